Background: an optimization exercise with open tools, aiming at small area, a short achievable clock period and few clock cycles per item. Do not read the settings as production practice.
Only simulation tests tie the RTL to the original design; equivalence was not proved.
The runs stand in the order in which they began. Some may have run side by side, so a run need not build on the results above it, and the first need not be the original design.
Not every run is shown, and edits may drop behaviour that the tests do not exercise.
Power figures rest on the tool's default switching activity, not on a simulated workload.

### flow/run.sh
#!/bin/bash
# synth_recipe.tcl (not shown) runs the flow's synth.tcl, then flattens the netlist and writes it again
# the make line also repeats each setting of config.mk as NAME=value (left out here)
make -C /OpenROAD-flow-scripts/flow DESIGN_CONFIG=/design/flow/config.mk WORK_HOME=/design/flow/orfs CLKGATE_MAP_FILE= SYNTH_SCRIPT=/design/flow/synth_recipe.tcl finish
### flow/config.mk
export PLATFORM = sky130hd
export DESIGN_NAME = linear_chirp_period_generator
export DESIGN_NICKNAME = linear_chirp_period_generator
export VERILOG_FILES = /design/flow/design.v
export SDC_FILE = /design/flow/constraint.sdc
export NUM_CORES = 4
export LEC_CHECK = 0
export CAP_MARGIN = 20
export CORE_MARGIN = 2
export CORE_UTILIZATION = 40
export SLEW_MARGIN = 20
### flow/constraint.sdc
create_clock -name core_clock -period 7.0 [get_ports {clk}]
set_input_delay 1.4000 -clock core_clock [delete_from_list [all_inputs] [get_ports {clk}]]
set_output_delay 1.4000 -clock core_clock [all_outputs]
set_load 0.01 [all_outputs]
### flow/design.v
`timescale 1ns / 1ps
package lcpg_pkg;
  localparam int FREQ_W   = 20;
  localparam int DUR_W    = 19;
  localparam int IDX_W    = 16;
  localparam int STEPS_W  = 17;
  localparam int RELOAD_W = 16;
  localparam int FREQ_MIN_HZ     = 4000;
  localparam int FREQ_MAX_HZ     = 500000;
  localparam int DURATION_MIN_US = 100;
  localparam int STEPS_MAX       = 65536;
  localparam int SLOPE_Q_W = $clog2(FREQ_MAX_HZ / DURATION_MIN_US + 1);
  localparam int START_FREQ_RST = 10000;
  localparam int STOP_FREQ_RST  = 200000;
  localparam int DURATION_RST   = 1000;
  localparam int CFG_IDX_W = 2;
  typedef logic [CFG_IDX_W-1:0] cfg_idx_t;
  localparam cfg_idx_t CFG_START_FREQ = 2'd0;
  localparam cfg_idx_t CFG_STOP_FREQ  = 2'd1;
  localparam cfg_idx_t CFG_DURATION   = 2'd2;
  typedef enum logic [2:0] {
    ST_IDLE,
    ST_DIV,
    ST_MUL,
    ST_RLD,
    ST_PUSH
  } state_t;
endpackage
`timescale 1ns / 1ps
module lcpg_div #(
  parameter int DVD_W = 20,
  parameter int DVS_W = 19,
  parameter int Q_W   = 13
) (
  input  logic             clk,
  input  logic             rst_n,
  input  logic             start,
  input  logic [DVD_W-1:0] dividend,
  input  logic [DVS_W-1:0] divisor,
  output logic [Q_W-1:0]   quotient,
  output logic             done
);
  localparam int CNT_W = $clog2(Q_W);
  logic [DVS_W-1:0] rem_r, rem_nxt;
  logic [DVS_W-1:0] dvs_r;
  logic [Q_W-1:0]   q_r, q_nxt;
  logic [CNT_W-1:0] cnt_r;
  logic             busy_r;
  logic             done_r;
  logic [DVS_W:0]   trial;
  logic             q_bit;
  always_comb begin
    trial   = {rem_r, q_r[Q_W-1]} - {1'b0, dvs_r};
    q_bit   = ~trial[DVS_W];
    rem_nxt = q_bit ? trial[DVS_W-1:0] : {rem_r[DVS_W-2:0], q_r[Q_W-1]};
    q_nxt   = {q_r[Q_W-2:0], q_bit};
  end
  always_ff @(posedge clk) begin
    if (start) begin
      rem_r <= DVS_W'(dividend >> Q_W);
      q_r   <= dividend[Q_W-1:0];
      dvs_r <= divisor;
      cnt_r <= '0;
    end else if (busy_r) begin
      rem_r <= rem_nxt;
      q_r   <= q_nxt;
      cnt_r <= cnt_r + CNT_W'(1);
    end
  end
  always_ff @(posedge clk) begin
    if (!rst_n) begin
      busy_r <= 1'b0;
      done_r <= 1'b0;
    end else begin
      done_r <= busy_r && (cnt_r == CNT_W'(Q_W - 1));
      if (start) begin
        busy_r <= 1'b1;
      end else if (busy_r && (cnt_r == CNT_W'(Q_W - 1))) begin
        busy_r <= 1'b0;
      end
    end
  end
  assign quotient = q_r;
  assign done     = done_r;
endmodule
`timescale 1ns / 1ps
import lcpg_pkg::*;
module lcpg_mul (
  input  logic                        clk,
  input  logic                        rst_n,
  input  logic                        start,
  input  logic [lcpg_pkg::FREQ_W-1:0] mcand,
  input  logic [lcpg_pkg::IDX_W-1:0]  mplier,
  output logic [lcpg_pkg::FREQ_W-1:0] product,
  output logic                        done
);
  localparam int CNT_W = $clog2(IDX_W);
  logic [FREQ_W-1:0] mcand_r;
  logic [FREQ_W-1:0] acc_r, acc_nxt;
  logic [IDX_W-1:0]  mpl_r;
  logic [CNT_W-1:0]  cnt_r;
  logic              busy_r;
  logic              done_r;
  always_comb begin
    acc_nxt = {acc_r[FREQ_W-2:0], 1'b0} + (mpl_r[IDX_W-1] ? mcand_r : '0);
  end
  always_ff @(posedge clk) begin
    if (start) begin
      mcand_r <= mcand;
      mpl_r   <= mplier;
      acc_r   <= '0;
      cnt_r   <= '0;
    end else if (busy_r) begin
      acc_r   <= acc_nxt;
      mpl_r   <= {mpl_r[IDX_W-2:0], 1'b0};
      cnt_r   <= cnt_r + CNT_W'(1);
    end
  end
  always_ff @(posedge clk) begin
    if (!rst_n) begin
      busy_r <= 1'b0;
      done_r <= 1'b0;
    end else begin
      done_r <= busy_r && (cnt_r == CNT_W'(IDX_W - 1));
      if (start) begin
        busy_r <= 1'b1;
      end else if (busy_r && (cnt_r == CNT_W'(IDX_W - 1))) begin
        busy_r <= 1'b0;
      end
    end
  end
  assign product = acc_r;
  assign done    = done_r;
endmodule
`timescale 1ns / 1ps
import lcpg_pkg::*;
module linear_chirp_period_generator #(
  parameter int TIMER_CLOCK_HZ = 168000000,
  parameter int STEP_US        = 10
) (
  input  logic                          clk,
  input  logic                          rst_n,
  input  logic                          cfg_we,
  input  lcpg_pkg::cfg_idx_t            cfg_index,
  input  logic [lcpg_pkg::FREQ_W-1:0]   cfg_data,
  input  logic                          in_valid,
  output logic                          in_stall,
  input  logic                          in_restart,
  output logic                          out_valid,
  input  logic                          out_stall,
  output logic [lcpg_pkg::RELOAD_W-1:0] out_reload_value,
  output logic [lcpg_pkg::RELOAD_W-2:0] out_compare_value,
  output logic [lcpg_pkg::IDX_W-1:0]    out_step_number,
  output logic                          out_last_step
);
  localparam int STP_W     = $clog2(STEP_US + 1);
  localparam int STP_Q_W   = $clog2(((2 ** DUR_W) - 1) / STEP_US + 1);
  localparam int STP_EXT_W = (STP_Q_W > STEPS_W) ? STP_Q_W : STEPS_W;
  localparam int TCK_W     = $clog2(TIMER_CLOCK_HZ + 1);
  localparam int RLD_Q_W   = $clog2(TIMER_CLOCK_HZ / FREQ_MIN_HZ + 1);
  localparam int RLD_EXT_W = (RLD_Q_W > RELOAD_W) ? RLD_Q_W : RELOAD_W;
  localparam int MC_W      = SLOPE_Q_W + STP_W;
  logic [FREQ_W-1:0] start_freq_r;
  logic [FREQ_W-1:0] stop_freq_r;
  logic [DUR_W-1:0]  duration_r;
  logic [FREQ_W-1:0] lo_c, hi_c, diff_c;
  logic [DUR_W-1:0]  dur_c;
  lcpg_pkg::state_t state_r, state_nxt;
  logic              restart_r;
  logic [IDX_W-1:0]  sweep_index_r;
  logic [IDX_W-1:0]  idx_r;
  logic              last_r;
  logic              slope_done_r;
  logic              steps_done_r;
  logic              in_accept;
  logic              div_start, mul_start, rld_start, out_load;
  logic [SLOPE_Q_W-1:0] slope_q;
  logic                 slope_done;
  logic [STP_Q_W-1:0]   steps_q;
  logic                 steps_done;
  logic [FREQ_W-1:0]    mul_prod;
  logic                 mul_done;
  logic [RLD_Q_W-1:0]   rld_q;
  logic                 rld_done;
  logic [STP_EXT_W-1:0] steps_ext;
  logic [STEPS_W-1:0]   steps_c;
  logic [IDX_W-1:0]     idx_raw, idx_c;
  logic                 last_c;
  logic [MC_W-1:0]      mcand_full;
  logic [FREQ_W-1:0]    freq_c;
  logic [RLD_EXT_W-1:0] rld_ext;
  logic [RELOAD_W-1:0]  reload_c;
  logic                 out_valid_r;
  logic [RELOAD_W-1:0]  out_reload_r;
  logic [IDX_W-1:0]     out_step_r;
  logic                 out_last_r;
  always_ff @(posedge clk) begin
    if (!rst_n) begin
      start_freq_r <= FREQ_W'(START_FREQ_RST);
      stop_freq_r  <= FREQ_W'(STOP_FREQ_RST);
      duration_r   <= DUR_W'(DURATION_RST);
    end else if (cfg_we) begin
      case (cfg_index)
        CFG_START_FREQ: start_freq_r <= cfg_data;
        CFG_STOP_FREQ:  stop_freq_r  <= cfg_data;
        CFG_DURATION:   duration_r   <= cfg_data[DUR_W-1:0];
        default:        ;
      endcase
    end
  end
  always_comb begin
    lo_c = (start_freq_r > stop_freq_r) ? stop_freq_r : start_freq_r;
    hi_c = (start_freq_r > stop_freq_r) ? start_freq_r : stop_freq_r;
    if (lo_c <= FREQ_W'(FREQ_MIN_HZ)) begin
      lo_c = FREQ_W'(FREQ_MIN_HZ);
    end
    if (hi_c >= FREQ_W'(FREQ_MAX_HZ)) begin
      hi_c = FREQ_W'(FREQ_MAX_HZ);
    end
    diff_c = (hi_c > lo_c) ? (hi_c - lo_c) : '0;
    dur_c  = (duration_r <= DUR_W'(DURATION_MIN_US)) ? DUR_W'(DURATION_MIN_US)
                                                     : duration_r;
  end
  lcpg_div #(
    .DVD_W (FREQ_W),
    .DVS_W (DUR_W),
    .Q_W   (SLOPE_Q_W)
  ) u_slope_div (
    .clk      (clk),
    .rst_n    (rst_n),
    .start    (div_start),
    .dividend (diff_c),
    .divisor  (dur_c),
    .quotient (slope_q),
    .done     (slope_done)
  );
  lcpg_div #(
    .DVD_W (DUR_W),
    .DVS_W (STP_W),
    .Q_W   (STP_Q_W)
  ) u_steps_div (
    .clk      (clk),
    .rst_n    (rst_n),
    .start    (div_start),
    .dividend (dur_c),
    .divisor  (STP_W'(STEP_US)),
    .quotient (steps_q),
    .done     (steps_done)
  );
  always_comb begin
    steps_ext = STP_EXT_W'(steps_q);
    if (steps_ext == '0) begin
      steps_c = STEPS_W'(1);
    end else if (steps_ext > STP_EXT_W'(STEPS_MAX)) begin
      steps_c = STEPS_W'(STEPS_MAX);
    end else begin
      steps_c = STEPS_W'(steps_ext);
    end
  end
  always_comb begin
    idx_raw = restart_r ? '0 : sweep_index_r;
    idx_c   = ({1'b0, idx_raw} >= steps_c) ? '0 : idx_raw;
    last_c  = (({1'b0, idx_c} + STEPS_W'(1)) == steps_c);
  end
  assign mcand_full = MC_W'(slope_q) * MC_W'(STEP_US);
  lcpg_mul u_mul (
    .clk     (clk),
    .rst_n   (rst_n),
    .start   (mul_start),
    .mcand   (FREQ_W'(mcand_full)),
    .mplier  (idx_r),
    .product (mul_prod),
    .done    (mul_done)
  );
  assign freq_c = mul_prod + lo_c;
  lcpg_div #(
    .DVD_W (TCK_W),
    .DVS_W (FREQ_W),
    .Q_W   (RLD_Q_W)
  ) u_rld_div (
    .clk      (clk),
    .rst_n    (rst_n),
    .start    (rld_start),
    .dividend (TCK_W'(TIMER_CLOCK_HZ)),
    .divisor  (freq_c),
    .quotient (rld_q),
    .done     (rld_done)
  );
  always_comb begin
    rld_ext  = RLD_EXT_W'(rld_q);
    reload_c = (rld_ext > RLD_EXT_W'((2 ** RELOAD_W) - 1)) ? '1
                                                         : RELOAD_W'(rld_ext);
  end
  assign in_accept = in_valid && !in_stall;
  always_ff @(posedge clk) begin
    if (!rst_n) begin
      state_r <= ST_IDLE;
    end else begin
      state_r <= state_nxt;
    end
  end
  always_comb begin
    state_nxt = state_r;
    div_start = 1'b0;
    mul_start = 1'b0;
    rld_start = 1'b0;
    out_load  = 1'b0;
    in_stall  = 1'b1;
    case (state_r)
      ST_IDLE: begin
        in_stall = 1'b0;
        if (in_valid) begin
          div_start = 1'b1;
          state_nxt = ST_DIV;
        end
      end
      ST_DIV: begin
        if ((slope_done_r || slope_done) && (steps_done_r || steps_done)) begin
          state_nxt = ST_MUL;
        end
      end
      ST_MUL: begin
        mul_start = !slope_done_r;
        if (mul_done) begin
          rld_start = 1'b1;
          state_nxt = ST_RLD;
        end
      end
      ST_RLD: begin
        if (rld_done) begin
          state_nxt = ST_PUSH;
        end
      end
      ST_PUSH: begin
        if (!out_valid_r || !out_stall) begin
          out_load  = 1'b1;
          state_nxt = ST_IDLE;
        end
      end
      default: begin
        state_nxt = ST_IDLE;
      end
    endcase
  end
  always_ff @(posedge clk) begin
    if (!rst_n) begin
      slope_done_r  <= 1'b0;
      steps_done_r  <= 1'b0;
      sweep_index_r <= '0;
      restart_r     <= 1'b0;
    end else begin
      if (in_accept) begin
        restart_r    <= in_restart;
        slope_done_r <= 1'b0;
        steps_done_r <= 1'b0;
      end else if (state_r == ST_DIV) begin
        if (state_nxt == ST_MUL) begin
          slope_done_r  <= 1'b0;
          sweep_index_r <= last_c ? '0 : (idx_c + IDX_W'(1));
        end else if (slope_done) begin
          slope_done_r <= 1'b1;
        end
        if (steps_done) begin
          steps_done_r <= 1'b1;
        end
      end else if (mul_start) begin
        slope_done_r <= 1'b1;
      end
    end
  end
  always_ff @(posedge clk) begin
    if ((state_r == ST_DIV) && (state_nxt == ST_MUL)) begin
      idx_r  <= idx_c;
      last_r <= last_c;
    end
  end
  always_ff @(posedge clk) begin
    if (!rst_n) begin
      out_valid_r <= 1'b0;
    end else if (out_load) begin
      out_valid_r <= 1'b1;
    end else if (!out_stall) begin
      out_valid_r <= 1'b0;
    end
  end
  always_ff @(posedge clk) begin
    if (out_load) begin
      out_reload_r <= reload_c;
      out_step_r   <= idx_r;
      out_last_r   <= last_r;
    end
  end
  assign out_valid         = out_valid_r;
  assign out_reload_value  = out_reload_r;
  assign out_compare_value = out_reload_r[RELOAD_W-1:1];
  assign out_step_number   = out_step_r;
  assign out_last_step     = out_last_r;
endmodule
==> metrics.log, run 1 <==
INFO  metric number_of_antenna_diodes = 0
INFO  metric syn-cell-area = roughly 20000 µm²
INFO  metric grt_pass1_vias = between 15000 and 20000
INFO  metric fp-row-count = 82
INFO  metric holdCritStartpoint = last_r
INFO  metric syn-mean-instance-area = 9.25 µm²
INFO  metric top_level_ports = 78
INFO  metric detailed_place.area = 21400 µm²
INFO  metric synth-seq-area-share = 0.413
INFO  metric final_util = 0.456
INFO  metric yosys-top-cells-area = sky130_fd_sc_hd__edfxtp_1, sky130_fd_sc_hd__dfxtp_1, sky130_fd_sc_hd__ha_1
INFO  metric count_of_fill_cells_added_during_filler_insertion = 4789
INFO  metric grt_max_degree = 65
INFO  metric main_combinational_cell_family_by_area_after_synthesis = simple AND/OR/NAND/NOR gates
INFO  metric p_per_area = 249 nW/µm²
INFO  metric min_period_over_period = 0.909
INFO  metric worst_skew_pair.late_latency = 560 ps
INFO  metric totalWireLength = 47.8 mm
INFO  metric achievable-frequency = roughly 160 MHz
INFO  metric hold_class = flip-flop to flip-flop
INFO  metric worst-endpoint-arrival = 6670 ps
INFO  metric dieArea = 52000 µm²
INFO  metric run_status = finished clean
INFO  metric final_antenna_net_count = 0
INFO  metric leakage = 0.00927 µW
INFO  metric skew = approximately 13 ps
INFO  metric ff2ff_path_depth = 25
INFO  metric synth_simple_gate_area_frac = 0.169
INFO  metric grtUsageTotal = 0.184
INFO  metric area.growth.synth_to_final = 13.3%
INFO  metric crit_path_start_kind = flip-flop
INFO  metric wire_length_of_the_first_global_routing_pass = 78.8 mm
INFO  metric yosys_most_used_dff = sky130_fd_sc_hd__dfxtp_1
INFO  metric min_delay_path_depth = 0
INFO  metric syn_nets = 2361
INFO  metric drive_gt1_frac = 0.0656
INFO  metric initial_core_util = 0.403
INFO  metric postSynth.asyncResetShare = 0
INFO  metric final.setup.tns = 0 ps
INFO  metric placeableCoreArea = ~50000 µm²
INFO  metric cp-end-kind = flip-flop
INFO  metric cts_max_path_buffers = 3
INFO  metric die_w = between 200 and 250 µm
INFO  metric totalPowerFinal = between 5000 and 6000 µW
INFO  metric rsz0062_at_grt = no
INFO  metric timing_worst_setup_path_type = flip-flop to flip-flop
INFO  metric slew_violations = 0
INFO  metric yosys-top-cells-count = sky130_fd_sc_hd__nand2_1, sky130_fd_sc_hd__nor2_1, sky130_fd_sc_hd__dfxtp_1
INFO  metric numPortBuffers = 77
INFO  metric drv.max_cap_violation_count = 0
INFO  metric timing.final.crit_period = 6360 ps
INFO  metric reg2reg_to = u_slope_div.q_r[6]
INFO  metric total_area_of_multi_input_combinational_cells = 10800 µm²
INFO  metric adder_and_majority_cell_fraction_of_the_synthesized_area = 0.104
INFO  metric drt_first_iter_violations = 920
INFO  metric final_weighted_congestion_in_routability_driven_placement = 0.897
INFO  metric cts.root.buffer_cell = sky130_fd_sc_hd__clkbuf_16
INFO  metric die_y = 228 µm
INFO  metric clkSinkCount = 334
INFO  metric drt_pass1_iterations = 5
INFO  metric maxSlewHeadroom = 0.354
INFO  metric cts_max_level = 2
INFO  metric globalRouteOverflowTotal = 0
INFO  metric dr_vias = roughly 16000
INFO  metric detail_route.drc_violations = 0
INFO  metric finalNetCount = 2387
INFO  metric cp-startpoint = stop_freq_r[15]
INFO  metric setup_viol = 0
INFO  metric storage_element_area = about 8300 µm²
INFO  metric cts_made_buffers = 39
INFO  metric timing.final.hold_violations = 0
INFO  metric rr_startpoint = stop_freq_r[15]
INFO  metric multiplexer_area_fraction_after_synthesis = 0.0496
INFO  metric final_cell_area = 22700 µm²
INFO  metric grt_antenna_before_repair = 0
INFO  metric crit_path_max_incr_delay = 450 ps
INFO  metric slowest_stage = sky130_fd_sc_hd__dfxtp_1
INFO  metric worst-slew-pin-transition = 969 ps
INFO  metric hold_path_end = out_last_r
INFO  metric cp_num_cells = 25
INFO  metric synth_seq_cells = around 330
INFO  metric xor_xnor_fraction_of_synth_area = 0.0515
INFO  metric irDropWorstVdd = 0.000182 V
INFO  metric critical-path-top-delay-family = compound AO/OA/AOI/OAI gates
INFO  metric critical_path_required = 7310 ps
INFO  metric synth_top_area_cell = sky130_fd_sc_hd__edfxtp_1
INFO  metric cts_tree = built
INFO  metric cpMostUsedCell = sky130_fd_sc_hd__a21o_1
INFO  metric synth-compound-area-share = 0.162
INFO  metric synth_warnings = 5
INFO  metric synth_cells = 2170
INFO  metric post-cts-setup-buffer-count = 0
INFO  metric netlist-cell-type-count = slightly above 80
INFO  metric synth-edff-count = 160
INFO  metric worst_slack = 640 ps
INFO  metric wire_per_inst = 16.5 µm
INFO  metric critical_path_buf_inv_count = 3
INFO  metric worst_slack_placed = 256 ps
INFO  metric synth.top_cell.area_share = 0.239
INFO  metric clkTransAtPathRegs = 60 ps
INFO  metric cell_with_the_most_instances_after_synthesis = sky130_fd_sc_hd__nand2_1
INFO  metric detail_route.vias_per_cell = 5.36
INFO  metric critical_path_peak_fanout = 40
INFO  metric worst-r2r-setup-slack = 640 ps
INFO  metric detailedPlacementHpwl = 35.4 mm
-- metrics by stage --
stage / hold slack, ps / cells
3_3_place_gp: 402 / 2826
3_5_place_dp: 405 / 2826
4_1_cts: 419 / 2898
5_1_grt: 425 / 2899
2_1_floorplan: 400 / 2170
6_report: 418 / 2899
-- kinds of logic after synthesis --
kind of cell               Yosys count
AOI/OAI and AO/OA                  495
xor gates and xnor gates           118
adders and majority gates          163
buffers and inverters              249
DFF                                334
muxes                               97
other                                1
and+or+nand+nor                    713
-- sequential cells by signal, summed over array words and instances, names as in the netlist, 13 cells and up --
register	flops
start_freq_r	20
stop_freq_r	20
u_rld_div.dvs_r	20
u_rld_div.rem_r	20
duration_r	19
u_mul.acc_r	19
u_slope_div.dvs_r	19
u_slope_div.rem_r	19
idx_r	16
out_reload_r	16
out_step_r	16
sweep_index_r	16
u_mul.mcand_r	16
u_mul.mpl_r	16
u_rld_div.q_r	16
u_steps_div.q_r	16
u_slope_div.q_r	13
-- cells in the final DEF (no fill, tap or decap), types with 11 or more instances in the layout --
cell	instances
sky130_fd_sc_hd__nand2_1	223
sky130_fd_sc_hd__nor2_1	180
sky130_fd_sc_hd__dfxtp_1	173
sky130_fd_sc_hd__edfxtp_1	160
sky130_fd_sc_hd__ha_1	157
sky130_fd_sc_hd__inv_1	134
sky130_fd_sc_hd__a21oi_1	127
sky130_fd_sc_hd__o21ai_0	90
sky130_fd_sc_hd__xnor2_1	82
sky130_fd_sc_hd__mux2i_1	78
sky130_fd_sc_hd__clkdlybuf4s50_1	76
sky130_fd_sc_hd__nand3_1	61
sky130_fd_sc_hd__a21boi_0	51
sky130_fd_sc_hd__nor3_1	46
sky130_fd_sc_hd__clkbuf_16	43
sky130_fd_sc_hd__a21o_1	40
sky130_fd_sc_hd__xor2_1	35
sky130_fd_sc_hd__nand2b_1	32
sky130_fd_sc_hd__nor2b_1	32
sky130_fd_sc_hd__and2_1	26
sky130_fd_sc_hd__nand4_1	25
sky130_fd_sc_hd__buf_4	21
sky130_fd_sc_hd__a211oi_1	19
sky130_fd_sc_hd__mux2_2	19
sky130_fd_sc_hd__o22ai_1	19
sky130_fd_sc_hd__o211ai_1	18
sky130_fd_sc_hd__or2_2	18
sky130_fd_sc_hd__a31oi_1	17
sky130_fd_sc_hd__nor4_1	15
sky130_fd_sc_hd__a41oi_1	13
sky130_fd_sc_hd__and3_1	11
sky130_fd_sc_hd__o21bai_1	11
sky130_fd_sc_hd__o21a_1	11
-- routing by layer --
layer / part of all wire / track usage / wire, µm / vias up
met5: 0 / 0 / 0 / -
met4: 0.019 / 0.0509 / 919 / 0
met3: 0.042 / 0.0271 / 2030 / 64
met2: 0.45 / 0.296 / 21400 / 295
met1: 0.49 / 0.256 / 23400 / 7377
li1: - / - / - / 7805
-- cell type report --
class,instances,area share
well taps,672,0.0370
clock inverters,13,0.00484
clock buffers,59,0.0536
flip-flops and latches,334,0.364
inverters,135,0.0223
multi-input cells,1587,0.476
repair buffers,99,0.0418
-- worst max-delay path by stage --
stage                                endpoint  slack, ps
after floorplan            u_slope_div.q_r[4]        920
after global placement    u_slope_div.q_r[12]        570
after detailed placement   u_slope_div.q_r[4]        260
after CTS                 u_slope_div.q_r[12]        200
after global routing       u_slope_div.q_r[7]         70
final                      u_slope_div.q_r[6]        640
-- power breakdown --
group	internal, µW	switching, µW	leakage [µW]
sequential	2210	112	0.00294
combinational	577	718	0.00568
clock	1220	840	0.000660
total	4000	1670	0.00927
-- what timing repair did --
item	CTS	global route
hold buffers	0	0
resized for setup	0	4
setup endpoints to repair	0	20
Testbench counts, summed over its fixed seeds: cycles 145,408, items 2,688.
==> run 2, diff against run 1 <==
==> flow/design.v (replaced) <==
`timescale 1ns / 1ps
package lcpg_pkg;
  localparam int FREQ_W   = 20;
  localparam int DUR_W    = 19;
  localparam int IDX_W    = 16;
  localparam int STEPS_W  = 17;
  localparam int RELOAD_W = 16;
  localparam int FREQ_MIN_HZ     = 4000;
  localparam int FREQ_MAX_HZ     = 500000;
  localparam int DURATION_MIN_US = 100;
  localparam int STEPS_MAX       = 65536;
  localparam int SLOPE_Q_W = $clog2(FREQ_MAX_HZ / DURATION_MIN_US + 1);
  localparam int START_FREQ_RST = 10000;
  localparam int STOP_FREQ_RST  = 200000;
  localparam int DURATION_RST   = 1000;
  localparam int CFG_IDX_W = 2;
  typedef logic [CFG_IDX_W-1:0] cfg_idx_t;
  localparam cfg_idx_t CFG_START_FREQ = 2'd0;
  localparam cfg_idx_t CFG_STOP_FREQ  = 2'd1;
  localparam cfg_idx_t CFG_DURATION   = 2'd2;
  typedef enum logic [2:0] {
    ST_IDLE,
    ST_DIV,
    ST_MUL,
    ST_RLD,
    ST_PUSH
  } state_t;
endpackage
`timescale 1ns / 1ps
module lcpg_div #(
  parameter int DVD_W = 20,
  parameter int DVS_W = 19,
  parameter int Q_W   = 13
) (
  input  logic             clk,
  input  logic             rst_n,
  input  logic             start,
  input  logic [DVD_W-1:0] dividend,
  input  logic [DVS_W-1:0] divisor,
  output logic [Q_W-1:0]   quotient,
  output logic             done
);
  localparam int CNT_W = $clog2(Q_W);
  logic [DVS_W-1:0] rem_r, rem_nxt;
  logic [DVS_W-1:0] dvs_r;
  logic [Q_W-1:0]   q_r, q_nxt;
  logic [CNT_W-1:0] cnt_r;
  logic             busy_r;
  logic             done_r;
  logic [DVS_W:0]   trial;
  logic             q_bit;
  always_comb begin
    trial   = {rem_r, q_r[Q_W-1]} - {1'b0, dvs_r};
    q_bit   = ~trial[DVS_W];
    rem_nxt = q_bit ? trial[DVS_W-1:0] : {rem_r[DVS_W-2:0], q_r[Q_W-1]};
    q_nxt   = {q_r[Q_W-2:0], q_bit};
  end
  always_ff @(posedge clk) begin
    if (start) begin
      rem_r <= DVS_W'(dividend >> Q_W);
      q_r   <= dividend[Q_W-1:0];
      dvs_r <= divisor;
      cnt_r <= '0;
    end else if (busy_r) begin
      rem_r <= rem_nxt;
      q_r   <= q_nxt;
      cnt_r <= cnt_r + CNT_W'(1);
    end
  end
  always_ff @(posedge clk) begin
    if (!rst_n) begin
      busy_r <= 1'b0;
      done_r <= 1'b0;
    end else begin
      done_r <= busy_r && (cnt_r == CNT_W'(Q_W - 1));
      if (start) begin
        busy_r <= 1'b1;
      end else if (busy_r && (cnt_r == CNT_W'(Q_W - 1))) begin
        busy_r <= 1'b0;
      end
    end
  end
  assign quotient = q_r;
  assign done     = done_r;
endmodule
`timescale 1ns / 1ps
import lcpg_pkg::*;
module lcpg_mul (
  input  logic                        clk,
  input  logic                        rst_n,
  input  logic                        start,
  input  logic [lcpg_pkg::FREQ_W-1:0] mcand,
  input  logic [lcpg_pkg::IDX_W-1:0]  mplier,
  output logic [lcpg_pkg::FREQ_W-1:0] product,
  output logic                        done
);
  localparam int CNT_W = $clog2(IDX_W);
  logic [FREQ_W-1:0] mcand_r;
  logic [FREQ_W-1:0] acc_r, acc_nxt;
  logic [IDX_W-1:0]  mpl_r;
  logic [CNT_W-1:0]  cnt_r;
  logic              busy_r;
  logic              done_r;
  always_comb begin
    acc_nxt = {acc_r[FREQ_W-2:0], 1'b0} + (mpl_r[IDX_W-1] ? mcand_r : '0);
  end
  always_ff @(posedge clk) begin
    if (start) begin
      mcand_r <= mcand;
      mpl_r   <= mplier;
      acc_r   <= '0;
      cnt_r   <= '0;
    end else if (busy_r) begin
      acc_r   <= acc_nxt;
      mpl_r   <= {mpl_r[IDX_W-2:0], 1'b0};
      cnt_r   <= cnt_r + CNT_W'(1);
    end
  end
  always_ff @(posedge clk) begin
    if (!rst_n) begin
      busy_r <= 1'b0;
      done_r <= 1'b0;
    end else begin
      done_r <= busy_r && (cnt_r == CNT_W'(IDX_W - 1));
      if (start) begin
        busy_r <= 1'b1;
      end else if (busy_r && (cnt_r == CNT_W'(IDX_W - 1))) begin
        busy_r <= 1'b0;
      end
    end
  end
  assign product = acc_r;
  assign done    = done_r;
endmodule
`timescale 1ns / 1ps
import lcpg_pkg::*;
module linear_chirp_period_generator #(
  parameter int TIMER_CLOCK_HZ = 168000000,
  parameter int STEP_US        = 10
) (
  input  logic                          clk,
  input  logic                          rst_n,
  input  logic                          cfg_we,
  input  lcpg_pkg::cfg_idx_t            cfg_index,
  input  logic [lcpg_pkg::FREQ_W-1:0]   cfg_data,
  input  logic                          in_valid,
  output logic                          in_stall,
  input  logic                          in_restart,
  output logic                          out_valid,
  input  logic                          out_stall,
  output logic [lcpg_pkg::RELOAD_W-1:0] out_reload_value,
  output logic [lcpg_pkg::RELOAD_W-2:0] out_compare_value,
  output logic [lcpg_pkg::IDX_W-1:0]    out_step_number,
  output logic                          out_last_step
);
  localparam int NQ   = 16;
  localparam int CK_W = $clog2(TIMER_CLOCK_HZ + 1);
  localparam logic [CK_W-1:0] CK = CK_W'(TIMER_CLOCK_HZ);
  localparam logic [NQ-1:0] CUT_K = 16'h7FFE;
  localparam int SB   = 1;
  localparam int SQ   = 13;
  localparam int SU_N = (SQ + SB - 1) / SB;
  localparam int G_W  = DUR_W;
  function automatic int rem_w(input int i);
    rem_w = FREQ_W;
    for (int b = FREQ_W; b >= 1; b--) begin
      if ((TIMER_CLOCK_HZ >> i) < (1 << b)) rem_w = b;
    end
  endfunction
  logic [FREQ_W-1:0] start_freq_r;
  logic [FREQ_W-1:0] stop_freq_r;
  logic [DUR_W-1:0]  duration_r;
  logic              su_busy_r;
  logic [3:0]        su_cnt_r;
  logic [FREQ_W-1:0] lo_r;           
  logic [FREQ_W-1:0] f_r;            
  logic [IDX_W-1:0]  delta_r;        
  logic [G_W-1:0]    g_r;            
  logic              z_r;            
  logic              w_r;            
  logic [1:0]        pq_cnt_r;
  logic              pq0_r, pq1_r;   
  logic [1:0]        of_cnt_r;
  logic              of_wp_r, of_rp_r;
  logic [NQ-1:0]     of_q0_r, of_q1_r;
  logic              of_l0_r, of_l1_r;
  logic              of_z0_r, of_z1_r;
  logic [IDX_W-1:0]  step_r;         
  logic              consume;
  logic              in_accept;
  logic              ring_r;
  logic              recirc;
  logic              of_write, of_pop, of_full;
  logic [IDX_W-1:0]  step_inc;
  logic [IDX_W-1:0]  cur_i;
  logic [FREQ_W-1:0] lo_c, hi_c, diff_c;
  logic [DUR_W-1:0]  dur_c;
  always_comb begin
    lo_c = (start_freq_r > stop_freq_r) ? stop_freq_r : start_freq_r;
    hi_c = (start_freq_r > stop_freq_r) ? start_freq_r : stop_freq_r;
    if (lo_c <= FREQ_W'(FREQ_MIN_HZ)) lo_c = FREQ_W'(FREQ_MIN_HZ);
    if (hi_c >= FREQ_W'(FREQ_MAX_HZ)) hi_c = FREQ_W'(FREQ_MAX_HZ);
    diff_c = (hi_c > lo_c) ? (hi_c - lo_c) : '0;
    dur_c  = (duration_r <= DUR_W'(DURATION_MIN_US)) ? DUR_W'(DURATION_MIN_US)
                                                     : duration_r;
  end
  always_ff @(posedge clk) begin
    if (!rst_n) begin
      start_freq_r <= FREQ_W'(START_FREQ_RST);
      stop_freq_r  <= FREQ_W'(STOP_FREQ_RST);
      duration_r   <= DUR_W'(DURATION_RST);
    end else if (cfg_we) begin
      case (cfg_index)
        CFG_START_FREQ: start_freq_r <= cfg_data;
        CFG_STOP_FREQ:  stop_freq_r  <= cfg_data;
        CFG_DURATION:   duration_r   <= cfg_data[DUR_W-1:0];
        default:        ;
      endcase
    end else if (su_busy_r && (su_cnt_r == 4'd0)) begin
      duration_r <= dur_c;
    end
  end
  assign step_inc = step_r + IDX_W'(1);
  assign cur_i    = z_r ? '0 : step_inc;
  logic [G_W-1:0]    sd_r [0:SB];
  logic [SB-1:0]     sd_q;
  logic [IDX_W-1:0]  hz_add, hz_acc;
  logic [G_W+1:0]    g_fin;
  assign sd_r[0] = g_r;
  genvar k;
  generate
    for (k = 0; k < SB; k++) begin : g_sd
      logic [G_W:0] t;
      logic [G_W:0] d;
      always_comb begin
        t = {sd_r[k], delta_r[SQ-1-k]};
        d = t - {1'b0, duration_r};
        sd_q[SB-1-k] = ~d[G_W];
        sd_r[k+1]    = d[G_W] ? t[G_W-1:0] : d[G_W-1:0];
      end
    end
  endgenerate
  always_comb begin
    hz_add = '0;
    for (int b = 0; b < SB; b++) begin
      if (delta_r[b]) hz_add = hz_add + (cur_i << b);
    end
    hz_acc = (f_r[IDX_W-1:0] << SB) + hz_add;
    g_fin  = (G_W+2)'(duration_r) - (G_W+2)'(cur_i) * (G_W+2)'(STEP_US);
  end
  always_ff @(posedge clk) begin
    if (!rst_n) begin
      su_busy_r <= 1'b1;
      su_cnt_r  <= 4'd0;
    end else if (cfg_we) begin
      su_busy_r <= 1'b1;
      su_cnt_r  <= 4'd0;
    end else if (su_busy_r) begin
      su_cnt_r <= su_cnt_r + 4'd1;
      if (su_cnt_r == 4'(SU_N + 1)) su_busy_r <= 1'b0;
    end
  end
  logic              zero_b, last_b;
  logic [FREQ_W-1:0] f_b;
  logic [G_W-1:0]    g_b;
  always_comb begin
    zero_b = pq0_r || z_r || w_r;
    f_b    = zero_b ? lo_r : f_r;
    g_b    = zero_b ? duration_r : g_r;
    last_b = (g_b < G_W'(2 * STEP_US));
  end
  always_ff @(posedge clk) begin
    if (!rst_n) begin
      z_r <= 1'b1;
      w_r <= 1'b0;
    end else if (su_busy_r) begin
      if (!cfg_we && (su_cnt_r == 4'(SU_N + 1))) begin
        w_r <= g_fin[G_W+1] || (g_fin < (G_W+2)'(STEP_US));
      end
    end else if (consume) begin
      z_r <= last_b;
      w_r <= 1'b0;
    end
  end
  always_ff @(posedge clk) begin
    if (su_busy_r) begin
      if (su_cnt_r == 4'd0) begin
        lo_r    <= lo_c;
        g_r     <= G_W'(diff_c >> SQ);
        delta_r <= IDX_W'(diff_c[SQ-1:0]);
        f_r     <= '0;
      end else if (su_cnt_r <= 4'(SU_N)) begin
        g_r     <= sd_r[SB];
        delta_r <= {delta_r[IDX_W-SB-1:0], sd_q};
        f_r     <= (su_cnt_r == 4'd1) ? '0 : FREQ_W'(hz_acc);
      end else begin
        f_r     <= lo_r + FREQ_W'(hz_acc) * FREQ_W'(STEP_US);
        delta_r <= IDX_W'(delta_r[SQ-1:0]) * IDX_W'(STEP_US);
        g_r     <= g_fin[G_W-1:0];
      end
    end else if (consume) begin
      f_r <= f_b + FREQ_W'(delta_r);
      g_r <= g_b - G_W'(STEP_US);
    end
  end
  assign in_stall  = pq_cnt_r[1];
  assign in_accept = in_valid && !pq_cnt_r[1];
  assign consume   = (pq_cnt_r != 2'd0) && !su_busy_r && !recirc && !ring_r;
  always_ff @(posedge clk) begin
    if (!rst_n) begin
      pq_cnt_r <= 2'd0;
    end else begin
      pq_cnt_r <= pq_cnt_r + 2'(in_accept) - 2'(consume);
    end
  end
  always_ff @(posedge clk) begin
    if (consume) begin
      pq0_r <= (pq_cnt_r == 2'd2) ? pq1_r : in_restart;
    end else if (in_accept && (pq_cnt_r == 2'd0)) begin
      pq0_r <= in_restart;
    end
    if (in_accept) begin
      pq1_r <= in_restart;
    end
  end
  logic [FREQ_W-1:0] dv_r [0:NQ];
  logic [FREQ_W-1:0] dv_f [0:NQ];
  logic [NQ-1:0]     dv_q [0:NQ];
  logic              dv_v [0:NQ];
  logic              dv_z [0:NQ];
  logic              dv_l [0:NQ];
  logic              dv_h [0:NQ];
  assign dv_r[0] = FREQ_W'(TIMER_CLOCK_HZ >> NQ);
  assign dv_q[0] = '0;
  assign dv_f[0] = recirc ? dv_f[NQ] : f_b;
  assign dv_v[0] = recirc || consume;
  assign dv_z[0] = recirc ? dv_z[NQ] : zero_b;
  assign dv_l[0] = recirc ? dv_l[NQ] : last_b;
  assign dv_h[0] = recirc && (!ring_r || dv_h[NQ]);
  generate
    for (k = 0; k < NQ; k++) begin : g_stage
      localparam int BI = NQ - 1 - k;
      localparam int RW = rem_w(BI);
      logic [FREQ_W:0]   t;
      logic [FREQ_W:0]   d;
      logic              ge;
      logic [FREQ_W-1:0] rn;
      logic [NQ-1:0]     qn;
      always_comb begin
        t  = {dv_r[k], CK[BI]};
        d  = t - {1'b0, dv_f[k]};
        ge = ~d[FREQ_W];
        rn = FREQ_W'(RW'(ge ? d[FREQ_W-1:0] : t[FREQ_W-1:0]));
        qn = {dv_q[k][NQ-2:0], ge};
      end
      if (CUT_K[k] && (k < NQ - 1)) begin : g_reg
        logic [FREQ_W-1:0] r_q;
        logic [FREQ_W-1:0] f_q;
        logic [NQ-1:0]     q_q;
        logic              v_q, z_q, l_q, h_q;
        always_ff @(posedge clk) begin
          if (!rst_n) begin
            v_q <= 1'b0;
          end else begin
            v_q <= dv_v[k];
          end
        end
        always_ff @(posedge clk) begin
          r_q <= rn;
          f_q <= dv_f[k];
          q_q <= qn;
          z_q <= dv_z[k];
          l_q <= dv_l[k];
          h_q <= dv_h[k];
        end
        assign dv_r[k+1] = r_q;
        assign dv_f[k+1] = f_q;
        assign dv_q[k+1] = q_q;
        assign dv_v[k+1] = v_q;
        assign dv_z[k+1] = z_q;
        assign dv_l[k+1] = l_q;
        assign dv_h[k+1] = h_q;
      end else begin : g_wire
        assign dv_r[k+1] = rn;
        assign dv_f[k+1] = dv_f[k];
        assign dv_q[k+1] = qn;
        assign dv_v[k+1] = dv_v[k];
        assign dv_z[k+1] = dv_z[k];
        assign dv_l[k+1] = dv_l[k];
        assign dv_h[k+1] = dv_h[k];
      end
    end
  endgenerate
  assign of_full  = of_cnt_r[1];
  assign recirc   = dv_v[NQ] && (of_full || (ring_r && !dv_h[NQ]));
  assign of_write = dv_v[NQ] && !recirc;
  always_ff @(posedge clk) begin
    if (!rst_n) begin
      ring_r <= 1'b0;
    end else if (ring_r) begin
      if (dv_v[NQ] && dv_h[NQ] && !of_full) ring_r <= 1'b0;
    end else begin
      ring_r <= recirc;
    end
  end
  logic new_head, new_head_z;
  assign out_valid = (of_cnt_r != 2'd0);
  assign of_pop    = out_valid && !out_stall;
  always_comb begin
    if (of_pop) begin
      new_head   = (of_cnt_r == 2'd2) || of_write;
      new_head_z = (of_cnt_r == 2'd2) ? (of_rp_r ? of_z0_r : of_z1_r) : dv_z[NQ];
    end else begin
      new_head   = (of_cnt_r == 2'd0) && of_write;
      new_head_z = dv_z[NQ];
    end
  end
  always_ff @(posedge clk) begin
    if (!rst_n) begin
      of_cnt_r <= 2'd0;
      of_wp_r  <= 1'b0;
      of_rp_r  <= 1'b0;
    end else begin
      of_cnt_r <= of_cnt_r + 2'(of_write) - 2'(of_pop);
      if (of_write) of_wp_r <= ~of_wp_r;
      if (of_pop)   of_rp_r <= ~of_rp_r;
    end
  end
  always_ff @(posedge clk) begin
    if (of_write && !of_wp_r) begin
      of_q0_r <= dv_q[NQ];
      of_l0_r <= dv_l[NQ];
      of_z0_r <= dv_z[NQ];
    end
    if (of_write && of_wp_r) begin
      of_q1_r <= dv_q[NQ];
      of_l1_r <= dv_l[NQ];
      of_z1_r <= dv_z[NQ];
    end
    if (new_head) begin
      step_r <= new_head_z ? '0 : step_inc;
    end
  end
  assign out_reload_value  = of_rp_r ? of_q1_r : of_q0_r;
  assign out_compare_value = out_reload_value[NQ-1:1];
  assign out_step_number   = step_r;
  assign out_last_step     = of_rp_r ? of_l1_r : of_l0_r;
endmodule
==> run 2 against run 1 <==
Against the previous run:
- final cell count rose by 140%
- fmax fell by 2.4%
- critical path type unchanged
- synthesized cell count up 130%
- critical path depth grew 5
- largest cell class unchanged
- register-to-register slack worse by 150 ps
- clock-buffer cell count up 75
- setup slack got worse by 150 ps
- first-iteration DRC count grew 120%
- sequential power rose to 3.3 times the previous value
- sequential share of layout area is 0.22 points lower
- clock skew up 38 ps
==> metrics.log, run 2 <==
INFO  metric storage_element_area = 19600 µm² (was 8290 µm²)
INFO  metric detail_route.vias_per_cell = 5.10 (was 5.36)
INFO  metric fp-row-count = 127 (was 82)
INFO  metric worst-slew-pin-transition = 1060 ps (was 969 ps)
INFO  metric die_y = 350 µm (was 228 µm)
INFO  metric cts_max_level = 3 (was 2)
INFO  metric critical-path-top-delay-family = compound AO/OA/AOI/OAI gates (unchanged)
INFO  metric hold_class = flip-flop to flip-flop (unchanged)
INFO  metric syn-cell-area = 47900 µm² (was 20100 µm²)
INFO  metric irDropWorstVdd = 0.000255 V (was 0.000182 V)
INFO  metric yosys-top-cells-area = sky130_fd_sc_hd__dfxtp_1, sky130_fd_sc_hd__ha_1, sky130_fd_sc_hd__edfxtp_1 (was sky130_fd_sc_hd__edfxtp_1, sky130_fd_sc_hd__dfxtp_1, sky130_fd_sc_hd__ha_1)
INFO  metric timing.final.crit_period = 6510 ps (was 6360 ps)
INFO  metric die_w = 350 µm (was 228 µm)
INFO  metric cts_max_path_buffers = 3 (unchanged)
INFO  metric dieArea = 123000 µm² (was 52000 µm²)
INFO  metric worst-endpoint-arrival = 6910 ps (was 6670 ps)
INFO  metric final_weighted_congestion_in_routability_driven_placement = 0.919 (was 0.897)
INFO  metric crit_path_max_incr_delay = 460 ps (was 450 ps)
INFO  metric synth-edff-count = 129 (was 160)
INFO  metric maxSlewHeadroom = 0.294 (was 0.354)
INFO  metric flip_flop_count_of_the_largest_register_all_copies_and_words_added = 280
INFO  metric main_combinational_cell_family_by_area_after_synthesis = compound AO/OA/AOI/OAI gates (was simple AND/OR/NAND/NOR gates)
INFO  metric cts_tree = built (unchanged)
INFO  metric syn-mean-instance-area = 9.51 µm² (was 9.25 µm²)
INFO  metric synth_warnings = 9 (was 5)
INFO  metric critical_path_buf_inv_count = 2 (was 3)
INFO  metric cts.root.buffer_cell = sky130_fd_sc_hd__clkbuf_16 (unchanged)
INFO  metric rsz0062_at_grt = no (unchanged)
INFO  metric xor_xnor_fraction_of_synth_area = 0.0638 (was 0.0515)
INFO  metric critical_path_required = 7400 ps (was 7310 ps)
INFO  metric slew_violations = 0 (unchanged)
INFO  metric setup_viol = 0 (unchanged)
INFO  metric grt_max_degree = 64 (was 65)
INFO  metric multiplexer_area_fraction_after_synthesis = 0.0709 (was 0.0496)
INFO  metric drt_first_iter_violations = 2047 (was 920)
INFO  metric synth_simple_gate_area_frac = 0.130 (was 0.169)
INFO  metric drv.max_cap_violation_count = 0 (unchanged)
INFO  metric synth-seq-area-share = 0.409 (was 0.413)
INFO  metric netlist-cell-type-count = 92 (was 81)
INFO  metric dr_vias = 34900 (was 15500)
INFO  metric critical_path_peak_fanout = 5 (was 40)
INFO  metric final_common_cell = sky130_fd_sc_hd__dfxtp_1 (was sky130_fd_sc_hd__nand2_1)
INFO  metric placeableCoreArea = 119000 µm² (was 49900 µm²)
INFO  metric p_per_area = 442 nW/µm² (was 249 nW/µm²)
INFO  metric detailedPlacementHpwl = 85.1 mm (was 35.4 mm)
INFO  metric globalRouteOverflowTotal = 0 (unchanged)
INFO  metric numPortBuffers = 77 (unchanged)
INFO  metric detail_route.drc_violations = 0 (unchanged)
INFO  metric top_level_ports = 78 (unchanged)
INFO  metric yosys-top-cells-count = sky130_fd_sc_hd__dfxtp_1, sky130_fd_sc_hd__ha_1, sky130_fd_sc_hd__inv_1 (was sky130_fd_sc_hd__nand2_1, sky130_fd_sc_hd__nor2_1, sky130_fd_sc_hd__dfxtp_1)
INFO  metric finalNetCount = 5664 (was 2387)
INFO  metric clkSinkCount = 916 (was 334)
INFO  metric min_period_over_period = 0.930 (was 0.909)
INFO  metric grtUsageTotal = 0.181 (was 0.184)
INFO  metric worst_skew_pair.late_latency = 720 ps (was 560 ps)
INFO  metric clkTransAtPathRegs = 60 ps (about the same)
INFO  metric largest-register = g_stage.g_reg.f_q
INFO  metric crit_path_start_kind = flip-flop (unchanged)
INFO  metric wire_length_of_the_first_global_routing_pass = 179 mm (was 78.8 mm)
INFO  metric synth-compound-area-share = 0.144 (was 0.162)
INFO  metric area.growth.synth_to_final = 13.0% (was 13.3%)
INFO  metric leakage = 0.0237 µW (was 0.00927 µW)
INFO  metric cpMostUsedCell = sky130_fd_sc_hd__ha_1 (was sky130_fd_sc_hd__a21o_1)
INFO  metric synth_top_area_cell = sky130_fd_sc_hd__dfxtp_1 (was sky130_fd_sc_hd__edfxtp_1)
INFO  metric final_antenna_net_count = 0 (unchanged)
INFO  metric most-common-layout-cells = sky130_fd_sc_hd__dfxtp_1, sky130_fd_sc_hd__ha_1, sky130_fd_sc_hd__inv_1 (was sky130_fd_sc_hd__nand2_1, sky130_fd_sc_hd__nor2_1, sky130_fd_sc_hd__dfxtp_1)
INFO  metric cp-end-kind = flip-flop (unchanged)
INFO  metric cts_made_buffers = 98 (was 39)
INFO  metric grt_pass1_vias = 34000 (was 15100)
INFO  metric final.setup.tns = 0 ps (unchanged)
INFO  metric yosys_most_used_dff = sky130_fd_sc_hd__dfxtp_1 (unchanged)
INFO  metric synth_seq_cells = 916 (was 334)
INFO  metric synth_cells = 5042 (was 2170)
INFO  metric adder_and_majority_cell_fraction_of_the_synthesized_area = 0.133 (was 0.104)
INFO  metric count_of_fill_cells_added_during_filler_insertion = 11400 (was 4789)
INFO  metric synth.top_cell.area_share = 0.329 (was 0.239)
INFO  metric total_area_of_multi_input_combinational_cells = 26200 µm² (was 10800 µm²)
INFO  metric totalPowerFinal = 24000 µW (was 5670 µW)
INFO  metric postSynth.asyncResetShare = 0 (unchanged)
INFO  metric drive_gt1_frac = 0.0990 (was 0.0656)
INFO  metric timing.final.hold_violations = 0 (unchanged)
INFO  metric worst_hold_slack = 285 ps (was 418 ps)
INFO  metric skew = 51.8 ps (was 13.3 ps)
INFO  metric run_status = finished clean (unchanged)
INFO  metric drt_pass1_iterations = 5 (unchanged)
INFO  metric syn_nets = 5567 (was 2361)
INFO  metric totalWireLength = 111 mm (was 47.8 mm)
INFO  metric initial_core_util = 0.402 (was 0.403)
INFO  metric stdcell_count = 6835 (was 2899)
INFO  metric placed_cells_incl_taps = 6647 (was 2826)
INFO  metric timing_worst_setup_path_type = flip-flop to flip-flop (unchanged)
INFO  metric achievable-frequency = 154 MHz (was 157 MHz)
INFO  metric grt_antenna_before_repair = 1 (was 0)
INFO  metric cell_with_the_most_instances_after_synthesis = sky130_fd_sc_hd__dfxtp_1 (was sky130_fd_sc_hd__nand2_1)
INFO  metric wire_per_inst = 16.2 µm (was 16.5 µm)
INFO  metric slowest_stage = sky130_fd_sc_hd__edfxtp_1 (was sky130_fd_sc_hd__dfxtp_1)
[run 2: worst paths after layout]
check | startpoint | end | slack [ps] | depth (start not counted)
max | step_r[1] | f_r[19] | 490 | 30
min | dv_q[8][3] | dv_q[9][4] | 280 | 0
max reg2reg | step_r[1] | f_r[19] | 490 | 30
min reg2reg | dv_q[8][3] | dv_q[9][4] | 280 | 0
[run 2: cell families after synthesis]
family                   Yosys count
AND/OR/NAND/NOR                 1318
AO/OA/AOI/OAI                   1076
flip-flops                       916
buffers and inverters            577
adder cells (fa/ha/maj)          497
XOR/XNOR                         349
multiplexers                     308
other                              1
[run 2: repair_timing]
item                                    CTS  global route
endpoints found under the setup margin    0             1
hold buffers                              0             0
gates resized for setup                   0             7
setup buffers                             0             0
endpoints found under the hold margin     0             0
[run 2: final cells by class]
cell class / count / area share
Antenna cell: 1 / 0.0000462
Clock buffer: 134 / 0.0541
Clock inverter: 49 / 0.0115
Inverter: 460 / 0.0319
Multi-Input combinational cell: 3549 / 0.483
Sequential cell: 916 / 0.362
Tap cell: 1612 / 0.0372
Timing Repair Buffer: 114 / 0.0196
[run 2: worst reg2reg max path: cells and delay by family (launching register included)]
kind,cells,cell delay (ps)
simple gates,5,860
flops,1,460
fa+ha+maj,6,1980
xor+xnor,4,650
compound gates,13,2120
buf+inv,2,150
[run 2: layer usage]
layer	part of all wire	GRT usage	wire length, µm	vias up
met4	0.019	0.0467	2150	0
met1	0.50	0.253	55000	16300
met3	0.043	0.0267	4770	140
li1	-	-	-	17900
met2	0.44	0.291	49100	613
met5	0	0	0	-
[run 2: power by group]
part | total [µW] | internal [µW] | leakage, µW | switching (µW)
combinational | 10800 | 5370 | 0.0141 | 5400
sequential | 7660 | 6770 | 0.00790 | 889
clock | 5520 | 3300 | 0.00175 | 2220
total | 24000 | 15400 | 0.0237 | 8510
[run 2: through the flow]
| stage | util | instance area [µm²] | setup slack, ps |
|---|---|---|---|
| floorplan | - | 47900 | 875 |
| global placement | 0.424 | 50500 | 430 |
| detailed placement | 0.424 | 50600 | 341 |
| CTS | 0.453 | 54100 | 322 |
| global route | 0.454 | 54200 | 11.1 |
| finish | 0.454 | 54200 | 487 |
Testbench counts for the RTL of run 2, summed over its fixed seeds: cycles 4,800, items 2,688.
==> run 3, diff against run 2 <==
--- a/flow/design.v
+++ b/flow/design.v
@@ -156,9 +156,9 @@
   localparam int NQ   = 16;
   localparam int CK_W = $clog2(TIMER_CLOCK_HZ + 1);
   localparam logic [CK_W-1:0] CK = CK_W'(TIMER_CLOCK_HZ);
-  localparam logic [NQ-1:0] CUT_K = 16'h7FFE;
-  localparam int SB   = 1;
-  localparam int SQ   = 13;
+  localparam logic [NQ-1:0] CUT_K = 16'h2AAA;
+  localparam int SB   = 2;
+  localparam int SQ   = 14;
   localparam int SU_N = (SQ + SB - 1) / SB;
   localparam int G_W  = DUR_W;
   function automatic int rem_w(input int i);
==> run 3 against run 2 <==
Against the previous run:
- still clean on timing, DRC and antenna
- sequential cell count fell by 362
- final cell count is 7.6% lower
- routed wire length up 1.4%
- setup slack worse by 180 ps
- highest routed layer unchanged
==> metrics.log, run 3 <==
INFO  metric yosys_most_used_dff = sky130_fd_sc_hd__dfxtp_1 (unchanged)
INFO  metric grt_use_met1 = 0.299 (was 0.253)
INFO  metric wire_length_of_the_first_global_routing_pass = 180 mm (was 179 mm)
INFO  metric grt_antenna_before_repair = 2 (was 1)
INFO  metric final_weighted_congestion_in_routability_driven_placement = 0.927 (was 0.919)
INFO  metric syn-cell-area = 42000 µm² (was 47900 µm²)
INFO  metric detail_route.vias_per_cell = 5.42 (was 5.10)
INFO  metric final_antenna_net_count = 0 (unchanged)
INFO  metric critical-path-top-delay-family = compound AO/OA/AOI/OAI gates (unchanged)
INFO  metric cts_max_path_buffers = 3 (unchanged)
INFO  metric drt_pass1_iterations = 5 (unchanged)
INFO  metric crit_path_max_incr_delay = 430 ps (was 460 ps)
INFO  metric drt_first_iter_violations = 2265 (was 2047)
INFO  metric grtUsageTotal = 0.206 (was 0.181)
INFO  metric netlist-cell-type-count = 106 (was 92)
INFO  metric worst-r2r-setup-slack = 300 ps (was 490 ps)
INFO  metric most_utilized_layer_in_the_global_route_result = met2 (unchanged)
INFO  metric switchingPower = 11700 µW (was 8510 µW)
INFO  metric power.combinational.fraction = 0.694 (was 0.450)
INFO  metric most-common-layout-cells = sky130_fd_sc_hd__ha_1, sky130_fd_sc_hd__dfxtp_1, sky130_fd_sc_hd__nor2_1 (was sky130_fd_sc_hd__dfxtp_1, sky130_fd_sc_hd__ha_1, sky130_fd_sc_hd__inv_1)
INFO  metric run_status = finished clean (unchanged)
INFO  metric placeableCoreArea = 104000 µm² (was 119000 µm²)
INFO  metric maxSlewHeadroom = 0.317 (was 0.294)
INFO  metric cts.root.buffer_cell = sky130_fd_sc_hd__clkbuf_16 (unchanged)
INFO  metric cts_made_buffers = 60 (was 98)
INFO  metric grt_max_degree = 79 (was 64)
INFO  metric achievable-frequency = 149 MHz (was 154 MHz)
INFO  metric slew_violations = 0 (unchanged)
INFO  metric crit_path_start_kind = flip-flop (unchanged)
INFO  metric die_w = 328 µm (was 350 µm)
INFO  metric initial_core_util = 0.404 (was 0.402)
INFO  metric internal_power = 14900 µW (was 15400 µW)
INFO  metric p_per_area = 564 nW/µm² (was 442 nW/µm²)
INFO  metric count_of_fill_cells_added_during_filler_insertion = 9992 (was 11400)
INFO  metric wire_per_inst = 17.8 µm (was 16.2 µm)
INFO  metric cts_tree = built (unchanged)
INFO  metric totalWireLength = 113 mm (was 111 mm)
INFO  metric postSynth.asyncResetShare = 0 (unchanged)
INFO  metric die_y = 328 µm (was 350 µm)
INFO  metric cell_with_the_most_instances_after_synthesis = sky130_fd_sc_hd__ha_1 (was sky130_fd_sc_hd__dfxtp_1)
INFO  metric worst_hold_slack = 293 ps (was 285 ps)
INFO  metric critical_path_peak_fanout = 6 (was 5)
INFO  metric yosys-top-cells-area = sky130_fd_sc_hd__dfxtp_1, sky130_fd_sc_hd__ha_1, sky130_fd_sc_hd__edfxtp_1 (unchanged)
INFO  metric worst-endpoint-arrival = 7050 ps (was 6910 ps)
INFO  metric setup_viol = 0 (unchanged)
INFO  metric leakage = 0.0206 µW (was 0.0237 µW)
INFO  metric top_level_ports = 78 (unchanged)
INFO  metric drive_gt1_frac = 0.118 (was 0.0990)
INFO  metric number_of_antenna_diodes = 0 (was 1)
INFO  metric final_common_cell = sky130_fd_sc_hd__ha_1 (was sky130_fd_sc_hd__dfxtp_1)
INFO  metric hold_class = flip-flop to flip-flop (unchanged)
INFO  metric timing_worst_setup_path_type = flip-flop to flip-flop (unchanged)
INFO  metric clock_power_share = 0.124 (was 0.231)
INFO  metric worst-slew-pin-transition = 1020 ps (was 1060 ps)
INFO  metric synth_cells = 4743 (was 5042)
INFO  metric drv.max_cap_violation_count = 0 (unchanged)
INFO  metric cpMostUsedCell = sky130_fd_sc_hd__buf_4 (was sky130_fd_sc_hd__ha_1)
INFO  metric globalRouteOverflowTotal = 0 (unchanged)
INFO  metric clkSinkCount = 554 (was 916)
INFO  metric cp-end-kind = flip-flop (unchanged)
INFO  metric timing.final.crit_period = 6700 ps (was 6510 ps)
INFO  metric synth_seq_cells = 554 (was 916)
INFO  metric detail_route.drc_violations = 0 (unchanged)
INFO  metric cts_max_level = 2 (was 3)
INFO  metric detailedPlacementHpwl = 90.2 mm (was 85.1 mm)
INFO  metric finalNetCount = 5443 (was 5664)
INFO  metric critical_path_buf_inv_count = 7 (was 2)
INFO  metric dr_vias = 34200 (was 34900)
INFO  metric timing.final.hold_violations = 0 (unchanged)
INFO  metric total_area_of_multi_input_combinational_cells = 28000 µm² (was 26200 µm²)
INFO  metric clkTransAtPathRegs = 60 ps (about the same)
INFO  metric p_seq_frac = 0.182 (was 0.320)
INFO  metric yosys-top-cells-count = sky130_fd_sc_hd__ha_1, sky130_fd_sc_hd__dfxtp_1, sky130_fd_sc_hd__nor2_1 (was sky130_fd_sc_hd__dfxtp_1, sky130_fd_sc_hd__ha_1, sky130_fd_sc_hd__inv_1)
INFO  metric dieArea = 108000 µm² (was 123000 µm²)
INFO  metric worst_skew_pair.late_latency = 690 ps (was 720 ps)
INFO  metric largest-register = g_stage.g_reg.f_q (unchanged)
INFO  metric synth-seq-area-share = 0.295 (was 0.409)
INFO  metric irDropWorstVdd = 0.000462 V (was 0.000255 V)
INFO  metric min_period_over_period = 0.957 (was 0.930)
INFO  metric fp-row-count = 118 (was 127)
INFO  metric grt_pass1_vias = 33100 (was 34000)
INFO  metric postCtsHoldBufs = 0 (unchanged)
INFO  metric syn-mean-instance-area = 8.85 µm² (was 9.51 µm²)
INFO  metric grt_util_met3 = 0.0206 (was 0.0267)
INFO  metric synth_warnings = 9 (unchanged)
INFO  metric groute.layer.met2.usage = 0.325 (was 0.291)
INFO  metric slowest_stage = sky130_fd_sc_hd__edfxtp_1 (unchanged)
INFO  metric flip_flop_count_of_the_largest_register_all_copies_and_words_added = 140 (was 280)
INFO  metric storage_element_area = 12400 µm² (was 19600 µm²)
INFO  metric skew = 74.4 ps (was 51.8 ps)
INFO  metric area.growth.synth_to_final = 12.6% (was 13.0%)
INFO  metric synth.top_cell.area_share = 0.203 (was 0.329)
INFO  metric totalPowerFinal = 26600 µW (was 24000 µW)
INFO  metric critical_path_required = 7350 ps (was 7400 ps)
INFO  metric syn_nets = 5300 (was 5567)
INFO  metric synth-edff-count = 129 (unchanged)
INFO  metric synth_top_area_cell = sky130_fd_sc_hd__dfxtp_1 (unchanged)
INFO  metric power.switching_fraction = 0.440 (was 0.355)
INFO  metric numPortBuffers = 77 (unchanged)
## run 3: cell count changes after synthesis, sizes merged, moves of 22 or more
cell,previous run,this run
nor2,420,387
ha,474,509
a21boi,22,68
inv,460,355
xor2,96,122
a221o,2,35
dfxtp,787,425
o21ai,244,217
mux2,236,214
## run 3: cells by family after synthesis
group	share of synthesized area
XOR/XNOR	0.0822
multiplexers	0.0758
other	0.0000894
flip-flops	0.295
buffers and inverters	0.0451
AND/OR/NAND/NOR	0.150
adder cells (fa/ha/maj)	0.162
AO/OA/AOI/OAI	0.190
## run 3: final timing paths
| check | from | to | cells past startpoint |
|---|---|---|---|
| setup / recovery | step_r[0] | f_r[17] | 36 |
| hold / removal | g_stage[1].g_reg.z_q | g_stage[3].g_reg.z_q | 0 |
| setup reg to reg | step_r[0] | f_r[17] | 36 |
| hold reg to reg | g_stage[1].g_reg.z_q | g_stage[3].g_reg.z_q | 0 |
## run 3: repair_timing
| action | 4_1_cts | 5_1_grt |
|---|---|---|
| endpoints found under the setup margin | 2 | 16 |
| setup buffers | 0 | 10 |
| endpoints found under the hold margin | 0 | 0 |
| pin swaps | 0 | 21 |
| resized for setup | 2 | 65 |
## run 3: worst reg2reg max path, delay by kind of cell (launching register included)
| kind | cells | cell delay [ps] |
|---|---|---|
| compound gates | 12 | 1640 |
| flops | 1 | 430 |
| buf+inv | 7 | 930 |
| xor+xnor | 5 | 770 |
| mux | 1 | 290 |
| fa+ha+maj | 5 | 1360 |
| simple gates | 6 | 1040 |
## run 3: per-stage QoR
step	utilization	setup TNS (ps)	instances	worst slack (ps)	cell area, µm²
3_5_place_dp	0.432	-13.4	6193	-13.4	44800
2_1_floorplan	-	0	4743	224	42000
6_report	0.455	0	6318	304	47200
4_1_cts	0.452	0	6307	2.43	46900
3_3_place_gp	0.432	0	6193	52.2	44800
5_1_grt	0.455	-294	6318	-113	47200
## run 3: routing by layer
layer | share of wire | vias to the layer above
li1 | - | 17400
met1 | 0.50 | 16100
met2 | 0.43 | 655
met3 | 0.042 | 155
met4 | 0.029 | 0
met5 | 0 | -
## run 3: final cells by class
| cell class | instances | share of cell area |
|---|---|---|
| flip-flops and latches | 554 | 0.262 |
| well taps | 1380 | 0.0365 |
| inverters | 356 | 0.0283 |
| repair buffers | 200 | 0.0363 |
| multi-input cells | 3714 | 0.593 |
| clock buffers | 75 | 0.0356 |
| clock inverters | 39 | 0.00839 |
## run 3: power groups by stage
stage	registers (µW)	clock network, µW	logic (µW)
after global routing	4940	3500	20600
final	4860	3300	18500
after global placement	4920	0	18100
after detailed placement	4920	0	18300
after CTS	4860	3380	18400
after floorplan	4590	0	14800
Testbench counts for the RTL of run 3, summed over its fixed seeds: cycles 3,968, items 2,688.
==> run 4, diff against run 3 <==
--- a/flow/design.v
+++ b/flow/design.v
@@ -28,60 +28,38 @@
 endpackage
 `timescale 1ns / 1ps
 module lcpg_div #(
-  parameter int DVD_W = 20,
-  parameter int DVS_W = 19,
-  parameter int Q_W   = 13
+  parameter int W = 21
 ) (
-  input  logic             clk,
-  input  logic             rst_n,
-  input  logic             start,
-  input  logic [DVD_W-1:0] dividend,
-  input  logic [DVS_W-1:0] divisor,
-  output logic [Q_W-1:0]   quotient,
-  output logic             done
+  input  logic [W-1:0] a,
+  input  logic [W-1:0] b,
+  output logic [W-1:0] d,
+  output logic         ge
 );
-  localparam int CNT_W = $clog2(Q_W);
-  logic [DVS_W-1:0] rem_r, rem_nxt;
-  logic [DVS_W-1:0] dvs_r;
-  logic [Q_W-1:0]   q_r, q_nxt;
-  logic [CNT_W-1:0] cnt_r;
-  logic             busy_r;
-  logic             done_r;
-  logic [DVS_W:0]   trial;
-  logic             q_bit;
-  always_comb begin
-    trial   = {rem_r, q_r[Q_W-1]} - {1'b0, dvs_r};
-    q_bit   = ~trial[DVS_W];
-    rem_nxt = q_bit ? trial[DVS_W-1:0] : {rem_r[DVS_W-2:0], q_r[Q_W-1]};
-    q_nxt   = {q_r[Q_W-2:0], q_bit};
-  end
-  always_ff @(posedge clk) begin
-    if (start) begin
-      rem_r <= DVS_W'(dividend >> Q_W);
-      q_r   <= dividend[Q_W-1:0];
-      dvs_r <= divisor;
-      cnt_r <= '0;
-    end else if (busy_r) begin
-      rem_r <= rem_nxt;
-      q_r   <= q_nxt;
-      cnt_r <= cnt_r + CNT_W'(1);
-    end
-  end
-  always_ff @(posedge clk) begin
-    if (!rst_n) begin
-      busy_r <= 1'b0;
-      done_r <= 1'b0;
-    end else begin
-      done_r <= busy_r && (cnt_r == CNT_W'(Q_W - 1));
-      if (start) begin
-        busy_r <= 1'b1;
-      end else if (busy_r && (cnt_r == CNT_W'(Q_W - 1))) begin
-        busy_r <= 1'b0;
+  localparam int LV = $clog2(W);
+  logic [W-1:0] g, p;
+  logic [W-1:0] gl [0:LV];
+  logic [W-1:0] pl [0:LV];
+  assign g = a & ~b;
+  assign p = ~(a ^ b);
+  assign gl[0] = {g[W-1:1], g[0] | p[0]};
+  assign pl[0] = {p[W-1:1], 1'b0};
+  genvar l, i;
+  generate
+    for (l = 0; l < LV; l++) begin : g_lv
+      for (i = 0; i < W; i++) begin : g_bit
+        if (((i >> l) & 1) == 1) begin : g_op
+          localparam int J = ((i >> l) << l) - 1;
+          assign gl[l+1][i] = gl[l][i] | (pl[l][i] & gl[l][J]);
+          assign pl[l+1][i] = pl[l][i] & pl[l][J];
+        end else begin : g_pass
+          assign gl[l+1][i] = gl[l][i];
+          assign pl[l+1][i] = pl[l][i];
+        end
       end
     end
-  end
-  assign quotient = q_r;
-  assign done     = done_r;
+  endgenerate
+  assign d  = {p[W-1:1] ^ gl[LV][W-2:0], ~p[0]};
+  assign ge = gl[LV][W-1];
 endmodule
 `timescale 1ns / 1ps
 import lcpg_pkg::*;
@@ -156,11 +134,17 @@
   localparam int NQ   = 16;
   localparam int CK_W = $clog2(TIMER_CLOCK_HZ + 1);
   localparam logic [CK_W-1:0] CK = CK_W'(TIMER_CLOCK_HZ);
-  localparam logic [NQ-1:0] CUT_K = 16'h2AAA;
-  localparam int SB   = 2;
-  localparam int SQ   = 14;
+  localparam logic [NQ-1:0] CUT_K = 16'h7FFF;
+  localparam int SB   = 1;
+  localparam int SQ   = 13;
   localparam int SU_N = (SQ + SB - 1) / SB;
   localparam int G_W  = DUR_W;
+  localparam int C_DIFF = 1;
+  localparam int C_DIV0 = 2;
+  localparam int C_HRN  = C_DIV0 + SU_N;
+  localparam int C_FIN  = C_HRN + 1;
+  localparam logic [FREQ_W-1:0] FMIN = FREQ_W'(FREQ_MIN_HZ);
+  localparam logic [FREQ_W-1:0] FMAX = FREQ_W'(FREQ_MAX_HZ);
   function automatic int rem_w(input int i);
     rem_w = FREQ_W;
     for (int b = FREQ_W; b >= 1; b--) begin
@@ -171,7 +155,8 @@
   logic [FREQ_W-1:0] stop_freq_r;
   logic [DUR_W-1:0]  duration_r;
   logic              su_busy_r;
-  logic [3:0]        su_cnt_r;
+  logic [4:0]        su_cnt_r;
+  logic [IDX_W-1:0]  i_r;            
   logic [FREQ_W-1:0] lo_r;           
   logic [FREQ_W-1:0] f_r;            
   logic [IDX_W-1:0]  delta_r;        
@@ -193,14 +178,21 @@
   logic              of_write, of_pop, of_full;
   logic [IDX_W-1:0]  step_inc;
   logic [IDX_W-1:0]  cur_i;
+  logic              s_gt_p;
+  logic [FREQ_W-1:0] s_lo, p_lo, s_hi, p_hi;
   logic [FREQ_W-1:0] lo_c, hi_c, diff_c;
+  logic [FREQ_W:0]   df_t;
   logic [DUR_W-1:0]  dur_c;
   always_comb begin
-    lo_c = (start_freq_r > stop_freq_r) ? stop_freq_r : start_freq_r;
-    hi_c = (start_freq_r > stop_freq_r) ? start_freq_r : stop_freq_r;
-    if (lo_c <= FREQ_W'(FREQ_MIN_HZ)) lo_c = FREQ_W'(FREQ_MIN_HZ);
-    if (hi_c >= FREQ_W'(FREQ_MAX_HZ)) hi_c = FREQ_W'(FREQ_MAX_HZ);
-    diff_c = (hi_c > lo_c) ? (hi_c - lo_c) : '0;
+    s_gt_p = start_freq_r > stop_freq_r;
+    s_lo   = (start_freq_r <= FMIN) ? FMIN : start_freq_r;
+    p_lo   = (stop_freq_r  <= FMIN) ? FMIN : stop_freq_r;
+    s_hi   = (start_freq_r >= FMAX) ? FMAX : start_freq_r;
+    p_hi   = (stop_freq_r  >= FMAX) ? FMAX : stop_freq_r;
+    lo_c   = s_gt_p ? p_lo : s_lo;
+    hi_c   = s_gt_p ? s_hi : p_hi;
+    df_t   = {1'b0, f_r} - {1'b0, lo_r};
+    diff_c = df_t[FREQ_W] ? '0 : df_t[FREQ_W-1:0];
     dur_c  = (duration_r <= DUR_W'(DURATION_MIN_US)) ? DUR_W'(DURATION_MIN_US)
                                                      : duration_r;
   end
@@ -216,7 +208,7 @@
         CFG_DURATION:   duration_r   <= cfg_data[DUR_W-1:0];
         default:        ;
       endcase
-    end else if (su_busy_r && (su_cnt_r == 4'd0)) begin
+    end else if (su_busy_r && (su_cnt_r == 5'd0)) begin
       duration_r <= dur_c;
     end
   end
@@ -232,32 +224,31 @@
     for (k = 0; k < SB; k++) begin : g_sd
       logic [G_W:0] t;
       logic [G_W:0] d;
-      always_comb begin
-        t = {sd_r[k], delta_r[SQ-1-k]};
-        d = t - {1'b0, duration_r};
-        sd_q[SB-1-k] = ~d[G_W];
-        sd_r[k+1]    = d[G_W] ? t[G_W-1:0] : d[G_W-1:0];
-      end
+      logic         ge;
+      assign t = {sd_r[k], delta_r[SQ-1-k]};
+      lcpg_div #(.W(G_W + 1)) u_sub (.a(t), .b({1'b0, duration_r}), .d(d), .ge(ge));
+      assign sd_q[SB-1-k] = ge;
+      assign sd_r[k+1]    = ge ? d[G_W-1:0] : t[G_W-1:0];
     end
   endgenerate
   always_comb begin
     hz_add = '0;
     for (int b = 0; b < SB; b++) begin
-      if (delta_r[b]) hz_add = hz_add + (cur_i << b);
+      if (delta_r[b]) hz_add = hz_add + (i_r << b);
     end
     hz_acc = (f_r[IDX_W-1:0] << SB) + hz_add;
-    g_fin  = (G_W+2)'(duration_r) - (G_W+2)'(cur_i) * (G_W+2)'(STEP_US);
+    g_fin  = (G_W+2)'(duration_r) - (G_W+2)'(i_r) * (G_W+2)'(STEP_US);
   end
   always_ff @(posedge clk) begin
     if (!rst_n) begin
       su_busy_r <= 1'b1;
-      su_cnt_r  <= 4'd0;
+      su_cnt_r  <= '0;
     end else if (cfg_we) begin
       su_busy_r <= 1'b1;
-      su_cnt_r  <= 4'd0;
+      su_cnt_r  <= '0;
     end else if (su_busy_r) begin
-      su_cnt_r <= su_cnt_r + 4'd1;
-      if (su_cnt_r == 4'(SU_N + 1)) su_busy_r <= 1'b0;
+      su_cnt_r <= su_cnt_r + 5'd1;
+      if (su_cnt_r == 5'(C_FIN)) su_busy_r <= 1'b0;
     end
   end
   logic              zero_b, last_b;
@@ -274,8 +265,10 @@
       z_r <= 1'b1;
       w_r <= 1'b0;
     end else if (su_busy_r) begin
-      if (!cfg_we && (su_cnt_r == 4'(SU_N + 1))) begin
-        w_r <= g_fin[G_W+1] || (g_fin < (G_W+2)'(STEP_US));
+      if (su_cnt_r == 5'(C_HRN)) begin
+        w_r <= g_fin[G_W+1];
+      end else if (su_cnt_r == 5'(C_FIN)) begin
+        w_r <= w_r || (g_r < G_W'(STEP_US));
       end
     end else if (consume) begin
       z_r <= last_b;
@@ -284,19 +277,24 @@
   end
   always_ff @(posedge clk) begin
     if (su_busy_r) begin
-      if (su_cnt_r == 4'd0) begin
+      if (su_cnt_r == 5'd0) begin
         lo_r    <= lo_c;
+        f_r     <= hi_c;
+        i_r     <= cur_i;
+      end else if (su_cnt_r == 5'(C_DIFF)) begin
         g_r     <= G_W'(diff_c >> SQ);
         delta_r <= IDX_W'(diff_c[SQ-1:0]);
         f_r     <= '0;
-      end else if (su_cnt_r <= 4'(SU_N)) begin
+      end else if (su_cnt_r < 5'(C_HRN)) begin
         g_r     <= sd_r[SB];
         delta_r <= {delta_r[IDX_W-SB-1:0], sd_q};
-        f_r     <= (su_cnt_r == 4'd1) ? '0 : FREQ_W'(hz_acc);
+        f_r     <= (su_cnt_r == 5'(C_DIV0)) ? '0 : FREQ_W'(hz_acc);
+      end else if (su_cnt_r == 5'(C_HRN)) begin
+        f_r     <= FREQ_W'(hz_acc);
+        g_r     <= g_fin[G_W-1:0];
       end else begin
-        f_r     <= lo_r + FREQ_W'(hz_acc) * FREQ_W'(STEP_US);
+        f_r     <= lo_r + FREQ_W'(f_r[IDX_W-1:0]) * FREQ_W'(STEP_US);
         delta_r <= IDX_W'(delta_r[SQ-1:0]) * IDX_W'(STEP_US);
-        g_r     <= g_fin[G_W-1:0];
       end
     end else if (consume) begin
       f_r <= f_b + FREQ_W'(delta_r);
@@ -346,10 +344,9 @@
       logic              ge;
       logic [FREQ_W-1:0] rn;
       logic [NQ-1:0]     qn;
+      assign t = {dv_r[k], CK[BI]};
+      lcpg_div #(.W(FREQ_W + 1)) u_sub (.a(t), .b({1'b0, dv_f[k]}), .d(d), .ge(ge));
       always_comb begin
-        t  = {dv_r[k], CK[BI]};
-        d  = t - {1'b0, dv_f[k]};
-        ge = ~d[FREQ_W];
         rn = FREQ_W'(RW'(ge ? d[FREQ_W-1:0] : t[FREQ_W-1:0]));
         qn = {dv_q[k][NQ-2:0], ge};
       end
==> run 4 against run 3 <==
Against the previous run:
- core utilization is 0.095 points lower
- first-iteration DRC count down 27%
- highest routed layer unchanged
- sequential power grew 62%
- setup slack gained 1000 ps
- clock power grew 69%
- via count is 6.4% lower
- still clean
- hold slack improved by 23 ps
- critical path depth shrank 16
- fmax up 18%
- clock-buffer cell count is 68 higher
- area after synthesis increased by 12%
- combinational power is 57% lower
- critical path type unchanged
==> metrics.log, run 4 <==
INFO  metric run_status = finished clean (unchanged)
INFO  metric yosys-top-cells-area = sky130_fd_sc_hd__dfxtp_1, sky130_fd_sc_hd__ha_1, sky130_fd_sc_hd__edfxtp_1 (unchanged)
INFO  metric timing.final.hold_violations = 0 (unchanged)
INFO  metric die_w = 346 µm (was 328 µm)
INFO  metric internal_power = 14200 µW (was 14900 µW)
INFO  metric final_cell_area = 52800 µm² (was 47200 µm²)
INFO  metric leakage = 0.0229 µW (was 0.0206 µW)
INFO  metric placeableCoreArea = 116000 µm² (was 104000 µm²)
INFO  metric synth.top_cell.area_share = 0.353 (was 0.203)
INFO  metric wire_per_inst = 16.5 µm (was 17.8 µm)
INFO  metric cts_tree = built (unchanged)
INFO  metric drv.max_cap_violation_count = 0 (unchanged)
INFO  metric critical_path.cell_chain = ha_1, ha_1, inv_1, fa_1, nor2b_1, o21ai_0, a21boi_0, o21ai_0, a21oi_1, a21oi_1, xnor2_1, ha_1, and3_1, a221oi_1, nor2b_1, a311oi_1, o21ai_0, or4b_2, a21oi_1, o22a_1
INFO  metric clock_power_share = 0.261 (was 0.124)
INFO  metric dieArea = 120000 µm² (was 108000 µm²)
INFO  metric clkTransAtPathRegs = 70 ps (was 60 ps)
INFO  metric crit_path_start_kind = flip-flop (unchanged)
INFO  metric power.combinational.fraction = 0.372 (was 0.694)
INFO  metric timing.final.crit_period = 5700 ps (was 6700 ps)
INFO  metric drt_first_iter_violations = 1651 (was 2265)
INFO  metric power.switching_fraction = 0.334 (was 0.440)
INFO  metric finalNetCount = 5314 (was 5443)
INFO  metric cts_max_level = 3 (was 2)
INFO  metric irDropWorstVdd = 0.000218 V (was 0.000462 V)
INFO  metric worst_skew_pair.late_latency = 690 ps (about the same)
INFO  metric drt_pass1_iterations = 5 (unchanged)
INFO  metric drive_gt1_frac = 0.0855 (was 0.118)
INFO  metric detail_route.vias_per_cell = 5.05 (was 5.42)
INFO  metric cts_repair_resize_count = 0 (was 2)
INFO  metric cts.root.buffer_cell = sky130_fd_sc_hd__clkbuf_16 (unchanged)
INFO  metric timing_worst_setup_path_type = flip-flop to flip-flop (unchanged)
INFO  metric grtUsageTotal = 0.174 (was 0.206)
INFO  metric p_seq_frac = 0.367 (was 0.182)
INFO  metric wire_length_of_the_first_global_routing_pass = 169 mm (was 180 mm)
INFO  metric cts_max_path_buffers = 3 (unchanged)
INFO  metric grt_max_degree = 85 (was 79)
INFO  metric detailedPlacementHpwl = 80.4 mm (was 90.2 mm)
INFO  metric totalWireLength = 104 mm (was 113 mm)
INFO  metric most-common-layout-cells = sky130_fd_sc_hd__dfxtp_1, sky130_fd_sc_hd__ha_1, sky130_fd_sc_hd__inv_1 (was sky130_fd_sc_hd__ha_1, sky130_fd_sc_hd__dfxtp_1, sky130_fd_sc_hd__nor2_1)
INFO  metric synth_warnings = 15 (was 9)
INFO  metric synth-edff-count = 145 (was 129)
INFO  metric setup_viol = 0 (unchanged)
INFO  metric postCtsHoldBufs = 0 (unchanged)
INFO  metric initial_core_util = 0.403 (was 0.404)
INFO  metric grt_antenna_before_repair = 5 (was 2)
INFO  metric worst_slack = 1300 ps (was 304 ps)
INFO  metric worst_slack_placed = 1420 ps (was -13.4 ps)
INFO  metric cp_num_cells = 20 (was 36)
INFO  metric hold_class = flip-flop to flip-flop (unchanged)
INFO  metric achievable-frequency = 176 MHz (was 149 MHz)
INFO  metric area.growth.synth_to_final = 12.7% (was 12.6%)
INFO  metric cts_made_buffers = 101 (was 60)
INFO  metric syn_nets = 5223 (was 5300)
INFO  metric yosys_most_used_dff = sky130_fd_sc_hd__dfxtp_1 (unchanged)
INFO  metric crit_path_max_incr_delay = 640 ps (was 430 ps)
INFO  metric yosys-top-cells-count = sky130_fd_sc_hd__dfxtp_1, sky130_fd_sc_hd__ha_1, sky130_fd_sc_hd__inv_1 (was sky130_fd_sc_hd__ha_1, sky130_fd_sc_hd__dfxtp_1, sky130_fd_sc_hd__nor2_1)
INFO  metric post-cts-setup-buffer-count = 0 (unchanged)
INFO  metric ff2ff_path_depth = 20 (was 36)
INFO  metric final_weighted_congestion_in_routability_driven_placement = 0.892 (was 0.927)
INFO  metric rsz0062_at_grt = no
INFO  metric synth-seq-area-share = 0.446 (was 0.295)
INFO  metric postSynth.asyncResetShare = 0 (unchanged)
INFO  metric cp-end-kind = flip-flop (unchanged)
INFO  metric final.setup.tns = 0 ps (unchanged)
INFO  metric final_common_cell = sky130_fd_sc_hd__dfxtp_1 (was sky130_fd_sc_hd__ha_1)
INFO  metric fp-row-count = 125 (was 118)
INFO  metric min_delay_path_depth = 0 (unchanged)
INFO  metric final_antenna_net_count = 0 (unchanged)
INFO  metric rr_startpoint = f_r[1] (was step_r[0])
INFO  metric min_period_over_period = 0.814 (was 0.957)
INFO  metric worst-r2r-setup-slack = 1300 ps (was 300 ps)
INFO  metric cp-startpoint = f_r[1] (was step_r[0])
INFO  metric setup.worst_path.end = f_r[18] (was f_r[17])
INFO  metric critical_path_buf_inv_count = 1 (was 7)
INFO  metric numPortBuffers = 77 (unchanged)
INFO  metric detail_route.drc_violations = 0 (unchanged)
INFO  metric p_per_area = 405 nW/µm² (was 564 nW/µm²)
INFO  metric syn-cell-area = 46800 µm² (was 42000 µm²)
INFO  metric final_util = 0.454 (was 0.455)
INFO  metric critical-path-top-delay-family = compound AO/OA/AOI/OAI gates (unchanged)
INFO  metric dr_vias = 32100 (was 34200)
INFO  metric globalRouteOverflowTotal = 0 (unchanged)
INFO  metric reg2reg_to = f_r[18] (was f_r[17])
INFO  metric synth_cells = 4648 (was 4743)
INFO  metric flip_flop_count_of_the_largest_register_all_copies_and_words_added = 300 (was 140)
INFO  metric slew_violations = 0 (unchanged)
INFO  metric slowest_stage = sky130_fd_sc_hd__or4b_2 (was sky130_fd_sc_hd__edfxtp_1)
INFO  metric syn-mean-instance-area = 10.1 µm² (was 8.85 µm²)
INFO  metric largest-register = g_stage.g_reg.f_q (unchanged)
INFO  metric worst-slew-pin-transition = 1120 ps (was 1020 ps)
INFO  metric cell_with_the_most_instances_after_synthesis = sky130_fd_sc_hd__dfxtp_1 (was sky130_fd_sc_hd__ha_1)
INFO  metric switchingPower = 7140 µW (was 11700 µW)
INFO  metric synth_seq_cells = 971 (was 554)
INFO  metric netlist-cell-type-count = 85 (was 106)
INFO  metric synth_top_area_cell = sky130_fd_sc_hd__dfxtp_1 (unchanged)
INFO  metric maxSlewHeadroom = 0.252 (was 0.317)
INFO  metric top_level_ports = 78 (unchanged)
INFO  metric clkSinkCount = 971 (was 554)
INFO  metric worst-endpoint-arrival = 6250 ps (was 7050 ps)
INFO  metric detailed_place.area = 49200 µm² (was 44800 µm²)
INFO  metric skew = 27.2 ps (was 74.4 ps)
INFO  metric critical_path_peak_fanout = 8 (was 6)
INFO  metric die_y = 346 µm (was 328 µm)
INFO  metric grt_pass1_vias = 31500 (was 33100)
INFO  metric critical_path_required = 7550 ps (was 7350 ps)
[run 4: cell types whose count changed after synthesis, sizes merged, moves of 44 or more]
cell   before  now
dfxtp     425  826
inv       355  454
xnor2     267  177
nor2      387  325
fa         20   74
mux2      214  170
[run 4: metal layers]
| layer | wire (µm) | global-route usage |
|---|---|---|
| met5 | 0 | 0 |
| met4 | 2500 | 0.0496 |
| met3 | 4610 | 0.0266 |
| met2 | 46900 | 0.282 |
| met1 | 50400 | 0.241 |
[run 4: power by group through the flow]
stage / clock network (µW) / registers, µW / logic, µW
4_1_cts: 5730 / 7870 / 7980
3_5_place_dp: 0 / 7990 / 7900
6_report: 5570 / 7860 / 7950
5_1_grt: 5950 / 8030 / 9060
3_3_place_gp: 0 / 7980 / 7750
2_1_floorplan: 0 / 7640 / 6480
[run 4: cell type report]
class | count | area [µm²]
diodes | 1 | 2.50
fillers | 10900 | 63400
flip-flops and latches | 971 | 20900
well taps | 1524 | 1910
inverters | 455 | 1710
repair buffers | 101 | 950
multi-input cells | 3109 | 23800
clock inverters | 42 | 472
clock buffers | 143 | 3060
[run 4: worst min path at each step]
| stage | from | to | slack, ps |
|---|---|---|---|
| 2_1_floorplan | dv_q[9][0] | dv_q[10][1] | 310 |
| 4_1_cts | dv_q[3][2] | dv_q[4][3] | 320 |
| 3_3_place_gp | dv_q[14][13] | dv_q[15][14] | 310 |
| 5_1_grt | g_stage[4].g_reg.h_q | g_stage[5].g_reg.h_q | 330 |
| 3_5_place_dp | dv_q[10][2] | dv_q[11][3] | 310 |
| 6_report | dv_q[3][2] | dv_q[4][3] | 320 |
[run 4: logic make-up after synthesis]
family / Yosys count / synth area share
adder cells (fa/ha/maj): 547 / 0.158
XOR/XNOR: 304 / 0.0571
AO/OA/AOI/OAI: 987 / 0.135
flip-flops: 971 / 0.446
AND/OR/NAND/NOR: 1059 / 0.106
multiplexers: 212 / 0.0501
buffers and inverters: 568 / 0.0472
[run 4: metrics by stage]
stage | hold WS [ps] | power, µW | std cells
after floorplan | 310 | 14100 | 4648
after global placement | 310 | 15700 | 6159
after detailed placement | 312 | 15900 | 6159
after CTS | 319 | 21600 | 6344
after global routing | 327 | 23000 | 6345
final | 316 | 21400 | 6346
Testbench counts for the RTL of run 4, summed over its fixed seeds: cycles 4,992, items 2,688.
==> run 5, diff against run 4 <==
--- a/flow/config.mk
+++ b/flow/config.mk
@@ -8,4 +8,5 @@
 export CAP_MARGIN = 20
 export CORE_MARGIN = 2
 export CORE_UTILIZATION = 40
+export SETUP_SLACK_MARGIN = 4.0
 export SLEW_MARGIN = 20
==> run 5 against run 4 <==
Against the previous run:
- combinational power rose by 25%
- clock-buffer cell count fell by 1
- synthesized cell count unchanged
- sequential power hardly changed
- sequential share of layout area shrank 2.7 points
- area after synthesis did not move
- largest power group unchanged
- core utilization grew 3.4 points
- global-route usage increased by 1.5 points
- clock skew grew 9.5 ps
- non-clock buffer count up 210
- final cell count rose by 3.7%
- highest routed layer unchanged
- critical path type unchanged
==> metrics.log, run 5 <==
INFO  metric run_status = finished clean (unchanged)
INFO  metric largest-register = g_stage.g_reg.f_q (unchanged)
INFO  metric drive_gt1_frac = 0.183 (was 0.0855)
INFO  metric flip_flop_count_of_the_largest_register_all_copies_and_words_added = 300 (unchanged)
INFO  metric timing_worst_setup_path_type = flip-flop to flip-flop (unchanged)
INFO  metric final.setup.tns = 0 ps (unchanged)
INFO  metric grtUsageTotal = 0.189 (was 0.174)
INFO  metric maxSlewHeadroom = 0.268 (was 0.252)
INFO  metric fp-row-count = 125 (unchanged)
INFO  metric grt_use_met1 = 0.256 (was 0.241)
INFO  metric synth.top_cell.area_share = 0.353 (unchanged)
INFO  metric yosys-top-cells-area = sky130_fd_sc_hd__dfxtp_1, sky130_fd_sc_hd__ha_1, sky130_fd_sc_hd__edfxtp_1 (unchanged)
INFO  metric detail_route.drc_violations = 0 (unchanged)
INFO  metric detail_route.vias_per_cell = 5.13 (was 5.05)
INFO  metric postSynth.asyncResetShare = 0 (unchanged)
INFO  metric achievable-frequency = 233 MHz (was 176 MHz)
INFO  metric final_antenna_net_count = 0 (unchanged)
INFO  metric postCtsHoldBufs = 0 (unchanged)
INFO  metric synth-edff-count = 145 (unchanged)
INFO  metric irDropWorstVdd = 0.000250 V (was 0.000218 V)
INFO  metric grt_util_met3 = 0.0269 (was 0.0266)
INFO  metric synth-seq-area-share = 0.446 (unchanged)
INFO  metric skew = 36.7 ps (was 27.2 ps)
INFO  metric grt_pass1_vias = 33000 (was 31500)
INFO  metric grt_max_degree = 85 (unchanged)
INFO  metric detailedPlacementHpwl = 80.7 mm (was 80.4 mm)
INFO  metric critical_path_required = 7380 ps (was 7550 ps)
INFO  metric synth_warnings = 15 (unchanged)
INFO  metric hold_class = flip-flop to flip-flop (unchanged)
INFO  metric cell_with_the_most_instances_after_synthesis = sky130_fd_sc_hd__dfxtp_1 (unchanged)
INFO  metric worst-endpoint-arrival = 4670 ps (was 6250 ps)
INFO  metric worst-slew-pin-transition = 1100 ps (was 1120 ps)
INFO  metric synth_seq_cells = 971 (unchanged)
INFO  metric min_period_over_period = 0.612 (was 0.814)
INFO  metric wire_length_of_the_first_global_routing_pass = 181 mm (was 169 mm)
INFO  metric syn_nets = 5223 (unchanged)
INFO  metric cts_tree = built (unchanged)
INFO  metric globalRouteOverflowTotal = 0 (unchanged)
INFO  metric adder_and_majority_cell_fraction_of_the_synthesized_area = 0.158 (unchanged)
INFO  metric die_y = 346 µm (unchanged)
INFO  metric dr_vias = 33800 (was 32100)
INFO  metric synth_cells = 4648 (unchanged)
INFO  metric die_w = 346 µm (unchanged)
INFO  metric wire_per_inst = 17.8 µm (was 16.5 µm)
INFO  metric yosys_most_used_dff = sky130_fd_sc_hd__dfxtp_1 (unchanged)
INFO  metric final_weighted_congestion_in_routability_driven_placement = 0.898 (was 0.892)
INFO  metric rsz0062_at_grt = yes (was no)
INFO  metric synth-compound-area-share = 0.135 (unchanged)
INFO  metric final_common_cell = sky130_fd_sc_hd__dfxtp_1 (unchanged)
INFO  metric yosys-top-cells-count = sky130_fd_sc_hd__dfxtp_1, sky130_fd_sc_hd__ha_1, sky130_fd_sc_hd__inv_1 (unchanged)
INFO  metric slew_violations = 0 (unchanged)
INFO  metric initial_core_util = 0.403 (unchanged)
INFO  metric placeableCoreArea = 116000 µm² (unchanged)
INFO  metric cts.root.buffer_cell = sky130_fd_sc_hd__clkbuf_16 (unchanged)
INFO  metric drt_pass1_iterations = 5 (unchanged)
INFO  metric most_utilized_layer_in_the_global_route_result = met2 (unchanged)
INFO  metric critical_path_peak_fanout = 2 (was 8)
INFO  metric dieArea = 120000 µm² (unchanged)
INFO  metric count_of_fill_cells_added_during_filler_insertion = 10600 (was 10900)
INFO  metric p_per_area = 410 nW/µm² (was 405 nW/µm²)
INFO  metric finalNetCount = 5541 (was 5314)
INFO  metric clkTransAtPathRegs = 60 ps (was 70 ps)
INFO  metric syn-mean-instance-area = 10.1 µm² (unchanged)
INFO  metric xor_xnor_fraction_of_synth_area = 0.0571 (unchanged)
INFO  metric area.growth.synth_to_final = 21.3% (was 12.7%)
INFO  metric drv.max_cap_violation_count = 0 (unchanged)
INFO  metric storage_element_area = 20900 µm² (about the same)
INFO  metric timing.final.crit_period = 4290 ps (was 5700 ps)
INFO  metric setup_viol = 0 (unchanged)
INFO  metric syn-cell-area = 46800 µm² (unchanged)
INFO  metric drt_first_iter_violations = 2175 (was 1651)
INFO  metric timing.final.hold_violations = 0 (unchanged)
INFO  metric netlist-cell-type-count = 85 (unchanged)
INFO  metric totalWireLength = 117 mm (was 104 mm)
INFO  metric top_level_ports = 78 (unchanged)
INFO  metric cts_made_buffers = 102 (was 101)
INFO  metric synth_top_area_cell = sky130_fd_sc_hd__dfxtp_1 (unchanged)
INFO  metric crit_path_start_kind = flip-flop (unchanged)
INFO  metric worst_skew_pair.late_latency = 690 ps (about the same)
INFO  metric leakage = 0.0246 µW (was 0.0229 µW)
INFO  metric most-common-layout-cells = sky130_fd_sc_hd__dfxtp_1, sky130_fd_sc_hd__ha_1, sky130_fd_sc_hd__inv_1 (unchanged)
INFO  metric cts_max_level = 3 (unchanged)
INFO  metric synth_simple_gate_area_frac = 0.106 (unchanged)
INFO  metric clkSinkCount = 971 (unchanged)
INFO  metric main_combinational_cell_family_by_area_after_synthesis = adder cells (unchanged)
INFO  metric cp-end-kind = flip-flop (unchanged)
INFO  metric grt_antenna_before_repair = 6 (was 5)
INFO  metric worst_hold_slack = 318 ps (was 316 ps)
INFO  metric multiplexer_area_fraction_after_synthesis = 0.0501 (unchanged)
INFO  metric groute.layer.met2.usage = 0.314 (was 0.282)
INFO  metric cts_max_path_buffers = 3 (unchanged)
INFO  metric numPortBuffers = 77 (unchanged)
INFO  metric total_area_of_multi_input_combinational_cells = 25700 µm² (was 23800 µm²)
[run 5: cell counts after synthesis]
No cell type changed its count.
[run 5: routing by layer]
metal / share of wire / up-vias
li1: - / 16800
met1: 0.46 / 16000
met2: 0.46 / 712
met3: 0.050 / 191
met4: 0.025 / 0
met5: 0 / -
[run 5: kinds of logic after synthesis]
| kind of cell | Yosys count |
|---|---|
| xor gates and xnor gates | 304 |
| buffers and inverters | 568 |
| AOI/OAI and AO/OA | 987 |
| adders and majority gates | 547 |
| muxes | 212 |
| DFF | 971 |
| and+or+nand+nor | 1059 |
[run 5: through the flow]
step / instances / total power (µW) / area (µm²) / util / setup slack [ps]
floorplan: 4648 / 14200 / 47100 / - / 2650
global placement: 6165 / 15800 / 49500 / 0.426 / 2230
detailed placement: 6165 / 16000 / 49500 / 0.426 / 2170
CTS: 6509 / 22900 / 55500 / 0.478 / 2690
global route: 6577 / 24900 / 56800 / 0.489 / 2480
finish: 6578 / 23300 / 56800 / 0.489 / 2710
[run 5: power by group]
part	internal, µW	leakage (µW)	switching [µW]
Clock	3210	0.00168	2320
Combinational	5000	0.0146	4920
Sequential	7030	0.00830	836
[run 5: worst paths after layout]
kind                            slack, ps       start           to  cells past startpoint
worst min-delay path                  320  dv_q[9][2]  dv_q[10][3]                      0
worst max-delay path                 2710      f_r[1]      f_r[16]                     21
worst min register to register        320  dv_q[9][2]  dv_q[10][3]                      0
worst max register to register       2710      f_r[1]      f_r[16]                     21
[run 5: cell type report]
cell class                      instances  area share
Multi-Input combinational cell       3125       0.453
Sequential cell                       971       0.369
Timing Repair Buffer                  311      0.0532
Clock buffer                          142      0.0509
Tap cell                             1524      0.0336
Inverter                              455      0.0302
Clock inverter                         49      0.0106
Antenna cell                            1   0.0000441
[run 5: critical path: stages, from the launching register on]
cell and delay (ps):
sky130_fd_sc_hd__edfxtp_1 430, sky130_fd_sc_hd__ha_1 300, sky130_fd_sc_hd__ha_2 180, sky130_fd_sc_hd__inv_2 40
sky130_fd_sc_hd__fa_2 350, sky130_fd_sc_hd__nor2b_2 140, sky130_fd_sc_hd__o21ai_2 70, sky130_fd_sc_hd__a21boi_2 170
sky130_fd_sc_hd__o21ai_2 80, sky130_fd_sc_hd__a21oi_2 180, sky130_fd_sc_hd__a21oi_2 80, sky130_fd_sc_hd__xnor2_1 130
sky130_fd_sc_hd__ha_1 320, sky130_fd_sc_hd__and3_4 170, sky130_fd_sc_hd__a221oi_2 280, sky130_fd_sc_hd__nor2b_1 90
sky130_fd_sc_hd__a311oi_2 270, sky130_fd_sc_hd__buf_4 170, sky130_fd_sc_hd__o21bai_1 100, sky130_fd_sc_hd__a211oi_2 230
sky130_fd_sc_hd__o22a_1 170, sky130_fd_sc_hd__a21oi_1 70
[run 5: repair_timing]
item | CTS | global route
pin swaps | 141 | 122
setup buffers | 134 | 61
gates cloned | 19 | 7
setup endpoints to repair | 375 | 345
resized for setup | 450 | 167
==> run 6, diff against run 5 <==
--- a/flow/design.v
+++ b/flow/design.v
@@ -139,10 +139,9 @@
   localparam int SQ   = 13;
   localparam int SU_N = (SQ + SB - 1) / SB;
   localparam int G_W  = DUR_W;
-  localparam int C_DIFF = 1;
+  localparam int C_LOAD = 1;
   localparam int C_DIV0 = 2;
-  localparam int C_HRN  = C_DIV0 + SU_N;
-  localparam int C_FIN  = C_HRN + 1;
+  localparam int C_FIN  = C_DIV0 + SU_N;
   localparam logic [FREQ_W-1:0] FMIN = FREQ_W'(FREQ_MIN_HZ);
   localparam logic [FREQ_W-1:0] FMAX = FREQ_W'(FREQ_MAX_HZ);
   function automatic int rem_w(input int i);
@@ -157,7 +156,9 @@
   logic              su_busy_r;
   logic [4:0]        su_cnt_r;
   logic [IDX_W-1:0]  i_r;            
+  logic [FREQ_W-1:0] x_r;            
   logic [FREQ_W-1:0] lo_r;           
+  logic [FREQ_W-1:0] hi_r;           
   logic [FREQ_W-1:0] f_r;            
   logic [IDX_W-1:0]  delta_r;        
   logic [G_W-1:0]    g_r;            
@@ -165,17 +166,16 @@
   logic              w_r;            
   logic [1:0]        pq_cnt_r;
   logic              pq0_r, pq1_r;   
-  logic [1:0]        of_cnt_r;
-  logic              of_wp_r, of_rp_r;
-  logic [NQ-1:0]     of_q0_r, of_q1_r;
-  logic              of_l0_r, of_l1_r;
-  logic              of_z0_r, of_z1_r;
+  logic              o_v_r, k_v_r;
+  logic [NQ-1:0]     o_q_r, k_q_r;
+  logic              o_l_r, k_l_r;
+  logic              k_z_r;
   logic [IDX_W-1:0]  step_r;         
   logic              consume;
   logic              in_accept;
   logic              ring_r;
   logic              recirc;
-  logic              of_write, of_pop, of_full;
+  logic              ex_write, o_free, ok_full;
   logic [IDX_W-1:0]  step_inc;
   logic [IDX_W-1:0]  cur_i;
   logic              s_gt_p;
@@ -191,7 +191,7 @@
     p_hi   = (stop_freq_r  >= FMAX) ? FMAX : stop_freq_r;
     lo_c   = s_gt_p ? p_lo : s_lo;
     hi_c   = s_gt_p ? s_hi : p_hi;
-    df_t   = {1'b0, f_r} - {1'b0, lo_r};
+    df_t   = {1'b0, hi_r} - {1'b0, lo_r};
     diff_c = df_t[FREQ_W] ? '0 : df_t[FREQ_W-1:0];
     dur_c  = (duration_r <= DUR_W'(DURATION_MIN_US)) ? DUR_W'(DURATION_MIN_US)
                                                      : duration_r;
@@ -201,22 +201,23 @@
       start_freq_r <= FREQ_W'(START_FREQ_RST);
       stop_freq_r  <= FREQ_W'(STOP_FREQ_RST);
       duration_r   <= DUR_W'(DURATION_RST);
-    end else if (cfg_we) begin
-      case (cfg_index)
-        CFG_START_FREQ: start_freq_r <= cfg_data;
-        CFG_STOP_FREQ:  stop_freq_r  <= cfg_data;
-        CFG_DURATION:   duration_r   <= cfg_data[DUR_W-1:0];
-        default:        ;
-      endcase
-    end else if (su_busy_r && (su_cnt_r == 5'd0)) begin
-      duration_r <= dur_c;
+    end else begin
+      if (cfg_we && (cfg_index == CFG_START_FREQ)) start_freq_r <= cfg_data;
+      if (cfg_we && (cfg_index == CFG_STOP_FREQ))  stop_freq_r  <= cfg_data;
+      duration_r <= (cfg_we && (cfg_index == CFG_DURATION)) ? cfg_data[DUR_W-1:0] : dur_c;
     end
   end
+  always_ff @(posedge clk) begin
+    lo_r <= lo_c;
+    hi_r <= hi_c;
+    i_r  <= cur_i;
+    x_r  <= FREQ_W'(i_r) * FREQ_W'(STEP_US);
+  end
   assign step_inc = step_r + IDX_W'(1);
   assign cur_i    = z_r ? '0 : step_inc;
   logic [G_W-1:0]    sd_r [0:SB];
   logic [SB-1:0]     sd_q;
-  logic [IDX_W-1:0]  hz_add, hz_acc;
+  logic [FREQ_W-1:0] hz_add, hz_acc;
   logic [G_W+1:0]    g_fin;
   assign sd_r[0] = g_r;
   genvar k;
@@ -234,10 +235,10 @@
   always_comb begin
     hz_add = '0;
     for (int b = 0; b < SB; b++) begin
-      if (delta_r[b]) hz_add = hz_add + (i_r << b);
+      if (delta_r[b]) hz_add = hz_add + (x_r << b);
     end
-    hz_acc = (f_r[IDX_W-1:0] << SB) + hz_add;
-    g_fin  = (G_W+2)'(duration_r) - (G_W+2)'(i_r) * (G_W+2)'(STEP_US);
+    hz_acc = (f_r << SB) + hz_add;
+    g_fin  = (G_W+2)'(duration_r) - (G_W+2)'(x_r);
   end
   always_ff @(posedge clk) begin
     if (!rst_n) begin
@@ -245,7 +246,7 @@
       su_cnt_r  <= '0;
     end else if (cfg_we) begin
       su_busy_r <= 1'b1;
-      su_cnt_r  <= '0;
+      su_cnt_r  <= (cfg_index == CFG_DURATION) ? 5'(C_LOAD) : 5'd0;
     end else if (su_busy_r) begin
       su_cnt_r <= su_cnt_r + 5'd1;
       if (su_cnt_r == 5'(C_FIN)) su_busy_r <= 1'b0;
@@ -265,10 +266,8 @@
       z_r <= 1'b1;
       w_r <= 1'b0;
     end else if (su_busy_r) begin
-      if (su_cnt_r == 5'(C_HRN)) begin
-        w_r <= g_fin[G_W+1];
-      end else if (su_cnt_r == 5'(C_FIN)) begin
-        w_r <= w_r || (g_r < G_W'(STEP_US));
+      if (su_cnt_r == 5'(C_FIN)) begin
+        w_r <= g_fin[G_W+1] || (g_fin < (G_W+2)'(STEP_US));
       end
     end else if (consume) begin
       z_r <= last_b;
@@ -277,24 +276,18 @@
   end
   always_ff @(posedge clk) begin
     if (su_busy_r) begin
-      if (su_cnt_r == 5'd0) begin
-        lo_r    <= lo_c;
-        f_r     <= hi_c;
-        i_r     <= cur_i;
-      end else if (su_cnt_r == 5'(C_DIFF)) begin
+      if (su_cnt_r == 5'(C_LOAD)) begin
         g_r     <= G_W'(diff_c >> SQ);
         delta_r <= IDX_W'(diff_c[SQ-1:0]);
         f_r     <= '0;
-      end else if (su_cnt_r < 5'(C_HRN)) begin
+      end else if (su_cnt_r == 5'(C_FIN)) begin
+        f_r     <= lo_r + hz_acc;
+        delta_r <= IDX_W'(delta_r[SQ-1:0]) * IDX_W'(STEP_US);
+        g_r     <= g_fin[G_W-1:0];
+      end else if (su_cnt_r != 5'd0) begin
         g_r     <= sd_r[SB];
         delta_r <= {delta_r[IDX_W-SB-1:0], sd_q};
-        f_r     <= (su_cnt_r == 5'(C_DIV0)) ? '0 : FREQ_W'(hz_acc);
-      end else if (su_cnt_r == 5'(C_HRN)) begin
-        f_r     <= FREQ_W'(hz_acc);
-        g_r     <= g_fin[G_W-1:0];
-      end else begin
-        f_r     <= lo_r + FREQ_W'(f_r[IDX_W-1:0]) * FREQ_W'(STEP_US);
-        delta_r <= IDX_W'(delta_r[SQ-1:0]) * IDX_W'(STEP_US);
+        f_r     <= (su_cnt_r == 5'(C_DIV0)) ? '0 : hz_acc;
       end
     end else if (consume) begin
       f_r <= f_b + FREQ_W'(delta_r);
@@ -388,58 +381,51 @@
       end
     end
   endgenerate
-  assign of_full  = of_cnt_r[1];
-  assign recirc   = dv_v[NQ] && (of_full || (ring_r && !dv_h[NQ]));
-  assign of_write = dv_v[NQ] && !recirc;
+  assign ok_full  = o_v_r && k_v_r;
+  assign recirc   = dv_v[NQ] && (ok_full || (ring_r && !dv_h[NQ]));
+  assign ex_write = dv_v[NQ] && !recirc;
   always_ff @(posedge clk) begin
     if (!rst_n) begin
       ring_r <= 1'b0;
     end else if (ring_r) begin
-      if (dv_v[NQ] && dv_h[NQ] && !of_full) ring_r <= 1'b0;
+      if (dv_v[NQ] && dv_h[NQ] && !ok_full) ring_r <= 1'b0;
     end else begin
       ring_r <= recirc;
     end
   end
-  logic new_head, new_head_z;
-  assign out_valid = (of_cnt_r != 2'd0);
-  assign of_pop    = out_valid && !out_stall;
-  always_comb begin
-    if (of_pop) begin
-      new_head   = (of_cnt_r == 2'd2) || of_write;
-      new_head_z = (of_cnt_r == 2'd2) ? (of_rp_r ? of_z0_r : of_z1_r) : dv_z[NQ];
-    end else begin
-      new_head   = (of_cnt_r == 2'd0) && of_write;
-      new_head_z = dv_z[NQ];
-    end
-  end
+  logic              o_load;
+  logic              k_load;
+  logic              src_z;
+  assign o_free = !o_v_r || !out_stall;
+  assign o_load = o_free && (k_v_r || ex_write);
+  assign k_load = ex_write && !(o_free && !k_v_r);
+  assign src_z  = k_v_r ? k_z_r : dv_z[NQ];
   always_ff @(posedge clk) begin
     if (!rst_n) begin
-      of_cnt_r <= 2'd0;
-      of_wp_r  <= 1'b0;
-      of_rp_r  <= 1'b0;
+      o_v_r <= 1'b0;
+      k_v_r <= 1'b0;
+    end else if (o_free) begin
+      o_v_r <= k_v_r || ex_write;
+      k_v_r <= k_v_r && ex_write;
     end else begin
-      of_cnt_r <= of_cnt_r + 2'(of_write) - 2'(of_pop);
-      if (of_write) of_wp_r <= ~of_wp_r;
-      if (of_pop)   of_rp_r <= ~of_rp_r;
+      k_v_r <= k_v_r || ex_write;
     end
   end
   always_ff @(posedge clk) begin
-    if (of_write && !of_wp_r) begin
-      of_q0_r <= dv_q[NQ];
-      of_l0_r <= dv_l[NQ];
-      of_z0_r <= dv_z[NQ];
-    end
-    if (of_write && of_wp_r) begin
-      of_q1_r <= dv_q[NQ];
-      of_l1_r <= dv_l[NQ];
-      of_z1_r <= dv_z[NQ];
-    end
-    if (new_head) begin
-      step_r <= new_head_z ? '0 : step_inc;
+    if (o_load) begin
+      o_q_r  <= k_v_r ? k_q_r : dv_q[NQ];
+      o_l_r  <= k_v_r ? k_l_r : dv_l[NQ];
+      step_r <= src_z ? '0 : step_inc;
+    end
+    if (k_load) begin
+      k_q_r <= dv_q[NQ];
+      k_l_r <= dv_l[NQ];
+      k_z_r <= dv_z[NQ];
     end
   end
-  assign out_reload_value  = of_rp_r ? of_q1_r : of_q0_r;
-  assign out_compare_value = out_reload_value[NQ-1:1];
+  assign out_valid         = o_v_r;
+  assign out_reload_value  = o_q_r;
+  assign out_compare_value = o_q_r[NQ-1:1];
   assign out_step_number   = step_r;
-  assign out_last_step     = of_rp_r ? of_l1_r : of_l0_r;
+  assign out_last_step     = o_l_r;
 endmodule
==> run 6 against run 5 <==
Against the previous run:
- area after synthesis shrank 0.48%
- via count fell by 1.6%
- routed wire length shrank 2.2%
- design area up 2.7%
- core utilization increased by 1.5 points
- non-clock buffer count rose by 58
- sequential power is 4.6% higher
- clock-buffer cell count increased by 14
- global-route usage down 0.50 points
- setup slack gained 150 ps
- fmax up 3.7%
- sequential share of layout area fell by 0.29 points
- critical path type unchanged
- critical endpoint is now f_r[18]
==> metrics.log, run 6 <==
INFO  metric run_status = finished clean (unchanged)
INFO  metric slew_violations = 0 (unchanged)
INFO  metric irDropWorstVdd = 0.000270 V (was 0.000250 V)
INFO  metric hold_class = flip-flop to flip-flop (unchanged)
INFO  metric timing_worst_setup_path_type = flip-flop to flip-flop (unchanged)
INFO  metric synth.top_cell.area_share = 0.386 (was 0.353)
INFO  metric grt_antenna_before_repair = 3 (was 6)
INFO  metric finalNetCount = 5494 (was 5541)
INFO  metric skew = 58.1 ps (was 36.7 ps)
INFO  metric cts.root.buffer_cell = sky130_fd_sc_hd__clkbuf_16 (unchanged)
INFO  metric final_common_cell = sky130_fd_sc_hd__dfxtp_1 (unchanged)
INFO  metric stdcell_count = 6563 (was 6578)
INFO  metric min_period_over_period = 0.591 (was 0.612)
INFO  metric synth-seq-area-share = 0.456 (was 0.446)
INFO  metric placed_cells_incl_taps = 6082 (was 6165)
INFO  metric cp-end-kind = flip-flop (unchanged)
INFO  metric initial_core_util = 0.402 (was 0.403)
INFO  metric cell_with_the_most_instances_after_synthesis = sky130_fd_sc_hd__dfxtp_1 (unchanged)
INFO  metric ff2ff_path_depth = 18 (was 21)
INFO  metric flip_flop_count_of_the_largest_register_all_copies_and_words_added = 300 (unchanged)
INFO  metric totalWireLength = 115 mm (was 117 mm)
INFO  metric detail_route.drc_violations = 0 (unchanged)
INFO  metric crit_path_start_kind = flip-flop (unchanged)
INFO  metric holdCritStartpoint = dv_q[10][6] (was dv_q[9][2])
INFO  metric wire_length_of_the_first_global_routing_pass = 178 mm (was 181 mm)
INFO  metric worst-r2r-setup-slack = 2860 ps (was 2710 ps)
INFO  metric grtUsageTotal = 0.184 (was 0.189)
INFO  metric cts_made_buffers = 105 (was 102)
INFO  metric count_of_fill_cells_added_during_filler_insertion = 10300 (was 10600)
INFO  metric syn-mean-instance-area = 10.2 µm² (was 10.1 µm²)
INFO  metric reg2reg_to = f_r[18] (was f_r[16])
INFO  metric critical_path_required = 7440 ps (was 7380 ps)
INFO  metric cts_max_level = 3 (unchanged)
INFO  metric synth_warnings = 15 (unchanged)
INFO  metric placeableCoreArea = 116000 µm² (about the same)
INFO  metric syn-cell-area = 46600 µm² (was 46800 µm²)
INFO  metric area.growth.synth_to_final = 25.2% (was 21.3%)
INFO  metric drv.max_cap_violation_count = 0 (unchanged)
INFO  metric worst-endpoint-arrival = 4580 ps (was 4670 ps)
INFO  metric number_of_antenna_diodes = 0 (was 1)
INFO  metric critical_path_peak_fanout = 6 (was 2)
INFO  metric synth-edff-count = 108 (was 145)
INFO  metric wire_per_inst = 17.5 µm (was 17.8 µm)
INFO  metric worst_hold_slack = 307 ps (was 318 ps)
INFO  metric leakage = 0.0247 µW (was 0.0246 µW)
INFO  metric rsz0062_at_grt = yes (unchanged)
INFO  metric worst-slew-pin-transition = 1120 ps (was 1100 ps)
INFO  metric yosys-top-cells-count = sky130_fd_sc_hd__dfxtp_1, sky130_fd_sc_hd__inv_1, sky130_fd_sc_hd__ha_1 (was sky130_fd_sc_hd__dfxtp_1, sky130_fd_sc_hd__ha_1, sky130_fd_sc_hd__inv_1)
INFO  metric synth_top_area_cell = sky130_fd_sc_hd__dfxtp_1 (unchanged)
INFO  metric detailedPlacementHpwl = 78.7 mm (was 80.7 mm)
INFO  metric dr_vias = 33200 (was 33800)
INFO  metric timing.final.crit_period = 4140 ps (was 4290 ps)
INFO  metric grt_max_degree = 84 (was 85)
INFO  metric die_w = 345 µm (was 346 µm)
INFO  metric clkTransAtPathRegs = 60 ps (about the same)
INFO  metric yosys_most_used_dff = sky130_fd_sc_hd__dfxtp_1 (unchanged)
INFO  metric drt_pass1_iterations = 7 (was 5)
INFO  metric detail_route.vias_per_cell = 5.06 (was 5.13)
INFO  metric dieArea = 119000 µm² (was 120000 µm²)
INFO  metric top_level_ports = 78 (unchanged)
INFO  metric synth_seq_cells = 1007 (was 971)
INFO  metric timing.final.hold_violations = 0 (unchanged)
INFO  metric achievable-frequency = 242 MHz (was 233 MHz)
INFO  metric rr_startpoint = delta_r[0] (was f_r[1])
INFO  metric hold_path_end = dv_q[11][7] (was dv_q[10][3])
INFO  metric final.setup.tns = 0 ps (unchanged)
INFO  metric fp-row-count = 125 (unchanged)
INFO  metric drive_gt1_frac = 0.224 (was 0.183)
INFO  metric cts_tree = built (unchanged)
INFO  metric most-common-layout-cells = sky130_fd_sc_hd__dfxtp_1, sky130_fd_sc_hd__inv_1, sky130_fd_sc_hd__ha_1 (was sky130_fd_sc_hd__dfxtp_1, sky130_fd_sc_hd__ha_1, sky130_fd_sc_hd__inv_1)
INFO  metric grt_pass1_vias = 32700 (was 33000)
INFO  metric final_weighted_congestion_in_routability_driven_placement = 0.906 (was 0.898)
INFO  metric drt_first_iter_violations = 1638 (was 2175)
INFO  metric maxSlewHeadroom = 0.254 (was 0.268)
INFO  metric netlist-cell-type-count = 95 (was 85)
INFO  metric min_delay_path_depth = 0 (unchanged)
INFO  metric clkSinkCount = 1007 (was 971)
INFO  metric cts_max_path_buffers = 3 (unchanged)
INFO  metric syn_nets = 5116 (was 5223)
INFO  metric numPortBuffers = 77 (unchanged)
INFO  metric cp-startpoint = delta_r[0] (was f_r[1])
INFO  metric largest-register = g_stage.g_reg.f_q (unchanged)
INFO  metric postSynth.asyncResetShare = 0 (unchanged)
INFO  metric worst_skew_pair.late_latency = 730 ps (was 690 ps)
INFO  metric final_antenna_net_count = 0 (unchanged)
INFO  metric p_per_area = 435 nW/µm² (was 410 nW/µm²)
INFO  metric die_y = 345 µm (was 346 µm)
INFO  metric synth_cells = 4569 (was 4648)
INFO  metric setup_viol = 0 (unchanged)
INFO  metric yosys-top-cells-area = sky130_fd_sc_hd__dfxtp_1, sky130_fd_sc_hd__ha_1, sky130_fd_sc_hd__edfxtp_1 (unchanged)
INFO  metric globalRouteOverflowTotal = 0 (unchanged)
## run 6: cell types whose count changed in the layout (fill, tap and decap cells not counted), sizes merged, moves of 21 or more
| cell | previous run | this run |
|---|---|---|
| nor2 | 325 | 288 |
| edfxtp | 145 | 108 |
| dfxtp | 826 | 899 |
| ha | 473 | 446 |
| xor2 | 126 | 104 |
| a21oi | 283 | 258 |
| clkbuf | 142 | 164 |
| o21a | 63 | 37 |
| dlygate4sd2 | 16 | 50 |
| o21ai | 213 | 192 |
## run 6: timing repair
action,in CTS,in global routing
pin swaps,155,154
resized for setup,408,351
hold buffers,0,0
setup buffers,195,54
endpoints found under the setup margin,441,358
cloned,22,11
## run 6: kinds of logic (layout without fill, tap and decap cells)
group                      count (synthesis)  in the layout  synth area share
and+or+nand+nor                         1024           1024             0.105
DFF                                     1007           1007             0.456
AOI/OAI and AO/OA                        919            934             0.130
buffers and inverters                    571           1026            0.0483
adders and majority gates                519            519             0.151
xor gates and xnor gates                 299            299            0.0562
muxes                                    229            229            0.0542
other                                      1              1         0.0000804
## run 6: report_power, final
group          total, µW  switching (µW)  internal, µW
registers           8230             931          7300
clock network       5960            2390          3570
logic              11200            5300          5930
total              25400            8620         16800
## run 6: worst max path at each step
stage	to	slack [ps]	cells after the start
after floorplan	f_r[18]	2870	20
after global placement	f_r[18]	2400	18
after detailed placement	f_r[18]	2340	18
after CTS	f_r[18]	2920	19
after global routing	f_r[18]	2650	16
final	f_r[18]	2860	18
## run 6: through the flow
step	setup WS [ps]	utilization	total power, µW	area (µm²)
2_1_floorplan	2870	-	14600	46900
3_3_place_gp	2400	0.425	16200	49200
3_5_place_dp	2340	0.425	16300	49200
4_1_cts	2920	0.486	24200	56300
5_1_grt	2650	0.504	27000	58400
6_report	2860	0.504	25400	58400
## run 6: critical path: stages, from the launching register on
cell and delay, ps:
sky130_fd_sc_hd__edfxtp_1 490, sky130_fd_sc_hd__buf_6 180, sky130_fd_sc_hd__and2_4 140, sky130_fd_sc_hd__ha_4 160, sky130_fd_sc_hd__fa_2 380, sky130_fd_sc_hd__a21oi_4 160
sky130_fd_sc_hd__o21ai_2 100, sky130_fd_sc_hd__a31oi_1 280, sky130_fd_sc_hd__nor2_1 70, sky130_fd_sc_hd__o21a_1 230, sky130_fd_sc_hd__ha_4 290, sky130_fd_sc_hd__and4_4 250
sky130_fd_sc_hd__nand3_4 80, sky130_fd_sc_hd__nor3_4 130, sky130_fd_sc_hd__a211oi_2 70, sky130_fd_sc_hd__a311o_1 300, sky130_fd_sc_hd__o21ai_1 170, sky130_fd_sc_hd__xor2_1 80
sky130_fd_sc_hd__a221o_1 300
## run 6: per-layer routing
metal,up-vias,track usage,wire length [µm]
li1,16600,-,-
met1,15900,0.246,53500
met2,572,0.307,53400
met3,191,0.0247,4250
met4,0,0.0609,3720
met5,-,0,0
## run 6: final cells by class
type	count	area (µm²)	share of cell area
Clock buffer	156	3160	0.0542
Timing Repair Buffer	369	3710	0.0636
Inverter	457	1720	0.0295
Tap cell	1524	1910	0.0327
Sequential cell	1007	21300	0.366
Clock inverter	43	654	0.0112
Timing Repair inverter	1	6.26	0.000107
Multi-Input combinational cell	3006	25900	0.443
Testbench counts for the RTL of run 6, summed over its fixed seeds: cycles 4,864, items 2,688.
==> run 7, diff against run 6 <==
--- a/flow/design.v
+++ b/flow/design.v
@@ -134,7 +134,7 @@
   localparam int NQ   = 16;
   localparam int CK_W = $clog2(TIMER_CLOCK_HZ + 1);
   localparam logic [CK_W-1:0] CK = CK_W'(TIMER_CLOCK_HZ);
-  localparam logic [NQ-1:0] CUT_K = 16'h7FFF;
+  localparam logic [NQ-1:0] CUT_K = 16'h2AAA;
   localparam int SB   = 1;
   localparam int SQ   = 13;
   localparam int SU_N = (SQ + SB - 1) / SB;
--- a/flow/config.mk
+++ b/flow/config.mk
@@ -8,5 +8,5 @@
 export CAP_MARGIN = 20
 export CORE_MARGIN = 2
 export CORE_UTILIZATION = 40
-export SETUP_SLACK_MARGIN = 4.0
+export SETUP_SLACK_MARGIN = 3.5
 export SLEW_MARGIN = 20
==> run 7 against run 6 <==
Against the previous run:
- still clean
- routed wire length shrank 4.8%
- final cell count shrank 11%
- clock power shrank 36%
- first-iteration DRC count grew 16%
- critical path depth grew 16
- clock skew shrank 33 ps
- clock-buffer cell count shrank 60
- combinational power grew 76%
- fmax shrank 22%
- sequential share of layout area shrank 9.5 points
- largest cell class unchanged
- largest power group unchanged
==> metrics.log, run 7 <==
INFO  metric stdcell_count = 5821 (was 6563)
INFO  metric cell_with_the_most_instances_after_synthesis = sky130_fd_sc_hd__dfxtp_1 (unchanged)
INFO  metric achievable-frequency = 189 MHz (was 242 MHz)
INFO  metric synth-edff-count = 108 (unchanged)
INFO  metric slew_violations = 0 (unchanged)
INFO  metric cts_tree = built (unchanged)
INFO  metric wire_length_of_the_first_global_routing_pass = 169 mm (was 178 mm)
INFO  metric synth-compound-area-share = 0.164 (was 0.130)
INFO  metric p_per_area = 581 nW/µm² (was 435 nW/µm²)
INFO  metric grt_util_met3 = 0.0254 (was 0.0247)
INFO  metric dieArea = 98200 µm² (was 119000 µm²)
INFO  metric synth_warnings = 15 (unchanged)
INFO  metric cts.root.buffer_cell = sky130_fd_sc_hd__clkbuf_16 (unchanged)
INFO  metric cpMostUsedCell = sky130_fd_sc_hd__buf_4 (was sky130_fd_sc_hd__ha_4)
INFO  metric dr_vias = 31100 (was 33200)
INFO  metric clkTransAtPathRegs = 60 ps (about the same)
INFO  metric placed_cells_incl_taps = 5356 (was 6082)
INFO  metric wire_per_inst = 18.8 µm (was 17.5 µm)
INFO  metric final_common_cell = sky130_fd_sc_hd__dfxtp_1 (unchanged)
INFO  metric cts_max_level = 3 (unchanged)
INFO  metric timing_worst_setup_path_type = flip-flop to flip-flop (unchanged)
INFO  metric grt_antenna_before_repair = 1 (was 3)
INFO  metric groute.layer.met2.usage = 0.355 (was 0.307)
INFO  metric adder_and_majority_cell_fraction_of_the_synthesized_area = 0.183 (was 0.151)
INFO  metric grt_pass1_vias = 30600 (was 32700)
INFO  metric finalNetCount = 5044 (was 5494)
INFO  metric area.growth.synth_to_final = 28.5% (was 25.2%)
INFO  metric drt_first_iter_violations = 1893 (was 1638)
INFO  metric netlist-cell-type-count = 89 (was 95)
INFO  metric final_weighted_congestion_in_routability_driven_placement = 0.882 (was 0.906)
INFO  metric leakage = 0.0208 µW (was 0.0247 µW)
INFO  metric xor_xnor_fraction_of_synth_area = 0.0683 (was 0.0562)
INFO  metric synth_top_area_cell = sky130_fd_sc_hd__dfxtp_1 (unchanged)
INFO  metric skew = 24.8 ps (was 58.1 ps)
INFO  metric crit_path_start_kind = flip-flop (unchanged)
INFO  metric synth_simple_gate_area_frac = 0.127 (was 0.105)
INFO  metric globalRouteOverflowTotal = 0 (unchanged)
INFO  metric cp-end-kind = flip-flop (unchanged)
INFO  metric postSynth.asyncResetShare = 0 (unchanged)
INFO  metric flip_flop_count_of_the_largest_register_all_copies_and_words_added = 140 (was 300)
INFO  metric rsz0062_at_grt = yes (unchanged)
INFO  metric syn-mean-instance-area = 9.34 µm² (was 10.2 µm²)
INFO  metric most_utilized_layer_in_the_global_route_result = met2 (unchanged)
INFO  metric critical_path_peak_fanout = 5 (was 6)
INFO  metric syn_nets = 4644 (was 5116)
INFO  metric fp-row-count = 113 (was 125)
INFO  metric synth_cells = 4098 (was 4569)
INFO  metric die_w = 313 µm (was 345 µm)
INFO  metric timing.final.crit_period = 5280 ps (was 4140 ps)
INFO  metric clkSinkCount = 607 (was 1007)
INFO  metric placeableCoreArea = 94900 µm² (was 116000 µm²)
INFO  metric setup_viol = 0 (unchanged)
INFO  metric detailedPlacementHpwl = 77.4 mm (was 78.7 mm)
INFO  metric initial_core_util = 0.404 (was 0.402)
INFO  metric final_antenna_net_count = 0 (unchanged)
INFO  metric main_combinational_cell_family_by_area_after_synthesis = adder cells (unchanged)
INFO  metric grt_use_met1 = 0.295 (was 0.246)
INFO  metric drv.max_cap_violation_count = 0 (unchanged)
INFO  metric totalWireLength = 109 mm (was 115 mm)
INFO  metric multiplexer_area_fraction_after_synthesis = 0.0636 (was 0.0542)
INFO  metric slowest_stage = sky130_fd_sc_hd__fa_2 (was sky130_fd_sc_hd__edfxtp_1)
INFO  metric drive_gt1_frac = 0.245 (was 0.224)
INFO  metric most-common-layout-cells = sky130_fd_sc_hd__dfxtp_1, sky130_fd_sc_hd__ha_1, sky130_fd_sc_hd__inv_1 (was sky130_fd_sc_hd__dfxtp_1, sky130_fd_sc_hd__inv_1, sky130_fd_sc_hd__ha_1)
INFO  metric count_of_fill_cells_added_during_filler_insertion = 8386 (was 10300)
INFO  metric timing.final.hold_violations = 0 (unchanged)
INFO  metric worst-slew-pin-transition = 1080 ps (was 1120 ps)
INFO  metric hold_class = flip-flop to flip-flop (unchanged)
INFO  metric maxSlewHeadroom = 0.283 (was 0.254)
INFO  metric yosys-top-cells-count = sky130_fd_sc_hd__dfxtp_1, sky130_fd_sc_hd__ha_1, sky130_fd_sc_hd__inv_1 (was sky130_fd_sc_hd__dfxtp_1, sky130_fd_sc_hd__inv_1, sky130_fd_sc_hd__ha_1)
INFO  metric worst_skew_pair.late_latency = 640 ps (was 730 ps)
INFO  metric detail_route.drc_violations = 0 (unchanged)
INFO  metric yosys-top-cells-area = sky130_fd_sc_hd__dfxtp_1, sky130_fd_sc_hd__ha_1, sky130_fd_sc_hd__edfxtp_1 (unchanged)
INFO  metric syn-cell-area = 38300 µm² (was 46600 µm²)
INFO  metric cts_made_buffers = 71 (was 105)
INFO  metric synth.top_cell.area_share = 0.261 (was 0.386)
INFO  metric cts_max_path_buffers = 3 (unchanged)
INFO  metric run_status = finished clean (unchanged)
INFO  metric worst-endpoint-arrival = 5810 ps (was 4580 ps)
INFO  metric critical_path_required = 7530 ps (was 7440 ps)
INFO  metric synth_seq_cells = 607 (was 1007)
INFO  metric irDropWorstVdd = 0.000473 V (was 0.000270 V)
INFO  metric grt_max_degree = 76 (was 84)
INFO  metric die_y = 313 µm (was 345 µm)
INFO  metric largest-register = g_stage.g_reg.f_q (unchanged)
INFO  metric final.setup.tns = 0 ps (unchanged)
INFO  metric number_of_antenna_diodes = 0 (unchanged)
INFO  metric drt_pass1_iterations = 5 (was 7)
INFO  metric crit_path_max_incr_delay = 380 ps (was 490 ps)
INFO  metric yosys_most_used_dff = sky130_fd_sc_hd__dfxtp_1 (unchanged)
INFO  metric grtUsageTotal = 0.216 (was 0.184)
INFO  metric detail_route.vias_per_cell = 5.34 (was 5.06)
INFO  metric min_period_over_period = 0.755 (was 0.591)
INFO  metric numPortBuffers = 77 (unchanged)
INFO  metric top_level_ports = 78 (unchanged)
INFO  metric synth-seq-area-share = 0.346 (was 0.456)
==> run 7: changes by cell type in the layout (fill, tap and decap cells not counted), sizes merged, moves of 18 or more <==
cell           previous run  this run
mux2                    176       150
clkbuf                  164       100
buf                     284       354
o22ai                    17        37
inv                     465       368
clkdlybuf4s50            26        76
and2                     61        43
dlygate4sd2              50         0
dfxtp                   899       499
a21oi                   258       228
mux2i                    53        73
nand2                   287       309
o21a                     37        59
==> run 7: cell families (layout without fill, tap and decap cells) <==
| logic type | Yosys count | in the layout |
|---|---|---|
| DFF | 607 | 607 |
| buffers and inverters | 474 | 929 |
| xor gates and xnor gates | 297 | 297 |
| muxes | 223 | 223 |
| AOI/OAI and AO/OA | 949 | 951 |
| adders and majority gates | 518 | 518 |
| and+or+nand+nor | 1029 | 1030 |
| other | 1 | 1 |
==> run 7: metrics by stage <==
step / instance area (µm²) / setup WS, ps / hold slack (ps) / power (µW) / util
3_3_place_gp: 41400 / 1100 / 310 / 19100 / 0.436
5_1_grt: 49200 / 1460 / 326 / 30600 / 0.519
6_report: 49200 / 1720 / 308 / 28600 / 0.519
2_1_floorplan: 39500 / 1710 / 310 / 16900 / -
4_1_cts: 47400 / 1650 / 305 / 27000 / 0.499
3_5_place_dp: 41400 / 1010 / 312 / 19300 / 0.436
==> run 7: report_power, final <==
group          leakage, µW  switching (µW)  total [µW]  internal (µW)
registers          0.00515             621        5110           4490
clock network      0.00115            1580        3800           2220
logic               0.0145            8780       19700          10900
==> run 7: path summary, 6_finish.rpt <==
kind	slack, ps	start	cells past startpoint	to
min reg2reg	310	dv_q[12][1]	0	dv_q[14][3]
max	1720	g_stage[9].g_reg.r_q[0]	34	g_stage[11].g_reg.r_q[6]
min	310	dv_q[12][1]	0	dv_q[14][3]
max reg2reg	1720	g_stage[9].g_reg.r_q[0]	34	g_stage[11].g_reg.r_q[6]
==> run 7: repair_timing <==
action | 4_1_cts | 5_1_grt
setup endpoints to repair | 206 | 204
pin swaps | 137 | 166
gates resized for setup | 331 | 257
gates cloned | 22 | 3
hold buffers | 0 | 0
setup buffers | 223 | 86
==> run 7: critical path, delay by kind of cell (launching register included) <==
| family | cells | cell delay [ps] |
|---|---|---|
| buffers and inverters | 23 | 2780 |
| AND/OR/NAND/NOR | 2 | 190 |
| adder cells (fa/ha/maj) | 1 | 380 |
| AO/OA/AOI/OAI | 7 | 1220 |
| multiplexers | 1 | 250 |
| flip-flops | 1 | 340 |
==> run 7: layer usage <==
metal | part of all wire | vias up
met5 | 0 | -
li1 | - | 15300
met4 | 0.032 | 0
met3 | 0.039 | 188
met2 | 0.46 | 661
met1 | 0.47 | 14900
==> run 7: layout make-up <==
cell class	instances	area, µm²	area share
Inverter	361	1420	0.0288
Tap cell	1265	1580	0.0322
Sequential cell	607	13300	0.271
Multi-Input combinational cell	3020	26200	0.532
Timing Repair Buffer	436	4330	0.0880
Timing Repair inverter	1	11.3	0.000229
Clock buffer	96	2000	0.0406
Clock inverter	35	379	0.00771
Testbench counts for the RTL of run 7, summed over its fixed seeds: cycles 4,352, items 2,688.
==> run 8, diff against run 7 <==
--- a/flow/design.v
+++ b/flow/design.v
@@ -30,19 +30,17 @@
 module lcpg_div #(
   parameter int W = 21
 ) (
-  input  logic [W-1:0] a,
-  input  logic [W-1:0] b,
-  output logic [W-1:0] d,
+  input  logic [W-1:0] t,
+  input  logic [W-1:0] f,
+  output logic [W-1:0] r,
   output logic         ge
 );
   localparam int LV = $clog2(W);
-  logic [W-1:0] g, p;
   logic [W-1:0] gl [0:LV];
   logic [W-1:0] pl [0:LV];
-  assign g = a & ~b;
-  assign p = ~(a ^ b);
-  assign gl[0] = {g[W-1:1], g[0] | p[0]};
-  assign pl[0] = {p[W-1:1], 1'b0};
+  logic [W-1:0] bin;
+  assign gl[0] = ~t & f;
+  assign pl[0] = ~t | f;
   genvar l, i;
   generate
     for (l = 0; l < LV; l++) begin : g_lv
@@ -58,8 +56,9 @@
       end
     end
   endgenerate
-  assign d  = {p[W-1:1] ^ gl[LV][W-2:0], ~p[0]};
-  assign ge = gl[LV][W-1];
+  assign bin = {gl[LV][W-2:0], 1'b0};
+  assign ge  = ~gl[LV][W-1];
+  assign r   = t ^ ({W{ge}} & (f ^ bin));
 endmodule
 `timescale 1ns / 1ps
 import lcpg_pkg::*;
@@ -134,14 +133,15 @@
   localparam int NQ   = 16;
   localparam int CK_W = $clog2(TIMER_CLOCK_HZ + 1);
   localparam logic [CK_W-1:0] CK = CK_W'(TIMER_CLOCK_HZ);
-  localparam logic [NQ-1:0] CUT_K = 16'h2AAA;
+  localparam logic [NQ-1:0] CUT_K = 16'h7FFF;
   localparam int SB   = 1;
   localparam int SQ   = 13;
   localparam int SU_N = (SQ + SB - 1) / SB;
   localparam int G_W  = DUR_W;
   localparam int C_LOAD = 1;
   localparam int C_DIV0 = 2;
-  localparam int C_FIN  = C_DIV0 + SU_N;
+  localparam int C_HRN  = C_DIV0 + SU_N;
+  localparam int C_FIN  = C_HRN + 1;
   localparam logic [FREQ_W-1:0] FMIN = FREQ_W'(FREQ_MIN_HZ);
   localparam logic [FREQ_W-1:0] FMAX = FREQ_W'(FREQ_MAX_HZ);
   function automatic int rem_w(input int i);
@@ -224,12 +224,12 @@
   generate
     for (k = 0; k < SB; k++) begin : g_sd
       logic [G_W:0] t;
-      logic [G_W:0] d;
+      logic [G_W:0] rn;
       logic         ge;
       assign t = {sd_r[k], delta_r[SQ-1-k]};
-      lcpg_div #(.W(G_W + 1)) u_sub (.a(t), .b({1'b0, duration_r}), .d(d), .ge(ge));
+      lcpg_div #(.W(G_W + 1)) u_sub (.t(t), .f({1'b0, duration_r}), .r(rn), .ge(ge));
       assign sd_q[SB-1-k] = ge;
-      assign sd_r[k+1]    = ge ? d[G_W-1:0] : t[G_W-1:0];
+      assign sd_r[k+1]    = rn[G_W-1:0];
     end
   endgenerate
   always_comb begin
@@ -280,9 +280,11 @@
         g_r     <= G_W'(diff_c >> SQ);
         delta_r <= IDX_W'(diff_c[SQ-1:0]);
         f_r     <= '0;
-      end else if (su_cnt_r == 5'(C_FIN)) begin
-        f_r     <= lo_r + hz_acc;
+      end else if (su_cnt_r == 5'(C_HRN)) begin
+        f_r     <= hz_acc;
         delta_r <= IDX_W'(delta_r[SQ-1:0]) * IDX_W'(STEP_US);
+      end else if (su_cnt_r == 5'(C_FIN)) begin
+        f_r     <= lo_r + f_r;
         g_r     <= g_fin[G_W-1:0];
       end else if (su_cnt_r != 5'd0) begin
         g_r     <= sd_r[SB];
@@ -338,9 +340,9 @@
       logic [FREQ_W-1:0] rn;
       logic [NQ-1:0]     qn;
       assign t = {dv_r[k], CK[BI]};
-      lcpg_div #(.W(FREQ_W + 1)) u_sub (.a(t), .b({1'b0, dv_f[k]}), .d(d), .ge(ge));
+      lcpg_div #(.W(FREQ_W + 1)) u_sub (.t(t), .f({1'b0, dv_f[k]}), .r(d), .ge(ge));
       always_comb begin
-        rn = FREQ_W'(RW'(ge ? d[FREQ_W-1:0] : t[FREQ_W-1:0]));
+        rn = FREQ_W'(RW'(d[FREQ_W-1:0]));
         qn = {dv_q[k][NQ-2:0], ge};
       end
       if (CUT_K[k] && (k < NQ - 1)) begin : g_reg
--- a/flow/config.mk
+++ b/flow/config.mk
@@ -8,5 +8,5 @@
 export CAP_MARGIN = 20
 export CORE_MARGIN = 2
 export CORE_UTILIZATION = 40
-export SETUP_SLACK_MARGIN = 3.5
+export SETUP_SLACK_MARGIN = 4.2
 export SLEW_MARGIN = 20
==> run 8 against run 7 <==
Against the previous run:
- still clean
- clock skew up 26 ps
- clock-buffer cell count grew 44
- area after synthesis grew 17%
- critical path type unchanged
- critical endpoint is now f_r[16]
- largest cell class unchanged
- largest power group unchanged
- highest routed layer is now met5
==> metrics.log, run 8 <==
INFO  metric final_util = 0.543 (was 0.519)
INFO  metric drive_gt1_frac = 0.298 (was 0.245)
INFO  metric netlist-cell-type-count = 93 (was 89)
INFO  metric hold_class = flip-flop to flip-flop (unchanged)
INFO  metric synth_top_area_cell = sky130_fd_sc_hd__dfxtp_1 (unchanged)
INFO  metric totalWireLength = 116 mm (was 109 mm)
INFO  metric wire_length_of_the_first_global_routing_pass = 179 mm (was 169 mm)
INFO  metric globalRouteOverflowTotal = 0 (unchanged)
INFO  metric irDropWorstVdd = 0.000256 V (was 0.000473 V)
INFO  metric cts_max_path_buffers = 3 (unchanged)
INFO  metric wire_per_inst = 17.2 µm (was 18.8 µm)
INFO  metric area.growth.synth_to_final = 34.2% (was 28.5%)
INFO  metric grt_antenna_before_repair = 4 (was 1)
INFO  metric drt_pass1_iterations = 5 (unchanged)
INFO  metric worst-slew-pin-transition = 1190 ps (was 1080 ps)
INFO  metric synth.top_cell.area_share = 0.401 (was 0.261)
INFO  metric timing.final.crit_period = 3880 ps (was 5280 ps)
INFO  metric xor_xnor_fraction_of_synth_area = 0.119 (was 0.0683)
INFO  metric cell_with_the_most_instances_after_synthesis = sky130_fd_sc_hd__dfxtp_1 (unchanged)
INFO  metric initial_core_util = 0.405 (was 0.404)
INFO  metric placeableCoreArea = 111000 µm² (was 94900 µm²)
INFO  metric grtUsageTotal = 0.193 (was 0.216)
INFO  metric final_weighted_congestion_in_routability_driven_placement = 0.889 (was 0.882)
INFO  metric yosys_most_used_dff = sky130_fd_sc_hd__dfxtp_1 (unchanged)
INFO  metric p_per_area = 385 nW/µm² (was 581 nW/µm²)
INFO  metric cp-end-kind = flip-flop (unchanged)
INFO  metric multiplexer_area_fraction_after_synthesis = 0.0137 (was 0.0636)
INFO  metric critical_path_required = 7540 ps (was 7530 ps)
INFO  metric rsz0062_at_grt = yes (unchanged)
INFO  metric cpMostUsedCell = sky130_fd_sc_hd__a21oi_2 (was sky130_fd_sc_hd__buf_4)
INFO  metric detailedPlacementHpwl = 76.6 mm (was 77.4 mm)
INFO  metric crit_path_max_incr_delay = 440 ps (was 380 ps)
INFO  metric die_y = 339 µm (was 313 µm)
INFO  metric totalPowerFinal = 23200 µW (was 28600 µW)
INFO  metric timing_worst_setup_path_type = flip-flop to flip-flop (unchanged)
INFO  metric drt_first_iter_violations = 2185 (was 1893)
INFO  metric length_of_routed_met2_wiring = 53.4 mm (was 50.4 mm)
INFO  metric leakage = 0.0244 µW (was 0.0208 µW)
INFO  metric critical-path-top-delay-family = compound AO/OA/AOI/OAI gates (was buffers and inverters)
INFO  metric postCtsHoldBufs = 0 (unchanged)
INFO  metric final_common_cell = sky130_fd_sc_hd__dfxtp_1 (unchanged)
INFO  metric synth_seq_cells = 1007 (was 607)
INFO  metric final.setup.tns = 0 ps (unchanged)
INFO  metric critical_path_buf_inv_count = 0 (was 23)
INFO  metric wl_met1 = 54.5 mm (was 51.2 mm)
INFO  metric largest-register = g_stage.g_reg.f_q (unchanged)
INFO  metric min_period_over_period = 0.554 (was 0.755)
INFO  metric yosys-top-cells-area = sky130_fd_sc_hd__dfxtp_1, sky130_fd_sc_hd__xnor2_1, sky130_fd_sc_hd__edfxtp_1 (was sky130_fd_sc_hd__dfxtp_1, sky130_fd_sc_hd__ha_1, sky130_fd_sc_hd__edfxtp_1)
INFO  metric count_of_fill_cells_added_during_filler_insertion = 9542 (was 8386)
INFO  metric dieArea = 115000 µm² (was 98200 µm²)
INFO  metric flip_flop_count_of_the_largest_register_all_copies_and_words_added = 300 (was 140)
INFO  metric synth-compound-area-share = 0.134 (was 0.164)
INFO  metric final_antenna_net_count = 0 (unchanged)
INFO  metric slowest_stage = sky130_fd_sc_hd__or3_4 (was sky130_fd_sc_hd__fa_2)
INFO  metric cts_tree = built (unchanged)
INFO  metric syn-cell-area = 44900 µm² (was 38300 µm²)
INFO  metric worst-endpoint-arrival = 4420 ps (was 5810 ps)
INFO  metric top_level_ports = 78 (unchanged)
INFO  metric detail_route.vias_per_cell = 5.06 (was 5.34)
INFO  metric finalNetCount = 5404 (was 5044)
INFO  metric synth-seq-area-share = 0.473 (was 0.346)
INFO  metric timing.final.hold_violations = 0 (unchanged)
INFO  metric adder_and_majority_cell_fraction_of_the_synthesized_area = 0.0744 (was 0.183)
INFO  metric syn-mean-instance-area = 9.60 µm² (was 9.34 µm²)
INFO  metric drv.max_cap_violation_count = 0 (unchanged)
INFO  metric most-common-layout-cells = sky130_fd_sc_hd__dfxtp_1, sky130_fd_sc_hd__xnor2_1, sky130_fd_sc_hd__inv_1 (was sky130_fd_sc_hd__dfxtp_1, sky130_fd_sc_hd__ha_1, sky130_fd_sc_hd__inv_1)
INFO  metric detail_route.drc_violations = 0 (unchanged)
INFO  metric maxSlewHeadroom = 0.208 (was 0.283)
INFO  metric main_combinational_cell_family_by_area_after_synthesis = simple AND/OR/NAND/NOR gates (was adder cells)
INFO  metric die_w = 339 µm (was 313 µm)
INFO  metric critical_path_peak_fanout = 2 (was 5)
INFO  metric skew = 50.7 ps (was 24.8 ps)
INFO  metric cts.root.buffer_cell = sky130_fd_sc_hd__clkbuf_16 (unchanged)
INFO  metric postSynth.asyncResetShare = 0 (unchanged)
INFO  metric worst_skew_pair.late_latency = 720 ps (was 640 ps)
INFO  metric synth_cells = 4679 (was 4098)
INFO  metric yosys-top-cells-count = sky130_fd_sc_hd__dfxtp_1, sky130_fd_sc_hd__nand2_1, sky130_fd_sc_hd__xnor2_1 (was sky130_fd_sc_hd__dfxtp_1, sky130_fd_sc_hd__ha_1, sky130_fd_sc_hd__inv_1)
INFO  metric run_status = finished clean (unchanged)
INFO  metric achievable-frequency = 258 MHz (was 189 MHz)
INFO  metric grt_pass1_vias = 33100 (was 30600)
INFO  metric synth-edff-count = 108 (unchanged)
INFO  metric setup_viol = 0 (unchanged)
INFO  metric routed.top_layer = met5 (was met4)
INFO  metric synth_warnings = 15 (unchanged)
INFO  metric dr_vias = 34200 (was 31100)
INFO  metric clkSinkCount = 1007 (was 607)
INFO  metric met3RoutedLength = 5.62 mm (was 4.29 mm)
INFO  metric cts_made_buffers = 105 (was 71)
INFO  metric numPortBuffers = 77 (unchanged)
INFO  metric slew_violations = 0 (unchanged)
INFO  metric syn_nets = 4889 (was 4644)
INFO  metric grt_max_degree = 85 (was 76)
INFO  metric fp-row-count = 122 (was 113)
INFO  metric crit_path_start_kind = flip-flop (unchanged)
INFO  metric critical_path.cell_chain = or3_4, nand2_2, nand2_2, ha_4, fa_2, a21o_1, a21oi_2, o21bai_1, a21oi_2, nor2b_1, o21a_1, o31a_1, o41ai_4, o2111ai_2, a21oi_2, xor2_1, nor2_1, a211oi_1
INFO  metric synth_simple_gate_area_frac = 0.147 (was 0.127)
INFO  metric cts_max_level = 3 (unchanged)
INFO  metric clkTransAtPathRegs = 60 ps (about the same)
run 8: layer usage:
metal	vias up	GRT usage
met5	-	0
met4	2	0.0534
met3	200	0.0290
met2	703	0.314
met1	16300	0.266
li1	17000	-
run 8: cell families (layout without fill, tap and decap cells):
kind of cell             Yosys count  count (layout)
flip-flops                      1007            1007
adder cells (fa/ha/maj)          282             283
multiplexers                      59              59
AND/OR/NAND/NOR                 1366            1369
other                              1               2
XOR/XNOR                         612             612
buffers and inverters            438            1030
AO/OA/AOI/OAI                    914             923
run 8: timing repair:
item / 4_1_cts / 5_1_grt
endpoints found under the setup margin: 449 / 418
pin swaps: 259 / 248
cloned: 25 / 5
setup buffers: 264 / 122
gates resized for setup: 726 / 376
run 8: path summary, 6_finish.rpt:
| check | from | end | depth (start not counted) | slack, ps |
|---|---|---|---|---|
| setup reg to reg | pq0_r | f_r[16] | 18 | 3120 |
| hold reg to reg | dv_q[9][4] | dv_q[10][5] | 0 | 310 |
| setup / recovery | pq0_r | f_r[16] | 18 | 3120 |
| hold / removal | dv_q[9][4] | dv_q[10][5] | 0 | 310 |
run 8: layout make-up:
cell class | instances | area [µm²] | share of cell area
multi-input cells | 3247 | 27000 | 0.448
flip-flops and latches | 1007 | 21500 | 0.357
repair buffers | 501 | 4830 | 0.0802
clock buffers | 140 | 3000 | 0.0498
well taps | 1488 | 1860 | 0.0309
inverters | 332 | 1270 | 0.0211
clock inverters | 57 | 825 | 0.0137
diodes | 1 | 2.50 | 0.0000415
run 8: worst reg2reg max path, cell delays in order (launching register included):
cell and delay (ps):
sky130_fd_sc_hd__edfxtp_1 410, sky130_fd_sc_hd__or3_4 440, sky130_fd_sc_hd__nand2_2 100, sky130_fd_sc_hd__nand2_2 70, sky130_fd_sc_hd__ha_4 170, sky130_fd_sc_hd__fa_2 330
sky130_fd_sc_hd__a21o_1 170, sky130_fd_sc_hd__a21oi_2 140, sky130_fd_sc_hd__o21bai_1 90, sky130_fd_sc_hd__a21oi_2 150, sky130_fd_sc_hd__nor2b_1 60, sky130_fd_sc_hd__o21a_1 190
sky130_fd_sc_hd__o31a_1 300, sky130_fd_sc_hd__o41ai_4 320, sky130_fd_sc_hd__o2111ai_2 160, sky130_fd_sc_hd__a21oi_2 230, sky130_fd_sc_hd__xor2_1 170, sky130_fd_sc_hd__nor2_1 60
sky130_fd_sc_hd__a211oi_1 190
run 8: metrics by stage:
stage          std cells  worst slack (ps)  hold WS, ps  instance area [µm²]
6_report            6773              3120          306                60300
3_3_place_gp        6158              2360          310                48700
5_1_grt             6773              3000          316                60300
3_5_place_dp        6158              2370          312                48700
4_1_cts             6644              3200          303                57600
2_1_floorplan       4679              2940          310                46700
run 8: report_power, final:
group          internal (µW)  leakage [µW]  switching, µW  total [µW]
Clock                   3540       0.00186           2450        5990
Combinational           4680        0.0140           4280        8960
Sequential              7150       0.00848           1090        8240
Testbench counts for the RTL of run 8, summed over its fixed seeds: cycles 4,928, items 2,688.
==> run 9, diff against run 8 <==
--- a/flow/design.v
+++ b/flow/design.v
@@ -133,7 +133,7 @@
   localparam int NQ   = 16;
   localparam int CK_W = $clog2(TIMER_CLOCK_HZ + 1);
   localparam logic [CK_W-1:0] CK = CK_W'(TIMER_CLOCK_HZ);
-  localparam logic [NQ-1:0] CUT_K = 16'h7FFF;
+  localparam logic [NQ-1:0] CUT_K = 16'h2AAA;
   localparam int SB   = 1;
   localparam int SQ   = 13;
   localparam int SU_N = (SQ + SB - 1) / SB;
--- a/flow/config.mk
+++ b/flow/config.mk
@@ -8,5 +8,5 @@
 export CAP_MARGIN = 20
 export CORE_MARGIN = 2
 export CORE_UTILIZATION = 40
-export SETUP_SLACK_MARGIN = 4.2
+export SETUP_SLACK_MARGIN = 3.2
 export SLEW_MARGIN = 20
==> run 9 against run 8 <==
Against the previous run:
- global-route usage rose by 3.0 points
- critical endpoint is now g_stage[13].g_reg.r_q[2]
- area after synthesis fell by 15%
- still clean
- register-to-register slack got worse by 1800 ps
- setup slack got worse by 1800 ps
- sequential power fell by 36%
- first-iteration DRC count rose by 16%
- total power fell by 6.9%
- clock-buffer cell count fell by 47
==> metrics.log, run 9 <==
INFO  metric final.setup.tns = 0 ps (unchanged)
INFO  metric postCtsHoldBufs = 0 (unchanged)
INFO  metric syn_nets = 4706 (was 4889)
INFO  metric cp-end-kind = flip-flop (unchanged)
INFO  metric min_delay_path_depth = 0 (unchanged)
INFO  metric crit_path_start_kind = flip-flop (unchanged)
INFO  metric rr_startpoint = g_stage[11].g_reg.r_q[15] (was pq0_r)
INFO  metric holdCritStartpoint = dv_q[12][1] (was dv_q[9][4])
INFO  metric grt_max_degree = 76 (was 85)
INFO  metric synth.top_cell.area_share = 0.262 (was 0.401)
INFO  metric detailedPlacementHpwl = 77.9 mm (was 76.6 mm)
INFO  metric top_level_ports = 78 (unchanged)
INFO  metric dieArea = 98000 µm² (was 115000 µm²)
INFO  metric maxSlewHeadroom = 0.253 (was 0.208)
INFO  metric synth_warnings = 15 (unchanged)
INFO  metric yosys_most_used_dff = sky130_fd_sc_hd__dfxtp_1 (unchanged)
INFO  metric timing.final.crit_period = 5660 ps (was 3880 ps)
INFO  metric worst-endpoint-arrival = 6220 ps (was 4420 ps)
INFO  metric dr_vias = 34000 (was 34200)
INFO  metric synth-compound-area-share = 0.190 (was 0.134)
INFO  metric drt_pass1_iterations = 8 (was 5)
INFO  metric slew_violations = 0 (unchanged)
INFO  metric number_of_antenna_diodes = 0 (was 1)
INFO  metric netlist-cell-type-count = 96 (was 93)
INFO  metric most-common-layout-cells = sky130_fd_sc_hd__buf_4, sky130_fd_sc_hd__dfxtp_1, sky130_fd_sc_hd__xnor2_1 (was sky130_fd_sc_hd__dfxtp_1, sky130_fd_sc_hd__xnor2_1, sky130_fd_sc_hd__inv_1)
INFO  metric setup_viol = 0 (unchanged)
INFO  metric grt_antenna_before_repair = 6 (was 4)
INFO  metric worst-r2r-setup-slack = 1340 ps (was 3120 ps)
INFO  metric cts_made_buffers = 69 (was 105)
INFO  metric met3RoutedLength = 6.57 mm (was 5.62 mm)
INFO  metric area.growth.synth_to_final = 34.2% (about the same)
INFO  metric grt_pass1_vias = 32300 (was 33100)
INFO  metric adder_and_majority_cell_fraction_of_the_synthesized_area = 0.0926 (was 0.0744)
INFO  metric internal_power = 12900 µW (was 15400 µW)
INFO  metric cts_tree = built (unchanged)
INFO  metric wire_per_inst = 18.2 µm (was 17.2 µm)
INFO  metric syn-mean-instance-area = 8.49 µm² (was 9.60 µm²)
INFO  metric die_y = 313 µm (was 339 µm)
INFO  metric reg2reg_to = g_stage[13].g_reg.r_q[2] (was f_r[16])
INFO  metric count_of_fill_cells_added_during_filler_insertion = 8291 (was 9542)
INFO  metric hold_class = flip-flop to flip-flop (unchanged)
INFO  metric wire_length_of_the_first_global_routing_pass = 177 mm (was 179 mm)
INFO  metric finalNetCount = 5185 (was 5404)
INFO  metric final_util = 0.540 (was 0.543)
INFO  metric largest-register = g_stage.g_reg.f_q (unchanged)
INFO  metric final_common_cell = sky130_fd_sc_hd__buf_4 (was sky130_fd_sc_hd__dfxtp_1)
INFO  metric cts.root.buffer_cell = sky130_fd_sc_hd__clkbuf_16 (unchanged)
INFO  metric worst_slack = 1340 ps (was 3120 ps)
INFO  metric cts_max_path_buffers = 3 (unchanged)
INFO  metric postSynth.asyncResetShare = 0 (unchanged)
INFO  metric synth_seq_cells = 607 (was 1007)
INFO  metric initial_core_util = 0.403 (was 0.405)
INFO  metric power.combinational.fraction = 0.586 (was 0.386)
INFO  metric worst-slew-pin-transition = 1120 ps (was 1190 ps)
INFO  metric synth_top_area_cell = sky130_fd_sc_hd__dfxtp_1 (unchanged)
INFO  metric p_seq_frac = 0.242 (was 0.355)
INFO  metric final_weighted_congestion_in_routability_driven_placement = 0.876 (was 0.889)
INFO  metric syn-cell-area = 38200 µm² (was 44900 µm²)
INFO  metric clock_power_share = 0.172 (was 0.258)
INFO  metric die_w = 313 µm (was 339 µm)
INFO  metric main_combinational_cell_family_by_area_after_synthesis = compound AO/OA/AOI/OAI gates (was simple AND/OR/NAND/NOR gates)
INFO  metric worst_slack_placed = 700 ps (was 2370 ps)
INFO  metric wl_met1 = 53.3 mm (was 54.5 mm)
INFO  metric skew = 30.5 ps (was 50.7 ps)
INFO  metric timing.final.hold_violations = 0 (unchanged)
INFO  metric storage_element_area = 13500 µm² (was 21500 µm²)
INFO  metric flip_flop_count_of_the_largest_register_all_copies_and_words_added = 140 (was 300)
INFO  metric synth-edff-count = 108 (unchanged)
INFO  metric numPortBuffers = 77 (unchanged)
INFO  metric synth_cells = 4496 (was 4679)
INFO  metric globalRouteOverflowTotal = 0 (unchanged)
INFO  metric critical_path_required = 7560 ps (was 7540 ps)
INFO  metric yosys-top-cells-count = sky130_fd_sc_hd__dfxtp_1, sky130_fd_sc_hd__xnor2_1, sky130_fd_sc_hd__nor2_1 (was sky130_fd_sc_hd__dfxtp_1, sky130_fd_sc_hd__nand2_1, sky130_fd_sc_hd__xnor2_1)
INFO  metric cts_max_level = 3 (unchanged)
INFO  metric run_status = finished clean (unchanged)
INFO  metric critical_path_peak_fanout = 6 (was 2)
INFO  metric drt_first_iter_violations = 2545 (was 2185)
INFO  metric xor_xnor_fraction_of_synth_area = 0.134 (was 0.119)
INFO  metric synth_simple_gate_area_frac = 0.162 (was 0.147)
INFO  metric drv.max_cap_violation_count = 0 (unchanged)
INFO  metric drive_gt1_frac = 0.294 (was 0.298)
INFO  metric final_antenna_net_count = 0 (unchanged)
INFO  metric p_per_area = 422 nW/µm² (was 385 nW/µm²)
INFO  metric switchingPower = 8730 µW (was 7820 µW)
INFO  metric min_period_over_period = 0.809 (was 0.554)
INFO  metric irDropWorstVdd = 0.000256 V (about the same)
INFO  metric rsz0062_at_grt = yes (unchanged)
INFO  metric totalWireLength = 115 mm (was 116 mm)
INFO  metric detail_route.vias_per_cell = 5.40 (was 5.06)
INFO  metric length_of_routed_met2_wiring = 52.2 mm (was 53.4 mm)
INFO  metric yosys-top-cells-area = sky130_fd_sc_hd__dfxtp_1, sky130_fd_sc_hd__xnor2_1, sky130_fd_sc_hd__edfxtp_1 (unchanged)
INFO  metric routed.top_layer = met5 (unchanged)
INFO  metric power.switching_fraction = 0.404 (was 0.337)
INFO  metric ff2ff_path_depth = 21 (was 18)
INFO  metric placeableCoreArea = 94900 µm² (was 111000 µm²)
INFO  metric worst_skew_pair.late_latency = 630 ps (was 720 ps)
INFO  metric timing_worst_setup_path_type = flip-flop to flip-flop (unchanged)
INFO  metric clkTransAtPathRegs = 60 ps (about the same)
INFO  metric total_area_of_multi_input_combinational_cells = 27100 µm² (was 27000 µm²)
INFO  metric cell_with_the_most_instances_after_synthesis = sky130_fd_sc_hd__dfxtp_1 (unchanged)
INFO  metric detail_route.drc_violations = 0 (unchanged)
INFO  metric leakage = 0.0205 µW (was 0.0244 µW)
INFO  metric synth-seq-area-share = 0.347 (was 0.473)
INFO  metric hold_path_end = dv_q[14][3] (was dv_q[10][5])
INFO  metric clkSinkCount = 607 (was 1007)
INFO  metric multiplexer_area_fraction_after_synthesis = 0.0236 (was 0.0137)
INFO  metric grtUsageTotal = 0.223 (was 0.193)
INFO  metric achievable-frequency = 177 MHz (was 258 MHz)
INFO  metric fp-row-count = 113 (was 122)
[run 9: power by group through the flow]
| stage | Clock (µW) | Sequential, µW | Combinational (µW) |
|---|---|---|---|
| global placement | 0 | 5240 | 8580 |
| finish | 3710 | 5240 | 12700 |
| global route | 3930 | 5320 | 13700 |
| CTS | 3780 | 5180 | 11200 |
| detailed placement | 0 | 5240 | 8690 |
| floorplan | 0 | 4810 | 7540 |
[run 9: worst max-delay path, stage by stage, from the launching register on]
cell,delay [ps]
sky130_fd_sc_hd__dfxtp_2,320
sky130_fd_sc_hd__nand2b_4,130
sky130_fd_sc_hd__maj3_2,290
sky130_fd_sc_hd__maj3_2,300
sky130_fd_sc_hd__maj3_2,320
sky130_fd_sc_hd__o2bb2ai_4,250
sky130_fd_sc_hd__a211oi_2,60
sky130_fd_sc_hd__o221a_1,260
sky130_fd_sc_hd__maj3_2,320
sky130_fd_sc_hd__maj3_2,350
sky130_fd_sc_hd__a2111oi_4,220
sky130_fd_sc_hd__o31ai_2,120
sky130_fd_sc_hd__maj3_2,330
sky130_fd_sc_hd__a221o_1,320
sky130_fd_sc_hd__maj3_2,310
sky130_fd_sc_hd__maj3_2,340
sky130_fd_sc_hd__maj3_2,320
sky130_fd_sc_hd__o221a_1,290
sky130_fd_sc_hd__a21oi_4,190
sky130_fd_sc_hd__buf_6,170
sky130_fd_sc_hd__mux2i_1,220
sky130_fd_sc_hd__xor2_1,150
[run 9: timing repair]
action / CTS / global route
gates resized for setup: 541 / 359
pin swaps: 285 / 215
gates cloned: 14 / 0
setup buffers: 347 / 113
setup endpoints to repair: 181 / 181
[run 9: worst max-delay path by stage]
stage / startpoint / to
after global placement: z_r / dv_r[2][3]
final: g_stage[11].g_reg.r_q[15] / g_stage[13].g_reg.r_q[2]
after detailed placement: z_r / dv_r[2][9]
after global routing: g_stage[11].g_reg.f_q[13] / g_stage[13].g_reg.r_q[2]
after floorplan: k_v_r / dv_r[2][3]
after CTS: g_stage[11].g_reg.r_q[15] / g_stage[13].g_reg.r_q[2]
[run 9: cell families (layout without fill, tap and decap cells)]
| kind of cell | count (synthesis) | count (layout) |
|---|---|---|
| flops | 607 | 607 |
| simple gates | 1326 | 1326 |
| xor+xnor | 583 | 583 |
| compound gates | 1091 | 1092 |
| buf+inv | 502 | 1035 |
| mux | 85 | 85 |
| fa+ha+maj | 301 | 301 |
| other cells | 1 | 1 |
[run 9: per-layer routing]
metal  global-route usage  vias up
met1                0.314    16300
met4               0.0632        2
met5                    0        -
li1                     -    16600
met3               0.0287      173
met2                0.356      926
[run 9: layout make-up]
type                    count  share of cell area
well taps                1265              0.0309
inverters                 322              0.0244
clock buffers              93              0.0391
flip-flops and latches    607               0.264
repair buffers            587               0.106
clock inverters            33             0.00603
multi-input cells        3388               0.530
[run 9: per-stage QoR]
stage | std cells | hold WS, ps | total power, µW | area (µm²)
global placement | 5694 | 310 | 13800 | 41200
finish | 6295 | 321 | 21600 | 51200
floorplan | 4496 | 310 | 12300 | 39600
CTS | 6181 | 321 | 20100 | 48700
global route | 6295 | 325 | 22900 | 51200
detailed placement | 5694 | 312 | 13900 | 41200
Testbench counts for the RTL of run 9, summed over its fixed seeds: cycles 4,416, items 2,688.
==> run 10, diff against run 9 <==
--- a/flow/design.v
+++ b/flow/design.v
@@ -30,17 +30,19 @@
 module lcpg_div #(
   parameter int W = 21
 ) (
-  input  logic [W-1:0] t,
-  input  logic [W-1:0] f,
-  output logic [W-1:0] r,
+  input  logic [W-1:0] a,
+  input  logic [W-1:0] b,
+  output logic [W-1:0] d,
   output logic         ge
 );
   localparam int LV = $clog2(W);
+  logic [W-1:0] g, p;
   logic [W-1:0] gl [0:LV];
   logic [W-1:0] pl [0:LV];
-  logic [W-1:0] bin;
-  assign gl[0] = ~t & f;
-  assign pl[0] = ~t | f;
+  assign g = a & ~b;
+  assign p = ~(a ^ b);
+  assign gl[0] = {g[W-1:1], g[0] | p[0]};
+  assign pl[0] = {p[W-1:1], 1'b0};
   genvar l, i;
   generate
     for (l = 0; l < LV; l++) begin : g_lv
@@ -56,9 +58,8 @@
       end
     end
   endgenerate
-  assign bin = {gl[LV][W-2:0], 1'b0};
-  assign ge  = ~gl[LV][W-1];
-  assign r   = t ^ ({W{ge}} & (f ^ bin));
+  assign d  = {p[W-1:1] ^ gl[LV][W-2:0], ~p[0]};
+  assign ge = gl[LV][W-1];
 endmodule
 `timescale 1ns / 1ps
 import lcpg_pkg::*;
@@ -134,14 +135,13 @@
   localparam int CK_W = $clog2(TIMER_CLOCK_HZ + 1);
   localparam logic [CK_W-1:0] CK = CK_W'(TIMER_CLOCK_HZ);
   localparam logic [NQ-1:0] CUT_K = 16'h2AAA;
-  localparam int SB   = 1;
-  localparam int SQ   = 13;
+  localparam int SB   = 2;
+  localparam int SQ   = 14;
   localparam int SU_N = (SQ + SB - 1) / SB;
   localparam int G_W  = DUR_W;
   localparam int C_LOAD = 1;
   localparam int C_DIV0 = 2;
-  localparam int C_HRN  = C_DIV0 + SU_N;
-  localparam int C_FIN  = C_HRN + 1;
+  localparam int C_FIN  = C_DIV0 + SU_N;
   localparam logic [FREQ_W-1:0] FMIN = FREQ_W'(FREQ_MIN_HZ);
   localparam logic [FREQ_W-1:0] FMAX = FREQ_W'(FREQ_MAX_HZ);
   function automatic int rem_w(input int i);
@@ -224,12 +224,12 @@
   generate
     for (k = 0; k < SB; k++) begin : g_sd
       logic [G_W:0] t;
-      logic [G_W:0] rn;
+      logic [G_W:0] d;
       logic         ge;
       assign t = {sd_r[k], delta_r[SQ-1-k]};
-      lcpg_div #(.W(G_W + 1)) u_sub (.t(t), .f({1'b0, duration_r}), .r(rn), .ge(ge));
+      lcpg_div #(.W(G_W + 1)) u_sub (.a(t), .b({1'b0, duration_r}), .d(d), .ge(ge));
       assign sd_q[SB-1-k] = ge;
-      assign sd_r[k+1]    = rn[G_W-1:0];
+      assign sd_r[k+1]    = ge ? d[G_W-1:0] : t[G_W-1:0];
     end
   endgenerate
   always_comb begin
@@ -280,11 +280,9 @@
         g_r     <= G_W'(diff_c >> SQ);
         delta_r <= IDX_W'(diff_c[SQ-1:0]);
         f_r     <= '0;
-      end else if (su_cnt_r == 5'(C_HRN)) begin
-        f_r     <= hz_acc;
-        delta_r <= IDX_W'(delta_r[SQ-1:0]) * IDX_W'(STEP_US);
       end else if (su_cnt_r == 5'(C_FIN)) begin
-        f_r     <= lo_r + f_r;
+        f_r     <= lo_r + (f_r << SB) + hz_add;
+        delta_r <= IDX_W'(delta_r[SQ-1:0]) * IDX_W'(STEP_US);
         g_r     <= g_fin[G_W-1:0];
       end else if (su_cnt_r != 5'd0) begin
         g_r     <= sd_r[SB];
@@ -340,9 +338,9 @@
       logic [FREQ_W-1:0] rn;
       logic [NQ-1:0]     qn;
       assign t = {dv_r[k], CK[BI]};
-      lcpg_div #(.W(FREQ_W + 1)) u_sub (.t(t), .f({1'b0, dv_f[k]}), .r(d), .ge(ge));
+      lcpg_div #(.W(FREQ_W + 1)) u_sub (.a(t), .b({1'b0, dv_f[k]}), .d(d), .ge(ge));
       always_comb begin
-        rn = FREQ_W'(RW'(d[FREQ_W-1:0]));
+        rn = FREQ_W'(RW'(ge ? d[FREQ_W-1:0] : t[FREQ_W-1:0]));
         qn = {dv_q[k][NQ-2:0], ge};
       end
       if (CUT_K[k] && (k < NQ - 1)) begin : g_reg
--- a/flow/config.mk
+++ b/flow/config.mk
@@ -8,5 +8,5 @@
 export CAP_MARGIN = 20
 export CORE_MARGIN = 2
 export CORE_UTILIZATION = 40
-export SETUP_SLACK_MARGIN = 3.2
+export SETUP_SLACK_MARGIN = 3.5
 export SLEW_MARGIN = 20
==> run 10 against run 9 <==
Against the previous run:
- still clean on timing, DRC and antenna
- clock power is 5% higher
- final cell count is 1.2% lower
- design area is 2.5% higher
- critical path type unchanged
- critical endpoint is now g_r[1]
- highest routed layer is now met4
==> metrics.log, run 10 <==
INFO  metric totalWireLength = 117 mm (was 115 mm)
INFO  metric drt_pass1_iterations = 8 (unchanged)
INFO  metric cts_made_buffers = 72 (was 69)
INFO  metric cts_tree = built (unchanged)
INFO  metric rsz0062_at_grt = yes (unchanged)
INFO  metric synth-seq-area-share = 0.322 (was 0.347)
INFO  metric final_common_cell = sky130_fd_sc_hd__dfxtp_1 (was sky130_fd_sc_hd__buf_4)
INFO  metric worst-endpoint-arrival = 5720 ps (was 6220 ps)
INFO  metric initial_core_util = 0.404 (was 0.403)
INFO  metric yosys-top-cells-count = sky130_fd_sc_hd__dfxtp_1, sky130_fd_sc_hd__ha_1, sky130_fd_sc_hd__inv_1 (was sky130_fd_sc_hd__dfxtp_1, sky130_fd_sc_hd__xnor2_1, sky130_fd_sc_hd__nor2_1)
INFO  metric detailed_place.area = 44700 µm² (was 41200 µm²)
INFO  metric final.setup.tns = 0 ps (unchanged)
INFO  metric grt_pass1_vias = 33000 (was 32300)
INFO  metric dr_vias = 33200 (was 34000)
INFO  metric final_cell_area = 52500 µm² (was 51200 µm²)
INFO  metric cts.root.buffer_cell = sky130_fd_sc_hd__clkbuf_16 (unchanged)
INFO  metric numPortBuffers = 77 (unchanged)
INFO  metric top_level_ports = 78 (unchanged)
INFO  metric detail_route.vias_per_cell = 5.35 (was 5.40)
INFO  metric final_weighted_congestion_in_routability_driven_placement = 0.937 (was 0.876)
INFO  metric crit_path_start_kind = flip-flop (unchanged)
INFO  metric wire_length_of_the_first_global_routing_pass = 183 mm (was 177 mm)
INFO  metric syn-mean-instance-area = 9.36 µm² (was 8.49 µm²)
INFO  metric cp-end-kind = flip-flop (unchanged)
INFO  metric dieArea = 105000 µm² (was 98000 µm²)
INFO  metric stdcell_count = 6217 (was 6295)
INFO  metric slew_violations = 0 (unchanged)
INFO  metric worst_skew_pair.late_latency = 640 ps (was 630 ps)
INFO  metric maxSlewHeadroom = 0.251 (was 0.253)
INFO  metric drt_first_iter_violations = 2261 (was 2545)
INFO  metric area.growth.synth_to_final = 27.7% (was 34.2%)
INFO  metric syn_nets = 4998 (was 4706)
INFO  metric flip_flop_count_of_the_largest_register_all_copies_and_words_added = 140 (unchanged)
INFO  metric finalNetCount = 5392 (was 5185)
INFO  metric grt_max_degree = 76 (unchanged)
INFO  metric yosys-top-cells-area = sky130_fd_sc_hd__dfxtp_1, sky130_fd_sc_hd__ha_1, sky130_fd_sc_hd__edfxtp_1 (was sky130_fd_sc_hd__dfxtp_1, sky130_fd_sc_hd__xnor2_1, sky130_fd_sc_hd__edfxtp_1)
INFO  metric fp-row-count = 117 (was 113)
INFO  metric die_w = 325 µm (was 313 µm)
INFO  metric p_per_area = 570 nW/µm² (was 422 nW/µm²)
INFO  metric synth_warnings = 15 (unchanged)
INFO  metric clkTransAtPathRegs = 70 ps (was 60 ps)
INFO  metric drive_gt1_frac = 0.249 (was 0.294)
INFO  metric hold_class = flip-flop to flip-flop (unchanged)
INFO  metric drv.max_cap_violation_count = 0 (unchanged)
INFO  metric timing.final.crit_period = 5350 ps (was 5660 ps)
INFO  metric largest-register = g_stage.g_reg.f_q (unchanged)
INFO  metric run_status = finished clean (unchanged)
INFO  metric critical_path_required = 7370 ps (was 7560 ps)
INFO  metric cts_max_path_buffers = 3 (unchanged)
INFO  metric postSynth.asyncResetShare = 0 (unchanged)
INFO  metric placeableCoreArea = 102000 µm² (was 94900 µm²)
INFO  metric cell_with_the_most_instances_after_synthesis = sky130_fd_sc_hd__dfxtp_1 (unchanged)
INFO  metric achievable-frequency = 187 MHz (was 177 MHz)
INFO  metric count_of_fill_cells_added_during_filler_insertion = 9187 (was 8291)
INFO  metric synth_seq_cells = 607 (unchanged)
INFO  metric critical_path_peak_fanout = 7 (was 6)
INFO  metric final_antenna_net_count = 0 (unchanged)
INFO  metric syn-cell-area = 41100 µm² (was 38200 µm²)
INFO  metric netlist-cell-type-count = 99 (was 96)
INFO  metric detail_route.drc_violations = 0 (unchanged)
INFO  metric ff2ff_path_depth = 24 (was 21)
INFO  metric globalRouteOverflowTotal = 0 (unchanged)
INFO  metric irDropWorstVdd = 0.000371 V (was 0.000256 V)
INFO  metric grt_antenna_before_repair = 3 (was 6)
INFO  metric setup_viol = 0 (unchanged)
INFO  metric detailedPlacementHpwl = 85.7 mm (was 77.9 mm)
INFO  metric synth_cells = 4395 (was 4496)
INFO  metric timing_worst_setup_path_type = flip-flop to flip-flop (unchanged)
INFO  metric worst-slew-pin-transition = 1120 ps (about the same)
INFO  metric worst_slack_placed = 1120 ps (was 700 ps)
INFO  metric most-common-layout-cells = sky130_fd_sc_hd__dfxtp_1, sky130_fd_sc_hd__ha_1, sky130_fd_sc_hd__inv_1 (was sky130_fd_sc_hd__buf_4, sky130_fd_sc_hd__dfxtp_1, sky130_fd_sc_hd__xnor2_1)
INFO  metric synth-edff-count = 108 (unchanged)
INFO  metric min_delay_path_depth = 0 (unchanged)
INFO  metric placed_cells_incl_taps = 5772 (was 5694)
INFO  metric skew = 25.8 ps (was 30.5 ps)
INFO  metric wire_per_inst = 18.8 µm (was 18.2 µm)
INFO  metric grtUsageTotal = 0.216 (was 0.223)
INFO  metric clkSinkCount = 607 (unchanged)
INFO  metric die_y = 325 µm (was 313 µm)
INFO  metric leakage = 0.0225 µW (was 0.0205 µW)
INFO  metric synth.top_cell.area_share = 0.243 (was 0.262)
INFO  metric postCtsHoldBufs = 0 (unchanged)
INFO  metric cts_max_level = 3 (unchanged)
INFO  metric worst_slack = 1650 ps (was 1340 ps)
INFO  metric yosys_most_used_dff = sky130_fd_sc_hd__dfxtp_1 (unchanged)
INFO  metric synth_top_area_cell = sky130_fd_sc_hd__dfxtp_1 (unchanged)
INFO  metric min_period_over_period = 0.764 (was 0.809)
INFO  metric timing.final.hold_violations = 0 (unchanged)
run 10: changes by cell type after synthesis, moves of 66 or more:
cell	change
sky130_fd_sc_hd__nand2_1	-116
sky130_fd_sc_hd__mux2_2	+163
sky130_fd_sc_hd__fa_1	+84
sky130_fd_sc_hd__nor2_1	-114
sky130_fd_sc_hd__inv_1	+99
sky130_fd_sc_hd__ha_1	+309
sky130_fd_sc_hd__clkbuf_1	-81
sky130_fd_sc_hd__maj3_1	-107
sky130_fd_sc_hd__a21o_1	+66
sky130_fd_sc_hd__xnor2_1	-229
run 10: report_power, final:
part	leakage, µW	total [µW]	switching [µW]	internal (µW)
Combinational	0.0161	20900	9550	11400
Clock	0.00120	3890	1630	2260
Sequential	0.00515	5150	603	4540
Total	0.0225	29900	11800	18200
run 10: path summary, 6_finish.rpt:
check	slack [ps]	endpoint	start
max	1650	g_r[1]	delta_r[13]
min	310	dv_q[12][7]	dv_q[10][5]
max reg2reg	1650	g_r[1]	delta_r[13]
min reg2reg	310	dv_q[12][7]	dv_q[10][5]
run 10: kinds of logic after synthesis:
family	after synthesis	share of synthesized area
AO/OA/AOI/OAI	1036	0.170
XOR/XNOR	313	0.0666
adder cells (fa/ha/maj)	575	0.191
buffers and inverters	527	0.0510
flip-flops	607	0.322
multiplexers	294	0.0781
other	1	0.0000911
AND/OR/NAND/NOR	1042	0.121
run 10: routing by layer:
metal	vias to the layer above	wire, µm	track usage
met4	0	3440	0.0656
met1	15900	54600	0.293
met2	739	53800	0.358
met5	-	0	0
li1	16400	-	-
met3	192	5320	0.0270
run 10: what timing repair did:
action                                  4_1_cts  5_1_grt
gates cloned                                 17        1
resized for setup                           364      210
setup buffers                               207       85
endpoints found under the setup margin      178      190
pin swaps                                   149      144
run 10: area by class of cell:
class / instances / area (µm²) / area share
diodes: 3 / 7.51 / 0.000143
clock buffers: 91 / 2050 / 0.0390
clock inverters: 40 / 407 / 0.00774
inverters: 420 / 1620 / 0.0309
multi-input cells: 3263 / 29100 / 0.555
flip-flops and latches: 607 / 13400 / 0.255
well taps: 1368 / 1710 / 0.0326
repair buffers: 425 / 4230 / 0.0805
run 10: critical path, cell delays in order, from the launching register on:
cell and delay [ps]:
sky130_fd_sc_hd__edfxtp_1 410, sky130_fd_sc_hd__inv_2 120, sky130_fd_sc_hd__ha_4 130, sky130_fd_sc_hd__inv_2 30, sky130_fd_sc_hd__fa_2 370, sky130_fd_sc_hd__a211oi_2 250, sky130_fd_sc_hd__o211a_1 230, sky130_fd_sc_hd__o211ai_1 150
sky130_fd_sc_hd__a21o_1 250, sky130_fd_sc_hd__a311oi_4 260, sky130_fd_sc_hd__buf_12 170, sky130_fd_sc_hd__buf_12 130, sky130_fd_sc_hd__mux2_4 330, sky130_fd_sc_hd__ha_4 230, sky130_fd_sc_hd__o21a_1 210, sky130_fd_sc_hd__o2111ai_4 220
sky130_fd_sc_hd__o221ai_4 160, sky130_fd_sc_hd__a21oi_4 230, sky130_fd_sc_hd__o21ai_4 90, sky130_fd_sc_hd__a221oi_4 350, sky130_fd_sc_hd__buf_12 170, sky130_fd_sc_hd__buf_12 110, sky130_fd_sc_hd__mux2_4 300, sky130_fd_sc_hd__a21oi_2 110
sky130_fd_sc_hd__o21ai_1 60
run 10: through the flow:
stage | utilization | total power (µW) | hold WS [ps]
floorplan | - | 17800 | 310
global placement | 0.439 | 20200 | 310
detailed placement | 0.439 | 20400 | 312
CTS | 0.499 | 28300 | 322
global route | 0.515 | 32100 | 332
finish | 0.516 | 29900 | 315
Testbench counts for the RTL of run 10, summed over its fixed seeds: cycles 3,968, items 2,688.
==> run 11, diff against run 10 <==
--- a/flow/config.mk
+++ b/flow/config.mk
@@ -8,5 +8,5 @@
 export CAP_MARGIN = 20
 export CORE_MARGIN = 2
 export CORE_UTILIZATION = 40
-export SETUP_SLACK_MARGIN = 3.5
+export SETUP_SLACK_MARGIN = 2.0
 export SLEW_MARGIN = 20
==> run 11 against run 10 <==
Against the previous run:
- area after synthesis unchanged
- die area unchanged
- clock power down 1%
- core utilization down 1.4 points
- critical path depth up 1
- largest power group unchanged
==> metrics.log, run 11 <==
INFO  metric final_weighted_congestion_in_routability_driven_placement = 0.924 (was 0.937)
INFO  metric cts_made_buffers = 71 (was 72)
INFO  metric worst-endpoint-arrival = 5740 ps (was 5720 ps)
INFO  metric netlist-cell-type-count = 99 (unchanged)
INFO  metric yosys-top-cells-area = sky130_fd_sc_hd__dfxtp_1, sky130_fd_sc_hd__ha_1, sky130_fd_sc_hd__edfxtp_1 (unchanged)
INFO  metric p_per_area = 566 nW/µm² (was 570 nW/µm²)
INFO  metric numPortBuffers = 77 (unchanged)
INFO  metric placeableCoreArea = 102000 µm² (unchanged)
INFO  metric most-common-layout-cells = sky130_fd_sc_hd__dfxtp_1, sky130_fd_sc_hd__ha_1, sky130_fd_sc_hd__inv_1 (unchanged)
INFO  metric syn-mean-instance-area = 9.36 µm² (unchanged)
INFO  metric die_w = 325 µm (unchanged)
INFO  metric achievable-frequency = 187 MHz (about the same)
INFO  metric slew_violations = 0 (unchanged)
INFO  metric detailedPlacementHpwl = 85.8 mm (was 85.7 mm)
INFO  metric synth.top_cell.area_share = 0.243 (unchanged)
INFO  metric wire_length_of_the_first_global_routing_pass = 181 mm (was 183 mm)
INFO  metric hold_class = flip-flop to flip-flop (unchanged)
INFO  metric synth_simple_gate_area_frac = 0.121 (unchanged)
INFO  metric wire_per_inst = 19.0 µm (was 18.8 µm)
INFO  metric adder_and_majority_cell_fraction_of_the_synthesized_area = 0.191 (unchanged)
INFO  metric detail_route.vias_per_cell = 5.36 (was 5.35)
INFO  metric dr_vias = 33100 (was 33200)
INFO  metric worst_skew_pair.late_latency = 660 ps (was 640 ps)
INFO  metric count_of_fill_cells_added_during_filler_insertion = 9251 (was 9187)
INFO  metric drt_pass1_iterations = 5 (was 8)
INFO  metric worst-slew-pin-transition = 1030 ps (was 1120 ps)
INFO  metric fp-row-count = 117 (unchanged)
INFO  metric cts_max_level = 3 (unchanged)
INFO  metric globalRouteOverflowTotal = 0 (unchanged)
INFO  metric flip_flop_count_of_the_largest_register_all_copies_and_words_added = 140 (unchanged)
INFO  metric clkTransAtPathRegs = 60 ps (was 70 ps)
INFO  metric timing.final.hold_violations = 0 (unchanged)
INFO  metric final.setup.tns = 0 ps (unchanged)
INFO  metric skew = 33.7 ps (was 25.8 ps)
INFO  metric detailed_place.area = 43800 µm² (was 44700 µm²)
INFO  metric cp-end-kind = flip-flop (unchanged)
INFO  metric critical_path_required = 7400 ps (was 7370 ps)
INFO  metric dieArea = 105000 µm² (unchanged)
INFO  metric grt_pass1_vias = 32400 (was 33000)
INFO  metric synth-edff-count = 108 (unchanged)
INFO  metric totalPowerFinal = 28900 µW (was 29900 µW)
INFO  metric synth-compound-area-share = 0.170 (unchanged)
INFO  metric multiplexer_area_fraction_after_synthesis = 0.0781 (unchanged)
INFO  metric leakage = 0.0220 µW (was 0.0225 µW)
INFO  metric detail_route.drc_violations = 0 (unchanged)
INFO  metric grt_max_degree = 76 (unchanged)
INFO  metric totalWireLength = 117 mm (about the same)
INFO  metric postCtsHoldBufs = 0 (unchanged)
INFO  metric grtUsageTotal = 0.215 (was 0.216)
INFO  metric synth_warnings = 15 (unchanged)
INFO  metric timing_worst_setup_path_type = flip-flop to flip-flop (unchanged)
INFO  metric final_util = 0.501 (was 0.516)
INFO  metric timing.final.crit_period = 5340 ps (was 5350 ps)
INFO  metric main_combinational_cell_family_by_area_after_synthesis = adder cells (unchanged)
INFO  metric syn-cell-area = 41100 µm² (unchanged)
INFO  metric die_y = 325 µm (unchanged)
INFO  metric cell_with_the_most_instances_after_synthesis = sky130_fd_sc_hd__dfxtp_1 (unchanged)
INFO  metric yosys-top-cells-count = sky130_fd_sc_hd__dfxtp_1, sky130_fd_sc_hd__ha_1, sky130_fd_sc_hd__inv_1 (unchanged)
INFO  metric syn_nets = 4998 (unchanged)
INFO  metric synth_top_area_cell = sky130_fd_sc_hd__dfxtp_1 (unchanged)
INFO  metric final_cell_area = 51100 µm² (was 52500 µm²)
INFO  metric cts_max_path_buffers = 3 (unchanged)
INFO  metric synth_seq_cells = 607 (unchanged)
INFO  metric final_common_cell = sky130_fd_sc_hd__dfxtp_1 (unchanged)
INFO  metric finalNetCount = 5349 (was 5392)
INFO  metric setup_viol = 0 (unchanged)
INFO  metric maxSlewHeadroom = 0.316 (was 0.251)
INFO  metric yosys_most_used_dff = sky130_fd_sc_hd__dfxtp_1 (unchanged)
INFO  metric drive_gt1_frac = 0.215 (was 0.249)
INFO  metric drv.max_cap_violation_count = 0 (unchanged)
INFO  metric drt_first_iter_violations = 2079 (was 2261)
INFO  metric final_antenna_net_count = 0 (unchanged)
INFO  metric largest-register = g_stage.g_reg.f_q (unchanged)
INFO  metric cts.root.buffer_cell = sky130_fd_sc_hd__clkbuf_16 (unchanged)
INFO  metric critical_path_peak_fanout = 5 (was 7)
INFO  metric crit_path_start_kind = flip-flop (unchanged)
INFO  metric irDropWorstVdd = 0.000335 V (was 0.000371 V)
INFO  metric clkSinkCount = 607 (unchanged)
INFO  metric min_period_over_period = 0.762 (was 0.764)
INFO  metric run_status = finished clean (unchanged)
INFO  metric postSynth.asyncResetShare = 0 (unchanged)
INFO  metric area.growth.synth_to_final = 24.1% (was 27.7%)
INFO  metric grt_antenna_before_repair = 5 (was 3)
INFO  metric top_level_ports = 78 (unchanged)
INFO  metric rsz0062_at_grt = yes (unchanged)
INFO  metric synth_cells = 4395 (unchanged)
INFO  metric initial_core_util = 0.404 (unchanged)
INFO  metric cts_tree = built (unchanged)
INFO  metric synth-seq-area-share = 0.322 (unchanged)
INFO  metric xor_xnor_fraction_of_synth_area = 0.0666 (unchanged)
run 11: cell count changes in the layout (fill, tap and decap cells not counted), moves of 20 or more:
| cell | change |
|---|---|
| sky130_fd_sc_hd__mux2_2 | +25 |
| sky130_fd_sc_hd__ha_4 | -27 |
| sky130_fd_sc_hd__mux2_4 | -25 |
| sky130_fd_sc_hd__buf_4 | -25 |
| sky130_fd_sc_hd__ha_1 | +25 |
| sky130_fd_sc_hd__inv_1 | +20 |
run 11: per-layer routing:
layer / global-route usage / up-vias / wire, µm
met5: 0 / - / 0
met4: 0.0825 / 0 / 4010
met3: 0.0244 / 185 / 4820
met2: 0.355 / 692 / 54600
met1: 0.287 / 15900 / 53800
li1: - / 16300 / -
run 11: repair_timing:
action                                  4_1_cts  5_1_grt
hold endpoints to repair                      0        0
setup buffers                               158       95
resized for setup                           321      227
endpoints found under the setup margin      167      162
pin swaps                                   129      150
gates cloned                                 15        1
run 11: final cells by class:
cell class / count / area (µm²) / share of cell area
Multi-Input combinational cell: 3265 / 28200 / 0.552
Sequential cell: 607 / 13300 / 0.261
Timing Repair Buffer: 381 / 3780 / 0.0740
Clock buffer: 95 / 2010 / 0.0394
Tap cell: 1368 / 1710 / 0.0335
Inverter: 420 / 1590 / 0.0312
Clock inverter: 37 / 437 / 0.00855
Antenna cell: 1 / 2.50 / 0.0000490
run 11: cells by family (layout without fill, tap and decap cells):
logic type | count (synthesis) | count (layout)
multiplexers | 294 | 294
AO/OA/AOI/OAI | 1036 | 1039
XOR/XNOR | 313 | 313
AND/OR/NAND/NOR | 1042 | 1043
flip-flops | 607 | 607
other | 1 | 2
buffers and inverters | 527 | 933
adder cells (fa/ha/maj) | 575 | 575
run 11: worst max-delay path, stage by stage, from the launching register on:
cell and delay (ps):
sky130_fd_sc_hd__edfxtp_1 410, sky130_fd_sc_hd__inv_2 120, sky130_fd_sc_hd__ha_4 130, sky130_fd_sc_hd__inv_2 30, sky130_fd_sc_hd__fa_2 360, sky130_fd_sc_hd__a211oi_4 270, sky130_fd_sc_hd__o211a_1 220, sky130_fd_sc_hd__o211ai_1 140
sky130_fd_sc_hd__a21o_1 270, sky130_fd_sc_hd__a311oi_4 260, sky130_fd_sc_hd__buf_12 170, sky130_fd_sc_hd__buf_12 110, sky130_fd_sc_hd__mux2i_4 230, sky130_fd_sc_hd__inv_2 70, sky130_fd_sc_hd__ha_4 230, sky130_fd_sc_hd__a211oi_4 240
sky130_fd_sc_hd__o21a_1 220, sky130_fd_sc_hd__o221ai_4 150, sky130_fd_sc_hd__a21oi_2 220, sky130_fd_sc_hd__o21ai_2 100, sky130_fd_sc_hd__a221oi_4 290, sky130_fd_sc_hd__buf_4 170, sky130_fd_sc_hd__buf_12 130, sky130_fd_sc_hd__mux2i_4 230
sky130_fd_sc_hd__o22ai_1 100, sky130_fd_sc_hd__a21o_1 180
run 11: final timing paths:
path,startpoint,to,slack (ps),cells past startpoint
worst max register to register,delta_r[13],g_r[12],1660,25
worst min register to register,g_stage[7].g_reg.h_q,g_stage[9].g_reg.h_q,310,0
worst max-delay path,delta_r[13],g_r[12],1660,25
worst min-delay path,g_stage[7].g_reg.h_q,g_stage[9].g_reg.h_q,310,0
run 11: power breakdown:
| group | switching, µW | internal [µW] | total [µW] |
|---|---|---|---|
| Combinational | 9220 | 10600 | 19800 |
| Clock | 1630 | 2220 | 3850 |
| Sequential | 686 | 4540 | 5230 |
| Total | 11500 | 17400 | 28900 |
run 11: per-stage QoR:
| stage | setup slack [ps] | std cells | hold slack (ps) |
|---|---|---|---|
| finish | 1660 | 6174 | 314 |
| global route | 1420 | 6173 | 326 |
| CTS | 1590 | 6077 | 317 |
| detailed placement | 898 | 5772 | 312 |
| global placement | 927 | 5771 | 310 |
| floorplan | 1630 | 4395 | 310 |
==> run 12, diff against run 11 <==
--- a/flow/design.v
+++ b/flow/design.v
@@ -132,16 +132,17 @@
   output logic                          out_last_step
 );
   localparam int NQ   = 16;
+  localparam int ND   = NQ / 2;
   localparam int CK_W = $clog2(TIMER_CLOCK_HZ + 1);
   localparam logic [CK_W-1:0] CK = CK_W'(TIMER_CLOCK_HZ);
-  localparam logic [NQ-1:0] CUT_K = 16'h2AAA;
-  localparam int SB   = 2;
+  localparam int F3_W = FREQ_W + 2;
   localparam int SQ   = 14;
-  localparam int SU_N = (SQ + SB - 1) / SB;
+  localparam int SU_N = SQ / 2;
   localparam int G_W  = DUR_W;
   localparam int C_LOAD = 1;
   localparam int C_DIV0 = 2;
-  localparam int C_FIN  = C_DIV0 + SU_N;
+  localparam int C_HRN  = C_DIV0 + SU_N;
+  localparam int C_FIN  = C_HRN + 1;
   localparam logic [FREQ_W-1:0] FMIN = FREQ_W'(FREQ_MIN_HZ);
   localparam logic [FREQ_W-1:0] FMAX = FREQ_W'(FREQ_MAX_HZ);
   function automatic int rem_w(input int i);
@@ -157,6 +158,8 @@
   logic [4:0]        su_cnt_r;
   logic [IDX_W-1:0]  i_r;            
   logic [FREQ_W-1:0] x_r;            
+  logic [F3_W-1:0]   x3_r;           
+  logic [G_W+1:0]    d3_r;           
   logic [FREQ_W-1:0] lo_r;           
   logic [FREQ_W-1:0] hi_r;           
   logic [FREQ_W-1:0] f_r;            
@@ -212,32 +215,33 @@
     hi_r <= hi_c;
     i_r  <= cur_i;
     x_r  <= FREQ_W'(i_r) * FREQ_W'(STEP_US);
+    x3_r <= F3_W'(x_r) * F3_W'(3);
+    d3_r <= (G_W+2)'(dur_c) * (G_W+2)'(3);
   end
   assign step_inc = step_r + IDX_W'(1);
   assign cur_i    = z_r ? '0 : step_inc;
-  logic [G_W-1:0]    sd_r [0:SB];
-  logic [SB-1:0]     sd_q;
+  logic [G_W+2:0]    sd_t;
+  logic [G_W+2:0]    sd_d1, sd_d2, sd_d3;
+  logic              sd_ge1, sd_ge2, sd_ge3;
+  logic [G_W-1:0]    sd_rn;
+  logic [1:0]        sd_q;
   logic [FREQ_W-1:0] hz_add, hz_acc;
   logic [G_W+1:0]    g_fin;
-  assign sd_r[0] = g_r;
-  genvar k;
-  generate
-    for (k = 0; k < SB; k++) begin : g_sd
-      logic [G_W:0] t;
-      logic [G_W:0] d;
-      logic         ge;
-      assign t = {sd_r[k], delta_r[SQ-1-k]};
-      lcpg_div #(.W(G_W + 1)) u_sub (.a(t), .b({1'b0, duration_r}), .d(d), .ge(ge));
-      assign sd_q[SB-1-k] = ge;
-      assign sd_r[k+1]    = ge ? d[G_W-1:0] : t[G_W-1:0];
-    end
-  endgenerate
+  assign sd_t = {1'b0, g_r, delta_r[SQ-1:SQ-2]};
+  lcpg_div #(.W(G_W + 3)) u_sd1 (.a(sd_t), .b((G_W+3)'(duration_r)),       .d(sd_d1), .ge(sd_ge1));
+  lcpg_div #(.W(G_W + 3)) u_sd2 (.a(sd_t), .b((G_W+3)'({duration_r, 1'b0})), .d(sd_d2), .ge(sd_ge2));
+  lcpg_div #(.W(G_W + 3)) u_sd3 (.a(sd_t), .b((G_W+3)'(d3_r)),             .d(sd_d3), .ge(sd_ge3));
   always_comb begin
-    hz_add = '0;
-    for (int b = 0; b < SB; b++) begin
-      if (delta_r[b]) hz_add = hz_add + (x_r << b);
-    end
-    hz_acc = (f_r << SB) + hz_add;
+    sd_rn = sd_ge3 ? sd_d3[G_W-1:0] : sd_ge2 ? sd_d2[G_W-1:0] :
+            sd_ge1 ? sd_d1[G_W-1:0] : sd_t[G_W-1:0];
+    sd_q  = {sd_ge2, sd_ge3 | (sd_ge1 & ~sd_ge2)};
+    case (delta_r[1:0])
+      2'd1:    hz_add = x_r;
+      2'd2:    hz_add = {x_r[FREQ_W-2:0], 1'b0};
+      2'd3:    hz_add = FREQ_W'(x3_r);
+      default: hz_add = '0;
+    endcase
+    hz_acc = {f_r[FREQ_W-3:0], 2'b00} + hz_add;
     g_fin  = (G_W+2)'(duration_r) - (G_W+2)'(x_r);
   end
   always_ff @(posedge clk) begin
@@ -280,13 +284,15 @@
         g_r     <= G_W'(diff_c >> SQ);
         delta_r <= IDX_W'(diff_c[SQ-1:0]);
         f_r     <= '0;
-      end else if (su_cnt_r == 5'(C_FIN)) begin
-        f_r     <= lo_r + (f_r << SB) + hz_add;
+      end else if (su_cnt_r == 5'(C_HRN)) begin
+        f_r     <= hz_acc;
         delta_r <= IDX_W'(delta_r[SQ-1:0]) * IDX_W'(STEP_US);
+      end else if (su_cnt_r == 5'(C_FIN)) begin
+        f_r     <= lo_r + f_r;
         g_r     <= g_fin[G_W-1:0];
       end else if (su_cnt_r != 5'd0) begin
-        g_r     <= sd_r[SB];
-        delta_r <= {delta_r[IDX_W-SB-1:0], sd_q};
+        g_r     <= sd_rn;
+        delta_r <= {delta_r[IDX_W-3:0], sd_q};
         f_r     <= (su_cnt_r == 5'(C_DIV0)) ? '0 : hz_acc;
       end
     end else if (consume) begin
@@ -314,38 +320,49 @@
       pq1_r <= in_restart;
     end
   end
-  logic [FREQ_W-1:0] dv_r [0:NQ];
-  logic [FREQ_W-1:0] dv_f [0:NQ];
-  logic [NQ-1:0]     dv_q [0:NQ];
-  logic              dv_v [0:NQ];
-  logic              dv_z [0:NQ];
-  logic              dv_l [0:NQ];
-  logic              dv_h [0:NQ];
-  assign dv_r[0] = FREQ_W'(TIMER_CLOCK_HZ >> NQ);
-  assign dv_q[0] = '0;
-  assign dv_f[0] = recirc ? dv_f[NQ] : f_b;
-  assign dv_v[0] = recirc || consume;
-  assign dv_z[0] = recirc ? dv_z[NQ] : zero_b;
-  assign dv_l[0] = recirc ? dv_l[NQ] : last_b;
-  assign dv_h[0] = recirc && (!ring_r || dv_h[NQ]);
+  logic [FREQ_W-1:0] dv_r  [0:ND];
+  logic [FREQ_W-1:0] dv_f  [0:ND];
+  logic [F3_W-1:0]   dv_f3 [0:ND];
+  logic [NQ-1:0]     dv_q  [0:ND];
+  logic              dv_v  [0:ND];
+  logic              dv_z  [0:ND];
+  logic              dv_l  [0:ND];
+  logic              dv_h  [0:ND];
+  assign dv_r[0]  = FREQ_W'(TIMER_CLOCK_HZ >> NQ);
+  assign dv_q[0]  = '0;
+  assign dv_f[0]  = recirc ? dv_f[ND] : f_b;
+  assign dv_f3[0] = '1;              
+  assign dv_v[0]  = recirc || consume;
+  assign dv_z[0]  = recirc ? dv_z[ND] : zero_b;
+  assign dv_l[0]  = recirc ? dv_l[ND] : last_b;
+  assign dv_h[0]  = recirc && (!ring_r || dv_h[ND]);
+  genvar k;
   generate
-    for (k = 0; k < NQ; k++) begin : g_stage
-      localparam int BI = NQ - 1 - k;
-      localparam int RW = rem_w(BI);
-      logic [FREQ_W:0]   t;
-      logic [FREQ_W:0]   d;
-      logic              ge;
+    for (k = 0; k < ND; k++) begin : g_stage
+      localparam int BI = NQ - 1 - 2 * k;
+      localparam int RW = rem_w(BI - 1);
+      logic [F3_W-1:0]   t;
+      logic [F3_W-1:0]   d1, d2, d3;
+      logic              ge1, ge2, ge3;
       logic [FREQ_W-1:0] rn;
       logic [NQ-1:0]     qn;
-      assign t = {dv_r[k], CK[BI]};
-      lcpg_div #(.W(FREQ_W + 1)) u_sub (.a(t), .b({1'b0, dv_f[k]}), .d(d), .ge(ge));
+      assign t = {dv_r[k], CK[BI], CK[BI-1]};
+      lcpg_div #(.W(F3_W)) u_s1 (.a(t), .b(F3_W'(dv_f[k])),         .d(d1), .ge(ge1));
+      lcpg_div #(.W(F3_W)) u_s2 (.a(t), .b(F3_W'({dv_f[k], 1'b0})), .d(d2), .ge(ge2));
+      if (k == 0) begin : g_d3
+        assign d3  = '0;
+        assign ge3 = 1'b0;
+      end else begin : g_d3
+        lcpg_div #(.W(F3_W)) u_s3 (.a(t), .b(dv_f3[k]), .d(d3), .ge(ge3));
+      end
       always_comb begin
-        rn = FREQ_W'(RW'(ge ? d[FREQ_W-1:0] : t[FREQ_W-1:0]));
-        qn = {dv_q[k][NQ-2:0], ge};
+        rn = FREQ_W'(RW'(ge3 ? d3 : ge2 ? d2 : ge1 ? d1 : t));
+        qn = {dv_q[k][NQ-3:0], ge2, ge3 | (ge1 & ~ge2)};
       end
-      if (CUT_K[k] && (k < NQ - 1)) begin : g_reg
+      if (k < ND - 1) begin : g_reg
         logic [FREQ_W-1:0] r_q;
         logic [FREQ_W-1:0] f_q;
+        logic [F3_W-1:0]   f3_q;
         logic [NQ-1:0]     q_q;
         logic              v_q, z_q, l_q, h_q;
         always_ff @(posedge clk) begin
@@ -356,39 +373,42 @@
           end
         end
         always_ff @(posedge clk) begin
-          r_q <= rn;
-          f_q <= dv_f[k];
-          q_q <= qn;
-          z_q <= dv_z[k];
-          l_q <= dv_l[k];
-          h_q <= dv_h[k];
+          r_q  <= rn;
+          f_q  <= dv_f[k];
+          f3_q <= (k == 0) ? (F3_W'(dv_f[k]) + F3_W'({dv_f[k], 1'b0})) : dv_f3[k];
+          q_q  <= qn;
+          z_q  <= dv_z[k];
+          l_q  <= dv_l[k];
+          h_q  <= dv_h[k];
         end
-        assign dv_r[k+1] = r_q;
-        assign dv_f[k+1] = f_q;
-        assign dv_q[k+1] = q_q;
-        assign dv_v[k+1] = v_q;
-        assign dv_z[k+1] = z_q;
-        assign dv_l[k+1] = l_q;
-        assign dv_h[k+1] = h_q;
+        assign dv_r[k+1]  = r_q;
+        assign dv_f[k+1]  = f_q;
+        assign dv_f3[k+1] = f3_q;
+        assign dv_q[k+1]  = q_q;
+        assign dv_v[k+1]  = v_q;
+        assign dv_z[k+1]  = z_q;
+        assign dv_l[k+1]  = l_q;
+        assign dv_h[k+1]  = h_q;
       end else begin : g_wire
-        assign dv_r[k+1] = rn;
-        assign dv_f[k+1] = dv_f[k];
-        assign dv_q[k+1] = qn;
-        assign dv_v[k+1] = dv_v[k];
-        assign dv_z[k+1] = dv_z[k];
-        assign dv_l[k+1] = dv_l[k];
-        assign dv_h[k+1] = dv_h[k];
+        assign dv_r[k+1]  = rn;
+        assign dv_f[k+1]  = dv_f[k];
+        assign dv_f3[k+1] = dv_f3[k];
+        assign dv_q[k+1]  = qn;
+        assign dv_v[k+1]  = dv_v[k];
+        assign dv_z[k+1]  = dv_z[k];
+        assign dv_l[k+1]  = dv_l[k];
+        assign dv_h[k+1]  = dv_h[k];
       end
     end
   endgenerate
   assign ok_full  = o_v_r && k_v_r;
-  assign recirc   = dv_v[NQ] && (ok_full || (ring_r && !dv_h[NQ]));
-  assign ex_write = dv_v[NQ] && !recirc;
+  assign recirc   = dv_v[ND] && (ok_full || (ring_r && !dv_h[ND]));
+  assign ex_write = dv_v[ND] && !recirc;
   always_ff @(posedge clk) begin
     if (!rst_n) begin
       ring_r <= 1'b0;
     end else if (ring_r) begin
-      if (dv_v[NQ] && dv_h[NQ] && !ok_full) ring_r <= 1'b0;
+      if (dv_v[ND] && dv_h[ND] && !ok_full) ring_r <= 1'b0;
     end else begin
       ring_r <= recirc;
     end
@@ -399,7 +419,7 @@
   assign o_free = !o_v_r || !out_stall;
   assign o_load = o_free && (k_v_r || ex_write);
   assign k_load = ex_write && !(o_free && !k_v_r);
-  assign src_z  = k_v_r ? k_z_r : dv_z[NQ];
+  assign src_z  = k_v_r ? k_z_r : dv_z[ND];
   always_ff @(posedge clk) begin
     if (!rst_n) begin
       o_v_r <= 1'b0;
@@ -413,14 +433,14 @@
   end
   always_ff @(posedge clk) begin
     if (o_load) begin
-      o_q_r  <= k_v_r ? k_q_r : dv_q[NQ];
-      o_l_r  <= k_v_r ? k_l_r : dv_l[NQ];
+      o_q_r  <= k_v_r ? k_q_r : dv_q[ND];
+      o_l_r  <= k_v_r ? k_l_r : dv_l[ND];
       step_r <= src_z ? '0 : step_inc;
     end
     if (k_load) begin
-      k_q_r <= dv_q[NQ];
-      k_l_r <= dv_l[NQ];
-      k_z_r <= dv_z[NQ];
+      k_q_r <= dv_q[ND];
+      k_l_r <= dv_l[ND];
+      k_z_r <= dv_z[ND];
     end
   end
   assign out_valid         = o_v_r;
--- a/flow/config.mk
+++ b/flow/config.mk
@@ -8,5 +8,5 @@
 export CAP_MARGIN = 20
 export CORE_MARGIN = 2
 export CORE_UTILIZATION = 40
-export SETUP_SLACK_MARGIN = 2.0
+export SETUP_SLACK_MARGIN = 3.8
 export SLEW_MARGIN = 20
==> run 12 against run 11 <==
Against the previous run:
- setup slack better by 1700 ps
- sequential power is 31% higher
- register-to-register slack better by 1700 ps
- via count is 30% higher
- critical endpoint is now f_r[18]
- largest cell class unchanged
- sequential cell count is 187 higher
- sequential share of layout area is 0.98 points higher
- clock power is 31% higher
- clock skew is 7.7 ps lower
- design area is 24% higher
- fmax is 49% higher
==> metrics.log, run 12 <==
INFO  metric run_status = finished clean (unchanged)
INFO  metric wl_met1 = 72.8 mm (was 53.8 mm)
INFO  metric critical_path_peak_fanout = 3 (was 5)
INFO  metric netlist-cell-type-count = 103 (was 99)
INFO  metric syn-cell-area = 52000 µm² (was 41100 µm²)
INFO  metric internal_power = 15900 µW (was 17400 µW)
INFO  metric detail_route.drc_violations = 0 (unchanged)
INFO  metric critical_path_buf_inv_count = 3 (was 7)
INFO  metric met3RoutedLength = 9.23 mm (was 4.82 mm)
INFO  metric ff2ff_path_depth = 16 (was 25)
INFO  metric finalNetCount = 6832 (was 5349)
INFO  metric hold_class = flip-flop to flip-flop (unchanged)
INFO  metric synth_seq_cells = 794 (was 607)
INFO  metric reg2reg_to = f_r[18] (was g_r[12])
INFO  metric detailedPlacementHpwl = 119 mm (was 85.8 mm)
INFO  metric cts_max_path_buffers = 3 (unchanged)
INFO  metric rsz0062_at_grt = yes (unchanged)
INFO  metric die_w = 365 µm (was 325 µm)
INFO  metric wire_per_inst = 20.2 µm (was 19.0 µm)
INFO  metric timing.final.hold_violations = 0 (unchanged)
INFO  metric yosys-top-cells-area = sky130_fd_sc_hd__dfxtp_1, sky130_fd_sc_hd__ha_1, sky130_fd_sc_hd__edfxtp_1 (unchanged)
INFO  metric grt_max_degree = 76 (unchanged)
INFO  metric cell_with_the_most_instances_after_synthesis = sky130_fd_sc_hd__ha_1 (was sky130_fd_sc_hd__dfxtp_1)
INFO  metric drive_gt1_frac = 0.180 (was 0.215)
INFO  metric drt_first_iter_violations = 3057 (was 2079)
INFO  metric fp-row-count = 132 (was 117)
INFO  metric yosys-top-cells-count = sky130_fd_sc_hd__ha_1, sky130_fd_sc_hd__dfxtp_1, sky130_fd_sc_hd__inv_1 (was sky130_fd_sc_hd__dfxtp_1, sky130_fd_sc_hd__ha_1, sky130_fd_sc_hd__inv_1)
INFO  metric clkSinkCount = 794 (was 607)
INFO  metric dr_vias = 43000 (was 33100)
INFO  metric crit_path_max_incr_delay = 420 ps (was 410 ps)
INFO  metric achievable-frequency = 279 MHz (was 187 MHz)
INFO  metric worst-endpoint-arrival = 4020 ps (was 5740 ps)
INFO  metric critical_path.cell_chain = or3_4, buf_12, mux2_4, buf_4, ha_4, inv_2, fa_2, nand2b_4, a21oi_4, o2111a_2, o41ai_4, o21a_1, o21a_1, xnor2_1, o32a_1, o21ai_1
INFO  metric timing.final.crit_period = 3590 ps (was 5340 ps)
INFO  metric hold_path_end = g_stage[2].g_reg.l_q (was g_stage[9].g_reg.h_q)
INFO  metric totalPowerFinal = 27100 µW (was 28900 µW)
INFO  metric irDropWorstVdd = 0.000219 V (was 0.000335 V)
INFO  metric cts_tree = built (unchanged)
INFO  metric synth_top_area_cell = sky130_fd_sc_hd__dfxtp_1 (unchanged)
INFO  metric drt_pass1_iterations = 5 (unchanged)
INFO  metric synth.top_cell.area_share = 0.264 (was 0.243)
INFO  metric slew_violations = 0 (unchanged)
INFO  metric clkTransAtPathRegs = 60 ps (about the same)
INFO  metric switchingPower = 11100 µW (was 11500 µW)
INFO  metric cp-end-kind = flip-flop (unchanged)
INFO  metric syn_nets = 6483 (was 4998)
INFO  metric worst_slack = 3410 ps (was 1660 ps)
INFO  metric maxSlewHeadroom = 0.183 (was 0.316)
INFO  metric die_y = 365 µm (was 325 µm)
INFO  metric grtUsageTotal = 0.228 (was 0.215)
INFO  metric holdCritStartpoint = g_stage[1].g_reg.l_q (was g_stage[7].g_reg.h_q)
INFO  metric critical_path_required = 7430 ps (was 7400 ps)
INFO  metric grt_antenna_before_repair = 6 (was 5)
INFO  metric p_seq_frac = 0.253 (was 0.181)
INFO  metric area.growth.synth_to_final = 21.5% (was 24.1%)
INFO  metric initial_core_util = 0.402 (was 0.404)
INFO  metric power.switching_fraction = 0.412 (was 0.399)
INFO  metric detail_route.vias_per_cell = 5.49 (was 5.36)
INFO  metric critical-path-top-delay-family = compound AO/OA/AOI/OAI gates (unchanged)
INFO  metric wire_length_of_the_first_global_routing_pass = 237 mm (was 181 mm)
INFO  metric drv.max_cap_violation_count = 0 (unchanged)
INFO  metric grt_pass1_vias = 41600 (was 32400)
INFO  metric setup_viol = 0 (unchanged)
INFO  metric count_of_fill_cells_added_during_filler_insertion = 11900 (was 9251)
INFO  metric final_antenna_net_count = 0 (unchanged)
INFO  metric cts_made_buffers = 91 (was 71)
INFO  metric clock_power_share = 0.186 (was 0.133)
INFO  metric totalWireLength = 159 mm (was 117 mm)
INFO  metric largest-register = g_stage.g_reg.f3_q (was g_stage.g_reg.f_q)
INFO  metric worst_slack_placed = 2590 ps (was 898 ps)
INFO  metric dieArea = 133000 µm² (was 105000 µm²)
INFO  metric final.setup.tns = 0 ps (unchanged)
INFO  metric cts_max_level = 3 (unchanged)
INFO  metric synth-seq-area-share = 0.326 (was 0.322)
INFO  metric skew = 26.0 ps (was 33.7 ps)
INFO  metric worst_skew_pair.late_latency = 700 ps (was 660 ps)
INFO  metric numPortBuffers = 77 (unchanged)
INFO  metric worst-slew-pin-transition = 1210 ps (was 1030 ps)
INFO  metric most-common-layout-cells = sky130_fd_sc_hd__ha_1, sky130_fd_sc_hd__dfxtp_1, sky130_fd_sc_hd__inv_1 (was sky130_fd_sc_hd__dfxtp_1, sky130_fd_sc_hd__ha_1, sky130_fd_sc_hd__inv_1)
INFO  metric cpMostUsedCell = sky130_fd_sc_hd__o21a_1
INFO  metric timing_worst_setup_path_type = flip-flop to flip-flop (unchanged)
INFO  metric min_delay_path_depth = 0 (unchanged)
INFO  metric routed.top_layer = met5 (was met4)
INFO  metric worst-r2r-setup-slack = 3410 ps (was 1660 ps)
INFO  metric final_cell_area = 63200 µm² (was 51100 µm²)
INFO  metric postSynth.asyncResetShare = 0 (unchanged)
INFO  metric rr_startpoint = pq0_r (was delta_r[13])
INFO  metric slowest_stage = sky130_fd_sc_hd__edfxtp_1 (unchanged)
INFO  metric yosys_most_used_dff = sky130_fd_sc_hd__dfxtp_1 (unchanged)
INFO  metric synth_cells = 5673 (was 4395)
INFO  metric synth-edff-count = 108 (unchanged)
INFO  metric globalRouteOverflowTotal = 0 (unchanged)
INFO  metric worst_hold_slack = 320 ps (was 314 ps)
INFO  metric top_level_ports = 78 (unchanged)
INFO  metric final_common_cell = sky130_fd_sc_hd__ha_1 (was sky130_fd_sc_hd__dfxtp_1)
INFO  metric synth_warnings = 20 (was 15)
INFO  metric length_of_routed_met2_wiring = 71.8 mm (was 54.6 mm)
INFO  metric leakage = 0.0271 µW (was 0.0220 µW)
INFO  metric detailed_place.area = 54900 µm² (was 43800 µm²)
INFO  metric flip_flop_count_of_the_largest_register_all_copies_and_words_added = 154 (was 140)
INFO  metric final_weighted_congestion_in_routability_driven_placement = 0.944 (was 0.924)
INFO  metric placeableCoreArea = 129000 µm² (was 102000 µm²)
INFO  metric crit_path_start_kind = flip-flop (unchanged)
INFO  metric cts.root.buffer_cell = sky130_fd_sc_hd__clkbuf_16 (unchanged)
INFO  metric p_per_area = 428 nW/µm² (was 566 nW/µm²)
INFO  metric syn-mean-instance-area = 9.17 µm² (was 9.36 µm²)
INFO  metric power.combinational.fraction = 0.561 (was 0.686)
INFO  metric min_period_over_period = 0.513 (was 0.762)
run 12: cells by family (layout without fill, tap and decap cells):
| family | count (synthesis) | after routing | share of synthesized area |
|---|---|---|---|
| compound gates | 1468 | 1469 | 0.188 |
| fa+ha+maj | 782 | 782 | 0.201 |
| simple gates | 1320 | 1320 | 0.121 |
| xor+xnor | 420 | 420 | 0.0707 |
| mux | 205 | 205 | 0.0419 |
| other cells | 1 | 3 | 0.0000720 |
| flops | 794 | 794 | 0.326 |
| buf+inv | 683 | 1106 | 0.0517 |
run 12: routing by layer:
layer / vias up / global-route usage
met5: - / 0
met4: 4 / 0.0700
li1: 20900 / -
met2: 1130 / 0.369
met3: 266 / 0.0350
met1: 20800 / 0.312
run 12: worst max path at each step:
stage	start	end	depth (start not counted)
finish	pq0_r	f_r[18]	16
global route	pq0_r	g_stage[0].g_reg.f3_q[17]	17
CTS	pq0_r	f_r[18]	15
detailed placement	z_r	g_stage[0].g_reg.f3_q[21]	17
global placement	z_r	g_stage[0].g_reg.f3_q[21]	17
floorplan	pq0_r	g_stage[0].g_reg.f3_q[20]	17
run 12: what timing repair did:
item                                    4_1_cts  5_1_grt
pin swaps                                   136      196
gates cloned                                  7        6
hold buffers                                  0        0
setup buffers                               136      140
resized for setup                           339      377
endpoints found under the setup margin      266      231
run 12: cell type report:
cell class / instances / area [µm²] / share of cell area
antenna: 2 / 5.00 / 0.0000792
clock buffer: 127 / 2680 / 0.0425
clock inverter: 41 / 488 / 0.00772
inverter: 534 / 2080 / 0.0328
multi-input combinational: 4197 / 35000 / 0.554
sequential: 794 / 17100 / 0.271
tap: 1742 / 2180 / 0.0345
timing repair buffer: 403 / 3660 / 0.0578
timing repair inverter: 1 / 5.00 / 0.0000792
run 12: metrics by stage:
stage / std cells / utilization
after CTS: 7693 / 0.468
final: 7841 / 0.489
after detailed placement: 7382 / 0.424
after floorplan: 5673 / -
after global routing: 7839 / 0.489
after global placement: 7382 / 0.424
run 12: power by group through the flow:
stage	registers, µW	clock network, µW	logic (µW)
floorplan	6390	0	10400
global placement	6970	0	12700
detailed placement	6960	0	12900
CTS	6840	5140	14000
global route	6970	5320	16800
finish	6860	5040	15200
run 12: worst reg2reg max path, delay by kind of cell (launching register included):
kind / cells / cell delay, ps
mux: 1 / 320
compound gates: 7 / 1240
fa+ha+maj: 2 / 360
simple gates: 2 / 540
buf+inv: 3 / 350
xor+xnor: 1 / 120
flops: 1 / 420
Testbench counts for the RTL of run 12, summed over its fixed seeds: cycles 4,032, items 2,688.
==> run 13, diff against run 12 <==
==> flow/design.v: back to that of run 10 <==
--- a/flow/config.mk
+++ b/flow/config.mk
@@ -7,6 +7,6 @@
 export LEC_CHECK = 0
 export CAP_MARGIN = 20
 export CORE_MARGIN = 2
-export CORE_UTILIZATION = 40
-export SETUP_SLACK_MARGIN = 3.8
+export CORE_UTILIZATION = 60
+export SETUP_SLACK_MARGIN = 1.5
 export SLEW_MARGIN = 20
==> run 13 against run 12 <==
Against the previous run:
- core utilization grew 21 points
- combinational power grew 9%
- total power shrank 6.5%
- largest cell class unchanged
- design area shrank 25%
- critical path type unchanged
- still clean on timing, DRC and antenna
- hold slack gained 2.1 ps
==> metrics.log, run 13 <==
INFO  metric run_status = finished clean (unchanged)
INFO  metric cts_made_buffers = 68 (was 91)
INFO  metric rr_startpoint = delta_r[13] (was pq0_r)
INFO  metric die_w = 266 µm (was 365 µm)
INFO  metric postSynth.asyncResetShare = 0 (unchanged)
INFO  metric reg2reg_to = g_r[1] (was f_r[18])
INFO  metric syn-cell-area = 41100 µm² (was 52000 µm²)
INFO  metric detail_route.vias_per_cell = 5.91 (was 5.49)
INFO  metric setup_viol = 0 (unchanged)
INFO  metric drt_first_iter_violations = 2076 (was 3057)
INFO  metric rsz0062_at_grt = yes (unchanged)
INFO  metric worst-r2r-setup-slack = 1490 ps (was 3410 ps)
INFO  metric cts_tree = built (unchanged)
INFO  metric top_level_ports = 78 (unchanged)
INFO  metric cts.root.buffer_cell = sky130_fd_sc_hd__clkbuf_16 (unchanged)
INFO  metric most-common-layout-cells = sky130_fd_sc_hd__dfxtp_1, sky130_fd_sc_hd__ha_1, sky130_fd_sc_hd__inv_1 (was sky130_fd_sc_hd__ha_1, sky130_fd_sc_hd__dfxtp_1, sky130_fd_sc_hd__inv_1)
INFO  metric flip_flop_count_of_the_largest_register_all_copies_and_words_added = 140 (was 154)
INFO  metric detailedPlacementHpwl = 85.9 mm (was 119 mm)
INFO  metric synth-seq-area-share = 0.322 (was 0.326)
INFO  metric placeableCoreArea = 68200 µm² (was 129000 µm²)
INFO  metric initial_core_util = 0.603 (was 0.402)
INFO  metric worst_skew_pair.late_latency = 610 ps (was 700 ps)
INFO  metric cp-end-kind = flip-flop (unchanged)
INFO  metric grt_pass1_vias = 32100 (was 41600)
INFO  metric synth_top_area_cell = sky130_fd_sc_hd__dfxtp_1 (unchanged)
INFO  metric setup.worst_path.end = g_r[1] (was f_r[18])
INFO  metric final_common_cell = sky130_fd_sc_hd__dfxtp_1 (was sky130_fd_sc_hd__ha_1)
INFO  metric die_y = 266 µm (was 365 µm)
INFO  metric drt_pass1_iterations = 6 (was 5)
INFO  metric number_of_antenna_diodes = 0 (was 2)
INFO  metric cp-startpoint = delta_r[13] (was pq0_r)
INFO  metric achievable-frequency = 182 MHz (was 279 MHz)
INFO  metric drive_gt1_frac = 0.149 (was 0.180)
INFO  metric crit_path_start_kind = flip-flop (unchanged)
INFO  metric wire_per_inst = 20.5 µm (was 20.2 µm)
INFO  metric worst-slew-pin-transition = 1050 ps (was 1210 ps)
INFO  metric slew_violations = 0 (unchanged)
INFO  metric hold_class = flip-flop to flip-flop (unchanged)
INFO  metric synth.top_cell.area_share = 0.243 (was 0.264)
INFO  metric maxSlewHeadroom = 0.299 (was 0.183)
INFO  metric total_area_of_multi_input_combinational_cells = 27000 µm² (was 35000 µm²)
INFO  metric timing_worst_setup_path_type = flip-flop to flip-flop (unchanged)
INFO  metric grt_max_degree = 76 (unchanged)
INFO  metric netlist-cell-type-count = 99 (was 103)
INFO  metric worst-endpoint-arrival = 5830 ps (was 4020 ps)
INFO  metric yosys-top-cells-area = sky130_fd_sc_hd__dfxtp_1, sky130_fd_sc_hd__ha_1, sky130_fd_sc_hd__edfxtp_1 (unchanged)
INFO  metric drv.max_cap_violation_count = 0 (unchanged)
INFO  metric finalNetCount = 5204 (was 6832)
INFO  metric storage_element_area = 13300 µm² (was 17100 µm²)
INFO  metric yosys_most_used_dff = sky130_fd_sc_hd__dfxtp_1 (unchanged)
INFO  metric wire_length_of_the_first_global_routing_pass = 174 mm (was 237 mm)
INFO  metric dr_vias = 32700 (was 43000)
INFO  metric globalRouteOverflowTotal = 0 (unchanged)
INFO  metric clkTransAtPathRegs = 60 ps (about the same)
INFO  metric totalWireLength = 113 mm (was 159 mm)
INFO  metric final_weighted_congestion_in_routability_driven_placement = 0.956 (was 0.944)
INFO  metric syn-mean-instance-area = 9.36 µm² (was 9.17 µm²)
INFO  metric syn_nets = 4998 (was 6483)
INFO  metric dieArea = 70700 µm² (was 133000 µm²)
INFO  metric synth_warnings = 15 (was 20)
INFO  metric p_per_area = 534 nW/µm² (was 428 nW/µm²)
INFO  metric numPortBuffers = 77 (unchanged)
INFO  metric largest-register = g_stage.g_reg.f_q (was g_stage.g_reg.f3_q)
INFO  metric timing.final.hold_violations = 0 (unchanged)
INFO  metric yosys-top-cells-count = sky130_fd_sc_hd__dfxtp_1, sky130_fd_sc_hd__ha_1, sky130_fd_sc_hd__inv_1 (was sky130_fd_sc_hd__ha_1, sky130_fd_sc_hd__dfxtp_1, sky130_fd_sc_hd__inv_1)
INFO  metric ff2ff_path_depth = 24 (was 16)
INFO  metric cell_with_the_most_instances_after_synthesis = sky130_fd_sc_hd__dfxtp_1 (was sky130_fd_sc_hd__ha_1)
INFO  metric leakage = 0.0208 µW (was 0.0271 µW)
INFO  metric grtUsageTotal = 0.312 (was 0.228)
INFO  metric clkSinkCount = 607 (was 794)
INFO  metric irDropWorstVdd = 0.000742 V (was 0.000219 V)
INFO  metric final_antenna_net_count = 0 (unchanged)
INFO  metric cts_max_level = 3 (unchanged)
INFO  metric count_of_fill_cells_added_during_filler_insertion = 5532 (was 11900)
INFO  metric grt_antenna_before_repair = 1 (was 6)
INFO  metric cts_max_path_buffers = 3 (unchanged)
INFO  metric min_period_over_period = 0.786 (was 0.513)
INFO  metric synth_cells = 4395 (was 5673)
INFO  metric timing.final.crit_period = 5510 ps (was 3590 ps)
INFO  metric area.growth.synth_to_final = 15.3% (was 21.5%)
INFO  metric final_cell_area = 47400 µm² (was 63200 µm²)
INFO  metric synth_seq_cells = 607 (was 794)
INFO  metric synth-edff-count = 108 (unchanged)
INFO  metric critical_path_required = 7330 ps (was 7430 ps)
INFO  metric fp-row-count = 96 (was 132)
INFO  metric detail_route.drc_violations = 0 (unchanged)
INFO  metric detailed_place.area = 43000 µm² (was 54900 µm²)
INFO  metric final.setup.tns = 0 ps (unchanged)
INFO  metric critical_path_peak_fanout = 6 (was 3)
INFO  metric skew = 20.0 ps (was 26.0 ps)
==> run 13: cell types whose count changed in the layout (fill, tap and decap cells not counted), sizes merged, moves of 77 or more <==
| cell | previous run | this run |
|---|---|---|
| ha | 694 | 484 |
| buf | 316 | 157 |
| mux2 | 76 | 204 |
| a21oi | 331 | 250 |
| inv | 530 | 428 |
| dfxtp | 686 | 499 |
| xnor2 | 276 | 185 |
| o21ai | 300 | 195 |
| nand2 | 365 | 288 |
==> run 13: how the worst min path moves through the flow <==
stage,slack (ps),endpoint,depth (start not counted),from
3_3_place_gp,310,dv_q[10][2],0,dv_q[8][0]
5_1_grt,330,g_stage[5].g_reg.l_q,0,g_stage[3].g_reg.l_q
6_report,320,g_stage[5].g_reg.l_q,0,g_stage[3].g_reg.l_q
2_1_floorplan,310,dv_q[10][2],0,dv_q[8][0]
3_5_place_dp,310,dv_q[14][4],0,dv_q[12][2]
4_1_cts,320,g_stage[11].g_reg.z_q,0,g_stage[9].g_reg.z_q
==> run 13: what timing repair did <==
action	in CTS	in global routing
gates resized for setup	61	212
hold buffers	0	0
setup buffers	29	71
endpoints found under the setup margin	158	156
cloned	5	7
pin swaps	26	97
==> run 13: routing by layer <==
metal | GRT usage | part of all wire | wire (µm) | vias up
met3 | 0.0338 | 0.044 | 4950 | 243
met2 | 0.549 | 0.49 | 55400 | 770
met4 | 0.145 | 0.050 | 5690 | 0
li1 | - | - | - | 16100
met1 | 0.383 | 0.42 | 47300 | 15700
met5 | 0 | 0 | 0 | -
==> run 13: cell families after synthesis <==
logic type,count (synthesis),share of synthesized area
DFF,607,0.322
muxes,294,0.0781
xor gates and xnor gates,313,0.0666
adders and majority gates,575,0.191
AOI/OAI and AO/OA,1036,0.170
and+or+nand+nor,1042,0.121
other,1,0.0000911
buffers and inverters,527,0.0510
==> run 13: metrics by stage <==
stage / hold WS, ps / instances / power [µW] / utilization / setup WS [ps]
2_1_floorplan: 310 / 4395 / 16400 / - / 1520
3_3_place_gp: 310 / 5300 / 19200 / 0.630 / 698
3_5_place_dp: 312 / 5300 / 19300 / 0.630 / 592
4_1_cts: 323 / 5460 / 23700 / 0.671 / 1480
5_1_grt: 326 / 5539 / 27300 / 0.695 / 1300
6_report: 322 / 5539 / 25300 / 0.695 / 1490
==> run 13: final cells by class <==
| cell class | count | share of cell area |
|---|---|---|
| clock buffer | 98 | 0.0422 |
| clock inverter | 28 | 0.00483 |
| tap | 882 | 0.0233 |
| sequential | 607 | 0.280 |
| timing repair buffer | 238 | 0.0483 |
| multi-input combinational | 3266 | 0.568 |
| inverter | 420 | 0.0334 |
==> run 13: where the power goes <==
part | leakage [µW] | internal, µW | switching, µW
clock | 0.00109 | 2050 | 1510
combinational | 0.0146 | 8360 | 8210
sequential | 0.00514 | 4540 | 648
==> run 13: critical path: stages, from the launching register on <==
cell and delay, ps:
sky130_fd_sc_hd__edfxtp_1 420, sky130_fd_sc_hd__inv_2 120, sky130_fd_sc_hd__ha_4 130, sky130_fd_sc_hd__inv_2 40
sky130_fd_sc_hd__fa_2 390, sky130_fd_sc_hd__a211oi_2 260, sky130_fd_sc_hd__o211a_1 240, sky130_fd_sc_hd__o211ai_1 190
sky130_fd_sc_hd__a21o_1 250, sky130_fd_sc_hd__a311oi_4 340, sky130_fd_sc_hd__buf_6 160, sky130_fd_sc_hd__buf_12 130
sky130_fd_sc_hd__mux2i_4 260, sky130_fd_sc_hd__inv_2 80, sky130_fd_sc_hd__ha_4 250, sky130_fd_sc_hd__a211oi_4 250
sky130_fd_sc_hd__o21a_1 220, sky130_fd_sc_hd__o221ai_2 150, sky130_fd_sc_hd__a21oi_2 190, sky130_fd_sc_hd__o21ai_2 110
sky130_fd_sc_hd__a221oi_4 410, sky130_fd_sc_hd__buf_4 180, sky130_fd_sc_hd__mux2_4 290, sky130_fd_sc_hd__a21oi_2 110
sky130_fd_sc_hd__o21ai_1 70
Testbench counts for the RTL of run 13, summed over its fixed seeds: cycles 3,968, items 2,688.
==> run 14, diff against run 13 <==
--- a/flow/design.v
+++ b/flow/design.v
@@ -132,16 +132,17 @@
   output logic                          out_last_step
 );
   localparam int NQ   = 16;
+  localparam int ND   = NQ / 2;
   localparam int CK_W = $clog2(TIMER_CLOCK_HZ + 1);
   localparam logic [CK_W-1:0] CK = CK_W'(TIMER_CLOCK_HZ);
-  localparam logic [NQ-1:0] CUT_K = 16'h2AAA;
-  localparam int SB   = 2;
+  localparam int F3_W = FREQ_W + 2;
   localparam int SQ   = 14;
-  localparam int SU_N = (SQ + SB - 1) / SB;
+  localparam int SU_N = SQ / 2;
   localparam int G_W  = DUR_W;
   localparam int C_LOAD = 1;
   localparam int C_DIV0 = 2;
-  localparam int C_FIN  = C_DIV0 + SU_N;
+  localparam int C_HRN  = C_DIV0 + SU_N;
+  localparam int C_FIN  = C_HRN + 1;
   localparam logic [FREQ_W-1:0] FMIN = FREQ_W'(FREQ_MIN_HZ);
   localparam logic [FREQ_W-1:0] FMAX = FREQ_W'(FREQ_MAX_HZ);
   function automatic int rem_w(input int i);
@@ -157,10 +158,15 @@
   logic [4:0]        su_cnt_r;
   logic [IDX_W-1:0]  i_r;            
   logic [FREQ_W-1:0] x_r;            
+  logic [F3_W-1:0]   x3_r;           
+  logic [G_W+1:0]    d3_r;           
   logic [FREQ_W-1:0] lo_r;           
   logic [FREQ_W-1:0] hi_r;           
   logic [FREQ_W-1:0] f_r;            
+  logic [F3_W-1:0]   f3_r;           
+  logic [F3_W-1:0]   lo3_r;          
   logic [IDX_W-1:0]  delta_r;        
+  logic [IDX_W+1:0]  delta3_r;       
   logic [G_W-1:0]    g_r;            
   logic              z_r;            
   logic              w_r;            
@@ -208,36 +214,38 @@
     end
   end
   always_ff @(posedge clk) begin
-    lo_r <= lo_c;
-    hi_r <= hi_c;
+    lo_r  <= lo_c;
+    lo3_r <= F3_W'(lo_r) * F3_W'(3);
+    hi_r  <= hi_c;
     i_r  <= cur_i;
     x_r  <= FREQ_W'(i_r) * FREQ_W'(STEP_US);
+    x3_r <= F3_W'(x_r) * F3_W'(3);
+    d3_r <= (G_W+2)'(dur_c) * (G_W+2)'(3);
   end
   assign step_inc = step_r + IDX_W'(1);
   assign cur_i    = z_r ? '0 : step_inc;
-  logic [G_W-1:0]    sd_r [0:SB];
-  logic [SB-1:0]     sd_q;
+  logic [G_W+2:0]    sd_t;
+  logic [G_W+2:0]    sd_d1, sd_d2, sd_d3;
+  logic              sd_ge1, sd_ge2, sd_ge3;
+  logic [G_W-1:0]    sd_rn;
+  logic [1:0]        sd_q;
   logic [FREQ_W-1:0] hz_add, hz_acc;
   logic [G_W+1:0]    g_fin;
-  assign sd_r[0] = g_r;
-  genvar k;
-  generate
-    for (k = 0; k < SB; k++) begin : g_sd
-      logic [G_W:0] t;
-      logic [G_W:0] d;
-      logic         ge;
-      assign t = {sd_r[k], delta_r[SQ-1-k]};
-      lcpg_div #(.W(G_W + 1)) u_sub (.a(t), .b({1'b0, duration_r}), .d(d), .ge(ge));
-      assign sd_q[SB-1-k] = ge;
-      assign sd_r[k+1]    = ge ? d[G_W-1:0] : t[G_W-1:0];
-    end
-  endgenerate
+  assign sd_t = {1'b0, g_r, delta_r[SQ-1:SQ-2]};
+  lcpg_div #(.W(G_W + 3)) u_sd1 (.a(sd_t), .b((G_W+3)'(duration_r)),       .d(sd_d1), .ge(sd_ge1));
+  lcpg_div #(.W(G_W + 3)) u_sd2 (.a(sd_t), .b((G_W+3)'({duration_r, 1'b0})), .d(sd_d2), .ge(sd_ge2));
+  lcpg_div #(.W(G_W + 3)) u_sd3 (.a(sd_t), .b((G_W+3)'(d3_r)),             .d(sd_d3), .ge(sd_ge3));
   always_comb begin
-    hz_add = '0;
-    for (int b = 0; b < SB; b++) begin
-      if (delta_r[b]) hz_add = hz_add + (x_r << b);
-    end
-    hz_acc = (f_r << SB) + hz_add;
+    sd_rn = sd_ge3 ? sd_d3[G_W-1:0] : sd_ge2 ? sd_d2[G_W-1:0] :
+            sd_ge1 ? sd_d1[G_W-1:0] : sd_t[G_W-1:0];
+    sd_q  = {sd_ge2, sd_ge3 | (sd_ge1 & ~sd_ge2)};
+    case (delta_r[1:0])
+      2'd1:    hz_add = x_r;
+      2'd2:    hz_add = {x_r[FREQ_W-2:0], 1'b0};
+      2'd3:    hz_add = FREQ_W'(x3_r);
+      default: hz_add = '0;
+    endcase
+    hz_acc = {f_r[FREQ_W-3:0], 2'b00} + hz_add;
     g_fin  = (G_W+2)'(duration_r) - (G_W+2)'(x_r);
   end
   always_ff @(posedge clk) begin
@@ -254,10 +262,12 @@
   end
   logic              zero_b, last_b;
   logic [FREQ_W-1:0] f_b;
+  logic [F3_W-1:0]   f3_b;
   logic [G_W-1:0]    g_b;
   always_comb begin
     zero_b = pq0_r || z_r || w_r;
     f_b    = zero_b ? lo_r : f_r;
+    f3_b   = zero_b ? lo3_r : f3_r;
     g_b    = zero_b ? duration_r : g_r;
     last_b = (g_b < G_W'(2 * STEP_US));
   end
@@ -280,18 +290,23 @@
         g_r     <= G_W'(diff_c >> SQ);
         delta_r <= IDX_W'(diff_c[SQ-1:0]);
         f_r     <= '0;
-      end else if (su_cnt_r == 5'(C_FIN)) begin
-        f_r     <= lo_r + (f_r << SB) + hz_add;
+      end else if (su_cnt_r == 5'(C_HRN)) begin
+        f_r     <= hz_acc;
         delta_r <= IDX_W'(delta_r[SQ-1:0]) * IDX_W'(STEP_US);
-        g_r     <= g_fin[G_W-1:0];
+      end else if (su_cnt_r == 5'(C_FIN)) begin
+        f_r      <= lo_r + f_r;
+        f3_r     <= lo3_r + F3_W'(f_r) + F3_W'({f_r, 1'b0});
+        delta3_r <= (IDX_W+2)'(delta_r) + (IDX_W+2)'({delta_r, 1'b0});
+        g_r      <= g_fin[G_W-1:0];
       end else if (su_cnt_r != 5'd0) begin
-        g_r     <= sd_r[SB];
-        delta_r <= {delta_r[IDX_W-SB-1:0], sd_q};
+        g_r     <= sd_rn;
+        delta_r <= {delta_r[IDX_W-3:0], sd_q};
         f_r     <= (su_cnt_r == 5'(C_DIV0)) ? '0 : hz_acc;
       end
     end else if (consume) begin
-      f_r <= f_b + FREQ_W'(delta_r);
-      g_r <= g_b - G_W'(STEP_US);
+      f_r  <= f_b + FREQ_W'(delta_r);
+      f3_r <= f3_b + F3_W'(delta3_r);
+      g_r  <= g_b - G_W'(STEP_US);
     end
   end
   assign in_stall  = pq_cnt_r[1];
@@ -314,38 +329,49 @@
       pq1_r <= in_restart;
     end
   end
-  logic [FREQ_W-1:0] dv_r [0:NQ];
-  logic [FREQ_W-1:0] dv_f [0:NQ];
-  logic [NQ-1:0]     dv_q [0:NQ];
-  logic              dv_v [0:NQ];
-  logic              dv_z [0:NQ];
-  logic              dv_l [0:NQ];
-  logic              dv_h [0:NQ];
-  assign dv_r[0] = FREQ_W'(TIMER_CLOCK_HZ >> NQ);
-  assign dv_q[0] = '0;
-  assign dv_f[0] = recirc ? dv_f[NQ] : f_b;
-  assign dv_v[0] = recirc || consume;
-  assign dv_z[0] = recirc ? dv_z[NQ] : zero_b;
-  assign dv_l[0] = recirc ? dv_l[NQ] : last_b;
-  assign dv_h[0] = recirc && (!ring_r || dv_h[NQ]);
+  logic [FREQ_W-1:0] dv_r  [0:ND];
+  logic [FREQ_W-1:0] dv_f  [0:ND];
+  logic [F3_W-1:0]   dv_f3 [0:ND];
+  logic [NQ-1:0]     dv_q  [0:ND];
+  logic              dv_v  [0:ND];
+  logic              dv_z  [0:ND];
+  logic              dv_l  [0:ND];
+  logic              dv_h  [0:ND];
+  assign dv_r[0]  = FREQ_W'(TIMER_CLOCK_HZ >> NQ);
+  assign dv_q[0]  = '0;
+  assign dv_f[0]  = recirc ? dv_f[ND] : f_b;
+  assign dv_f3[0] = recirc ? dv_f3[ND] : f3_b;
+  assign dv_v[0]  = recirc || consume;
+  assign dv_z[0]  = recirc ? dv_z[ND] : zero_b;
+  assign dv_l[0]  = recirc ? dv_l[ND] : last_b;
+  assign dv_h[0]  = recirc && (!ring_r || dv_h[ND]);
+  genvar k;
   generate
-    for (k = 0; k < NQ; k++) begin : g_stage
-      localparam int BI = NQ - 1 - k;
-      localparam int RW = rem_w(BI);
-      logic [FREQ_W:0]   t;
-      logic [FREQ_W:0]   d;
-      logic              ge;
+    for (k = 0; k < ND; k++) begin : g_stage
+      localparam int BI = NQ - 1 - 2 * k;
+      localparam int RW = rem_w(BI - 1);
+      logic [F3_W-1:0]   t;
+      logic [F3_W-1:0]   d1, d2, d3;
+      logic              ge1, ge2, ge3;
       logic [FREQ_W-1:0] rn;
       logic [NQ-1:0]     qn;
-      assign t = {dv_r[k], CK[BI]};
-      lcpg_div #(.W(FREQ_W + 1)) u_sub (.a(t), .b({1'b0, dv_f[k]}), .d(d), .ge(ge));
+      assign t = {dv_r[k], CK[BI], CK[BI-1]};
+      lcpg_div #(.W(F3_W)) u_s1 (.a(t), .b(F3_W'(dv_f[k])),         .d(d1), .ge(ge1));
+      lcpg_div #(.W(F3_W)) u_s2 (.a(t), .b(F3_W'({dv_f[k], 1'b0})), .d(d2), .ge(ge2));
+      if (k == 0) begin : g_d3
+        assign d3  = '0;
+        assign ge3 = 1'b0;
+      end else begin : g_d3
+        lcpg_div #(.W(F3_W)) u_s3 (.a(t), .b(dv_f3[k]), .d(d3), .ge(ge3));
+      end
       always_comb begin
-        rn = FREQ_W'(RW'(ge ? d[FREQ_W-1:0] : t[FREQ_W-1:0]));
-        qn = {dv_q[k][NQ-2:0], ge};
+        rn = FREQ_W'(RW'(ge3 ? d3 : ge2 ? d2 : ge1 ? d1 : t));
+        qn = {dv_q[k][NQ-3:0], ge2, ge3 | (ge1 & ~ge2)};
       end
-      if (CUT_K[k] && (k < NQ - 1)) begin : g_reg
+      if (k < ND - 1) begin : g_reg
         logic [FREQ_W-1:0] r_q;
         logic [FREQ_W-1:0] f_q;
+        logic [F3_W-1:0]   f3_q;
         logic [NQ-1:0]     q_q;
         logic              v_q, z_q, l_q, h_q;
         always_ff @(posedge clk) begin
@@ -356,39 +382,42 @@
           end
         end
         always_ff @(posedge clk) begin
-          r_q <= rn;
-          f_q <= dv_f[k];
-          q_q <= qn;
-          z_q <= dv_z[k];
-          l_q <= dv_l[k];
-          h_q <= dv_h[k];
+          r_q  <= rn;
+          f_q  <= dv_f[k];
+          f3_q <= dv_f3[k];
+          q_q  <= qn;
+          z_q  <= dv_z[k];
+          l_q  <= dv_l[k];
+          h_q  <= dv_h[k];
         end
-        assign dv_r[k+1] = r_q;
-        assign dv_f[k+1] = f_q;
-        assign dv_q[k+1] = q_q;
-        assign dv_v[k+1] = v_q;
-        assign dv_z[k+1] = z_q;
-        assign dv_l[k+1] = l_q;
-        assign dv_h[k+1] = h_q;
+        assign dv_r[k+1]  = r_q;
+        assign dv_f[k+1]  = f_q;
+        assign dv_f3[k+1] = f3_q;
+        assign dv_q[k+1]  = q_q;
+        assign dv_v[k+1]  = v_q;
+        assign dv_z[k+1]  = z_q;
+        assign dv_l[k+1]  = l_q;
+        assign dv_h[k+1]  = h_q;
       end else begin : g_wire
-        assign dv_r[k+1] = rn;
-        assign dv_f[k+1] = dv_f[k];
-        assign dv_q[k+1] = qn;
-        assign dv_v[k+1] = dv_v[k];
-        assign dv_z[k+1] = dv_z[k];
-        assign dv_l[k+1] = dv_l[k];
-        assign dv_h[k+1] = dv_h[k];
+        assign dv_r[k+1]  = rn;
+        assign dv_f[k+1]  = dv_f[k];
+        assign dv_f3[k+1] = dv_f3[k];
+        assign dv_q[k+1]  = qn;
+        assign dv_v[k+1]  = dv_v[k];
+        assign dv_z[k+1]  = dv_z[k];
+        assign dv_l[k+1]  = dv_l[k];
+        assign dv_h[k+1]  = dv_h[k];
       end
     end
   endgenerate
   assign ok_full  = o_v_r && k_v_r;
-  assign recirc   = dv_v[NQ] && (ok_full || (ring_r && !dv_h[NQ]));
-  assign ex_write = dv_v[NQ] && !recirc;
+  assign recirc   = dv_v[ND] && (ok_full || (ring_r && !dv_h[ND]));
+  assign ex_write = dv_v[ND] && !recirc;
   always_ff @(posedge clk) begin
     if (!rst_n) begin
       ring_r <= 1'b0;
     end else if (ring_r) begin
-      if (dv_v[NQ] && dv_h[NQ] && !ok_full) ring_r <= 1'b0;
+      if (dv_v[ND] && dv_h[ND] && !ok_full) ring_r <= 1'b0;
     end else begin
       ring_r <= recirc;
     end
@@ -399,7 +428,7 @@
   assign o_free = !o_v_r || !out_stall;
   assign o_load = o_free && (k_v_r || ex_write);
   assign k_load = ex_write && !(o_free && !k_v_r);
-  assign src_z  = k_v_r ? k_z_r : dv_z[NQ];
+  assign src_z  = k_v_r ? k_z_r : dv_z[ND];
   always_ff @(posedge clk) begin
     if (!rst_n) begin
       o_v_r <= 1'b0;
@@ -413,14 +442,14 @@
   end
   always_ff @(posedge clk) begin
     if (o_load) begin
-      o_q_r  <= k_v_r ? k_q_r : dv_q[NQ];
-      o_l_r  <= k_v_r ? k_l_r : dv_l[NQ];
+      o_q_r  <= k_v_r ? k_q_r : dv_q[ND];
+      o_l_r  <= k_v_r ? k_l_r : dv_l[ND];
       step_r <= src_z ? '0 : step_inc;
     end
     if (k_load) begin
-      k_q_r <= dv_q[NQ];
-      k_l_r <= dv_l[NQ];
-      k_z_r <= dv_z[NQ];
+      k_q_r <= dv_q[ND];
+      k_l_r <= dv_l[ND];
+      k_z_r <= dv_z[ND];
     end
   end
   assign out_valid         = o_v_r;
--- a/flow/config.mk
+++ b/flow/config.mk
@@ -8,5 +8,5 @@
 export CAP_MARGIN = 20
 export CORE_MARGIN = 2
 export CORE_UTILIZATION = 60
-export SETUP_SLACK_MARGIN = 1.5
+export SETUP_SLACK_MARGIN = 3.8
 export SLEW_MARGIN = 20
==> run 14 against run 13 <==
Against the previous run:
- sequential share of layout area shrank 0.82 points
- still clean on timing, DRC and antenna
- clock power grew 46%
- fmax grew 41%
==> metrics.log, run 14 <==
INFO  metric stdcell_count = 7965 (was 5539)
INFO  metric synth.top_cell.area_share = 0.254 (was 0.243)
INFO  metric min_period_over_period = 0.557 (was 0.786)
INFO  metric drive_gt1_frac = 0.209 (was 0.149)
INFO  metric cp-startpoint = pq0_r (was delta_r[13])
INFO  metric timing_worst_setup_path_type = flip-flop to flip-flop (unchanged)
INFO  metric worst_slack_placed = 2190 ps (was 592 ps)
INFO  metric clkSinkCount = 863 (was 607)
INFO  metric run_status = finished clean (unchanged)
INFO  metric slew_violations = 0 (unchanged)
INFO  metric detail_route.vias_per_cell = 6.10 (was 5.91)
INFO  metric top_level_ports = 78 (unchanged)
INFO  metric critical_path_peak_fanout = 5 (was 6)
INFO  metric drt_first_iter_violations = 3582 (was 2076)
INFO  metric dr_vias = 48600 (was 32700)
INFO  metric critical_path.cell_chain = or3_4, buf_6, buf_12, nand2_1, nand2_2, ha_4, nand2_1, o211ai_1, o211ai_1, a21boi_2, o41ai_4, o21ai_2, nor4_2, or4b_4, xnor2_2, o22ai_1 (was inv_2, ha_4, inv_2, fa_2, a211oi_2, o211a_1, o211ai_1, a21o_1, a311oi_4, buf_6, buf_12, mux2i_4, inv_2, ha_4, a211oi_4, o21a_1, o221ai_2, a21oi_2, o21ai_2, a221oi_4, buf_4, mux2_4, a21oi_2, o21ai_1)
INFO  metric irDropWorstVdd = 0.000285 V (was 0.000742 V)
INFO  metric yosys-top-cells-area = sky130_fd_sc_hd__dfxtp_1, sky130_fd_sc_hd__ha_1, sky130_fd_sc_hd__edfxtp_1 (unchanged)
INFO  metric critical-path-top-delay-family = simple AND/OR/NAND/NOR gates (was compound AO/OA/AOI/OAI gates)
INFO  metric cell_with_the_most_instances_after_synthesis = sky130_fd_sc_hd__ha_1 (was sky130_fd_sc_hd__dfxtp_1)
INFO  metric dieArea = 96500 µm² (was 70700 µm²)
INFO  metric synth-seq-area-share = 0.332 (was 0.322)
INFO  metric initial_core_util = 0.605 (was 0.603)
INFO  metric detailed_place.area = 58800 µm² (was 43000 µm²)
INFO  metric finalNetCount = 7507 (was 5204)
INFO  metric totalWireLength = 181 mm (was 113 mm)
INFO  metric yosys-top-cells-count = sky130_fd_sc_hd__ha_1, sky130_fd_sc_hd__dfxtp_1, sky130_fd_sc_hd__inv_1 (was sky130_fd_sc_hd__dfxtp_1, sky130_fd_sc_hd__ha_1, sky130_fd_sc_hd__inv_1)
INFO  metric placed_cells_incl_taps = 7359 (was 5300)
INFO  metric flip_flop_count_of_the_largest_register_all_copies_and_words_added = 154 (was 140)
INFO  metric cts_max_level = 3 (unchanged)
INFO  metric cts_made_buffers = 93 (was 68)
INFO  metric timing.final.crit_period = 3900 ps (was 5510 ps)
INFO  metric worst-endpoint-arrival = 4280 ps (was 5830 ps)
INFO  metric area.growth.synth_to_final = 24.1% (was 15.3%)
INFO  metric grt_antenna_before_repair = 3 (was 1)
INFO  metric crit_path_max_incr_delay = 510 ps (was 420 ps)
INFO  metric worst-slew-pin-transition = 1310 ps (was 1050 ps)
INFO  metric grt_max_degree = 56 (was 76)
INFO  metric globalRouteOverflowTotal = 0 (unchanged)
INFO  metric cts_tree = built (unchanged)
INFO  metric crit_path_start_kind = flip-flop (unchanged)
INFO  metric critical_path_buf_inv_count = 2 (was 6)
INFO  metric die_w = 311 µm (was 266 µm)
INFO  metric final.setup.tns = 0 ps (unchanged)
INFO  metric achievable-frequency = 256 MHz (was 182 MHz)
INFO  metric synth_cells = 6158 (was 4395)
INFO  metric syn-mean-instance-area = 9.17 µm² (was 9.36 µm²)
INFO  metric synth-edff-count = 148 (was 108)
INFO  metric worst_slack = 3100 ps (was 1490 ps)
INFO  metric grtUsageTotal = 0.353 (was 0.312)
INFO  metric wire_length_of_the_first_global_routing_pass = 267 mm (was 174 mm)
INFO  metric largest-register = g_stage.g_reg.f3_q (was g_stage.g_reg.f_q)
INFO  metric final_antenna_net_count = 0 (unchanged)
INFO  metric drt_pass1_iterations = 7 (was 6)
INFO  metric worst_skew_pair.late_latency = 680 ps (was 610 ps)
INFO  metric most-common-layout-cells = sky130_fd_sc_hd__ha_1, sky130_fd_sc_hd__dfxtp_1, sky130_fd_sc_hd__inv_1 (was sky130_fd_sc_hd__dfxtp_1, sky130_fd_sc_hd__ha_1, sky130_fd_sc_hd__inv_1)
INFO  metric wire_per_inst = 22.8 µm (was 20.5 µm)
INFO  metric maxSlewHeadroom = 0.115 (was 0.299)
INFO  metric synth_warnings = 20 (was 15)
INFO  metric postSynth.asyncResetShare = 0 (unchanged)
INFO  metric syn_nets = 7034 (was 4998)
INFO  metric cts.root.buffer_cell = sky130_fd_sc_hd__clkbuf_16 (unchanged)
INFO  metric die_y = 311 µm (was 266 µm)
INFO  metric slowest_stage = sky130_fd_sc_hd__or4b_4 (was sky130_fd_sc_hd__edfxtp_1)
INFO  metric detailedPlacementHpwl = 127 mm (was 85.9 mm)
INFO  metric skew = 26.5 ps (was 20.0 ps)
INFO  metric final_common_cell = sky130_fd_sc_hd__ha_1 (was sky130_fd_sc_hd__dfxtp_1)
INFO  metric yosys_most_used_dff = sky130_fd_sc_hd__dfxtp_1 (unchanged)
INFO  metric rr_startpoint = pq0_r (was delta_r[13])
INFO  metric synth_top_area_cell = sky130_fd_sc_hd__dfxtp_1 (unchanged)
INFO  metric detail_route.drc_violations = 0 (unchanged)
INFO  metric synth_seq_cells = 863 (was 607)
INFO  metric p_per_area = 457 nW/µm² (was 534 nW/µm²)
INFO  metric grt_pass1_vias = 47200 (was 32100)
INFO  metric holdCritStartpoint = g_stage[2].g_reg.l_q (was g_stage[3].g_reg.l_q)
INFO  metric critical_path_required = 7380 ps (was 7330 ps)
INFO  metric leakage = 0.0300 µW (was 0.0208 µW)
INFO  metric syn-cell-area = 56400 µm² (was 41100 µm²)
INFO  metric final_weighted_congestion_in_routability_driven_placement = 0.943 (was 0.956)
INFO  metric netlist-cell-type-count = 100 (was 99)
INFO  metric placeableCoreArea = 93300 µm² (was 68200 µm²)
INFO  metric setup_viol = 0 (unchanged)
INFO  metric cp-end-kind = flip-flop (unchanged)
INFO  metric timing.final.hold_violations = 0 (unchanged)
INFO  metric rsz0062_at_grt = yes (unchanged)
INFO  metric hold_class = flip-flop to flip-flop (unchanged)
INFO  metric clkTransAtPathRegs = 60 ps (about the same)
INFO  metric numPortBuffers = 77 (unchanged)
INFO  metric fp-row-count = 112 (was 96)
INFO  metric worst_hold_slack = 322 ps (about the same)
INFO  metric final_cell_area = 70000 µm² (was 47400 µm²)
INFO  metric cts_max_path_buffers = 3 (unchanged)
INFO  metric drv.max_cap_violation_count = 0 (unchanged)
-- run 14: path summary, 6_finish.rpt --
path                                        endpoint  slack [ps]  depth (start not counted)
worst max register to register              f3_r[21]        3100                         16
worst max-delay path                        f3_r[21]        3100                         16
worst min-delay path            g_stage[3].g_reg.l_q         320                          0
worst min register to register  g_stage[3].g_reg.l_q         320                          0
-- run 14: cell type report --
| cell class | count | area, µm² |
|---|---|---|
| Antenna cell | 2 | 5.00 |
| Clock buffer | 124 | 2670 |
| Clock inverter | 49 | 548 |
| Fill cell | 6618 | 23300 |
| Inverter | 524 | 2030 |
| Multi-Input combinational cell | 4608 | 38900 |
| Sequential cell | 863 | 19000 |
| Tap cell | 1254 | 1570 |
| Timing Repair Buffer | 535 | 5230 |
| Timing Repair inverter | 6 | 45.0 |
-- run 14: kinds of logic after synthesis --
group / share of synthesized area
xor gates and xnor gates: 0.0706
buffers and inverters: 0.0481
adders and majority gates: 0.203
DFF: 0.332
AOI/OAI and AO/OA: 0.191
muxes: 0.0260
other: 0.0000664
and+or+nand+nor: 0.129
-- run 14: per-stage QoR --
stage	util	total power [µW]
final	0.750	32000
after detailed placement	0.630	21500
after CTS	0.717	29500
after global placement	0.630	21300
after floorplan	-	18000
after global routing	0.750	33900
-- run 14: power breakdown --
group / switching (µW) / internal, µW
Sequential: 1340 / 6270
Combinational: 10100 / 9080
Clock: 2150 / 3030
-- run 14: metal layers --
layer / up-vias / track usage / wire, µm
met5: - / 0 / 0
met4: 0 / 0.257 / 15600
met3: 550 / 0.0411 / 9140
met2: 1694 / 0.598 / 85900
met1: 23300 / 0.415 / 70600
li1: 23000 / - / -
-- run 14: repair_timing --
item,4_1_cts,5_1_grt
pin swaps,231,260
hold buffers,0,0
endpoints found under the setup margin,270,232
gates resized for setup,624,417
setup buffers,255,147
cloned,21,8
Testbench counts for the RTL of run 14, summed over its fixed seeds: cycles 4,032, items 2,688.
==> run 15, diff against run 14 <==
--- a/flow/design.v
+++ b/flow/design.v
@@ -220,7 +220,7 @@
     i_r  <= cur_i;
     x_r  <= FREQ_W'(i_r) * FREQ_W'(STEP_US);
     x3_r <= F3_W'(x_r) * F3_W'(3);
-    d3_r <= (G_W+2)'(dur_c) * (G_W+2)'(3);
+    d3_r <= (G_W+2)'(duration_r) * (G_W+2)'(3);
   end
   assign step_inc = step_r + IDX_W'(1);
   assign cur_i    = z_r ? '0 : step_inc;
@@ -234,7 +234,9 @@
   assign sd_t = {1'b0, g_r, delta_r[SQ-1:SQ-2]};
   lcpg_div #(.W(G_W + 3)) u_sd1 (.a(sd_t), .b((G_W+3)'(duration_r)),       .d(sd_d1), .ge(sd_ge1));
   lcpg_div #(.W(G_W + 3)) u_sd2 (.a(sd_t), .b((G_W+3)'({duration_r, 1'b0})), .d(sd_d2), .ge(sd_ge2));
-  lcpg_div #(.W(G_W + 3)) u_sd3 (.a(sd_t), .b((G_W+3)'(d3_r)),             .d(sd_d3), .ge(sd_ge3));
+  logic              sd_ge3_raw;
+  lcpg_div #(.W(G_W + 3)) u_sd3 (.a(sd_t), .b((G_W+3)'(d3_r)),             .d(sd_d3), .ge(sd_ge3_raw));
+  assign sd_ge3 = sd_ge3_raw && (su_cnt_r != 5'(C_DIV0));
   always_comb begin
     sd_rn = sd_ge3 ? sd_d3[G_W-1:0] : sd_ge2 ? sd_d2[G_W-1:0] :
             sd_ge1 ? sd_d1[G_W-1:0] : sd_t[G_W-1:0];
@@ -263,13 +265,17 @@
   logic              zero_b, last_b;
   logic [FREQ_W-1:0] f_b;
   logic [F3_W-1:0]   f3_b;
-  logic [G_W-1:0]    g_b;
+  logic [FREQ_W-1:0] f_nx;
+  logic [F3_W-1:0]   f3_nx;
+  logic [G_W-1:0]    g_nx;
   always_comb begin
     zero_b = pq0_r || z_r || w_r;
     f_b    = zero_b ? lo_r : f_r;
     f3_b   = zero_b ? lo3_r : f3_r;
-    g_b    = zero_b ? duration_r : g_r;
-    last_b = (g_b < G_W'(2 * STEP_US));
+    last_b = !zero_b && (g_r < G_W'(2 * STEP_US));
+    f_nx   = zero_b ? (lo_r + FREQ_W'(delta_r)) : (f_r + FREQ_W'(delta_r));
+    f3_nx  = zero_b ? (lo3_r + F3_W'(delta3_r)) : (f3_r + F3_W'(delta3_r));
+    g_nx   = zero_b ? (duration_r - G_W'(STEP_US)) : (g_r - G_W'(STEP_US));
   end
   always_ff @(posedge clk) begin
     if (!rst_n) begin
@@ -304,9 +310,9 @@
         f_r     <= (su_cnt_r == 5'(C_DIV0)) ? '0 : hz_acc;
       end
     end else if (consume) begin
-      f_r  <= f_b + FREQ_W'(delta_r);
-      f3_r <= f3_b + F3_W'(delta3_r);
-      g_r  <= g_b - G_W'(STEP_US);
+      f_r  <= f_nx;
+      f3_r <= f3_nx;
+      g_r  <= g_nx;
     end
   end
   assign in_stall  = pq_cnt_r[1];
--- a/flow/config.mk
+++ b/flow/config.mk
@@ -8,5 +8,5 @@
 export CAP_MARGIN = 20
 export CORE_MARGIN = 2
 export CORE_UTILIZATION = 60
-export SETUP_SLACK_MARGIN = 3.8
+export SETUP_SLACK_MARGIN = 4.0
 export SLEW_MARGIN = 20
==> run 15 against run 14 <==
Against the previous run:
- design area rose by 3.7%
- setup slack got worse by 49 ps
- first-iteration DRC count rose by 3.7%
- final cell count increased by 1.4%
- still clean on timing, DRC and antenna
- clock-buffer cell count down 11
- synthesized cell count increased by 0.45%
- critical path depth decreased by 1
- highest routed layer is now met5
- sequential share of layout area down 0.95 points
- area after synthesis grew 0.68%
- clock power increased by 3%
==> metrics.log, run 15 <==
INFO  metric postCtsHoldBufs = 0 (unchanged)
INFO  metric most-common-layout-cells = sky130_fd_sc_hd__ha_1, sky130_fd_sc_hd__dfxtp_1, sky130_fd_sc_hd__inv_1 (unchanged)
INFO  metric finalNetCount = 7635 (was 7507)
INFO  metric critical_path_required = 7430 ps (was 7380 ps)
INFO  metric grt_max_degree = 76 (was 56)
INFO  metric cp-end-kind = flip-flop (unchanged)
INFO  metric detail_route.drc_violations = 0 (unchanged)
INFO  metric cp_num_cells = 15 (was 16)
INFO  metric synth-seq-area-share = 0.330 (was 0.332)
INFO  metric area.growth.synth_to_final = 27.8% (was 24.1%)
INFO  metric stdcell_count = 8078 (was 7965)
INFO  metric irDropWorstVdd = 0.000269 V (was 0.000285 V)
INFO  metric leakage = 0.0311 µW (was 0.0300 µW)
INFO  metric cts_max_path_buffers = 3 (unchanged)
INFO  metric xor_xnor_fraction_of_synth_area = 0.0711 (was 0.0706)
INFO  metric synth_warnings = 20 (unchanged)
INFO  metric die_y = 312 µm (was 311 µm)
INFO  metric syn-cell-area = 56800 µm² (was 56400 µm²)
INFO  metric maxSlewHeadroom = 0.221 (was 0.115)
INFO  metric syn-mean-instance-area = 9.19 µm² (was 9.17 µm²)
INFO  metric postSynth.asyncResetShare = 0 (unchanged)
INFO  metric grt_antenna_before_repair = 12 (was 3)
INFO  metric final_antenna_net_count = 0 (unchanged)
INFO  metric final_common_cell = sky130_fd_sc_hd__ha_1 (unchanged)
INFO  metric slowest_stage = sky130_fd_sc_hd__or4_4 (was sky130_fd_sc_hd__or4b_4)
INFO  metric ff2ff_path_depth = 15 (was 16)
INFO  metric numPortBuffers = 77 (unchanged)
INFO  metric detailedPlacementHpwl = 129 mm (was 127 mm)
INFO  metric synth_simple_gate_area_frac = 0.128 (was 0.129)
INFO  metric setup.worst_path.end = f_r[19] (was f3_r[21])
INFO  metric drt_first_iter_violations = 3713 (was 3582)
INFO  metric wire_per_inst = 23.7 µm (was 22.8 µm)
INFO  metric grt_pass1_vias = 48500 (was 47200)
INFO  metric placeableCoreArea = 93600 µm² (was 93300 µm²)
INFO  metric dr_vias = 50100 (was 48600)
INFO  metric largest-register = g_stage.g_reg.f3_q (unchanged)
INFO  metric min_period_over_period = 0.564 (was 0.557)
INFO  metric critical_path_buf_inv_count = 1 (was 2)
INFO  metric cts_tree = built (unchanged)
INFO  metric final.setup.tns = 0 ps (unchanged)
INFO  metric cts_made_buffers = 94 (was 93)
INFO  metric fp-row-count = 112 (unchanged)
INFO  metric worst-r2r-setup-slack = 3050 ps (was 3100 ps)
INFO  metric yosys-top-cells-count = sky130_fd_sc_hd__ha_1, sky130_fd_sc_hd__dfxtp_1, sky130_fd_sc_hd__inv_1 (unchanged)
INFO  metric detail_route.vias_per_cell = 6.20 (was 6.10)
INFO  metric achievable-frequency = 253 MHz (was 256 MHz)
INFO  metric clkTransAtPathRegs = 70 ps (was 60 ps)
INFO  metric crit_path_start_kind = flip-flop (unchanged)
INFO  metric dieArea = 97200 µm² (was 96500 µm²)
INFO  metric cts.root.buffer_cell = sky130_fd_sc_hd__clkbuf_16 (unchanged)
INFO  metric adder_and_majority_cell_fraction_of_the_synthesized_area = 0.205 (was 0.203)
INFO  metric critical-path-top-delay-family = compound AO/OA/AOI/OAI gates (was simple AND/OR/NAND/NOR gates)
INFO  metric synth.top_cell.area_share = 0.252 (was 0.254)
INFO  metric setup_viol = 0 (unchanged)
INFO  metric worst-endpoint-arrival = 4370 ps (was 4280 ps)
INFO  metric synth_cells = 6186 (was 6158)
INFO  metric skew = 42.4 ps (was 26.5 ps)
INFO  metric cell_with_the_most_instances_after_synthesis = sky130_fd_sc_hd__ha_1 (unchanged)
INFO  metric cp-startpoint = delta_r[0] (was pq0_r)
INFO  metric worst-slew-pin-transition = 1160 ps (was 1310 ps)
INFO  metric run_status = finished clean (unchanged)
INFO  metric drv.max_cap_violation_count = 0 (unchanged)
INFO  metric final_weighted_congestion_in_routability_driven_placement = 0.921 (was 0.943)
INFO  metric timing.final.crit_period = 3950 ps (was 3900 ps)
INFO  metric netlist-cell-type-count = 94 (was 100)
INFO  metric critical_path.cell_chain = inv_2, ha_4, a222oi_1, nor2_1, ha_1, o21ai_0, o21bai_1, a21o_1, a31o_4, a211oi_2, nor3_2, a2111oi_4, or4_4, a221oi_2, a31oi_1 (was or3_4, buf_6, buf_12, nand2_1, nand2_2, ha_4, nand2_1, o211ai_1, o211ai_1, a21boi_2, o41ai_4, o21ai_2, nor4_2, or4b_4, xnor2_2, o22ai_1)
INFO  metric wire_length_of_the_first_global_routing_pass = 275 mm (was 267 mm)
INFO  metric top_level_ports = 78 (unchanged)
INFO  metric grtUsageTotal = 0.363 (was 0.353)
INFO  metric drive_gt1_frac = 0.240 (was 0.209)
INFO  metric drt_pass1_iterations = 6 (was 7)
INFO  metric yosys-top-cells-area = sky130_fd_sc_hd__dfxtp_1, sky130_fd_sc_hd__ha_1, sky130_fd_sc_hd__edfxtp_1 (unchanged)
INFO  metric initial_core_util = 0.607 (was 0.605)
INFO  metric timing_worst_setup_path_type = flip-flop to flip-flop (unchanged)
INFO  metric totalWireLength = 192 mm (was 181 mm)
INFO  metric rsz0062_at_grt = yes (unchanged)
INFO  metric syn_nets = 7081 (was 7034)
INFO  metric hold_class = flip-flop to flip-flop (unchanged)
INFO  metric reg2reg_to = f_r[19] (was f3_r[21])
INFO  metric main_combinational_cell_family_by_area_after_synthesis = adder cells (unchanged)
INFO  metric flip_flop_count_of_the_largest_register_all_copies_and_words_added = 154 (unchanged)
INFO  metric die_w = 312 µm (was 311 µm)
INFO  metric worst_skew_pair.late_latency = 710 ps (was 680 ps)
INFO  metric p_per_area = 475 nW/µm² (was 457 nW/µm²)
INFO  metric rr_startpoint = delta_r[0] (was pq0_r)
INFO  metric critical_path_peak_fanout = 8 (was 5)
INFO  metric yosys_most_used_dff = sky130_fd_sc_hd__dfxtp_1 (unchanged)
INFO  metric timing.final.hold_violations = 0 (unchanged)
INFO  metric placed_cells_incl_taps = 7402 (was 7359)
INFO  metric crit_path_max_incr_delay = 560 ps (was 510 ps)
INFO  metric count_of_fill_cells_added_during_filler_insertion = 6350 (was 6618)
INFO  metric synth_top_area_cell = sky130_fd_sc_hd__dfxtp_1 (unchanged)
INFO  metric synth-edff-count = 148 (unchanged)
INFO  metric clkSinkCount = 863 (unchanged)
INFO  metric synth_seq_cells = 863 (unchanged)
INFO  metric multiplexer_area_fraction_after_synthesis = 0.0295 (was 0.0260)
INFO  metric cts_max_level = 3 (unchanged)
INFO  metric slew_violations = 0 (unchanged)
INFO  metric synth-compound-area-share = 0.189 (was 0.191)
INFO  metric globalRouteOverflowTotal = 0 (unchanged)
-- run 15: per-stage QoR --
step	utilization	setup slack [ps]	power, µW	area [µm²]	hold slack, ps
6_report	0.776	3050	34500	72600	311
5_1_grt	0.776	2880	36300	72600	331
2_1_floorplan	-	3130	18200	57500	310
3_5_place_dp	0.635	2260	21700	59400	312
4_1_cts	0.732	3120	31000	68600	324
3_3_place_gp	0.635	2300	21500	59400	310
-- run 15: worst min path at each step --
stage	start	cells past startpoint	slack, ps	endpoint
2_1_floorplan	dv_q[1][0]	0	310	dv_q[2][2]
4_1_cts	dv_q[2][2]	0	320	dv_q[3][4]
5_1_grt	dv_q[4][6]	0	330	dv_q[5][8]
3_5_place_dp	g_stage[5].g_reg.h_q	0	310	g_stage[6].g_reg.h_q
3_3_place_gp	dv_q[5][2]	0	310	dv_q[6][4]
6_report	dv_q[6][8]	0	310	dv_q[7][10]
-- run 15: where the power goes --
| group | total (µW) | internal [µW] | switching, µW | leakage (µW) |
|---|---|---|---|---|
| Sequential | 7690 | 6280 | 1410 | 0.00732 |
| Clock | 5330 | 3050 | 2280 | 0.00163 |
| Combinational | 21500 | 10200 | 11300 | 0.0221 |
-- run 15: final cells by class --
class                           count  area [µm²]  share of cell area
Multi-Input combinational cell   4653       40400               0.556
Sequential cell                   863       19000               0.262
Timing Repair Buffer              599        6170              0.0849
Clock buffer                      113        2610              0.0360
Inverter                          523        2090              0.0288
Tap cell                         1254        1570              0.0216
Clock inverter                     64         723             0.00996
Timing Repair inverter              6        56.3            0.000775
Antenna cell                        3        7.51            0.000103
-- run 15: cells by family after synthesis --
logic type	count (synthesis)
adders and majority gates	867
muxes	158
xor gates and xnor gates	461
AOI/OAI and AO/OA	1624
DFF	863
other	1
and+or+nand+nor	1532
buffers and inverters	680
-- run 15: routing by layer --
layer	track usage	vias to the layer above	share of wire
li1	-	23300	-
met1	0.413	23900	0.37
met2	0.631	2110	0.48
met3	0.0492	805	0.062
met4	0.247	2	0.087
met5	0	-	0.000063
-- run 15: worst register-to-register path, cell delays in order, from the launching register on --
cell                        delay (ps)
sky130_fd_sc_hd__edfxtp_1          500
sky130_fd_sc_hd__inv_2             110
sky130_fd_sc_hd__ha_4              210
sky130_fd_sc_hd__a222oi_1          340
sky130_fd_sc_hd__nor2_1            120
sky130_fd_sc_hd__ha_1              320
sky130_fd_sc_hd__o21ai_0            90
sky130_fd_sc_hd__o21bai_1          240
sky130_fd_sc_hd__a21o_1            190
sky130_fd_sc_hd__a31o_4            170
sky130_fd_sc_hd__a211oi_2           70
sky130_fd_sc_hd__nor3_2            350
sky130_fd_sc_hd__a2111oi_4         130
sky130_fd_sc_hd__or4_4             560
sky130_fd_sc_hd__a221oi_2          250
sky130_fd_sc_hd__a31oi_1            60
-- run 15: repair_timing --
action | CTS | global route
setup buffers | 278 | 164
gates resized for setup | 748 | 566
setup endpoints to repair | 299 | 275
pin swaps | 277 | 334
cloned | 38 | 16
Testbench counts for the RTL of run 15, summed over its fixed seeds: cycles 4,032, items 2,688.
==> run 16, diff against run 15 <==
--- a/flow/design.v
+++ b/flow/design.v
@@ -143,6 +143,7 @@
   localparam int C_DIV0 = 2;
   localparam int C_HRN  = C_DIV0 + SU_N;
   localparam int C_FIN  = C_HRN + 1;
+  localparam int C_F3   = C_FIN + 1;
   localparam logic [FREQ_W-1:0] FMIN = FREQ_W'(FREQ_MIN_HZ);
   localparam logic [FREQ_W-1:0] FMAX = FREQ_W'(FREQ_MAX_HZ);
   function automatic int rem_w(input int i);
@@ -167,6 +168,8 @@
   logic [F3_W-1:0]   lo3_r;          
   logic [IDX_W-1:0]  delta_r;        
   logic [IDX_W+1:0]  delta3_r;       
+  logic [FREQ_W-1:0] acc_r;          
+  logic [G_W-1:0]    sr_r;           
   logic [G_W-1:0]    g_r;            
   logic              z_r;            
   logic              w_r;            
@@ -226,28 +229,28 @@
   assign cur_i    = z_r ? '0 : step_inc;
   logic [G_W+2:0]    sd_t;
   logic [G_W+2:0]    sd_d1, sd_d2, sd_d3;
-  logic              sd_ge1, sd_ge2, sd_ge3;
+  logic              sd_ge1, sd_ge2, sd_ge3, sd_ge3_raw;
   logic [G_W-1:0]    sd_rn;
   logic [1:0]        sd_q;
-  logic [FREQ_W-1:0] hz_add, hz_acc;
+  logic [FREQ_W-1:0] hz_a0, hz_a1, hz_a2, hz_a3, hz_acc;
   logic [G_W+1:0]    g_fin;
-  assign sd_t = {1'b0, g_r, delta_r[SQ-1:SQ-2]};
-  lcpg_div #(.W(G_W + 3)) u_sd1 (.a(sd_t), .b((G_W+3)'(duration_r)),       .d(sd_d1), .ge(sd_ge1));
+  assign sd_t = {1'b0, sr_r, delta_r[SQ-1:SQ-2]};
+  lcpg_div #(.W(G_W + 3)) u_sd1 (.a(sd_t), .b((G_W+3)'(duration_r)),         .d(sd_d1), .ge(sd_ge1));
   lcpg_div #(.W(G_W + 3)) u_sd2 (.a(sd_t), .b((G_W+3)'({duration_r, 1'b0})), .d(sd_d2), .ge(sd_ge2));
-  logic              sd_ge3_raw;
-  lcpg_div #(.W(G_W + 3)) u_sd3 (.a(sd_t), .b((G_W+3)'(d3_r)),             .d(sd_d3), .ge(sd_ge3_raw));
+  lcpg_div #(.W(G_W + 3)) u_sd3 (.a(sd_t), .b((G_W+3)'(d3_r)),               .d(sd_d3), .ge(sd_ge3_raw));
   assign sd_ge3 = sd_ge3_raw && (su_cnt_r != 5'(C_DIV0));
   always_comb begin
     sd_rn = sd_ge3 ? sd_d3[G_W-1:0] : sd_ge2 ? sd_d2[G_W-1:0] :
             sd_ge1 ? sd_d1[G_W-1:0] : sd_t[G_W-1:0];
     sd_q  = {sd_ge2, sd_ge3 | (sd_ge1 & ~sd_ge2)};
-    case (delta_r[1:0])
-      2'd1:    hz_add = x_r;
-      2'd2:    hz_add = {x_r[FREQ_W-2:0], 1'b0};
-      2'd3:    hz_add = FREQ_W'(x3_r);
-      default: hz_add = '0;
-    endcase
-    hz_acc = {f_r[FREQ_W-3:0], 2'b00} + hz_add;
+    hz_a0  = {acc_r[FREQ_W-3:0], 2'b00};
+    hz_a1  = hz_a0 + x_r;
+    hz_a2  = hz_a0 + {x_r[FREQ_W-2:0], 1'b0};
+    hz_a3  = hz_a0 + FREQ_W'(x3_r);
+    hz_acc = ({FREQ_W{delta_r[1:0] == 2'd0}} & hz_a0) |
+             ({FREQ_W{delta_r[1:0] == 2'd1}} & hz_a1) |
+             ({FREQ_W{delta_r[1:0] == 2'd2}} & hz_a2) |
+             ({FREQ_W{delta_r[1:0] == 2'd3}} & hz_a3);
     g_fin  = (G_W+2)'(duration_r) - (G_W+2)'(x_r);
   end
   always_ff @(posedge clk) begin
@@ -259,7 +262,22 @@
       su_cnt_r  <= (cfg_index == CFG_DURATION) ? 5'(C_LOAD) : 5'd0;
     end else if (su_busy_r) begin
       su_cnt_r <= su_cnt_r + 5'd1;
-      if (su_cnt_r == 5'(C_FIN)) su_busy_r <= 1'b0;
+      if (su_cnt_r == 5'(C_F3)) su_busy_r <= 1'b0;
+    end
+  end
+  always_ff @(posedge clk) begin
+    if (su_busy_r) begin
+      if (su_cnt_r == 5'(C_LOAD)) begin
+        sr_r    <= G_W'(diff_c >> SQ);
+        delta_r <= IDX_W'(diff_c[SQ-1:0]);
+      end else if (su_cnt_r == 5'(C_HRN)) begin
+        acc_r   <= hz_acc;
+        delta_r <= IDX_W'(delta_r[SQ-1:0]) * IDX_W'(STEP_US);
+      end else if ((su_cnt_r >= 5'(C_DIV0)) && (su_cnt_r < 5'(C_HRN))) begin
+        sr_r    <= sd_rn;
+        delta_r <= {delta_r[IDX_W-3:0], sd_q};
+        acc_r   <= (su_cnt_r == 5'(C_DIV0)) ? '0 : hz_acc;
+      end
     end
   end
   logic              zero_b, last_b;
@@ -268,14 +286,23 @@
   logic [FREQ_W-1:0] f_nx;
   logic [F3_W-1:0]   f3_nx;
   logic [G_W-1:0]    g_nx;
+  logic [FREQ_W-1:0] f_nx0, f_nx1;
+  logic [F3_W-1:0]   f3_nx0, f3_nx1;
+  logic [G_W-1:0]    g_nx0, g_nx1;
   always_comb begin
     zero_b = pq0_r || z_r || w_r;
     f_b    = zero_b ? lo_r : f_r;
     f3_b   = zero_b ? lo3_r : f3_r;
     last_b = !zero_b && (g_r < G_W'(2 * STEP_US));
-    f_nx   = zero_b ? (lo_r + FREQ_W'(delta_r)) : (f_r + FREQ_W'(delta_r));
-    f3_nx  = zero_b ? (lo3_r + F3_W'(delta3_r)) : (f3_r + F3_W'(delta3_r));
-    g_nx   = zero_b ? (duration_r - G_W'(STEP_US)) : (g_r - G_W'(STEP_US));
+    f_nx0  = f_r + FREQ_W'(delta_r);
+    f_nx1  = lo_r + FREQ_W'(delta_r);
+    f3_nx0 = f3_r + F3_W'(delta3_r);
+    f3_nx1 = lo3_r + F3_W'(delta3_r);
+    g_nx0  = g_r - G_W'(STEP_US);
+    g_nx1  = duration_r - G_W'(STEP_US);
+    f_nx   = ({FREQ_W{!zero_b}} & f_nx0)  | ({FREQ_W{zero_b}} & f_nx1);
+    f3_nx  = ({F3_W{!zero_b}}   & f3_nx0) | ({F3_W{zero_b}}   & f3_nx1);
+    g_nx   = ({G_W{!zero_b}}    & g_nx0)  | ({G_W{zero_b}}    & g_nx1);
   end
   always_ff @(posedge clk) begin
     if (!rst_n) begin
@@ -283,7 +310,9 @@
       w_r <= 1'b0;
     end else if (su_busy_r) begin
       if (su_cnt_r == 5'(C_FIN)) begin
-        w_r <= g_fin[G_W+1] || (g_fin < (G_W+2)'(STEP_US));
+        w_r <= g_fin[G_W+1];
+      end else if (su_cnt_r == 5'(C_F3)) begin
+        w_r <= w_r || (g_r < G_W'(STEP_US));
       end
     end else if (consume) begin
       z_r <= last_b;
@@ -292,22 +321,12 @@
   end
   always_ff @(posedge clk) begin
     if (su_busy_r) begin
-      if (su_cnt_r == 5'(C_LOAD)) begin
-        g_r     <= G_W'(diff_c >> SQ);
-        delta_r <= IDX_W'(diff_c[SQ-1:0]);
-        f_r     <= '0;
-      end else if (su_cnt_r == 5'(C_HRN)) begin
-        f_r     <= hz_acc;
-        delta_r <= IDX_W'(delta_r[SQ-1:0]) * IDX_W'(STEP_US);
-      end else if (su_cnt_r == 5'(C_FIN)) begin
-        f_r      <= lo_r + f_r;
-        f3_r     <= lo3_r + F3_W'(f_r) + F3_W'({f_r, 1'b0});
+      if (su_cnt_r == 5'(C_FIN)) begin
+        f_r      <= lo_r + acc_r;
         delta3_r <= (IDX_W+2)'(delta_r) + (IDX_W+2)'({delta_r, 1'b0});
         g_r      <= g_fin[G_W-1:0];
-      end else if (su_cnt_r != 5'd0) begin
-        g_r     <= sd_rn;
-        delta_r <= {delta_r[IDX_W-3:0], sd_q};
-        f_r     <= (su_cnt_r == 5'(C_DIV0)) ? '0 : hz_acc;
+      end else if (su_cnt_r == 5'(C_F3)) begin
+        f3_r     <= F3_W'(f_r) + F3_W'({f_r, 1'b0});
       end
     end else if (consume) begin
       f_r  <= f_nx;
--- a/flow/config.mk
+++ b/flow/config.mk
@@ -7,6 +7,6 @@
 export LEC_CHECK = 0
 export CAP_MARGIN = 20
 export CORE_MARGIN = 2
-export CORE_UTILIZATION = 60
-export SETUP_SLACK_MARGIN = 4.0
+export CORE_UTILIZATION = 40
+export SETUP_SLACK_MARGIN = 3.8
 export SLEW_MARGIN = 20
==> run 16 against run 15 <==
Against the previous run:
- die area rose by 56%
- now fails the layout checks on max-capacitance violations, max-slew violations
- final cell count rose by 11%
- design area rose by 1.8%
- via count rose by 0.19%
- register-to-register slack improved by 380 ps
- highest routed layer is now met4
- hold slack improved by 14 ps
- total power fell by 12%
==> metrics.log, run 16 <==
INFO  metric largest-register = g_stage.g_reg.f3_q (unchanged)
INFO  metric p_per_area = 409 nW/µm² (was 475 nW/µm²)
INFO  metric worst-endpoint-arrival = 4210 ps (was 4370 ps)
INFO  metric violatedChecks = max-capacitance violations, max-slew violations
INFO  metric maxSlewHeadroom = -0.138 (was 0.221)
INFO  metric hold_class = flip-flop to flip-flop (unchanged)
INFO  metric cp-end-kind = flip-flop (unchanged)
INFO  metric count_of_fill_cells_added_during_filler_insertion = 13300 (was 6350)
INFO  metric clock_power_share = 0.181 (was 0.154)
INFO  metric final_common_cell = sky130_fd_sc_hd__ha_1 (unchanged)
INFO  metric drive_gt1_frac = 0.196 (was 0.240)
INFO  metric postCtsHoldBufs = 0 (unchanged)
INFO  metric switchingPower = 12700 µW (was 15000 µW)
INFO  metric numPortBuffers = 77 (unchanged)
INFO  metric achievable-frequency = 281 MHz (was 253 MHz)
INFO  metric timing_worst_setup_path_type = flip-flop to flip-flop (unchanged)
INFO  metric placeableCoreArea = 148000 µm² (was 93600 µm²)
INFO  metric flip_flop_count_of_the_largest_register_all_copies_and_words_added = 154 (unchanged)
INFO  metric irDropWorstVdd = 0.000268 V (was 0.000269 V)
INFO  metric yosys-top-cells-area = sky130_fd_sc_hd__dfxtp_1, sky130_fd_sc_hd__ha_1, sky130_fd_sc_hd__edfxtp_1 (unchanged)
INFO  metric totalWireLength = 191 mm (was 192 mm)
INFO  metric synth_top_area_cell = sky130_fd_sc_hd__dfxtp_1 (unchanged)
INFO  metric postSynth.asyncResetShare = 0 (unchanged)
INFO  metric synth-seq-area-share = 0.334 (was 0.330)
INFO  metric crit_path_max_incr_delay = 360 ps (was 560 ps)
INFO  metric yosys-top-cells-count = sky130_fd_sc_hd__ha_1, sky130_fd_sc_hd__dfxtp_1, sky130_fd_sc_hd__inv_1 (unchanged)
INFO  metric die_y = 389 µm (was 312 µm)
INFO  metric leakage = 0.0316 µW (was 0.0311 µW)
INFO  metric cts_tree = built (unchanged)
INFO  metric worst-slew-pin-transition = 1690 ps (was 1160 ps)
INFO  metric drt_first_iter_violations = 3670 (was 3713)
INFO  metric timing.final.crit_period = 3560 ps (was 3950 ps)
INFO  metric worst_slack = 3440 ps (was 3050 ps)
INFO  metric min_period_over_period = 0.509 (was 0.564)
INFO  metric syn-cell-area = 59400 µm² (was 56800 µm²)
INFO  metric run_status = complete, but fails checks (was finished clean)
INFO  metric top_level_ports = 78 (unchanged)
INFO  metric worst_slack_placed = 2360 ps (was 2260 ps)
INFO  metric grt_antenna_before_repair = 0 (was 12)
INFO  metric grt_max_degree = 76 (unchanged)
INFO  metric final_antenna_net_count = 0 (unchanged)
INFO  metric dr_vias = 50200 (was 50100)
INFO  metric synth_warnings = 20 (unchanged)
INFO  metric critical_path_required = 7640 ps (was 7430 ps)
INFO  metric slowest_stage = sky130_fd_sc_hd__dfxtp_2 (was sky130_fd_sc_hd__or4_4)
INFO  metric synth_cells = 6483 (was 6186)
INFO  metric syn_nets = 7433 (was 7081)
INFO  metric finalNetCount = 7903 (was 7635)
INFO  metric grtUsageTotal = 0.238 (was 0.363)
INFO  metric final_weighted_congestion_in_routability_driven_placement = 0.912 (was 0.921)
INFO  metric syn-mean-instance-area = 9.17 µm² (was 9.19 µm²)
INFO  metric crit_path_start_kind = flip-flop (unchanged)
INFO  metric detailedPlacementHpwl = 135 mm (was 129 mm)
INFO  metric slew_violations = 5 (was 0)
INFO  metric power.switching_fraction = 0.421 (was 0.434)
INFO  metric netlist-cell-type-count = 89 (was 94)
INFO  metric number_of_antenna_diodes = 0 (was 3)
INFO  metric grt_pass1_vias = 49300 (was 48500)
INFO  metric main_combinational_cell_family_by_area_after_synthesis = adder cells (unchanged)
INFO  metric worst_skew_pair.late_latency = 750 ps (was 710 ps)
INFO  metric skew = 43.8 ps (was 42.4 ps)
INFO  metric clkTransAtPathRegs = 70 ps (about the same)
INFO  metric most-common-layout-cells = sky130_fd_sc_hd__ha_1, sky130_fd_sc_hd__dfxtp_1, sky130_fd_sc_hd__inv_1 (unchanged)
INFO  metric drv.max_cap_violation_count = 1 (was 0)
INFO  metric timing.final.hold_violations = 0 (unchanged)
INFO  metric fp-row-count = 141 (was 112)
INFO  metric globalRouteOverflowTotal = 0 (unchanged)
INFO  metric internal_power = 17500 µW (was 19500 µW)
INFO  metric critical_path.cell_chain = inv_2, ha_4, or3_1, a221o_1, a311oi_2, a21oi_2, a21o_1, a41o_1, o41ai_4, nor2_4, o41ai_4, buf_6, buf_12, buf_4, nor2_4, a311oi_2 (was inv_2, ha_4, a222oi_1, nor2_1, ha_1, o21ai_0, o21bai_1, a21o_1, a31o_4, a211oi_2, nor3_2, a2111oi_4, or4_4, a221oi_2, a31oi_1)
INFO  metric cts.root.buffer_cell = sky130_fd_sc_hd__clkbuf_16 (unchanged)
INFO  metric p_seq_frac = 0.259 (was 0.223)
INFO  metric area.growth.synth_to_final = 24.4% (was 27.8%)
INFO  metric synth-compound-area-share = 0.198 (was 0.189)
INFO  metric power.combinational.fraction = 0.561 (was 0.623)
INFO  metric critical_path_peak_fanout = 8 (unchanged)
INFO  metric detail_route.vias_per_cell = 5.60 (was 6.20)
INFO  metric multiplexer_area_fraction_after_synthesis = 0.0154 (was 0.0295)
INFO  metric cell_with_the_most_instances_after_synthesis = sky130_fd_sc_hd__ha_1 (unchanged)
INFO  metric cts_made_buffers = 99 (was 94)
INFO  metric setup_viol = 0 (unchanged)
INFO  metric dieArea = 152000 µm² (was 97200 µm²)
INFO  metric total_area_of_multi_input_combinational_cells = 40700 µm² (was 40400 µm²)
INFO  metric synth.top_cell.area_share = 0.241 (was 0.252)
INFO  metric yosys_most_used_dff = sky130_fd_sc_hd__dfxtp_1 (unchanged)
INFO  metric rsz0062_at_grt = yes (unchanged)
INFO  metric adder_and_majority_cell_fraction_of_the_synthesized_area = 0.206 (was 0.205)
INFO  metric die_w = 389 µm (was 312 µm)
INFO  metric detail_route.drc_violations = 0 (unchanged)
INFO  metric synth_seq_cells = 900 (was 863)
INFO  metric drt_pass1_iterations = 6 (unchanged)
INFO  metric cts_max_path_buffers = 3 (unchanged)
INFO  metric final.setup.tns = 0 ps (unchanged)
INFO  metric wire_length_of_the_first_global_routing_pass = 283 mm (was 275 mm)
INFO  metric clkSinkCount = 900 (was 863)
INFO  metric wire_per_inst = 21.3 µm (was 23.7 µm)
INFO  metric synth-edff-count = 185 (was 148)
INFO  metric synth_simple_gate_area_frac = 0.120 (was 0.128)
INFO  metric initial_core_util = 0.402 (was 0.607)
INFO  metric cts_max_level = 3 (unchanged)
INFO  metric xor_xnor_fraction_of_synth_area = 0.0784 (was 0.0711)
INFO  metric storage_element_area = 20100 µm² (was 19000 µm²)
-- run 16: cells by family after synthesis --
kind of cell / Yosys count
other: 1
and+or+nand+nor: 1531
xor gates and xnor gates: 532
adders and majority gates: 922
buffers and inverters: 727
muxes: 87
DFF: 900
AOI/OAI and AO/OA: 1783
-- run 16: path summary, 6_finish.rpt --
path	start	to	slack, ps	cells past startpoint
worst max-delay path	g_stage[5].g_reg.f3_q[4]	g_stage[6].g_reg.r_q[9]	3440	16
worst min-delay path	g_stage[5].g_reg.l_q	g_stage[6].g_reg.l_q	330	0
worst max register to register	g_stage[5].g_reg.f3_q[4]	g_stage[6].g_reg.r_q[9]	3440	16
worst min register to register	g_stage[5].g_reg.l_q	g_stage[6].g_reg.l_q	330	0
-- run 16: through the flow --
stage	hold WS, ps	total power (µW)	util	area [µm²]	std cells
after floorplan	310	17100	-	59700	6483
after global placement	310	20100	0.423	62500	8359
after detailed placement	312	20200	0.423	62500	8359
after CTS	323	28400	0.479	70700	8811
after global routing	329	32100	0.500	73900	8967
final	325	30200	0.500	73900	8967
-- run 16: timing repair --
action | in CTS | in global routing
gates cloned | 31 | 12
setup endpoints to repair | 269 | 252
pin swaps | 228 | 313
setup buffers | 236 | 144
gates resized for setup | 586 | 466
-- run 16: worst max-delay path: cells and delay by family, from the launching register on --
family	cells	cell delay, ps
AOI/OAI and AO/OA	8	1960
and+or+nand+nor	3	430
buffers and inverters	4	540
adders and majority gates	1	150
DFF	1	360
-- run 16: per-layer routing --
layer | routed length (µm) | track usage | up-vias
met1 | 81500 | 0.303 | 24100
met4 | 11800 | 0.126 | 0
met2 | 89200 | 0.398 | 1459
met5 | 0 | 0 | -
met3 | 8630 | 0.0256 | 442
li1 | - | - | 24200
-- run 16: layout make-up --
class                           instances  area share
Inverter                              559      0.0295
Timing Repair Buffer                  517      0.0682
Tap cell                             1930      0.0327
Multi-Input combinational cell       4874       0.551
Clock inverter                         48     0.00772
Clock buffer                          137      0.0385
Timing Repair inverter                  2    0.000135
Sequential cell                       900       0.272
-- run 16: power groups by stage --
stage | clock [µW] | sequential (µW) | combinational [µW]
6_report | 5460 | 7820 | 16900
5_1_grt | 5760 | 7870 | 18500
4_1_cts | 5560 | 7740 | 15100
2_1_floorplan | 0 | 7110 | 9940
3_5_place_dp | 0 | 7830 | 12400
3_3_place_gp | 0 | 7860 | 12200
Testbench counts for the RTL of run 16, summed over its fixed seeds: cycles 4,096, items 2,688.
==> run 17, diff against run 16 <==
--- a/flow/design.v
+++ b/flow/design.v
@@ -240,8 +240,10 @@
   lcpg_div #(.W(G_W + 3)) u_sd3 (.a(sd_t), .b((G_W+3)'(d3_r)),               .d(sd_d3), .ge(sd_ge3_raw));
   assign sd_ge3 = sd_ge3_raw && (su_cnt_r != 5'(C_DIV0));
   always_comb begin
-    sd_rn = sd_ge3 ? sd_d3[G_W-1:0] : sd_ge2 ? sd_d2[G_W-1:0] :
-            sd_ge1 ? sd_d1[G_W-1:0] : sd_t[G_W-1:0];
+    sd_rn = ({G_W{!sd_ge1}}          & sd_t[G_W-1:0])  |
+            ({G_W{sd_ge1 & !sd_ge2}} & sd_d1[G_W-1:0]) |
+            ({G_W{sd_ge2 & !sd_ge3}} & sd_d2[G_W-1:0]) |
+            ({G_W{sd_ge3}}           & sd_d3[G_W-1:0]);
     sd_q  = {sd_ge2, sd_ge3 | (sd_ge1 & ~sd_ge2)};
     hz_a0  = {acc_r[FREQ_W-3:0], 2'b00};
     hz_a1  = hz_a0 + x_r;
@@ -390,7 +392,10 @@
         lcpg_div #(.W(F3_W)) u_s3 (.a(t), .b(dv_f3[k]), .d(d3), .ge(ge3));
       end
       always_comb begin
-        rn = FREQ_W'(RW'(ge3 ? d3 : ge2 ? d2 : ge1 ? d1 : t));
+        rn = FREQ_W'(RW'(({F3_W{!ge1}}        & t)  |
+                         ({F3_W{ge1 & !ge2}}  & d1) |
+                         ({F3_W{ge2 & !ge3}}  & d2) |
+                         ({F3_W{ge3}}         & d3)));
         qn = {dv_q[k][NQ-3:0], ge2, ge3 | (ge1 & ~ge2)};
       end
       if (k < ND - 1) begin : g_reg
--- a/flow/config.mk
+++ b/flow/config.mk
@@ -8,5 +8,5 @@
 export CAP_MARGIN = 20
 export CORE_MARGIN = 2
 export CORE_UTILIZATION = 40
-export SETUP_SLACK_MARGIN = 3.8
+export SETUP_SLACK_MARGIN = 3.9
 export SLEW_MARGIN = 20
==> run 17 against run 16 <==
Against the previous run:
- the run now finishes clean
- sequential share of layout area down 0.47 points
- critical path depth down 1
- register-to-register slack lost 110 ps
- area after synthesis is 0.89% higher
- clock skew decreased by 8.5 ps
- sequential cell count unchanged
- first-iteration DRC count rose by 11%
==> metrics.log, run 17 <==
INFO  metric largest-register = g_stage.g_reg.f3_q (unchanged)
INFO  metric min_period_over_period = 0.525 (was 0.509)
INFO  metric crit_path_start_kind = flip-flop (unchanged)
INFO  metric achievable-frequency = 272 MHz (was 281 MHz)
INFO  metric totalWireLength = 194 mm (was 191 mm)
INFO  metric dieArea = 153000 µm² (was 152000 µm²)
INFO  metric rsz0062_at_grt = yes (unchanged)
INFO  metric die_w = 391 µm (was 389 µm)
INFO  metric flip_flop_count_of_the_largest_register_all_copies_and_words_added = 154 (unchanged)
INFO  metric cp-end-kind = flip-flop (unchanged)
INFO  metric cp-startpoint = delta_r[12] (was g_stage[5].g_reg.f3_q[4])
INFO  metric min_delay_path_depth = 0 (unchanged)
INFO  metric syn_nets = 7466 (was 7433)
INFO  metric timing.final.hold_violations = 0 (unchanged)
INFO  metric netlist-cell-type-count = 123 (was 89)
INFO  metric rr_startpoint = delta_r[12] (was g_stage[5].g_reg.f3_q[4])
INFO  metric leakage = 0.0320 µW (was 0.0316 µW)
INFO  metric postCtsHoldBufs = 0 (unchanged)
INFO  metric total_area_of_multi_input_combinational_cells = 40800 µm² (was 40700 µm²)
INFO  metric cts.root.buffer_cell = sky130_fd_sc_hd__clkbuf_16 (unchanged)
INFO  metric globalRouteOverflowTotal = 0 (unchanged)
INFO  metric critical_path_peak_fanout = 4 (was 8)
INFO  metric wire_length_of_the_first_global_routing_pass = 287 mm (was 283 mm)
INFO  metric final_antenna_net_count = 0 (unchanged)
INFO  metric critical_path_required = 7480 ps (was 7640 ps)
INFO  metric holdCritStartpoint = g_stage[0].g_reg.f3_q[4] (was g_stage[5].g_reg.l_q)
INFO  metric synth_cells = 6516 (was 6483)
INFO  metric die_y = 391 µm (was 389 µm)
INFO  metric area.growth.synth_to_final = 25.2% (was 24.4%)
INFO  metric hold_path_end = g_stage[1].g_reg.f3_q[4] (was g_stage[6].g_reg.l_q)
INFO  metric drive_gt1_frac = 0.205 (was 0.196)
INFO  metric finalNetCount = 7996 (was 7903)
INFO  metric dr_vias = 51200 (was 50200)
INFO  metric syn-mean-instance-area = 9.20 µm² (was 9.17 µm²)
INFO  metric numPortBuffers = 77 (unchanged)
INFO  metric critical-path-top-delay-family = compound AO/OA/AOI/OAI gates (unchanged)
INFO  metric final_common_cell = sky130_fd_sc_hd__ha_1 (unchanged)
INFO  metric postSynth.asyncResetShare = 0 (unchanged)
INFO  metric drv.max_cap_violation_count = 0 (was 1)
INFO  metric placeableCoreArea = 149000 µm² (was 148000 µm²)
INFO  metric synth-edff-count = 185 (unchanged)
INFO  metric p_per_area = 413 nW/µm² (was 409 nW/µm²)
INFO  metric hold_class = flip-flop to flip-flop (unchanged)
INFO  metric critical_path.cell_chain = inv_2, ha_4, inv_2, fa_2, a211oi_2, o21bai_1, o311a_1, o211ai_2, o22ai_4, a221o_2, buf_6, a31oi_4, buf_12, o32ai_2, a211o_1 (was inv_2, ha_4, or3_1, a221o_1, a311oi_2, a21oi_2, a21o_1, a41o_1, o41ai_4, nor2_4, o41ai_4, buf_6, buf_12, buf_4, nor2_4, a311oi_2)
INFO  metric cell_with_the_most_instances_after_synthesis = sky130_fd_sc_hd__ha_1 (unchanged)
INFO  metric slew_violations = 0 (was 5)
INFO  metric synth.top_cell.area_share = 0.239 (was 0.241)
INFO  metric detail_route.vias_per_cell = 5.59 (was 5.60)
INFO  metric detailedPlacementHpwl = 140 mm (was 135 mm)
INFO  metric final.setup.tns = 0 ps (unchanged)
INFO  metric wire_per_inst = 21.2 µm (was 21.3 µm)
INFO  metric cts_tree = built (unchanged)
INFO  metric totalPowerFinal = 31000 µW (was 30200 µW)
INFO  metric grt_antenna_before_repair = 8 (was 0)
INFO  metric clkTransAtPathRegs = 70 ps (about the same)
INFO  metric synth_seq_cells = 900 (unchanged)
INFO  metric reg2reg_to = sr_r[0] (was g_stage[6].g_reg.r_q[9])
INFO  metric synth-seq-area-share = 0.331 (was 0.334)
INFO  metric drt_first_iter_violations = 4072 (was 3670)
INFO  metric setup_viol = 0 (unchanged)
INFO  metric final_weighted_congestion_in_routability_driven_placement = 0.952 (was 0.912)
INFO  metric timing.final.crit_period = 3670 ps (was 3560 ps)
INFO  metric most-common-layout-cells = sky130_fd_sc_hd__ha_1, sky130_fd_sc_hd__dfxtp_1, sky130_fd_sc_hd__inv_1 (unchanged)
INFO  metric maxSlewHeadroom = 0.304 (was -0.138)
INFO  metric grt_pass1_vias = 50300 (was 49300)
INFO  metric critical_path_buf_inv_count = 4 (unchanged)
INFO  metric yosys-top-cells-area = sky130_fd_sc_hd__dfxtp_1, sky130_fd_sc_hd__ha_1, sky130_fd_sc_hd__edfxtp_1 (unchanged)
INFO  metric storage_element_area = 20100 µm² (about the same)
INFO  metric initial_core_util = 0.401 (was 0.402)
INFO  metric clkSinkCount = 900 (unchanged)
INFO  metric grt_max_degree = 76 (unchanged)
INFO  metric run_status = finished clean (was complete, but fails checks)
INFO  metric yosys-top-cells-count = sky130_fd_sc_hd__ha_1, sky130_fd_sc_hd__dfxtp_1, sky130_fd_sc_hd__inv_1 (unchanged)
INFO  metric cts_made_buffers = 100 (was 99)
INFO  metric detail_route.drc_violations = 0 (unchanged)
INFO  metric skew = 35.2 ps (was 43.8 ps)
INFO  metric irDropWorstVdd = 0.000223 V (was 0.000268 V)
INFO  metric syn-cell-area = 60000 µm² (was 59400 µm²)
INFO  metric yosys_most_used_dff = sky130_fd_sc_hd__dfxtp_1 (unchanged)
INFO  metric grtUsageTotal = 0.241 (was 0.238)
INFO  metric worst_skew_pair.late_latency = 750 ps (about the same)
INFO  metric synth_top_area_cell = sky130_fd_sc_hd__dfxtp_1 (unchanged)
INFO  metric worst-endpoint-arrival = 4160 ps (was 4210 ps)
INFO  metric worst-slew-pin-transition = 1040 ps (was 1690 ps)
INFO  metric count_of_fill_cells_added_during_filler_insertion = 13500 (was 13300)
INFO  metric synth_warnings = 20 (unchanged)
INFO  metric crit_path_max_incr_delay = 460 ps (was 360 ps)
INFO  metric cts_max_path_buffers = 3 (unchanged)
INFO  metric timing_worst_setup_path_type = flip-flop to flip-flop (unchanged)
INFO  metric drt_pass1_iterations = 9 (was 6)
INFO  metric ff2ff_path_depth = 15 (was 16)
INFO  metric worst-r2r-setup-slack = 3330 ps (was 3440 ps)
INFO  metric cts_max_level = 3 (unchanged)
INFO  metric worst_hold_slack = 323 ps (was 325 ps)
INFO  metric top_level_ports = 78 (unchanged)
INFO  metric slowest_stage = sky130_fd_sc_hd__a221o_2 (was sky130_fd_sc_hd__dfxtp_2)
INFO  metric fp-row-count = 142 (was 141)
INFO  metric cpMostUsedCell = sky130_fd_sc_hd__inv_2
==> run 17: report_power, final <==
group | switching (µW) | internal (µW)
clock | 2440 | 3660
sequential | 1380 | 6450
combinational | 8970 | 8120
==> run 17: cell families after synthesis <==
family	Yosys count	synth area share
adder cells (fa/ha/maj)	922	0.204
AO/OA/AOI/OAI	1712	0.195
XOR/XNOR	531	0.0776
multiplexers	54	0.00970
other	1	0.0000625
buffers and inverters	725	0.0483
AND/OR/NAND/NOR	1671	0.134
flip-flops	900	0.331
==> run 17: stage by stage <==
step | util | setup WS (ps) | instance area, µm² | std cells
floorplan | - | 3500 | 60100 | 6516
global route | 0.503 | 3220 | 75100 | 9151
detailed placement | 0.421 | 2640 | 62900 | 8483
global placement | 0.421 | 2680 | 62900 | 8483
finish | 0.503 | 3330 | 75100 | 9153
CTS | 0.478 | 3330 | 71400 | 8965
==> run 17: area by class of cell <==
class                           instances  share of cell area
Antenna cell                            3            0.000100
Clock buffer                          131              0.0380
Clock inverter                         59              0.0129
Inverter                              556              0.0290
Multi-Input combinational cell       4900               0.543
Sequential cell                       900               0.268
Tap cell                             2016              0.0336
Timing Repair Buffer                  587              0.0753
Timing Repair inverter                  1            0.000267
==> run 17: what timing repair did <==
| action | 4_1_cts | 5_1_grt |
|---|---|---|
| pin swaps | 241 | 324 |
| gates resized for setup | 586 | 515 |
| endpoints found under the setup margin | 291 | 273 |
| setup buffers | 271 | 177 |
| gates cloned | 21 | 8 |
==> run 17: layer usage <==
layer  wire [µm]  track usage  up-vias
li1            -            -    24500
met1       80100        0.296    24600
met2       92100        0.412     1624
met3       10300       0.0314      505
met4       11100        0.121        0
met5           0            0        -
==> run 17: worst max path at each step <==
stage,end,depth (start not counted)
after floorplan,sr_r[17],14
after global placement,sr_r[5],15
after detailed placement,sr_r[5],15
after CTS,sr_r[5],16
after global routing,sr_r[6],14
final,sr_r[0],15
==> run 17: worst register-to-register path, stage by stage (launching register included) <==
cell and delay, ps:
sky130_fd_sc_hd__edfxtp_1 420, sky130_fd_sc_hd__inv_2 130, sky130_fd_sc_hd__ha_4 140, sky130_fd_sc_hd__inv_2 30, sky130_fd_sc_hd__fa_2 350, sky130_fd_sc_hd__a211oi_2 190, sky130_fd_sc_hd__o21bai_1 130, sky130_fd_sc_hd__o311a_1 360
sky130_fd_sc_hd__o211ai_2 270, sky130_fd_sc_hd__o22ai_4 100, sky130_fd_sc_hd__a221o_2 470, sky130_fd_sc_hd__buf_6 140, sky130_fd_sc_hd__a31oi_4 200, sky130_fd_sc_hd__buf_12 160, sky130_fd_sc_hd__o32ai_2 70, sky130_fd_sc_hd__a211o_1 270
Testbench counts for the RTL of run 17, summed over its fixed seeds: cycles 4,096, items 2,688.
==> run 18, diff against run 17 <==
--- a/flow/config.mk
+++ b/flow/config.mk
@@ -5,8 +5,8 @@
 export SDC_FILE = /design/flow/constraint.sdc
 export NUM_CORES = 4
 export LEC_CHECK = 0
-export CAP_MARGIN = 20
+export CAP_MARGIN = 30
 export CORE_MARGIN = 2
 export CORE_UTILIZATION = 40
-export SETUP_SLACK_MARGIN = 3.9
-export SLEW_MARGIN = 20
+export SETUP_SLACK_MARGIN = 3.6
+export SLEW_MARGIN = 30
==> run 18 against run 17 <==
Against the previous run:
- setup slack improved by 52 ps
- final cell count fell by 3.2%
- global-route usage fell by 0.84 points
- via count fell by 3.4%
- total power shrank 11%
- first-iteration DRC count shrank 16%
- die area unchanged
- area after synthesis did not move
- register-to-register slack better by 50 ps
- clock-buffer cell count grew 2
- critical path depth up 1
- largest power group unchanged
==> metrics.log, run 18 <==
INFO  metric run_status = finished clean (unchanged)
INFO  metric p_per_area = 398 nW/µm² (was 413 nW/µm²)
INFO  metric crit_path_start_kind = flip-flop (unchanged)
INFO  metric timing_worst_setup_path_type = flip-flop to flip-flop (unchanged)
INFO  metric fp-row-count = 142 (unchanged)
INFO  metric globalRouteOverflowTotal = 0 (unchanged)
INFO  metric internal_power = 16200 µW (was 18200 µW)
INFO  metric syn-mean-instance-area = 9.20 µm² (unchanged)
INFO  metric timing.final.hold_violations = 0 (unchanged)
INFO  metric achievable-frequency = 276 MHz (was 272 MHz)
INFO  metric dr_vias = 49500 (was 51200)
INFO  metric worst-r2r-setup-slack = 3380 ps (was 3330 ps)
INFO  metric die_y = 391 µm (unchanged)
INFO  metric die_w = 391 µm (unchanged)
INFO  metric irDropWorstVdd = 0.000220 V (was 0.000223 V)
INFO  metric yosys-top-cells-count = sky130_fd_sc_hd__ha_1, sky130_fd_sc_hd__dfxtp_1, sky130_fd_sc_hd__inv_1 (unchanged)
INFO  metric final_antenna_net_count = 0 (unchanged)
INFO  metric power.combinational.fraction = 0.518 (was 0.551)
INFO  metric grtUsageTotal = 0.232 (was 0.241)
INFO  metric wire_per_inst = 20.5 µm (was 21.2 µm)
INFO  metric netlist-cell-type-count = 123 (unchanged)
INFO  metric drt_first_iter_violations = 3403 (was 4072)
INFO  metric slew_violations = 0 (unchanged)
INFO  metric adder_and_majority_cell_fraction_of_the_synthesized_area = 0.204 (unchanged)
INFO  metric stdcell_count = 8859 (was 9153)
INFO  metric worst_skew_pair.late_latency = 740 ps (was 750 ps)
INFO  metric hold_path_end = dv_q[4][3] (was g_stage[1].g_reg.f3_q[4])
INFO  metric critical_path_peak_fanout = 6 (was 4)
INFO  metric wire_length_of_the_first_global_routing_pass = 279 mm (was 287 mm)
INFO  metric final.setup.tns = 0 ps (unchanged)
INFO  metric drv.max_cap_violation_count = 0 (unchanged)
INFO  metric xor_xnor_fraction_of_synth_area = 0.0776 (unchanged)
INFO  metric yosys_most_used_dff = sky130_fd_sc_hd__dfxtp_1 (unchanged)
INFO  metric clock_power_share = 0.200 (was 0.197)
INFO  metric p_seq_frac = 0.282 (was 0.252)
INFO  metric cts_max_level = 3 (unchanged)
INFO  metric flip_flop_count_of_the_largest_register_all_copies_and_words_added = 154 (unchanged)
INFO  metric drive_gt1_frac = 0.114 (was 0.205)
INFO  metric rsz0062_at_grt = yes (unchanged)
INFO  metric totalWireLength = 182 mm (was 194 mm)
INFO  metric placed_cells_incl_taps = 8484 (was 8483)
INFO  metric min_delay_path_depth = 0 (unchanged)
INFO  metric setup_viol = 0 (unchanged)
INFO  metric postSynth.asyncResetShare = 0 (unchanged)
INFO  metric ff2ff_path_depth = 16 (was 15)
INFO  metric placeableCoreArea = 149000 µm² (unchanged)
INFO  metric clkTransAtPathRegs = 60 ps (was 70 ps)
INFO  metric numPortBuffers = 77 (unchanged)
INFO  metric drt_pass1_iterations = 6 (was 9)
INFO  metric skew = 41.2 ps (was 35.2 ps)
INFO  metric worst-slew-pin-transition = 913 ps (was 1040 ps)
INFO  metric worst-endpoint-arrival = 4100 ps (was 4160 ps)
INFO  metric synth-seq-area-share = 0.331 (unchanged)
INFO  metric maxSlewHeadroom = 0.391 (was 0.304)
INFO  metric finalNetCount = 7706 (was 7996)
INFO  metric holdCritStartpoint = dv_q[3][1] (was g_stage[0].g_reg.f3_q[4])
INFO  metric grt_max_degree = 109 (was 76)
INFO  metric area.growth.synth_to_final = 16.0% (was 25.2%)
INFO  metric multiplexer_area_fraction_after_synthesis = 0.00970 (unchanged)
INFO  metric cts_max_path_buffers = 3 (unchanged)
INFO  metric syn_nets = 7466 (unchanged)
INFO  metric leakage = 0.0298 µW (was 0.0320 µW)
INFO  metric hold_class = flip-flop to flip-flop (unchanged)
INFO  metric main_combinational_cell_family_by_area_after_synthesis = adder cells (unchanged)
INFO  metric yosys-top-cells-area = sky130_fd_sc_hd__dfxtp_1, sky130_fd_sc_hd__ha_1, sky130_fd_sc_hd__edfxtp_1 (unchanged)
INFO  metric timing.final.crit_period = 3620 ps (was 3670 ps)
INFO  metric synth_top_area_cell = sky130_fd_sc_hd__dfxtp_1 (unchanged)
INFO  metric grt_pass1_vias = 49000 (was 50300)
INFO  metric detail_route.vias_per_cell = 5.58 (was 5.59)
INFO  metric initial_core_util = 0.401 (unchanged)
INFO  metric synth_cells = 6516 (unchanged)
INFO  metric synth.top_cell.area_share = 0.239 (unchanged)
INFO  metric synth-compound-area-share = 0.195 (unchanged)
INFO  metric critical_path_required = 7480 ps (about the same)
INFO  metric synth_warnings = 20 (unchanged)
INFO  metric min_period_over_period = 0.517 (was 0.525)
INFO  metric postCtsHoldBufs = 0 (unchanged)
INFO  metric cell_with_the_most_instances_after_synthesis = sky130_fd_sc_hd__ha_1 (unchanged)
INFO  metric final_weighted_congestion_in_routability_driven_placement = 0.955 (was 0.952)
INFO  metric detailedPlacementHpwl = 140 mm (about the same)
INFO  metric synth_seq_cells = 900 (unchanged)
INFO  metric power.switching_fraction = 0.417 (was 0.412)
INFO  metric largest-register = g_stage.g_reg.f3_q (unchanged)
INFO  metric top_level_ports = 78 (unchanged)
INFO  metric cp-end-kind = flip-flop (unchanged)
INFO  metric switchingPower = 11600 µW (was 12800 µW)
INFO  metric cts_tree = built (unchanged)
INFO  metric cts.root.buffer_cell = sky130_fd_sc_hd__clkbuf_16 (unchanged)
INFO  metric reg2reg_to = sr_r[0] (unchanged)
INFO  metric clkSinkCount = 900 (unchanged)
INFO  metric rr_startpoint = delta_r[12] (unchanged)
INFO  metric grt_antenna_before_repair = 4 (was 8)
INFO  metric synth-edff-count = 185 (unchanged)
INFO  metric synth_simple_gate_area_frac = 0.134 (unchanged)
INFO  metric dieArea = 153000 µm² (unchanged)
INFO  metric cts_made_buffers = 100 (unchanged)
INFO  metric detail_route.drc_violations = 0 (unchanged)
INFO  metric final_common_cell = sky130_fd_sc_hd__ha_1 (unchanged)
INFO  metric most-common-layout-cells = sky130_fd_sc_hd__ha_1, sky130_fd_sc_hd__dfxtp_1, sky130_fd_sc_hd__inv_1 (unchanged)
INFO  metric syn-cell-area = 60000 µm² (unchanged)
## run 18: cell count changes in the layout (fill, tap and decap cells not counted), sizes merged, moves of 4 or more
cell,before,now
buf,499,223
clkdlybuf4s50,37,76
dlygate4sd2,29,0
bufinv,20,4
clkinv,16,32
dlymetal6s2s,10,0
clkbuf,140,136
## run 18: layout make-up
class | count | area (µm²)
Tap cell | 2016 | 2520
Timing Repair Buffer | 303 | 2860
Inverter | 556 | 2130
Sequential cell | 900 | 20000
Antenna cell | 1 | 2.50
Clock buffer | 133 | 2960
Fill cell | 14100 | 79800
Multi-Input combinational cell | 4895 | 38600
Clock inverter | 55 | 559
## run 18: timing repair
| action | in CTS | in global routing |
|---|---|---|
| cloned | 5 | 7 |
| resized for setup | 181 | 227 |
| setup buffers | 96 | 78 |
| endpoints found under the setup margin | 183 | 176 |
| pin swaps | 45 | 119 |
| endpoints found under the hold margin | 0 | 0 |
## run 18: layer usage
metal	global-route usage	share of wire	vias up
met4	0.116	0.057	2
li1	-	-	23900
met3	0.0285	0.044	428
met2	0.393	0.47	1389
met5	0	0.000071	-
met1	0.291	0.43	23700
## run 18: stage by stage
step	instance area (µm²)	hold slack, ps	util	power [µW]	worst slack, ps
after global placement	62900	310	0.421	20200	2900
after global routing	69600	329	0.466	29700	3200
after floorplan	60000	310	-	17000	3500
after detailed placement	62900	312	0.421	20400	2790
after CTS	67900	318	0.455	26900	3400
final	69600	318	0.466	27700	3380
## run 18: cell families after synthesis
kind of cell / after synthesis
mux: 54
flops: 900
fa+ha+maj: 922
buf+inv: 725
compound gates: 1712
other cells: 1
xor+xnor: 531
simple gates: 1671
## run 18: how the worst max path moves through the flow
stage,from,to,slack (ps),cells after the start
2_1_floorplan,delta_r[12],sr_r[17],3500,14
3_3_place_gp,dv_r[3][0],g_stage[3].g_reg.r_q[2],2900,13
3_5_place_dp,dv_r[3][0],g_stage[3].g_reg.r_q[15],2790,13
4_1_cts,delta_r[12],sr_r[17],3400,15
5_1_grt,delta_r[12],sr_r[2],3200,18
6_report,delta_r[12],sr_r[0],3380,16
## run 18: critical path, stage by stage, from the launching register on
cell,delay (ps)
sky130_fd_sc_hd__edfxtp_1,410
sky130_fd_sc_hd__inv_2,100
sky130_fd_sc_hd__ha_4,120
sky130_fd_sc_hd__inv_2,30
sky130_fd_sc_hd__fa_2,360
sky130_fd_sc_hd__a211oi_2,190
sky130_fd_sc_hd__o21bai_1,110
sky130_fd_sc_hd__o311a_1,380
sky130_fd_sc_hd__o211ai_4,250
sky130_fd_sc_hd__o22ai_4,100
sky130_fd_sc_hd__a221o_1,370
sky130_fd_sc_hd__buf_6,140
sky130_fd_sc_hd__buf_6,110
sky130_fd_sc_hd__a31oi_4,180
sky130_fd_sc_hd__buf_12,160
sky130_fd_sc_hd__o32ai_2,70
sky130_fd_sc_hd__a211o_1,260
## run 18: power groups by stage
stage	clock, µW	combinational, µW	sequential, µW
3_5_place_dp	0	12500	7910
2_1_floorplan	0	9860	7150
6_report	5540	14400	7820
5_1_grt	5850	15900	7900
4_1_cts	5640	13400	7810
3_3_place_gp	0	12300	7930
==> run 19, diff against run 18 <==
--- a/flow/design.v
+++ b/flow/design.v
@@ -143,7 +143,6 @@
   localparam int C_DIV0 = 2;
   localparam int C_HRN  = C_DIV0 + SU_N;
   localparam int C_FIN  = C_HRN + 1;
-  localparam int C_F3   = C_FIN + 1;
   localparam logic [FREQ_W-1:0] FMIN = FREQ_W'(FREQ_MIN_HZ);
   localparam logic [FREQ_W-1:0] FMAX = FREQ_W'(FREQ_MAX_HZ);
   function automatic int rem_w(input int i);
@@ -164,12 +163,7 @@
   logic [FREQ_W-1:0] lo_r;           
   logic [FREQ_W-1:0] hi_r;           
   logic [FREQ_W-1:0] f_r;            
-  logic [F3_W-1:0]   f3_r;           
-  logic [F3_W-1:0]   lo3_r;          
   logic [IDX_W-1:0]  delta_r;        
-  logic [IDX_W+1:0]  delta3_r;       
-  logic [FREQ_W-1:0] acc_r;          
-  logic [G_W-1:0]    sr_r;           
   logic [G_W-1:0]    g_r;            
   logic              z_r;            
   logic              w_r;            
@@ -217,9 +211,8 @@
     end
   end
   always_ff @(posedge clk) begin
-    lo_r  <= lo_c;
-    lo3_r <= F3_W'(lo_r) * F3_W'(3);
-    hi_r  <= hi_c;
+    lo_r <= lo_c;
+    hi_r <= hi_c;
     i_r  <= cur_i;
     x_r  <= FREQ_W'(i_r) * FREQ_W'(STEP_US);
     x3_r <= F3_W'(x_r) * F3_W'(3);
@@ -232,12 +225,12 @@
   logic              sd_ge1, sd_ge2, sd_ge3, sd_ge3_raw;
   logic [G_W-1:0]    sd_rn;
   logic [1:0]        sd_q;
-  logic [FREQ_W-1:0] hz_a0, hz_a1, hz_a2, hz_a3, hz_acc;
+  logic [FREQ_W-1:0] hz_add, hz_acc;
   logic [G_W+1:0]    g_fin;
-  assign sd_t = {1'b0, sr_r, delta_r[SQ-1:SQ-2]};
-  lcpg_div #(.W(G_W + 3)) u_sd1 (.a(sd_t), .b((G_W+3)'(duration_r)),         .d(sd_d1), .ge(sd_ge1));
+  assign sd_t = {1'b0, g_r, delta_r[SQ-1:SQ-2]};
+  lcpg_div #(.W(G_W + 3)) u_sd1 (.a(sd_t), .b((G_W+3)'(duration_r)),       .d(sd_d1), .ge(sd_ge1));
   lcpg_div #(.W(G_W + 3)) u_sd2 (.a(sd_t), .b((G_W+3)'({duration_r, 1'b0})), .d(sd_d2), .ge(sd_ge2));
-  lcpg_div #(.W(G_W + 3)) u_sd3 (.a(sd_t), .b((G_W+3)'(d3_r)),               .d(sd_d3), .ge(sd_ge3_raw));
+  lcpg_div #(.W(G_W + 3)) u_sd3 (.a(sd_t), .b((G_W+3)'(d3_r)),             .d(sd_d3), .ge(sd_ge3_raw));
   assign sd_ge3 = sd_ge3_raw && (su_cnt_r != 5'(C_DIV0));
   always_comb begin
     sd_rn = ({G_W{!sd_ge1}}          & sd_t[G_W-1:0])  |
@@ -245,14 +238,13 @@
             ({G_W{sd_ge2 & !sd_ge3}} & sd_d2[G_W-1:0]) |
             ({G_W{sd_ge3}}           & sd_d3[G_W-1:0]);
     sd_q  = {sd_ge2, sd_ge3 | (sd_ge1 & ~sd_ge2)};
-    hz_a0  = {acc_r[FREQ_W-3:0], 2'b00};
-    hz_a1  = hz_a0 + x_r;
-    hz_a2  = hz_a0 + {x_r[FREQ_W-2:0], 1'b0};
-    hz_a3  = hz_a0 + FREQ_W'(x3_r);
-    hz_acc = ({FREQ_W{delta_r[1:0] == 2'd0}} & hz_a0) |
-             ({FREQ_W{delta_r[1:0] == 2'd1}} & hz_a1) |
-             ({FREQ_W{delta_r[1:0] == 2'd2}} & hz_a2) |
-             ({FREQ_W{delta_r[1:0] == 2'd3}} & hz_a3);
+    case (delta_r[1:0])
+      2'd1:    hz_add = x_r;
+      2'd2:    hz_add = {x_r[FREQ_W-2:0], 1'b0};
+      2'd3:    hz_add = FREQ_W'(x3_r);
+      default: hz_add = '0;
+    endcase
+    hz_acc = {f_r[FREQ_W-3:0], 2'b00} + hz_add;
     g_fin  = (G_W+2)'(duration_r) - (G_W+2)'(x_r);
   end
   always_ff @(posedge clk) begin
@@ -264,47 +256,17 @@
       su_cnt_r  <= (cfg_index == CFG_DURATION) ? 5'(C_LOAD) : 5'd0;
     end else if (su_busy_r) begin
       su_cnt_r <= su_cnt_r + 5'd1;
-      if (su_cnt_r == 5'(C_F3)) su_busy_r <= 1'b0;
-    end
-  end
-  always_ff @(posedge clk) begin
-    if (su_busy_r) begin
-      if (su_cnt_r == 5'(C_LOAD)) begin
-        sr_r    <= G_W'(diff_c >> SQ);
-        delta_r <= IDX_W'(diff_c[SQ-1:0]);
-      end else if (su_cnt_r == 5'(C_HRN)) begin
-        acc_r   <= hz_acc;
-        delta_r <= IDX_W'(delta_r[SQ-1:0]) * IDX_W'(STEP_US);
-      end else if ((su_cnt_r >= 5'(C_DIV0)) && (su_cnt_r < 5'(C_HRN))) begin
-        sr_r    <= sd_rn;
-        delta_r <= {delta_r[IDX_W-3:0], sd_q};
-        acc_r   <= (su_cnt_r == 5'(C_DIV0)) ? '0 : hz_acc;
-      end
+      if (su_cnt_r == 5'(C_FIN)) su_busy_r <= 1'b0;
     end
   end
   logic              zero_b, last_b;
   logic [FREQ_W-1:0] f_b;
-  logic [F3_W-1:0]   f3_b;
-  logic [FREQ_W-1:0] f_nx;
-  logic [F3_W-1:0]   f3_nx;
-  logic [G_W-1:0]    g_nx;
-  logic [FREQ_W-1:0] f_nx0, f_nx1;
-  logic [F3_W-1:0]   f3_nx0, f3_nx1;
-  logic [G_W-1:0]    g_nx0, g_nx1;
+  logic [G_W-1:0]    g_b;
   always_comb begin
     zero_b = pq0_r || z_r || w_r;
     f_b    = zero_b ? lo_r : f_r;
-    f3_b   = zero_b ? lo3_r : f3_r;
-    last_b = !zero_b && (g_r < G_W'(2 * STEP_US));
-    f_nx0  = f_r + FREQ_W'(delta_r);
-    f_nx1  = lo_r + FREQ_W'(delta_r);
-    f3_nx0 = f3_r + F3_W'(delta3_r);
-    f3_nx1 = lo3_r + F3_W'(delta3_r);
-    g_nx0  = g_r - G_W'(STEP_US);
-    g_nx1  = duration_r - G_W'(STEP_US);
-    f_nx   = ({FREQ_W{!zero_b}} & f_nx0)  | ({FREQ_W{zero_b}} & f_nx1);
-    f3_nx  = ({F3_W{!zero_b}}   & f3_nx0) | ({F3_W{zero_b}}   & f3_nx1);
-    g_nx   = ({G_W{!zero_b}}    & g_nx0)  | ({G_W{zero_b}}    & g_nx1);
+    g_b    = zero_b ? duration_r : g_r;
+    last_b = (g_b < G_W'(2 * STEP_US));
   end
   always_ff @(posedge clk) begin
     if (!rst_n) begin
@@ -312,9 +274,7 @@
       w_r <= 1'b0;
     end else if (su_busy_r) begin
       if (su_cnt_r == 5'(C_FIN)) begin
-        w_r <= g_fin[G_W+1];
-      end else if (su_cnt_r == 5'(C_F3)) begin
-        w_r <= w_r || (g_r < G_W'(STEP_US));
+        w_r <= g_fin[G_W+1] || (g_fin < (G_W+2)'(STEP_US));
       end
     end else if (consume) begin
       z_r <= last_b;
@@ -323,17 +283,24 @@
   end
   always_ff @(posedge clk) begin
     if (su_busy_r) begin
-      if (su_cnt_r == 5'(C_FIN)) begin
-        f_r      <= lo_r + acc_r;
-        delta3_r <= (IDX_W+2)'(delta_r) + (IDX_W+2)'({delta_r, 1'b0});
-        g_r      <= g_fin[G_W-1:0];
-      end else if (su_cnt_r == 5'(C_F3)) begin
-        f3_r     <= F3_W'(f_r) + F3_W'({f_r, 1'b0});
+      if (su_cnt_r == 5'(C_LOAD)) begin
+        g_r     <= G_W'(diff_c >> SQ);
+        delta_r <= IDX_W'(diff_c[SQ-1:0]);
+        f_r     <= '0;
+      end else if (su_cnt_r == 5'(C_HRN)) begin
+        f_r     <= hz_acc;
+        delta_r <= IDX_W'(delta_r[SQ-1:0]) * IDX_W'(STEP_US);
+      end else if (su_cnt_r == 5'(C_FIN)) begin
+        f_r     <= lo_r + f_r;
+        g_r     <= g_fin[G_W-1:0];
+      end else if (su_cnt_r != 5'd0) begin
+        g_r     <= sd_rn;
+        delta_r <= {delta_r[IDX_W-3:0], sd_q};
+        f_r     <= (su_cnt_r == 5'(C_DIV0)) ? '0 : hz_acc;
       end
     end else if (consume) begin
-      f_r  <= f_nx;
-      f3_r <= f3_nx;
-      g_r  <= g_nx;
+      f_r <= f_b + FREQ_W'(delta_r);
+      g_r <= g_b - G_W'(STEP_US);
     end
   end
   assign in_stall  = pq_cnt_r[1];
@@ -367,7 +334,7 @@
   assign dv_r[0]  = FREQ_W'(TIMER_CLOCK_HZ >> NQ);
   assign dv_q[0]  = '0;
   assign dv_f[0]  = recirc ? dv_f[ND] : f_b;
-  assign dv_f3[0] = recirc ? dv_f3[ND] : f3_b;
+  assign dv_f3[0] = '1;              
   assign dv_v[0]  = recirc || consume;
   assign dv_z[0]  = recirc ? dv_z[ND] : zero_b;
   assign dv_l[0]  = recirc ? dv_l[ND] : last_b;
@@ -414,7 +381,7 @@
         always_ff @(posedge clk) begin
           r_q  <= rn;
           f_q  <= dv_f[k];
-          f3_q <= dv_f3[k];
+          f3_q <= (k == 0) ? (F3_W'(dv_f[k]) + F3_W'({dv_f[k], 1'b0})) : dv_f3[k];
           q_q  <= qn;
           z_q  <= dv_z[k];
           l_q  <= dv_l[k];
--- a/flow/config.mk
+++ b/flow/config.mk
@@ -5,8 +5,8 @@
 export SDC_FILE = /design/flow/constraint.sdc
 export NUM_CORES = 4
 export LEC_CHECK = 0
-export CAP_MARGIN = 30
+export CAP_MARGIN = 20
 export CORE_MARGIN = 2
 export CORE_UTILIZATION = 40
-export SETUP_SLACK_MARGIN = 3.6
-export SLEW_MARGIN = 30
+export SETUP_SLACK_MARGIN = 3.4
+export SLEW_MARGIN = 20
==> run 19 against run 18 <==
Against the previous run:
- setup slack worse by 200 ps
- hold slack better by 6.0 ps
- sequential power down 11%
- critical path type unchanged
- final cell count down 15%
- global-route usage down 1.2 points
- area after synthesis down 15%
- largest power group unchanged
- critical path depth unchanged
- critical endpoint is now g_stage[0].g_reg.f3_q[19]
- total power down 8.0%
- synthesized cell count down 14%
- largest cell class unchanged
- still clean
==> metrics.log, run 19 <==
INFO  metric numPortBuffers = 77 (unchanged)
INFO  metric yosys_most_used_dff = sky130_fd_sc_hd__dfxtp_1 (unchanged)
INFO  metric netlist-cell-type-count = 94 (was 123)
INFO  metric worst-endpoint-arrival = 4440 ps (was 4100 ps)
INFO  metric final_common_cell = sky130_fd_sc_hd__ha_1 (unchanged)
INFO  metric drive_gt1_frac = 0.113 (was 0.114)
INFO  metric syn-mean-instance-area = 9.16 µm² (was 9.20 µm²)
INFO  metric finalNetCount = 6653 (was 7706)
INFO  metric rsz0062_at_grt = yes (unchanged)
INFO  metric drv.max_cap_violation_count = 0 (unchanged)
INFO  metric synth_seq_cells = 794 (was 900)
INFO  metric die_y = 362 µm (was 391 µm)
INFO  metric critical_path_required = 7620 ps (was 7480 ps)
INFO  metric min_period_over_period = 0.546 (was 0.517)
INFO  metric syn_nets = 6414 (was 7466)
INFO  metric slew_violations = 0 (unchanged)
INFO  metric detail_route.vias_per_cell = 5.47 (was 5.58)
INFO  metric yosys-top-cells-count = sky130_fd_sc_hd__ha_1, sky130_fd_sc_hd__dfxtp_1, sky130_fd_sc_hd__inv_1 (unchanged)
INFO  metric p_per_area = 426 nW/µm² (was 398 nW/µm²)
INFO  metric synth_warnings = 20 (unchanged)
INFO  metric skew = 48.7 ps (was 41.2 ps)
INFO  metric leakage = 0.0257 µW (was 0.0298 µW)
INFO  metric area.growth.synth_to_final = 16.8% (was 16.0%)
INFO  metric p_seq_frac = 0.272 (was 0.282)
INFO  metric detailedPlacementHpwl = 114 mm (was 140 mm)
INFO  metric achievable-frequency = 262 MHz (was 276 MHz)
INFO  metric groute.layer.met2.usage = 0.350 (was 0.393)
INFO  metric cp-end-kind = flip-flop (unchanged)
INFO  metric run_status = finished clean (unchanged)
INFO  metric cell_with_the_most_instances_after_synthesis = sky130_fd_sc_hd__ha_1 (unchanged)
INFO  metric worst-slew-pin-transition = 1140 ps (was 913 ps)
INFO  metric setup_viol = 0 (unchanged)
INFO  metric clock_power_share = 0.193 (was 0.200)
INFO  metric initial_core_util = 0.402 (was 0.401)
INFO  metric timing.final.hold_violations = 0 (unchanged)
INFO  metric crit_path_start_kind = flip-flop (unchanged)
INFO  metric most-common-layout-cells = sky130_fd_sc_hd__ha_1, sky130_fd_sc_hd__dfxtp_1, sky130_fd_sc_hd__inv_1 (unchanged)
INFO  metric cts_max_path_buffers = 3 (unchanged)
INFO  metric largest-register = g_stage.g_reg.f3_q (unchanged)
INFO  metric wire_length_of_the_first_global_routing_pass = 227 mm (was 279 mm)
INFO  metric synth-edff-count = 108 (was 185)
INFO  metric clkTransAtPathRegs = 60 ps (about the same)
INFO  metric final_weighted_congestion_in_routability_driven_placement = 0.915 (was 0.955)
INFO  metric switchingPower = 10600 µW (was 11600 µW)
INFO  metric drt_pass1_iterations = 5 (was 6)
INFO  metric detailed_place.area = 53900 µm² (was 62900 µm²)
INFO  metric synth.top_cell.area_share = 0.268 (was 0.239)
INFO  metric placeableCoreArea = 127000 µm² (was 149000 µm²)
INFO  metric grt_antenna_before_repair = 4 (unchanged)
INFO  metric internal_power = 14900 µW (was 16200 µW)
INFO  metric cts_made_buffers = 86 (was 100)
INFO  metric detail_route.drc_violations = 0 (unchanged)
INFO  metric postCtsHoldBufs = 0 (unchanged)
INFO  metric power.switching_fraction = 0.416 (was 0.417)
INFO  metric critical_path_peak_fanout = 3 (was 6)
INFO  metric grt_max_degree = 77 (was 109)
INFO  metric top_level_ports = 78 (unchanged)
INFO  metric dieArea = 131000 µm² (was 153000 µm²)
INFO  metric grt_pass1_vias = 39400 (was 49000)
INFO  metric totalWireLength = 148 mm (was 182 mm)
INFO  metric final_antenna_net_count = 0 (unchanged)
INFO  metric worst_skew_pair.late_latency = 720 ps (was 740 ps)
INFO  metric fp-row-count = 131 (was 142)
INFO  metric cts.root.buffer_cell = sky130_fd_sc_hd__clkbuf_16 (unchanged)
INFO  metric number_of_antenna_diodes = 0 (was 1)
INFO  metric power.combinational.fraction = 0.535 (was 0.518)
INFO  metric timing.final.crit_period = 3820 ps (was 3620 ps)
INFO  metric yosys-top-cells-area = sky130_fd_sc_hd__dfxtp_1, sky130_fd_sc_hd__ha_1, sky130_fd_sc_hd__edfxtp_1 (unchanged)
INFO  metric synth_cells = 5586 (was 6516)
INFO  metric flip_flop_count_of_the_largest_register_all_copies_and_words_added = 154 (unchanged)
INFO  metric die_w = 362 µm (was 391 µm)
INFO  metric syn-cell-area = 51200 µm² (was 60000 µm²)
INFO  metric maxSlewHeadroom = 0.236 (was 0.391)
INFO  metric cts_tree = built (unchanged)
INFO  metric most_utilized_layer_in_the_global_route_result = met2 (unchanged)
INFO  metric timing_worst_setup_path_type = flip-flop to flip-flop (unchanged)
INFO  metric dr_vias = 41300 (was 49500)
INFO  metric synth_top_area_cell = sky130_fd_sc_hd__dfxtp_1 (unchanged)
INFO  metric hold_class = flip-flop to flip-flop (unchanged)
INFO  metric clkSinkCount = 794 (was 900)
INFO  metric globalRouteOverflowTotal = 0 (unchanged)
INFO  metric drt_first_iter_violations = 2841 (was 3403)
INFO  metric synth-seq-area-share = 0.332 (was 0.331)
INFO  metric grtUsageTotal = 0.220 (was 0.232)
INFO  metric final_cell_area = 59800 µm² (was 69600 µm²)
INFO  metric final.setup.tns = 0 ps (unchanged)
INFO  metric grt_util_met3 = 0.0280 (was 0.0285)
INFO  metric postSynth.asyncResetShare = 0 (unchanged)
INFO  metric grt_use_met1 = 0.306 (was 0.291)
INFO  metric wire_per_inst = 19.6 µm (was 20.5 µm)
INFO  metric cts_max_level = 3 (unchanged)
INFO  metric irDropWorstVdd = 0.000208 V (was 0.000220 V)
[run 19: cell type report]
| class | count | area (µm²) |
|---|---|---|
| clock buffer | 116 | 2490 |
| clock inverter | 42 | 612 |
| fill | 12000 | 67500 |
| inverter | 527 | 2010 |
| multi-input combinational | 4127 | 33000 |
| sequential | 794 | 17000 |
| tap | 1662 | 2080 |
| timing repair buffer | 285 | 2600 |
| timing repair inverter | 4 | 27.5 |
[run 19: path summary, 6_finish.rpt]
kind	startpoint	end	slack (ps)	depth (start not counted)
hold / removal	g_stage[4].g_reg.h_q	g_stage[5].g_reg.h_q	320	0
hold reg to reg	g_stage[4].g_reg.h_q	g_stage[5].g_reg.h_q	320	0
setup reg to reg	pq0_r	g_stage[0].g_reg.f3_q[19]	3180	16
setup / recovery	pq0_r	g_stage[0].g_reg.f3_q[19]	3180	16
[run 19: worst max-delay path: stages, from the launching register on]
cell,delay (ps)
sky130_fd_sc_hd__edfxtp_1,430
sky130_fd_sc_hd__or3_4,460
sky130_fd_sc_hd__mux2i_4,210
sky130_fd_sc_hd__mux2_4,240
sky130_fd_sc_hd__buf_6,120
sky130_fd_sc_hd__inv_4,30
sky130_fd_sc_hd__fa_2,380
sky130_fd_sc_hd__nor2b_1,110
sky130_fd_sc_hd__o21a_1,160
sky130_fd_sc_hd__o21ai_2,100
sky130_fd_sc_hd__a2111oi_4,420
sky130_fd_sc_hd__o31ai_2,120
sky130_fd_sc_hd__o21bai_1,160
sky130_fd_sc_hd__a21o_1,180
sky130_fd_sc_hd__nand3_2,100
sky130_fd_sc_hd__a311oi_2,330
sky130_fd_sc_hd__xor2_1,160
[run 19: timing repair]
item	CTS	global route
gates cloned	9	4
pin swaps	52	93
endpoints found under the setup margin	211	169
gates resized for setup	173	190
setup buffers	88	69
[run 19: layer usage]
layer,vias up,part of all wire
met5,-,0
met4,0,0.032
met3,224,0.049
met2,927,0.45
met1,19800,0.47
li1,20400,-
[run 19: per-stage QoR]
step | power (µW) | setup slack (ps) | cells | utilization | hold WS [ps]
after global placement | 19000 | 1990 | 7227 | 0.423 | 310
after detailed placement | 19200 | 2030 | 7228 | 0.424 | 312
after global routing | 27400 | 3000 | 7557 | 0.470 | 327
final | 25500 | 3180 | 7557 | 0.470 | 324
after CTS | 24900 | 3230 | 7483 | 0.459 | 320
after floorplan | 16000 | 3240 | 5586 | - | 310
[run 19: cells by family (layout without fill, tap and decap cells)]
logic type,after synthesis,in the layout,synth area share
simple gates,1323,1323,0.124
mux,85,85,0.0176
compound gates,1488,1489,0.194
other cells,1,1,0.0000732
xor+xnor,429,429,0.0734
flops,794,794,0.332
fa+ha+maj,800,800,0.208
buf+inv,666,974,0.0511
[run 19: power by group through the flow]
stage	clock network, µW	registers (µW)	logic, µW
after floorplan	0	6410	9610
after global placement	0	7050	12000
after detailed placement	0	7050	12200
after CTS	5040	6950	12900
after global routing	5200	7050	15200
final	4930	6940	13600
Testbench counts for the RTL of run 19, summed over its fixed seeds: cycles 4,032, items 2,688.
==> run 20, diff against run 19 <==
--- a/flow/config.mk
+++ b/flow/config.mk
@@ -8,5 +8,6 @@
 export CAP_MARGIN = 20
 export CORE_MARGIN = 2
 export CORE_UTILIZATION = 40
-export SETUP_SLACK_MARGIN = 3.4
+export PLACE_DENSITY = 0.8
+export SETUP_SLACK_MARGIN = 3.6
 export SLEW_MARGIN = 20
==> run 20 against run 19 <==
Against the previous run:
- still clean
- core utilization rose by 1.1 points
- critical path depth did not move
- register-to-register slack got worse by 20 ps
- clock power fell by 6.7%
- combinational power rose by 12%
- synthesized cell count did not move
==> metrics.log, run 20 <==
INFO  metric worst-slew-pin-transition = 1070 ps (was 1140 ps)
INFO  metric adder_and_majority_cell_fraction_of_the_synthesized_area = 0.208 (unchanged)
INFO  metric area.growth.synth_to_final = 19.5% (was 16.8%)
INFO  metric timing_worst_setup_path_type = flip-flop to flip-flop (unchanged)
INFO  metric leakage = 0.0261 µW (was 0.0257 µW)
INFO  metric slowest_stage = sky130_fd_sc_hd__a2111oi_4 (was sky130_fd_sc_hd__or3_4)
INFO  metric cts_max_level = 3 (unchanged)
INFO  metric synth-compound-area-share = 0.194 (unchanged)
INFO  metric most-common-layout-cells = sky130_fd_sc_hd__ha_1, sky130_fd_sc_hd__dfxtp_1, sky130_fd_sc_hd__inv_1 (unchanged)
INFO  metric cp-end-kind = flip-flop (unchanged)
INFO  metric reg2reg_to = g_stage[0].g_reg.f3_q[19] (unchanged)
INFO  metric dr_vias = 44200 (was 41300)
INFO  metric drt_pass1_iterations = 6 (was 5)
INFO  metric placeableCoreArea = 127000 µm² (unchanged)
INFO  metric min_delay_path_depth = 0 (unchanged)
INFO  metric synth.top_cell.area_share = 0.268 (unchanged)
INFO  metric hold_path_end = dv_q[7][3] (was g_stage[5].g_reg.h_q)
INFO  metric detail_route.vias_per_cell = 5.80 (was 5.47)
INFO  metric min_period_over_period = 0.550 (was 0.546)
INFO  metric final.setup.tns = 0 ps (unchanged)
INFO  metric holdCritStartpoint = dv_q[6][1] (was g_stage[4].g_reg.h_q)
INFO  metric cts.root.buffer_cell = sky130_fd_sc_hd__clkbuf_16 (unchanged)
INFO  metric detail_route.drc_violations = 0 (unchanged)
INFO  metric top_level_ports = 78 (unchanged)
INFO  metric syn-mean-instance-area = 9.16 µm² (unchanged)
INFO  metric synth_top_area_cell = sky130_fd_sc_hd__dfxtp_1 (unchanged)
INFO  metric synth_warnings = 20 (unchanged)
INFO  metric wire_length_of_the_first_global_routing_pass = 233 mm (was 227 mm)
INFO  metric yosys-top-cells-count = sky130_fd_sc_hd__ha_1, sky130_fd_sc_hd__dfxtp_1, sky130_fd_sc_hd__inv_1 (unchanged)
INFO  metric clkTransAtPathRegs = 60 ps (about the same)
INFO  metric final_antenna_net_count = 0 (unchanged)
INFO  metric cts_max_path_buffers = 3 (unchanged)
INFO  metric grtUsageTotal = 0.223 (was 0.220)
INFO  metric irDropWorstVdd = 0.000262 V (was 0.000208 V)
INFO  metric yosys_most_used_dff = sky130_fd_sc_hd__dfxtp_1 (unchanged)
INFO  metric rr_startpoint = pq0_r (unchanged)
INFO  metric final_weighted_congestion_in_routability_driven_placement = 0.967 (was 0.915)
INFO  metric stdcell_count = 7625 (was 7557)
INFO  metric main_combinational_cell_family_by_area_after_synthesis = adder cells (unchanged)
INFO  metric critical_path.cell_chain = or3_4, mux2i_4, mux2_4, ha_4, inv_2, fa_2, nor2b_1, o21a_1, o21ai_2, a2111oi_4, o31ai_2, o21bai_1, a21o_1, nand3_2, a311oi_2, xor2_1 (was or3_4, mux2i_4, mux2_4, buf_6, inv_4, fa_2, nor2b_1, o21a_1, o21ai_2, a2111oi_4, o31ai_2, o21bai_1, a21o_1, nand3_2, a311oi_2, xor2_1)
INFO  metric run_status = finished clean (unchanged)
INFO  metric postCtsHoldBufs = 0 (unchanged)
INFO  metric postSynth.asyncResetShare = 0 (unchanged)
INFO  metric ff2ff_path_depth = 16 (unchanged)
INFO  metric largest-register = g_stage.g_reg.f3_q (unchanged)
INFO  metric timing.final.crit_period = 3850 ps (was 3820 ps)
INFO  metric netlist-cell-type-count = 94 (unchanged)
INFO  metric grt_antenna_before_repair = 0 (was 4)
INFO  metric worst-endpoint-arrival = 4470 ps (was 4440 ps)
INFO  metric hold_class = flip-flop to flip-flop (unchanged)
INFO  metric drive_gt1_frac = 0.142 (was 0.113)
INFO  metric synth_seq_cells = 794 (unchanged)
INFO  metric drt_first_iter_violations = 4234 (was 2841)
INFO  metric multiplexer_area_fraction_after_synthesis = 0.0176 (unchanged)
INFO  metric critical_path_peak_fanout = 4 (was 3)
INFO  metric placed_cells_incl_taps = 7223 (was 7228)
INFO  metric syn_nets = 6414 (unchanged)
INFO  metric worst_skew_pair.late_latency = 710 ps (was 720 ps)
INFO  metric p_per_area = 436 nW/µm² (was 426 nW/µm²)
INFO  metric worst-r2r-setup-slack = 3150 ps (was 3180 ps)
INFO  metric flip_flop_count_of_the_largest_register_all_copies_and_words_added = 154 (unchanged)
INFO  metric detailedPlacementHpwl = 112 mm (was 114 mm)
INFO  metric die_w = 362 µm (unchanged)
INFO  metric final_common_cell = sky130_fd_sc_hd__ha_1 (unchanged)
INFO  metric timing.final.hold_violations = 0 (unchanged)
INFO  metric skew = 56.1 ps (was 48.7 ps)
INFO  metric critical_path_required = 7620 ps (about the same)
INFO  metric die_y = 362 µm (unchanged)
INFO  metric finalNetCount = 6722 (was 6653)
INFO  metric dieArea = 131000 µm² (unchanged)
INFO  metric maxSlewHeadroom = 0.287 (was 0.236)
INFO  metric number_of_antenna_diodes = 0 (unchanged)
INFO  metric syn-cell-area = 51200 µm² (unchanged)
INFO  metric slew_violations = 0 (unchanged)
INFO  metric setup_viol = 0 (unchanged)
INFO  metric drv.max_cap_violation_count = 0 (unchanged)
INFO  metric initial_core_util = 0.402 (unchanged)
INFO  metric crit_path_start_kind = flip-flop (unchanged)
INFO  metric rsz0062_at_grt = yes (unchanged)
INFO  metric fp-row-count = 131 (unchanged)
INFO  metric grt_pass1_vias = 42500 (was 39400)
INFO  metric grt_max_degree = 78 (was 77)
INFO  metric crit_path_max_incr_delay = 450 ps (was 460 ps)
INFO  metric synth_simple_gate_area_frac = 0.124 (unchanged)
INFO  metric numPortBuffers = 77 (unchanged)
INFO  metric yosys-top-cells-area = sky130_fd_sc_hd__dfxtp_1, sky130_fd_sc_hd__ha_1, sky130_fd_sc_hd__edfxtp_1 (unchanged)
INFO  metric synth-edff-count = 108 (unchanged)
INFO  metric synth_cells = 5586 (unchanged)
INFO  metric cts_made_buffers = 86 (unchanged)
INFO  metric globalRouteOverflowTotal = 0 (unchanged)
INFO  metric clkSinkCount = 794 (unchanged)
INFO  metric xor_xnor_fraction_of_synth_area = 0.0734 (unchanged)
INFO  metric achievable-frequency = 260 MHz (was 262 MHz)
INFO  metric cell_with_the_most_instances_after_synthesis = sky130_fd_sc_hd__ha_1 (unchanged)
INFO  metric totalWireLength = 156 mm (was 148 mm)
INFO  metric wire_per_inst = 20.5 µm (was 19.6 µm)
INFO  metric synth-seq-area-share = 0.332 (unchanged)
INFO  metric cts_tree = built (unchanged)
-- run 20: cell counts after synthesis --
No cell type changed its count.
-- run 20: timing repair --
| item | 4_1_cts | 5_1_grt |
|---|---|---|
| pin swaps | 108 | 154 |
| cloned | 14 | 9 |
| resized for setup | 281 | 294 |
| setup buffers | 94 | 128 |
| setup endpoints to repair | 242 | 211 |
-- run 20: cell families (layout without fill, tap and decap cells) --
| group | Yosys count | after routing |
|---|---|---|
| flops | 794 | 794 |
| xor+xnor | 429 | 429 |
| mux | 85 | 85 |
| compound gates | 1488 | 1489 |
| fa+ha+maj | 800 | 800 |
| simple gates | 1323 | 1325 |
| other cells | 1 | 1 |
| buf+inv | 666 | 1040 |
-- run 20: power breakdown --
part | switching [µW] | internal [µW]
Sequential | 1200 | 5720
Clock | 2090 | 2510
Combinational | 8140 | 7030
-- run 20: metrics by stage --
stage	power, µW	setup slack (ps)	instance area [µm²]	utilization	hold slack, ps
3_5_place_dp	19100	2120	53900	0.423	312
3_3_place_gp	18700	2250	53900	0.423	310
2_1_floorplan	16000	3240	51400	-	310
4_1_cts	24900	3270	58800	0.462	298
5_1_grt	28400	3030	61200	0.481	312
6_report	26700	3150	61200	0.481	291
-- run 20: routing by layer --
layer  vias up  global-route usage  part of all wire  wire (µm)
met4         0               0.124             0.065      10200
met5         -                   0                 0          0
met2      1969               0.367              0.46      72100
met3       576              0.0380             0.073      11400
met1     21100               0.276              0.40      62300
li1      20600                   -                 -          -
-- run 20: cell type report --
class | instances | area, µm²
tap | 1662 | 2080
timing repair inverter | 5 | 35.0
multi-input combinational | 4129 | 33700
inverter | 527 | 2020
fill | 11200 | 66200
sequential | 794 | 17100
clock buffer | 105 | 2260
clock inverter | 52 | 568
timing repair buffer | 351 | 3440
-- run 20: worst max path at each step --
stage	from	end	slack (ps)	depth (start not counted)
detailed placement	z_r	g_stage[0].g_reg.f3_q[19]	2120	16
CTS	pq0_r	g_stage[0].g_reg.f3_q[19]	3270	19
global route	pq0_r	g_stage[0].g_reg.f3_q[19]	3030	19
global placement	z_r	g_stage[0].g_reg.f3_q[19]	2250	16
finish	pq0_r	g_stage[0].g_reg.f3_q[19]	3150	16
floorplan	pq0_r	g_stage[0].g_reg.f3_q[20]	3240	19
-- run 20: critical path: cells and delay by family (launching register included) --
family | cells | cell delay [ps]
compound gates | 7 | 1510
xor+xnor | 1 | 170
fa+ha+maj | 2 | 490
buf+inv | 1 | 50
flops | 1 | 440
mux | 2 | 470
simple gates | 3 | 650
==> run 21, diff against run 20 <==
--- a/flow/config.mk
+++ b/flow/config.mk
@@ -7,7 +7,7 @@
 export LEC_CHECK = 0
 export CAP_MARGIN = 20
 export CORE_MARGIN = 2
-export CORE_UTILIZATION = 40
+export CORE_UTILIZATION = 55
 export PLACE_DENSITY = 0.8
 export SETUP_SLACK_MARGIN = 3.6
 export SLEW_MARGIN = 20
==> run 21 against run 20 <==
Against the previous run:
- via count rose by 0.49%
- non-clock buffer count is 17 higher
- critical path depth unchanged
- setup slack worse by 140 ps
- synthesized cell count did not move
- final cell count is 5.2% lower
- critical path type unchanged
==> metrics.log, run 21 <==
INFO  metric cts_max_path_buffers = 3 (unchanged)
INFO  metric run_status = finished clean (unchanged)
INFO  metric grt_antenna_before_repair = 2 (was 0)
INFO  metric crit_path_start_kind = flip-flop (unchanged)
INFO  metric synth_cells = 5586 (unchanged)
INFO  metric most_utilized_layer_in_the_global_route_result = met2 (unchanged)
INFO  metric syn-mean-instance-area = 9.16 µm² (unchanged)
INFO  metric cts.root.buffer_cell = sky130_fd_sc_hd__clkbuf_16 (unchanged)
INFO  metric irDropWorstVdd = 0.000370 V (was 0.000262 V)
INFO  metric fp-row-count = 111 (was 131)
INFO  metric synth-edff-count = 108 (unchanged)
INFO  metric initial_core_util = 0.557 (was 0.402)
INFO  metric cell_with_the_most_instances_after_synthesis = sky130_fd_sc_hd__ha_1 (unchanged)
INFO  metric detailedPlacementHpwl = 113 mm (was 112 mm)
INFO  metric totalWireLength = 159 mm (was 156 mm)
INFO  metric skew = 34.8 ps (was 56.1 ps)
INFO  metric drt_pass1_iterations = 6 (unchanged)
INFO  metric clkSinkCount = 794 (unchanged)
INFO  metric synth.top_cell.area_share = 0.268 (unchanged)
INFO  metric cts_max_level = 3 (unchanged)
INFO  metric min_delay_path_depth = 0 (unchanged)
INFO  metric slew_violations = 0 (unchanged)
INFO  metric worst-slew-pin-transition = 1110 ps (was 1070 ps)
INFO  metric timing_worst_setup_path_type = flip-flop to flip-flop (unchanged)
INFO  metric synth_seq_cells = 794 (unchanged)
INFO  metric die_w = 309 µm (was 362 µm)
INFO  metric globalRouteOverflowTotal = 0 (unchanged)
INFO  metric timing.final.crit_period = 3980 ps (was 3850 ps)
INFO  metric grt_pass1_vias = 42700 (was 42500)
INFO  metric grt_util_met3 = 0.0441 (was 0.0380)
INFO  metric synth_top_area_cell = sky130_fd_sc_hd__dfxtp_1 (unchanged)
INFO  metric die_y = 309 µm (was 362 µm)
INFO  metric setup_viol = 0 (unchanged)
INFO  metric drt_first_iter_violations = 3626 (was 4234)
INFO  metric top_level_ports = 78 (unchanged)
INFO  metric area.growth.synth_to_final = 19.0% (was 19.5%)
INFO  metric worst_slack = 3020 ps (was 3150 ps)
INFO  metric hold_path_end = dv_q[5][5] (was dv_q[7][3])
INFO  metric hold_class = flip-flop to flip-flop (unchanged)
INFO  metric worst_hold_slack = 323 ps (was 291 ps)
INFO  metric rr_startpoint = pq0_r (unchanged)
INFO  metric worst-r2r-setup-slack = 3020 ps (was 3150 ps)
INFO  metric timing.final.hold_violations = 0 (unchanged)
INFO  metric yosys-top-cells-area = sky130_fd_sc_hd__dfxtp_1, sky130_fd_sc_hd__ha_1, sky130_fd_sc_hd__edfxtp_1 (unchanged)
INFO  metric holdCritStartpoint = dv_q[4][3] (was dv_q[6][1])
INFO  metric rsz0062_at_grt = yes (unchanged)
INFO  metric postSynth.asyncResetShare = 0 (unchanged)
INFO  metric worst_slack_placed = 2060 ps (was 2120 ps)
INFO  metric syn_nets = 6414 (unchanged)
INFO  metric cts_tree = built (unchanged)
INFO  metric drv.max_cap_violation_count = 0 (unchanged)
INFO  metric flip_flop_count_of_the_largest_register_all_copies_and_words_added = 154 (unchanged)
INFO  metric synth_warnings = 20 (unchanged)
INFO  metric maxSlewHeadroom = 0.263 (was 0.287)
INFO  metric worst_skew_pair.late_latency = 670 ps (was 710 ps)
INFO  metric leakage = 0.0263 µW (was 0.0261 µW)
INFO  metric worst-endpoint-arrival = 4570 ps (was 4470 ps)
INFO  metric finalNetCount = 6738 (was 6722)
INFO  metric synth-seq-area-share = 0.332 (unchanged)
INFO  metric detail_route.vias_per_cell = 6.15 (was 5.80)
INFO  metric grt_use_met1 = 0.377 (was 0.276)
INFO  metric yosys_most_used_dff = sky130_fd_sc_hd__dfxtp_1 (unchanged)
INFO  metric largest-register = g_stage.g_reg.f3_q (unchanged)
INFO  metric ff2ff_path_depth = 16 (unchanged)
INFO  metric final.setup.tns = 0 ps (unchanged)
INFO  metric most-common-layout-cells = sky130_fd_sc_hd__ha_1, sky130_fd_sc_hd__dfxtp_1, sky130_fd_sc_hd__inv_1 (unchanged)
INFO  metric final_antenna_net_count = 0 (unchanged)
INFO  metric cp-end-kind = flip-flop (unchanged)
INFO  metric dieArea = 95500 µm² (was 131000 µm²)
INFO  metric p_per_area = 446 nW/µm² (was 436 nW/µm²)
INFO  metric grt_max_degree = 62 (was 78)
INFO  metric min_period_over_period = 0.569 (was 0.550)
INFO  metric drive_gt1_frac = 0.146 (was 0.142)
INFO  metric reg2reg_to = g_stage[0].g_reg.f3_q[19] (unchanged)
INFO  metric final_weighted_congestion_in_routability_driven_placement = 0.974 (was 0.967)
INFO  metric netlist-cell-type-count = 94 (unchanged)
INFO  metric placeableCoreArea = 91900 µm² (was 127000 µm²)
INFO  metric groute.layer.met2.usage = 0.510 (was 0.367)
INFO  metric wire_per_inst = 22.1 µm (was 20.5 µm)
INFO  metric clkTransAtPathRegs = 60 ps (about the same)
INFO  metric grtUsageTotal = 0.312 (was 0.223)
INFO  metric final_util = 0.663 (was 0.481)
INFO  metric detail_route.drc_violations = 0 (unchanged)
INFO  metric dr_vias = 44400 (was 44200)
INFO  metric achievable-frequency = 251 MHz (was 260 MHz)
INFO  metric final_common_cell = sky130_fd_sc_hd__ha_1 (unchanged)
INFO  metric critical_path_peak_fanout = 3 (was 4)
INFO  metric numPortBuffers = 77 (unchanged)
INFO  metric cts_made_buffers = 86 (unchanged)
INFO  metric critical_path_required = 7590 ps (was 7620 ps)
INFO  metric wire_length_of_the_first_global_routing_pass = 234 mm (was 233 mm)
INFO  metric syn-cell-area = 51200 µm² (unchanged)
INFO  metric yosys-top-cells-count = sky130_fd_sc_hd__ha_1, sky130_fd_sc_hd__dfxtp_1, sky130_fd_sc_hd__inv_1 (unchanged)
==> run 21: cell families after synthesis <==
logic type               count (synthesis)  share of synthesized area
multiplexers                            85                     0.0176
XOR/XNOR                               429                     0.0734
flip-flops                             794                      0.332
AND/OR/NAND/NOR                       1323                      0.124
adder cells (fa/ha/maj)                800                      0.208
buffers and inverters                  666                     0.0511
other                                    1                  0.0000732
AO/OA/AOI/OAI                         1488                      0.194
==> run 21: worst max-delay path by stage <==
stage	start	end	slack [ps]	cells past startpoint
5_1_grt	pq0_r	g_stage[0].g_reg.f3_q[19]	2890	20
3_3_place_gp	z_r	g_stage[0].g_reg.f3_q[19]	2230	16
2_1_floorplan	pq0_r	g_stage[0].g_reg.f3_q[20]	3240	19
3_5_place_dp	k_v_r	g_stage[0].g_reg.f3_q[19]	2060	16
6_report	pq0_r	g_stage[0].g_reg.f3_q[19]	3020	16
4_1_cts	pq0_r	g_stage[0].g_reg.f3_q[19]	3270	20
==> run 21: power breakdown <==
group / leakage [µW] / switching (µW) / internal, µW / total [µW]
sequential: 0.00670 / 1260 / 5730 / 6990
clock: 0.00143 / 1980 / 2760 / 4740
combinational: 0.0181 / 8350 / 7110 / 15500
==> run 21: layout make-up <==
cell class / instances / area [µm²]
Sequential cell: 794 / 17100
Timing Repair inverter: 5 / 35.0
Multi-Input combinational cell: 4128 / 33700
Antenna cell: 2 / 5.00
Timing Repair Buffer: 368 / 3600
Clock inverter: 44 / 533
Fill cell: 6957 / 31000
Clock buffer: 116 / 2430
Inverter: 527 / 2030
Tap cell: 1243 / 1560
==> run 21: what timing repair did <==
item / CTS / global route
cloned: 11 / 11
pin swaps: 84 / 172
setup buffers: 109 / 135
setup endpoints to repair: 239 / 203
resized for setup: 285 / 292
hold buffers: 0 / 0
==> run 21: through the flow <==
step,cells,area (µm²),total power (µW)
after CTS,7079,58500,25200
after global routing,7225,60900,28800
after detailed placement,6799,53400,19200
after global placement,6798,53300,18900
after floorplan,5586,51400,16000
final,7227,60900,27200
==> run 21: layer usage <==
metal / vias to the layer above / part of all wire
met4: 0 / 0.087
met1: 21100 / 0.38
li1: 20600 / -
met3: 691 / 0.075
met5: - / 0
met2: 2031 / 0.45
==> run 21: worst max-delay path: stages, from the launching register on <==
cell,delay (ps)
sky130_fd_sc_hd__edfxtp_1,450
sky130_fd_sc_hd__or3_4,480
sky130_fd_sc_hd__mux2i_4,210
sky130_fd_sc_hd__mux2_4,220
sky130_fd_sc_hd__buf_4,130
sky130_fd_sc_hd__inv_2,50
sky130_fd_sc_hd__fa_2,390
sky130_fd_sc_hd__nor2b_1,130
sky130_fd_sc_hd__o21a_1,190
sky130_fd_sc_hd__o21ai_4,80
sky130_fd_sc_hd__a2111oi_4,430
sky130_fd_sc_hd__o31ai_2,120
sky130_fd_sc_hd__o21bai_1,180
sky130_fd_sc_hd__a21o_1,180
sky130_fd_sc_hd__nand3_2,130
sky130_fd_sc_hd__a311oi_4,360
sky130_fd_sc_hd__xor2_1,160
==> run 22, diff against run 21 <==
--- a/flow/design.v
+++ b/flow/design.v
@@ -161,6 +161,7 @@
   logic [F3_W-1:0]   x3_r;           
   logic [G_W+1:0]    d3_r;           
   logic [FREQ_W-1:0] lo_r;           
+  logic [F3_W-1:0]   lo3_r;          
   logic [FREQ_W-1:0] hi_r;           
   logic [FREQ_W-1:0] f_r;            
   logic [IDX_W-1:0]  delta_r;        
@@ -211,7 +212,8 @@
     end
   end
   always_ff @(posedge clk) begin
-    lo_r <= lo_c;
+    lo_r  <= lo_c;
+    lo3_r <= F3_W'(lo_r) * F3_W'(3);
     hi_r <= hi_c;
     i_r  <= cur_i;
     x_r  <= FREQ_W'(i_r) * FREQ_W'(STEP_US);
@@ -261,12 +263,21 @@
   end
   logic              zero_b, last_b;
   logic [FREQ_W-1:0] f_b;
-  logic [G_W-1:0]    g_b;
+  logic [F3_W-1:0]   f3_f, f3_b;
+  logic [FREQ_W-1:0] f_nx, f_nx0, f_nx1;
+  logic [G_W-1:0]    g_nx, g_nx0, g_nx1;
   always_comb begin
     zero_b = pq0_r || z_r || w_r;
     f_b    = zero_b ? lo_r : f_r;
-    g_b    = zero_b ? duration_r : g_r;
-    last_b = (g_b < G_W'(2 * STEP_US));
+    f3_f   = F3_W'(f_r) + F3_W'({f_r, 1'b0});
+    f3_b   = ({F3_W{!zero_b}} & f3_f) | ({F3_W{zero_b}} & lo3_r);
+    last_b = !zero_b && (g_r < G_W'(2 * STEP_US));
+    f_nx0  = f_r + FREQ_W'(delta_r);
+    f_nx1  = lo_r + FREQ_W'(delta_r);
+    g_nx0  = g_r - G_W'(STEP_US);
+    g_nx1  = duration_r - G_W'(STEP_US);
+    f_nx   = ({FREQ_W{!zero_b}} & f_nx0) | ({FREQ_W{zero_b}} & f_nx1);
+    g_nx   = ({G_W{!zero_b}}    & g_nx0) | ({G_W{zero_b}}    & g_nx1);
   end
   always_ff @(posedge clk) begin
     if (!rst_n) begin
@@ -299,8 +310,8 @@
         f_r     <= (su_cnt_r == 5'(C_DIV0)) ? '0 : hz_acc;
       end
     end else if (consume) begin
-      f_r <= f_b + FREQ_W'(delta_r);
-      g_r <= g_b - G_W'(STEP_US);
+      f_r <= f_nx;
+      g_r <= g_nx;
     end
   end
   assign in_stall  = pq_cnt_r[1];
@@ -334,7 +345,7 @@
   assign dv_r[0]  = FREQ_W'(TIMER_CLOCK_HZ >> NQ);
   assign dv_q[0]  = '0;
   assign dv_f[0]  = recirc ? dv_f[ND] : f_b;
-  assign dv_f3[0] = '1;              
+  assign dv_f3[0] = recirc ? dv_f3[ND] : f3_b;
   assign dv_v[0]  = recirc || consume;
   assign dv_z[0]  = recirc ? dv_z[ND] : zero_b;
   assign dv_l[0]  = recirc ? dv_l[ND] : last_b;
@@ -381,7 +392,7 @@
         always_ff @(posedge clk) begin
           r_q  <= rn;
           f_q  <= dv_f[k];
-          f3_q <= (k == 0) ? (F3_W'(dv_f[k]) + F3_W'({dv_f[k], 1'b0})) : dv_f3[k];
+          f3_q <= dv_f3[k];
           q_q  <= qn;
           z_q  <= dv_z[k];
           l_q  <= dv_l[k];
--- a/flow/config.mk
+++ b/flow/config.mk
@@ -7,7 +7,6 @@
 export LEC_CHECK = 0
 export CAP_MARGIN = 20
 export CORE_MARGIN = 2
-export CORE_UTILIZATION = 55
-export PLACE_DENSITY = 0.8
+export CORE_UTILIZATION = 40
 export SETUP_SLACK_MARGIN = 3.6
 export SLEW_MARGIN = 20
==> run 22 against run 21 <==
Against the previous run:
- clock-buffer cell count down 2
- sequential power grew 4.0%
- via count increased by 1.4%
- critical endpoint is now f_r[19]
- largest cell class unchanged
- highest routed layer unchanged
==> metrics.log, run 22 <==
INFO  metric run_status = finished clean (unchanged)
INFO  metric dr_vias = 45000 (was 44400)
INFO  metric grt_max_degree = 77 (was 62)
INFO  metric leakage = 0.0269 µW (was 0.0263 µW)
INFO  metric critical_path_buf_inv_count = 2 (unchanged)
INFO  metric die_w = 373 µm (was 309 µm)
INFO  metric flip_flop_count_of_the_largest_register_all_copies_and_words_added = 154 (unchanged)
INFO  metric setup_viol = 0 (unchanged)
INFO  metric fp-row-count = 135 (was 111)
INFO  metric synth-edff-count = 108 (unchanged)
INFO  metric total_area_of_multi_input_combinational_cells = 35500 µm² (was 33700 µm²)
INFO  metric numPortBuffers = 77 (unchanged)
INFO  metric area.growth.synth_to_final = 16.2% (was 19.0%)
INFO  metric slew_violations = 0 (unchanged)
INFO  metric worst_skew_pair.late_latency = 740 ps (was 670 ps)
INFO  metric drt_first_iter_violations = 3224 (was 3626)
INFO  metric crit_path_max_incr_delay = 460 ps (was 480 ps)
INFO  metric synth-seq-area-share = 0.323 (was 0.332)
INFO  metric die_y = 373 µm (was 309 µm)
INFO  metric synth_warnings = 20 (unchanged)
INFO  metric min_period_over_period = 0.533 (was 0.569)
INFO  metric syn-mean-instance-area = 9.08 µm² (was 9.16 µm²)
INFO  metric yosys_most_used_dff = sky130_fd_sc_hd__dfxtp_1 (unchanged)
INFO  metric drt_pass1_iterations = 6 (unchanged)
INFO  metric postCtsHoldBufs = 0 (unchanged)
INFO  metric critical_path.cell_chain = buf_6, clkbuf_16, mux2i_1, o21ai_1, ha_1, a211o_1, a211o_1, a2111oi_4, nor3_2, a41o_1, o41ai_2, o21ai_1, xnor2_1, a211o_1 (was or3_4, mux2i_4, mux2_4, buf_4, inv_2, fa_2, nor2b_1, o21a_1, o21ai_4, a2111oi_4, o31ai_2, o21bai_1, a21o_1, nand3_2, a311oi_4, xor2_1)
INFO  metric placeableCoreArea = 135000 µm² (was 91900 µm²)
INFO  metric final.setup.tns = 0 ps (unchanged)
INFO  metric netlist-cell-type-count = 108 (was 94)
INFO  metric dieArea = 139000 µm² (was 95500 µm²)
INFO  metric maxSlewHeadroom = 0.246 (was 0.263)
INFO  metric yosys-top-cells-area = sky130_fd_sc_hd__dfxtp_1, sky130_fd_sc_hd__ha_1, sky130_fd_sc_hd__edfxtp_1 (unchanged)
INFO  metric largest-register = g_stage.g_reg.f3_q (unchanged)
INFO  metric cp-end-kind = flip-flop (unchanged)
INFO  metric achievable-frequency = 268 MHz (was 251 MHz)
INFO  metric syn_nets = 6848 (was 6414)
INFO  metric critical_path_peak_fanout = 4 (was 3)
INFO  metric cpMostUsedCell = sky130_fd_sc_hd__a211o_1
INFO  metric wire_per_inst = 21.0 µm (was 22.1 µm)
INFO  metric cts.root.buffer_cell = sky130_fd_sc_hd__clkbuf_16 (unchanged)
INFO  metric storage_element_area = 17600 µm² (was 17100 µm²)
INFO  metric crit_path_start_kind = flip-flop (unchanged)
INFO  metric cp-startpoint = delta_r[0] (was pq0_r)
INFO  metric cts_max_path_buffers = 3 (unchanged)
INFO  metric initial_core_util = 0.402 (was 0.557)
INFO  metric final_weighted_congestion_in_routability_driven_placement = 0.961 (was 0.974)
INFO  metric count_of_fill_cells_added_during_filler_insertion = 12900 (was 6957)
INFO  metric globalRouteOverflowTotal = 0 (unchanged)
INFO  metric irDropWorstVdd = 0.000227 V (was 0.000370 V)
INFO  metric synth_top_area_cell = sky130_fd_sc_hd__dfxtp_1 (unchanged)
INFO  metric syn-cell-area = 54400 µm² (was 51200 µm²)
INFO  metric worst-endpoint-arrival = 4180 ps (was 4570 ps)
INFO  metric final_common_cell = sky130_fd_sc_hd__ha_1 (unchanged)
INFO  metric p_per_area = 430 nW/µm² (was 446 nW/µm²)
INFO  metric totalPowerFinal = 27200 µW (about the same)
INFO  metric detail_route.drc_violations = 0 (unchanged)
INFO  metric grtUsageTotal = 0.233 (was 0.312)
INFO  metric totalWireLength = 169 mm (was 159 mm)
INFO  metric timing_worst_setup_path_type = flip-flop to flip-flop (unchanged)
INFO  metric final_antenna_net_count = 0 (unchanged)
INFO  metric rr_startpoint = delta_r[0] (was pq0_r)
INFO  metric critical-path-top-delay-family = compound AO/OA/AOI/OAI gates (unchanged)
INFO  metric worst-r2r-setup-slack = 3270 ps (was 3020 ps)
INFO  metric clkTransAtPathRegs = 60 ps (about the same)
INFO  metric detail_route.vias_per_cell = 5.59 (was 6.15)
INFO  metric rsz0062_at_grt = yes (unchanged)
INFO  metric slowest_stage = sky130_fd_sc_hd__edfxtp_1 (was sky130_fd_sc_hd__or3_4)
INFO  metric wire_length_of_the_first_global_routing_pass = 254 mm (was 234 mm)
INFO  metric synth.top_cell.area_share = 0.263 (was 0.268)
INFO  metric clkSinkCount = 823 (was 794)
INFO  metric worst-slew-pin-transition = 1120 ps (was 1110 ps)
INFO  metric top_level_ports = 78 (unchanged)
INFO  metric critical_path_required = 7450 ps (was 7590 ps)
INFO  metric yosys-top-cells-count = sky130_fd_sc_hd__ha_1, sky130_fd_sc_hd__dfxtp_1, sky130_fd_sc_hd__inv_1 (unchanged)
INFO  metric skew = 46.4 ps (was 34.8 ps)
INFO  metric detailedPlacementHpwl = 130 mm (was 113 mm)
INFO  metric synth_cells = 5988 (was 5586)
INFO  metric cell_with_the_most_instances_after_synthesis = sky130_fd_sc_hd__ha_1 (unchanged)
INFO  metric hold_class = flip-flop to flip-flop (unchanged)
INFO  metric cts_max_level = 3 (unchanged)
INFO  metric most-common-layout-cells = sky130_fd_sc_hd__ha_1, sky130_fd_sc_hd__dfxtp_1, sky130_fd_sc_hd__inv_1 (unchanged)
INFO  metric drv.max_cap_violation_count = 0 (unchanged)
INFO  metric drive_gt1_frac = 0.108 (was 0.146)
INFO  metric synth_seq_cells = 823 (was 794)
INFO  metric cts_made_buffers = 94 (was 86)
INFO  metric grt_pass1_vias = 43800 (was 42700)
INFO  metric timing.final.crit_period = 3730 ps (was 3980 ps)
INFO  metric cts_tree = built (unchanged)
INFO  metric holdCritStartpoint = dv_q[6][9] (was dv_q[4][3])
INFO  metric postSynth.asyncResetShare = 0 (unchanged)
INFO  metric timing.final.hold_violations = 0 (unchanged)
INFO  metric finalNetCount = 7056 (was 6738)
INFO  metric grt_antenna_before_repair = 1 (was 2)
[run 22: cell types whose count changed in the layout (fill, tap and decap cells not counted), moves of 23 or more]
| cell | change |
|---|---|
| sky130_fd_sc_hd__a211oi_1 | +40 |
| sky130_fd_sc_hd__a221o_1 | +25 |
| sky130_fd_sc_hd__a22oi_1 | +33 |
| sky130_fd_sc_hd__buf_4 | -67 |
| sky130_fd_sc_hd__buf_6 | -23 |
| sky130_fd_sc_hd__dfxtp_1 | +37 |
| sky130_fd_sc_hd__ha_1 | +46 |
| sky130_fd_sc_hd__nand2_1 | +23 |
| sky130_fd_sc_hd__nand3_1 | +54 |
| sky130_fd_sc_hd__nor2_1 | +79 |
| sky130_fd_sc_hd__o21a_1 | +26 |
| sky130_fd_sc_hd__o21ai_0 | +27 |
[run 22: per-layer routing]
| layer | routed length [µm] | vias to the layer above | part of all wire | track usage |
|---|---|---|---|---|
| met5 | 0 | - | 0 | 0 |
| met4 | 8600 | 0 | 0.051 | 0.104 |
| met3 | 8140 | 328 | 0.048 | 0.0266 |
| met2 | 78200 | 1270 | 0.46 | 0.385 |
| met1 | 74100 | 21400 | 0.44 | 0.304 |
| li1 | - | 22000 | - | - |
[run 22: where the power goes]
group / internal [µW] / total [µW] / switching (µW) / leakage [µW]
Clock: 3130 / 5340 / 2210 / 0.00162
Combinational: 6530 / 14600 / 8060 / 0.0183
Sequential: 5900 / 7270 / 1370 / 0.00693
[run 22: cell type report]
| type | count | area share |
|---|---|---|
| antenna | 1 | 0.0000396 |
| timing repair inverter | 1 | 0.0000792 |
| tap | 1781 | 0.0353 |
| sequential | 823 | 0.279 |
| multi-input combinational | 4488 | 0.562 |
| clock buffer | 114 | 0.0410 |
| timing repair buffer | 253 | 0.0376 |
| inverter | 535 | 0.0323 |
| clock inverter | 63 | 0.0127 |
[run 22: final timing paths]
kind                                    end  cells after the start
worst min register to register  dv_q[7][11]                      0
worst min-delay path            dv_q[7][11]                      0
worst max-delay path                f_r[19]                     14
worst max register to register      f_r[19]                     14
[run 22: timing repair]
action,in CTS,in global routing
pin swaps,63,83
resized for setup,189,161
setup buffers,83,48
endpoints found under the setup margin,187,135
cloned,5,7
[run 22: worst register-to-register path: cells and delay by family (launching register included)]
family          cells  cell delay [ps]
mux                 1              120
xor+xnor            1              140
fa+ha+maj           1              280
buf+inv             2              320
flops               1              460
compound gates      8             2090
simple gates        1               90
[run 22: cells by family after synthesis]
kind of cell / count (synthesis) / synth area share
AOI/OAI and AO/OA: 1667 / 0.208
xor gates and xnor gates: 453 / 0.0729
adders and majority gates: 832 / 0.204
buffers and inverters: 683 / 0.0492
DFF: 823 / 0.323
muxes: 70 / 0.0141
other: 1 / 0.0000689
and+or+nand+nor: 1459 / 0.129
[run 22: through the flow]
step	setup slack, ps	hold WS (ps)	utilization	std cells	cell area, µm²
after floorplan	3260	310	-	5988	54400
after global placement	2380	311	0.422	7737	57100
after detailed placement	2340	312	0.422	7737	57100
after CTS	3440	316	0.458	8002	62000
after global routing	3210	328	0.467	8058	63200
final	3270	314	0.467	8059	63200
Testbench counts for the RTL of run 22, summed over its fixed seeds: cycles 4,032, items 2,688.
==> run 23, diff against run 22 <==
--- a/flow/config.mk
+++ b/flow/config.mk
@@ -8,5 +8,5 @@
 export CAP_MARGIN = 20
 export CORE_MARGIN = 2
 export CORE_UTILIZATION = 40
-export SETUP_SLACK_MARGIN = 3.6
+export SETUP_SLACK_MARGIN = 3.3
 export SLEW_MARGIN = 20
==> run 23 against run 22 <==
Against the previous run:
- still clean on timing, DRC and antenna
- fmax fell by 1.0%
- routed wire length fell by 2.7%
- area after synthesis stayed put
- core utilization decreased by 1.0 points
- clock-buffer cell count increased by 16
- sequential power about the same
- global-route usage decreased by 0.42 points
- non-clock buffer count shrank 59
- total power decreased by 2.5%
- combinational power shrank 5%
- final cell count down 0.82%
- critical endpoint unchanged
- largest power group unchanged
- highest routed layer unchanged
==> metrics.log, run 23 <==
INFO  metric rsz0062_at_grt = yes (unchanged)
INFO  metric main_combinational_cell_family_by_area_after_synthesis = compound AO/OA/AOI/OAI gates (unchanged)
INFO  metric syn-mean-instance-area = 9.08 µm² (unchanged)
INFO  metric synth-compound-area-share = 0.208 (unchanged)
INFO  metric grt_util_met3 = 0.0273 (was 0.0266)
INFO  metric hold_class = flip-flop to flip-flop (unchanged)
INFO  metric final_antenna_net_count = 0 (unchanged)
INFO  metric cp-end-kind = flip-flop (unchanged)
INFO  metric cts.root.buffer_cell = sky130_fd_sc_hd__clkbuf_16 (unchanged)
INFO  metric cts_made_buffers = 94 (unchanged)
INFO  metric die_w = 373 µm (unchanged)
INFO  metric area.growth.synth_to_final = 13.6% (was 16.2%)
INFO  metric grt_antenna_before_repair = 3 (was 1)
INFO  metric setup_viol = 0 (unchanged)
INFO  metric maxSlewHeadroom = 0.327 (was 0.246)
INFO  metric worst_skew_pair.late_latency = 720 ps (was 740 ps)
INFO  metric skew = 34.6 ps (was 46.4 ps)
INFO  metric adder_and_majority_cell_fraction_of_the_synthesized_area = 0.204 (unchanged)
INFO  metric stdcell_count = 7993 (was 8059)
INFO  metric fp-row-count = 135 (unchanged)
INFO  metric critical_path.cell_chain = buf_12, buf_6, mux2i_1, o21ai_1, ha_1, a211o_1, a211o_1, a2111oi_4, nor3_2, a41o_1, o41ai_2, o21ai_1, xnor2_1, a211o_1 (was buf_6, clkbuf_16, mux2i_1, o21ai_1, ha_1, a211o_1, a211o_1, a2111oi_4, nor3_2, a41o_1, o41ai_2, o21ai_1, xnor2_1, a211o_1)
INFO  metric groute.layer.met2.usage = 0.375 (was 0.385)
INFO  metric dr_vias = 44600 (was 45000)
INFO  metric most_utilized_layer_in_the_global_route_result = met2 (unchanged)
INFO  metric postSynth.asyncResetShare = 0 (unchanged)
INFO  metric netlist-cell-type-count = 108 (unchanged)
INFO  metric timing_worst_setup_path_type = flip-flop to flip-flop (unchanged)
INFO  metric most-common-layout-cells = sky130_fd_sc_hd__ha_1, sky130_fd_sc_hd__dfxtp_1, sky130_fd_sc_hd__inv_1 (unchanged)
INFO  metric wire_per_inst = 20.6 µm (was 21.0 µm)
INFO  metric synth_cells = 5988 (unchanged)
INFO  metric multiplexer_area_fraction_after_synthesis = 0.0141 (unchanged)
INFO  metric grt_max_degree = 77 (unchanged)
INFO  metric crit_path_max_incr_delay = 420 ps (was 460 ps)
INFO  metric detailedPlacementHpwl = 129 mm (was 130 mm)
INFO  metric worst_hold_slack = 310 ps (was 314 ps)
INFO  metric worst_slack = 3230 ps (was 3270 ps)
INFO  metric drt_pass1_iterations = 6 (unchanged)
INFO  metric synth_simple_gate_area_frac = 0.129 (unchanged)
INFO  metric final_util = 0.457 (was 0.467)
INFO  metric syn_nets = 6848 (unchanged)
INFO  metric syn-cell-area = 54400 µm² (unchanged)
INFO  metric grt_pass1_vias = 42900 (was 43800)
INFO  metric initial_core_util = 0.402 (unchanged)
INFO  metric xor_xnor_fraction_of_synth_area = 0.0729 (unchanged)
INFO  metric dieArea = 139000 µm² (unchanged)
INFO  metric cts_max_path_buffers = 3 (unchanged)
INFO  metric slew_violations = 0 (unchanged)
INFO  metric worst-slew-pin-transition = 1010 ps (was 1120 ps)
INFO  metric slowest_stage = sky130_fd_sc_hd__edfxtp_1 (unchanged)
INFO  metric detail_route.drc_violations = 0 (unchanged)
INFO  metric wire_length_of_the_first_global_routing_pass = 250 mm (was 254 mm)
INFO  metric drt_first_iter_violations = 3061 (was 3224)
INFO  metric synth_seq_cells = 823 (unchanged)
INFO  metric timing.final.crit_period = 3770 ps (was 3730 ps)
INFO  metric die_y = 373 µm (unchanged)
INFO  metric timing.final.hold_violations = 0 (unchanged)
INFO  metric synth_warnings = 20 (unchanged)
INFO  metric min_period_over_period = 0.538 (was 0.533)
INFO  metric final_common_cell = sky130_fd_sc_hd__ha_1 (unchanged)
INFO  metric crit_path_start_kind = flip-flop (unchanged)
INFO  metric leakage = 0.0264 µW (was 0.0269 µW)
INFO  metric yosys-top-cells-count = sky130_fd_sc_hd__ha_1, sky130_fd_sc_hd__dfxtp_1, sky130_fd_sc_hd__inv_1 (unchanged)
INFO  metric totalWireLength = 165 mm (was 169 mm)
INFO  metric synth_top_area_cell = sky130_fd_sc_hd__dfxtp_1 (unchanged)
INFO  metric top_level_ports = 78 (unchanged)
INFO  metric globalRouteOverflowTotal = 0 (unchanged)
INFO  metric critical_path_required = 7460 ps (was 7450 ps)
INFO  metric worst-endpoint-arrival = 4220 ps (was 4180 ps)
INFO  metric drv.max_cap_violation_count = 0 (unchanged)
INFO  metric clkTransAtPathRegs = 60 ps (about the same)
INFO  metric final.setup.tns = 0 ps (unchanged)
INFO  metric cell_with_the_most_instances_after_synthesis = sky130_fd_sc_hd__ha_1 (unchanged)
INFO  metric worst_slack_placed = 2370 ps (was 2340 ps)
INFO  metric run_status = finished clean (unchanged)
INFO  metric yosys-top-cells-area = sky130_fd_sc_hd__dfxtp_1, sky130_fd_sc_hd__ha_1, sky130_fd_sc_hd__edfxtp_1 (unchanged)
INFO  metric drive_gt1_frac = 0.0802 (was 0.108)
INFO  metric achievable-frequency = 265 MHz (was 268 MHz)
INFO  metric largest-register = g_stage.g_reg.f3_q (unchanged)
INFO  metric placed_cells_incl_taps = 7740 (was 7737)
INFO  metric detail_route.vias_per_cell = 5.58 (was 5.59)
INFO  metric clkSinkCount = 823 (unchanged)
INFO  metric p_per_area = 429 nW/µm² (was 430 nW/µm²)
INFO  metric grtUsageTotal = 0.228 (was 0.233)
INFO  metric numPortBuffers = 77 (unchanged)
INFO  metric flip_flop_count_of_the_largest_register_all_copies_and_words_added = 154 (unchanged)
INFO  metric yosys_most_used_dff = sky130_fd_sc_hd__dfxtp_1 (unchanged)
INFO  metric synth-seq-area-share = 0.323 (unchanged)
INFO  metric placeableCoreArea = 135000 µm² (unchanged)
INFO  metric irDropWorstVdd = 0.000267 V (was 0.000227 V)
INFO  metric grt_use_met1 = 0.302 (was 0.304)
INFO  metric cpMostUsedCell = sky130_fd_sc_hd__a211o_1 (unchanged)
INFO  metric postCtsHoldBufs = 0 (unchanged)
INFO  metric final_weighted_congestion_in_routability_driven_placement = 0.941 (was 0.961)
INFO  metric cts_max_level = 3 (unchanged)
INFO  metric cts_tree = built (unchanged)
INFO  metric finalNetCount = 6992 (was 7056)
INFO  metric synth.top_cell.area_share = 0.263 (unchanged)
INFO  metric critical_path_peak_fanout = 6 (was 4)
INFO  metric synth-edff-count = 108 (unchanged)
==> run 23: worst paths after layout <==
path	from	endpoint	slack (ps)	cells after the start
hold reg to reg	g_stage[0].g_reg.z_q	g_stage[1].g_reg.z_q	310	0
setup reg to reg	delta_r[0]	f_r[19]	3230	14
setup / recovery	delta_r[0]	f_r[19]	3230	14
hold / removal	g_stage[0].g_reg.z_q	g_stage[1].g_reg.z_q	310	0
==> run 23: critical path: cells and delay by family, from the launching register on <==
kind | cells | cell delay, ps
fa+ha+maj | 1 | 300
compound gates | 8 | 2180
xor+xnor | 1 | 140
flops | 1 | 420
simple gates | 1 | 100
mux | 1 | 100
buf+inv | 2 | 270
==> run 23: area by class of cell <==
type	instances	area, µm²
Clock inverter	45	629
Antenna cell	1	2.50
Timing Repair inverter	1	5.00
Fill cell	13100	73500
Timing Repair Buffer	194	1740
Sequential cell	823	17600
Clock buffer	130	2800
Multi-Input combinational cell	4483	34700
Tap cell	1781	2230
Inverter	535	2040
==> run 23: power by group <==
part           total [µW]  internal (µW)  switching [µW]
clock network        5400           3210            2190
registers            7240           5900            1330
logic               13900           6100            7770
total               26500          15200           11300
==> run 23: logic make-up (layout without fill, tap and decap cells) <==
family                     count (synthesis)  after routing
adders and majority gates                832            832
AOI/OAI and AO/OA                       1667           1667
DFF                                      823            823
xor gates and xnor gates                 453            453
muxes                                     70             70
other                                      1              2
and+or+nand+nor                         1459           1460
buffers and inverters                    683            905
==> run 23: stage by stage <==
step                      total power, µW  cell area [µm²]
after CTS                           26200            61000
after global routing                28400            61800
final                               26500            61800
after global placement              20400            57100
after floorplan                     16900            54400
after detailed placement            20500            57200
==> run 23: repair_timing <==
| action | CTS | global route |
|---|---|---|
| resized for setup | 60 | 92 |
| endpoints found under the setup margin | 79 | 114 |
| setup buffers | 22 | 51 |
| hold endpoints to repair | 0 | 0 |
| cloned | 2 | 1 |
| pin swaps | 17 | 38 |
==> run 23: metal layers <==
layer | up-vias | share of wire
met4 | 0 | 0.046
met3 | 280 | 0.047
met2 | 1131 | 0.46
met1 | 21300 | 0.45
li1 | 21900 | -
met5 | - | 0
==> run 24, diff against run 23 <==
--- a/flow/design.v
+++ b/flow/design.v
@@ -227,7 +227,7 @@
   logic              sd_ge1, sd_ge2, sd_ge3, sd_ge3_raw;
   logic [G_W-1:0]    sd_rn;
   logic [1:0]        sd_q;
-  logic [FREQ_W-1:0] hz_add, hz_acc;
+  logic [FREQ_W-1:0] hz_a0, hz_a1, hz_a2, hz_a3, hz_acc;
   logic [G_W+1:0]    g_fin;
   assign sd_t = {1'b0, g_r, delta_r[SQ-1:SQ-2]};
   lcpg_div #(.W(G_W + 3)) u_sd1 (.a(sd_t), .b((G_W+3)'(duration_r)),       .d(sd_d1), .ge(sd_ge1));
@@ -240,13 +240,14 @@
             ({G_W{sd_ge2 & !sd_ge3}} & sd_d2[G_W-1:0]) |
             ({G_W{sd_ge3}}           & sd_d3[G_W-1:0]);
     sd_q  = {sd_ge2, sd_ge3 | (sd_ge1 & ~sd_ge2)};
-    case (delta_r[1:0])
-      2'd1:    hz_add = x_r;
-      2'd2:    hz_add = {x_r[FREQ_W-2:0], 1'b0};
-      2'd3:    hz_add = FREQ_W'(x3_r);
-      default: hz_add = '0;
-    endcase
-    hz_acc = {f_r[FREQ_W-3:0], 2'b00} + hz_add;
+    hz_a0  = {f_r[FREQ_W-3:0], 2'b00};
+    hz_a1  = hz_a0 + x_r;
+    hz_a2  = hz_a0 + {x_r[FREQ_W-2:0], 1'b0};
+    hz_a3  = hz_a0 + FREQ_W'(x3_r);
+    hz_acc = ({FREQ_W{delta_r[1:0] == 2'd0}} & hz_a0) |
+             ({FREQ_W{delta_r[1:0] == 2'd1}} & hz_a1) |
+             ({FREQ_W{delta_r[1:0] == 2'd2}} & hz_a2) |
+             ({FREQ_W{delta_r[1:0] == 2'd3}} & hz_a3);
     g_fin  = (G_W+2)'(duration_r) - (G_W+2)'(x_r);
   end
   always_ff @(posedge clk) begin
--- a/flow/config.mk
+++ b/flow/config.mk
@@ -8,5 +8,5 @@
 export CAP_MARGIN = 20
 export CORE_MARGIN = 2
 export CORE_UTILIZATION = 40
-export SETUP_SLACK_MARGIN = 3.3
+export SETUP_SLACK_MARGIN = 3.5
 export SLEW_MARGIN = 20
==> run 24 against run 23 <==
Against the previous run:
- first-iteration DRC count grew 14%
- total power grew 3.3%
- clock-buffer cell count shrank 2
- critical endpoint is now f_r[17]
- via count grew 4.8%
- critical path type unchanged
- hold slack lost 8.8 ps
- area after synthesis grew 2.7%
- die area grew 2.7%
==> metrics.log, run 24 <==
INFO  metric run_status = finished clean (unchanged)
INFO  metric timing.final.crit_period = 3510 ps (was 3770 ps)
INFO  metric initial_core_util = 0.402 (about the same)
INFO  metric wire_per_inst = 21.7 µm (was 20.6 µm)
INFO  metric grtUsageTotal = 0.247 (was 0.228)
INFO  metric maxSlewHeadroom = 0.299 (was 0.327)
INFO  metric reg2reg_to = f_r[17] (was f_r[19])
INFO  metric worst_skew_pair.late_latency = 730 ps (was 720 ps)
INFO  metric synth.top_cell.area_share = 0.256 (was 0.263)
INFO  metric detail_route.vias_per_cell = 5.65 (was 5.58)
INFO  metric cts_max_path_buffers = 3 (unchanged)
INFO  metric synth-edff-count = 108 (unchanged)
INFO  metric cpMostUsedCell = sky130_fd_sc_hd__a221o_1 (was sky130_fd_sc_hd__a211o_1)
INFO  metric critical_path_peak_fanout = 9 (was 6)
INFO  metric grt_antenna_before_repair = 3 (unchanged)
INFO  metric clkTransAtPathRegs = 60 ps (about the same)
INFO  metric netlist-cell-type-count = 111 (was 108)
INFO  metric most-common-layout-cells = sky130_fd_sc_hd__ha_1, sky130_fd_sc_hd__dfxtp_1, sky130_fd_sc_hd__inv_1 (unchanged)
INFO  metric main_combinational_cell_family_by_area_after_synthesis = adder cells (was compound AO/OA/AOI/OAI gates)
INFO  metric worst-r2r-setup-slack = 3490 ps (was 3230 ps)
INFO  metric cp-end-kind = flip-flop (unchanged)
INFO  metric cts_made_buffers = 92 (was 94)
INFO  metric syn-cell-area = 55900 µm² (was 54400 µm²)
INFO  metric die_y = 378 µm (was 373 µm)
INFO  metric globalRouteOverflowTotal = 0 (unchanged)
INFO  metric synth_seq_cells = 823 (unchanged)
INFO  metric flip_flop_count_of_the_largest_register_all_copies_and_words_added = 154 (unchanged)
INFO  metric postCtsHoldBufs = 0 (unchanged)
INFO  metric cp-startpoint = f_r[7] (was delta_r[0])
INFO  metric count_of_fill_cells_added_during_filler_insertion = 13400 (was 13100)
INFO  metric timing.final.hold_violations = 0 (unchanged)
INFO  metric cts_tree = built (unchanged)
INFO  metric numPortBuffers = 77 (unchanged)
INFO  metric slowest_stage = sky130_fd_sc_hd__edfxtp_1 (unchanged)
INFO  metric final_common_cell = sky130_fd_sc_hd__ha_1 (unchanged)
INFO  metric achievable-frequency = 285 MHz (was 265 MHz)
INFO  metric worst-slew-pin-transition = 1050 ps (was 1010 ps)
INFO  metric cts_max_level = 3 (unchanged)
INFO  metric p_per_area = 430 nW/µm² (was 429 nW/µm²)
INFO  metric final_weighted_congestion_in_routability_driven_placement = 0.948 (was 0.941)
INFO  metric critical_path.cell_chain = ha_1, and3_1, nor4bb_1, a221o_1, o21ai_1, o21ai_2, xor2_1, mux4_2, a221o_1 (was buf_12, buf_6, mux2i_1, o21ai_1, ha_1, a211o_1, a211o_1, a2111oi_4, nor3_2, a41o_1, o41ai_2, o21ai_1, xnor2_1, a211o_1)
INFO  metric irDropWorstVdd = 0.000223 V (was 0.000267 V)
INFO  metric final_antenna_net_count = 0 (unchanged)
INFO  metric synth-compound-area-share = 0.199 (was 0.208)
INFO  metric synth_warnings = 20 (unchanged)
INFO  metric drt_pass1_iterations = 8 (was 6)
INFO  metric clkSinkCount = 823 (unchanged)
INFO  metric fp-row-count = 137 (was 135)
INFO  metric cp_num_cells = 9 (was 14)
INFO  metric syn-mean-instance-area = 9.08 µm² (about the same)
INFO  metric drt_first_iter_violations = 3482 (was 3061)
INFO  metric min_period_over_period = 0.502 (was 0.538)
INFO  metric slew_violations = 0 (unchanged)
INFO  metric area.growth.synth_to_final = 14.0% (was 13.6%)
INFO  metric rsz0062_at_grt = yes (unchanged)
INFO  metric placeableCoreArea = 139000 µm² (was 135000 µm²)
INFO  metric drive_gt1_frac = 0.0966 (was 0.0802)
INFO  metric adder_and_majority_cell_fraction_of_the_synthesized_area = 0.207 (was 0.204)
INFO  metric syn_nets = 7048 (was 6848)
INFO  metric grt_max_degree = 77 (unchanged)
INFO  metric leakage = 0.0273 µW (was 0.0264 µW)
INFO  metric yosys_most_used_dff = sky130_fd_sc_hd__dfxtp_1 (unchanged)
INFO  metric rr_startpoint = f_r[7] (was delta_r[0])
INFO  metric worst_hold_slack = 302 ps (was 310 ps)
INFO  metric skew = 45.7 ps (was 34.6 ps)
INFO  metric cts.root.buffer_cell = sky130_fd_sc_hd__clkbuf_16 (unchanged)
INFO  metric wire_length_of_the_first_global_routing_pass = 270 mm (was 250 mm)
INFO  metric critical-path-top-delay-family = compound AO/OA/AOI/OAI gates (unchanged)
INFO  metric drv.max_cap_violation_count = 0 (unchanged)
INFO  metric synth-seq-area-share = 0.314 (was 0.323)
INFO  metric multiplexer_area_fraction_after_synthesis = 0.0170 (was 0.0141)
INFO  metric final.setup.tns = 0 ps (unchanged)
INFO  metric dieArea = 143000 µm² (was 139000 µm²)
INFO  metric dr_vias = 46700 (was 44600)
INFO  metric setup.worst_path.end = f_r[17] (was f_r[19])
INFO  metric worst-endpoint-arrival = 3970 ps (was 4220 ps)
INFO  metric detail_route.drc_violations = 0 (unchanged)
INFO  metric postSynth.asyncResetShare = 0 (unchanged)
INFO  metric crit_path_start_kind = flip-flop (unchanged)
INFO  metric setup_viol = 0 (unchanged)
INFO  metric die_w = 378 µm (was 373 µm)
INFO  metric detailedPlacementHpwl = 142 mm (was 129 mm)
INFO  metric cell_with_the_most_instances_after_synthesis = sky130_fd_sc_hd__ha_1 (unchanged)
INFO  metric ff2ff_path_depth = 9 (was 14)
INFO  metric timing_worst_setup_path_type = flip-flop to flip-flop (unchanged)
INFO  metric crit_path_max_incr_delay = 750 ps (was 420 ps)
INFO  metric totalWireLength = 180 mm (was 165 mm)
INFO  metric synth_simple_gate_area_frac = 0.138 (was 0.129)
INFO  metric critical_path_required = 7460 ps (about the same)
INFO  metric yosys-top-cells-count = sky130_fd_sc_hd__ha_1, sky130_fd_sc_hd__dfxtp_1, sky130_fd_sc_hd__inv_1 (unchanged)
INFO  metric xor_xnor_fraction_of_synth_area = 0.0766 (was 0.0729)
INFO  metric finalNetCount = 7211 (was 6992)
INFO  metric critical_path_buf_inv_count = 0 (was 2)
INFO  metric synth_cells = 6152 (was 5988)
INFO  metric largest-register = g_stage.g_reg.f3_q (unchanged)
INFO  metric grt_pass1_vias = 44600 (was 42900)
INFO  metric totalPowerFinal = 27400 µW (was 26500 µW)
INFO  metric synth_top_area_cell = sky130_fd_sc_hd__dfxtp_1 (unchanged)
INFO  metric yosys-top-cells-area = sky130_fd_sc_hd__dfxtp_1, sky130_fd_sc_hd__ha_1, sky130_fd_sc_hd__edfxtp_1 (unchanged)
INFO  metric top_level_ports = 78 (unchanged)
INFO  metric hold_class = flip-flop to flip-flop (unchanged)
run 24: cell types whose count changed after synthesis, moves of 21 or more:
cell / change
sky130_fd_sc_hd__o21ai_1: +22
sky130_fd_sc_hd__ha_1: +34
sky130_fd_sc_hd__o211ai_1: -31
sky130_fd_sc_hd__nor3_1: +35
sky130_fd_sc_hd__o21ai_0: -48
sky130_fd_sc_hd__nand2_1: +29
sky130_fd_sc_hd__a221o_1: -21
sky130_fd_sc_hd__and3_1: +28
sky130_fd_sc_hd__xor2_1: +21
run 24: kinds of logic (layout without fill, tap and decap cells):
kind of cell	after synthesis	count (layout)
AOI/OAI and AO/OA	1635	1635
xor gates and xnor gates	489	489
other	1	3
buffers and inverters	676	918
muxes	75	75
adders and majority gates	868	868
DFF	823	823
and+or+nand+nor	1585	1586
run 24: through the flow:
| step | util | cell area (µm²) | setup slack (ps) | cells |
|---|---|---|---|---|
| final | 0.458 | 63700 | 3490 | 8273 |
| after global routing | 0.458 | 63700 | 3360 | 8271 |
| after CTS | 0.452 | 62800 | 3480 | 8227 |
| after detailed placement | 0.422 | 58700 | 2680 | 8001 |
| after global placement | 0.422 | 58700 | 2700 | 8001 |
| after floorplan | - | 55900 | 3510 | 6152 |
run 24: what timing repair did:
action / in CTS / in global routing
endpoints found under the setup margin: 174 / 150
pin swaps: 21 / 31
gates resized for setup: 111 / 145
setup buffers: 50 / 44
gates cloned: 2 / 0
run 24: final cells by class:
class                      count  area (µm²)  area share
multi-input combinational   4654       36500       0.574
sequential                   823       17600       0.277
clock buffer                 128        2720      0.0428
tap                         1876        2350      0.0369
inverter                     528        2010      0.0316
timing repair buffer         216        1920      0.0301
clock inverter                46         524     0.00823
antenna                        2        5.00   0.0000786
run 24: worst reg2reg max path: stages, from the launching register on:
cell and delay (ps):
sky130_fd_sc_hd__edfxtp_1 750, sky130_fd_sc_hd__ha_1 400, sky130_fd_sc_hd__and3_1 220, sky130_fd_sc_hd__nor4bb_1 150, sky130_fd_sc_hd__a221o_1 380, sky130_fd_sc_hd__o21ai_1 270, sky130_fd_sc_hd__o21ai_2 120, sky130_fd_sc_hd__xor2_1 160
sky130_fd_sc_hd__mux4_2 510, sky130_fd_sc_hd__a221o_1 310
run 24: metal layers:
metal | up-vias | wire, µm | global-route usage
met2 | 1396 | 80300 | 0.394
met4 | 2 | 8950 | 0.108
met1 | 22400 | 80300 | 0.332
li1 | 22600 | - | -
met5 | - | 15 | 0
met3 | 359 | 10400 | 0.0311
run 24: where the power goes:
group          switching (µW)  internal (µW)
registers                1440           5940
clock network            2150           2950
logic                    8330           6580
total                   11900          15500
run 24: worst min-delay path by stage:
stage	endpoint	from	slack [ps]	cells past startpoint
2_1_floorplan	dv_q[2][2]	dv_q[1][0]	310	0
3_3_place_gp	dv_q[5][7]	dv_q[4][5]	310	0
3_5_place_dp	dv_q[5][9]	dv_q[4][7]	310	0
4_1_cts	dv_q[7][10]	dv_q[6][8]	300	0
5_1_grt	dv_q[7][10]	dv_q[6][8]	300	0
6_report	dv_q[6][9]	dv_q[5][7]	300	0
Testbench counts for the RTL of run 24, summed over its fixed seeds: cycles 4,032, items 2,688.
==> run 25, diff against run 24 <==
--- a/flow/config.mk
+++ b/flow/config.mk
@@ -8,5 +8,5 @@
 export CAP_MARGIN = 20
 export CORE_MARGIN = 2
 export CORE_UTILIZATION = 40
-export SETUP_SLACK_MARGIN = 3.5
+export SETUP_SLACK_MARGIN = 3.8
 export SLEW_MARGIN = 20
==> run 25 against run 24 <==
Against the previous run:
- clock power up 6.5%
- via count rose by 2.1%
- critical endpoint is now g_r[16]
- largest cell class unchanged
- non-clock buffer count is 122 higher
- core utilization rose by 2.1 points
- clock skew rose by 37 ps
- final cell count is 1.6% higher
- sequential share of layout area is 1.0 points lower
- sequential cell count stayed put
- still clean
- highest routed layer unchanged
- sequential power about the same
==> metrics.log, run 25 <==
INFO  metric syn-mean-instance-area = 9.08 µm² (unchanged)
INFO  metric critical_path_peak_fanout = 3 (was 9)
INFO  metric grt_max_degree = 76 (was 77)
INFO  metric area.growth.synth_to_final = 19.3% (was 14.0%)
INFO  metric detail_route.vias_per_cell = 5.68 (was 5.65)
INFO  metric final_weighted_congestion_in_routability_driven_placement = 0.962 (was 0.948)
INFO  metric syn-cell-area = 55900 µm² (unchanged)
INFO  metric irDropWorstVdd = 0.000243 V (was 0.000223 V)
INFO  metric placeableCoreArea = 139000 µm² (unchanged)
INFO  metric timing.final.crit_period = 3450 ps (was 3510 ps)
INFO  metric final_antenna_net_count = 0 (unchanged)
INFO  metric crit_path_start_kind = flip-flop (unchanged)
INFO  metric cts_max_path_buffers = 3 (unchanged)
INFO  metric largest-register = g_stage.g_reg.f3_q (unchanged)
INFO  metric drive_gt1_frac = 0.150 (was 0.0966)
INFO  metric synth_warnings = 20 (unchanged)
INFO  metric worst_slack = 3550 ps (was 3490 ps)
INFO  metric synth.top_cell.area_share = 0.256 (unchanged)
INFO  metric fp-row-count = 137 (unchanged)
INFO  metric clock_power_share = 0.188 (was 0.186)
INFO  metric clkSinkCount = 823 (unchanged)
INFO  metric totalWireLength = 184 mm (was 180 mm)
INFO  metric detailedPlacementHpwl = 139 mm (was 142 mm)
INFO  metric most-common-layout-cells = sky130_fd_sc_hd__ha_1, sky130_fd_sc_hd__dfxtp_1, sky130_fd_sc_hd__inv_1 (unchanged)
INFO  metric yosys-top-cells-count = sky130_fd_sc_hd__ha_1, sky130_fd_sc_hd__dfxtp_1, sky130_fd_sc_hd__inv_1 (unchanged)
INFO  metric cp-startpoint = delta_r[12] (was f_r[7])
INFO  metric run_status = finished clean (unchanged)
INFO  metric slew_violations = 0 (unchanged)
INFO  metric setup_viol = 0 (unchanged)
INFO  metric wire_length_of_the_first_global_routing_pass = 274 mm (was 270 mm)
INFO  metric leakage = 0.0284 µW (was 0.0273 µW)
INFO  metric worst_skew_pair.late_latency = 750 ps (was 730 ps)
INFO  metric worst_slack_placed = 2710 ps (was 2680 ps)
INFO  metric cp-end-kind = flip-flop (unchanged)
INFO  metric internal_power = 16400 µW (was 15500 µW)
INFO  metric critical_path_required = 7480 ps (was 7460 ps)
INFO  metric p_per_area = 434 nW/µm² (was 430 nW/µm²)
INFO  metric grtUsageTotal = 0.249 (was 0.247)
INFO  metric dr_vias = 47700 (was 46700)
INFO  metric worst-endpoint-arrival = 3930 ps (was 3970 ps)
INFO  metric drv.max_cap_violation_count = 0 (unchanged)
INFO  metric cts_max_level = 3 (unchanged)
INFO  metric dieArea = 143000 µm² (unchanged)
INFO  metric flip_flop_count_of_the_largest_register_all_copies_and_words_added = 154 (unchanged)
INFO  metric timing_worst_setup_path_type = flip-flop to flip-flop (unchanged)
INFO  metric rr_startpoint = delta_r[12] (was f_r[7])
INFO  metric globalRouteOverflowTotal = 0 (unchanged)
INFO  metric final_common_cell = sky130_fd_sc_hd__ha_1 (unchanged)
INFO  metric postCtsHoldBufs = 0 (unchanged)
INFO  metric p_seq_frac = 0.254 (was 0.269)
INFO  metric switchingPower = 12500 µW (was 11900 µW)
INFO  metric worst-slew-pin-transition = 1040 ps (was 1050 ps)
INFO  metric worst-r2r-setup-slack = 3550 ps (was 3490 ps)
INFO  metric clkTransAtPathRegs = 60 ps (about the same)
INFO  metric syn_nets = 7048 (unchanged)
INFO  metric drt_pass1_iterations = 8 (unchanged)
INFO  metric initial_core_util = 0.402 (unchanged)
INFO  metric cts.root.buffer_cell = sky130_fd_sc_hd__clkbuf_16 (unchanged)
INFO  metric power.switching_fraction = 0.432 (was 0.436)
INFO  metric count_of_fill_cells_added_during_filler_insertion = 13000 (was 13400)
INFO  metric yosys_most_used_dff = sky130_fd_sc_hd__dfxtp_1 (unchanged)
INFO  metric timing.final.hold_violations = 0 (unchanged)
INFO  metric achievable-frequency = 290 MHz (was 285 MHz)
INFO  metric synth_seq_cells = 823 (unchanged)
INFO  metric top_level_ports = 78 (unchanged)
INFO  metric cell_with_the_most_instances_after_synthesis = sky130_fd_sc_hd__ha_1 (unchanged)
INFO  metric skew = 82.5 ps (was 45.7 ps)
INFO  metric wire_per_inst = 21.9 µm (was 21.7 µm)
INFO  metric die_w = 378 µm (unchanged)
INFO  metric synth-edff-count = 108 (unchanged)
INFO  metric synth_cells = 6152 (unchanged)
INFO  metric synth-seq-area-share = 0.314 (unchanged)
INFO  metric grt_antenna_before_repair = 6 (was 3)
INFO  metric most_utilized_layer_in_the_global_route_result = met2 (unchanged)
INFO  metric cts_tree = built (unchanged)
INFO  metric grt_use_met1 = 0.329 (was 0.332)
INFO  metric die_y = 378 µm (unchanged)
INFO  metric min_period_over_period = 0.492 (was 0.502)
INFO  metric drt_first_iter_violations = 3810 (was 3482)
INFO  metric cts_made_buffers = 95 (was 92)
INFO  metric holdCritStartpoint = g_stage[0].g_reg.f_q[18] (was dv_q[5][7])
INFO  metric grt_pass1_vias = 45700 (was 44600)
INFO  metric numPortBuffers = 77 (unchanged)
INFO  metric yosys-top-cells-area = sky130_fd_sc_hd__dfxtp_1, sky130_fd_sc_hd__ha_1, sky130_fd_sc_hd__edfxtp_1 (unchanged)
INFO  metric netlist-cell-type-count = 111 (unchanged)
INFO  metric rsz0062_at_grt = yes (unchanged)
INFO  metric detail_route.drc_violations = 0 (unchanged)
INFO  metric power.combinational.fraction = 0.558 (was 0.544)
INFO  metric groute.layer.met2.usage = 0.394 (unchanged)
INFO  metric grt_util_met3 = 0.0339 (was 0.0311)
INFO  metric final.setup.tns = 0 ps (unchanged)
INFO  metric finalNetCount = 7341 (was 7211)
INFO  metric maxSlewHeadroom = 0.302 (was 0.299)
INFO  metric synth_top_area_cell = sky130_fd_sc_hd__dfxtp_1 (unchanged)
INFO  metric hold_class = flip-flop to flip-flop (unchanged)
INFO  metric postSynth.asyncResetShare = 0 (unchanged)
-- run 25: cell types whose count changed in the layout (fill, tap and decap cells not counted), sizes merged, moves of 6 or more --
cell           previous run  this run
dlygate4sd2               0         7
clkdlybuf4s50            76        67
bufinv                    5        11
buf                     139       254
-- run 25: cell families after synthesis --
family,count (synthesis),synth area share
compound gates,1635,0.199
simple gates,1585,0.138
fa+ha+maj,868,0.207
flops,823,0.314
buf+inv,676,0.0477
xor+xnor,489,0.0766
mux,75,0.0170
other cells,1,0.0000671
-- run 25: worst paths after layout --
check | to | depth (start not counted)
setup / recovery | g_r[16] | 13
hold / removal | g_stage[1].g_reg.f_q[18] | 0
setup reg to reg | g_r[16] | 13
hold reg to reg | g_stage[1].g_reg.f_q[18] | 0
-- run 25: final cells by class --
class	count	area (µm²)	share of cell area
Clock inverter	54	732	0.0110
Antenna cell	2	5.00	0.0000751
Multi-Input combinational cell	4659	37900	0.568
Clock buffer	124	2720	0.0409
Inverter	528	2040	0.0307
Timing Repair Buffer	338	3180	0.0476
Sequential cell	823	17800	0.266
Tap cell	1876	2350	0.0352
-- run 25: power by group through the flow --
stage	logic [µW]	registers [µW]	clock network [µW]
3_3_place_gp	13600	7490	0
4_1_cts	15000	7360	5520
5_1_grt	17700	7460	5710
3_5_place_dp	13700	7490	0
6_report	16200	7360	5430
2_1_floorplan	10700	6710	0
-- run 25: what timing repair did --
item | in CTS | in global routing
pin swaps | 115 | 128
setup endpoints to repair | 278 | 192
gates resized for setup | 383 | 251
setup buffers | 122 | 94
hold endpoints to repair | 0 | 0
cloned | 7 | 7
-- run 25: per-layer routing --
layer  routed length (µm)  vias up  share of wire
met5                   13        -       0.000071
met4                11200        2          0.061
met3                10900      410          0.059
met2                81600     1596           0.44
met1                80100    22800           0.44
li1                     -    22900              -
-- run 25: worst max-delay path, stage by stage (launching register included) --
cell,delay (ps)
sky130_fd_sc_hd__edfxtp_1,410
sky130_fd_sc_hd__inv_2,110
sky130_fd_sc_hd__ha_2,160
sky130_fd_sc_hd__inv_1,40
sky130_fd_sc_hd__fa_2,340
sky130_fd_sc_hd__a211o_1,300
sky130_fd_sc_hd__a21oi_4,190
sky130_fd_sc_hd__a211oi_2,110
sky130_fd_sc_hd__o21ai_2,280
sky130_fd_sc_hd__nand2b_1,180
sky130_fd_sc_hd__fa_2,440
sky130_fd_sc_hd__a221o_1,330
sky130_fd_sc_hd__a211oi_2,200
sky130_fd_sc_hd__o22ai_1,90
-- run 25: per-stage QoR --
stage	util	area [µm²]	total power (µW)	hold slack, ps	std cells
after global routing	0.479	66700	30900	281	8402
after CTS	0.466	64800	27900	282	8301
after global placement	0.422	58700	21100	310	7994
after detailed placement	0.422	58700	21200	312	7994
after floorplan	-	55900	17400	310	6152
final	0.480	66700	28900	282	8404
==> run 26, diff against run 25 <==
--- a/flow/config.mk
+++ b/flow/config.mk
@@ -8,5 +8,5 @@
 export CAP_MARGIN = 20
 export CORE_MARGIN = 2
 export CORE_UTILIZATION = 40
-export SETUP_SLACK_MARGIN = 3.8
+export SETUP_SLACK_MARGIN = 3.0
 export SLEW_MARGIN = 20
==> run 26 against run 25 <==
Against the previous run:
- still clean on timing, DRC and antenna
- area after synthesis stayed put
- synthesized cell count unchanged
- die area did not move
- critical path type unchanged
- largest cell class unchanged
==> metrics.log, run 26 <==
INFO  metric skew = 46.0 ps (was 82.5 ps)
INFO  metric syn_nets = 7048 (unchanged)
INFO  metric synth-seq-area-share = 0.314 (unchanged)
INFO  metric grt_pass1_vias = 44200 (was 45700)
INFO  metric flip_flop_count_of_the_largest_register_all_copies_and_words_added = 154 (unchanged)
INFO  metric min_period_over_period = 0.558 (was 0.492)
INFO  metric worst_skew_pair.late_latency = 730 ps (was 750 ps)
INFO  metric cts_made_buffers = 92 (was 95)
INFO  metric crit_path_max_incr_delay = 480 ps (was 440 ps)
INFO  metric irDropWorstVdd = 0.000214 V (was 0.000243 V)
INFO  metric internal_power = 15100 µW (was 16400 µW)
INFO  metric crit_path_start_kind = flip-flop (unchanged)
INFO  metric numPortBuffers = 77 (unchanged)
INFO  metric timing_worst_setup_path_type = flip-flop to flip-flop (unchanged)
INFO  metric worst_slack = 3100 ps (was 3550 ps)
INFO  metric finalNetCount = 7138 (was 7341)
INFO  metric area.growth.synth_to_final = 11.5% (was 19.3%)
INFO  metric p_per_area = 429 nW/µm² (was 434 nW/µm²)
INFO  metric detailedPlacementHpwl = 142 mm (was 139 mm)
INFO  metric syn-cell-area = 55900 µm² (unchanged)
INFO  metric top_level_ports = 78 (unchanged)
INFO  metric yosys-top-cells-count = sky130_fd_sc_hd__ha_1, sky130_fd_sc_hd__dfxtp_1, sky130_fd_sc_hd__inv_1 (unchanged)
INFO  metric cts_max_path_buffers = 3 (unchanged)
INFO  metric critical_path_required = 7430 ps (was 7480 ps)
INFO  metric worst_slack_placed = 2680 ps (was 2710 ps)
INFO  metric cp-end-kind = flip-flop (unchanged)
INFO  metric synth.top_cell.area_share = 0.256 (unchanged)
INFO  metric largest-register = g_stage.g_reg.f3_q (unchanged)
INFO  metric wire_per_inst = 21.7 µm (was 21.9 µm)
INFO  metric synth_seq_cells = 823 (unchanged)
INFO  metric grt_antenna_before_repair = 2 (was 6)
INFO  metric slew_violations = 0 (unchanged)
INFO  metric initial_core_util = 0.402 (unchanged)
INFO  metric detail_route.vias_per_cell = 5.63 (was 5.68)
INFO  metric clock_power_share = 0.191 (was 0.188)
INFO  metric fp-row-count = 137 (unchanged)
INFO  metric maxSlewHeadroom = 0.251 (was 0.302)
INFO  metric placeableCoreArea = 139000 µm² (unchanged)
INFO  metric dr_vias = 46200 (was 47700)
INFO  metric totalWireLength = 178 mm (was 184 mm)
INFO  metric drt_pass1_iterations = 7 (was 8)
INFO  metric most-common-layout-cells = sky130_fd_sc_hd__ha_1, sky130_fd_sc_hd__dfxtp_1, sky130_fd_sc_hd__inv_1 (unchanged)
INFO  metric cell_with_the_most_instances_after_synthesis = sky130_fd_sc_hd__ha_1 (unchanged)
INFO  metric yosys_most_used_dff = sky130_fd_sc_hd__dfxtp_1 (unchanged)
INFO  metric switchingPower = 11700 µW (was 12500 µW)
INFO  metric clkSinkCount = 823 (unchanged)
INFO  metric worst-endpoint-arrival = 4330 ps (was 3930 ps)
INFO  metric synth-edff-count = 108 (unchanged)
INFO  metric power.combinational.fraction = 0.531 (was 0.558)
INFO  metric cts_max_level = 3 (unchanged)
INFO  metric synth_warnings = 20 (unchanged)
INFO  metric slowest_stage = sky130_fd_sc_hd__a211oi_1 (was sky130_fd_sc_hd__fa_2)
INFO  metric postCtsHoldBufs = 0 (unchanged)
INFO  metric die_w = 378 µm (unchanged)
INFO  metric drv.max_cap_violation_count = 0 (unchanged)
INFO  metric critical_path.cell_chain = buf_4, ha_1, inv_1, fa_1, nor2b_1, o21a_1, a22o_1, o41a_1, a41oi_1, a211oi_1, mux2i_1, a211oi_1, o31ai_1 (was inv_2, ha_2, inv_1, fa_2, a211o_1, a21oi_4, a211oi_2, o21ai_2, nand2b_1, fa_2, a221o_1, a211oi_2, o22ai_1)
INFO  metric setup_viol = 0 (unchanged)
INFO  metric stdcell_count = 8201 (was 8404)
INFO  metric rsz0062_at_grt = no (was yes)
INFO  metric grt_max_degree = 77 (was 76)
INFO  metric synth_top_area_cell = sky130_fd_sc_hd__dfxtp_1 (unchanged)
INFO  metric postSynth.asyncResetShare = 0 (unchanged)
INFO  metric drt_first_iter_violations = 3220 (was 3810)
INFO  metric run_status = finished clean (unchanged)
INFO  metric total_area_of_multi_input_combinational_cells = 35900 µm² (was 37900 µm²)
INFO  metric globalRouteOverflowTotal = 0 (unchanged)
INFO  metric clkTransAtPathRegs = 60 ps (about the same)
INFO  metric grtUsageTotal = 0.244 (was 0.249)
INFO  metric timing.final.hold_violations = 0 (unchanged)
INFO  metric dieArea = 143000 µm² (unchanged)
INFO  metric die_y = 378 µm (unchanged)
INFO  metric final_common_cell = sky130_fd_sc_hd__ha_1 (unchanged)
INFO  metric count_of_fill_cells_added_during_filler_insertion = 13500 (was 13000)
INFO  metric placed_cells_incl_taps = 8001 (was 7994)
INFO  metric achievable-frequency = 256 MHz (was 290 MHz)
INFO  metric final_weighted_congestion_in_routability_driven_placement = 0.948 (was 0.962)
INFO  metric critical_path_peak_fanout = 37 (was 3)
INFO  metric storage_element_area = 17600 µm² (was 17800 µm²)
INFO  metric cts_tree = built (unchanged)
INFO  metric synth_cells = 6152 (unchanged)
INFO  metric syn-mean-instance-area = 9.08 µm² (unchanged)
INFO  metric hold_class = flip-flop to flip-flop (unchanged)
INFO  metric netlist-cell-type-count = 111 (unchanged)
INFO  metric cts.root.buffer_cell = sky130_fd_sc_hd__clkbuf_16 (unchanged)
INFO  metric final.setup.tns = 0 ps (unchanged)
INFO  metric p_seq_frac = 0.278 (was 0.254)
INFO  metric leakage = 0.0268 µW (was 0.0284 µW)
INFO  metric cpMostUsedCell = sky130_fd_sc_hd__a211oi_1
INFO  metric wire_length_of_the_first_global_routing_pass = 268 mm (was 274 mm)
INFO  metric worst-slew-pin-transition = 1100 ps (was 1040 ps)
INFO  metric timing.final.crit_period = 3900 ps (was 3450 ps)
INFO  metric drive_gt1_frac = 0.0611 (was 0.150)
INFO  metric detail_route.drc_violations = 0 (unchanged)
INFO  metric power.switching_fraction = 0.436 (was 0.432)
INFO  metric yosys-top-cells-area = sky130_fd_sc_hd__dfxtp_1, sky130_fd_sc_hd__ha_1, sky130_fd_sc_hd__edfxtp_1 (unchanged)
INFO  metric final_antenna_net_count = 0 (unchanged)
run 26: cell count changes in the layout (fill, tap and decap cells not counted), sizes merged, moves of 2 or more:
cell and change:
buf -187, clkdlybuf4s50 +9, clkinvlp -8, inv +8, dlygate4sd2 -7, bufinv -6
bufbuf -4, o21a -3, clkinv -2, dlymetal6s2s -2
run 26: cell type report:
class,count,area share
clock inverters,46,0.00841
clock buffers,128,0.0437
inverters,528,0.0319
well taps,1876,0.0377
flip-flops and latches,823,0.282
repair buffers,144,0.0210
multi-input cells,4653,0.575
diodes,3,0.000120
run 26: worst paths after layout:
check / startpoint / endpoint / slack [ps] / cells past startpoint
min: dv_q[5][7] / dv_q[6][9] / 300 / 0
max: delta_r[0] / f_r[18] / 3100 / 13
min reg2reg: dv_q[5][7] / dv_q[6][9] / 300 / 0
max reg2reg: delta_r[0] / f_r[18] / 3100 / 13
run 26: metal layers:
layer  vias up  wire, µm  track usage
met5         -         0            0
met4         0      8130        0.100
met3       327      9870       0.0306
met2      1379     79700        0.393
met1     22100     80100        0.329
li1      22400         -            -
run 26: logic make-up (layout without fill, tap and decap cells):
group                    count (synthesis)  count (layout)  synth area share
AO/OA/AOI/OAI                         1635            1635             0.199
AND/OR/NAND/NOR                       1585            1585             0.138
other                                    1               4         0.0000671
buffers and inverters                  676             846            0.0477
XOR/XNOR                               489             489            0.0766
adder cells (fa/ha/maj)                868             868             0.207
flip-flops                             823             823             0.314
multiplexers                            75              75            0.0170
run 26: worst max-delay path, delay by kind of cell, from the launching register on:
| kind | cells | cell delay [ps] |
|---|---|---|
| AOI/OAI and AO/OA | 7 | 1770 |
| adders and majority gates | 2 | 680 |
| buffers and inverters | 2 | 480 |
| DFF | 1 | 320 |
| muxes | 1 | 120 |
| and+or+nand+nor | 1 | 200 |
run 26: repair_timing:
| item | 4_1_cts | 5_1_grt |
|---|---|---|
| pin swaps | 0 | 4 |
| endpoints found under the setup margin | 24 | 42 |
| setup buffers | 4 | 18 |
| cloned | 0 | 1 |
| gates resized for setup | 13 | 23 |
run 26: power groups by stage:
stage / Sequential, µW / Combinational, µW / Clock, µW
after floorplan: 6700 / 10700 / 0
after global placement: 7490 / 13700 / 0
after detailed placement: 7480 / 13800 / 0
after CTS: 7400 / 14000 / 5180
after global routing: 7510 / 15800 / 5370
final: 7410 / 14200 / 5110
run 26: stage by stage:
step	area, µm²	power [µW]	util	hold slack, ps
2_1_floorplan	55900	17400	-	310
4_1_cts	62100	26600	0.446	298
3_5_place_dp	58700	21300	0.422	312
6_report	62300	26700	0.448	301
3_3_place_gp	58700	21200	0.422	310
5_1_grt	62300	28600	0.448	300
==> run 27, diff against run 26 <==
--- a/flow/config.mk
+++ b/flow/config.mk
@@ -8,5 +8,5 @@
 export CAP_MARGIN = 20
 export CORE_MARGIN = 2
 export CORE_UTILIZATION = 40
-export SETUP_SLACK_MARGIN = 3.0
+export SETUP_SLACK_MARGIN = 3.2
 export SLEW_MARGIN = 20
==> run 27 against run 26 <==
Against the previous run:
- still clean
- routed wire length increased by 0.63%
- sequential share of layout area shrank 0.12 points
- clock skew up 0.95 ps
- sequential cell count unchanged
- via count increased by 0.62%
- largest cell class unchanged
==> metrics.log, run 27 <==
INFO  metric maxSlewHeadroom = 0.288 (was 0.251)
INFO  metric synth_cells = 6152 (unchanged)
INFO  metric worst_slack_placed = 2680 ps (unchanged)
INFO  metric multiplexer_area_fraction_after_synthesis = 0.0170 (unchanged)
INFO  metric detail_route.drc_violations = 0 (unchanged)
INFO  metric crit_path_start_kind = flip-flop (unchanged)
INFO  metric irDropWorstVdd = 0.000212 V (was 0.000214 V)
INFO  metric min_period_over_period = 0.524 (was 0.558)
INFO  metric area.growth.synth_to_final = 12.1% (was 11.5%)
INFO  metric final_weighted_congestion_in_routability_driven_placement = 0.948 (unchanged)
INFO  metric stdcell_count = 8220 (was 8201)
INFO  metric synth-edff-count = 108 (unchanged)
INFO  metric totalWireLength = 179 mm (was 178 mm)
INFO  metric dr_vias = 46500 (was 46200)
INFO  metric cts_tree = built (unchanged)
INFO  metric placed_cells_incl_taps = 8001 (unchanged)
INFO  metric setup_viol = 0 (unchanged)
INFO  metric largest-register = g_stage.g_reg.f3_q (unchanged)
INFO  metric dieArea = 143000 µm² (unchanged)
INFO  metric adder_and_majority_cell_fraction_of_the_synthesized_area = 0.207 (unchanged)
INFO  metric detailedPlacementHpwl = 142 mm (unchanged)
INFO  metric cts.root.buffer_cell = sky130_fd_sc_hd__clkbuf_16 (unchanged)
INFO  metric slew_violations = 0 (unchanged)
INFO  metric numPortBuffers = 77 (unchanged)
INFO  metric clkTransAtPathRegs = 70 ps (was 60 ps)
INFO  metric syn-mean-instance-area = 9.08 µm² (unchanged)
INFO  metric fp-row-count = 137 (unchanged)
INFO  metric cts_made_buffers = 92 (unchanged)
INFO  metric finalNetCount = 7155 (was 7138)
INFO  metric rsz0062_at_grt = yes (was no)
INFO  metric synth_warnings = 20 (unchanged)
INFO  metric syn_nets = 7048 (unchanged)
INFO  metric hold_class = flip-flop to flip-flop (unchanged)
INFO  metric globalRouteOverflowTotal = 0 (unchanged)
INFO  metric netlist-cell-type-count = 111 (unchanged)
INFO  metric achievable-frequency = 272 MHz (was 256 MHz)
INFO  metric synth_top_area_cell = sky130_fd_sc_hd__dfxtp_1 (unchanged)
INFO  metric most-common-layout-cells = sky130_fd_sc_hd__ha_1, sky130_fd_sc_hd__dfxtp_1, sky130_fd_sc_hd__inv_1 (unchanged)
INFO  metric cell_with_the_most_instances_after_synthesis = sky130_fd_sc_hd__ha_1 (unchanged)
INFO  metric synth_simple_gate_area_frac = 0.138 (unchanged)
INFO  metric xor_xnor_fraction_of_synth_area = 0.0766 (unchanged)
INFO  metric placeableCoreArea = 139000 µm² (unchanged)
INFO  metric final.setup.tns = 0 ps (unchanged)
INFO  metric worst_hold_slack = 300 ps (was 301 ps)
INFO  metric clkSinkCount = 823 (unchanged)
INFO  metric wire_per_inst = 21.8 µm (was 21.7 µm)
INFO  metric grt_pass1_vias = 44300 (was 44200)
INFO  metric flip_flop_count_of_the_largest_register_all_copies_and_words_added = 154 (unchanged)
INFO  metric yosys_most_used_dff = sky130_fd_sc_hd__dfxtp_1 (unchanged)
INFO  metric run_status = finished clean (unchanged)
INFO  metric critical_path_required = 7530 ps (was 7430 ps)
INFO  metric synth-seq-area-share = 0.314 (unchanged)
INFO  metric grt_antenna_before_repair = 1 (was 2)
INFO  metric drive_gt1_frac = 0.0696 (was 0.0611)
INFO  metric timing_worst_setup_path_type = flip-flop to flip-flop (unchanged)
INFO  metric synth.top_cell.area_share = 0.256 (unchanged)
INFO  metric top_level_ports = 78 (unchanged)
INFO  metric final_common_cell = sky130_fd_sc_hd__ha_1 (unchanged)
INFO  metric syn-cell-area = 55900 µm² (unchanged)
INFO  metric skew = 46.9 ps (was 46.0 ps)
INFO  metric grt_max_degree = 77 (unchanged)
INFO  metric initial_core_util = 0.402 (unchanged)
INFO  metric drv.max_cap_violation_count = 0 (unchanged)
INFO  metric postSynth.asyncResetShare = 0 (unchanged)
INFO  metric drt_first_iter_violations = 3479 (was 3220)
INFO  metric timing.final.hold_violations = 0 (unchanged)
INFO  metric drt_pass1_iterations = 6 (was 7)
INFO  metric synth-compound-area-share = 0.199 (unchanged)
INFO  metric yosys-top-cells-area = sky130_fd_sc_hd__dfxtp_1, sky130_fd_sc_hd__ha_1, sky130_fd_sc_hd__edfxtp_1 (unchanged)
INFO  metric p_per_area = 429 nW/µm² (about the same)
INFO  metric cts_max_path_buffers = 3 (unchanged)
INFO  metric wire_length_of_the_first_global_routing_pass = 268 mm (about the same)
INFO  metric grtUsageTotal = 0.244 (about the same)
INFO  metric die_w = 378 µm (unchanged)
INFO  metric main_combinational_cell_family_by_area_after_synthesis = adder cells (unchanged)
INFO  metric cp-end-kind = flip-flop (unchanged)
INFO  metric die_y = 378 µm (unchanged)
INFO  metric critical_path_peak_fanout = 25 (was 37)
INFO  metric final_antenna_net_count = 0 (unchanged)
INFO  metric worst_skew_pair.late_latency = 720 ps (was 730 ps)
INFO  metric leakage = 0.0270 µW (was 0.0268 µW)
INFO  metric synth_seq_cells = 823 (unchanged)
INFO  metric timing.final.crit_period = 3670 ps (was 3900 ps)
INFO  metric worst-slew-pin-transition = 1060 ps (was 1100 ps)
INFO  metric detail_route.vias_per_cell = 5.66 (was 5.63)
INFO  metric worst_slack = 3330 ps (was 3100 ps)
INFO  metric yosys-top-cells-count = sky130_fd_sc_hd__ha_1, sky130_fd_sc_hd__dfxtp_1, sky130_fd_sc_hd__inv_1 (unchanged)
INFO  metric cts_max_level = 3 (unchanged)
INFO  metric worst-endpoint-arrival = 4200 ps (was 4330 ps)
## run 27: cell counts after synthesis
No cell type changed its count.
## run 27: through the flow
step | power [µW] | instance area [µm²] | utilization
after floorplan | 17400 | 55900 | -
after global placement | 21200 | 58700 | 0.422
after detailed placement | 21300 | 58700 | 0.422
after CTS | 26600 | 62200 | 0.447
after global routing | 28800 | 62600 | 0.450
final | 26900 | 62600 | 0.451
## run 27: kinds of logic (layout without fill, tap and decap cells)
| logic type | Yosys count | count (layout) |
|---|---|---|
| buf+inv | 676 | 862 |
| compound gates | 1635 | 1635 |
| xor+xnor | 489 | 489 |
| flops | 823 | 823 |
| mux | 75 | 75 |
| other cells | 1 | 6 |
| fa+ha+maj | 868 | 868 |
| simple gates | 1585 | 1586 |
## run 27: cell type report
cell class,instances,area [µm²]
inverter,528,2000
antenna,5,12.5
tap,1876,2350
fill,13400,76400
clock inverter,46,524
clock buffer,128,2720
multi-input combinational,4654,36000
timing repair buffer,160,1460
sequential,823,17600
## run 27: worst max-delay path, stage by stage (launching register included)
cell and delay (ps):
sky130_fd_sc_hd__dfxtp_1 480, sky130_fd_sc_hd__inv_1 140, sky130_fd_sc_hd__ha_1 340, sky130_fd_sc_hd__o211ai_1 180, sky130_fd_sc_hd__nor2_1 50, sky130_fd_sc_hd__o21ai_0 320
sky130_fd_sc_hd__o21ai_1 130, sky130_fd_sc_hd__a31oi_1 370, sky130_fd_sc_hd__o31a_1 440, sky130_fd_sc_hd__inv_2 310, sky130_fd_sc_hd__o311ai_0 730
## run 27: timing repair
action,4_1_cts,5_1_grt
setup endpoints to repair,50,98
gates cloned,0,2
hold buffers,0,0
gates resized for setup,29,55
setup buffers,13,25
pin swaps,2,8
## run 27: metal layers
| metal | up-vias | track usage | routed length [µm] |
|---|---|---|---|
| met5 | - | 0 | 0 |
| met4 | 0 | 0.105 | 8580 |
| met3 | 332 | 0.0305 | 9790 |
| met2 | 1432 | 0.392 | 79900 |
| met1 | 22200 | 0.330 | 80700 |
| li1 | 22500 | - | - |
## run 27: power by group
part,switching (µW),internal (µW),leakage (µW)
registers,1460,5930,0.00692
clock network,2160,2950,0.00160
logic,8090,6260,0.0184
total,11700,15100,0.0270
## run 27: path summary, 6_finish.rpt
check	startpoint	endpoint	slack (ps)	cells past startpoint
setup / recovery	g_stage[3].g_reg.f_q[6]	g_stage[4].g_reg.r_q[3]	3330	10
hold / removal	dv_q[5][7]	dv_q[6][9]	300	0
setup reg to reg	g_stage[3].g_reg.f_q[6]	g_stage[4].g_reg.r_q[3]	3330	10
hold reg to reg	dv_q[5][7]	dv_q[6][9]	300	0
==> run 28, diff against run 27 <==
--- a/flow/config.mk
+++ b/flow/config.mk
@@ -8,5 +8,5 @@
 export CAP_MARGIN = 20
 export CORE_MARGIN = 2
 export CORE_UTILIZATION = 40
-export SETUP_SLACK_MARGIN = 3.2
+export SETUP_SLACK_MARGIN = 3.65
 export SLEW_MARGIN = 20
==> run 28 against run 27 <==
Against the previous run:
- hold slack got worse by 13 ps
- non-clock buffer count is 104 higher
- synthesized cell count is the same
- setup slack improved by 280 ps
- highest routed layer unchanged
- total power grew 5.2%
- clock power increased by 6.3%
- via count is 1.3% higher
- final cell count rose by 1.4%
==> metrics.log, run 28 <==
INFO  metric numPortBuffers = 77 (unchanged)
INFO  metric most-common-layout-cells = sky130_fd_sc_hd__ha_1, sky130_fd_sc_hd__dfxtp_1, sky130_fd_sc_hd__inv_1 (unchanged)
INFO  metric cts_max_level = 3 (unchanged)
INFO  metric top_level_ports = 78 (unchanged)
INFO  metric setup_viol = 0 (unchanged)
INFO  metric timing.final.crit_period = 3390 ps (was 3670 ps)
INFO  metric timing.final.hold_violations = 0 (unchanged)
INFO  metric critical_path_required = 7470 ps (was 7530 ps)
INFO  metric synth_top_area_cell = sky130_fd_sc_hd__dfxtp_1 (unchanged)
INFO  metric crit_path_max_incr_delay = 430 ps (was 730 ps)
INFO  metric dieArea = 143000 µm² (unchanged)
INFO  metric grt_pass1_vias = 45600 (was 44300)
INFO  metric synth_cells = 6152 (unchanged)
INFO  metric final_common_cell = sky130_fd_sc_hd__ha_1 (unchanged)
INFO  metric skew = 85.0 ps (was 46.9 ps)
INFO  metric achievable-frequency = 295 MHz (was 272 MHz)
INFO  metric syn_nets = 7048 (unchanged)
INFO  metric synth-edff-count = 108 (unchanged)
INFO  metric drt_pass1_iterations = 6 (unchanged)
INFO  metric globalRouteOverflowTotal = 0 (unchanged)
INFO  metric area.growth.synth_to_final = 16.8% (was 12.1%)
INFO  metric final_antenna_net_count = 0 (unchanged)
INFO  metric worst-endpoint-arrival = 3870 ps (was 4200 ps)
INFO  metric critical_path_peak_fanout = 3 (was 25)
INFO  metric synth_warnings = 20 (unchanged)
INFO  metric largest-register = g_stage.g_reg.f3_q (unchanged)
INFO  metric reg2reg_to = g_r[16] (was g_stage[4].g_reg.r_q[3])
INFO  metric netlist-cell-type-count = 111 (unchanged)
INFO  metric grtUsageTotal = 0.246 (was 0.244)
INFO  metric rsz0062_at_grt = yes (unchanged)
INFO  metric totalWireLength = 180 mm (was 179 mm)
INFO  metric yosys-top-cells-area = sky130_fd_sc_hd__dfxtp_1, sky130_fd_sc_hd__ha_1, sky130_fd_sc_hd__edfxtp_1 (unchanged)
INFO  metric timing_worst_setup_path_type = flip-flop to flip-flop (unchanged)
INFO  metric cts_made_buffers = 96 (was 92)
INFO  metric critical-path-top-delay-family = compound AO/OA/AOI/OAI gates (unchanged)
INFO  metric synth.top_cell.area_share = 0.256 (unchanged)
INFO  metric leakage = 0.0278 µW (was 0.0270 µW)
INFO  metric drive_gt1_frac = 0.128 (was 0.0696)
INFO  metric cts_tree = built (unchanged)
INFO  metric critical_path.cell_chain = inv_2, ha_4, inv_2, fa_2, a211o_1, a21oi_4, a211oi_4, o21ai_4, nand2b_1, fa_2, a221o_1, a211oi_2, o22ai_1 (was inv_1, ha_1, o211ai_1, nor2_1, o21ai_0, o21ai_1, a31oi_1, o31a_1, inv_2, o311ai_0)
INFO  metric flip_flop_count_of_the_largest_register_all_copies_and_words_added = 154 (unchanged)
INFO  metric final.setup.tns = 0 ps (unchanged)
INFO  metric die_w = 378 µm (unchanged)
INFO  metric min_period_over_period = 0.485 (was 0.524)
INFO  metric wire_per_inst = 21.7 µm (was 21.8 µm)
INFO  metric maxSlewHeadroom = 0.327 (was 0.288)
INFO  metric postCtsHoldBufs = 0 (unchanged)
INFO  metric synth_seq_cells = 823 (unchanged)
INFO  metric detailed_place.area = 58700 µm² (about the same)
INFO  metric initial_core_util = 0.402 (unchanged)
INFO  metric detail_route.drc_violations = 0 (unchanged)
INFO  metric syn-mean-instance-area = 9.08 µm² (unchanged)
INFO  metric cell_with_the_most_instances_after_synthesis = sky130_fd_sc_hd__ha_1 (unchanged)
INFO  metric final_cell_area = 65300 µm² (was 62600 µm²)
INFO  metric hold_class = flip-flop to flip-flop (unchanged)
INFO  metric dr_vias = 47100 (was 46500)
INFO  metric fp-row-count = 137 (unchanged)
INFO  metric worst_hold_slack = 288 ps (was 300 ps)
INFO  metric final_util = 0.470 (was 0.451)
INFO  metric holdCritStartpoint = g_stage[0].g_reg.f_q[17] (was dv_q[5][7])
INFO  metric detail_route.vias_per_cell = 5.65 (was 5.66)
INFO  metric worst_skew_pair.late_latency = 740 ps (was 720 ps)
INFO  metric wire_length_of_the_first_global_routing_pass = 271 mm (was 268 mm)
INFO  metric clkTransAtPathRegs = 70 ps (about the same)
INFO  metric crit_path_start_kind = flip-flop (unchanged)
INFO  metric min_delay_path_depth = 0 (unchanged)
INFO  metric grt_max_degree = 76 (was 77)
INFO  metric slowest_stage = sky130_fd_sc_hd__edfxtp_1 (was sky130_fd_sc_hd__o311ai_0)
INFO  metric cts.root.buffer_cell = sky130_fd_sc_hd__clkbuf_16 (unchanged)
INFO  metric p_per_area = 433 nW/µm² (was 429 nW/µm²)
INFO  metric clkSinkCount = 823 (unchanged)
INFO  metric cp-end-kind = flip-flop (unchanged)
INFO  metric detailedPlacementHpwl = 140 mm (was 142 mm)
INFO  metric rr_startpoint = delta_r[12] (was g_stage[3].g_reg.f_q[6])
INFO  metric placeableCoreArea = 139000 µm² (unchanged)
INFO  metric yosys-top-cells-count = sky130_fd_sc_hd__ha_1, sky130_fd_sc_hd__dfxtp_1, sky130_fd_sc_hd__inv_1 (unchanged)
INFO  metric totalPowerFinal = 28200 µW (was 26900 µW)
INFO  metric syn-cell-area = 55900 µm² (unchanged)
INFO  metric synth-seq-area-share = 0.314 (unchanged)
INFO  metric irDropWorstVdd = 0.000263 V (was 0.000212 V)
INFO  metric drv.max_cap_violation_count = 0 (unchanged)
INFO  metric die_y = 378 µm (unchanged)
INFO  metric final_weighted_congestion_in_routability_driven_placement = 0.936 (was 0.948)
INFO  metric finalNetCount = 7269 (was 7155)
INFO  metric grt_antenna_before_repair = 3 (was 1)
INFO  metric hold_path_end = g_stage[1].g_reg.f_q[17] (was dv_q[6][9])
INFO  metric critical_path_buf_inv_count = 2 (unchanged)
INFO  metric yosys_most_used_dff = sky130_fd_sc_hd__dfxtp_1 (unchanged)
INFO  metric worst-slew-pin-transition = 1010 ps (was 1060 ps)
INFO  metric run_status = finished clean (unchanged)
INFO  metric drt_first_iter_violations = 3302 (was 3479)
INFO  metric postSynth.asyncResetShare = 0 (unchanged)
INFO  metric cts_max_path_buffers = 3 (unchanged)
INFO  metric worst-r2r-setup-slack = 3610 ps (was 3330 ps)
INFO  metric slew_violations = 0 (unchanged)
INFO  metric ff2ff_path_depth = 13 (was 10)
[run 28: cell counts after synthesis]
No cell type changed its count.
[run 28: cell type report]
type | count | area [µm²]
timing repair buffer | 264 | 2310
inverter | 528 | 2050
tap | 1876 | 2350
fill | 13200 | 73700
multi-input combinational | 4660 | 37400
sequential | 823 | 17700
clock inverter | 53 | 698
clock buffer | 127 | 2800
antenna | 2 | 5.00
[run 28: through the flow]
step           setup slack (ps)  cells
2_1_floorplan              3660   6152
3_3_place_gp               2640   7993
3_5_place_dp               2570   7993
4_1_cts                    3560   8260
5_1_grt                    3470   8331
6_report                   3610   8333
[run 28: logic make-up after synthesis]
| logic type | synth area share |
|---|---|
| compound gates | 0.199 |
| xor+xnor | 0.0766 |
| fa+ha+maj | 0.207 |
| buf+inv | 0.0477 |
| flops | 0.314 |
| mux | 0.0170 |
| other cells | 0.0000671 |
| simple gates | 0.138 |
[run 28: worst reg2reg max path, cell delays in order (launching register included)]
cell,delay [ps]
sky130_fd_sc_hd__edfxtp_1,430
sky130_fd_sc_hd__inv_2,120
sky130_fd_sc_hd__ha_4,130
sky130_fd_sc_hd__inv_2,30
sky130_fd_sc_hd__fa_2,340
sky130_fd_sc_hd__a211o_1,310
sky130_fd_sc_hd__a21oi_4,210
sky130_fd_sc_hd__a211oi_4,110
sky130_fd_sc_hd__o21ai_4,240
sky130_fd_sc_hd__nand2b_1,130
sky130_fd_sc_hd__fa_2,430
sky130_fd_sc_hd__a221o_1,350
sky130_fd_sc_hd__a211oi_2,220
sky130_fd_sc_hd__o22ai_1,110
[run 28: metal layers]
layer  global-route usage  vias up  share of wire
li1                     -    22700              -
met1                0.322    22600           0.44
met2                0.400     1447           0.45
met3               0.0294      369          0.055
met4                0.121        0          0.054
met5                    0        -              0
[run 28: where the power goes]
group	internal [µW]	switching, µW	leakage, µW	total, µW
sequential	5940	1440	0.00694	7380
clock	3220	2210	0.00170	5430
combinational	6860	8570	0.0191	15400
total	16000	12200	0.0278	28200
[run 28: how the worst max path moves through the flow]
stage                     start  slack, ps  depth (start not counted)         end
floorplan           delta_r[12]       3660                         14     g_r[17]
global placement            z_r       2640                         14  dv_r[1][6]
detailed placement          z_r       2570                         14  dv_r[1][6]
CTS                 delta_r[12]       3560                         13      g_r[1]
global route             f_r[0]       3470                         14     f_r[18]
finish              delta_r[12]       3610                         13     g_r[16]
[run 28: repair_timing]
action,CTS,global route
setup endpoints to repair,260,169
gates cloned,6,1
resized for setup,231,241
pin swaps,50,104
setup buffers,81,70
==> run 29, diff against run 28 <==
--- a/flow/design.v
+++ b/flow/design.v
@@ -156,7 +156,6 @@
   logic [DUR_W-1:0]  duration_r;
   logic              su_busy_r;
   logic [4:0]        su_cnt_r;
-  logic [IDX_W-1:0]  i_r;            
   logic [FREQ_W-1:0] x_r;            
   logic [F3_W-1:0]   x3_r;           
   logic [G_W+1:0]    d3_r;           
@@ -178,6 +177,8 @@
   logic              consume;
   logic              in_accept;
   logic              ring_r;
+  logic [2:0]        ring_cnt_r;     
+  logic              ring_head;
   logic              recirc;
   logic              ex_write, o_free, ok_full;
   logic [IDX_W-1:0]  step_inc;
@@ -215,9 +216,8 @@
     lo_r  <= lo_c;
     lo3_r <= F3_W'(lo_r) * F3_W'(3);
     hi_r <= hi_c;
-    i_r  <= cur_i;
-    x_r  <= FREQ_W'(i_r) * FREQ_W'(STEP_US);
-    x3_r <= F3_W'(x_r) * F3_W'(3);
+    x_r  <= FREQ_W'(cur_i) * FREQ_W'(STEP_US);
+    x3_r <= F3_W'(cur_i) * F3_W'(3 * STEP_US);
     d3_r <= (G_W+2)'(duration_r) * (G_W+2)'(3);
   end
   assign step_inc = step_r + IDX_W'(1);
@@ -342,7 +342,6 @@
   logic              dv_v  [0:ND];
   logic              dv_z  [0:ND];
   logic              dv_l  [0:ND];
-  logic              dv_h  [0:ND];
   assign dv_r[0]  = FREQ_W'(TIMER_CLOCK_HZ >> NQ);
   assign dv_q[0]  = '0;
   assign dv_f[0]  = recirc ? dv_f[ND] : f_b;
@@ -350,7 +349,6 @@
   assign dv_v[0]  = recirc || consume;
   assign dv_z[0]  = recirc ? dv_z[ND] : zero_b;
   assign dv_l[0]  = recirc ? dv_l[ND] : last_b;
-  assign dv_h[0]  = recirc && (!ring_r || dv_h[ND]);
   genvar k;
   generate
     for (k = 0; k < ND; k++) begin : g_stage
@@ -382,7 +380,7 @@
         logic [FREQ_W-1:0] f_q;
         logic [F3_W-1:0]   f3_q;
         logic [NQ-1:0]     q_q;
-        logic              v_q, z_q, l_q, h_q;
+        logic              v_q, z_q, l_q;
         always_ff @(posedge clk) begin
           if (!rst_n) begin
             v_q <= 1'b0;
@@ -397,7 +395,6 @@
           q_q  <= qn;
           z_q  <= dv_z[k];
           l_q  <= dv_l[k];
-          h_q  <= dv_h[k];
         end
         assign dv_r[k+1]  = r_q;
         assign dv_f[k+1]  = f_q;
@@ -406,7 +403,6 @@
         assign dv_v[k+1]  = v_q;
         assign dv_z[k+1]  = z_q;
         assign dv_l[k+1]  = l_q;
-        assign dv_h[k+1]  = h_q;
       end else begin : g_wire
         assign dv_r[k+1]  = rn;
         assign dv_f[k+1]  = dv_f[k];
@@ -415,22 +411,29 @@
         assign dv_v[k+1]  = dv_v[k];
         assign dv_z[k+1]  = dv_z[k];
         assign dv_l[k+1]  = dv_l[k];
-        assign dv_h[k+1]  = dv_h[k];
       end
     end
   endgenerate
-  assign ok_full  = o_v_r && k_v_r;
-  assign recirc   = dv_v[ND] && (ok_full || (ring_r && !dv_h[ND]));
-  assign ex_write = dv_v[ND] && !recirc;
+  assign ok_full   = o_v_r && k_v_r;
+  assign ring_head = ring_r && (ring_cnt_r == 3'd0);
+  assign recirc    = dv_v[ND] && (ok_full || (ring_r && !ring_head));
+  assign ex_write  = dv_v[ND] && !recirc;
   always_ff @(posedge clk) begin
     if (!rst_n) begin
       ring_r <= 1'b0;
     end else if (ring_r) begin
-      if (dv_v[ND] && dv_h[ND] && !ok_full) ring_r <= 1'b0;
+      if (ring_head && !ok_full) ring_r <= 1'b0;
     end else begin
       ring_r <= recirc;
     end
   end
+  always_ff @(posedge clk) begin
+    if (recirc && (!ring_r || ring_head)) begin
+      ring_cnt_r <= 3'(ND - 2);
+    end else begin
+      ring_cnt_r <= ring_cnt_r - 3'd1;
+    end
+  end
   logic              o_load;
   logic              k_load;
   logic              src_z;
--- a/flow/config.mk
+++ b/flow/config.mk
@@ -8,5 +8,5 @@
 export CAP_MARGIN = 20
 export CORE_MARGIN = 2
 export CORE_UTILIZATION = 40
-export SETUP_SLACK_MARGIN = 3.65
+export SETUP_SLACK_MARGIN = 3.5
 export SLEW_MARGIN = 20
==> run 29 against run 28 <==
Against the previous run:
- non-clock buffer count grew 105
- clock power decreased by 5.5%
- still clean
- clock skew fell by 7.4 ps
==> metrics.log, run 29 <==
INFO  metric grt_pass1_vias = 46300 (was 45600)
INFO  metric cts_tree = built (unchanged)
INFO  metric wire_per_inst = 21.2 µm (was 21.7 µm)
INFO  metric initial_core_util = 0.402 (about the same)
INFO  metric p_seq_frac = 0.257 (was 0.261)
INFO  metric synth.top_cell.area_share = 0.249 (was 0.256)
INFO  metric run_status = finished clean (unchanged)
INFO  metric postSynth.asyncResetShare = 0 (unchanged)
INFO  metric yosys-top-cells-area = sky130_fd_sc_hd__dfxtp_1, sky130_fd_sc_hd__ha_1, sky130_fd_sc_hd__edfxtp_1 (unchanged)
INFO  metric p_per_area = 427 nW/µm² (was 433 nW/µm²)
INFO  metric die_y = 378 µm (about the same)
INFO  metric drv.max_cap_violation_count = 0 (unchanged)
INFO  metric top_level_ports = 78 (unchanged)
INFO  metric min_period_over_period = 0.573 (was 0.485)
INFO  metric area.growth.synth_to_final = 18.5% (was 16.8%)
INFO  metric total_area_of_multi_input_combinational_cells = 37900 µm² (was 37400 µm²)
INFO  metric slew_violations = 0 (unchanged)
INFO  metric syn_nets = 7122 (was 7048)
INFO  metric totalWireLength = 180 mm (about the same)
INFO  metric cts_made_buffers = 92 (was 96)
INFO  metric final_antenna_net_count = 0 (unchanged)
INFO  metric detail_route.drc_violations = 0 (unchanged)
INFO  metric critical_path.cell_chain = buf_6, nand3_4, xor2_2, or2_4, fa_1, inv_2, fa_1, ha_4, a21oi_2, o21bai_2, a21oi_2, o21ai_2, a41oi_2, a21oi_2, buf_4, a21o_1, a21oi_2, xnor2_1 (was inv_2, ha_4, inv_2, fa_2, a211o_1, a21oi_4, a211oi_4, o21ai_4, nand2b_1, fa_2, a221o_1, a211oi_2, o22ai_1)
INFO  metric critical-path-top-delay-family = adder cells (was compound AO/OA/AOI/OAI gates)
INFO  metric timing.final.hold_violations = 0 (unchanged)
INFO  metric cp-end-kind = flip-flop (unchanged)
INFO  metric yosys_most_used_dff = sky130_fd_sc_hd__dfxtp_1 (unchanged)
INFO  metric final_util = 0.476 (was 0.470)
INFO  metric numPortBuffers = 77 (unchanged)
INFO  metric power.switching_fraction = 0.432 (was 0.433)
INFO  metric yosys-top-cells-count = sky130_fd_sc_hd__ha_1, sky130_fd_sc_hd__dfxtp_1, sky130_fd_sc_hd__inv_1 (unchanged)
INFO  metric largest-register = g_stage.g_reg.f3_q (unchanged)
INFO  metric final_weighted_congestion_in_routability_driven_placement = 0.942 (was 0.936)
INFO  metric worst-endpoint-arrival = 4620 ps (was 3870 ps)
INFO  metric drt_first_iter_violations = 3387 (was 3302)
INFO  metric clkTransAtPathRegs = 70 ps (about the same)
INFO  metric cts_max_level = 3 (unchanged)
INFO  metric grt_max_degree = 52 (was 76)
INFO  metric achievable-frequency = 249 MHz (was 295 MHz)
INFO  metric synth_seq_cells = 802 (was 823)
INFO  metric clkSinkCount = 802 (was 823)
INFO  metric final_common_cell = sky130_fd_sc_hd__ha_1 (unchanged)
INFO  metric holdCritStartpoint = g_stage[4].g_reg.l_q (was g_stage[0].g_reg.f_q[17])
INFO  metric wire_length_of_the_first_global_routing_pass = 269 mm (was 271 mm)
INFO  metric detail_route.vias_per_cell = 5.59 (was 5.65)
INFO  metric synth-edff-count = 108 (unchanged)
INFO  metric skew = 77.6 ps (was 85.0 ps)
INFO  metric drive_gt1_frac = 0.143 (was 0.128)
INFO  metric globalRouteOverflowTotal = 0 (unchanged)
INFO  metric critical_path_required = 7610 ps (was 7470 ps)
INFO  metric worst-slew-pin-transition = 1000 ps (was 1010 ps)
INFO  metric crit_path_max_incr_delay = 500 ps (was 430 ps)
INFO  metric detailedPlacementHpwl = 136 mm (was 140 mm)
INFO  metric setup_viol = 0 (unchanged)
INFO  metric cell_with_the_most_instances_after_synthesis = sky130_fd_sc_hd__ha_1 (unchanged)
INFO  metric cts.root.buffer_cell = sky130_fd_sc_hd__clkbuf_16 (unchanged)
INFO  metric switchingPower = 12200 µW (about the same)
INFO  metric rsz0062_at_grt = yes (unchanged)
INFO  metric dieArea = 143000 µm² (about the same)
INFO  metric synth-seq-area-share = 0.307 (was 0.314)
INFO  metric irDropWorstVdd = 0.000314 V (was 0.000263 V)
INFO  metric drt_pass1_iterations = 6 (unchanged)
INFO  metric synth_cells = 6203 (was 6152)
INFO  metric grtUsageTotal = 0.243 (was 0.246)
INFO  metric critical_path_peak_fanout = 3 (unchanged)
INFO  metric synth_top_area_cell = sky130_fd_sc_hd__dfxtp_1 (unchanged)
INFO  metric dr_vias = 47400 (was 47100)
INFO  metric worst_skew_pair.late_latency = 750 ps (was 740 ps)
INFO  metric grt_antenna_before_repair = 2 (was 3)
INFO  metric rr_startpoint = step_r[0] (was delta_r[12])
INFO  metric slowest_stage = sky130_fd_sc_hd__fa_1 (was sky130_fd_sc_hd__edfxtp_1)
INFO  metric fp-row-count = 137 (unchanged)
INFO  metric cpMostUsedCell = sky130_fd_sc_hd__a21oi_2
INFO  metric finalNetCount = 7436 (was 7269)
INFO  metric flip_flop_count_of_the_largest_register_all_copies_and_words_added = 154 (unchanged)
INFO  metric most-common-layout-cells = sky130_fd_sc_hd__ha_1, sky130_fd_sc_hd__dfxtp_1, sky130_fd_sc_hd__inv_1 (unchanged)
INFO  metric placeableCoreArea = 139000 µm² (unchanged)
INFO  metric storage_element_area = 17200 µm² (was 17700 µm²)
INFO  metric netlist-cell-type-count = 114 (was 111)
INFO  metric hold_class = flip-flop to flip-flop (unchanged)
INFO  metric syn-mean-instance-area = 9.01 µm² (was 9.08 µm²)
INFO  metric syn-cell-area = 55900 µm² (about the same)
INFO  metric count_of_fill_cells_added_during_filler_insertion = 13200 (about the same)
INFO  metric cts_max_path_buffers = 3 (unchanged)
INFO  metric power.combinational.fraction = 0.562 (was 0.546)
INFO  metric postCtsHoldBufs = 0 (unchanged)
INFO  metric cp-startpoint = step_r[0] (was delta_r[12])
INFO  metric leakage = 0.0284 µW (was 0.0278 µW)
INFO  metric synth_warnings = 18 (was 20)
INFO  metric crit_path_start_kind = flip-flop (unchanged)
INFO  metric maxSlewHeadroom = 0.331 (was 0.327)
INFO  metric internal_power = 16100 µW (was 16000 µW)
INFO  metric clock_power_share = 0.181 (was 0.192)
INFO  metric timing_worst_setup_path_type = flip-flop to flip-flop (unchanged)
INFO  metric critical_path_buf_inv_count = 3 (was 2)
INFO  metric final.setup.tns = 0 ps (unchanged)
INFO  metric die_w = 378 µm (about the same)
INFO  metric timing.final.crit_period = 4010 ps (was 3390 ps)
[run 29: logic make-up after synthesis]
family / count (synthesis) / share of synthesized area
compound gates: 1659 / 0.198
mux: 55 / 0.0127
other cells: 1 / 0.0000671
fa+ha+maj: 893 / 0.215
flops: 802 / 0.307
simple gates: 1568 / 0.137
buf+inv: 717 / 0.0505
xor+xnor: 508 / 0.0797
[run 29: timing repair]
item,CTS,global route
setup endpoints to repair,221,212
resized for setup,208,285
hold endpoints to repair,0,0
pin swaps,82,161
setup buffers,129,113
gates cloned,8,6
[run 29: path summary, 6_finish.rpt]
kind                            slack [ps]  cells past startpoint              endpoint
worst min register to register         290                      0  g_stage[5].g_reg.l_q
worst max register to register        2990                     18              x3_r[17]
worst min-delay path                   290                      0  g_stage[5].g_reg.l_q
worst max-delay path                  2990                     18              x3_r[17]
[run 29: area by class of cell]
type	count	area share
multi-input cells	4690	0.572
flip-flops and latches	802	0.260
repair buffers	369	0.0501
clock buffers	114	0.0387
well taps	1876	0.0355
inverters	562	0.0324
clock inverters	58	0.0105
diodes	1	0.0000378
[run 29: power by group through the flow]
stage / combinational (µW) / sequential (µW) / clock, µW
2_1_floorplan: 10800 / 6630 / 0
3_3_place_gp: 13500 / 7420 / 0
3_5_place_dp: 13700 / 7410 / 0
4_1_cts: 14700 / 7240 / 5240
5_1_grt: 17500 / 7350 / 5410
6_report: 15900 / 7260 / 5130
[run 29: metal layers]
metal  share of wire  GRT usage
met1            0.41      0.298
met2            0.48      0.416
met3           0.054     0.0334
met4           0.055      0.122
met5        0.000039          0
[run 29: through the flow]
stage | instances | hold slack (ps) | setup WS [ps] | area [µm²] | total power (µW)
floorplan | 6203 | 310 | 3150 | 56100 | 17400
global placement | 8042 | 310 | 2530 | 58900 | 20900
global route | 8471 | 295 | 2870 | 66200 | 30200
CTS | 8352 | 283 | 3090 | 64100 | 27200
detailed placement | 8043 | 312 | 2470 | 58900 | 21200
finish | 8472 | 293 | 2990 | 66200 | 28300
Testbench counts for the RTL of run 29, summed over its fixed seeds: cycles 4,032, items 2,688.
==> run 30, diff against run 29 <==
--- a/flow/design.v
+++ b/flow/design.v
@@ -217,7 +217,7 @@
     lo3_r <= F3_W'(lo_r) * F3_W'(3);
     hi_r <= hi_c;
     x_r  <= FREQ_W'(cur_i) * FREQ_W'(STEP_US);
-    x3_r <= F3_W'(cur_i) * F3_W'(3 * STEP_US);
+    x3_r <= F3_W'(x_r) * F3_W'(3);
     d3_r <= (G_W+2)'(duration_r) * (G_W+2)'(3);
   end
   assign step_inc = step_r + IDX_W'(1);
==> run 30 against run 29 <==
Against the previous run:
- synthesized cell count fell by 2.3%
- non-clock buffer count fell by 82
- hold slack improved by 13 ps
- sequential power rose by 0.6%
- combinational power fell by 6%
- total power fell by 3.1%
- clock-buffer cell count rose by 5
- still clean
- final cell count fell by 3.6%
- design area fell by 3.4%
==> metrics.log, run 30 <==
INFO  metric run_status = finished clean (unchanged)
INFO  metric critical_path.cell_chain = buf_6, and3_4, xnor2_4, nor2_4, ha_4, ha_4, fa_2, a21o_1, a21oi_2, o21bai_1, a21oi_2, o21bai_2, a211oi_2, o21bai_1, a31o_2, a21oi_2, xnor2_1 (was buf_6, nand3_4, xor2_2, or2_4, fa_1, inv_2, fa_1, ha_4, a21oi_2, o21bai_2, a21oi_2, o21ai_2, a41oi_2, a21oi_2, buf_4, a21o_1, a21oi_2, xnor2_1)
INFO  metric adder_and_majority_cell_fraction_of_the_synthesized_area = 0.210 (was 0.215)
INFO  metric min_period_over_period = 0.522 (was 0.573)
INFO  metric setup.worst_path.end = x_r[18] (was x3_r[17])
INFO  metric grt_antenna_before_repair = 8 (was 2)
INFO  metric final.setup.tns = 0 ps (unchanged)
INFO  metric achievable-frequency = 274 MHz (was 249 MHz)
INFO  metric synth_warnings = 18 (unchanged)
INFO  metric rr_startpoint = step_r[0] (unchanged)
INFO  metric totalPowerFinal = 27400 µW (was 28300 µW)
INFO  metric syn_nets = 6957 (was 7122)
INFO  metric critical_path_peak_fanout = 3 (unchanged)
INFO  metric cts.root.buffer_cell = sky130_fd_sc_hd__clkbuf_16 (unchanged)
INFO  metric worst_slack = 3350 ps (was 2990 ps)
INFO  metric synth_top_area_cell = sky130_fd_sc_hd__dfxtp_1 (unchanged)
INFO  metric slowest_stage = sky130_fd_sc_hd__edfxtp_1 (was sky130_fd_sc_hd__fa_1)
INFO  metric detail_route.vias_per_cell = 5.64 (was 5.59)
INFO  metric final_weighted_congestion_in_routability_driven_placement = 0.941 (was 0.942)
INFO  metric dr_vias = 46000 (was 47400)
INFO  metric clkSinkCount = 803 (was 802)
INFO  metric switchingPower = 11800 µW (was 12200 µW)
INFO  metric worst-slew-pin-transition = 1180 ps (was 1000 ps)
INFO  metric cts_max_path_buffers = 3 (unchanged)
INFO  metric wire_per_inst = 21.5 µm (was 21.2 µm)
INFO  metric fp-row-count = 136 (was 137)
INFO  metric stdcell_count = 8165 (was 8472)
INFO  metric irDropWorstVdd = 0.000208 V (was 0.000314 V)
INFO  metric final_antenna_net_count = 0 (unchanged)
INFO  metric synth-seq-area-share = 0.311 (was 0.307)
INFO  metric maxSlewHeadroom = 0.212 (was 0.331)
INFO  metric drt_first_iter_violations = 3585 (was 3387)
INFO  metric p_seq_frac = 0.266 (was 0.257)
INFO  metric power.combinational.fraction = 0.547 (was 0.562)
INFO  metric synth-edff-count = 108 (unchanged)
INFO  metric timing.final.crit_period = 3650 ps (was 4010 ps)
INFO  metric finalNetCount = 7193 (was 7436)
INFO  metric clock_power_share = 0.186 (was 0.181)
INFO  metric power.switching_fraction = 0.432 (about the same)
INFO  metric postCtsHoldBufs = 0 (unchanged)
INFO  metric cts_made_buffers = 91 (was 92)
INFO  metric setup_viol = 0 (unchanged)
INFO  metric timing_worst_setup_path_type = flip-flop to flip-flop (unchanged)
INFO  metric final_common_cell = sky130_fd_sc_hd__ha_1 (unchanged)
INFO  metric internal_power = 15600 µW (was 16100 µW)
INFO  metric ff2ff_path_depth = 17 (was 18)
INFO  metric cp-end-kind = flip-flop (unchanged)
INFO  metric wire_length_of_the_first_global_routing_pass = 264 mm (was 269 mm)
INFO  metric cell_with_the_most_instances_after_synthesis = sky130_fd_sc_hd__ha_1 (unchanged)
INFO  metric main_combinational_cell_family_by_area_after_synthesis = adder cells (unchanged)
INFO  metric yosys-top-cells-count = sky130_fd_sc_hd__ha_1, sky130_fd_sc_hd__dfxtp_1, sky130_fd_sc_hd__inv_1 (unchanged)
INFO  metric p_per_area = 429 nW/µm² (was 427 nW/µm²)
INFO  metric reg2reg_to = x_r[18] (was x3_r[17])
INFO  metric xor_xnor_fraction_of_synth_area = 0.0758 (was 0.0797)
INFO  metric area.growth.synth_to_final = 15.8% (was 18.5%)
INFO  metric cp-startpoint = step_r[0] (unchanged)
INFO  metric postSynth.asyncResetShare = 0 (unchanged)
INFO  metric drv.max_cap_violation_count = 0 (unchanged)
INFO  metric yosys-top-cells-area = sky130_fd_sc_hd__dfxtp_1, sky130_fd_sc_hd__ha_1, sky130_fd_sc_hd__edfxtp_1 (unchanged)
INFO  metric slew_violations = 0 (unchanged)
INFO  metric worst_skew_pair.late_latency = 720 ps (was 750 ps)
INFO  metric rsz0062_at_grt = yes (unchanged)
INFO  metric synth_simple_gate_area_frac = 0.130 (was 0.137)
INFO  metric critical_path_buf_inv_count = 1 (was 3)
INFO  metric worst-endpoint-arrival = 4290 ps (was 4620 ps)
INFO  metric syn-mean-instance-area = 9.12 µm² (was 9.01 µm²)
INFO  metric final_util = 0.466 (was 0.476)
INFO  metric placeableCoreArea = 137000 µm² (was 139000 µm²)
INFO  metric cp_num_cells = 17 (was 18)
INFO  metric detail_route.drc_violations = 0 (unchanged)
INFO  metric syn-cell-area = 55200 µm² (was 55900 µm²)
INFO  metric most-common-layout-cells = sky130_fd_sc_hd__ha_1, sky130_fd_sc_hd__dfxtp_1, sky130_fd_sc_hd__inv_1 (unchanged)
INFO  metric grt_max_degree = 76 (was 52)
INFO  metric worst-r2r-setup-slack = 3350 ps (was 2990 ps)
INFO  metric multiplexer_area_fraction_after_synthesis = 0.0248 (was 0.0127)
INFO  metric worst_slack_placed = 2630 ps (was 2470 ps)
INFO  metric largest-register = g_stage.g_reg.f3_q (unchanged)
INFO  metric synth_seq_cells = 803 (was 802)
INFO  metric initial_core_util = 0.402 (about the same)
INFO  metric cpMostUsedCell = sky130_fd_sc_hd__a21oi_2 (unchanged)
INFO  metric numPortBuffers = 77 (unchanged)
INFO  metric top_level_ports = 78 (unchanged)
INFO  metric drive_gt1_frac = 0.115 (was 0.143)
INFO  metric netlist-cell-type-count = 112 (was 114)
INFO  metric grtUsageTotal = 0.240 (was 0.243)
INFO  metric yosys_most_used_dff = sky130_fd_sc_hd__dfxtp_1 (unchanged)
INFO  metric timing.final.hold_violations = 0 (unchanged)
INFO  metric crit_path_max_incr_delay = 450 ps (was 500 ps)
INFO  metric synth.top_cell.area_share = 0.252 (was 0.249)
INFO  metric flip_flop_count_of_the_largest_register_all_copies_and_words_added = 154 (unchanged)
INFO  metric hold_class = flip-flop to flip-flop (unchanged)
INFO  metric globalRouteOverflowTotal = 0 (unchanged)
INFO  metric leakage = 0.0278 µW (was 0.0284 µW)
INFO  metric drt_pass1_iterations = 8 (was 6)
INFO  metric clkTransAtPathRegs = 60 ps (was 70 ps)
INFO  metric crit_path_start_kind = flip-flop (unchanged)
INFO  metric synth_cells = 6059 (was 6203)
INFO  metric critical-path-top-delay-family = compound AO/OA/AOI/OAI gates (was adder cells)
INFO  metric totalWireLength = 176 mm (was 180 mm)
INFO  metric placed_cells_incl_taps = 7812 (was 8043)
INFO  metric dieArea = 141000 µm² (was 143000 µm²)
INFO  metric cts_max_level = 3 (unchanged)
INFO  metric cts_tree = built (unchanged)
INFO  metric detailedPlacementHpwl = 135 mm (was 136 mm)
INFO  metric die_y = 376 µm (was 378 µm)
INFO  metric die_w = 376 µm (was 378 µm)
INFO  metric grt_pass1_vias = 44900 (was 46300)
INFO  metric critical_path_required = 7630 ps (was 7610 ps)
INFO  metric synth-compound-area-share = 0.200 (was 0.198)
INFO  metric skew = 42.6 ps (was 77.6 ps)
-- run 30: timing repair --
| item | CTS | global route |
|---|---|---|
| resized for setup | 135 | 205 |
| setup buffers | 86 | 86 |
| setup endpoints to repair | 188 | 167 |
| gates cloned | 5 | 7 |
| pin swaps | 35 | 95 |
| endpoints found under the hold margin | 0 | 0 |
-- run 30: per-stage QoR --
step           hold WS [ps]  instance area (µm²)
2_1_floorplan           310                55200
5_1_grt                 322                63900
3_5_place_dp            312                57900
4_1_cts                 301                62300
3_3_place_gp            310                57900
6_report                306                63900
-- run 30: worst min-delay path by stage --
stage,start,to,depth (start not counted)
after floorplan,dv_q[1][0],dv_q[2][2],0
after global placement,g_stage[4].g_reg.l_q,g_stage[5].g_reg.l_q,0
after detailed placement,dv_q[5][9],dv_q[6][11],0
after CTS,dv_q[3][4],dv_q[4][6],0
after global routing,dv_q[3][2],dv_q[4][4],0
final,dv_q[3][4],dv_q[4][6],0
-- run 30: power by group through the flow --
| stage | combinational [µW] | sequential, µW | clock [µW] |
|---|---|---|---|
| after floorplan | 10400 | 6570 | 0 |
| after global placement | 13200 | 7420 | 0 |
| after detailed placement | 13300 | 7400 | 0 |
| after CTS | 13900 | 7280 | 5200 |
| after global routing | 16600 | 7370 | 5370 |
| final | 15000 | 7300 | 5100 |
-- run 30: cells by family after synthesis --
| group | Yosys count |
|---|---|
| AO/OA/AOI/OAI | 1634 |
| AND/OR/NAND/NOR | 1474 |
| adder cells (fa/ha/maj) | 870 |
| flip-flops | 803 |
| buffers and inverters | 682 |
| XOR/XNOR | 478 |
| multiplexers | 117 |
| other | 1 |
-- run 30: routing by layer --
| metal | wire (µm) | GRT usage |
|---|---|---|
| met2 | 83000 | 0.406 |
| met3 | 9150 | 0.0292 |
| met5 | 13 | 0 |
| met4 | 9150 | 0.113 |
| met1 | 74600 | 0.304 |
-- run 30: worst register-to-register path, cell delays in order, from the launching register on --
cell                       delay (ps)
sky130_fd_sc_hd__edfxtp_1         450
sky130_fd_sc_hd__buf_6            150
sky130_fd_sc_hd__and3_4           190
sky130_fd_sc_hd__xnor2_4          140
sky130_fd_sc_hd__nor2_4           140
sky130_fd_sc_hd__ha_4             220
sky130_fd_sc_hd__ha_4             160
sky130_fd_sc_hd__fa_2             390
sky130_fd_sc_hd__a21o_1           200
sky130_fd_sc_hd__a21oi_2          160
sky130_fd_sc_hd__o21bai_1         100
sky130_fd_sc_hd__a21oi_2          190
sky130_fd_sc_hd__o21bai_2         100
sky130_fd_sc_hd__a211oi_2         310
sky130_fd_sc_hd__o21bai_1         140
sky130_fd_sc_hd__a31o_2           270
sky130_fd_sc_hd__a21oi_2          140
sky130_fd_sc_hd__xnor2_1          120
-- run 30: final cells by class --
cell class	instances	area, µm²
multi-input combinational	4578	36600
antenna	1	2.50
clock buffer	119	2610
timing repair buffer	287	2580
inverter	532	2050
timing repair inverter	2	15.0
clock inverter	49	596
tap	1794	2240
sequential	803	17200
fill	13000	73400
Testbench counts for the RTL of run 30, summed over its fixed seeds: cycles 4,032, items 2,688.
==> run 31, diff against run 30 <==
--- a/flow/config.mk
+++ b/flow/config.mk
@@ -8,5 +8,5 @@
 export CAP_MARGIN = 20
 export CORE_MARGIN = 2
 export CORE_UTILIZATION = 40
-export SETUP_SLACK_MARGIN = 3.5
+export SETUP_SLACK_MARGIN = 3.65
 export SLEW_MARGIN = 20
==> run 31 against run 30 <==
Against the previous run:
- sequential power about the same
- combinational power increased by 5%
- non-clock buffer count increased by 91
- setup slack improved by 66 ps
- highest routed layer is now met4
- sequential cell count unchanged
- total power increased by 2.4%
- clock power decreased by 1%
- global-route usage increased by 0.50 points
==> metrics.log, run 31 <==
INFO  metric run_status = finished clean (unchanged)
INFO  metric globalRouteOverflowTotal = 0 (unchanged)
INFO  metric worst-endpoint-arrival = 4020 ps (was 4290 ps)
INFO  metric worst-slew-pin-transition = 1180 ps (about the same)
INFO  metric syn-cell-area = 55200 µm² (unchanged)
INFO  metric timing.final.hold_violations = 0 (unchanged)
INFO  metric p_per_area = 428 nW/µm² (was 429 nW/µm²)
INFO  metric syn-mean-instance-area = 9.12 µm² (unchanged)
INFO  metric holdCritStartpoint = dv_q[2][0] (was dv_q[3][4])
INFO  metric yosys-top-cells-area = sky130_fd_sc_hd__dfxtp_1, sky130_fd_sc_hd__ha_1, sky130_fd_sc_hd__edfxtp_1 (unchanged)
INFO  metric drt_pass1_iterations = 8 (unchanged)
INFO  metric wire_length_of_the_first_global_routing_pass = 268 mm (was 264 mm)
INFO  metric synth_cells = 6059 (unchanged)
INFO  metric irDropWorstVdd = 0.000233 V (was 0.000208 V)
INFO  metric netlist-cell-type-count = 112 (unchanged)
INFO  metric top_level_ports = 78 (unchanged)
INFO  metric die_y = 376 µm (unchanged)
INFO  metric grtUsageTotal = 0.245 (was 0.240)
INFO  metric cell_with_the_most_instances_after_synthesis = sky130_fd_sc_hd__ha_1 (unchanged)
INFO  metric area.growth.synth_to_final = 18.5% (was 15.8%)
INFO  metric most-common-layout-cells = sky130_fd_sc_hd__ha_1, sky130_fd_sc_hd__dfxtp_1, sky130_fd_sc_hd__inv_1 (unchanged)
INFO  metric synth.top_cell.area_share = 0.252 (unchanged)
INFO  metric clkTransAtPathRegs = 60 ps (about the same)
INFO  metric synth_seq_cells = 803 (unchanged)
INFO  metric detail_route.vias_per_cell = 5.65 (was 5.64)
INFO  metric final_common_cell = sky130_fd_sc_hd__ha_1 (unchanged)
INFO  metric detailedPlacementHpwl = 136 mm (was 135 mm)
INFO  metric achievable-frequency = 279 MHz (was 274 MHz)
INFO  metric cp-end-kind = flip-flop (unchanged)
INFO  metric clkSinkCount = 803 (unchanged)
INFO  metric postCtsHoldBufs = 0 (unchanged)
INFO  metric worst-r2r-setup-slack = 3420 ps (was 3350 ps)
INFO  metric critical_path_required = 7430 ps (was 7630 ps)
INFO  metric cts_tree = built (unchanged)
INFO  metric stdcell_count = 8261 (was 8165)
INFO  metric cts.root.buffer_cell = sky130_fd_sc_hd__clkbuf_16 (unchanged)
INFO  metric grt_pass1_vias = 45500 (was 44900)
INFO  metric drive_gt1_frac = 0.141 (was 0.115)
INFO  metric crit_path_start_kind = flip-flop (unchanged)
INFO  metric setup_viol = 0 (unchanged)
INFO  metric slew_violations = 0 (unchanged)
INFO  metric min_delay_path_depth = 0 (unchanged)
INFO  metric cts_made_buffers = 91 (unchanged)
INFO  metric reg2reg_to = g_r[10] (was x_r[18])
INFO  metric grt_antenna_before_repair = 5 (was 8)
INFO  metric dr_vias = 46700 (was 46000)
INFO  metric hold_class = flip-flop to flip-flop (unchanged)
INFO  metric totalPowerFinal = 28000 µW (was 27400 µW)
INFO  metric grt_util_met3 = 0.0274 (was 0.0292)
INFO  metric critical_path_peak_fanout = 5 (was 3)
INFO  metric most_utilized_layer_in_the_global_route_result = met2 (unchanged)
INFO  metric min_period_over_period = 0.512 (was 0.522)
INFO  metric maxSlewHeadroom = 0.215 (was 0.212)
INFO  metric die_w = 376 µm (unchanged)
INFO  metric dieArea = 141000 µm² (unchanged)
INFO  metric synth_top_area_cell = sky130_fd_sc_hd__dfxtp_1 (unchanged)
INFO  metric rr_startpoint = g_r[3] (was step_r[0])
INFO  metric worst_hold_slack = 303 ps (was 306 ps)
INFO  metric crit_path_max_incr_delay = 500 ps (was 450 ps)
INFO  metric ff2ff_path_depth = 13 (was 17)
INFO  metric drv.max_cap_violation_count = 0 (unchanged)
INFO  metric final_antenna_net_count = 0 (unchanged)
INFO  metric count_of_fill_cells_added_during_filler_insertion = 12900 (was 13000)
INFO  metric timing.final.crit_period = 3580 ps (was 3650 ps)
INFO  metric initial_core_util = 0.402 (unchanged)
INFO  metric fp-row-count = 136 (unchanged)
INFO  metric placed_cells_incl_taps = 7812 (unchanged)
INFO  metric critical_path_buf_inv_count = 3 (was 1)
INFO  metric final_weighted_congestion_in_routability_driven_placement = 0.944 (was 0.941)
INFO  metric placeableCoreArea = 137000 µm² (unchanged)
INFO  metric finalNetCount = 7283 (was 7193)
INFO  metric grt_use_met1 = 0.307 (was 0.304)
INFO  metric critical-path-top-delay-family = compound AO/OA/AOI/OAI gates (unchanged)
INFO  metric critical_path.cell_chain = buf_4, ha_1, or4_4, o211ai_1, a221o_1, o21ai_4, a21oi_4, buf_12, nor2_4, buf_12, a22o_1, a2111oi_4, o22ai_1 (was buf_6, and3_4, xnor2_4, nor2_4, ha_4, ha_4, fa_2, a21o_1, a21oi_2, o21bai_1, a21oi_2, o21bai_2, a211oi_2, o21bai_1, a31o_2, a21oi_2, xnor2_1)
INFO  metric cp-startpoint = g_r[3] (was step_r[0])
INFO  metric totalWireLength = 180 mm (was 176 mm)
INFO  metric final.setup.tns = 0 ps (unchanged)
INFO  metric skew = 42.0 ps (was 42.6 ps)
INFO  metric rsz0062_at_grt = yes (unchanged)
INFO  metric cpMostUsedCell = sky130_fd_sc_hd__buf_12 (was sky130_fd_sc_hd__a21oi_2)
INFO  metric worst_skew_pair.late_latency = 740 ps (was 720 ps)
INFO  metric syn_nets = 6957 (unchanged)
INFO  metric numPortBuffers = 77 (unchanged)
INFO  metric yosys_most_used_dff = sky130_fd_sc_hd__dfxtp_1 (unchanged)
INFO  metric final_util = 0.477 (was 0.466)
INFO  metric grt_max_degree = 75 (was 76)
INFO  metric leakage = 0.0283 µW (was 0.0278 µW)
INFO  metric timing_worst_setup_path_type = flip-flop to flip-flop (unchanged)
INFO  metric yosys-top-cells-count = sky130_fd_sc_hd__ha_1, sky130_fd_sc_hd__dfxtp_1, sky130_fd_sc_hd__inv_1 (unchanged)
INFO  metric wire_per_inst = 21.8 µm (was 21.5 µm)
INFO  metric largest-register = g_stage.g_reg.f3_q (unchanged)
INFO  metric cts_max_path_buffers = 3 (unchanged)
INFO  metric synth-edff-count = 108 (unchanged)
INFO  metric cts_max_level = 3 (unchanged)
INFO  metric postSynth.asyncResetShare = 0 (unchanged)
INFO  metric detail_route.drc_violations = 0 (unchanged)
INFO  metric flip_flop_count_of_the_largest_register_all_copies_and_words_added = 154 (unchanged)
INFO  metric synth-seq-area-share = 0.311 (unchanged)
INFO  metric slowest_stage = sky130_fd_sc_hd__edfxtp_1 (unchanged)
INFO  metric groute.layer.met2.usage = 0.415 (was 0.406)
INFO  metric synth_warnings = 18 (unchanged)
INFO  metric drt_first_iter_violations = 3528 (was 3585)
INFO  metric hold_path_end = dv_q[3][2] (was dv_q[4][6])
[run 31: cell count changes in the layout (fill, tap and decap cells not counted), moves of 8 or more]
| cell | previous run | this run |
|---|---|---|
| sky130_fd_sc_hd__o21ai_0 | 261 | 246 |
| sky130_fd_sc_hd__dfxtp_4 | 7 | 16 |
| sky130_fd_sc_hd__clkbuf_8 | 13 | 5 |
| sky130_fd_sc_hd__buf_4 | 179 | 251 |
| sky130_fd_sc_hd__a21oi_1 | 354 | 345 |
| sky130_fd_sc_hd__dfxtp_1 | 662 | 653 |
| sky130_fd_sc_hd__ha_4 | 6 | 15 |
| sky130_fd_sc_hd__ha_2 | 0 | 8 |
| sky130_fd_sc_hd__a211oi_1 | 55 | 47 |
| sky130_fd_sc_hd__ha_1 | 772 | 755 |
[run 31: power breakdown]
part           total [µW]  internal, µW  switching [µW]
Clock                5040          2870            2170
Sequential           7280          5800            1480
Combinational       15700          7240            8480
Total               28000         15900           12100
[run 31: worst register-to-register path, delay by kind of cell, from the launching register on]
kind	cells	cell delay, ps
AO/OA/AOI/OAI	7	1610
adder cells (fa/ha/maj)	1	200
buffers and inverters	3	470
flip-flops	1	500
AND/OR/NAND/NOR	2	550
[run 31: worst max path at each step]
stage | end | slack, ps | cells past startpoint
2_1_floorplan | g_r[16] | 3570 | 15
3_3_place_gp | dv_r[1][7] | 2820 | 12
3_5_place_dp | dv_r[1][7] | 2730 | 13
4_1_cts | g_r[16] | 3480 | 15
5_1_grt | g_r[16] | 3280 | 15
6_report | g_r[10] | 3420 | 13
[run 31: timing repair]
item / 4_1_cts / 5_1_grt
cloned: 9 / 5
endpoints found under the setup margin: 230 / 222
setup buffers: 139 / 121
gates resized for setup: 252 / 243
endpoints found under the hold margin: 0 / 0
pin swaps: 75 / 153
[run 31: cell type report]
cell class                 instances  area [µm²]  share of cell area
multi-input combinational       4578       37200               0.569
sequential                       803       17200               0.264
inverter                         532        2060              0.0314
clock buffer                     109        2430              0.0371
timing repair inverter             1        7.51            0.000115
antenna                            4        10.0            0.000153
tap                             1794        2240              0.0343
timing repair buffer             378        3490              0.0533
clock inverter                    62         753              0.0115
[run 31: per-layer routing]
layer	part of all wire	wire, µm
met1	0.42	75100
met4	0.060	10800
met3	0.051	9090
met2	0.47	84600
met5	0	0
[run 31: logic make-up after synthesis]
logic type                 count (synthesis)  synth area share
and+or+nand+nor                         1474             0.130
DFF                                      803             0.311
other                                      1         0.0000679
xor gates and xnor gates                 478            0.0758
muxes                                    117            0.0248
buffers and inverters                    682            0.0486
AOI/OAI and AO/OA                       1634             0.200
adders and majority gates                870             0.210
[run 31: through the flow]
step	instance area [µm²]	worst slack, ps
global placement	57900	2820
floorplan	55300	3570
CTS	63300	3480
global route	65500	3280
detailed placement	57900	2730
finish	65500	3420

==> static timing again, ports no longer ideal <==
The flow's constraints put no driver on any port. The routed layouts listed below were extracted and timed again, unchanged, in two steps.
Step 1 (the two cells are an assumption about what drives the block):
set clk [get_ports {clk}]
set_driving_cell -lib_cell sky130_fd_sc_hd__clkbuf_16 $clk
set_driving_cell -lib_cell sky130_fd_sc_hd__buf_2 [delete_from_list [all_inputs] $clk]
Step 2 moves the port delays by t, midway between the first and last clock arrival at a register: inputs arrive t later, outputs are due t later. That takes back most of the time a late clock gives input paths.
Slacks: no drivers / after step 1 / after step 2; pairs: no drivers / after step 1.
run	shift t [ns]	slack for setup (ns)	latest minus earliest clock arrival (ns)
run 1	0.613	0.640 / 0.640 / 0.640	0.017 / 0.017
run 2	0.763	0.487 / 0.487 / 0.487	0.052 / 0.052
run 3	0.722	0.304 / 0.304 / 0.304	0.078 / 0.078
run 4	0.748	1.305 / 1.305 / 1.305	0.035 / 0.035
run 5	0.751	2.713 / 2.713 / 2.713	0.058 / 0.058
run 6	0.774	2.864 / 2.864 / 2.864	0.062 / 0.062
run 7	0.694	1.716 / 1.716 / 1.716	0.027 / 0.026
run 8	0.762	3.122 / 3.122 / 3.122	0.055 / 0.055
run 9	0.684	1.337 / 1.337 / 1.337	0.031 / 0.031
run 10	0.704	1.650 / 1.650 / 1.650	0.030 / 0.029
run 11	0.724	1.664 / 1.664 / 1.664	0.034 / 0.034
run 12	0.754	3.411 / 3.411 / 3.396	0.029 / 0.028
run 13	0.665	1.495 / 1.495 / 1.495	0.020 / 0.020
run 14	0.738	3.100 / 3.100 / 3.100	0.028 / 0.027
run 15	0.762	3.051 / 3.051 / 3.051	0.044 / 0.044
run 16	0.802	3.436 / 3.436 / 3.436	0.054 / 0.054
run 17	0.818	3.326 / 3.326 / 3.293	0.039 / 0.039
run 18	0.805	3.378 / 3.378 / 3.378	0.048 / 0.048
run 19	0.770	3.177 / 3.177 / 3.177	0.049 / 0.049
run 20	0.752	3.153 / 3.153 / 2.980	0.056 / 0.056
run 21	0.718	3.017 / 3.017 / 3.017	0.038 / 0.037
run 22	0.797	3.270 / 3.270 / 3.270	0.050 / 0.049
run 23	0.783	3.232 / 3.232 / 3.232	0.036 / 0.036
run 24	0.782	3.487 / 3.487 / 2.955	0.046 / 0.047
run 25	0.786	3.554 / 3.554 / 3.513	0.082 / 0.083
run 26	0.780	3.096 / 3.096 / 2.948	0.046 / 0.047
run 27	0.778	3.329 / 3.329 / 2.945	0.048 / 0.048
run 28	0.766	3.608 / 3.608 / 3.431	0.086 / 0.087
run 29	0.784	2.986 / 2.986 / 2.986	0.077 / 0.078
run 30	0.784	3.349 / 3.349 / 3.349	0.044 / 0.044
run 31	0.795	3.416 / 3.416 / 3.416	0.051 / 0.051
The setup slack of run 24, which loses most, moves by 0.000 ns with the drivers and by -0.532 ns with both steps.
